This is an optimization exercise on Yosys and OpenROAD, whose aim is small area and a short achievable clock period, not a production implementation. Where RTL was checked, it was by simulation tests only, not by an equivalence proof against the original. Order is by start time. A run may have started before the one above it ended, and the first run may already hold edits. The series may have gaps, and a smaller design here may also do less where the tests do not look. For runs 8, 10 to 13, 15 to 17, 22 to 24, 26 to 35, 41 and 42, only the layout was checked, not whether the RTL still works. No activity file was given, so power comes from the tool's default toggle rates.

==> flow/design.v <==
package mfb_frame_gen_pkg;
    localparam logic [15:0] LFSR_TAPS = 16'h002D;
    typedef enum logic [1:0] {
        ST_IDLE = 2'd0,
        ST_RUN  = 2'd1,
        ST_DONE = 2'd2
    } state_t;
    function automatic int sof_pos_w(input int region_size);
        sof_pos_w = (region_size > 1) ? $clog2(region_size) : 1;
    endfunction
    function automatic int eof_pos_w(input int region_size, input int block_size);
        eof_pos_w = (region_size * block_size > 1) ? $clog2(region_size * block_size) : 1;
    endfunction
    function automatic logic [15:0] lfsr_adv(input logic [15:0] v, input int n);
        logic [15:0] r;
        r = v;
        for (int k = 0; k < n; k++) r = {^(r & LFSR_TAPS), r[15:1]};
        lfsr_adv = r;
    endfunction
endpackage
import mfb_frame_gen_pkg::*;
module mfb_frame_gen_lfsr #(
    parameter logic [15:0] SEED  = 16'hACE1,
    parameter int          STEPS = 1,
    localparam int         SCW   = $clog2(STEPS + 1)
) (
    input  logic                   clk,
    input  logic                   reset,
    input  logic                   en,
    input  logic [SCW-1:0]         steps,
    output logic [STEPS:0][15:0]   ahead
);
    logic [15:0] q;
    always_ff @(posedge clk) begin
        if (reset) q <= SEED;
        else if (en) q <= ahead[steps];
    end
    always_comb begin
        ahead[0] = q;
        for (int k = 1; k <= STEPS; k++)
            ahead[k] = {^(ahead[k-1] & LFSR_TAPS), ahead[k-1][15:1]};
    end
endmodule
import mfb_frame_gen_pkg::*;
module mfb_frame_gen #(
    parameter int          REGIONS     = 1,
    parameter int          REGION_SIZE = 8,
    parameter int          BLOCK_SIZE  = 8,
    parameter int          ITEM_WIDTH  = 8,
    parameter int          CNT_WIDTH   = 32,
    parameter int          LEN_WIDTH   = 16,
    parameter logic [15:0] SEED        = 16'hACE1,
    localparam int         R   = REGION_SIZE * BLOCK_SIZE,
    localparam int         DW  = REGIONS * R * ITEM_WIDTH,
    localparam int         SW  = mfb_frame_gen_pkg::sof_pos_w(REGION_SIZE),
    localparam int         EW  = mfb_frame_gen_pkg::eof_pos_w(REGION_SIZE, BLOCK_SIZE),
    localparam int         SCW = $clog2(REGIONS + 1)
) (
    input  logic                    CLK,
    input  logic                    RESET,
    input  logic                    START,
    input  logic [CNT_WIDTH-1:0]    FRAMES,
    input  logic [LEN_WIDTH-1:0]    LEN_MIN,
    input  logic [LEN_WIDTH-1:0]    LEN_MAX,
    output logic                    BUSY,
    output logic                    DONE,
    output logic [CNT_WIDTH-1:0]    SENT_CNT,
    output logic [DW-1:0]           TX_DATA,
    output logic [REGIONS*SW-1:0]   TX_SOF_POS,
    output logic [REGIONS*EW-1:0]   TX_EOF_POS,
    output logic [REGIONS-1:0]      TX_SOF,
    output logic [REGIONS-1:0]      TX_EOF,
    output logic                    TX_SRC_RDY,
    input  logic                    TX_DST_RDY
);
    mfb_frame_gen_pkg::state_t state, nxt;
    logic [LEN_WIDTH-1:0] len_min_q, len_max_q, mask_q;
    logic                 span_q;       
    logic [CNT_WIDTH-1:0] left_q;       
    logic [CNT_WIDTH-1:0] fidx_q;       
    logic [LEN_WIDTH-1:0] rem_q;        
    logic [LEN_WIDTH-1:0] off_q;        
    logic                 in_frm_q;
    logic                 last_q;       
    logic start_ok, xfer, load;
    assign start_ok = (state == ST_IDLE) && START;
    assign xfer     = TX_SRC_RDY && TX_DST_RDY;
    assign load     = (state == ST_RUN) && !last_q && (!TX_SRC_RDY || TX_DST_RDY);
    logic [REGIONS-1:0]       sof_n, eof_n;
    logic [REGIONS*EW-1:0]    eofpos_n;
    logic [DW-1:0]            data_n;
    logic                     c_in;
    logic [LEN_WIDTH-1:0]     c_rem, c_off;
    logic [CNT_WIDTH-1:0]     c_fidx, c_left;
    logic [SCW-1:0]           c_steps;
    logic [REGIONS:0][15:0]   lfsr_ahead;
    mfb_frame_gen_lfsr #(.SEED(SEED), .STEPS(REGIONS)) lfsr_i (
        .clk   (CLK),
        .reset (RESET),
        .en    (load),
        .steps (c_steps),
        .ahead (lfsr_ahead)
    );
    function automatic logic [LEN_WIDTH-1:0] smear(input logic [LEN_WIDTH-1:0] d);
        logic [LEN_WIDTH-1:0] m;
        m = d;
        for (int s = 1; s < LEN_WIDTH; s = s * 2) m = m | (m >> s);
        smear = m;
    endfunction
    function automatic logic [LEN_WIDTH-1:0] pick_len(input logic [15:0] rnd);
        logic [LEN_WIDTH:0] sum;
        sum = {1'b0, len_min_q} + {1'b0, LEN_WIDTH'(rnd) & mask_q};
        if (!span_q) pick_len = len_min_q;
        else pick_len = (sum > {1'b0, len_max_q}) ? len_max_q : sum[LEN_WIDTH-1:0];
    endfunction
    always_ff @(posedge CLK) begin
        if (RESET) state <= ST_IDLE;
        else       state <= nxt;
    end
    always_comb begin
        nxt = state;
        case (state)
            ST_IDLE: if (START) nxt = (FRAMES == '0) ? ST_DONE : ST_RUN;
            ST_RUN:  if (xfer && last_q) nxt = ST_DONE;
            ST_DONE: nxt = ST_IDLE;
            default: nxt = ST_IDLE;
        endcase
    end
    always_comb begin
        BUSY = (state == ST_RUN);
        DONE = (state == ST_DONE);
    end
    always_comb begin
        sof_n    = '0;
        eof_n    = '0;
        eofpos_n = '0;
        data_n   = '0;
        c_in     = in_frm_q;
        c_rem    = rem_q;
        c_off    = off_q;
        c_fidx   = fidx_q;
        c_left   = left_q;
        c_steps  = '0;
        for (int r = 0; r < REGIONS; r++) begin
            if (!c_in && c_left != '0) begin
                c_rem    = pick_len(lfsr_ahead[c_steps]);
                c_off    = '0;
                c_in     = 1'b1;
                c_left   = c_left - 1'b1;
                c_steps  = c_steps + 1'b1;
                sof_n[r] = 1'b1;
            end
            if (c_in) begin
                for (int i = 0; i < R; i++) begin
                    if (i < int'(c_rem))
                        data_n[(r*R+i)*ITEM_WIDTH +: ITEM_WIDTH] =
                            ITEM_WIDTH'(c_fidx) + ITEM_WIDTH'(c_off) + ITEM_WIDTH'(i);
                end
                if (int'(c_rem) <= R) begin
                    eof_n[r]             = 1'b1;
                    eofpos_n[r*EW +: EW] = EW'(c_rem - 1'b1);
                    c_in                 = 1'b0;
                    c_fidx               = c_fidx + 1'b1;
                end else begin
                    c_rem = c_rem - LEN_WIDTH'(R);
                    c_off = c_off + LEN_WIDTH'(R);
                end
            end
        end
    end
    assign TX_SOF_POS = '0;
    always_ff @(posedge CLK) begin
        if (RESET) begin
            len_min_q  <= '0;
            len_max_q  <= '0;
            mask_q     <= '0;
            span_q     <= 1'b0;
            left_q     <= '0;
            fidx_q     <= '0;
            rem_q      <= '0;
            off_q      <= '0;
            in_frm_q   <= 1'b0;
            last_q     <= 1'b0;
            SENT_CNT   <= '0;
            TX_DATA    <= '0;
            TX_EOF_POS <= '0;
            TX_SOF     <= '0;
            TX_EOF     <= '0;
            TX_SRC_RDY <= 1'b0;
        end else begin
            if (start_ok) begin
                len_min_q <= LEN_MIN;
                len_max_q <= LEN_MAX;
                span_q    <= LEN_MIN < LEN_MAX;
                mask_q    <= smear(LEN_MAX - LEN_MIN);
                left_q    <= FRAMES;
                fidx_q    <= '0;
                in_frm_q  <= 1'b0;
                last_q    <= 1'b0;
                SENT_CNT  <= '0;
            end else if (xfer) begin
                logic [CNT_WIDTH:0] sum;
                sum = {1'b0, SENT_CNT} + (CNT_WIDTH+1)'($countones(TX_EOF));
                SENT_CNT <= sum[CNT_WIDTH] ? '1 : sum[CNT_WIDTH-1:0];
            end
            if (load) begin
                TX_DATA    <= data_n;
                TX_EOF_POS <= eofpos_n;
                TX_SOF     <= sof_n;
                TX_EOF     <= eof_n;
                TX_SRC_RDY <= 1'b1;
                in_frm_q   <= c_in;
                rem_q      <= c_rem;
                off_q      <= c_off;
                fidx_q     <= c_fidx;
                left_q     <= c_left;
                last_q     <= !c_in && (c_left == '0);
            end else if (xfer) begin
                TX_DATA    <= '0;
                TX_EOF_POS <= '0;
                TX_SOF     <= '0;
                TX_EOF     <= '0;
                TX_SRC_RDY <= 1'b0;
            end
        end
    end
endmodule
module mfb_frame_gen_top (
    input  logic          CLK,
    input  logic          RESET,
    input  logic          START,
    input  logic [31:0]   FRAMES,
    input  logic [15:0]   LEN_MIN,
    input  logic [15:0]   LEN_MAX,
    output logic          BUSY,
    output logic          DONE,
    output logic [31:0]   SENT_CNT,
    output logic [1023:0] TX_DATA,
    output logic [5:0]    TX_SOF_POS,
    output logic [11:0]   TX_EOF_POS,
    output logic [1:0]    TX_SOF,
    output logic [1:0]    TX_EOF,
    output logic          TX_SRC_RDY,
    input  logic          TX_DST_RDY
);
    mfb_frame_gen #(
        .REGIONS(2), .REGION_SIZE(8), .BLOCK_SIZE(8), .ITEM_WIDTH(8),
        .CNT_WIDTH(32), .LEN_WIDTH(16), .SEED(16'hACE1)
    ) gen_i (
        .CLK        (CLK),
        .RESET      (RESET),
        .START      (START),
        .FRAMES     (FRAMES),
        .LEN_MIN    (LEN_MIN),
        .LEN_MAX    (LEN_MAX),
        .BUSY       (BUSY),
        .DONE       (DONE),
        .SENT_CNT   (SENT_CNT),
        .TX_DATA    (TX_DATA),
        .TX_SOF_POS (TX_SOF_POS),
        .TX_EOF_POS (TX_EOF_POS),
        .TX_SOF     (TX_SOF),
        .TX_EOF     (TX_EOF),
        .TX_SRC_RDY (TX_SRC_RDY),
        .TX_DST_RDY (TX_DST_RDY)
    );
endmodule
==> flow/run.sh <==
#!/bin/bash
# synth_recipe.tcl (not shown) runs the flow's synth.tcl, then flattens the netlist and writes it again
# the make line also repeats each setting of config.mk as NAME=value (left out here)
make -C /OpenROAD-flow-scripts/flow DESIGN_CONFIG=/design/flow/config.mk WORK_HOME=/design/flow/orfs CLKGATE_MAP_FILE= SYNTH_SCRIPT=/design/flow/synth_recipe.tcl finish
==> flow/config.mk <==
export PLATFORM = sky130hd
export DESIGN_NAME = mfb_frame_gen_top
export DESIGN_NICKNAME = mfb_frame_gen_top
export VERILOG_FILES = /design/flow/design.v
export SDC_FILE = /design/flow/constraint.sdc
export NUM_CORES = 4
export LEC_CHECK = 0
export ABC_CLOCK_PERIOD_IN_PS = 6000
export CAP_MARGIN = 20
export CORE_AREA = 5 5 415 415
export DIE_AREA = 0 0 420 420
export SLEW_MARGIN = 20
==> flow/constraint.sdc <==
create_clock -name core_clock -period 12.0 [get_ports {CLK}]
set_input_delay 2.4000 -clock core_clock [delete_from_list [all_inputs] [get_ports {CLK}]]
set_output_delay 2.4000 -clock core_clock [all_outputs]
set_load 0.01 [all_outputs]
==> results of run 1 <==
## worst paths after layout
check / start / end / slack, ps
worst min register to register: gen_i.TX_DATA[999]$_SDFFE_PP0P_ / gen_i.TX_DATA[999]$_SDFFE_PP0P_ / 450
worst max register to register: flop / gen_i.TX_DATA[879]$_SDFFE_PP0P_ / 730
worst max-delay path: flop / gen_i.TX_DATA[879]$_SDFFE_PP0P_ / 730
worst min-delay path: gen_i.TX_DATA[999]$_SDFFE_PP0P_ / gen_i.TX_DATA[999]$_SDFFE_PP0P_ / 450
## final cells by class
| type | count | area share (%) |
|---|---|---|
| repair buffers | 1342 | 17.19 |
| flip-flops and latches | 1206 | 31.92 |
| well taps | 2204 | 3.646 |
| clock inverters | 51 | 0.9612 |
| multi-input cells | 4789 | 40.16 |
| diodes | 1 | 0.003309 |
| inverters | 134 | 0.6651 |
| clock buffers | 200 | 5.451 |
## worst max-delay path, delay by kind of cell, from the launching register on
kind            cells  cell delay (ps)
compound gates     18             5540
xor+xnor            2              280
fa+ha+maj           4             1170
buf+inv             6             1280
flops               1              450
simple gates        9             2410
## cells by family (layout without fill, tap and decap cells)
group,Yosys count,count (layout)
simple gates,2159,2159
fa+ha+maj,159,159
other cells,1,7
flops,1206,1206
xor+xnor,510,510
mux,31,31
buf+inv,632,1727
compound gates,1924,1924
## per-layer routing
| metal | track usage (%) | wire (um) |
|---|---|---|
| met1 | 39.46 | 117400 |
| met2 | 57.88 | 151400 |
| met3 | 8.574 | 28420 |
| met4 | 24.03 | 27160 |
| met5 | 0 | 0 |
## Yosys cell counts (22+ instances only)
library cell	instances
a211oi_1	54
a21boi_0	23
a21o_1	30
a21oi_1	363
a221oi_1	26
a22o_1	217
a22oi_1	435
a311oi_1	24
a31oi_1	40
a32o_1	95
a32oi_1	96
and2_1	75
and3_1	54
buf_1	33
buf_2	31
clkbuf_1	421
dfxtp_1	1206
ha_1	153
inv_1	126
mux2i_1	23
nand2_1	679
nand2b_1	28
nand3_1	87
nand4_1	49
nor2_1	916
nor2b_1	44
nor3_1	82
nor4_1	39
o211ai_1	37
o21a_1	22
o21ai_0	319
or3_1	26
xnor2_1	334
xor2_1	175
## cells in the final DEF (no fill, tap or decap), drive strengths merged, types with 40 or more instances in the layout
master	n
clkdlybuf4s50	1141
nor2b	44
nand2	679
buf	201
nor3	86
xnor2	335
and3	54
a31oi	40
o21ai	327
dfxtp	1206
a32o	95
xor2	175
nor2	918
nand4	50
inv	140
nand3	87
a211oi	55
and2	77
a22oi	435
clkbuf	200
a22o	217
a21oi	364
a32oi	96
nor4	41
ha	153
## repair_timing
action / 4_1_cts / 5_1_grt
setup endpoints to repair: 0 / 1
resized for setup: 0 / 1
endpoints found under the hold margin: 0 / 0
setup buffers: 0 / 0
## through the flow
| step | setup WS [ps] | std cells |
|---|---|---|
| 6_report | 731.7 | 9927 |
| 5_1_grt | 162.0 | 9926 |
| 4_1_cts | 862.9 | 9925 |
| 3_5_place_dp | 911.9 | 9674 |
| 3_3_place_gp | 1010 | 9672 |
| 2_1_floorplan | 2306 | 6627 |
## state kept, by name, indices dropped and copies added, names as in the netlist, 12 cells and up, named ones only
| signal | flops |
|---|---|
| gen_i.TX_DATA | 1024 |
| gen_i.SENT_CNT | 32 |
| gen_i.left_q | 32 |
| gen_i.len_max_q | 16 |
| gen_i.len_min_q | 16 |
| gen_i.mask_q | 16 |
| gen_i.rem_q | 16 |
| gen_i.TX_EOF_POS | 12 |
## where the power goes
group          total (mW)  internal [mW]  switching (mW)
clock network        4.54           2.64            1.91
logic                3.83           1.27            2.56
registers            4.59           4.31           0.280
total                13.0           8.22            4.74
==> flow_metrics.py, run 1 <==
metrics = {
    "timing": {
        "worst_pin_slew_ps": 1202,
        "setup_viol": 0,
        "fmax_ghz": 0.08874,
        "hold_violations": 0,
        "relSlewSlack_pct": 19.56,
        "min_period_ps": 11270,
        "finClkSkew_ps": 46.08,
        "rsz0062_at_grt": "no",
        "final_max_slew_viol_count": 0,
        "fin_setup_tns_ps": 0,
        "hold_ws_ps": 451.6,
        "period_share_pct": 93.90,
    },
    "layout": {
        "area_growth_pct": 33.84,
        "seq_area_um2": 24140,
        "final_util_pct": 45.23,
        "fin_nets": 7841,
        "fillers": 16423,
        "design_area_um2": 75630,
        "multi_input_area_um2": 30380,
        "drive_gt1_share_pct": 7.226,
    },
    "drt": {
        "wl_per_cell_um": 32.67,
        "drt_pass1_iterations": 6,
        "ant_nets": 0,
        "drt_iter0_drc": 6996,
        "num_vias": 58188,
        "drc": 0,
        "vias_per_cell": 5.862,
        "wl_um": 324400,
    },
    "hold_path": {
        "hp-class": "flop to flop",
        "whs_path_depth": 2,
    },
    "synthesis": {
        "synth-compound-area-share_pct": 24.07,
        "synthMuxAreaShare_pct": 0.5713,
        "synth_xor_area_share_pct": 7.918,
        "syn_area_per_cell_um2": 8.534,
        "ys_types": 95,
        "yosysTopAreaCell": "dfxtp_1",
        "yosys.area.top_type_share_pct": 42.72,
        "synth_seq_cells": 1206,
        "synth-simple-area-share_pct": 16.76,
        "synthCells": 6622,
        "yosys_warnings": 2,
        "synth.area.top_cells": "dfxtp_1 (43%), nor2_1 (6.1%), a22oi_1 (5.8%)",
        "synth-edff-count": 0,
        "synth_comb_area_leader": "compound AO/OA/AOI/OAI gates",
        "ys_seq_area_share_pct": 42.72,
        "synth-main-ff-cell": "dfxtp_1",
        "synthArstFlopShare_pct": 0,
        "synthAdderAreaFrac_pct": 3.600,
        "syn_area_um2": 56510,
    },
    "die": {
        "std_cell_rows": 150,
        "die_h_um": 420,
        "initial_core_util_pct": 33.79,
        "die_w_um": 420,
        "core_um2": 167200,
        "die_area_um2": 176400,
        "ios": 1149,
    },
    "grt": {
        "grt_antenna_before_repair": 3,
        "grt_pass1_wl_um": 441700,
        "grtUsageTotal_pct": 34.87,
        "gr-total-overflow": 0,
        "grt_max_degree": 202,
        "grt_pass1_vias": 54866,
    },
    "power": {
        "p_leak_nw": 27.79,
        "power.density_nw_per_um2": 171.4,
        "peakVddDrop_mv": 0.1590,
        "power_mw": 12.96,
    },
    "clock_network": {
        "htreeDepth": 4,
        "cts_tree": "done",
        "clockRootBuffer": "clkbuf_16",
        "cts_buffer_depth": 3,
        "cts_inserted_buffers": 141,
        "clk_latency_ps": 810,
        "clock-sinks": 1206,
        "clk_pin_slew_worst_paths_ps": 60,
        "cts_hold_buffers": 0,
    },
    "placed_design": {
        "port_buffers": 1142,
        "gp_congestion": 0.9655,
        "place_hpwl_um": 245600,
        "placed_area_um2": 70730,
    },
    "setup_path": {
        "worstSetupPathType": "flop to flop",
        "max_stage_delay_ps": 720,
        "critPathArrivalTime_ps": 12000,
        "end_kind": "flop",
        "critPathRequiredTime_ps": 12730,
        "cp_max_fo": 45,
        "critPathSlowestCell": "nor4_1",
        "rr_worst_depth": 39,
        "crit_path_start_kind": "flop",
    },
    "status": {
        "outcome": "timing/DRC/antenna clean",
    },
    "run": {
        "cap_violations": 0,
    },
}
==> run 2: changes to the inputs <==
==> flow/design.v (replaced) <==
package mfb_frame_gen_pkg;
    localparam logic [15:0] LFSR_TAPS = 16'h002D;
endpackage
module mfb_frame_gen_lfsr #(
    parameter logic [15:0] SEED = 16'hACE1
) (
    input  logic        clk,
    input  logic        reset,
    input  logic        en,
    input  logic        adv1,
    input  logic        adv2,
    output logic [15:0] ahead0,
    output logic [15:0] ahead1,
    output logic [15:0] ahead2
);
    logic [15:0] q;
    assign ahead0 = q;
    assign ahead1 = {^(ahead0 & mfb_frame_gen_pkg::LFSR_TAPS), ahead0[15:1]};
    assign ahead2 = {^(ahead1 & mfb_frame_gen_pkg::LFSR_TAPS), ahead1[15:1]};
    always_ff @(posedge clk) begin
        if (reset)     q <= SEED;
        else if (en) begin
            if (adv2)      q <= ahead2;
            else if (adv1) q <= ahead1;
        end
    end
endmodule
module mfb_frame_gen_items (
    input  logic [7:0]   base,
    output logic [511:0] items
);
    logic [2:0] lo, hi;
    logic [1:0] top;
    assign lo  = base[2:0];
    assign hi  = base[5:3];
    assign top = base[7:6];
    logic [7:0]      cl;         
    logic [7:0][2:0] sl;
    logic [7:0][2:0] h0, h1;
    logic [7:0]      g0, g1;     
    always_comb begin
        for (int j = 0; j < 8; j++) begin
            {cl[j], sl[j]} = {1'b0, lo} + 4'(j);
            {g0[j], h0[j]} = {1'b0, hi} + 4'(j);
            {g1[j], h1[j]} = {1'b0, hi} + 4'(j + 1);
        end
    end
    genvar i;
    generate
        for (i = 0; i < 64; i++) begin : g_item
            localparam int JL = i % 8;
            localparam int JH = i / 8;
            logic       c3, c6;
            logic [2:0] mid;
            assign c3  = cl[JL];
            assign mid = c3 ? h1[JH] : h0[JH];
            assign c6  = c3 ? g1[JH] : g0[JH];
            assign items[i*8 +: 8] = {top + {1'b0, c6}, mid, sl[JL]};
        end
    endgenerate
endmodule
module mfb_frame_gen (
    input  logic          CLK,
    input  logic          RESET,
    input  logic          START,
    input  logic [31:0]   FRAMES,
    input  logic [15:0]   LEN_MIN,
    input  logic [15:0]   LEN_MAX,
    output logic          BUSY,
    output logic          DONE,
    output logic [31:0]   SENT_CNT,
    output logic [1023:0] TX_DATA,
    output logic [5:0]    TX_SOF_POS,
    output logic [11:0]   TX_EOF_POS,
    output logic [1:0]    TX_SOF,
    output logic [1:0]    TX_EOF,
    output logic          TX_SRC_RDY,
    input  logic          TX_DST_RDY
);
    logic        busy_q, done_q;
    logic        idle;
    assign idle = !busy_q && !done_q;
    logic [15:0] lm1_q;      
    logic [15:0] lx1_q;      
    logic [15:0] d_q;        
    logic [15:0] mask_q;     
    logic [31:0] left_q;     
    logic [7:0]  fidx_q;     
    logic        in_q;       
    logic [9:0]  rr_q;       
    logic [5:0]  ep_q;       
    logic [1:0]  o_q;        
    logic        last_q;     
    logic [7:0]  base0_q, base1_q;
    logic xfer, load;
    assign xfer = TX_SRC_RDY && TX_DST_RDY;
    assign load = busy_q && !last_q && (!TX_SRC_RDY || TX_DST_RDY);
    logic [15:0] v0, v1, v2;
    logic        adv1, adv2;
    mfb_frame_gen_lfsr #(.SEED(16'hACE1)) lfsr_i (
        .clk    (CLK),
        .reset  (RESET),
        .en     (load),
        .adv1   (adv1),
        .adv2   (adv2),
        .ahead0 (v0),
        .ahead1 (v1),
        .ahead2 (v2)
    );
    logic [15:0] x0, x1, t0, t1;
    logic        sat0, sat1;
    assign x0   = v0 & mask_q;
    assign x1   = v1 & mask_q;
    assign sat0 = x0 > d_q;
    assign sat1 = x1 > d_q;
    assign t0   = sat0 ? lx1_q : lm1_q + x0;
    assign t1   = sat1 ? lx1_q : lm1_q + x1;
    logic one0, one1, two0;
    assign one0 = t0[15:6] == 10'd0;
    assign one1 = t1[15:6] == 10'd0;
    assign two0 = t0[15:7] == 9'd0;
    logic        left_nz, left_ge2, left_eq1, left_eq2;
    assign left_nz  = left_q != 32'd0;
    assign left_ge2 = left_q[31:1] != 31'd0;
    assign left_eq1 = left_q == 32'd1;
    assign left_eq2 = left_q == 32'd2;
    logic        sof0, sof1, eof0, eof1;
    logic [5:0]  ep0, ep1;
    logic [7:0]  b0, b1;
    logic        in_n;
    logic [9:0]  rr_n;
    logic [5:0]  ep_n;
    logic [1:0]  o_n;
    logic [7:0]  fidx_n;
    logic        last_n;
    logic [31:0] left_n;
    logic [7:0]  fidx_p1, fidx_p2;
    assign fidx_p1 = fidx_q + 8'd1;
    assign fidx_p2 = fidx_q + 8'd2;
    always_comb begin
        sof0 = !in_q;
        if (in_q) begin
            eof0 = rr_q == 10'd0;
            ep0  = ep_q;
            b0   = {fidx_q[7:6] + o_q, fidx_q[5:0]};
        end else begin
            eof0 = one0;
            ep0  = t0[5:0];
            b0   = fidx_q;
        end
        in_n   = 1'b0;
        rr_n   = rr_q;
        ep_n   = ep_q;
        o_n    = o_q;
        fidx_n = fidx_p1;
        sof1   = 1'b0;
        eof1   = 1'b0;
        ep1    = ep0;
        b1     = {b0[7:6] + 2'd1, b0[5:0]};
        if (!eof0) begin
            eof1 = in_q ? (rr_q == 10'd1) : two0;
            ep1  = ep0;
            if (!eof1) begin
                in_n   = 1'b1;
                rr_n   = (in_q ? rr_q : t0[15:6]) - 10'd2;
                ep_n   = ep0;
                o_n    = (in_q ? o_q : 2'd0) + 2'd2;
                fidx_n = fidx_q;
            end
        end else begin
            sof1 = in_q ? left_nz : left_ge2;
            b1   = fidx_p1;
            if (sof1) begin
                eof1 = in_q ? one0 : one1;
                ep1  = in_q ? t0[5:0] : t1[5:0];
                if (!eof1) begin
                    in_n   = 1'b1;
                    rr_n   = (in_q ? t0[15:6] : t1[15:6]) - 10'd1;
                    ep_n   = ep1;
                    o_n    = 2'd1;
                    fidx_n = fidx_p1;
                end else begin
                    fidx_n = fidx_p2;
                end
            end
        end
        adv1   = sof0 ^ sof1;
        adv2   = sof0 & sof1;
        left_n = left_q - {30'd0, adv2, adv1};
        if (adv2)      last_n = !in_n && left_eq2;
        else if (adv1) last_n = !in_n && left_eq1;
        else           last_n = !in_n && !left_nz;
    end
    function automatic logic [15:0] smear(input logic [15:0] d);
        logic [15:0] m;
        m = d;
        for (int s = 1; s < 16; s = s * 2) m = m | (m >> s);
        smear = m;
    endfunction
    logic [15:0] d_in;
    assign d_in = LEN_MAX - LEN_MIN;
    always_ff @(posedge CLK) begin
        if (RESET) begin
            busy_q <= 1'b0;
            done_q <= 1'b0;
        end else if (idle) begin
            busy_q <= START && (FRAMES != 32'd0);
            done_q <= START && (FRAMES == 32'd0);
        end else if (done_q) begin
            done_q <= 1'b0;
        end else if (xfer && last_q) begin
            busy_q <= 1'b0;
            done_q <= 1'b1;
        end
    end
    always_ff @(posedge CLK) begin
        if (RESET)                 SENT_CNT <= 32'd0;
        else if (idle && START)    SENT_CNT <= 32'd0;
        else if (xfer)             SENT_CNT <= SENT_CNT + {30'd0, TX_EOF[1] & TX_EOF[0], TX_EOF[1] ^ TX_EOF[0]};
    end
    always_ff @(posedge CLK) begin
        if (RESET)     TX_SRC_RDY <= 1'b0;
        else if (load) TX_SRC_RDY <= 1'b1;
        else if (xfer) TX_SRC_RDY <= 1'b0;
    end
    always_ff @(posedge CLK) begin
        if (idle) begin
            lm1_q  <= LEN_MIN - 16'd1;
            lx1_q  <= LEN_MAX - 16'd1;
            d_q    <= d_in;
            mask_q <= (LEN_MIN < LEN_MAX) ? smear(d_in) : 16'd0;
            left_q <= FRAMES;
            fidx_q <= 8'd0;
            in_q   <= 1'b0;
            last_q <= 1'b0;
        end else if (load) begin
            left_q <= left_n;
            fidx_q <= fidx_n;
            in_q   <= in_n;
            last_q <= last_n;
            rr_q   <= rr_n;
            ep_q   <= ep_n;
            o_q    <= o_n;
        end
    end
    always_ff @(posedge CLK) begin
        if (load) begin
            TX_SOF     <= {sof1, sof0};
            TX_EOF     <= {eof1, eof0};
            TX_EOF_POS <= {ep1, ep0};
            base0_q    <= b0;
            base1_q    <= b1;
        end
    end
    assign BUSY       = busy_q;
    assign DONE       = done_q;
    assign TX_SOF_POS = 6'd0;
    mfb_frame_gen_items items0_i (.base(base0_q), .items(TX_DATA[511:0]));
    mfb_frame_gen_items items1_i (.base(base1_q), .items(TX_DATA[1023:512]));
endmodule
module mfb_frame_gen_top (
    input  logic          CLK,
    input  logic          RESET,
    input  logic          START,
    input  logic [31:0]   FRAMES,
    input  logic [15:0]   LEN_MIN,
    input  logic [15:0]   LEN_MAX,
    output logic          BUSY,
    output logic          DONE,
    output logic [31:0]   SENT_CNT,
    output logic [1023:0] TX_DATA,
    output logic [5:0]    TX_SOF_POS,
    output logic [11:0]   TX_EOF_POS,
    output logic [1:0]    TX_SOF,
    output logic [1:0]    TX_EOF,
    output logic          TX_SRC_RDY,
    input  logic          TX_DST_RDY
);
    mfb_frame_gen gen_i (
        .CLK        (CLK),
        .RESET      (RESET),
        .START      (START),
        .FRAMES     (FRAMES),
        .LEN_MIN    (LEN_MIN),
        .LEN_MAX    (LEN_MAX),
        .BUSY       (BUSY),
        .DONE       (DONE),
        .SENT_CNT   (SENT_CNT),
        .TX_DATA    (TX_DATA),
        .TX_SOF_POS (TX_SOF_POS),
        .TX_EOF_POS (TX_EOF_POS),
        .TX_SOF     (TX_SOF),
        .TX_EOF     (TX_EOF),
        .TX_SRC_RDY (TX_SRC_RDY),
        .TX_DST_RDY (TX_DST_RDY)
    );
endmodule
==> run 2 against run 1 <==
Largest power group is now combinational logic. Via count fell by 60%. Synthesized area shrank 57%. Maximum frequency is 45% higher. Clock power shrank 84%. Total power down 70%. Highest routed layer is now met5.
==> flow_metrics.py, run 2 <==
metrics = {
    "timing": {
        "min_period_ps": 7775,
        "hold_violations": 0,
        "setup_viol": 0,
        "period_share_pct": 64.79,
        "fin_setup_tns_ps": 0,
        "worst_slack_ps": 4225,
        "final_max_slew_viol_count": 0,
        "fmax_ghz": 0.1286,
        "rsz0062_at_grt": "no",
        "finClkSkew_ps": 19.71,
        "hold_ws_ps": 525.4,
        "worst_pin_slew_ps": 1250,
        "relSlewSlack_pct": 16.07,
    },
    "clock_network": {
        "cts_tree": "done",
        "post_cts.repair.setup_buffers": 0,
        "clk_pin_slew_worst_paths_ps": 60,
        "clockRootBuffer": "clkbuf_16",
        "cts_inserted_buffers": 23,
        "clock-sinks": 207,
        "htreeDepth": 1,
        "cts_hold_buffers": 0,
        "cts_resized": 0,
        "clk_latency_ps": 550,
        "cts_buffer_depth": 3,
    },
    "placed_design": {
        "place_hpwl_um": 131600,
        "place_ws_ps": 4602,
        "placed_area_um2": 34340,
        "gp_congestion": 0.9171,
        "port_buffers": 1142,
    },
    "setup_path": {
        "rr_startpoint": "gen_i.mask_q[4]$_SDFFCE_PP0P_",
        "worstSetupPathType": "flop to primary output",
        "critPathRequiredTime_ps": 9600,
        "critPathArrivalTime_ps": 5370,
        "end_kind": "primary output",
        "worstSetupStartpoint": "gen_i.base1_q[2]$_DFFE_PP_",
        "crit_path_start_kind": "flop",
        "cp_max_fo": 22,
    },
    "synthesis": {
        "syn_area_per_cell_um2": 8.231,
        "yosys.area.top_type_share_pct": 18.25,
        "synth.top_cells.by_count": "buf_4 (526), ha_1 (239), inv_1 (217)",
        "yosys_warnings": 3,
        "synth.most_common_cell": "buf_4",
        "ys_types": 86,
        "synth-main-ff-cell": "edfxtp_1",
        "synthCells": 2918,
        "yosysTopAreaCell": "edfxtp_1",
        "synth.area.top_cells": "edfxtp_1 (18%), buf_4 (16%), ha_1 (12%)",
        "synthArstFlopShare_pct": 0,
        "synth_seq_cells": 207,
        "syn_area_um2": 24020,
        "ys_seq_area_share_pct": 23.34,
        "synth-edff-count": 146,
    },
    "layout": {
        "seq_area_um2": 5607,
        "design_area_um2": 35110,
        "multi_input_area_um2": 13270,
        "reg.largest.list": "gen_i.SENT_CNT: 32 flops, gen_i.left_q: 32 flops",
        "layout_common_cells": "clkdlybuf4s50_1 (1,142), ha_1 (237), nand2_1 (214)",
        "final_common_cell": "clkdlybuf4s50_1",
        "area_growth_pct": 46.18,
        "fillers": 18326,
        "fin_nets": 3809,
        "drive_gt1_share_pct": 4.467,
    },
    "power": {
        "p_leak_nw": 14.02,
        "power_mw": 3.856,
        "peakVddDrop_mv": 0.07202,
        "power.density_nw_per_um2": 109.8,
    },
    "hold_path": {
        "min-delay-start": "gen_i.SENT_CNT[31]$_SDFFE_PP0P_",
        "hp-class": "flop to flop",
    },
    "grt": {
        "grtUsageTotal_pct": 16.35,
        "grt_pass1_wl_um": 198900,
        "met2_usage_pct": 26.47,
        "grt_max_degree": 67,
        "grt_use_met3_pct": 5.498,
        "grt.busiest_layer": "met2",
        "grt_antenna_before_repair": 12,
        "gr-total-overflow": 0,
        "grt_pass1_vias": 22035,
        "use_met1_pct": 20.56,
    },
    "status": {
        "outcome": "timing/DRC/antenna clean",
    },
    "drt": {
        "wl_per_cell_um": 27.12,
        "vias_per_cell": 4.047,
        "wl_um": 155400,
        "num_vias": 23184,
        "ant_nets": 0,
        "drt_iter0_drc": 1965,
        "drt_pass1_iterations": 6,
        "drc": 0,
    },
    "die": {
        "die_w_um": 420,
        "core_um2": 167200,
        "std_cell_rows": 150,
        "die_area_um2": 176400,
        "ios": 1149,
        "die_h_um": 420,
        "initial_core_util_pct": 14.36,
    },
    "run": {
        "cap_violations": 0,
    },
}
## run 2: cell count changes after synthesis, moves of 146 or more
cell and change:
o21ai_0 -193, buf_4 +518, dfxtp_1 -1145, nor2_1 -725, a22o_1 -215, a21oi_1 -237, nand2_1 -464, xnor2_1 -210
clkbuf_1 -323, edfxtp_1 +146, a22oi_1 -432
## run 2: per-stage QoR
| stage | util, % | std cells |
|---|---|---|
| 2_1_floorplan | - | 2923 |
| 3_3_place_gp | 20.51 | 5675 |
| 3_5_place_dp | 20.54 | 5677 |
| 4_1_cts | 20.97 | 5719 |
| 5_1_grt | 20.98 | 5720 |
| 6_report | 21.00 | 5729 |
## run 2: cell families after synthesis
group                    count (synthesis)  synth area share (%)
buffers and inverters                  872                 22.02
AND/OR/NAND/NOR                        722                 14.40
AO/OA/AOI/OAI                          501                 13.55
XOR/XNOR                               317                 11.56
adder cells (fa/ha/maj)                244                 12.83
flip-flops                             207                 23.34
multiplexers                            54                 2.287
other                                    1               0.01561
## run 2: power breakdown
group | internal, mW | switching, mW
combinational | 0.945 | 1.25
clock | 0.401 | 0.320
sequential | 0.871 | 0.0706
## run 2: worst max-delay path: stages (launching register included)
cell,delay [ps]
edfxtp_1,800
inv_2,130
buf_4,440
ha_2,750
and2_1,980
a21boi_0,620
inv_1,250
clkdlybuf4s50_1,800
## run 2: cell type report
class                           count  share of cell area, %
Clock inverter                     14                 0.3991
Tap cell                         2204                  7.854
Sequential cell                   207                  15.97
Clock buffer                       28                  1.693
Multi-Input combinational cell   1844                  37.80
Inverter                          222                  2.381
Antenna cell                       10                0.07127
Timing Repair Buffer             1200                  33.83
## run 2: worst paths after layout
| path | to | slack [ps] | cells past startpoint |
|---|---|---|---|
| max | TX_DATA[1020] | 4230 | 7 |
| min | gen_i.SENT_CNT[31]$_SDFFE_PP0P_ | 530 | 2 |
| min reg2reg | gen_i.SENT_CNT[31]$_SDFFE_PP0P_ | 530 | 2 |
| max reg2reg | gen_i.left_q[31]$_DFFE_PP_ | 4570 | 27 |
## run 2: metal layers
| metal | vias to the layer above | share of wire (%) |
|---|---|---|
| li1 | 10559 | - |
| met4 | 3 | 3.1 |
| met2 | 1165 | 46 |
| met3 | 124 | 10 |
| met5 | - | 0.18 |
| met1 | 11333 | 41 |
==> run 3: changes to the inputs <==
--- a/flow/config.mk
+++ b/flow/config.mk
@@ -7,6 +7,7 @@
 export LEC_CHECK = 0
-export ABC_CLOCK_PERIOD_IN_PS = 6000
+export ABC_CLOCK_PERIOD_IN_PS = 4000
 export CAP_MARGIN = 20
-export CORE_AREA = 5 5 415 415
-export DIE_AREA = 0 0 420 420
+export CORE_AREA = 5 5 245 245
+export DIE_AREA = 0 0 250 250
+export SETUP_SLACK_MARGIN = 5
 export SLEW_MARGIN = 20
==> run 3 against run 2 <==
The flow now stops in 3_2_place_iop. Synthesized cell count did not move. Synthesized area did not move.
==> flow_metrics.py, run 3 <==
metrics = {
    "synthesis": {
        "synth_seq_cells": 207,
        "synth_xor_area_share_pct": 11.56,
        "synth.most_common_cell": "buf_4",
        "ys_seq_area_share_pct": 23.34,
        "ys_types": 86,
        "yosys_warnings": 3,
        "synth-edff-count": 146,
        "synth-main-ff-cell": "edfxtp_1",
        "synthCells": 2918,
        "syn_area_um2": 24020,
        "synth-compound-area-share_pct": 13.55,
        "yosys.area.top_type_share_pct": 18.25,
        "synthArstFlopShare_pct": 0,
        "yosysTopAreaCell": "edfxtp_1",
        "synth_comb_area_leader": "buffers and inverters",
        "syn_area_per_cell_um2": 8.231,
        "synth.top_cells.by_count": "buf_4 (526), ha_1 (239), inv_1 (217)",
        "synth.area.top_cells": "edfxtp_1 (18%), buf_4 (16%), ha_1 (12%)",
        "synthAdderAreaFrac_pct": 12.83,
        "synthMuxAreaShare_pct": 2.287,
        "synth-simple-area-share_pct": 14.40,
    },
    "die": {
        "initial_core_util_pct": 41.87,
        "die_h_um": 250,
        "std_cell_rows": 88,
        "die_w_um": 250,
    },
    "status": {
        "error_line": "[ERROR PPL-0024] Number of IO pins (1149) exceeds maximum number of available positions (900). Increase the die perimeter from 1000.00um to 1562.64um.",
        "outcome.stop_stage": "3_2_place_iop",
        "outcome": "did not finish",
    },
}
[run 3: cell counts after synthesis]
No cell type changed its count.
[run 3: cell families after synthesis]
logic type | Yosys count
buffers and inverters | 872
AND/OR/NAND/NOR | 722
AO/OA/AOI/OAI | 501
XOR/XNOR | 317
adder cells (fa/ha/maj) | 244
flip-flops | 207
multiplexers | 54
other | 1
==> run 4: changes to the inputs <==
==> flow/flow/run.sh (new file) <==
#!/bin/bash
set -euo pipefail
bash standard.sh \
  "BUFFER_PORTS_ARGS=-buffer_cell sky130_fd_sc_hd__buf_1" \
  SETUP_SLACK_MARGIN=8 \
  finish > make.log 2>&1
==> flow/standard.sh (new file) <==
#!/bin/bash
# synth_recipe.tcl (not shown) runs the flow's synth.tcl, then flattens the netlist and writes it again
# the make line also repeats each setting of config.mk as NAME=value (left out here)
make -C /OpenROAD-flow-scripts/flow DESIGN_CONFIG=/design/flow/config.mk WORK_HOME=/design/flow/orfs CLKGATE_MAP_FILE= SYNTH_SCRIPT=/design/flow/synth_recipe.tcl "${@:-finish}"
--- a/flow/config.mk
+++ b/flow/config.mk
@@ -11,3 +11,2 @@
 export DIE_AREA = 0 0 250 250
-export SETUP_SLACK_MARGIN = 5
 export SLEW_MARGIN = 20
removed: flow/run.sh
==> run 4 against run 3 <==
The run again fails in 3_2_place_iop. Synthesized area stayed put. Synthesized cell count did not move.
==> flow_metrics.py, run 4 <==
metrics = {
    "status": {
        "error_line": "[ERROR PPL-0024] Number of IO pins (1149) exceeds maximum number of available positions (900). Increase the die perimeter from 1000.00um to 1562.64um.",
        "outcome.stop_stage": "3_2_place_iop",
        "outcome": "did not finish",
    },
    "synthesis": {
        "ys_seq_area_share_pct": 23.34,
        "syn_area_um2": 24020,
        "synthArstFlopShare_pct": 0,
        "yosysTopAreaCell": "edfxtp_1",
        "yosys.area.top_type_share_pct": 18.25,
        "synth.most_common_cell": "buf_4",
        "synth.area.top_cells": "edfxtp_1 (18%), buf_4 (16%), ha_1 (12%)",
        "synth_seq_cells": 207,
        "synth.top_cells.by_count": "buf_4 (526), ha_1 (239), inv_1 (217)",
        "synthCells": 2918,
        "syn_area_per_cell_um2": 8.231,
        "yosys_warnings": 3,
        "synth-main-ff-cell": "edfxtp_1",
        "ys_types": 86,
        "synth-edff-count": 146,
    },
    "die": {
        "initial_core_util_pct": 41.87,
        "die_h_um": 250,
        "std_cell_rows": 88,
        "die_w_um": 250,
    },
}
==> run 4: cell counts after synthesis <==
Identical to the previous run, type by type.
==> run 4: logic make-up after synthesis <==
logic type / share of synthesized area, %
fa+ha+maj: 12.83
buf+inv: 22.02
simple gates: 14.40
mux: 2.287
flops: 23.34
compound gates: 13.55
other cells: 0.01561
xor+xnor: 11.56
==> run 5: changes to the inputs <==
--- a/flow/config.mk
+++ b/flow/config.mk
@@ -9,4 +9,4 @@
 export CAP_MARGIN = 20
-export CORE_AREA = 5 5 245 245
-export DIE_AREA = 0 0 250 250
+export CORE_AREA = 4 4 396 396
+export DIE_AREA = 0 0 400 400
 export SLEW_MARGIN = 20
==> run 5 against run 4 <==
Synthesized cell count did not move. The run now finishes clean. Synthesized area did not move.
==> flow_metrics.py, run 5 <==
metrics = {
    "die": {
        "die_w_um": 400,
        "core_um2": 152300,
        "die_h_um": 400,
        "std_cell_rows": 143,
        "initial_core_util_pct": 15.77,
        "ios": 1149,
        "die_area_um2": 160000,
    },
    "timing": {
        "worst_pin_slew_ps": 1122,
        "min_period_ps": 5517,
        "fmax_ghz": 0.1813,
        "fin_setup_tns_ps": 0,
        "period_share_pct": 45.98,
        "final_max_slew_viol_count": 0,
        "relSlewSlack_pct": 25.18,
        "setup_viol": 0,
        "hold_violations": 0,
        "finClkSkew_ps": 23.80,
        "rsz0062_at_grt": "yes",
    },
    "layout": {
        "seq_area_um2": 5613,
        "reg.largest.list": "gen_i.SENT_CNT: 32 flops, gen_i.left_q: 32 flops",
        "area_growth_pct": 117.8,
        "multi_input_area_um2": 20760,
        "final_common_cell": "buf_6",
        "final_util_pct": 34.35,
        "fillers": 14576,
        "drive_gt1_share_pct": 64.93,
        "layout_common_cells": "buf_6 (1,030), buf_4 (199), buf_1 (192)",
        "fin_nets": 4584,
    },
    "power": {
        "internal-power_mw": 2.795,
        "power.density_nw_per_um2": 94.28,
        "power_frac_comb_pct": 65.9,
        "seqPwrFrac_pct": 19.2,
        "pwr-share-clk_pct": 14.9,
        "p_sw_share_pct": 43.32,
        "p_leak_nw": 21.88,
        "switching_power_mw": 2.136,
        "peakVddDrop_mv": 0.08357,
    },
    "synthesis": {
        "ys_seq_area_share_pct": 23.34,
        "synth.area.top_cells": "edfxtp_1 (18%), buf_4 (16%), ha_1 (12%)",
        "synthCells": 2918,
        "synth-edff-count": 146,
        "synth-main-ff-cell": "edfxtp_1",
        "yosysTopAreaCell": "edfxtp_1",
        "synthArstFlopShare_pct": 0,
        "syn_area_um2": 24020,
        "synth.top_cells.by_count": "buf_4 (526), ha_1 (239), inv_1 (217)",
        "synth.most_common_cell": "buf_4",
        "yosys_warnings": 3,
        "syn_area_per_cell_um2": 8.231,
        "synth_seq_cells": 207,
        "yosys.area.top_type_share_pct": 18.25,
        "ys_types": 86,
    },
    "grt": {
        "grtUsageTotal_pct": 21.07,
        "gr-total-overflow": 0,
        "grt_pass1_vias": 26966,
        "grt_max_degree": 74,
        "grt_pass1_wl_um": 233600,
        "grt_antenna_before_repair": 11,
    },
    "setup_path": {
        "critPathSlowestCell": "a31oi_1",
        "end_kind": "flop",
        "critical_path.cell_chain": "and2_1, ha_1, a21o_1, a31oi_1, o21ai_0, a21oi_1, a21oi_1, nor3b_1, a32oi_2, or2_4, o21ai_4, nand3_4, ha_4, ha_4, inv_4, fa_2, buf_4, buf_6, nand2b_1, nor4_2, xnor2_1, o21ai_0",
        "critPathRequiredTime_ps": 12260,
        "crit_path_start_kind": "flop",
        "cpLargestDelayFamily": "compound AO/OA/AOI/OAI gates",
        "critPathArrivalTime_ps": 5770,
        "cp_max_fo": 9,
        "worstSetupPathType": "flop to flop",
        "path_buf_inv": 3,
        "max_stage_delay_ps": 470,
    },
    "drt": {
        "drt_pass1_iterations": 10,
        "wl_um": 192500,
        "drt_iter0_drc": 2749,
        "vias_per_cell": 4.501,
        "num_vias": 28473,
        "wl_per_cell_um": 30.44,
        "ant_nets": 0,
        "drc": 0,
    },
    "clock_network": {
        "cts_inserted_buffers": 24,
        "cts_buffer_depth": 3,
        "clk_latency_ps": 550,
        "clk_pin_slew_worst_paths_ps": 60,
        "htreeDepth": 1,
        "clockRootBuffer": "clkbuf_16",
        "clock-sinks": 207,
        "cts_tree": "done",
    },
    "run": {
        "cap_violations": 0,
    },
    "status": {
        "outcome": "timing/DRC/antenna clean",
    },
    "placed_design": {
        "gp_congestion": 0.9663,
        "port_buffers": 1142,
        "place_hpwl_um": 123000,
    },
    "hold_path": {
        "hp-class": "flop to flop",
    },
}
==> run 5: stage by stage <==
step	hold slack (ps)	setup WS (ps)	power, mW	cells	cell area (um^2)
3_5_place_dp	493.0	5320	2.856	5489	30400
4_1_cts	516.5	6471	4.479	6089	46540
3_3_place_gp	483.1	5426	2.857	5487	30370
2_1_floorplan	406.4	6413	2.383	2923	29380
6_report	518.0	6483	4.932	6326	52310
5_1_grt	543.8	6287	5.119	6324	52300
==> run 5: cells by family (layout without fill, tap and decap cells) <==
kind of cell,Yosys count,in the layout,share of synthesized area (%)
compound gates,501,502,13.55
xor+xnor,317,317,11.56
fa+ha+maj,244,244,12.83
buf+inv,872,2238,22.02
flops,207,207,23.34
mux,54,54,2.287
other cells,1,11,0.01561
simple gates,722,723,14.40
==> run 5: path summary, 6_finish.rpt <==
check | start | endpoint | slack [ps] | cells after the start
max | gen_i.mask_q[10]$_SDFFCE_PP0P_ | gen_i.left_q[12]$_DFFE_PP_ | 6480 | 22
min reg2reg | gen_i.lfsr_i.q[0]$_SDFFE_PP1P_ | gen_i.lfsr_i.q[0]$_SDFFE_PP1P_ | 520 | 1
min | gen_i.lfsr_i.q[0]$_SDFFE_PP1P_ | gen_i.lfsr_i.q[0]$_SDFFE_PP1P_ | 520 | 1
max reg2reg | gen_i.mask_q[10]$_SDFFCE_PP0P_ | gen_i.left_q[12]$_DFFE_PP_ | 6480 | 22
==> run 5: layer usage <==
layer  GRT usage (%)  share of wire, %  wire (um)
met2           32.77                44      84720
met3           8.325                11      21600
met1           26.20                39      74760
met5           1.786              0.39        756
met4           7.509               5.6      10720
==> run 5: area by class of cell <==
type                    instances  area share [%]
inverters                     222           2.516
flip-flops and latches        207           10.73
repair buffers               1966           40.59
well taps                    2030           4.856
repair inverters                6          0.1196
clock buffers                  31           1.296
multi-input cells            1846           39.70
diodes                          5         0.02392
clock inverters                13          0.1746
==> run 5: repair_timing <==
item | 4_1_cts | 5_1_grt
resized for setup | 2607 | 1076
cloned | 40 | 9
setup endpoints to repair | 1134 | 1114
pin swaps | 278 | 250
hold buffers | 0 | 0
setup buffers | 516 | 223
==> run 5: power groups by stage <==
stage / registers, mW / logic [mW] / clock network (mW)
floorplan: 0.943 / 1.44 / 0
global placement: 0.963 / 1.89 / 0
detailed placement: 0.963 / 1.89 / 0
CTS: 0.945 / 2.78 / 0.756
global route: 0.956 / 3.38 / 0.783
finish: 0.947 / 3.25 / 0.735
==> run 5: worst reg2reg max path, delay by kind of cell (launching register included) <==
family | cells | cell delay (ps)
compound gates | 8 | 1670
fa+ha+maj | 4 | 1260
xor+xnor | 1 | 150
flops | 1 | 380
buf+inv | 3 | 300
simple gates | 6 | 1500
==> run 6: changes to the inputs <==
==> flow/run.sh (new file) <==
#!/bin/bash
# synth_recipe.tcl (not shown) runs the flow's synth.tcl, then flattens the netlist and writes it again
# the make line also repeats each setting of config.mk as NAME=value (left out here)
make -C /OpenROAD-flow-scripts/flow DESIGN_CONFIG=/design/flow/config.mk WORK_HOME=/design/flow/orfs CLKGATE_MAP_FILE= SYNTH_SCRIPT=/design/flow/synth_recipe.tcl finish
--- a/flow/config.mk
+++ b/flow/config.mk
@@ -11,2 +11,3 @@
 export DIE_AREA = 0 0 400 400
+export SETUP_SLACK_MARGIN = 5
 export SLEW_MARGIN = 20
removed: flow/flow/run.sh
removed: flow/standard.sh
==> run 6 against run 5 <==
Sequential share of layout area rose by 5.2 points. Non-clock buffer count shrank 738. Global-route usage fell by 3.0 points. Clock power rose by 2%. Die area unchanged. Final cell count fell by 12%. Final area is 33% lower. Clock skew hardly changed. Critical endpoint is now TX_DATA[764]. Largest power group unchanged.
==> flow_metrics.py, run 6 <==
metrics = {
    "synthesis": {
        "yosys_warnings": 3,
        "synth.area.top_cells": "edfxtp_1 (18%), buf_4 (16%), ha_1 (12%)",
        "syn_area_um2": 24020,
        "synth-compound-area-share_pct": 13.55,
        "synth_seq_cells": 207,
        "synthMuxAreaShare_pct": 2.287,
        "synth_xor_area_share_pct": 11.56,
        "synthArstFlopShare_pct": 0,
        "synth-main-ff-cell": "edfxtp_1",
        "ys_seq_area_share_pct": 23.34,
        "synth-edff-count": 146,
        "synth.most_common_cell": "buf_4",
        "synth-simple-area-share_pct": 14.40,
        "ys_types": 86,
        "syn_area_per_cell_um2": 8.231,
        "yosysTopAreaCell": "edfxtp_1",
        "synth.top_cells.by_count": "buf_4 (526), ha_1 (239), inv_1 (217)",
        "synth_comb_area_leader": "buffers and inverters",
        "yosys.area.top_type_share_pct": 18.25,
        "synthCells": 2918,
        "synthAdderAreaFrac_pct": 12.83,
    },
    "setup_path": {
        "critical_path.cell_chain": "buf_4, clkinvlp_4, ha_4, and2_1, buf_4, a21boi_0, inv_1, clkdlybuf4s50_1",
        "cpMostUsedCell": "buf_4",
        "path_buf_inv": 5,
        "cp_max_fo": 22,
        "max_stage_delay_ps": 760,
        "r2r_end": "gen_i.left_q[31]$_DFFE_PP_",
        "cpLargestDelayFamily": "buffers and inverters",
        "critPathRequiredTime_ps": 9600,
        "rr_worst_depth": 28,
        "ff2ff_setup_slack_ps": 5160,
        "crit_path_start_kind": "flop",
        "critPathArrivalTime_ps": 4540,
        "rr_startpoint": "gen_i.mask_q[0]$_SDFFCE_PP0P_",
        "critPathSlowestCell": "clkdlybuf4s50_1",
        "worstSetupPathType": "flop to primary output",
        "end_kind": "primary output",
    },
    "clock_network": {
        "cts_hold_buffers": 0,
        "cts_buffer_depth": 3,
        "clock-sinks": 207,
        "clk_pin_slew_worst_paths_ps": 60,
        "clockRootBuffer": "clkbuf_16",
        "cts_tree": "done",
        "cts_inserted_buffers": 23,
        "clk_latency_ps": 550,
        "htreeDepth": 1,
    },
    "placed_design": {
        "dp.cells": 5514,
        "place_ws_ps": 4795,
        "port_buffers": 1142,
        "place_hpwl_um": 131100,
        "placed_area_um2": 34170,
        "gp_congestion": 0.9401,
    },
    "timing": {
        "relSlewSlack_pct": 21.28,
        "fin_setup_tns_ps": 0,
        "fmax_ghz": 0.1441,
        "final_max_slew_viol_count": 0,
        "rsz0062_at_grt": "yes",
        "worst_slack_ps": 5062,
        "period_share_pct": 57.82,
        "hold_violations": 0,
        "min_period_ps": 6938,
        "worst_pin_slew_ps": 1178,
        "setup_viol": 0,
        "hold_ws_ps": 503.3,
        "finClkSkew_ps": 23.90,
    },
    "grt": {
        "gr-total-overflow": 0,
        "grt_antenna_before_repair": 18,
        "grtUsageTotal_pct": 18.04,
        "grt_max_degree": 72,
        "grt_pass1_vias": 22185,
        "grt_pass1_wl_um": 199400,
    },
    "drt": {
        "ant_nets": 0,
        "drt_iter0_drc": 1992,
        "wl_per_cell_um": 27.75,
        "num_vias": 23288,
        "drt_pass1_iterations": 6,
        "wl_um": 154800,
        "drc": 0,
        "vias_per_cell": 4.176,
    },
    "power": {
        "p_leak_nw": 14.15,
        "power.density_nw_per_um2": 110.8,
        "peakVddDrop_mv": 0.08193,
    },
    "layout": {
        "fillers": 16606,
        "final_common_cell": "clkdlybuf4s50_1",
        "reg.largest.list": "gen_i.SENT_CNT: 32 flops, gen_i.left_q: 32 flops",
        "fin_nets": 3838,
        "layout_common_cells": "clkdlybuf4s50_1 (1,141), ha_1 (236), nand2_1 (213)",
        "design_area_um2": 35170,
        "final_cell_count_no_fill": 5577,
        "drive_gt1_share_pct": 5.617,
        "area_growth_pct": 46.42,
    },
    "die": {
        "initial_core_util_pct": 15.77,
        "die_w_um": 400,
        "std_cell_rows": 143,
        "die_area_um2": 160000,
        "ios": 1149,
        "core_um2": 152300,
        "die_h_um": 400,
    },
    "hold_path": {
        "whs_path_depth": 2,
        "hp-class": "flop to flop",
        "holdPathEnd": "gen_i.SENT_CNT[15]$_SDFFE_PP0P_",
        "min-delay-start": "gen_i.SENT_CNT[15]$_SDFFE_PP0P_",
    },
    "run": {
        "cap_violations": 0,
    },
    "status": {
        "outcome": "timing/DRC/antenna clean",
    },
}
## run 6: cell types whose count changed in the layout (fill, tap and decap cells not counted), moves of 138 or more
cell / before / now
buf_2: 165 / 1
inv_1: 73 / 211
ha_4: 158 / 1
buf_6: 1030 / 1
clkdlybuf4s50_1: 0 / 1141
buf_12: 171 / 1
ha_1: 71 / 236
buf_1: 192 / 0
## run 6: timing repair
action	4_1_cts	5_1_grt
gates cloned	0	1
endpoints found under the setup margin	60	15
gates resized for setup	17	5
setup buffers	9	8
pin swaps	2	3
## run 6: how the worst max path moves through the flow
| stage | start | endpoint | slack, ps | cells past startpoint |
|---|---|---|---|---|
| 6_report | gen_i.base1_q[1]$_DFFE_PP_ | TX_DATA[764] | 5060 | 8 |
| 5_1_grt | gen_i.mask_q[0]$_SDFFCE_PP0P_ | gen_i.left_q[31]$_DFFE_PP_ | 4920 | 28 |
| 4_1_cts | gen_i.base1_q[2]$_DFFE_PP_ | TX_DATA[751] | 5000 | 10 |
| 3_5_place_dp | gen_i.mask_q[4]$_SDFFCE_PP0P_ | gen_i.left_q[31]$_DFFE_PP_ | 4790 | 27 |
| 3_3_place_gp | gen_i.mask_q[4]$_SDFFCE_PP0P_ | gen_i.left_q[31]$_DFFE_PP_ | 4880 | 27 |
| 2_1_floorplan | gen_i.mask_q[0]$_SDFFCE_PP0P_ | gen_i.left_q[31]$_DFFE_PP_ | 5680 | 29 |
## run 6: cell type report
cell class / instances / area (um^2) / share of cell area, %
clock buffer: 30 / 644.4 / 1.832
inverter: 222 / 855.8 / 2.434
clock inverter: 11 / 121.4 / 0.3451
sequential: 207 / 5607 / 15.94
timing repair inverter: 1 / 5.005 / 0.01423
multi-input combinational: 1844 / 13290 / 37.80
timing repair buffer: 1228 / 12090 / 34.38
antenna: 4 / 10.01 / 0.02846
tap: 2030 / 2540 / 7.223
## run 6: metrics by stage
step	power (mW)	utilization, %
detailed placement	3.141	22.44
global placement	3.140	22.44
CTS	3.919	23.03
global route	4.098	23.09
finish	3.897	23.10
floorplan	2.105	-
## run 6: kinds of logic (layout without fill, tap and decap cells)
| family | count (synthesis) | after routing |
|---|---|---|
| AND/OR/NAND/NOR | 722 | 722 |
| adder cells (fa/ha/maj) | 244 | 244 |
| AO/OA/AOI/OAI | 501 | 501 |
| multiplexers | 54 | 54 |
| other | 1 | 10 |
| flip-flops | 207 | 207 |
| XOR/XNOR | 317 | 317 |
| buffers and inverters | 872 | 1492 |
## run 6: per-layer routing
metal  part of all wire (%)  wire, um  vias to the layer above  GRT usage [%]
met2                     45     69160                     1181          28.58
met4                    1.7      2664                        8          3.028
met5                   0.33       509                        -          2.278
met1                     41     64080                    11395          22.83
met3                     12     18350                       95          7.764
li1                       -         -                    10609              -
## run 6: worst min-delay path, cell delays in order (launching register included)
cell and delay, ps:
dfxtp_1 330, o21ai_0 70, a21oi_1 60
## run 6: where the power goes
part	switching, mW	leakage [nW]	internal, mW
sequential	0.0652	1.96	0.871
combinational	1.25	11.8	0.957
clock	0.324	0.372	0.426
total	1.64	14.1	2.25
==> run 7: changes to the inputs <==
--- a/flow/design.v
+++ b/flow/design.v
@@ -83,5 +83,5 @@
     logic [15:0] lm1_q;      
-    logic [15:0] lx1_q;      
     logic [15:0] d_q;        
-    logic [15:0] mask_q;     
+    logic        le64_q;     
+    logic        le128_q;    
     logic [31:0] left_q;     
@@ -90,2 +90,3 @@
     logic [9:0]  rr_q;       
+    logic        bias_q;     
     logic [5:0]  ep_q;       
@@ -109,19 +110,44 @@
     );
+    function automatic logic [15:0] smear(input logic [15:0] d);
+        logic [15:0] m;
+        m = d;
+        for (int s = 1; s < 16; s = s * 2) m = m | (m >> s);
+        smear = m;
+    endfunction
+    logic [15:0] mask;
+    assign mask = smear(d_q);
     logic [15:0] x0, x1, t0, t1;
     logic        sat0, sat1;
-    assign x0   = v0 & mask_q;
-    assign x1   = v1 & mask_q;
+    assign x0   = v0 & mask;
+    assign x1   = v1 & mask;
     assign sat0 = x0 > d_q;
     assign sat1 = x1 > d_q;
-    assign t0   = sat0 ? lx1_q : lm1_q + x0;
-    assign t1   = sat1 ? lx1_q : lm1_q + x1;
+    assign t0   = lm1_q + (sat0 ? d_q : x0);
+    assign t1   = lm1_q + (sat1 ? d_q : x1);
+    logic lm1_hi6, lm1_hi7;
+    assign lm1_hi6 = lm1_q[15:6] == 10'd0;
+    assign lm1_hi7 = lm1_q[15:7] == 9'd0;
+    logic [6:0] s0lo, s1lo;
+    assign s0lo = {1'b0, lm1_q[5:0]} + {1'b0, x0[5:0]};
+    assign s1lo = {1'b0, lm1_q[5:0]} + {1'b0, x1[5:0]};
+    logic [7:0] s0lo7;
+    assign s0lo7 = {1'b0, lm1_q[6:0]} + {1'b0, x0[6:0]};
     logic one0, one1, two0;
-    assign one0 = t0[15:6] == 10'd0;
-    assign one1 = t1[15:6] == 10'd0;
-    assign two0 = t0[15:7] == 9'd0;
-    logic        left_nz, left_ge2, left_eq1, left_eq2;
-    assign left_nz  = left_q != 32'd0;
-    assign left_ge2 = left_q[31:1] != 31'd0;
-    assign left_eq1 = left_q == 32'd1;
-    assign left_eq2 = left_q == 32'd2;
+    assign one0 = sat0 ? le64_q  : (lm1_hi6 && x0[15:6] == 10'd0 && !s0lo[6]);
+    assign one1 = sat1 ? le64_q  : (lm1_hi6 && x1[15:6] == 10'd0 && !s1lo[6]);
+    assign two0 = sat0 ? le128_q : (lm1_hi7 && x0[15:7] == 9'd0 && !s0lo7[7]);
+    logic        left_hi0, left_nz, left_ge2, left_eq1, left_eq2;
+    assign left_hi0 = left_q[31:2] == 30'd0;
+    assign left_ge2 = !left_hi0 || left_q[1];
+    assign left_nz  = left_ge2 || left_q[0];
+    assign left_eq1 = left_hi0 && !left_q[1] && left_q[0];
+    assign left_eq2 = left_hi0 && left_q[1] && !left_q[0];
+    logic [30:0] left_dec;
+    logic [31:0] left_m1, left_m2;
+    assign left_dec = left_q[31:1] - 31'd1;
+    assign left_m1  = left_q[0] ? {left_q[31:1], 1'b0} : {left_dec, 1'b1};
+    assign left_m2  = {left_dec, left_q[0]};
+    logic        c_eof0, c_eof1;
+    assign c_eof0 = bias_q ? (rr_q == 10'd1) : (rr_q == 10'd2);
+    assign c_eof1 = bias_q ? (rr_q == 10'd2) : (rr_q == 10'd3);
     logic        sof0, sof1, eof0, eof1;
@@ -131,2 +157,3 @@
     logic [9:0]  rr_n;
+    logic        bias_n;
     logic [5:0]  ep_n;
@@ -137,4 +164,6 @@
     logic [7:0]  fidx_p1, fidx_p2;
-    assign fidx_p1 = fidx_q + 8'd1;
-    assign fidx_p2 = fidx_q + 8'd2;
+    logic [6:0] fidx_inc;
+    assign fidx_inc = fidx_q[7:1] + 7'd1;
+    assign fidx_p1  = fidx_q[0] ? {fidx_inc, 1'b0} : {fidx_q[7:1], 1'b1};
+    assign fidx_p2  = {fidx_inc, fidx_q[0]};
     always_comb begin
@@ -142,3 +171,3 @@
         if (in_q) begin
-            eof0 = rr_q == 10'd0;
+            eof0 = c_eof0;
             ep0  = ep_q;
@@ -152,2 +181,3 @@
         rr_n   = rr_q;
+        bias_n = bias_q;
         ep_n   = ep_q;
@@ -160,7 +190,12 @@
         if (!eof0) begin
-            eof1 = in_q ? (rr_q == 10'd1) : two0;
-            ep1  = ep0;
+            eof1 = in_q ? c_eof1 : two0;
             if (!eof1) begin
                 in_n   = 1'b1;
-                rr_n   = (in_q ? rr_q : t0[15:6]) - 10'd2;
+                if (in_q) begin
+                    rr_n   = rr_q - 10'd2;
+                    bias_n = bias_q;
+                end else begin
+                    rr_n   = t0[15:6];
+                    bias_n = 1'b0;
+                end
                 ep_n   = ep0;
@@ -177,3 +212,4 @@
                     in_n   = 1'b1;
-                    rr_n   = (in_q ? t0[15:6] : t1[15:6]) - 10'd1;
+                    rr_n   = in_q ? t0[15:6] : t1[15:6];
+                    bias_n = 1'b1;
                     ep_n   = ep1;
@@ -188,15 +224,13 @@
         adv2   = sof0 & sof1;
-        left_n = left_q - {30'd0, adv2, adv1};
-        if (adv2)      last_n = !in_n && left_eq2;
-        else if (adv1) last_n = !in_n && left_eq1;
-        else           last_n = !in_n && !left_nz;
+        if (adv2) begin
+            left_n = left_m2;
+            last_n = !in_n && left_eq2;
+        end else if (adv1) begin
+            left_n = left_m1;
+            last_n = !in_n && left_eq1;
+        end else begin
+            left_n = left_q;
+            last_n = !in_n && !left_nz;
+        end
     end
-    function automatic logic [15:0] smear(input logic [15:0] d);
-        logic [15:0] m;
-        m = d;
-        for (int s = 1; s < 16; s = s * 2) m = m | (m >> s);
-        smear = m;
-    endfunction
-    logic [15:0] d_in;
-    assign d_in = LEN_MAX - LEN_MIN;
     always_ff @(posedge CLK) begin
@@ -215,2 +249,4 @@
     end
+    logic [30:0] sent_inc;
+    assign sent_inc = SENT_CNT[31:1] + 31'd1;
     always_ff @(posedge CLK) begin
@@ -218,3 +254,8 @@
         else if (idle && START)    SENT_CNT <= 32'd0;
-        else if (xfer)             SENT_CNT <= SENT_CNT + {30'd0, TX_EOF[1] & TX_EOF[0], TX_EOF[1] ^ TX_EOF[0]};
+        else if (xfer) begin
+            if (TX_EOF[1] & TX_EOF[0])
+                SENT_CNT <= {sent_inc, SENT_CNT[0]};
+            else if (TX_EOF[1] ^ TX_EOF[0])
+                SENT_CNT <= SENT_CNT[0] ? {sent_inc, 1'b0} : {SENT_CNT[31:1], 1'b1};
+        end
     end
@@ -225,20 +266,25 @@
     end
+    logic [15:0] diff;
+    logic        span;
+    assign diff = LEN_MAX - LEN_MIN;
+    assign span = LEN_MIN < LEN_MAX;
     always_ff @(posedge CLK) begin
         if (idle) begin
-            lm1_q  <= LEN_MIN - 16'd1;
-            lx1_q  <= LEN_MAX - 16'd1;
-            d_q    <= d_in;
-            mask_q <= (LEN_MIN < LEN_MAX) ? smear(d_in) : 16'd0;
-            left_q <= FRAMES;
-            fidx_q <= 8'd0;
-            in_q   <= 1'b0;
-            last_q <= 1'b0;
+            lm1_q   <= LEN_MIN - 16'd1;
+            d_q     <= span ? diff : 16'd0;
+            le64_q  <= LEN_MAX <= 16'd64;
+            le128_q <= LEN_MAX <= 16'd128;
+            left_q  <= FRAMES;
+            fidx_q  <= 8'd0;
+            in_q    <= 1'b0;
+            last_q  <= 1'b0;
         end else if (load) begin
-            left_q <= left_n;
-            fidx_q <= fidx_n;
-            in_q   <= in_n;
-            last_q <= last_n;
-            rr_q   <= rr_n;
-            ep_q   <= ep_n;
-            o_q    <= o_n;
+            left_q  <= left_n;
+            fidx_q  <= fidx_n;
+            in_q    <= in_n;
+            last_q  <= last_n;
+            rr_q    <= rr_n;
+            bias_q  <= bias_n;
+            ep_q    <= ep_n;
+            o_q     <= o_n;
         end
==> flow/flow/run.sh (new file) <==
#!/bin/bash
set -euo pipefail
bash standard.sh \
  "BUFFER_PORTS_ARGS=-buffer_cell sky130_fd_sc_hd__buf_1" \
  SETUP_SLACK_MARGIN=7 \
  finish > make.log 2>&1
==> flow/standard.sh (new file) <==
#!/bin/bash
# synth_recipe.tcl (not shown) runs the flow's synth.tcl, then flattens the netlist and writes it again
# the make line also repeats each setting of config.mk as NAME=value (left out here)
make -C /OpenROAD-flow-scripts/flow DESIGN_CONFIG=/design/flow/config.mk WORK_HOME=/design/flow/orfs CLKGATE_MAP_FILE= SYNTH_SCRIPT=/design/flow/synth_recipe.tcl "${@:-finish}"
--- a/flow/config.mk
+++ b/flow/config.mk
@@ -7,3 +7,3 @@
 export LEC_CHECK = 0
-export ABC_CLOCK_PERIOD_IN_PS = 4000
+export ABC_CLOCK_PERIOD_IN_PS = 3000
 export CAP_MARGIN = 20
@@ -11,3 +11,2 @@
 export DIE_AREA = 0 0 400 400
-export SETUP_SLACK_MARGIN = 5
 export SLEW_MARGIN = 20
removed: flow/run.sh
==> run 7 against run 6 <==
Critical path type is now flop to flop. Synthesized cell count fell by 3.7%. Count of clock-buffer cells in the layout fell by 13. Still clean. Maximum frequency rose by 22%. Worst setup slack improved by 1200 ps. Critical endpoint is now gen_i.rr_q[9]$_DFFE_PP_.
==> flow_metrics.py, run 7 <==
metrics = {
    "drt": {
        "m1WireLength_um": 67950,
        "wl_um": 170900,
        "wl_per_cell_um": 29.07,
        "num_vias": 25321,
        "drt_iter0_drc": 1854,
        "drc": 0,
        "drt_pass1_iterations": 6,
        "met3WireLength_um": 23470,
        "vias_per_cell": 4.306,
        "ant_nets": 0,
        "highest_layer": "met5",
        "dr_wl_met2_um": 72160,
    },
    "setup_path": {
        "cp_max_fo": 8,
        "critPathArrivalTime_ps": 5930,
        "ff2ff_setup_slack_ps": 6310,
        "end_kind": "flop",
        "worstSetupPathType": "flop to flop",
        "critPathRequiredTime_ps": 12230,
        "crit_path_start_kind": "flop",
    },
    "timing": {
        "period_share_pct": 47.44,
        "min_period_ps": 5693,
        "final_max_slew_viol_count": 0,
        "relSlewSlack_pct": 27.78,
        "finClkSkew_ps": 24.83,
        "fin_setup_tns_ps": 0,
        "setup_viol": 0,
        "rsz0062_at_grt": "yes",
        "fmax_ghz": 0.1757,
        "worst_pin_slew_ps": 1083,
        "hold_violations": 0,
    },
    "synthesis": {
        "synthArstFlopShare_pct": 0,
        "synth.top_cells.by_count": "buf_4 (527), ha_1 (251), nand2_1 (210)",
        "ys_types": 83,
        "synth-main-ff-cell": "edfxtp_1",
        "yosys_warnings": 3,
        "synthCells": 2811,
        "syn_area_per_cell_um2": 8.131,
        "synth.area.top_cells": "buf_4 (17%), edfxtp_1 (15%), ha_1 (14%)",
        "synth-edff-count": 117,
        "synth_seq_cells": 178,
        "yosysTopAreaCell": "buf_4",
        "ys_seq_area_share_pct": 20.71,
        "synth.most_common_cell": "buf_4",
        "yosys.area.top_type_share_pct": 17.31,
        "syn_area_um2": 22860,
    },
    "power": {
        "power_mw": 4.444,
        "p_leak_nw": 15.39,
        "power.density_nw_per_um2": 117.8,
        "peakVddDrop_mv": 0.1327,
    },
    "layout": {
        "drive_gt1_share_pct": 38.73,
        "fin_nets": 4154,
        "reg.largest.list": "gen_i.SENT_CNT: 32 flops, gen_i.left_q: 32 flops",
        "area_growth_pct": 65.12,
        "layout_common_cells": "buf_1 (771), buf_6 (283), buf_4 (259)",
        "final_common_cell": "buf_1",
        "final_cell_count_no_fill": 5881,
        "design_area_um2": 37740,
    },
    "die": {
        "core_um2": 152300,
        "initial_core_util_pct": 15.01,
        "die_w_um": 400,
        "die_area_um2": 160000,
        "std_cell_rows": 143,
        "die_h_um": 400,
        "ios": 1149,
    },
    "clock_network": {
        "clk_latency_ps": 510,
        "clock-sinks": 178,
        "cts_buffer_depth": 2,
        "htreeDepth": 4,
        "cts_inserted_buffers": 17,
        "clk_pin_slew_worst_paths_ps": 80,
        "clockRootBuffer": "clkbuf_16",
        "cts_tree": "done",
    },
    "grt": {
        "grt_pass1_wl_um": 209300,
        "gr-total-overflow": 0,
        "grt_antenna_before_repair": 25,
        "grt_max_degree": 78,
        "grtUsageTotal_pct": 19.47,
        "grt_pass1_vias": 22685,
    },
    "hold_path": {
        "hp-class": "flop to flop",
    },
    "placed_design": {
        "gp_congestion": 0.9532,
        "port_buffers": 1142,
        "placed_area_um2": 25940,
        "dp.cells": 5393,
        "place_hpwl_um": 124300,
    },
    "status": {
        "outcome": "timing/DRC/antenna clean",
    },
    "run": {
        "cap_violations": 0,
    },
}
run 7: power by group:
part	internal [mW]	switching (mW)
sequential	0.763	0.0830
combinational	1.24	1.76
clock	0.281	0.317
run 7: through the flow:
stage	util [%]	setup slack (ps)	hold slack [ps]
floorplan	-	6364	406.4
global placement	17.02	4566	486.6
detailed placement	17.04	4543	509.1
CTS	21.53	6305	523.0
global route	24.78	5992	554.7
finish	24.79	6307	525.8
run 7: layout make-up:
type	count	area, um^2
fill	16236	114500
multi-input combinational	1785	17000
timing repair buffer	1627	11740
sequential	178	4735
tap	2030	2540
inverter	215	1054
clock buffer	17	425.4
clock inverter	15	176.4
timing repair inverter	8	57.56
antenna	6	15.01
run 7: final timing paths:
check | endpoint | start | depth (start not counted)
setup / recovery | gen_i.rr_q[9]$_DFFE_PP_ | gen_i.d_q[15]$_SDFFCE_PP0P_ | 24
hold / removal | gen_i.SENT_CNT[20]$_SDFFE_PP0P_ | gen_i.SENT_CNT[20]$_SDFFE_PP0P_ | 2
setup reg to reg | gen_i.rr_q[9]$_DFFE_PP_ | gen_i.d_q[15]$_SDFFCE_PP0P_ | 24
hold reg to reg | gen_i.SENT_CNT[20]$_SDFFE_PP0P_ | gen_i.SENT_CNT[20]$_SDFFE_PP0P_ | 2
run 7: timing repair:
action,in CTS,in global routing
pin swaps,112,165
hold buffers,0,0
resized for setup,914,1024
endpoints found under the hold margin,0,0
setup buffers,264,155
setup endpoints to repair,923,557
gates cloned,25,6
run 7: cell families after synthesis:
| family | count (synthesis) | share of synthesized area (%) |
|---|---|---|
| mux | 72 | 3.241 |
| simple gates | 686 | 14.46 |
| flops | 178 | 20.71 |
| xor+xnor | 299 | 11.46 |
| compound gates | 464 | 13.24 |
| other cells | 1 | 0.01641 |
| buf+inv | 857 | 22.87 |
| fa+ha+maj | 254 | 14.00 |
run 7: routing by layer:
layer,vias to the layer above,GRT usage [%]
met5,-,0.4002
met4,30,7.236
met1,12511,24.60
met2,1407,28.33
met3,267,9.539
li1,11106,-
run 7: worst max-delay path, cell delays in order (launching register included):
cell and delay, ps:
edfxtp_1 410, or4_4 610, buf_6 160, or2_4 260
nor2_4 110, nor2b_2 60, ha_1 310, nand4_1 100
or2_4 270, nor3_4 230, o31a_1 280, a211oi_4 70
nor2_4 230, buf_6 140, mux2_4 320, ha_4 240
a211oi_4 270, o211ai_1 170, a31o_2 310, a32oi_4 230
a21oi_2 100, o211ai_1 220, nand2_1 90, o211ai_1 110
o211ai_1 130
==> run 8: changes to the inputs <==
--- a/flow/design.v
+++ b/flow/design.v
@@ -31,17 +31,8 @@
 );
-    logic [2:0] lo, hi;
-    logic [1:0] top;
-    assign lo  = base[2:0];
-    assign hi  = base[5:3];
-    assign top = base[7:6];
     logic [7:0]      cl;         
-    logic [7:0][2:0] sl;
-    logic [7:0][2:0] h0, h1;
-    logic [7:0]      g0, g1;     
+    logic [7:0][2:0] sl;         
+    logic [8:0][4:0] h;          
     always_comb begin
-        for (int j = 0; j < 8; j++) begin
-            {cl[j], sl[j]} = {1'b0, lo} + 4'(j);
-            {g0[j], h0[j]} = {1'b0, hi} + 4'(j);
-            {g1[j], h1[j]} = {1'b0, hi} + 4'(j + 1);
-        end
+        for (int j = 0; j < 8; j++) {cl[j], sl[j]} = {1'b0, base[2:0]} + 4'(j);
+        for (int m = 0; m < 9; m++) h[m] = base[7:3] + 5'(m);
     end
@@ -50,10 +41,3 @@
         for (i = 0; i < 64; i++) begin : g_item
-            localparam int JL = i % 8;
-            localparam int JH = i / 8;
-            logic       c3, c6;
-            logic [2:0] mid;
-            assign c3  = cl[JL];
-            assign mid = c3 ? h1[JH] : h0[JH];
-            assign c6  = c3 ? g1[JH] : g0[JH];
-            assign items[i*8 +: 8] = {top + {1'b0, c6}, mid, sl[JL]};
+            assign items[i*8 +: 8] = {cl[i % 8] ? h[i / 8 + 1] : h[i / 8], sl[i % 8]};
         end
@@ -83,3 +67,5 @@
     logic [15:0] lm1_q;      
+    logic [15:0] lx1_q;      
     logic [15:0] d_q;        
+    logic [15:0] mask_q;     
     logic        le64_q;     
@@ -117,3 +103,3 @@
     logic [15:0] mask;
-    assign mask = smear(d_q);
+    assign mask = mask_q;
     logic [15:0] x0, x1, t0, t1;
@@ -124,4 +110,4 @@
     assign sat1 = x1 > d_q;
-    assign t0   = lm1_q + (sat0 ? d_q : x0);
-    assign t1   = lm1_q + (sat1 ? d_q : x1);
+    assign t0   = sat0 ? lx1_q : lm1_q + x0;
+    assign t1   = sat1 ? lx1_q : lm1_q + x1;
     logic lm1_hi6, lm1_hi7;
@@ -273,3 +259,5 @@
             lm1_q   <= LEN_MIN - 16'd1;
+            lx1_q   <= LEN_MAX - 16'd1;
             d_q     <= span ? diff : 16'd0;
+            mask_q  <= span ? smear(diff) : 16'd0;
             le64_q  <= LEN_MAX <= 16'd64;
==> flow/flow/run.sh (replaced) <==
#!/bin/bash
set -euo pipefail
bash standard.sh \
  "BUFFER_PORTS_ARGS=-buffer_cell sky130_fd_sc_hd__buf_1" \
  SETUP_SLACK_MARGIN=5 \
  finish > make.log 2>&1
==> run 8 against run 7 <==
Via count down 7.5%. Global-route usage fell by 1.7 points. Clock power is 29% higher. Count of clock-buffer cells in the layout grew 14. Final area shrank 30%. Clock skew shrank 11 ps. Critical path type is now flop to primary output. Critical endpoint is now TX_DATA[220].
==> flow_metrics.py, run 8 <==
metrics = {
    "grt": {
        "grt_pass1_wl_um": 192800,
        "grt_pass1_vias": 20541,
        "grt_max_degree": 66,
        "grt_antenna_before_repair": 32,
        "gr-total-overflow": 0,
        "grtUsageTotal_pct": 17.72,
    },
    "synthesis": {
        "yosys_warnings": 3,
        "syn_area_per_cell_um2": 7.704,
        "yosys.area.top_type_share_pct": 19.82,
        "syn_area_um2": 22420,
        "synth-main-ff-cell": "edfxtp_1",
        "yosysTopAreaCell": "edfxtp_1",
        "synth-edff-count": 148,
        "synth.area.top_cells": "edfxtp_1 (20%), buf_4 (18%), ha_1 (6.6%)",
        "synthArstFlopShare_pct": 0,
        "ys_types": 84,
        "synth_seq_cells": 209,
        "ys_seq_area_share_pct": 25.27,
        "synthCells": 2910,
        "synth.most_common_cell": "buf_4",
        "synth.top_cells.by_count": "buf_4 (523), nand2_1 (300), nor2_1 (260)",
    },
    "run": {
        "cap_violations": 0,
    },
    "layout": {
        "final_common_cell": "buf_1",
        "area_growth_pct": 17.80,
        "reg.largest.list": "gen_i.SENT_CNT: 32 flops, gen_i.left_q: 32 flops",
        "drive_gt1_share_pct": 5.419,
        "multi_input_area_um2": 11720,
        "fillers": 17484,
        "seq_area_um2": 5665,
        "layout_common_cells": "buf_1 (1,141), nand2_1 (300), nor2_1 (260)",
        "design_area_um2": 26410,
        "fin_nets": 3676,
    },
    "die": {
        "core_um2": 152300,
        "std_cell_rows": 143,
        "initial_core_util_pct": 14.72,
        "die_w_um": 400,
        "die_h_um": 400,
        "ios": 1149,
        "die_area_um2": 160000,
    },
    "placed_design": {
        "port_buffers": 1142,
        "placed_area_um2": 25550,
        "gp_congestion": 0.9932,
        "place_ws_ps": 5039,
        "place_hpwl_um": 129300,
    },
    "drt": {
        "wl_um": 153300,
        "drt_pass1_iterations": 8,
        "drc": 0,
        "vias_per_cell": 4.228,
        "num_vias": 23429,
        "ant_nets": 0,
        "drt_iter0_drc": 2830,
        "wl_per_cell_um": 27.67,
    },
    "timing": {
        "fin_setup_tns_ps": 0,
        "finClkSkew_ps": 13.44,
        "worst_pin_slew_ps": 1248,
        "setup_viol": 0,
        "hold_ws_ps": 493.4,
        "worst_slack_ps": 5090,
        "fmax_ghz": 0.1447,
        "final_max_slew_viol_count": 0,
        "period_share_pct": 57.58,
        "hold_violations": 0,
        "rsz0062_at_grt": "no",
        "min_period_ps": 6910,
        "relSlewSlack_pct": 16.04,
    },
    "setup_path": {
        "worstSetupPathType": "flop to primary output",
        "end_kind": "primary output",
        "critPathRequiredTime_ps": 9600,
        "cp_max_fo": 21,
        "crit_path_start_kind": "flop",
        "critPathArrivalTime_ps": 4510,
    },
    "clock_network": {
        "clk_pin_slew_worst_paths_ps": 60,
        "cts_inserted_buffers": 25,
        "clk_latency_ps": 560,
        "clockRootBuffer": "clkbuf_16",
        "htreeDepth": 1,
        "clock-sinks": 209,
        "cts_tree": "done",
        "cts_buffer_depth": 3,
    },
    "power": {
        "power.density_nw_per_um2": 135.5,
        "power_frac_comb_pct": 51.9,
        "switching_power_mw": 1.742,
        "seqPwrFrac_pct": 26.6,
        "p_leak_nw": 9.806,
        "peakVddDrop_mv": 0.09238,
        "internal-power_mw": 1.836,
        "p_sw_share_pct": 48.69,
        "pwr-share-clk_pct": 21.5,
    },
    "hold_path": {
        "hp-class": "flop to flop",
    },
    "status": {
        "outcome": "timing/DRC/antenna clean",
    },
}
[run 8: routing by layer]
metal / vias up / GRT usage [%] / share of wire [%]
met4: 4 / 3.994 / 2.7
met2: 1486 / 25.55 / 41
met3: 192 / 8.268 / 14
met1: 11416 / 23.74 / 42
li1: 10331 / - / -
met5: - / 1.324 / 0.29
[run 8: area by class of cell]
type	instances	area share, %
clock buffer	31	2.454
tap	2030	9.618
sequential	209	21.45
antenna	6	0.05685
inverter	222	3.160
timing repair buffer	1211	18.29
multi-input combinational	1819	44.39
clock inverter	14	0.5827
[run 8: worst paths after layout]
check / startpoint / endpoint / slack, ps / depth (start not counted)
max: gen_i.base0_q[3]$_DFFE_PP_ / TX_DATA[220] / 5090 / 7
min: gen_i.SENT_CNT[31]$_SDFFE_PP0P_ / gen_i.SENT_CNT[31]$_SDFFE_PP0P_ / 490 / 2
max reg2reg: gen_i.mask_q[11]$_SDFFCE_PP0P_ / gen_i.left_q[28]$_DFFE_PP_ / 6260 / 16
min reg2reg: gen_i.SENT_CNT[31]$_SDFFE_PP0P_ / gen_i.SENT_CNT[31]$_SDFFE_PP0P_ / 490 / 2
[run 8: critical path: stages, from the launching register on]
cell and delay, ps:
edfxtp_1 340, buf_4 370, inv_1 460, ha_1 810, inv_1 360, a21boi_0 1040, inv_1 230, buf_1 230
[run 8: repair_timing]
action,in CTS,in global routing
setup buffers,1,0
pin swaps,0,0
hold buffers,0,0
setup endpoints to repair,38,13
gates resized for setup,3,3
[run 8: power groups by stage]
stage	Sequential [mW]	Clock [mW]	Combinational [mW]
floorplan	0.950	0	1.16
global placement	0.964	0	1.82
detailed placement	0.967	0	1.82
CTS	0.950	0.777	1.83
global route	0.960	0.810	1.99
finish	0.952	0.770	1.86
[run 8: through the flow]
step / utilization (%) / instances / power, mW
3_3_place_gp: 16.73 / 5488 / 2.780
2_1_floorplan: - / 2915 / 2.111
4_1_cts: 17.31 / 5536 / 3.559
5_1_grt: 17.34 / 5538 / 3.755
6_report: 17.34 / 5542 / 3.578
3_5_place_dp: 16.78 / 5490 / 2.789
[run 8: logic make-up (layout without fill, tap and decap cells)]
logic type / after synthesis / count (layout) / share of synthesized area, %
AO/OA/AOI/OAI: 534 / 534 / 14.28
multiplexers: 48 / 48 / 2.260
flip-flops: 209 / 209 / 25.27
AND/OR/NAND/NOR: 832 / 832 / 16.77
buffers and inverters: 887 / 1478 / 23.70
other: 1 / 12 / 0.01673
XOR/XNOR: 278 / 278 / 10.89
adder cells (fa/ha/maj): 121 / 121 / 6.809
==> run 9: changes to the inputs <==
--- a/flow/design.v
+++ b/flow/design.v
@@ -31,8 +31,17 @@
 );
+    logic [2:0] lo, hi;
+    logic [1:0] top;
+    assign lo  = base[2:0];
+    assign hi  = base[5:3];
+    assign top = base[7:6];
     logic [7:0]      cl;         
-    logic [7:0][2:0] sl;         
-    logic [8:0][4:0] h;          
+    logic [7:0][2:0] sl;
+    logic [7:0][2:0] h0, h1;
+    logic [7:0]      g0, g1;     
     always_comb begin
-        for (int j = 0; j < 8; j++) {cl[j], sl[j]} = {1'b0, base[2:0]} + 4'(j);
-        for (int m = 0; m < 9; m++) h[m] = base[7:3] + 5'(m);
+        for (int j = 0; j < 8; j++) begin
+            {cl[j], sl[j]} = {1'b0, lo} + 4'(j);
+            {g0[j], h0[j]} = {1'b0, hi} + 4'(j);
+            {g1[j], h1[j]} = {1'b0, hi} + 4'(j + 1);
+        end
     end
@@ -41,3 +50,10 @@
         for (i = 0; i < 64; i++) begin : g_item
-            assign items[i*8 +: 8] = {cl[i % 8] ? h[i / 8 + 1] : h[i / 8], sl[i % 8]};
+            localparam int JL = i % 8;
+            localparam int JH = i / 8;
+            logic       c3, c6;
+            logic [2:0] mid;
+            assign c3  = cl[JL];
+            assign mid = c3 ? h1[JH] : h0[JH];
+            assign c6  = c3 ? g1[JH] : g0[JH];
+            assign items[i*8 +: 8] = {top + {1'b0, c6}, mid, sl[JL]};
         end
@@ -67,5 +83,3 @@
     logic [15:0] lm1_q;      
-    logic [15:0] lx1_q;      
     logic [15:0] d_q;        
-    logic [15:0] mask_q;     
     logic        le64_q;     
@@ -103,3 +117,3 @@
     logic [15:0] mask;
-    assign mask = mask_q;
+    assign mask = smear(d_q);
     logic [15:0] x0, x1, t0, t1;
@@ -110,4 +124,4 @@
     assign sat1 = x1 > d_q;
-    assign t0   = sat0 ? lx1_q : lm1_q + x0;
-    assign t1   = sat1 ? lx1_q : lm1_q + x1;
+    assign t0   = lm1_q + (sat0 ? d_q : x0);
+    assign t1   = lm1_q + (sat1 ? d_q : x1);
     logic lm1_hi6, lm1_hi7;
@@ -259,5 +273,3 @@
             lm1_q   <= LEN_MIN - 16'd1;
-            lx1_q   <= LEN_MAX - 16'd1;
             d_q     <= span ? diff : 16'd0;
-            mask_q  <= span ? smear(diff) : 16'd0;
             le64_q  <= LEN_MAX <= 16'd64;
==> run 9 against run 8 <==
Utilization is 0.14 points higher. Critical endpoint is now TX_DATA[603]. First-iteration DRC count is 36% lower. Final area is 0.80% higher. Via count down 2.5%. Count of clock-buffer cells in the layout down 14. Final cell count is 1.6% lower. Flip-flop and latch count shrank 31. Synthesized area grew 2.0%. Synthesized cell count is 3.4% lower.
==> flow_metrics.py, run 9 <==
metrics = {
    "timing": {
        "hold_violations": 0,
        "fmax_ghz": 0.1467,
        "setup_viol": 0,
        "fin_setup_tns_ps": 0,
        "rsz0062_at_grt": "no",
        "worst_pin_slew_ps": 1232,
        "period_share_pct": 56.80,
        "min_period_ps": 6817,
        "relSlewSlack_pct": 17.87,
        "finClkSkew_ps": 17.50,
        "worst_slack_ps": 5183,
        "final_max_slew_viol_count": 0,
    },
    "clock_network": {
        "post_cts.repair.setup_buffers": 0,
        "cts_inserted_buffers": 17,
        "clk_latency_ps": 510,
        "cts_buffer_depth": 2,
        "clock-sinks": 178,
        "clk_pin_slew_worst_paths_ps": 80,
        "htreeDepth": 4,
        "cts_hold_buffers": 0,
        "cts_tree": "done",
        "clockRootBuffer": "clkbuf_16",
    },
    "layout": {
        "layout_common_cells": "buf_1 (1,142), ha_1 (251), nand2_1 (210)",
        "fin_nets": 3726,
        "final_common_cell": "buf_1",
        "area_growth_pct": 16.47,
        "reg.largest.list": "gen_i.SENT_CNT: 32 flops, gen_i.left_q: 32 flops",
        "drive_gt1_share_pct": 5.268,
    },
    "synthesis": {
        "synthAdderAreaFrac_pct": 14.00,
        "synth.top_cells.by_count": "buf_4 (527), ha_1 (251), nand2_1 (210)",
        "synth-edff-count": 117,
        "ys_seq_area_share_pct": 20.71,
        "syn_area_per_cell_um2": 8.131,
        "synthMuxAreaShare_pct": 3.241,
        "synth.area.top_cells": "buf_4 (17%), edfxtp_1 (15%), ha_1 (14%)",
        "syn_area_um2": 22860,
        "ys_types": 83,
        "synthCells": 2811,
        "synth-compound-area-share_pct": 13.24,
        "yosysTopAreaCell": "buf_4",
        "synth-simple-area-share_pct": 14.46,
        "synth-main-ff-cell": "edfxtp_1",
        "synthArstFlopShare_pct": 0,
        "synth.most_common_cell": "buf_4",
        "yosys_warnings": 3,
        "synth_comb_area_leader": "buffers and inverters",
        "yosys.area.top_type_share_pct": 17.31,
        "synth_seq_cells": 178,
        "synth_xor_area_share_pct": 11.46,
    },
    "drt": {
        "vias_per_cell": 4.187,
        "drt_pass1_iterations": 5,
        "ant_nets": 0,
        "drt_iter0_drc": 1816,
        "wl_um": 151100,
        "wl_per_cell_um": 27.71,
        "num_vias": 22837,
        "drc": 0,
    },
    "power": {
        "switching_power_mw": 1.872,
        "power_frac_comb_pct": 59.6,
        "p_sw_share_pct": 52.19,
        "peakVddDrop_mv": 0.1224,
        "seqPwrFrac_pct": 23.6,
        "p_leak_nw": 10.51,
        "power.density_nw_per_um2": 134.7,
        "internal-power_mw": 1.715,
        "pwr-share-clk_pct": 16.8,
    },
    "die": {
        "std_cell_rows": 143,
        "initial_core_util_pct": 15.01,
        "die_h_um": 400,
        "ios": 1149,
        "die_area_um2": 160000,
        "core_um2": 152300,
        "die_w_um": 400,
    },
    "placed_design": {
        "place_hpwl_um": 126700,
        "place_ws_ps": 5306,
        "gp_congestion": 0.9605,
        "port_buffers": 1142,
    },
    "grt": {
        "grtUsageTotal_pct": 17.63,
        "grt_antenna_before_repair": 28,
        "grt_pass1_wl_um": 190600,
        "gr-total-overflow": 0,
        "grt_pass1_vias": 20589,
        "grt_max_degree": 78,
    },
    "hold_path": {
        "whs_path_depth": 2,
        "hp-class": "flop to flop",
    },
    "setup_path": {
        "rr_worst_depth": 22,
        "end_kind": "primary output",
        "worstSetupPathType": "flop to primary output",
        "crit_path_start_kind": "flop",
        "cp_max_fo": 19,
        "critPathRequiredTime_ps": 9600,
        "critPathArrivalTime_ps": 4420,
    },
    "run": {
        "cap_violations": 0,
    },
    "status": {
        "outcome": "timing/DRC/antenna clean",
    },
}
## run 9: cell types whose count changed in the layout (fill, tap and decap cells not counted), sizes merged, moves of 10 or more
cell    previous run  this run
nand2            300       210
and2              36        19
a21boi             8        27
nor2b             10        20
ha               118       251
a21oi            175       101
edfxtp           148       117
o21ai            196       138
mux2i             30        56
xnor2            142       120
clkbuf            31        17
or3               10        20
nor2             260       176
xor2             136       179
## run 9: critical path, stage by stage (launching register included)
cell and delay, ps:
edfxtp_1 550, buf_4 400, inv_1 110, buf_4 280
ha_1 280, a21oi_2 910, xnor2_4 400, inv_1 470
buf_1 480
## run 9: kinds of logic (layout without fill, tap and decap cells)
family	Yosys count	after routing
muxes	72	72
adders and majority gates	254	254
DFF	178	178
other	1	13
and+or+nand+nor	686	686
buffers and inverters	857	1458
xor gates and xnor gates	299	299
AOI/OAI and AO/OA	464	464
## run 9: per-stage QoR
stage	instance area, um^2	power [mW]	hold slack (ps)	util, %	std cells
after global placement	25840	2.961	477.0	16.97	5412
after detailed placement	25930	2.969	500.4	17.03	5415
final	26620	3.587	516.2	17.48	5454
after floorplan	22870	2.287	406.4	-	2816
after global routing	26600	3.816	533.9	17.47	5448
after CTS	26550	3.598	513.1	17.44	5447
## run 9: power by group through the flow
stage / Combinational [mW] / Clock [mW] / Sequential (mW)
after floorplan: 1.45 / 0 / 0.842
after global placement: 2.10 / 0 / 0.858
after detailed placement: 2.11 / 0 / 0.858
after CTS: 2.12 / 0.630 / 0.845
after global routing: 2.31 / 0.646 / 0.856
final: 2.14 / 0.604 / 0.846
## run 9: final cells by class
class / instances / area [um^2]
Clock inverter: 15 / 193.9
Timing Repair Buffer: 1211 / 4840
Antenna cell: 7 / 17.52
Multi-Input combinational cell: 1781 / 13050
Inverter: 215 / 814.5
Sequential cell: 178 / 4735
Clock buffer: 17 / 425.4
Tap cell: 2030 / 2540
Fill cell: 17408 / 125600
## run 9: repair_timing
item                                    in CTS  in global routing
resized for setup                            1                  4
cloned                                       0                  0
endpoints found under the setup margin       1                 30
## run 9: per-layer routing
metal / vias to the layer above / part of all wire [%] / GRT usage (%)
li1: 10208 / - / -
met1: 11115 / 41 / 22.38
met2: 1305 / 41 / 24.81
met3: 179 / 14 / 8.897
met4: 30 / 4.3 / 7.223
met5: - / 0.45 / 2.371
## run 9: final timing paths
check | from | endpoint | slack (ps)
min | gen_i.SENT_CNT[20]$_SDFFE_PP0P_ | gen_i.SENT_CNT[20]$_SDFFE_PP0P_ | 520
min reg2reg | gen_i.SENT_CNT[20]$_SDFFE_PP0P_ | gen_i.SENT_CNT[20]$_SDFFE_PP0P_ | 520
max | gen_i.base1_q[1]$_DFFE_PP_ | TX_DATA[603] | 5180
max reg2reg | gen_i.d_q[15]$_SDFFCE_PP0P_ | gen_i.rr_q[9]$_DFFE_PP_ | 5490
==> run 10: changes to the inputs <==
--- a/flow/design.v
+++ b/flow/design.v
@@ -31,17 +31,8 @@
 );
-    logic [2:0] lo, hi;
-    logic [1:0] top;
-    assign lo  = base[2:0];
-    assign hi  = base[5:3];
-    assign top = base[7:6];
     logic [7:0]      cl;         
-    logic [7:0][2:0] sl;
-    logic [7:0][2:0] h0, h1;
-    logic [7:0]      g0, g1;     
+    logic [7:0][2:0] sl;         
+    logic [8:0][4:0] h;          
     always_comb begin
-        for (int j = 0; j < 8; j++) begin
-            {cl[j], sl[j]} = {1'b0, lo} + 4'(j);
-            {g0[j], h0[j]} = {1'b0, hi} + 4'(j);
-            {g1[j], h1[j]} = {1'b0, hi} + 4'(j + 1);
-        end
+        for (int j = 0; j < 8; j++) {cl[j], sl[j]} = {1'b0, base[2:0]} + 4'(j);
+        for (int m = 0; m < 9; m++) h[m] = base[7:3] + 5'(m);
     end
@@ -50,10 +41,3 @@
         for (i = 0; i < 64; i++) begin : g_item
-            localparam int JL = i % 8;
-            localparam int JH = i / 8;
-            logic       c3, c6;
-            logic [2:0] mid;
-            assign c3  = cl[JL];
-            assign mid = c3 ? h1[JH] : h0[JH];
-            assign c6  = c3 ? g1[JH] : g0[JH];
-            assign items[i*8 +: 8] = {top + {1'b0, c6}, mid, sl[JL]};
+            assign items[i*8 +: 8] = {cl[i % 8] ? h[i / 8 + 1] : h[i / 8], sl[i % 8]};
         end
@@ -83,3 +67,5 @@
     logic [15:0] lm1_q;      
+    logic [15:0] lx1_q;      
     logic [15:0] d_q;        
+    logic [15:0] mask_q;     
     logic        le64_q;     
@@ -117,3 +103,3 @@
     logic [15:0] mask;
-    assign mask = smear(d_q);
+    assign mask = mask_q;
     logic [15:0] x0, x1, t0, t1;
@@ -124,4 +110,4 @@
     assign sat1 = x1 > d_q;
-    assign t0   = lm1_q + (sat0 ? d_q : x0);
-    assign t1   = lm1_q + (sat1 ? d_q : x1);
+    assign t0   = sat0 ? lx1_q : lm1_q + x0;
+    assign t1   = sat1 ? lx1_q : lm1_q + x1;
     logic lm1_hi6, lm1_hi7;
@@ -273,3 +259,5 @@
             lm1_q   <= LEN_MIN - 16'd1;
+            lx1_q   <= LEN_MAX - 16'd1;
             d_q     <= span ? diff : 16'd0;
+            mask_q  <= span ? smear(diff) : 16'd0;
             le64_q  <= LEN_MAX <= 16'd64;
==> flow/flow/run.sh (replaced) <==
#!/bin/bash
set -euo pipefail
bash standard.sh \
  "BUFFER_PORTS_ARGS=-buffer_cell sky130_fd_sc_hd__buf_1" \
  SETUP_SLACK_MARGIN=6.5 \
  finish > make.log 2>&1
==> run 10 against run 9 <==
Utilization rose by 0.89 points. Sequential share of layout area rose by 2.5 points. Register-to-register slack improved by 1300 ps. Die area did not move. Hold slack got worse by 46 ps. Clock skew rose by 13 ps. Via count rose by 5.4%. Wire length rose by 5.2%. Count of clock-buffer cells in the layout rose by 12. Critical endpoint is now TX_DATA[868]. Largest cell class unchanged.
==> flow_metrics.py, run 10 <==
metrics = {
    "status": {
        "outcome": "timing/DRC/antenna clean",
    },
    "grt": {
        "met2_usage_pct": 25.99,
        "grt_pass1_vias": 20758,
        "grt_max_degree": 69,
        "grt_use_met3_pct": 8.105,
        "grtUsageTotal_pct": 18.35,
        "grt_pass1_wl_um": 199200,
        "use_met1_pct": 25.06,
        "gr-total-overflow": 0,
        "grt.busiest_layer": "met2",
        "grt_antenna_before_repair": 38,
    },
    "layout": {
        "fin_nets": 3744,
        "final_common_cell": "buf_1",
        "multi_input_area_um2": 12310,
        "design_area_um2": 27970,
        "fillers": 17355,
        "layout_common_cells": "buf_1 (1,107), nand2_1 (291), nor2_1 (258)",
        "seq_area_um2": 5665,
        "area_growth_pct": 24.79,
        "reg.largest.list": "gen_i.SENT_CNT: 32 flops, gen_i.left_q: 32 flops",
        "drive_gt1_share_pct": 11.02,
        "final_cell_count_no_fill": 5611,
    },
    "timing": {
        "relSlewSlack_pct": 22.97,
        "min_period_ps": 5618,
        "fin_setup_tns_ps": 0,
        "worst_slack_ps": 6382,
        "fmax_ghz": 0.1780,
        "final_max_slew_viol_count": 0,
        "setup_viol": 0,
        "worst_pin_slew_ps": 1155,
        "finClkSkew_ps": 30.86,
        "hold_violations": 0,
        "rsz0062_at_grt": "yes",
        "period_share_pct": 46.82,
    },
    "die": {
        "std_cell_rows": 143,
        "die_w_um": 400,
        "initial_core_util_pct": 14.72,
        "core_um2": 152300,
        "ios": 1149,
        "die_area_um2": 160000,
        "die_h_um": 400,
    },
    "synthesis": {
        "synth.top_cells.by_count": "buf_4 (523), nand2_1 (300), nor2_1 (260)",
        "synth.area.top_cells": "edfxtp_1 (20%), buf_4 (18%), ha_1 (6.6%)",
        "yosys_warnings": 3,
        "synth_xor_area_share_pct": 10.89,
        "yosys.area.top_type_share_pct": 19.82,
        "synth-compound-area-share_pct": 14.28,
        "yosysTopAreaCell": "edfxtp_1",
        "synth_seq_cells": 209,
        "synthAdderAreaFrac_pct": 6.809,
        "ys_types": 84,
        "synth_comb_area_leader": "buffers and inverters",
        "synthMuxAreaShare_pct": 2.260,
        "synth-simple-area-share_pct": 16.77,
        "syn_area_per_cell_um2": 7.704,
        "synthArstFlopShare_pct": 0,
        "syn_area_um2": 22420,
        "synth-main-ff-cell": "edfxtp_1",
        "synth.most_common_cell": "buf_4",
        "synth-edff-count": 148,
        "synthCells": 2910,
        "ys_seq_area_share_pct": 25.27,
    },
    "setup_path": {
        "worstSetupPathType": "flop to primary output",
        "rr_startpoint": "gen_i.mask_q[11]$_SDFFCE_PP0P_",
        "ff2ff_setup_slack_ps": 6810,
        "end_kind": "primary output",
        "cp_max_fo": 13,
        "worstSetupStartpoint": "gen_i.base1_q[4]$_DFFE_PP_",
        "critPathRequiredTime_ps": 9600,
        "rr_worst_depth": 15,
        "critPathArrivalTime_ps": 3220,
        "worstSetupEndpoint": "TX_DATA[868]",
        "r2r_end": "gen_i.left_q[28]$_DFFE_PP_",
        "crit_path_start_kind": "flop",
    },
    "placed_design": {
        "port_buffers": 1142,
        "place_hpwl_um": 132100,
        "gp_congestion": 1.029,
        "place_ws_ps": 5263,
        "placed_area_um2": 25510,
        "dp.cells": 5492,
    },
    "power": {
        "p_leak_nw": 10.40,
        "power.density_nw_per_um2": 134.8,
        "peakVddDrop_mv": 0.1052,
        "power_mw": 3.770,
    },
    "drt": {
        "vias_per_cell": 4.290,
        "wl_per_cell_um": 28.35,
        "num_vias": 24071,
        "drt_pass1_iterations": 9,
        "drt_iter0_drc": 3087,
        "ant_nets": 0,
        "drc": 0,
        "wl_um": 159100,
    },
    "clock_network": {
        "htreeDepth": 1,
        "cts_tree": "done",
        "cts_buffer_depth": 3,
        "clockRootBuffer": "clkbuf_16",
        "clk_pin_slew_worst_paths_ps": 70,
        "cts_inserted_buffers": 26,
        "clock-sinks": 209,
        "clk_latency_ps": 570,
    },
    "hold_path": {
        "hp-class": "flop to flop",
    },
    "run": {
        "cap_violations": 0,
    },
}
[run 10: timing repair]
item | 4_1_cts | 5_1_grt
pin swaps | 3 | 2
endpoints found under the setup margin | 599 | 227
gates resized for setup | 186 | 58
hold buffers | 0 | 0
setup buffers | 53 | 12
gates cloned | 1 | 0
[run 10: kinds of logic after synthesis]
group,Yosys count
AOI/OAI and AO/OA,534
adders and majority gates,121
buffers and inverters,887
DFF,209
xor gates and xnor gates,278
and+or+nand+nor,832
other,1
muxes,48
[run 10: critical path, cell delays in order, from the launching register on]
cell and delay, ps:
edfxtp_1 460, clkinvlp_4 270, ha_4 460, inv_1 230
mux2i_1 620, buf_1 600
[run 10: worst min path at each step]
stage | from | to | cells after the start
floorplan | gen_i.last_q$_SDFFE_PP0P_ | gen_i.last_q$_SDFFE_PP0P_ | 2
global placement | gen_i.last_q$_SDFFE_PP0P_ | gen_i.last_q$_SDFFE_PP0P_ | 2
detailed placement | gen_i.last_q$_SDFFE_PP0P_ | gen_i.last_q$_SDFFE_PP0P_ | 2
CTS | gen_i.last_q$_SDFFE_PP0P_ | gen_i.last_q$_SDFFE_PP0P_ | 2
global route | gen_i.last_q$_SDFFE_PP0P_ | gen_i.last_q$_SDFFE_PP0P_ | 2
finish | gen_i.last_q$_SDFFE_PP0P_ | gen_i.last_q$_SDFFE_PP0P_ | 2
[run 10: report_power, final]
part	switching, mW	leakage, nW	internal, mW
logic	1.40	7.98	0.566
registers	0.0761	1.99	0.880
clock network	0.353	0.434	0.496
total	1.83	10.4	1.94
[run 10: metal layers]
| layer | wire length (um) | part of all wire (%) |
|---|---|---|
| met5 | 782 | 0.49 |
| met4 | 4593 | 2.9 |
| met3 | 21830 | 14 |
| met2 | 63990 | 40 |
| met1 | 67860 | 43 |
[run 10: metrics by stage]
step | hold WS [ps] | utilization, %
5_1_grt | 493.3 | 18.37
4_1_cts | 467.3 | 18.17
3_5_place_dp | 462.7 | 16.76
6_report | 470.0 | 18.37
3_3_place_gp | 450.2 | 16.75
2_1_floorplan | 433.7 | -
[run 10: cell type report]
| cell class | count | area share (%) |
|---|---|---|
| clock buffer | 29 | 2.554 |
| antenna | 6 | 0.05367 |
| multi-input combinational | 1820 | 44.02 |
| inverter | 222 | 3.301 |
| sequential | 209 | 20.25 |
| clock inverter | 18 | 0.6933 |
| timing repair buffer | 1277 | 20.05 |
| tap | 2030 | 9.080 |
==> run 11: changes to the inputs <==
--- a/flow/config.mk
+++ b/flow/config.mk
@@ -9,4 +9,4 @@
 export CAP_MARGIN = 20
-export CORE_AREA = 4 4 396 396
-export DIE_AREA = 0 0 400 400
+export CORE_AREA = 4 4 326 326
+export DIE_AREA = 0 0 330 330
 export SLEW_MARGIN = 20
==> run 11 against run 10 <==
Clock skew fell by 9.2 ps. Global-route usage up 6.2 points. Maximum frequency grew 1.7%. Largest cell class unchanged. Count of clock-buffer cells in the layout up 5. Total power decreased by 2.7%. Sequential share of layout area is 0.75 points higher. Largest power group unchanged. Combinational power down 3%. Sequential power is 0.5% lower. Still clean on timing, DRC and antenna. Synthesized cell count did not move. Clock power is 4.7% lower. Synthesized area is the same.
==> flow_metrics.py, run 11 <==
metrics = {
    "synthesis": {
        "synth_comb_area_leader": "buffers and inverters",
        "synthMuxAreaShare_pct": 2.260,
        "synthArstFlopShare_pct": 0,
        "synthAdderAreaFrac_pct": 6.809,
        "yosysTopAreaCell": "edfxtp_1",
        "synth_seq_cells": 209,
        "synth.top_cells.by_count": "buf_4 (523), nand2_1 (300), nor2_1 (260)",
        "synthCells": 2910,
        "synth-compound-area-share_pct": 14.28,
        "synth_xor_area_share_pct": 10.89,
        "ys_types": 84,
        "yosys.area.top_type_share_pct": 19.82,
        "syn_area_per_cell_um2": 7.704,
        "yosys_warnings": 3,
        "synth.most_common_cell": "buf_4",
        "synth-main-ff-cell": "edfxtp_1",
        "ys_seq_area_share_pct": 25.27,
        "synth.area.top_cells": "edfxtp_1 (20%), buf_4 (18%), ha_1 (6.6%)",
        "syn_area_um2": 22420,
        "synth-simple-area-share_pct": 16.77,
        "synth-edff-count": 148,
    },
    "setup_path": {
        "crit_path_start_kind": "flop",
        "worstSetupStartpoint": "gen_i.base1_q[4]$_DFFE_PP_",
        "critPathRequiredTime_ps": 9600,
        "critPathArrivalTime_ps": 3130,
        "rr_startpoint": "gen_i.mask_q[12]$_SDFFCE_PP0P_",
        "end_kind": "primary output",
        "ff2ff_setup_slack_ps": 6890,
        "worstSetupPathType": "flop to primary output",
        "worstSetupEndpoint": "TX_DATA[996]",
        "r2r_end": "gen_i.left_q[19]$_DFFE_PP_",
        "rr_worst_depth": 15,
        "cp_max_fo": 17,
    },
    "power": {
        "p_leak_nw": 10.38,
        "pwr-share-clk_pct": 22.1,
        "peakVddDrop_mv": 0.08578,
        "seqPwrFrac_pct": 25.9,
        "p_sw_share_pct": 47.71,
        "power_frac_comb_pct": 52.0,
        "switching_power_mw": 1.750,
        "power.density_nw_per_um2": 136.0,
        "internal-power_mw": 1.918,
    },
    "clock_network": {
        "cts_inserted_buffers": 26,
        "htreeDepth": 1,
        "clockRootBuffer": "clkbuf_16",
        "clk_pin_slew_worst_paths_ps": 60,
        "clock-sinks": 209,
        "cts_buffer_depth": 3,
        "cts_tree": "done",
        "clk_latency_ps": 560,
        "cts_hold_buffers": 0,
    },
    "die": {
        "std_cell_rows": 117,
        "ios": 1149,
        "core_um2": 102300,
        "initial_core_util_pct": 21.91,
        "die_area_um2": 108900,
        "die_w_um": 330,
        "die_h_um": 330,
    },
    "grt": {
        "grt_max_degree": 75,
        "grt_pass1_wl_um": 184900,
        "gr-total-overflow": 0,
        "grt_antenna_before_repair": 11,
        "grt_pass1_vias": 21246,
        "grtUsageTotal_pct": 24.57,
    },
    "layout": {
        "seq_area_um2": 5665,
        "layout_common_cells": "buf_1 (1,101), nand2_1 (292), nor2_1 (259)",
        "fillers": 11394,
        "area_growth_pct": 20.32,
        "reg.largest.list": "gen_i.SENT_CNT: 32 flops, gen_i.left_q: 32 flops",
        "drive_gt1_share_pct": 10.17,
        "fin_nets": 3739,
        "final_util_pct": 26.36,
        "multi_input_area_um2": 12250,
        "final_common_cell": "buf_1",
    },
    "placed_design": {
        "gp_congestion": 1.057,
        "place_hpwl_um": 117700,
        "port_buffers": 1142,
    },
    "drt": {
        "drt_pass1_iterations": 9,
        "ant_nets": 0,
        "vias_per_cell": 4.792,
        "wl_um": 144600,
        "drc": 0,
        "wl_per_cell_um": 29.24,
        "num_vias": 23697,
        "drt_iter0_drc": 2568,
    },
    "timing": {
        "min_period_ps": 5526,
        "finClkSkew_ps": 21.68,
        "hold_violations": 0,
        "relSlewSlack_pct": 19.51,
        "fin_setup_tns_ps": 0,
        "setup_viol": 0,
        "fmax_ghz": 0.1810,
        "worst_pin_slew_ps": 1195,
        "period_share_pct": 46.05,
        "final_max_slew_viol_count": 0,
        "rsz0062_at_grt": "yes",
    },
    "hold_path": {
        "hp-class": "flop to flop",
    },
    "run": {
        "cap_violations": 0,
    },
    "status": {
        "outcome": "timing/DRC/antenna clean",
    },
}
[run 11: cell counts after synthesis]
No cell type changed its count.
[run 11: cell families after synthesis]
family / Yosys count
AO/OA/AOI/OAI: 534
XOR/XNOR: 278
adder cells (fa/ha/maj): 121
buffers and inverters: 887
flip-flops: 209
multiplexers: 48
other: 1
AND/OR/NAND/NOR: 832
[run 11: per-layer routing]
layer,global-route usage (%),vias up,part of all wire [%]
met4,6.351,14,2.8
met3,13.09,211,14
li1,-,10464,-
met2,36.00,1597,42
met5,3.461,-,0.57
met1,31.20,11411,41
[run 11: worst min path at each step]
stage,start,to,slack [ps],cells after the start
2_1_floorplan,gen_i.last_q$_SDFFE_PP0P_,gen_i.last_q$_SDFFE_PP0P_,430,2
3_3_place_gp,gen_i.SENT_CNT[31]$_SDFFE_PP0P_,gen_i.SENT_CNT[31]$_SDFFE_PP0P_,470,2
3_5_place_dp,gen_i.SENT_CNT[31]$_SDFFE_PP0P_,gen_i.SENT_CNT[31]$_SDFFE_PP0P_,490,2
4_1_cts,gen_i.SENT_CNT[31]$_SDFFE_PP0P_,gen_i.SENT_CNT[31]$_SDFFE_PP0P_,500,2
5_1_grt,gen_i.SENT_CNT[31]$_SDFFE_PP0P_,gen_i.SENT_CNT[31]$_SDFFE_PP0P_,530,2
6_report,gen_i.SENT_CNT[2]$_SDFFE_PP0P_,gen_i.SENT_CNT[2]$_SDFFE_PP0P_,500,2
[run 11: power groups by stage]
stage,registers (mW),logic [mW],clock network (mW)
floorplan,0.950,1.16,0
global placement,0.964,1.76,0
detailed placement,0.966,1.76,0
CTS,0.949,1.83,0.819
global route,0.960,2.01,0.847
finish,0.951,1.91,0.809
[run 11: timing repair]
action | 4_1_cts | 5_1_grt
cloned | 5 | 0
gates resized for setup | 159 | 60
setup buffers | 41 | 9
pin swaps | 3 | 2
hold endpoints to repair | 0 | 0
endpoints found under the setup margin | 630 | 233
[run 11: cell type report]
cell class,count,share of cell area (%)
Multi-Input combinational cell,1822,45.41
Sequential cell,209,21.00
Timing Repair Buffer,1269,20.54
Tap cell,1368,6.346
Inverter,222,3.377
Clock buffer,34,2.755
Clock inverter,14,0.4871
Antenna cell,6,0.05566
Timing Repair inverter,1,0.01855
[run 11: worst max-delay path, cell delays in order (launching register included)]
cell,delay (ps)
edfxtp_1,340
buf_6,290
clkinvlp_4,290
ha_4,330
buf_4,230
inv_1,220
mux2i_4,460
inv_1,220
buf_1,180
[run 11: per-stage QoR]
step                total power [mW]  setup slack [ps]  area [um^2]  hold slack (ps)  instances
detailed placement             2.728              5322        24630            489.4       4836
finish                         3.669              6474        26970            498.9       4945
global route                   3.813              6425        26970            531.9       4942
floorplan                      2.111              6618        22450            433.7       2915
global placement               2.725              5417        24620            468.9       4836
CTS                            3.602              6409        26630            497.7       4930
==> run 12: changes to the inputs <==
--- a/flow/design.v
+++ b/flow/design.v
@@ -69,3 +69,2 @@
     logic [15:0] d_q;        
-    logic [15:0] mask_q;     
     logic        le64_q;     
@@ -103,3 +102,3 @@
     logic [15:0] mask;
-    assign mask = mask_q;
+    assign mask = smear(d_q);
     logic [15:0] x0, x1, t0, t1;
@@ -261,3 +260,2 @@
             d_q     <= span ? diff : 16'd0;
-            mask_q  <= span ? smear(diff) : 16'd0;
             le64_q  <= LEN_MAX <= 16'd64;
--- a/flow/config.mk
+++ b/flow/config.mk
@@ -9,4 +9,4 @@
 export CAP_MARGIN = 20
-export CORE_AREA = 4 4 326 326
-export DIE_AREA = 0 0 330 330
+export CORE_AREA = 4 4 396 396
+export DIE_AREA = 0 0 400 400
 export SLEW_MARGIN = 20
==> run 12 against run 11 <==
Hold slack better by 4.9 ps. Combinational power is about 20% higher. Critical endpoint is now TX_DATA[755]. Final area increased by 4.2%. Largest power group unchanged. Global-route usage down 4.6 points. Worst setup slack gained 15 ps. Sequential power decreased by 5.4%.
==> flow_metrics.py, run 12 <==
metrics = {
    "status": {
        "outcome": "timing/DRC/antenna clean",
    },
    "grt": {
        "grt_use_met3_pct": 10.38,
        "use_met1_pct": 24.34,
        "met2_usage_pct": 30.09,
        "grtUsageTotal_pct": 19.98,
        "grt_antenna_before_repair": 29,
        "gr-total-overflow": 0,
        "grt.busiest_layer": "met2",
        "grt_pass1_vias": 21713,
        "grt_pass1_wl_um": 212800,
        "grt_max_degree": 51,
    },
    "drt": {
        "drt_iter0_drc": 2631,
        "drc": 0,
        "drt_pass1_iterations": 8,
        "wl_per_cell_um": 30.06,
        "wl_um": 169800,
        "vias_per_cell": 4.213,
        "ant_nets": 0,
        "num_vias": 23804,
    },
    "timing": {
        "min_period_ps": 5511,
        "period_share_pct": 45.93,
        "setup_viol": 0,
        "worst_pin_slew_ps": 1040,
        "rsz0062_at_grt": "yes",
        "fin_setup_tns_ps": 0,
        "final_max_slew_viol_count": 0,
        "fmax_ghz": 0.1814,
        "hold_violations": 0,
        "finClkSkew_ps": 28.50,
        "relSlewSlack_pct": 30.45,
    },
    "setup_path": {
        "critPathArrivalTime_ps": 3110,
        "critical_path.cell_chain": "buf_12, clkinv_4, buf_12, ha_4, buf_4, xnor2_2, inv_1, buf_1",
        "cpMostUsedCell": "buf_12",
        "cp_max_fo": 8,
        "end_kind": "primary output",
        "crit_path_start_kind": "flop",
        "critPathSlowestCell": "xnor2_2",
        "max_stage_delay_ps": 580,
        "path_buf_inv": 6,
        "worstSetupPathType": "flop to primary output",
        "critPathRequiredTime_ps": 9600,
        "cpLargestDelayFamily": "buffers and inverters",
    },
    "placed_design": {
        "port_buffers": 1142,
        "dp.cells": 5514,
        "place_hpwl_um": 140400,
        "gp_congestion": 0.9848,
    },
    "run": {
        "cap_violations": 0,
    },
    "synthesis": {
        "ys_seq_area_share_pct": 23.41,
        "yosysTopAreaCell": "edfxtp_1",
        "synth.area.top_cells": "edfxtp_1 (18%), buf_4 (18%), ha_1 (6.7%)",
        "synthArstFlopShare_pct": 0,
        "synthCells": 2922,
        "ys_types": 77,
        "synth-edff-count": 133,
        "syn_area_per_cell_um2": 7.623,
        "yosys_warnings": 3,
        "synth-main-ff-cell": "edfxtp_1",
        "synth.top_cells.by_count": "buf_4 (524), nand2_1 (292), nor2_1 (255)",
        "syn_area_um2": 22270,
        "synth_seq_cells": 194,
        "yosys.area.top_type_share_pct": 17.93,
        "synth.most_common_cell": "buf_4",
    },
    "layout": {
        "final_common_cell": "buf_1",
        "drive_gt1_share_pct": 11.69,
        "area_growth_pct": 26.22,
        "layout_common_cells": "buf_1 (1,103), nand2_1 (284), nor2_1 (252)",
        "fillers": 17460,
        "final_cell_count_no_fill": 5650,
        "reg.largest.list": "gen_i.SENT_CNT: 32 flops, gen_i.left_q: 32 flops",
        "fin_nets": 3787,
    },
    "clock_network": {
        "clock-sinks": 194,
        "cts_inserted_buffers": 17,
        "htreeDepth": 4,
        "clockRootBuffer": "clkbuf_16",
        "clk_pin_slew_worst_paths_ps": 80,
        "cts_hold_buffers": 0,
        "cts_buffer_depth": 2,
        "cts_tree": "done",
        "clk_latency_ps": 510,
    },
    "power": {
        "peakVddDrop_mv": 0.1301,
        "power.density_nw_per_um2": 136.0,
        "p_leak_nw": 10.49,
    },
    "die": {
        "std_cell_rows": 143,
        "core_um2": 152300,
        "die_w_um": 400,
        "initial_core_util_pct": 14.63,
        "die_area_um2": 160000,
        "die_h_um": 400,
        "ios": 1149,
    },
    "hold_path": {
        "hp-class": "flop to flop",
    },
}
run 12: final timing paths:
check / from / end / slack, ps / cells past startpoint
worst max-delay path: gen_i.base1_q[1]$_DFFE_PP_ / TX_DATA[755] / 6490 / 8
worst min-delay path: gen_i.last_q$_SDFFE_PP0P_ / gen_i.last_q$_SDFFE_PP0P_ / 500 / 1
worst max register to register: gen_i.d_q[15]$_SDFFCE_PP0P_ / gen_i.last_q$_SDFFE_PP0P_ / 6800 / 24
worst min register to register: gen_i.last_q$_SDFFE_PP0P_ / gen_i.last_q$_SDFFE_PP0P_ / 500 / 1
run 12: stage by stage:
step	instance area (um^2)	setup WS, ps	utilization (%)	hold slack (ps)	power, mW
detailed placement	25460	4959	16.72	501.4	3.053
finish	28110	6489	18.46	503.9	3.825
floorplan	22330	6520	-	406.4	2.254
global route	28110	6416	18.46	530.6	4.043
CTS	27700	6506	18.19	515.1	3.808
global placement	25450	4864	16.71	467.6	3.050
run 12: report_power, final:
| part | internal (mW) | switching, mW | total (mW) |
|---|---|---|---|
| Clock | 0.287 | 0.337 | 0.624 |
| Sequential | 0.820 | 0.0797 | 0.900 |
| Combinational | 0.699 | 1.60 | 2.30 |
run 12: repair_timing:
item,in CTS,in global routing
cloned,6,0
endpoints found under the setup margin,722,179
setup buffers,64,24
resized for setup,229,43
pin swaps,8,5
run 12: kinds of logic after synthesis:
kind of cell,share of synthesized area [%]
compound gates,14.87
xor+xnor,10.30
fa+ha+maj,6.954
buf+inv,23.90
flops,23.41
mux,4.061
other cells,0.01684
simple gates,16.48
run 12: final cells by class:
type	count	area, um^2	area share (%)
well taps	2030	2540	9.034
inverters	221	895.9	3.186
clock buffers	17	425.4	1.513
multi-input cells	1845	12680	45.12
clock inverters	15	195.2	0.6943
flip-flops and latches	194	5215	18.55
repair buffers	1318	6133	21.82
diodes	10	25.02	0.08901
run 12: per-layer routing:
| layer | share of wire [%] | vias up |
|---|---|---|
| met5 | 0.33 | - |
| met4 | 3.5 | 18 |
| met3 | 13 | 182 |
| met2 | 43 | 1309 |
| met1 | 40 | 11643 |
| li1 | - | 10652 |
==> run 13: changes to the inputs <==
==> flow/flow/run.sh (replaced) <==
#!/bin/bash
set -euo pipefail
bash standard.sh \
  "BUFFER_PORTS_ARGS=-buffer_cell sky130_fd_sc_hd__buf_1" \
  SETUP_SLACK_MARGIN=7.2 \
  finish > make.log 2>&1
--- a/flow/config.mk
+++ b/flow/config.mk
@@ -9,4 +9,4 @@
 export CAP_MARGIN = 20
-export CORE_AREA = 4 4 396 396
-export DIE_AREA = 0 0 400 400
+export CORE_AREA = 4 4 326 326
+export DIE_AREA = 0 0 330 330
 export SLEW_MARGIN = 20
==> run 13 against run 12 <==
Sequential share of layout area fell by 4.8 points. Synthesized area did not move. Synthesized cell count did not move. Via count rose by 17%. Critical path type unchanged. Non-clock buffer count rose by 409. Die area fell by 32%. Hold slack improved by 4.9 ps. Global-route usage rose by 9.7 points. Final area rose by 35%. Still clean. Utilization rose by 19 points. Largest power group unchanged. Critical path depth rose by 4.
==> flow_metrics.py, run 13 <==
metrics = {
    "status": {
        "outcome": "timing/DRC/antenna clean",
    },
    "synthesis": {
        "synth.top_cells.by_count": "buf_4 (524), nand2_1 (292), nor2_1 (255)",
        "ys_types": 77,
        "synth.area.top_cells": "edfxtp_1 (18%), buf_4 (18%), ha_1 (6.7%)",
        "synth.most_common_cell": "buf_4",
        "syn_area_per_cell_um2": 7.623,
        "yosys.area.top_type_share_pct": 17.93,
        "synth-main-ff-cell": "edfxtp_1",
        "syn_area_um2": 22270,
        "yosys_warnings": 3,
        "synth_seq_cells": 194,
        "synthCells": 2922,
        "synthArstFlopShare_pct": 0,
        "yosysTopAreaCell": "edfxtp_1",
        "synth-edff-count": 133,
        "ys_seq_area_share_pct": 23.41,
    },
    "clock_network": {
        "clock-sinks": 194,
        "cts_buffer_depth": 2,
        "clockRootBuffer": "clkbuf_16",
        "clk_pin_slew_worst_paths_ps": 90,
        "cts_inserted_buffers": 17,
        "cts_tree": "done",
        "clk_latency_ps": 490,
        "htreeDepth": 4,
    },
    "timing": {
        "hold_violations": 0,
        "rsz0062_at_grt": "yes",
        "min_period_ps": 5208,
        "period_share_pct": 43.40,
        "final_max_slew_viol_count": 0,
        "finClkSkew_ps": 19.10,
        "fmax_ghz": 0.1920,
        "relSlewSlack_pct": 33.37,
        "worst_pin_slew_ps": 999.5,
        "hold_ws_ps": 508.7,
        "setup_viol": 0,
        "fin_setup_tns_ps": 0,
    },
    "setup_path": {
        "crit_path_start_kind": "flop",
        "critical_path.cell_chain": "buf_12, clkinvlp_4, buf_8, ha_4, clkinvlp_4, buf_6, a21oi_4, buf_8, xnor2_4, clkinvlp_4, buf_12, buf_6",
        "critPathRequiredTime_ps": 9600,
        "cpMostUsedCell": "clkinvlp_4",
        "ff2ff_setup_slack_ps": 7290,
        "cp_max_fo": 6,
        "max_stage_delay_ps": 440,
        "critPathSlowestCell": "edfxtp_1",
        "rr_worst_depth": 19,
        "end_kind": "primary output",
        "worstSetupPathType": "flop to primary output",
        "critPathArrivalTime_ps": 2810,
    },
    "layout": {
        "fin_nets": 4207,
        "drive_gt1_share_pct": 42.41,
        "reg.largest.list": "gen_i.SENT_CNT: 32 flops, gen_i.left_q: 32 flops",
        "final_common_cell": "buf_1",
        "area_growth_pct": 70.51,
        "layout_common_cells": "buf_1 (674), buf_6 (332), buf_4 (301)",
    },
    "hold_path": {
        "hp-class": "flop to flop",
        "whs_path_depth": 1,
    },
    "run": {
        "cap_violations": 0,
    },
    "power": {
        "p_leak_nw": 15.78,
        "power.density_nw_per_um2": 123.7,
        "power_mw": 4.697,
        "peakVddDrop_mv": 0.1345,
    },
    "grt": {
        "grtUsageTotal_pct": 29.63,
        "grt_pass1_vias": 23455,
        "grt_max_degree": 58,
        "grt_antenna_before_repair": 10,
        "gr-total-overflow": 0,
        "grt_pass1_wl_um": 217400,
    },
    "die": {
        "die_h_um": 330,
        "initial_core_util_pct": 21.77,
        "std_cell_rows": 117,
        "core_um2": 102300,
        "ios": 1149,
        "die_area_um2": 108900,
        "die_w_um": 330,
    },
    "drt": {
        "drt_iter0_drc": 3385,
        "drc": 0,
        "vias_per_cell": 5.133,
        "dr_wl_met2_um": 75190,
        "met3WireLength_um": 25510,
        "m1WireLength_um": 65540,
        "drt_pass1_iterations": 12,
        "ant_nets": 0,
        "highest_layer": "met5",
        "num_vias": 27766,
        "wl_per_cell_um": 33.36,
        "wl_um": 180400,
    },
    "placed_design": {
        "place_hpwl_um": 125500,
        "port_buffers": 1142,
        "gp_congestion": 1.026,
    },
}
-- run 13: final timing paths --
check	startpoint	end
setup / recovery	gen_i.base1_q[1]$_DFFE_PP_	TX_DATA[1019]
hold / removal	gen_i.last_q$_SDFFE_PP0P_	gen_i.last_q$_SDFFE_PP0P_
setup reg to reg	gen_i.d_q[15]$_SDFFCE_PP0P_	gen_i.last_q$_SDFFE_PP0P_
hold reg to reg	gen_i.last_q$_SDFFE_PP0P_	gen_i.last_q$_SDFFE_PP0P_
-- run 13: what timing repair did --
| item | in CTS | in global routing |
|---|---|---|
| setup endpoints to repair | 980 | 674 |
| pin swaps | 110 | 167 |
| hold buffers | 0 | 0 |
| cloned | 38 | 7 |
| setup buffers | 333 | 157 |
| gates resized for setup | 1149 | 1028 |
-- run 13: area by class of cell --
type	instances	area (um^2)
antenna	11	27.53
clock buffer	17	425.4
clock inverter	15	203.9
fill	10068	64350
inverter	221	1061
multi-input combinational	1854	15820
sequential	194	5215
tap	1368	1712
timing repair buffer	1727	13500
timing repair inverter	2	12.51
-- run 13: where the power goes --
part / leakage (nW) / switching (mW) / internal [mW]
Combinational: 13.7 / 1.91 / 1.29
Clock: 0.300 / 0.317 / 0.287
Sequential: 1.83 / 0.0777 / 0.820
Total: 15.8 / 2.30 / 2.39
-- run 13: metal layers --
| layer | vias to the layer above | track usage, % |
|---|---|---|
| li1 | 11555 | - |
| met1 | 13493 | 34.61 |
| met2 | 2081 | 44.02 |
| met3 | 615 | 15.67 |
| met4 | 22 | 14.28 |
| met5 | - | 4.215 |
-- run 13: worst max-delay path: cells and delay by family (launching register included) --
| family | cells | cell delay, ps |
|---|---|---|
| adders and majority gates | 1 | 210 |
| buffers and inverters | 9 | 1290 |
| DFF | 1 | 440 |
| xor gates and xnor gates | 1 | 170 |
| AOI/OAI and AO/OA | 1 | 170 |
-- run 13: cell families after synthesis --
group	count (synthesis)	share of synthesized area, %
buf+inv	891	23.90
compound gates	556	14.87
mux	87	4.061
simple gates	809	16.48
xor+xnor	262	10.30
fa+ha+maj	122	6.954
other cells	1	0.01684
flops	194	23.41
-- run 13: through the flow --
stage | area [um^2] | setup WS (ps) | utilization (%) | std cells
after detailed placement | 24810 | 5118 | 24.25 | 4831
after global placement | 24810 | 5120 | 24.25 | 4831
after global routing | 37960 | 6803 | 37.10 | 5401
final | 37980 | 6792 | 37.12 | 5409
after CTS | 33380 | 6939 | 32.62 | 5234
after floorplan | 22950 | 6937 | - | 2927
==> run 14: changes to the inputs <==
--- a/flow/design.v
+++ b/flow/design.v
@@ -28,11 +28,22 @@
 module mfb_frame_gen_items (
-    input  logic [7:0]   base,
+    input  logic         clk,
+    input  logic         en,
+    input  logic [7:0]   base_n,
     output logic [511:0] items
 );
-    logic [7:0]      cl;         
+    logic [2:0]      lo_q;
+    logic [7:1]      cl_q;       
+    logic [8:0][4:0] h_q;        
+    always_ff @(posedge clk) begin
+        if (en) begin
+            lo_q <= base_n[2:0];
+            for (int j = 1; j < 8; j++) cl_q[j] <= ({1'b0, base_n[2:0]} + 4'(j)) >= 4'd8;
+            for (int m = 0; m < 9; m++) h_q[m] <= base_n[7:3] + 5'(m);
+        end
+    end
+    logic [7:0]      cl;
     logic [7:0][2:0] sl;         
-    logic [8:0][4:0] h;          
     always_comb begin
-        for (int j = 0; j < 8; j++) {cl[j], sl[j]} = {1'b0, base[2:0]} + 4'(j);
-        for (int m = 0; m < 9; m++) h[m] = base[7:3] + 5'(m);
+        cl = {cl_q, 1'b0};
+        for (int j = 0; j < 8; j++) sl[j] = lo_q + 3'(j);
     end
@@ -41,3 +52,3 @@
         for (i = 0; i < 64; i++) begin : g_item
-            assign items[i*8 +: 8] = {cl[i % 8] ? h[i / 8 + 1] : h[i / 8], sl[i % 8]};
+            assign items[i*8 +: 8] = {cl[i % 8] ? h_q[i / 8 + 1] : h_q[i / 8], sl[i % 8]};
         end
@@ -69,2 +80,3 @@
     logic [15:0] d_q;        
+    logic [15:0] mask_q;     
     logic        le64_q;     
@@ -79,3 +91,2 @@
     logic        last_q;     
-    logic [7:0]  base0_q, base1_q;
     logic xfer, load;
@@ -102,3 +113,3 @@
     logic [15:0] mask;
-    assign mask = smear(d_q);
+    assign mask = mask_q;
     logic [15:0] x0, x1, t0, t1;
@@ -260,2 +271,3 @@
             d_q     <= span ? diff : 16'd0;
+            mask_q  <= span ? smear(diff) : 16'd0;
             le64_q  <= LEN_MAX <= 16'd64;
@@ -282,4 +294,2 @@
             TX_EOF_POS <= {ep1, ep0};
-            base0_q    <= b0;
-            base1_q    <= b1;
         end
@@ -289,4 +299,4 @@
     assign TX_SOF_POS = 6'd0;
-    mfb_frame_gen_items items0_i (.base(base0_q), .items(TX_DATA[511:0]));
-    mfb_frame_gen_items items1_i (.base(base1_q), .items(TX_DATA[1023:512]));
+    mfb_frame_gen_items items0_i (.clk(CLK), .en(load), .base_n(b0), .items(TX_DATA[511:0]));
+    mfb_frame_gen_items items1_i (.clk(CLK), .en(load), .base_n(b1), .items(TX_DATA[1023:512]));
 endmodule
==> flow/flow/run.sh (replaced) <==
#!/bin/bash
set -euo pipefail
bash standard.sh \
  "BUFFER_PORTS_ARGS=-buffer_cell sky130_fd_sc_hd__buf_1" \
  SETUP_SLACK_MARGIN=7.5 \
  finish > make.log 2>&1
==> run 14 against run 13 <==
Critical path type unchanged. Critical path depth down 5. First-iteration DRC count down 49%. Largest cell class unchanged. Non-clock buffer count down 432.
==> flow_metrics.py, run 14 <==
metrics = {
    "grt": {
        "grt.busiest_layer": "met2",
        "use_met1_pct": 28.49,
        "grt_max_degree": 77,
        "grt_pass1_vias": 20993,
        "met2_usage_pct": 36.13,
        "gr-total-overflow": 0,
        "grt_pass1_wl_um": 171900,
        "grt_antenna_before_repair": 15,
        "grt_use_met3_pct": 6.379,
        "grtUsageTotal_pct": 22.58,
    },
    "timing": {
        "rsz0062_at_grt": "yes",
        "worst_pin_slew_ps": 990.7,
        "fmax_ghz": 0.2166,
        "setup_viol": 0,
        "finClkSkew_ps": 31.27,
        "hold_violations": 0,
        "final_max_slew_viol_count": 0,
        "relSlewSlack_pct": 33.95,
        "period_share_pct": 38.48,
        "min_period_ps": 4617,
        "fin_setup_tns_ps": 0,
    },
    "hold_path": {
        "hp-class": "flop to flop",
    },
    "setup_path": {
        "critPathRequiredTime_ps": 9600,
        "cp_max_fo": 8,
        "cpMostUsedCell": "buf_12",
        "critPathSlowestCell": "edfxtp_1",
        "critPathArrivalTime_ps": 2220,
        "cpLargestDelayFamily": "buffers and inverters",
        "path_buf_inv": 6,
        "worstSetupPathType": "flop to primary output",
        "max_stage_delay_ps": 440,
        "end_kind": "primary output",
        "crit_path_start_kind": "flop",
        "critical_path.cell_chain": "buf_12, clkinvlp_4, ha_4, buf_12, inv_8, buf_16, buf_8",
    },
    "die": {
        "ios": 1149,
        "die_area_um2": 108900,
        "std_cell_rows": 117,
        "core_um2": 102300,
        "initial_core_util_pct": 25.58,
        "die_w_um": 330,
        "die_h_um": 330,
    },
    "synthesis": {
        "synth-main-ff-cell": "edfxtp_1",
        "synth.area.top_cells": "edfxtp_1 (25%), mux2_2 (18%), buf_4 (17%)",
        "synthCells": 2743,
        "yosysTopAreaCell": "edfxtp_1",
        "synth_seq_cells": 277,
        "synth.top_cells.by_count": "buf_4 (588), mux2_2 (427), edfxtp_1 (216)",
        "yosys_warnings": 3,
        "syn_area_um2": 26180,
        "synth-edff-count": 216,
        "ys_types": 90,
        "ys_seq_area_share_pct": 29.44,
        "yosys.area.top_type_share_pct": 24.78,
        "synthArstFlopShare_pct": 0,
        "synth.most_common_cell": "buf_4",
        "syn_area_per_cell_um2": 9.543,
    },
    "drt": {
        "drt_iter0_drc": 1723,
        "drc": 0,
        "vias_per_cell": 4.821,
        "wl_per_cell_um": 28.08,
        "ant_nets": 0,
        "drt_pass1_iterations": 7,
        "num_vias": 22846,
        "wl_um": 133100,
    },
    "placed_design": {
        "place_hpwl_um": 102400,
        "port_buffers": 1142,
        "gp_congestion": 1.002,
    },
    "layout": {
        "drive_gt1_share_pct": 25.42,
        "seq_area_um2": 7707,
        "layout_common_cells": "buf_1 (1,015), mux2_2 (427), edfxtp_1 (216)",
        "final_common_cell": "buf_1",
        "area_growth_pct": 20.01,
        "multi_input_area_um2": 13520,
        "fin_nets": 3527,
        "fillers": 10648,
    },
    "clock_network": {
        "htreeDepth": 1,
        "cts_hold_buffers": 0,
        "clk_pin_slew_worst_paths_ps": 70,
        "cts_inserted_buffers": 29,
        "clockRootBuffer": "clkbuf_16",
        "clk_latency_ps": 600,
        "clock-sinks": 277,
        "cts_tree": "done",
        "cts_buffer_depth": 3,
    },
    "power": {
        "p_leak_nw": 11.39,
        "peakVddDrop_mv": 0.1423,
        "power.density_nw_per_um2": 137.3,
        "power_mw": 4.314,
    },
    "run": {
        "cap_violations": 0,
    },
    "status": {
        "outcome": "timing/DRC/antenna clean",
    },
}
## run 14: area by class of cell
type                       count  area share, %
clock inverter                20         0.5775
tap                         1368          5.448
sequential                   277          24.53
timing repair inverter         2        0.04779
inverter                     115          1.697
antenna                        3        0.02390
clock buffer                  34          2.370
multi-input combinational   1625          43.03
timing repair buffer        1295          22.28
## run 14: worst reg2reg max path, stage by stage, from the launching register on
cell and delay (ps):
dfxtp_1 440, and2_1 240, ha_1 270, a211oi_1 210
o21ai_0 120, o2bb2ai_1 220, a2111oi_4 540, or2_1 200
buf_4 330, o211ai_1 260, xnor2_4 410, inv_1 220
ha_1 230, inv_1 130, a21oi_1 100, xnor2_1 130
## run 14: cells by family after synthesis
kind of cell    Yosys count  synth area share (%)
compound gates          309                 7.896
mux                     469                 20.01
fa+ha+maj               115                 5.545
xor+xnor                188                 6.348
flops                   277                 29.44
buf+inv                 847                 20.76
simple gates            537                 9.980
other cells               1               0.01433
## run 14: power breakdown
part	switching (mW)	internal (mW)	total, mW	leakage [nW]
Combinational	1.24	0.831	2.07	8.35
Sequential	0.152	1.19	1.34	2.59
Clock	0.413	0.492	0.905	0.446
Total	1.80	2.51	4.31	11.4
## run 14: final timing paths
check / slack [ps] / endpoint / cells past startpoint / start
max reg2reg: 7680 / gen_i.items1_i.h_q[39]$_DFFE_PP_ / 15 / gen_i.lfsr_i.q[11]$_SDFFE_PP1P_
min: 500 / gen_i.last_q$_SDFFE_PP0P_ / 1 / gen_i.last_q$_SDFFE_PP0P_
min reg2reg: 500 / gen_i.last_q$_SDFFE_PP0P_ / 1 / gen_i.last_q$_SDFFE_PP0P_
max: 7380 / TX_DATA[985] / 7 / gen_i.items1_i.lo_q[0]$_DFFE_PP_
## run 14: layer usage
metal / wire (um) / vias to the layer above / part of all wire [%]
met1: 53440 / 11246 / 40
met5: 111 / - / 0.083
met3: 13180 / 163 / 9.9
li1: - / 10196 / -
met2: 60010 / 1239 / 45
met4: 6334 / 2 / 4.8
## run 14: what timing repair did
action,4_1_cts,5_1_grt
gates resized for setup,285,115
setup buffers,84,17
pin swaps,10,11
cloned,8,0
endpoints found under the setup margin,720,275
## run 14: stage by stage
step | instance area, um^2 | instances | hold WS [ps] | setup WS, ps | util [%]
2_1_floorplan | 26720 | 2748 | 434.8 | 6890 | -
3_3_place_gp | 27850 | 4572 | 486.4 | 5994 | 27.21
3_5_place_dp | 27890 | 4573 | 490.0 | 5934 | 27.26
4_1_cts | 30870 | 4719 | 507.4 | 7332 | 30.17
5_1_grt | 31420 | 4739 | 539.7 | 7311 | 30.70
6_report | 31420 | 4739 | 504.0 | 7383 | 30.70
==> run 15: changes to the inputs <==
--- a/flow/design.v
+++ b/flow/design.v
@@ -35,3 +35,4 @@
     logic [7:1]      cl_q;       
-    logic [8:0][4:0] h_q;        
+    logic [7:1]      cln_q;      
+    logic [8:0][4:0] hn_q;       
     always_ff @(posedge clk) begin
@@ -39,10 +40,11 @@
             lo_q <= base_n[2:0];
-            for (int j = 1; j < 8; j++) cl_q[j] <= ({1'b0, base_n[2:0]} + 4'(j)) >= 4'd8;
-            for (int m = 0; m < 9; m++) h_q[m] <= base_n[7:3] + 5'(m);
+            for (int j = 1; j < 8; j++) begin
+                cl_q[j]  <= ({1'b0, base_n[2:0]} + 4'(j)) >= 4'd8;
+                cln_q[j] <= ({1'b0, base_n[2:0]} + 4'(j)) <  4'd8;
+            end
+            for (int m = 0; m < 9; m++) hn_q[m] <= ~(base_n[7:3] + 5'(m));
         end
     end
-    logic [7:0]      cl;
     logic [7:0][2:0] sl;         
     always_comb begin
-        cl = {cl_q, 1'b0};
         for (int j = 0; j < 8; j++) sl[j] = lo_q + 3'(j);
@@ -52,3 +54,9 @@
         for (i = 0; i < 64; i++) begin : g_item
-            assign items[i*8 +: 8] = {cl[i % 8] ? h_q[i / 8 + 1] : h_q[i / 8], sl[i % 8]};
+            if (i % 8 == 0) begin : g_nc
+                assign items[i*8 +: 8] = {~hn_q[i / 8], sl[0]};
+            end else begin : g_c
+                assign items[i*8 +: 8] = {~((cl_q[i % 8] ? hn_q[i / 8 + 1] : 5'd0) |
+                                           (cln_q[i % 8] ? hn_q[i / 8] : 5'd0)),
+                                          sl[i % 8]};
+            end
         end
==> run 15 against run 14 <==
Still clean. Combinational power shrank 32%. Clock power increased by 24%. Die area is the same. Total power is 11% lower. Sequential share of layout area rose by 1.6 points. Utilization fell by 0.26 points. Critical path type is now input port to flop. Critical endpoint is now gen_i.mask_q[1]$_SDFFCE_PP0P_. Largest power group unchanged.
==> flow_metrics.py, run 15 <==
metrics = {
    "setup_path": {
        "critPathRequiredTime_ps": 12310,
        "ff2ff_setup_slack_ps": 7600,
        "path_buf_inv": 2,
        "cp_max_fo": 6,
        "worstSetupPathType": "input port to flop",
        "cpMostUsedCell": "o21a_1",
        "critPathSlowestCell": "or4_4",
        "max_stage_delay_ps": 530,
        "critical_path.cell_chain": "clkbuf_4, ha_4, nor2b_1, o21a_1, o21a_1, o211a_1, mux2i_1, nand3_2, or4_4, nor3b_4, buf_6, a41oi_2",
        "crit_path_start_kind": "input port",
        "cpLargestDelayFamily": "simple AND/OR/NAND/NOR gates",
        "critPathArrivalTime_ps": 4920,
        "end_kind": "flop",
    },
    "timing": {
        "worst_pin_slew_ps": 1021,
        "setup_viol": 0,
        "relSlewSlack_pct": 31.92,
        "rsz0062_at_grt": "yes",
        "hold_violations": 0,
        "finClkSkew_ps": 29.85,
        "final_max_slew_viol_count": 0,
        "fmax_ghz": 0.2171,
        "min_period_ps": 4606,
        "period_share_pct": 38.38,
        "fin_setup_tns_ps": 0,
    },
    "drt": {
        "num_vias": 25623,
        "drc": 0,
        "drt_pass1_iterations": 8,
        "vias_per_cell": 5.226,
        "wl_per_cell_um": 32.74,
        "drt_iter0_drc": 3172,
        "wl_um": 160500,
        "ant_nets": 0,
    },
    "grt": {
        "gr-total-overflow": 0,
        "grt_antenna_before_repair": 7,
        "grt_pass1_vias": 22924,
        "grtUsageTotal_pct": 27.39,
        "grt_pass1_wl_um": 203800,
        "grt_max_degree": 123,
    },
    "die": {
        "ios": 1149,
        "core_um2": 102300,
        "std_cell_rows": 117,
        "die_area_um2": 108900,
        "die_h_um": 330,
        "initial_core_util_pct": 24.41,
        "die_w_um": 330,
    },
    "synthesis": {
        "synth.most_common_cell": "buf_4",
        "ys_seq_area_share_pct": 32.54,
        "yosys.area.top_type_share_pct": 27.65,
        "yosys_warnings": 3,
        "ys_types": 88,
        "syn_area_um2": 24980,
        "syn_area_per_cell_um2": 8.918,
        "synthArstFlopShare_pct": 0,
        "synth_seq_cells": 291,
        "synth-main-ff-cell": "edfxtp_1",
        "synth.area.top_cells": "edfxtp_1 (28%), buf_4 (16%), a22oi_1 (13%)",
        "synthCells": 2801,
        "yosysTopAreaCell": "edfxtp_1",
        "synth-edff-count": 230,
        "synth.top_cells.by_count": "buf_4 (523), a22oi_1 (424), edfxtp_1 (230)",
    },
    "status": {
        "outcome": "timing/DRC/antenna clean",
    },
    "layout": {
        "fin_nets": 3683,
        "area_growth_pct": 24.69,
        "layout_common_cells": "buf_1 (1,015), a22oi_1 (385), edfxtp_1 (230)",
        "final_util_pct": 30.44,
        "final_common_cell": "buf_1",
        "fillers": 10866,
        "drive_gt1_share_pct": 16.30,
    },
    "placed_design": {
        "place_hpwl_um": 123500,
        "gp_congestion": 0.9891,
        "port_buffers": 1142,
    },
    "clock_network": {
        "htreeDepth": 2,
        "clk_latency_ps": 580,
        "cts_buffer_depth": 3,
        "clk_pin_slew_worst_paths_ps": 70,
        "clockRootBuffer": "clkbuf_16",
        "clock-sinks": 291,
        "cts_tree": "done",
        "cts_inserted_buffers": 35,
    },
    "run": {
        "cap_violations": 0,
    },
    "power": {
        "power.density_nw_per_um2": 123.9,
        "p_leak_nw": 12.26,
        "peakVddDrop_mv": 0.08491,
    },
    "hold_path": {
        "hp-class": "flop to flop",
    },
}
-- run 15: metrics by stage --
step / cells / area (um^2) / hold WS, ps / power, mW / setup slack (ps)
2_1_floorplan: 2806 / 25410 / 434.8 / 2.208 / 6972
3_3_place_gp: 4665 / 27100 / 481.3 / 2.580 / 6105
3_5_place_dp: 4669 / 27150 / 490.6 / 2.587 / 6032
4_1_cts: 4869 / 30430 / 505.4 / 3.820 / 7388
5_1_grt: 4902 / 31140 / 550.7 / 4.016 / 7304
6_report: 4903 / 31150 / 516.7 / 3.858 / 7394
-- run 15: layout make-up --
class | instances | area, um^2 | share of cell area (%)
Clock buffer | 39 | 890.9 | 2.860
Antenna cell | 1 | 2.502 | 0.008034
Tap cell | 1368 | 1712 | 5.495
Multi-Input combinational cell | 1624 | 12220 | 39.23
Timing Repair Buffer | 1379 | 7123 | 22.87
Sequential cell | 291 | 8128 | 26.09
Inverter | 176 | 790.8 | 2.539
Clock inverter | 25 | 282.8 | 0.9078
-- run 15: worst paths after layout --
path,to,depth (start not counted),start
setup / recovery,gen_i.mask_q[1]$_SDFFCE_PP0P_,12,LEN_MAX[1]
hold / removal,gen_i.last_q$_SDFFE_PP0P_,1,gen_i.last_q$_SDFFE_PP0P_
hold reg to reg,gen_i.last_q$_SDFFE_PP0P_,1,gen_i.last_q$_SDFFE_PP0P_
setup reg to reg,gen_i.last_q$_SDFFE_PP0P_,15,gen_i.mask_q[11]$_SDFFCE_PP0P_
-- run 15: power by group --
part           switching [mW]  total, mW  internal (mW)
logic                   0.894       1.41          0.518
registers               0.119       1.33           1.21
clock network           0.482       1.12          0.635
-- run 15: logic make-up (layout without fill, tap and decap cells) --
group,after synthesis,in the layout,synth area share [%]
buf+inv,892,1619,21.39
compound gates,736,737,21.14
simple gates,530,530,10.51
flops,291,291,32.54
xor+xnor,187,187,6.587
fa+ha+maj,108,108,5.470
mux,56,56,2.344
other cells,1,7,0.01501
-- run 15: what timing repair did --
item / in CTS / in global routing
cloned: 5 / 1
setup buffers: 131 / 32
gates resized for setup: 240 / 138
pin swaps: 46 / 21
setup endpoints to repair: 590 / 209
hold buffers: 0 / 0
-- run 15: metal layers --
layer,GRT usage (%),vias to the layer above,wire (um)
met5,0,-,311
met4,14.32,6,10340
met2,45.89,1659,75930
met3,6.830,288,14960
li1,-,10974,-
met1,32.41,12696,58970
-- run 15: worst register-to-register path, stage by stage (launching register included) --
cell	delay (ps)
edfxtp_1	440
and2_1	220
ha_1	290
nand4_1	110
nor3_1	400
o21ai_0	220
o22ai_1	350
a21o_1	200
a21o_1	200
clkinvlp_4	320
ha_4	380
or3_1	360
o21ai_0	150
nand4b_1	190
nor4_1	340
a22o_1	180
==> run 16: changes to the inputs <==
--- a/flow/design.v
+++ b/flow/design.v
@@ -21,6 +21,3 @@
         if (reset)     q <= SEED;
-        else if (en) begin
-            if (adv2)      q <= ahead2;
-            else if (adv1) q <= ahead1;
-        end
+        else if (en) q <= adv2 ? ahead2 : ahead1;
     end
@@ -86,3 +83,3 @@
     logic [15:0] lm1_q;      
-    logic [15:0] lx1_q;      
+    logic [15:0] lx1;        
     logic [15:0] d_q;        
@@ -99,5 +96,6 @@
     logic        last_q;     
-    logic xfer, load;
+    logic xfer, load, load_adv, adv_any;
     assign xfer = TX_SRC_RDY && TX_DST_RDY;
     assign load = busy_q && !last_q && (!TX_SRC_RDY || TX_DST_RDY);
+    assign load_adv = busy_q && !last_q && adv_any && (!TX_SRC_RDY || TX_DST_RDY);
     logic [15:0] v0, v1, v2;
@@ -107,3 +105,3 @@
         .reset  (RESET),
-        .en     (load),
+        .en     (load_adv),
         .adv1   (adv1),
@@ -128,4 +126,5 @@
     assign sat1 = x1 > d_q;
-    assign t0   = sat0 ? lx1_q : lm1_q + x0;
-    assign t1   = sat1 ? lx1_q : lm1_q + x1;
+    assign lx1  = lm1_q + d_q;
+    assign t0   = sat0 ? lx1 : lm1_q + x0;
+    assign t1   = sat1 ? lx1 : lm1_q + x1;
     logic lm1_hi6, lm1_hi7;
@@ -156,2 +155,3 @@
     assign c_eof1 = bias_q ? (rr_q == 10'd2) : (rr_q == 10'd3);
+    assign adv_any = !in_q || (c_eof0 && left_nz);
     logic        sof0, sof1, eof0, eof1;
@@ -184,6 +184,2 @@
         in_n   = 1'b0;
-        rr_n   = rr_q;
-        bias_n = bias_q;
-        ep_n   = ep_q;
-        o_n    = o_q;
         fidx_n = fidx_p1;
@@ -194,14 +190,9 @@
         if (!eof0) begin
-            eof1 = in_q ? c_eof1 : two0;
+            eof1   = in_q ? c_eof1 : two0;
+            rr_n   = in_q ? rr_q - 10'd2 : t0[15:6];
+            bias_n = in_q && bias_q;
+            ep_n   = ep0;
+            o_n    = (in_q ? o_q : 2'd0) + 2'd2;
             if (!eof1) begin
                 in_n   = 1'b1;
-                if (in_q) begin
-                    rr_n   = rr_q - 10'd2;
-                    bias_n = bias_q;
-                end else begin
-                    rr_n   = t0[15:6];
-                    bias_n = 1'b0;
-                end
-                ep_n   = ep0;
-                o_n    = (in_q ? o_q : 2'd0) + 2'd2;
                 fidx_n = fidx_q;
@@ -209,13 +200,13 @@
         end else begin
-            sof1 = in_q ? left_nz : left_ge2;
-            b1   = fidx_p1;
+            sof1   = in_q ? left_nz : left_ge2;
+            b1     = fidx_p1;
+            ep1    = in_q ? t0[5:0] : t1[5:0];
+            rr_n   = in_q ? t0[15:6] : t1[15:6];
+            bias_n = 1'b1;
+            ep_n   = ep1;
+            o_n    = 2'd1;
             if (sof1) begin
                 eof1 = in_q ? one0 : one1;
-                ep1  = in_q ? t0[5:0] : t1[5:0];
                 if (!eof1) begin
                     in_n   = 1'b1;
-                    rr_n   = in_q ? t0[15:6] : t1[15:6];
-                    bias_n = 1'b1;
-                    ep_n   = ep1;
-                    o_n    = 2'd1;
                     fidx_n = fidx_p1;
@@ -228,12 +219,6 @@
         adv2   = sof0 & sof1;
-        if (adv2) begin
-            left_n = left_m2;
-            last_n = !in_n && left_eq2;
-        end else if (adv1) begin
-            left_n = left_m1;
-            last_n = !in_n && left_eq1;
-        end else begin
-            left_n = left_q;
-            last_n = !in_n && !left_nz;
-        end
+        left_n = adv2 ? left_m2 : left_m1;
+        if (adv2)      last_n = !in_n && left_eq2;
+        else if (adv1) last_n = !in_n && left_eq1;
+        else           last_n = !in_n && !left_nz;
     end
@@ -277,7 +262,6 @@
             lm1_q   <= LEN_MIN - 16'd1;
-            lx1_q   <= LEN_MAX - 16'd1;
             d_q     <= span ? diff : 16'd0;
-            mask_q  <= span ? smear(diff) : 16'd0;
-            le64_q  <= LEN_MAX <= 16'd64;
-            le128_q <= LEN_MAX <= 16'd128;
+            mask_q  <= smear(diff);
+            le64_q  <= span ? LEN_MAX <= 16'd64  : LEN_MIN <= 16'd64;
+            le128_q <= span ? LEN_MAX <= 16'd128 : LEN_MIN <= 16'd128;
             left_q  <= FRAMES;
@@ -286,11 +270,13 @@
             last_q  <= 1'b0;
-        end else if (load) begin
-            left_q  <= left_n;
-            fidx_q  <= fidx_n;
-            in_q    <= in_n;
-            last_q  <= last_n;
-            rr_q    <= rr_n;
-            bias_q  <= bias_n;
-            ep_q    <= ep_n;
-            o_q     <= o_n;
+        end else begin
+            if (load_adv) left_q <= left_n;
+            if (load) begin
+                fidx_q <= fidx_n;
+                in_q   <= in_n;
+                last_q <= last_n;
+                rr_q   <= rr_n;
+                bias_q <= bias_n;
+                ep_q   <= ep_n;
+                o_q    <= o_n;
+            end
         end
==> run 16 against run 15 <==
Still clean. Combinational power is 64% higher. Sequential share of layout area shrank 1.9 points. Critical path depth is 2 higher. Critical path type unchanged. Critical endpoint is now gen_i.mask_q[6]$_DFFE_PP_. Largest cell class unchanged. Largest power group unchanged. Highest routed layer unchanged.
==> flow_metrics.py, run 16 <==
metrics = {
    "die": {
        "ios": 1149,
        "die_w_um": 330,
        "std_cell_rows": 117,
        "initial_core_util_pct": 24.18,
        "die_area_um2": 108900,
        "core_um2": 102300,
        "die_h_um": 330,
    },
    "placed_design": {
        "place_hpwl_um": 126100,
        "port_buffers": 1142,
        "place_ws_ps": 5200,
        "placed_area_um2": 26800,
        "gp_congestion": 0.9325,
    },
    "synthesis": {
        "synth.area.top_cells": "edfxtp_1 (26%), buf_4 (16%), a22oi_1 (13%)",
        "yosys.area.top_type_share_pct": 25.97,
        "synth-main-ff-cell": "edfxtp_1",
        "synth.top_cells.by_count": "buf_4 (528), a22oi_1 (422), edfxtp_1 (214)",
        "yosys_warnings": 3,
        "synth-edff-count": 214,
        "ys_seq_area_share_pct": 30.91,
        "synth_seq_cells": 275,
        "synthCells": 2827,
        "syn_area_per_cell_um2": 8.752,
        "synth.most_common_cell": "buf_4",
        "synthArstFlopShare_pct": 0,
        "syn_area_um2": 24740,
        "yosysTopAreaCell": "edfxtp_1",
        "ys_types": 91,
    },
    "hold_path": {
        "min-delay-start": "gen_i.last_q$_SDFFE_PP0P_",
        "whs_path_depth": 2,
        "hp-class": "flop to flop",
    },
    "setup_path": {
        "cpLargestDelayFamily": "simple AND/OR/NAND/NOR gates",
        "end_kind": "flop",
        "r2r_end": "gen_i.fidx_q[5]$_SDFFE_PP0P_",
        "crit_path_start_kind": "input port",
        "ff2ff_setup_slack_ps": 7660,
        "critPathSlowestCell": "or4_4",
        "rr_startpoint": "gen_i.lfsr_i.q[2]$_SDFFE_PP0P_",
        "rr_worst_depth": 16,
        "critical_path.cell_chain": "buf_6, ha_4, fa_2, nor2b_1, o21a_1, o21ai_2, a21oi_4, o221ai_4, mux2_4, o211ai_4, or3b_4, nor2b_4, inv_2, or4_4",
        "worstSetupPathType": "input port to flop",
        "worstSetupStartpoint": "LEN_MIN[0]",
        "cp_max_fo": 5,
        "worstSetupPathDepth": 14,
        "path_buf_inv": 2,
        "critPathRequiredTime_ps": 12330,
        "critPathArrivalTime_ps": 5210,
        "worstSetupEndpoint": "gen_i.mask_q[6]$_DFFE_PP_",
        "max_stage_delay_ps": 470,
    },
    "clock_network": {
        "clk_pin_slew_worst_paths_ps": 70,
        "clock-sinks": 275,
        "clockRootBuffer": "clkbuf_16",
        "htreeDepth": 1,
        "cts_inserted_buffers": 29,
        "cts_buffer_depth": 3,
        "clk_latency_ps": 590,
        "cts_hold_buffers": 0,
        "cts_tree": "done",
    },
    "layout": {
        "layout_common_cells": "buf_1 (950), a22oi_1 (371), edfxtp_1 (214)",
        "fillers": 10925,
        "multi_input_area_um2": 12440,
        "seq_area_um2": 7649,
        "design_area_um2": 31640,
        "final_common_cell": "buf_1",
        "fin_nets": 3727,
        "drive_gt1_share_pct": 18.60,
        "area_growth_pct": 27.87,
        "final_util_pct": 30.92,
    },
    "timing": {
        "setup_viol": 0,
        "worst_pin_slew_ps": 1055,
        "hold_violations": 0,
        "relSlewSlack_pct": 27.69,
        "fmax_ghz": 0.2048,
        "min_period_ps": 4882,
        "finClkSkew_ps": 12.93,
        "final_max_slew_viol_count": 0,
        "rsz0062_at_grt": "yes",
        "fin_setup_tns_ps": 0,
        "worst_slack_ps": 7118,
        "period_share_pct": 40.69,
    },
    "power": {
        "p_sw_share_pct": 42.87,
        "power.density_nw_per_um2": 146.7,
        "power_frac_comb_pct": 49.7,
        "internal-power_mw": 2.652,
        "p_leak_nw": 12.58,
        "switching_power_mw": 1.990,
        "power_mw": 4.642,
        "pwr-share-clk_pct": 22.4,
        "seqPwrFrac_pct": 27.9,
        "peakVddDrop_mv": 0.1160,
    },
    "drt": {
        "num_vias": 25671,
        "ant_nets": 0,
        "drc": 0,
        "wl_um": 164400,
        "vias_per_cell": 5.209,
        "drt_pass1_iterations": 8,
        "drt_iter0_drc": 3009,
        "wl_per_cell_um": 33.36,
    },
    "run": {
        "cap_violations": 0,
    },
    "grt": {
        "grtUsageTotal_pct": 28.07,
        "grt_max_degree": 92,
        "grt_antenna_before_repair": 9,
        "grt_pass1_wl_um": 209200,
        "grt_pass1_vias": 23283,
        "gr-total-overflow": 0,
    },
    "status": {
        "outcome": "timing/DRC/antenna clean",
    },
}
run 16: layout make-up:
type	count	area share (%)
Timing Repair Buffer	1388	25.15
Clock buffer	32	2.329
Antenna cell	1	0.007909
Inverter	184	2.511
Sequential cell	275	24.17
Multi-Input combinational cell	1658	39.31
Timing Repair inverter	1	0.02373
Clock inverter	21	1.088
Tap cell	1368	5.410
run 16: power by group through the flow:
stage | Sequential [mW] | Combinational, mW | Clock, mW
final | 1.29 | 2.31 | 1.04
after global routing | 1.30 | 2.43 | 1.09
after CTS | 1.29 | 2.20 | 1.06
after detailed placement | 1.37 | 1.84 | 0
after global placement | 1.37 | 1.84 | 0
after floorplan | 1.26 | 1.42 | 0
run 16: stage by stage:
step / instances / hold slack [ps]
after floorplan: 2832 / 402.9
after global placement: 4687 / 442.8
after detailed placement: 4690 / 451.2
after CTS: 4894 / 458.7
after global routing: 4927 / 486.2
final: 4928 / 455.1
run 16: tightest hold or removal path: cells and delay by family (launching register included):
kind,cells,cell delay (ps)
AOI/OAI and AO/OA,1,50
DFF,1,310
and+or+nand+nor,1,50
run 16: how the worst min path moves through the flow:
stage	slack [ps]	to
6_report	460	gen_i.last_q$_SDFFE_PP0P_
5_1_grt	490	gen_i.last_q$_SDFFE_PP0P_
4_1_cts	460	gen_i.last_q$_SDFFE_PP0P_
3_5_place_dp	450	gen_i.last_q$_SDFFE_PP0P_
3_3_place_gp	440	gen_i.last_q$_SDFFE_PP0P_
2_1_floorplan	400	gen_i.items0_i.lo_q[0]$_DFFE_PP_
run 16: kinds of logic after synthesis:
group | Yosys count | share of synthesized area, %
AOI/OAI and AO/OA | 736 | 20.94
xor gates and xnor gates | 194 | 6.973
adders and majority gates | 123 | 6.306
buffers and inverters | 899 | 21.79
DFF | 275 | 30.91
muxes | 35 | 1.537
other | 1 | 0.01516
and+or+nand+nor | 564 | 11.53
run 16: per-layer routing:
metal / GRT usage, % / vias to the layer above / part of all wire, %
met2: 47.60 / 1695 / 48
li1: - / 10993 / -
met5: 0 / - / 0.15
met4: 15.93 / 13 / 7.1
met1: 30.61 / 12625 / 35
met3: 9.680 / 345 / 10
run 16: timing repair:
| item | CTS | global route |
|---|---|---|
| setup buffers | 145 | 32 |
| resized for setup | 394 | 175 |
| gates cloned | 6 | 0 |
| setup endpoints to repair | 658 | 242 |
| pin swaps | 28 | 30 |
==> run 17: changes to the inputs <==
==> flow/flow/run.sh (replaced) <==
#!/bin/bash
set -euo pipefail
bash standard.sh \
  "BUFFER_PORTS_ARGS=-buffer_cell sky130_fd_sc_hd__buf_1" \
  SETUP_SLACK_MARGIN=7 \
  finish > make.log 2>&1
==> run 17 against run 16 <==
Synthesized cell count did not move. Wire length fell by 8.0%. Clock power fell by 12%.
==> flow_metrics.py, run 17 <==
metrics = {
    "synthesis": {
        "synth.top_cells.by_count": "buf_4 (528), a22oi_1 (422), edfxtp_1 (214)",
        "synth-edff-count": 214,
        "synth-main-ff-cell": "edfxtp_1",
        "synth_seq_cells": 275,
        "yosys.area.top_type_share_pct": 25.97,
        "ys_types": 91,
        "synth.area.top_cells": "edfxtp_1 (26%), buf_4 (16%), a22oi_1 (13%)",
        "synthCells": 2827,
        "synthArstFlopShare_pct": 0,
        "synth.most_common_cell": "buf_4",
        "ys_seq_area_share_pct": 30.91,
        "yosysTopAreaCell": "edfxtp_1",
        "yosys_warnings": 3,
        "syn_area_per_cell_um2": 8.752,
        "syn_area_um2": 24740,
    },
    "power": {
        "power.density_nw_per_um2": 144.7,
        "power_mw": 4.126,
        "peakVddDrop_mv": 0.08472,
        "p_leak_nw": 10.90,
    },
    "timing": {
        "period_share_pct": 41.99,
        "min_period_ps": 5039,
        "hold_violations": 0,
        "fin_setup_tns_ps": 0,
        "setup_viol": 0,
        "finClkSkew_ps": 24.41,
        "hold_ws_ps": 473.8,
        "relSlewSlack_pct": 14.00,
        "rsz0062_at_grt": "yes",
        "worst_pin_slew_ps": 1290,
        "final_max_slew_viol_count": 0,
        "fmax_ghz": 0.1984,
    },
    "drt": {
        "ant_nets": 0,
        "drt_pass1_iterations": 7,
        "drt_iter0_drc": 2699,
        "vias_per_cell": 5.151,
        "drc": 0,
        "wl_per_cell_um": 31.46,
        "wl_um": 151200,
        "num_vias": 24758,
    },
    "clock_network": {
        "cts_buffer_depth": 3,
        "clock-sinks": 275,
        "clockRootBuffer": "clkbuf_16",
        "htreeDepth": 1,
        "cts_tree": "done",
        "clk_pin_slew_worst_paths_ps": 60,
        "cts_hold_buffers": 0,
        "cts_inserted_buffers": 30,
        "clk_latency_ps": 600,
    },
    "grt": {
        "grt_antenna_before_repair": 4,
        "grtUsageTotal_pct": 25.76,
        "grt_pass1_vias": 22561,
        "grt_max_degree": 87,
        "grt_pass1_wl_um": 194200,
        "gr-total-overflow": 0,
    },
    "run": {
        "cap_violations": 0,
    },
    "setup_path": {
        "cp_max_fo": 30,
        "critPathSlowestCell": "a22oi_1",
        "crit_path_start_kind": "flop",
        "critPathArrivalTime_ps": 2640,
        "max_stage_delay_ps": 920,
        "worstSetupPathType": "flop to primary output",
        "end_kind": "primary output",
        "critical_path.cell_chain": "buf_4, a22oi_1, buf_1",
        "critPathRequiredTime_ps": 9600,
    },
    "die": {
        "std_cell_rows": 117,
        "initial_core_util_pct": 24.18,
        "ios": 1149,
        "die_w_um": 330,
        "core_um2": 102300,
        "die_h_um": 330,
        "die_area_um2": 108900,
    },
    "placed_design": {
        "place_hpwl_um": 121100,
        "port_buffers": 1142,
        "gp_congestion": 1.008,
    },
    "layout": {
        "area_growth_pct": 15.27,
        "layout_common_cells": "buf_1 (1,113), a22oi_1 (413), edfxtp_1 (214)",
        "final_common_cell": "buf_1",
        "fillers": 11200,
        "drive_gt1_share_pct": 8.940,
        "final_util_pct": 27.87,
        "fin_nets": 3600,
    },
    "status": {
        "outcome": "timing/DRC/antenna clean",
    },
    "hold_path": {
        "hp-class": "flop to flop",
    },
}
==> run 17: cell counts after synthesis <==
No cell type changed its count.
==> run 17: timing repair <==
item,in CTS,in global routing
pin swaps,13,15
resized for setup,59,32
endpoints found under the setup margin,178,47
setup buffers,38,11
gates cloned,2,0
==> run 17: power breakdown <==
part           total [mW]  switching, mW  leakage, nW  internal, mW
registers            1.31          0.145         2.44          1.17
clock network       0.920          0.413        0.485         0.507
logic                1.89           1.28         7.97         0.617
total                4.13           1.83         10.9          2.29
==> run 17: final timing paths <==
check	start	endpoint	slack, ps	cells after the start
worst max-delay path	gen_i.items1_i.cl_q[5]$_DFFE_PP_	TX_DATA[555]	6960	3
worst min-delay path	gen_i.last_q$_SDFFE_PP0P_	gen_i.last_q$_SDFFE_PP0P_	470	2
worst max register to register	gen_i.mask_q[0]$_DFFE_PP_	gen_i.items1_i.hn_q[27]$_DFFE_PP_	7470	15
worst min register to register	gen_i.last_q$_SDFFE_PP0P_	gen_i.last_q$_SDFFE_PP0P_	470	2
==> run 17: critical path, delay by kind of cell (launching register included) <==
family          cells  cell delay, ps
flops               1             370
compound gates      1             920
buf+inv             2             670
==> run 17: cell type report <==
type	instances	area (um^2)	share of cell area [%]
repair inverters	2	10.01	0.03510
multi-input cells	1658	12090	42.37
clock buffers	42	867.1	3.040
flip-flops and latches	275	7647	26.81
well taps	1368	1712	6.001
diodes	4	10.01	0.03510
inverters	184	737.0	2.584
repair buffers	1259	5349	18.75
clock inverters	14	103.9	0.3641
==> run 17: layer usage <==
layer	vias up	track usage [%]	part of all wire, %
met4	5	9.773	4.3
met1	12210	30.75	38
li1	10730	-	-
met2	1569	42.30	47
met5	-	0.7098	0.087
met3	244	9.374	11
==> run 17: cell families after synthesis <==
| kind of cell | after synthesis | synth area share (%) |
|---|---|---|
| mux | 35 | 1.537 |
| flops | 275 | 30.91 |
| buf+inv | 899 | 21.79 |
| compound gates | 736 | 20.94 |
| simple gates | 564 | 11.53 |
| xor+xnor | 194 | 6.973 |
| other cells | 1 | 0.01516 |
| fa+ha+maj | 123 | 6.306 |
==> run 17: stage by stage <==
| stage | area, um^2 | worst slack (ps) | instances |
|---|---|---|---|
| detailed placement | 26740 | 6206 | 4693 |
| global route | 28510 | 6920 | 4802 |
| floorplan | 24930 | 6489 | 2832 |
| CTS | 28270 | 7001 | 4789 |
| global placement | 26720 | 6174 | 4691 |
| finish | 28520 | 6961 | 4806 |
==> run 18: changes to the inputs <==
--- a/flow/design.v
+++ b/flow/design.v
@@ -21,3 +21,6 @@
         if (reset)     q <= SEED;
-        else if (en) q <= adv2 ? ahead2 : ahead1;
+        else if (en) begin
+            if (adv2)      q <= ahead2;
+            else if (adv1) q <= ahead1;
+        end
     end
@@ -96,6 +99,5 @@
     logic        last_q;     
-    logic xfer, load, load_adv, adv_any;
+    logic xfer, load;
     assign xfer = TX_SRC_RDY && TX_DST_RDY;
     assign load = busy_q && !last_q && (!TX_SRC_RDY || TX_DST_RDY);
-    assign load_adv = busy_q && !last_q && adv_any && (!TX_SRC_RDY || TX_DST_RDY);
     logic [15:0] v0, v1, v2;
@@ -105,3 +107,3 @@
         .reset  (RESET),
-        .en     (load_adv),
+        .en     (load),
         .adv1   (adv1),
@@ -155,3 +157,2 @@
     assign c_eof1 = bias_q ? (rr_q == 10'd2) : (rr_q == 10'd3);
-    assign adv_any = !in_q || (c_eof0 && left_nz);
     logic        sof0, sof1, eof0, eof1;
@@ -184,2 +185,6 @@
         in_n   = 1'b0;
+        rr_n   = rr_q;
+        bias_n = bias_q;
+        ep_n   = ep_q;
+        o_n    = o_q;
         fidx_n = fidx_p1;
@@ -190,9 +195,14 @@
         if (!eof0) begin
-            eof1   = in_q ? c_eof1 : two0;
-            rr_n   = in_q ? rr_q - 10'd2 : t0[15:6];
-            bias_n = in_q && bias_q;
-            ep_n   = ep0;
-            o_n    = (in_q ? o_q : 2'd0) + 2'd2;
+            eof1 = in_q ? c_eof1 : two0;
             if (!eof1) begin
                 in_n   = 1'b1;
+                if (in_q) begin
+                    rr_n   = rr_q - 10'd2;
+                    bias_n = bias_q;
+                end else begin
+                    rr_n   = t0[15:6];
+                    bias_n = 1'b0;
+                end
+                ep_n   = ep0;
+                o_n    = (in_q ? o_q : 2'd0) + 2'd2;
                 fidx_n = fidx_q;
@@ -200,13 +210,13 @@
         end else begin
-            sof1   = in_q ? left_nz : left_ge2;
-            b1     = fidx_p1;
-            ep1    = in_q ? t0[5:0] : t1[5:0];
-            rr_n   = in_q ? t0[15:6] : t1[15:6];
-            bias_n = 1'b1;
-            ep_n   = ep1;
-            o_n    = 2'd1;
+            sof1 = in_q ? left_nz : left_ge2;
+            b1   = fidx_p1;
             if (sof1) begin
                 eof1 = in_q ? one0 : one1;
+                ep1  = in_q ? t0[5:0] : t1[5:0];
                 if (!eof1) begin
                     in_n   = 1'b1;
+                    rr_n   = in_q ? t0[15:6] : t1[15:6];
+                    bias_n = 1'b1;
+                    ep_n   = ep1;
+                    o_n    = 2'd1;
                     fidx_n = fidx_p1;
@@ -219,6 +229,12 @@
         adv2   = sof0 & sof1;
-        left_n = adv2 ? left_m2 : left_m1;
-        if (adv2)      last_n = !in_n && left_eq2;
-        else if (adv1) last_n = !in_n && left_eq1;
-        else           last_n = !in_n && !left_nz;
+        if (adv2) begin
+            left_n = left_m2;
+            last_n = !in_n && left_eq2;
+        end else if (adv1) begin
+            left_n = left_m1;
+            last_n = !in_n && left_eq1;
+        end else begin
+            left_n = left_q;
+            last_n = !in_n && !left_nz;
+        end
     end
@@ -263,5 +279,5 @@
             d_q     <= span ? diff : 16'd0;
-            mask_q  <= smear(diff);
-            le64_q  <= span ? LEN_MAX <= 16'd64  : LEN_MIN <= 16'd64;
-            le128_q <= span ? LEN_MAX <= 16'd128 : LEN_MIN <= 16'd128;
+            mask_q  <= span ? smear(diff) : 16'd0;
+            le64_q  <= LEN_MAX <= 16'd64;
+            le128_q <= LEN_MAX <= 16'd128;
             left_q  <= FRAMES;
@@ -270,13 +286,11 @@
             last_q  <= 1'b0;
-        end else begin
-            if (load_adv) left_q <= left_n;
-            if (load) begin
-                fidx_q <= fidx_n;
-                in_q   <= in_n;
-                last_q <= last_n;
-                rr_q   <= rr_n;
-                bias_q <= bias_n;
-                ep_q   <= ep_n;
-                o_q    <= o_n;
-            end
+        end else if (load) begin
+            left_q  <= left_n;
+            fidx_q  <= fidx_n;
+            in_q    <= in_n;
+            last_q  <= last_n;
+            rr_q    <= rr_n;
+            bias_q  <= bias_n;
+            ep_q    <= ep_n;
+            o_q     <= o_n;
         end
==> flow/flow/run.sh (replaced) <==
#!/bin/bash
set -euo pipefail
bash standard.sh \
  "BUFFER_PORTS_ARGS=-buffer_cell sky130_fd_sc_hd__buf_1" \
  SETUP_SLACK_MARGIN=7.5 \
  finish > make.log 2>&1
==> run 18 against run 17 <==
Flip-flop and latch count unchanged. Non-clock buffer count is 79 higher. Maximum frequency increased by 10%. Final area increased by 7.7%. Clock power grew 4.2%. Combinational power fell by 23%. Worst setup slack improved by 460 ps. Critical path type is now input port to flop. Register-to-register slack better by 250 ps. Via count rose by 0.95%.
==> flow_metrics.py, run 18 <==
metrics = {
    "status": {
        "outcome": "timing/DRC/antenna clean",
    },
    "drt": {
        "drt_pass1_iterations": 8,
        "vias_per_cell": 5.121,
        "ant_nets": 0,
        "num_vias": 24992,
        "drc": 0,
        "drt_iter0_drc": 2775,
        "wl_um": 149100,
        "wl_per_cell_um": 30.55,
    },
    "layout": {
        "multi_input_area_um2": 12620,
        "layout_common_cells": "buf_1 (1,014), a22oi_1 (384), edfxtp_1 (214)",
        "seq_area_um2": 7647,
        "drive_gt1_share_pct": 16.41,
        "final_util_pct": 30.01,
        "area_growth_pct": 23.30,
        "fillers": 10954,
        "final_common_cell": "buf_1",
        "fin_nets": 3672,
    },
    "placed_design": {
        "port_buffers": 1142,
        "gp_congestion": 0.9710,
        "place_hpwl_um": 116200,
    },
    "grt": {
        "gr-total-overflow": 0,
        "grt_antenna_before_repair": 11,
        "grt_pass1_vias": 22754,
        "grt_max_degree": 85,
        "grt_pass1_wl_um": 193100,
        "grtUsageTotal_pct": 25.47,
    },
    "timing": {
        "hold_violations": 0,
        "setup_viol": 0,
        "fin_setup_tns_ps": 0,
        "relSlewSlack_pct": 29.80,
        "finClkSkew_ps": 14.54,
        "min_period_ps": 4581,
        "rsz0062_at_grt": "yes",
        "fmax_ghz": 0.2183,
        "period_share_pct": 38.18,
        "final_max_slew_viol_count": 0,
        "worst_pin_slew_ps": 1053,
    },
    "power": {
        "peakVddDrop_mv": 0.1196,
        "power_mw": 3.673,
        "p_leak_nw": 12.02,
        "power.density_nw_per_um2": 119.6,
    },
    "synthesis": {
        "yosys_warnings": 3,
        "synth.top_cells.by_count": "buf_4 (524), a22oi_1 (425), edfxtp_1 (214)",
        "synth-edff-count": 214,
        "synth-main-ff-cell": "edfxtp_1",
        "synth.area.top_cells": "edfxtp_1 (26%), buf_4 (16%), a22oi_1 (13%)",
        "syn_area_per_cell_um2": 8.827,
        "yosysTopAreaCell": "edfxtp_1",
        "ys_types": 100,
        "syn_area_um2": 24910,
        "yosys.area.top_type_share_pct": 25.80,
        "synthArstFlopShare_pct": 0,
        "ys_seq_area_share_pct": 30.70,
        "synth_seq_cells": 275,
        "synth.most_common_cell": "buf_4",
        "synthCells": 2822,
    },
    "die": {
        "die_w_um": 330,
        "die_area_um2": 108900,
        "initial_core_util_pct": 24.34,
        "core_um2": 102300,
        "ios": 1149,
        "die_h_um": 330,
        "std_cell_rows": 117,
    },
    "clock_network": {
        "cts_hold_buffers": 0,
        "cts_buffer_depth": 3,
        "cts_inserted_buffers": 29,
        "clockRootBuffer": "clkbuf_16",
        "cts_tree": "done",
        "clock-sinks": 275,
        "htreeDepth": 1,
        "clk_latency_ps": 600,
        "clk_pin_slew_worst_paths_ps": 70,
    },
    "setup_path": {
        "critical_path.cell_chain": "buf_8, inv_12, ha_4, fa_2, nor2b_4, o31a_1, o31ai_4, a211oi_2, nor2_2, xnor2_2, or4_4, nor2_4, a41oi_2",
        "critPathSlowestCell": "or4_4",
        "critPathArrivalTime_ps": 4900,
        "critPathRequiredTime_ps": 12320,
        "crit_path_start_kind": "input port",
        "cp_max_fo": 6,
        "end_kind": "flop",
        "max_stage_delay_ps": 500,
        "worstSetupPathType": "input port to flop",
    },
    "run": {
        "cap_violations": 0,
    },
    "hold_path": {
        "hp-class": "flop to flop",
    },
}
## run 18: cell types whose count changed in the layout (fill, tap and decap cells not counted), sizes merged, moves of 9 or more
cell   delta
and2     -10
mux2     +13
o21a      +9
xor2     -11
mux2i    +10
nand3    -20
a21o     -12
buf      +65
## run 18: final timing paths
path | depth (start not counted) | start | slack, ps | endpoint
worst max-delay path | 13 | LEN_MAX[0] | 7420 | gen_i.mask_q[0]$_SDFFCE_PP0P_
worst min register to register | 1 | gen_i.last_q$_SDFFE_PP0P_ | 500 | gen_i.last_q$_SDFFE_PP0P_
worst min-delay path | 1 | gen_i.last_q$_SDFFE_PP0P_ | 500 | gen_i.last_q$_SDFFE_PP0P_
worst max register to register | 12 | gen_i.mask_q[7]$_SDFFCE_PP0P_ | 7720 | gen_i.items1_i.hn_q[39]$_DFFE_PP_
## run 18: layer usage
metal	track usage [%]	routed length, um	vias to the layer above
met4	10.49	7413	8
li1	-	-	10927
met5	0.9317	245	-
met3	7.124	14670	285
met2	43.36	71360	1609
met1	30.13	55390	12163
## run 18: cells by family after synthesis
family	after synthesis	share of synthesized area [%]
other	1	0.01505
AND/OR/NAND/NOR	542	10.90
AO/OA/AOI/OAI	752	21.64
XOR/XNOR	176	6.475
multiplexers	58	2.451
adder cells (fa/ha/maj)	122	6.219
flip-flops	275	30.70
buffers and inverters	896	21.60
## run 18: layout make-up
type / count / share of cell area [%]
clock buffer: 37 / 2.697
timing repair inverter: 1 / 0.02444
antenna: 7 / 0.05703
tap: 1368 / 5.573
inverter: 180 / 2.489
multi-input combinational: 1657 / 41.10
sequential: 275 / 24.90
clock inverter: 17 / 0.5663
timing repair buffer: 1338 / 22.60
## run 18: what timing repair did
action                                  in CTS  in global routing
setup buffers                              110                 20
endpoints found under the setup margin     594                221
pin swaps                                   32                 15
hold endpoints to repair                     0                  0
gates resized for setup                    272                128
cloned                                       5                  0
## run 18: power breakdown
| group | internal, mW | leakage (nW) | switching, mW |
|---|---|---|---|
| combinational | 0.553 | 9.06 | 0.902 |
| clock | 0.538 | 0.496 | 0.421 |
| sequential | 1.14 | 2.47 | 0.114 |
| total | 2.24 | 12.0 | 1.44 |
## run 18: stage by stage
step	hold WS, ps	worst slack, ps	cell area (um^2)	cells
6_report	502.6	7419	30710	4880
3_5_place_dp	492.6	6419	26970	4684
4_1_cts	508.4	7390	30050	4853
2_1_floorplan	434.8	6678	25420	2827
5_1_grt	522.9	7351	30700	4875
3_3_place_gp	480.8	6439	26970	4683
## run 18: critical path, delay by kind of cell
| family | cells | cell delay (ps) |
|---|---|---|
| AOI/OAI and AO/OA | 4 | 770 |
| xor gates and xnor gates | 1 | 150 |
| adders and majority gates | 2 | 520 |
| buffers and inverters | 2 | 120 |
| and+or+nand+nor | 4 | 930 |
==> run 19: changes to the inputs <==
--- a/flow/design.v
+++ b/flow/design.v
@@ -37,2 +37,8 @@
     logic [8:0][4:0] hn_q;       
+    logic [8:0][4:0] hn;
+    function automatic bit kept(input int m, input int k);
+        if (k < 3)       kept = ((m >> k) & 1) == 0;
+        else if (k == 3) kept = m != 8;
+        else             kept = 1'b1;
+    endfunction
     always_ff @(posedge clk) begin
@@ -47,2 +53,9 @@
     end
+    always_comb begin
+        for (int m = 0; m < 9; m++)
+            for (int k = 0; k < 5; k++)
+                if (kept(m, k))  hn[m][k] = hn_q[m][k];
+                else if (k < 3)  hn[m][k] = ~hn_q[m - (1 << k)][k];
+                else             hn[m][k] = ~hn_q[0][k];
+    end
     logic [7:0][2:0] sl;         
@@ -55,6 +68,6 @@
             if (i % 8 == 0) begin : g_nc
-                assign items[i*8 +: 8] = {~hn_q[i / 8], sl[0]};
+                assign items[i*8 +: 8] = {~hn[i / 8], sl[0]};
             end else begin : g_c
-                assign items[i*8 +: 8] = {~((cl_q[i % 8] ? hn_q[i / 8 + 1] : 5'd0) |
-                                           (cln_q[i % 8] ? hn_q[i / 8] : 5'd0)),
+                assign items[i*8 +: 8] = {~((cl_q[i % 8] ? hn[i / 8 + 1] : 5'd0) |
+                                           (cln_q[i % 8] ? hn[i / 8] : 5'd0)),
                                           sl[i % 8]};
==> run 19 against run 18 <==
Still clean on timing, DRC and antenna. Utilization shrank 0.61 points. Total power is essentially flat. Sequential share of layout area shrank 1.1 points. Flip-flop and latch count shrank 16. First-iteration DRC count grew 0.61%. Clock power shrank 7.4%. Via count grew 0.43%.
==> flow_metrics.py, run 19 <==
metrics = {
    "synthesis": {
        "syn_area_per_cell_um2": 8.636,
        "syn_area_um2": 24570,
        "yosys.area.top_type_share_pct": 24.20,
        "synth.top_cells.by_count": "buf_4 (555), a22oi_1 (395), edfxtp_1 (198)",
        "synthCells": 2845,
        "synth_seq_cells": 259,
        "synth-edff-count": 198,
        "synth-main-ff-cell": "edfxtp_1",
        "ys_seq_area_share_pct": 29.17,
        "synth.area.top_cells": "edfxtp_1 (24%), buf_4 (17%), a22oi_1 (12%)",
        "yosys_warnings": 3,
        "synth.most_common_cell": "buf_4",
        "ys_types": 87,
        "synthArstFlopShare_pct": 0,
        "yosysTopAreaCell": "edfxtp_1",
    },
    "timing": {
        "setup_viol": 0,
        "worst_slack_ps": 7346,
        "relSlewSlack_pct": 28.92,
        "fmax_ghz": 0.2149,
        "worst_pin_slew_ps": 1039,
        "min_period_ps": 4654,
        "rsz0062_at_grt": "yes",
        "final_max_slew_viol_count": 0,
        "hold_violations": 0,
        "period_share_pct": 38.79,
        "finClkSkew_ps": 53.62,
        "fin_setup_tns_ps": 0,
    },
    "die": {
        "initial_core_util_pct": 24.01,
        "die_w_um": 330,
        "die_area_um2": 108900,
        "die_h_um": 330,
        "ios": 1149,
        "core_um2": 102300,
        "std_cell_rows": 117,
    },
    "drt": {
        "vias_per_cell": 5.157,
        "num_vias": 25100,
        "drt_pass1_iterations": 9,
        "ant_nets": 0,
        "wl_um": 148200,
        "drc": 0,
        "drt_iter0_drc": 2792,
        "wl_per_cell_um": 30.45,
    },
    "grt": {
        "grtUsageTotal_pct": 25.12,
        "grt_max_degree": 87,
        "grt_pass1_wl_um": 190900,
        "grt_antenna_before_repair": 7,
        "grt_pass1_vias": 22529,
        "gr-total-overflow": 0,
    },
    "placed_design": {
        "place_ws_ps": 6323,
        "place_hpwl_um": 112900,
        "port_buffers": 1142,
        "placed_area_um2": 26470,
        "gp_congestion": 0.9499,
    },
    "clock_network": {
        "cts_hold_buffers": 0,
        "htreeDepth": 1,
        "cts_buffer_depth": 3,
        "clock-sinks": 259,
        "clockRootBuffer": "clkbuf_16",
        "clk_latency_ps": 610,
        "clk_pin_slew_worst_paths_ps": 70,
        "cts_tree": "done",
        "cts_inserted_buffers": 28,
    },
    "layout": {
        "seq_area_um2": 7168,
        "fillers": 10962,
        "reg.largest.list": "gen_i.SENT_CNT: 32 flops, gen_i.left_q: 32 flops",
        "final_common_cell": "buf_1",
        "design_area_um2": 30090,
        "area_growth_pct": 22.48,
        "fin_nets": 3664,
        "layout_common_cells": "buf_1 (1,019), a22oi_1 (383), edfxtp_1 (198)",
        "drive_gt1_share_pct": 15.16,
        "final_util_pct": 29.41,
        "multi_input_area_um2": 12750,
    },
    "setup_path": {
        "critPathRequiredTime_ps": 9600,
        "critPathSlowestCell": "edfxtp_1",
        "worstSetupPathType": "flop to primary output",
        "end_kind": "primary output",
        "crit_path_start_kind": "flop",
        "cpLargestDelayFamily": "buffers and inverters",
        "max_stage_delay_ps": 460,
        "critical_path.cell_chain": "buf_12, buf_8, ha_4, xnor2_4, buf_12, clkinvlp_4, buf_12, buf_6",
        "cpMostUsedCell": "buf_12",
        "path_buf_inv": 6,
        "cp_max_fo": 3,
        "critPathArrivalTime_ps": 2250,
    },
    "hold_path": {
        "hp-class": "flop to flop",
    },
    "power": {
        "p_leak_nw": 11.34,
        "power.density_nw_per_um2": 122.1,
        "peakVddDrop_mv": 0.1223,
    },
    "run": {
        "cap_violations": 0,
    },
    "status": {
        "outcome": "timing/DRC/antenna clean",
    },
}
run 19: cell count changes after synthesis, sizes merged, moves of 9 or more:
cell,previous run,this run
nor3,44,33
nand2b,16,7
o21a,20,9
buf,541,583
xor2,51,65
clkbuf,175,165
mux2i,37,66
mux2,21,6
a22oi,427,395
inv,179,162
edfxtp,214,198
nand2,149,135
run 19: power breakdown:
part	switching (mW)	internal (mW)
combinational	1.01	0.574
clock	0.394	0.494
sequential	0.107	1.09
total	1.51	2.16
run 19: final cells by class:
cell class                      count  area share [%]
Timing Repair Buffer             1338           22.53
Antenna cell                        3         0.02495
Multi-Input combinational cell   1681           42.36
Tap cell                         1368           5.688
Inverter                          165           2.503
Clock buffer                       37           2.549
Timing Repair inverter              1         0.02495
Sequential cell                   259           23.82
Clock inverter                     15          0.5031
run 19: cells by family after synthesis:
group	synth area share [%]
compound gates	21.41
flops	29.17
other cells	0.01526
xor+xnor	6.488
simple gates	11.06
mux	2.979
fa+ha+maj	6.345
buf+inv	22.53
run 19: layer usage:
metal | share of wire, % | vias up | track usage [%]
li1 | - | 10970 | -
met1 | 38 | 12273 | 30.06
met2 | 47 | 1575 | 41.53
met3 | 10 | 276 | 7.826
met4 | 5.2 | 6 | 10.57
met5 | 0.22 | - | 1.775
run 19: tightest hold or removal path, cell delays in order (launching register included):
cell,delay [ps]
dfxtp_1,330
o21ai_0,80
a21oi_1,60
run 19: final timing paths:
| path | endpoint | start | slack (ps) | depth (start not counted) |
|---|---|---|---|---|
| max | TX_DATA[586] | gen_i.items1_i.lo_q[1]$_DFFE_PP_ | 7350 | 8 |
| min reg2reg | gen_i.SENT_CNT[23]$_SDFFE_PP0P_ | gen_i.SENT_CNT[23]$_SDFFE_PP0P_ | 510 | 2 |
| min | gen_i.SENT_CNT[23]$_SDFFE_PP0P_ | gen_i.SENT_CNT[23]$_SDFFE_PP0P_ | 510 | 2 |
| max reg2reg | gen_i.last_q$_SDFFE_PP0P_ | gen_i.lfsr_i.q[0]$_SDFFE_PP1P_ | 7610 | 18 |
run 19: through the flow:
step / hold WS, ps / cells / total power [mW]
floorplan: 438.5 / 2850 / 2.233
global placement: 480.3 / 4678 / 2.613
detailed placement: 495.3 / 4680 / 2.623
CTS: 505.1 / 4826 / 3.624
global route: 525.8 / 4864 / 3.844
finish: 508.2 / 4867 / 3.673
run 19: timing repair:
action | in CTS | in global routing
setup endpoints to repair | 650 | 289
pin swaps | 21 | 28
gates cloned | 5 | 2
gates resized for setup | 285 | 124
setup buffers | 89 | 35
==> run 20: changes to the inputs <==
--- a/flow/config.mk
+++ b/flow/config.mk
@@ -11,2 +11,3 @@
 export DIE_AREA = 0 0 330 330
+export PLACE_DENSITY = 0.75
 export SLEW_MARGIN = 20
==> run 20 against run 19 <==
Still clean on timing, DRC and antenna. Count of clock-buffer cells in the layout is 3 lower. Utilization is 1.3 points higher. Wire length grew 0.81%. Register-to-register slack improved by 40 ps. Clock power rose by 5.9%. Die area is the same. First-iteration DRC count is 15% higher. Combinational power increased by 8%. Final cell count grew 0.68%. Critical path type unchanged. Highest routed layer unchanged.
==> flow_metrics.py, run 20 <==
metrics = {
    "grt": {
        "gr-total-overflow": 0,
        "grtUsageTotal_pct": 25.04,
        "grt_antenna_before_repair": 4,
        "grt_max_degree": 90,
        "grt_pass1_wl_um": 190200,
        "grt_pass1_vias": 22586,
    },
    "drt": {
        "wl_um": 149400,
        "drt_iter0_drc": 3209,
        "vias_per_cell": 5.249,
        "drt_pass1_iterations": 9,
        "num_vias": 25718,
        "ant_nets": 0,
        "wl_per_cell_um": 30.49,
        "drc": 0,
    },
    "clock_network": {
        "clk_latency_ps": 600,
        "clk_pin_slew_worst_paths_ps": 70,
        "clock-sinks": 259,
        "cts_hold_buffers": 0,
        "cts_tree": "done",
        "htreeDepth": 1,
        "cts_buffer_depth": 3,
        "cts_inserted_buffers": 27,
        "clockRootBuffer": "clkbuf_16",
    },
    "power": {
        "peakVddDrop_mv": 0.1117,
        "power.density_nw_per_um2": 122.5,
        "p_leak_nw": 12.01,
        "power_mw": 3.851,
    },
    "hold_path": {
        "hp-class": "flop to flop",
    },
    "timing": {
        "fmax_ghz": 0.2162,
        "period_share_pct": 38.54,
        "hold_violations": 0,
        "final_max_slew_viol_count": 0,
        "worst_pin_slew_ps": 1073,
        "min_period_ps": 4625,
        "relSlewSlack_pct": 28.48,
        "setup_viol": 0,
        "fin_setup_tns_ps": 0,
        "rsz0062_at_grt": "yes",
        "finClkSkew_ps": 42.33,
        "worst_slack_ps": 7376,
    },
    "placed_design": {
        "place_hpwl_um": 110300,
        "gp_congestion": 0.9818,
        "port_buffers": 1142,
        "placed_area_um2": 26440,
        "place_ws_ps": 5594,
    },
    "die": {
        "std_cell_rows": 117,
        "initial_core_util_pct": 24.01,
        "die_w_um": 330,
        "die_area_um2": 108900,
        "ios": 1149,
        "core_um2": 102300,
        "die_h_um": 330,
    },
    "synthesis": {
        "synth-edff-count": 198,
        "synth-main-ff-cell": "edfxtp_1",
        "synth.most_common_cell": "buf_4",
        "yosys_warnings": 3,
        "ys_types": 87,
        "synth_seq_cells": 259,
        "ys_seq_area_share_pct": 29.17,
        "yosys.area.top_type_share_pct": 24.20,
        "synthCells": 2845,
        "synth.area.top_cells": "edfxtp_1 (24%), buf_4 (17%), a22oi_1 (12%)",
        "syn_area_um2": 24570,
        "yosysTopAreaCell": "edfxtp_1",
        "synthArstFlopShare_pct": 0,
        "synth.top_cells.by_count": "buf_4 (555), a22oi_1 (395), edfxtp_1 (198)",
        "syn_area_per_cell_um2": 8.636,
    },
    "status": {
        "outcome": "timing/DRC/antenna clean",
    },
    "setup_path": {
        "critPathSlowestCell": "edfxtp_1",
        "cpMostUsedCell": "buf_12",
        "path_buf_inv": 6,
        "critical_path.cell_chain": "buf_12, buf_12, ha_4, xnor2_4, buf_6, clkinvlp_4, buf_12, buf_6",
        "cpLargestDelayFamily": "buffers and inverters",
        "critPathRequiredTime_ps": 9600,
        "critPathArrivalTime_ps": 2220,
        "cp_max_fo": 3,
        "max_stage_delay_ps": 430,
        "worstSetupPathType": "flop to primary output",
        "end_kind": "primary output",
        "crit_path_start_kind": "flop",
    },
    "layout": {
        "design_area_um2": 31430,
        "reg.largest.list": "gen_i.SENT_CNT: 32 flops, gen_i.left_q: 32 flops",
        "layout_common_cells": "buf_1 (951), a22oi_1 (371), edfxtp_1 (198)",
        "final_common_cell": "buf_1",
        "area_growth_pct": 27.94,
        "fin_nets": 3696,
        "final_util_pct": 30.72,
        "drive_gt1_share_pct": 18.40,
    },
    "run": {
        "cap_violations": 0,
    },
}
[run 20: cell counts after synthesis]
Identical to the previous run, type by type.
[run 20: kinds of logic (layout without fill, tap and decap cells)]
| group | Yosys count | in the layout | synth area share [%] |
|---|---|---|---|
| AOI/OAI and AO/OA | 746 | 749 | 21.41 |
| xor gates and xnor gates | 182 | 182 | 6.488 |
| adders and majority gates | 123 | 123 | 6.345 |
| buffers and inverters | 913 | 1587 | 22.53 |
| DFF | 259 | 259 | 29.17 |
| muxes | 72 | 72 | 2.979 |
| other | 1 | 11 | 0.01526 |
| and+or+nand+nor | 549 | 549 | 11.06 |
[run 20: path summary, 6_finish.rpt]
path	slack, ps	cells past startpoint	from	end
min reg2reg	470	2	gen_i.last_q$_SDFFE_PP0P_	gen_i.last_q$_SDFFE_PP0P_
min	470	2	gen_i.last_q$_SDFFE_PP0P_	gen_i.last_q$_SDFFE_PP0P_
max reg2reg	7650	17	gen_i.mask_q[7]$_SDFFCE_PP0P_	gen_i.last_q$_SDFFE_PP0P_
max	7380	8	gen_i.items1_i.lo_q[0]$_DFFE_PP_	TX_DATA[586]
[run 20: worst reg2reg max path, delay by kind of cell (launching register included)]
family | cells | cell delay [ps]
flops | 1 | 420
compound gates | 4 | 600
mux | 1 | 380
simple gates | 8 | 1920
xor+xnor | 1 | 160
fa+ha+maj | 2 | 680
buf+inv | 1 | 150
[run 20: per-layer routing]
metal	up-vias	wire (um)	track usage (%)	share of wire, %
li1	11056	-	-	-
met1	12425	54120	29.29	36
met2	1880	68610	40.63	46
met3	355	16970	8.630	11
met4	2	9468	12.59	6.3
met5	-	220	1.464	0.15
[run 20: cell type report]
| type | count | area, um^2 |
|---|---|---|
| clock buffer | 34 | 735.7 |
| antenna | 5 | 12.51 |
| clock inverter | 16 | 242.7 |
| timing repair buffer | 1371 | 7920 |
| multi-input combinational | 1681 | 12860 |
| inverter | 165 | 779.5 |
| tap | 1368 | 1712 |
| timing repair inverter | 1 | 7.507 |
| fill | 10608 | 70890 |
| sequential | 259 | 7168 |
[run 20: timing repair]
action | in CTS | in global routing
setup buffers | 106 | 50
gates cloned | 7 | 5
endpoints found under the setup margin | 725 | 249
pin swaps | 28 | 21
gates resized for setup | 407 | 237
[run 20: report_power, final]
part / total (mW) / internal [mW] / switching (mW)
logic: 1.72 / 0.669 / 1.05
registers: 1.19 / 1.09 / 0.104
clock network: 0.940 / 0.549 / 0.392
total: 3.85 / 2.31 / 1.54
[run 20: metrics by stage]
stage / cells / hold slack, ps
final: 4900 / 466.5
after global routing: 4896 / 489.3
after CTS: 4839 / 495.7
after detailed placement: 4676 / 480.5
after global placement: 4675 / 454.0
after floorplan: 2850 / 438.5
==> run 21: changes to the inputs <==
--- a/flow/config.mk
+++ b/flow/config.mk
@@ -11,3 +11,3 @@
 export DIE_AREA = 0 0 330 330
-export PLACE_DENSITY = 0.75
+export PLACE_DENSITY = 0.45
 export SLEW_MARGIN = 20
==> run 21 against run 20 <==
Still clean on timing, DRC and antenna. Die area did not move. Sequential share of layout area rose by 0.26 points. Utilization shrank 0.35 points. Worst setup slack lost 180 ps. Critical endpoint is now TX_DATA[970]. Largest cell class unchanged.
==> flow_metrics.py, run 21 <==
metrics = {
    "status": {
        "outcome": "timing/DRC/antenna clean",
    },
    "drt": {
        "wl_per_cell_um": 29.37,
        "vias_per_cell": 5.065,
        "drt_iter0_drc": 2671,
        "wl_um": 143300,
        "drt_pass1_iterations": 10,
        "num_vias": 24703,
        "ant_nets": 0,
        "drc": 0,
    },
    "synthesis": {
        "synth-edff-count": 198,
        "syn_area_um2": 24570,
        "syn_area_per_cell_um2": 8.636,
        "synth_seq_cells": 259,
        "yosysTopAreaCell": "edfxtp_1",
        "synth.area.top_cells": "edfxtp_1 (24%), buf_4 (17%), a22oi_1 (12%)",
        "synth.top_cells.by_count": "buf_4 (555), a22oi_1 (395), edfxtp_1 (198)",
        "synthCells": 2845,
        "synth.most_common_cell": "buf_4",
        "synth-main-ff-cell": "edfxtp_1",
        "ys_types": 87,
        "yosys_warnings": 3,
        "synthArstFlopShare_pct": 0,
        "yosys.area.top_type_share_pct": 24.20,
        "ys_seq_area_share_pct": 29.17,
    },
    "clock_network": {
        "clockRootBuffer": "clkbuf_16",
        "cts_inserted_buffers": 29,
        "clk_pin_slew_worst_paths_ps": 70,
        "cts_buffer_depth": 3,
        "cts_hold_buffers": 0,
        "htreeDepth": 1,
        "cts_tree": "done",
        "clk_latency_ps": 600,
        "clock-sinks": 259,
    },
    "placed_design": {
        "gp_congestion": 0.9632,
        "place_hpwl_um": 109400,
        "place_ws_ps": 6353,
        "placed_area_um2": 26460,
        "dp.cells": 4679,
        "port_buffers": 1142,
    },
    "die": {
        "core_um2": 102300,
        "die_h_um": 330,
        "std_cell_rows": 117,
        "initial_core_util_pct": 24.01,
        "die_area_um2": 108900,
        "die_w_um": 330,
        "ios": 1149,
    },
    "layout": {
        "layout_common_cells": "buf_1 (946), a22oi_1 (373), edfxtp_1 (198)",
        "design_area_um2": 31080,
        "area_growth_pct": 26.49,
        "final_common_cell": "buf_1",
        "seq_area_um2": 7168,
        "fillers": 11014,
        "drive_gt1_share_pct": 18.04,
        "antenna_cells": 0,
        "reg.largest.list": "gen_i.SENT_CNT: 32 flops, gen_i.left_q: 32 flops",
        "final_cell_count_no_fill": 4877,
        "fin_nets": 3676,
        "final_util_pct": 30.37,
        "multi_input_area_um2": 12880,
    },
    "setup_path": {
        "critPathArrivalTime_ps": 2400,
        "cp_max_fo": 6,
        "critPathSlowestCell": "edfxtp_1",
        "end_kind": "primary output",
        "max_stage_delay_ps": 420,
        "critical_path.cell_chain": "buf_6, buf_6, buf_6, buf_16, ha_4, xnor2_4, buf_12, clkinvlp_4, buf_12, buf_6",
        "worstSetupPathType": "flop to primary output",
        "critPathRequiredTime_ps": 9600,
        "crit_path_start_kind": "flop",
        "cpMostUsedCell": "buf_6",
    },
    "timing": {
        "min_period_ps": 4802,
        "setup_viol": 0,
        "relSlewSlack_pct": 31.33,
        "worst_slack_ps": 7198,
        "hold_ws_ps": 486.0,
        "finClkSkew_ps": 28.76,
        "fin_setup_tns_ps": 0,
        "period_share_pct": 40.01,
        "final_max_slew_viol_count": 0,
        "worst_pin_slew_ps": 1004,
        "rsz0062_at_grt": "yes",
        "hold_violations": 0,
        "fmax_ghz": 0.2083,
    },
    "grt": {
        "grt_antenna_before_repair": 7,
        "grt_pass1_vias": 22506,
        "gr-total-overflow": 0,
        "grt_pass1_wl_um": 187000,
        "grtUsageTotal_pct": 24.24,
        "grt_max_degree": 51,
    },
    "hold_path": {
        "hp-class": "flop to flop",
    },
    "run": {
        "cap_violations": 0,
    },
    "power": {
        "power.density_nw_per_um2": 123.7,
        "peakVddDrop_mv": 0.1181,
        "p_leak_nw": 11.92,
        "power_mw": 3.844,
    },
}
-- run 21: metal layers --
layer | routed length, um | up-vias | GRT usage [%]
met5 | 380 | - | 2.351
met4 | 5633 | 6 | 8.019
met3 | 13950 | 213 | 6.529
met2 | 65910 | 1399 | 39.22
met1 | 57390 | 12104 | 31.14
li1 | - | 10981 | -
-- run 21: power by group --
group	total [mW]	leakage, nW	switching, mW	internal, mW
logic	1.68	9.11	1.03	0.654
clock network	0.968	0.491	0.411	0.557
registers	1.20	2.32	0.107	1.09
-- run 21: cell families (layout without fill, tap and decap cells) --
| group | count (synthesis) | after routing | share of synthesized area [%] |
|---|---|---|---|
| xor+xnor | 182 | 182 | 6.488 |
| compound gates | 746 | 748 | 21.41 |
| mux | 72 | 72 | 2.979 |
| buf+inv | 913 | 1570 | 22.53 |
| other cells | 1 | 6 | 0.01526 |
| flops | 259 | 259 | 29.17 |
| fa+ha+maj | 123 | 123 | 6.345 |
| simple gates | 549 | 549 | 11.06 |
-- run 21: timing repair --
item	in CTS	in global routing
pin swaps	26	27
gates resized for setup	327	314
endpoints found under the setup margin	713	338
setup buffers	98	36
hold endpoints to repair	0	0
gates cloned	7	3
-- run 21: area by class of cell --
cell class              instances  area share, %
flip-flops and latches        259          23.07
repair buffers               1349          24.28
multi-input cells            1680          41.45
well taps                    1368          5.508
repair inverters                2        0.04831
clock inverters                23         0.8978
inverters                     165          2.387
clock buffers                  31          2.359
-- run 21: critical path: cells and delay by family, from the launching register on --
kind | cells | cell delay [ps]
xor+xnor | 1 | 190
buf+inv | 8 | 1040
flops | 1 | 420
fa+ha+maj | 1 | 170
-- run 21: final timing paths --
kind / depth (start not counted) / slack, ps / to / from
min: 2 / 490 / gen_i.last_q$_SDFFE_PP0P_ / gen_i.last_q$_SDFFE_PP0P_
max: 10 / 7200 / TX_DATA[970] / gen_i.items1_i.lo_q[0]$_DFFE_PP_
max reg2reg: 15 / 7720 / gen_i.items1_i.hn_q[19]$_DFFE_PP_ / gen_i.mask_q[0]$_SDFFCE_PP0P_
min reg2reg: 2 / 490 / gen_i.last_q$_SDFFE_PP0P_ / gen_i.last_q$_SDFFE_PP0P_
==> run 22: changes to the inputs <==
--- a/flow/design.v
+++ b/flow/design.v
@@ -101,3 +101,3 @@
     logic [15:0] d_q;        
-    logic [15:0] mask_q;     
+    logic [15:0] ws_q;       
     logic        le64_q;     
@@ -127,10 +127,17 @@
     );
-    function automatic logic [15:0] smear(input logic [15:0] d);
+    function automatic logic [15:0] smear4(input logic [15:0] d);
         logic [15:0] m;
-        m = d;
-        for (int s = 1; s < 16; s = s * 2) m = m | (m >> s);
-        smear = m;
+        for (int k = 0; k < 16; k++) begin
+            m[k] = d[k];
+            for (int i = k + 1; i < (k / 4) * 4 + 4; i++) m[k] = m[k] | d[i];
+        end
+        smear4 = m;
     endfunction
     logic [15:0] mask;
-    assign mask = mask_q;
+    always_comb begin
+        for (int k = 0; k < 16; k++) begin
+            mask[k] = ws_q[k];
+            for (int g = k / 4 + 1; g < 4; g++) mask[k] = mask[k] | ws_q[4 * g];
+        end
+    end
     logic [15:0] x0, x1, t0, t1;
@@ -292,3 +299,3 @@
             d_q     <= span ? diff : 16'd0;
-            mask_q  <= span ? smear(diff) : 16'd0;
+            ws_q    <= span ? smear4(diff) : 16'd0;
             le64_q  <= LEN_MAX <= 16'd64;
--- a/flow/config.mk
+++ b/flow/config.mk
@@ -11,3 +11,2 @@
 export DIE_AREA = 0 0 330 330
-export PLACE_DENSITY = 0.45
 export SLEW_MARGIN = 20
==> run 22 against run 21 <==
Still clean on timing, DRC and antenna. Sequential share of layout area fell by 0.082 points. Wire length rose by 7.5%. Flip-flop and latch count fell by 3. Sequential power barely moved. Clock power fell by 6.5%. Register-to-register slack got worse by 150 ps. Maximum frequency rose by 4.9%.
==> flow_metrics.py, run 22 <==
metrics = {
    "status": {
        "outcome": "timing/DRC/antenna clean",
    },
    "synthesis": {
        "synth.most_common_cell": "buf_4",
        "syn_area_per_cell_um2": 8.740,
        "syn_area_um2": 24490,
        "yosys.area.top_type_share_pct": 23.91,
        "yosysTopAreaCell": "edfxtp_1",
        "synth.top_cells.by_count": "buf_4 (552), a22oi_1 (394), edfxtp_1 (195)",
        "synth.area.top_cells": "edfxtp_1 (24%), buf_4 (17%), a22oi_1 (12%)",
        "ys_seq_area_share_pct": 28.90,
        "synth_seq_cells": 256,
        "synth-edff-count": 195,
        "ys_types": 88,
        "synth-main-ff-cell": "edfxtp_1",
        "synthCells": 2802,
        "yosys_warnings": 3,
        "synthArstFlopShare_pct": 0,
    },
    "power": {
        "seqPwrFrac_pct": 31.2,
        "power.density_nw_per_um2": 124.1,
        "internal-power_mw": 2.242,
        "pwr-share-clk_pct": 23.7,
        "p_sw_share_pct": 41.31,
        "power_frac_comb_pct": 45.1,
        "p_leak_nw": 11.85,
        "peakVddDrop_mv": 0.1144,
        "switching_power_mw": 1.578,
    },
    "timing": {
        "hold_violations": 0,
        "worst_pin_slew_ps": 1013,
        "finClkSkew_ps": 23.03,
        "relSlewSlack_pct": 30.55,
        "period_share_pct": 38.13,
        "final_max_slew_viol_count": 0,
        "fmax_ghz": 0.2186,
        "min_period_ps": 4575,
        "hold_ws_ps": 507.0,
        "setup_viol": 0,
        "fin_setup_tns_ps": 0,
        "rsz0062_at_grt": "yes",
    },
    "clock_network": {
        "cts_tree": "done",
        "clockRootBuffer": "clkbuf_16",
        "clk_latency_ps": 590,
        "cts_inserted_buffers": 27,
        "cts_hold_buffers": 0,
        "htreeDepth": 1,
        "clk_pin_slew_worst_paths_ps": 70,
        "clock-sinks": 256,
        "cts_buffer_depth": 3,
    },
    "placed_design": {
        "place_hpwl_um": 115800,
        "port_buffers": 1142,
        "gp_congestion": 0.9680,
        "placed_area_um2": 26350,
    },
    "setup_path": {
        "rr_worst_depth": 16,
        "cpLargestDelayFamily": "buffers and inverters",
        "cpMostUsedCell": "buf_6",
        "critPathSlowestCell": "edfxtp_1",
        "worstSetupPathDepth": 8,
        "critPathArrivalTime_ps": 2180,
        "critPathRequiredTime_ps": 9600,
        "critical_path.cell_chain": "buf_6, clkinvlp_4, buf_8, ha_4, xnor2_4, buf_12, inv_16, buf_6",
        "end_kind": "primary output",
        "path_buf_inv": 6,
        "worstSetupPathType": "flop to primary output",
        "max_stage_delay_ps": 430,
        "crit_path_start_kind": "flop",
        "cp_max_fo": 8,
    },
    "drt": {
        "wl_per_cell_um": 31.49,
        "drt_pass1_iterations": 7,
        "ant_nets": 0,
        "num_vias": 25379,
        "drt_iter0_drc": 3032,
        "drc": 0,
        "wl_um": 153900,
        "vias_per_cell": 5.192,
    },
    "layout": {
        "area_growth_pct": 25.74,
        "final_common_cell": "buf_1",
        "fin_nets": 3684,
        "reg.largest.list": "gen_i.SENT_CNT: 32 flops, gen_i.left_q: 32 flops",
        "design_area_um2": 30790,
        "layout_common_cells": "buf_1 (997), a22oi_1 (370), edfxtp_1 (195)",
        "drive_gt1_share_pct": 17.79,
    },
    "hold_path": {
        "hp-class": "flop to flop",
        "whs_path_depth": 2,
    },
    "die": {
        "die_w_um": 330,
        "ios": 1149,
        "die_area_um2": 108900,
        "die_h_um": 330,
        "std_cell_rows": 117,
        "initial_core_util_pct": 23.93,
        "core_um2": 102300,
    },
    "grt": {
        "grt_pass1_vias": 22744,
        "grtUsageTotal_pct": 26.13,
        "grt_max_degree": 108,
        "gr-total-overflow": 0,
        "grt_pass1_wl_um": 197700,
        "grt_antenna_before_repair": 10,
    },
    "run": {
        "cap_violations": 0,
    },
}
-- run 22: changes by cell type after synthesis, sizes merged, moves of 7 or more --
cell	before	now
a21oi	82	67
and2	36	17
mux2	6	14
mux2i	66	75
nand2b	7	19
nor2	148	131
nor3	33	40
o21a	9	32
o21ai	95	85
or4	15	3
xnor2	117	108
xor2	65	72
-- run 22: worst register-to-register path: stages (launching register included) --
cell      delay (ps)
edfxtp_1         490
or3_4            440
o21a_1           220
ha_2             190
fa_2             410
a31oi_1          160
o21ai_1          130
a31o_2           270
or4_4            490
o211ai_4         210
and3_4           300
inv_4             50
ha_4             180
nand2b_4         200
buf_12           180
buf_4            130
a211o_1          270
-- run 22: power groups by stage --
stage	logic [mW]	clock network (mW)	registers, mW
finish	1.72	0.905	1.19
detailed placement	1.48	0	1.22
floorplan	1.15	0	1.17
global placement	1.47	0	1.22
global route	1.85	0.953	1.20
CTS	1.63	0.920	1.19
-- run 22: repair_timing --
action                                 in CTS  in global routing
pin swaps                                  16                 18
setup endpoints to repair                 769                346
cloned                                      5                  4
endpoints found under the hold margin       0                  0
resized for setup                         264                202
setup buffers                             135                 59
-- run 22: per-stage QoR --
| step | setup slack [ps] | std cells | utilization [%] | power (mW) |
|---|---|---|---|---|
| floorplan | 6960 | 2807 | - | 2.314 |
| global placement | 6129 | 4628 | 25.73 | 2.690 |
| detailed placement | 6056 | 4628 | 25.75 | 2.700 |
| CTS | 7388 | 4818 | 28.90 | 3.740 |
| global route | 7354 | 4882 | 30.08 | 4.005 |
| finish | 7425 | 4888 | 30.09 | 3.821 |
-- run 22: final timing paths --
kind         slack (ps)                               to                             start
min reg2reg         510        gen_i.last_q$_SDFFE_PP0P_         gen_i.last_q$_SDFFE_PP0P_
min                 510        gen_i.last_q$_SDFFE_PP0P_         gen_i.last_q$_SDFFE_PP0P_
max reg2reg        7570  gen_i.lfsr_i.q[10]$_SDFFE_PP1P_       gen_i.ws_q[8]$_SDFFCE_PP0P_
max                7420                    TX_DATA[1018]  gen_i.items1_i.lo_q[0]$_DFFE_PP_
-- run 22: final cells by class --
class | instances | area (um^2)
clock inverter | 15 | 181.4
timing repair buffer | 1396 | 7517
fill | 10928 | 71540
timing repair inverter | 2 | 15.01
inverter | 159 | 748.2
tap | 1368 | 1712
sequential | 256 | 7077
clock buffer | 35 | 747.0
multi-input combinational | 1650 | 12780
antenna | 7 | 17.52
-- run 22: kinds of logic after synthesis --
kind of cell    count (synthesis)  synth area share [%]
buf+inv                       907                 22.48
compound gates                721                 21.14
simple gates                  523                 10.77
flops                         256                 28.90
xor+xnor                      180                 6.438
fa+ha+maj                     125                 6.504
mux                            89                 3.760
other cells                     1               0.01531
-- run 22: routing by layer --
layer	vias to the layer above	part of all wire (%)	track usage, %
met5	-	0.11	2.573
met4	8	4.8	10.14
met3	310	11	8.390
met2	1720	47	43.49
met1	12412	37	31.14
li1	10929	-	-
==> run 23: changes to the inputs <==
==> flow/flow/run.sh (replaced) <==
#!/bin/bash
set -euo pipefail
bash standard.sh \
  "BUFFER_PORTS_ARGS=-buffer_cell sky130_fd_sc_hd__buf_1" \
  SETUP_SLACK_MARGIN=8 \
  finish > make.log 2>&1
==> run 23 against run 22 <==
Hold slack got worse by 37 ps. Still clean on timing, DRC and antenna. Synthesized area unchanged. Combinational power increased by about 50%. Register-to-register slack got worse by 30 ps. First-iteration DRC count increased by 21%. Count of clock-buffer cells in the layout decreased by 2. Sequential power about the same. Worst setup slack got worse by 82 ps.
==> flow_metrics.py, run 23 <==
metrics = {
    "timing": {
        "setup_viol": 0,
        "fmax_ghz": 0.2147,
        "hold_violations": 0,
        "fin_setup_tns_ps": 0,
        "worst_slack_ps": 7343,
        "relSlewSlack_pct": 22.81,
        "min_period_ps": 4657,
        "final_max_slew_viol_count": 0,
        "finClkSkew_ps": 69.69,
        "rsz0062_at_grt": "yes",
        "worst_pin_slew_ps": 1158,
        "period_share_pct": 38.81,
    },
    "synthesis": {
        "synth.top_cells.by_count": "buf_4 (552), a22oi_1 (394), edfxtp_1 (195)",
        "synth-edff-count": 195,
        "syn_area_per_cell_um2": 8.740,
        "synth.most_common_cell": "buf_4",
        "synth-main-ff-cell": "edfxtp_1",
        "syn_area_um2": 24490,
        "ys_seq_area_share_pct": 28.90,
        "synth_seq_cells": 256,
        "yosys.area.top_type_share_pct": 23.91,
        "ys_types": 88,
        "yosysTopAreaCell": "edfxtp_1",
        "synth.area.top_cells": "edfxtp_1 (24%), buf_4 (17%), a22oi_1 (12%)",
        "synthCells": 2802,
        "yosys_warnings": 3,
        "synthArstFlopShare_pct": 0,
    },
    "hold_path": {
        "hp-class": "flop to flop",
    },
    "power": {
        "peakVddDrop_mv": 0.1415,
        "power.density_nw_per_um2": 100.9,
        "power_mw": 4.673,
        "p_leak_nw": 19.73,
    },
    "grt": {
        "grt_pass1_vias": 27497,
        "grt_use_met3_pct": 13.05,
        "grtUsageTotal_pct": 31.42,
        "met2_usage_pct": 50.00,
        "gr-total-overflow": 0,
        "use_met1_pct": 36.01,
        "grt_pass1_wl_um": 236100,
        "grt_antenna_before_repair": 5,
        "grt_max_degree": 86,
        "grt.busiest_layer": "met2",
    },
    "die": {
        "die_area_um2": 108900,
        "die_h_um": 330,
        "core_um2": 102300,
        "die_w_um": 330,
        "initial_core_util_pct": 23.93,
        "ios": 1149,
        "std_cell_rows": 117,
    },
    "clock_network": {
        "clockRootBuffer": "clkbuf_16",
        "cts_tree": "done",
        "cts_buffer_depth": 3,
        "cts_hold_buffers": 0,
        "cts_inserted_buffers": 28,
        "clk_pin_slew_worst_paths_ps": 70,
        "htreeDepth": 1,
        "clk_latency_ps": 630,
        "clock-sinks": 256,
    },
    "setup_path": {
        "worstSetupPathType": "flop to primary output",
        "crit_path_start_kind": "flop",
        "end_kind": "primary output",
        "cp_max_fo": 8,
        "critPathRequiredTime_ps": 9600,
        "critPathArrivalTime_ps": 2260,
    },
    "placed_design": {
        "dp.cells": 4628,
        "port_buffers": 1142,
        "gp_congestion": 0.9712,
        "place_ws_ps": 5672,
        "place_hpwl_um": 115400,
    },
    "layout": {
        "area_growth_pct": 89.04,
        "final_cell_count_no_fill": 5395,
        "final_common_cell": "buf_6",
        "final_util_pct": 45.24,
        "layout_common_cells": "buf_6 (697), buf_2 (412), a22oi_2 (379)",
        "fin_nets": 4196,
        "drive_gt1_share_pct": 61.95,
        "seq_area_um2": 7077,
        "fillers": 8972,
        "reg.largest.list": "gen_i.SENT_CNT: 32 flops, gen_i.left_q: 32 flops",
        "multi_input_area_um2": 15890,
    },
    "drt": {
        "drt_iter0_drc": 3658,
        "num_vias": 29980,
        "ant_nets": 0,
        "wl_per_cell_um": 35.58,
        "vias_per_cell": 5.557,
        "wl_um": 192000,
        "drt_pass1_iterations": 13,
        "drc": 0,
    },
    "run": {
        "cap_violations": 0,
    },
    "status": {
        "outcome": "timing/DRC/antenna clean",
    },
}
## run 23: metrics by stage
step | area [um^2] | hold WS, ps
2_1_floorplan | 25370 | 428.9
3_3_place_gp | 26550 | 459.3
3_5_place_dp | 26600 | 463.0
4_1_cts | 42250 | 471.3
5_1_grt | 46290 | 527.0
6_report | 46290 | 469.8
## run 23: critical path: stages, from the launching register on
cell and delay [ps]:
edfxtp_1 420, buf_12 160, clkinvlp_4 100, buf_12 140
ha_4 170, xnor2_4 280, inv_6 170, buf_2 210
## run 23: layout make-up
type / instances / share of cell area (%)
inverter: 159 / 1.741
tap: 1368 / 3.697
antenna: 1 / 0.005406
clock inverter: 19 / 0.4784
clock buffer: 33 / 1.554
timing repair inverter: 3 / 0.05135
timing repair buffer: 1905 / 42.85
sequential: 256 / 15.29
multi-input combinational: 1651 / 34.33
## run 23: power breakdown
part	total, mW	internal [mW]	switching [mW]
Sequential	1.17	1.08	0.0936
Combinational	2.58	1.22	1.37
Clock	0.913	0.503	0.410
Total	4.67	2.80	1.87
## run 23: final timing paths
kind | depth (start not counted) | start | end | slack [ps]
worst max-delay path | 7 | gen_i.items1_i.lo_q[0]$_DFFE_PP_ | TX_DATA[1018] | 7340
worst min-delay path | 2 | gen_i.last_q$_SDFFE_PP0P_ | gen_i.last_q$_SDFFE_PP0P_ | 470
worst max register to register | 17 | gen_i.ws_q[8]$_SDFFCE_PP0P_ | gen_i.left_q[9]$_DFFE_PP_ | 7540
worst min register to register | 2 | gen_i.last_q$_SDFFE_PP0P_ | gen_i.last_q$_SDFFE_PP0P_ | 470
## run 23: what timing repair did
action / in CTS / in global routing
pin swaps: 327 / 184
resized for setup: 2443 / 744
gates cloned: 78 / 12
setup endpoints to repair: 1194 / 1153
setup buffers: 506 / 118
## run 23: kinds of logic (layout without fill, tap and decap cells)
logic type / after synthesis / after routing / synth area share, %
buffers and inverters: 907 / 2119 / 22.48
AOI/OAI and AO/OA: 721 / 725 / 21.14
and+or+nand+nor: 523 / 526 / 10.77
DFF: 256 / 256 / 28.90
xor gates and xnor gates: 180 / 180 / 6.438
adders and majority gates: 125 / 125 / 6.504
muxes: 89 / 89 / 3.760
other: 1 / 7 / 0.01531
## run 23: metal layers
metal  vias up  routed length [um]  part of all wire (%)
met5         -                 732                  0.38
met4        18               14470                   7.5
met3       841               24100                    13
met2      2357               85730                    45
met1     14725               66940                    35
li1      12039                   -                     -
==> run 24: changes to the inputs <==
--- a/flow/design.v
+++ b/flow/design.v
@@ -21,6 +21,3 @@
         if (reset)     q <= SEED;
-        else if (en) begin
-            if (adv2)      q <= ahead2;
-            else if (adv1) q <= ahead1;
-        end
+        else if (en) q <= adv2 ? ahead2 : ahead1;
     end
@@ -112,5 +109,6 @@
     logic        last_q;     
-    logic xfer, load;
+    logic xfer, load, load_adv, adv_any;
     assign xfer = TX_SRC_RDY && TX_DST_RDY;
     assign load = busy_q && !last_q && (!TX_SRC_RDY || TX_DST_RDY);
+    assign load_adv = busy_q && !last_q && adv_any && (!TX_SRC_RDY || TX_DST_RDY);
     logic [15:0] v0, v1, v2;
@@ -120,3 +118,3 @@
         .reset  (RESET),
-        .en     (load),
+        .en     (load_adv),
         .adv1   (adv1),
@@ -177,2 +175,3 @@
     assign c_eof1 = bias_q ? (rr_q == 10'd2) : (rr_q == 10'd3);
+    assign adv_any = !in_q || (c_eof0 && left_nz);
     logic        sof0, sof1, eof0, eof1;
@@ -205,6 +204,2 @@
         in_n   = 1'b0;
-        rr_n   = rr_q;
-        bias_n = bias_q;
-        ep_n   = ep_q;
-        o_n    = o_q;
         fidx_n = fidx_p1;
@@ -215,14 +210,9 @@
         if (!eof0) begin
-            eof1 = in_q ? c_eof1 : two0;
+            eof1   = in_q ? c_eof1 : two0;
+            rr_n   = in_q ? rr_q - 10'd2 : t0[15:6];
+            bias_n = in_q && bias_q;
+            ep_n   = ep0;
+            o_n    = (in_q ? o_q : 2'd0) + 2'd2;
             if (!eof1) begin
                 in_n   = 1'b1;
-                if (in_q) begin
-                    rr_n   = rr_q - 10'd2;
-                    bias_n = bias_q;
-                end else begin
-                    rr_n   = t0[15:6];
-                    bias_n = 1'b0;
-                end
-                ep_n   = ep0;
-                o_n    = (in_q ? o_q : 2'd0) + 2'd2;
                 fidx_n = fidx_q;
@@ -230,13 +220,13 @@
         end else begin
-            sof1 = in_q ? left_nz : left_ge2;
-            b1   = fidx_p1;
+            sof1   = in_q ? left_nz : left_ge2;
+            b1     = fidx_p1;
+            ep1    = in_q ? t0[5:0] : t1[5:0];
+            rr_n   = in_q ? t0[15:6] : t1[15:6];
+            bias_n = 1'b1;
+            ep_n   = ep1;
+            o_n    = 2'd1;
             if (sof1) begin
                 eof1 = in_q ? one0 : one1;
-                ep1  = in_q ? t0[5:0] : t1[5:0];
                 if (!eof1) begin
                     in_n   = 1'b1;
-                    rr_n   = in_q ? t0[15:6] : t1[15:6];
-                    bias_n = 1'b1;
-                    ep_n   = ep1;
-                    o_n    = 2'd1;
                     fidx_n = fidx_p1;
@@ -249,12 +239,6 @@
         adv2   = sof0 & sof1;
-        if (adv2) begin
-            left_n = left_m2;
-            last_n = !in_n && left_eq2;
-        end else if (adv1) begin
-            left_n = left_m1;
-            last_n = !in_n && left_eq1;
-        end else begin
-            left_n = left_q;
-            last_n = !in_n && !left_nz;
-        end
+        left_n = adv2 ? left_m2 : left_m1;
+        if (adv2)      last_n = !in_n && left_eq2;
+        else if (adv1) last_n = !in_n && left_eq1;
+        else           last_n = !in_n && !left_nz;
     end
@@ -306,11 +290,13 @@
             last_q  <= 1'b0;
-        end else if (load) begin
-            left_q  <= left_n;
-            fidx_q  <= fidx_n;
-            in_q    <= in_n;
-            last_q  <= last_n;
-            rr_q    <= rr_n;
-            bias_q  <= bias_n;
-            ep_q    <= ep_n;
-            o_q     <= o_n;
+        end else begin
+            if (load_adv) left_q <= left_n;
+            if (load) begin
+                fidx_q <= fidx_n;
+                in_q   <= in_n;
+                last_q <= last_n;
+                rr_q   <= rr_n;
+                bias_q <= bias_n;
+                ep_q   <= ep_n;
+                o_q    <= o_n;
+            end
         end
==> flow/flow/run.sh (replaced) <==
#!/bin/bash
set -euo pipefail
bash standard.sh \
  "BUFFER_PORTS_ARGS=-buffer_cell sky130_fd_sc_hd__buf_1" \
  SETUP_SLACK_MARGIN=7.5 \
  finish > make.log 2>&1
==> run 24 against run 23 <==
Still clean. Final cell count down 9.8%. Maximum frequency about the same. Combinational power down 33%. Clock skew down 26 ps. Synthesized cell count up 0.93%. Total power down 18%. Non-clock buffer count down 549. Sequential share of layout area up 8.0 points. Register-to-register slack better by 160 ps. Critical path type unchanged. Largest cell class is now multi-input gates. Highest routed layer unchanged.
==> flow_metrics.py, run 24 <==
metrics = {
    "die": {
        "die_h_um": 330,
        "ios": 1149,
        "std_cell_rows": 117,
        "die_w_um": 330,
        "initial_core_util_pct": 23.89,
        "core_um2": 102300,
        "die_area_um2": 108900,
    },
    "clock_network": {
        "cts_hold_buffers": 0,
        "cts_tree": "done",
        "cts_buffer_depth": 3,
        "clockRootBuffer": "clkbuf_16",
        "htreeDepth": 1,
        "clk_latency_ps": 590,
        "cts_inserted_buffers": 28,
        "clock-sinks": 255,
        "clk_pin_slew_worst_paths_ps": 70,
    },
    "timing": {
        "fmax_ghz": 0.2146,
        "rsz0062_at_grt": "yes",
        "worst_slack_ps": 7339,
        "finClkSkew_ps": 43.20,
        "period_share_pct": 38.84,
        "hold_violations": 0,
        "setup_viol": 0,
        "relSlewSlack_pct": 28.47,
        "worst_pin_slew_ps": 1073,
        "fin_setup_tns_ps": 0,
        "final_max_slew_viol_count": 0,
        "min_period_ps": 4661,
    },
    "grt": {
        "gr-total-overflow": 0,
        "grt_pass1_vias": 22712,
        "grt_use_met3_pct": 9.110,
        "grtUsageTotal_pct": 25.51,
        "met2_usage_pct": 40.78,
        "grt_antenna_before_repair": 11,
        "use_met1_pct": 31.97,
        "grt_max_degree": 82,
        "grt.busiest_layer": "met2",
        "grt_pass1_wl_um": 194100,
    },
    "synthesis": {
        "synth.top_cells.by_count": "buf_4 (553), a22oi_1 (395), edfxtp_1 (194)",
        "synthArstFlopShare_pct": 0,
        "synthCells": 2828,
        "ys_seq_area_share_pct": 28.83,
        "yosys_warnings": 3,
        "syn_area_per_cell_um2": 8.644,
        "syn_area_um2": 24440,
        "synth-main-ff-cell": "edfxtp_1",
        "synth-edff-count": 194,
        "synth_seq_cells": 255,
        "ys_types": 94,
        "synth.most_common_cell": "buf_4",
        "yosys.area.top_type_share_pct": 23.83,
        "yosysTopAreaCell": "edfxtp_1",
        "synth.area.top_cells": "edfxtp_1 (24%), buf_4 (17%), a22oi_1 (12%)",
    },
    "layout": {
        "reg.largest.list": "gen_i.SENT_CNT: 32 flops, gen_i.left_q: 32 flops",
        "final_cell_count_no_fill": 4866,
        "layout_common_cells": "buf_1 (996), a22oi_1 (376), edfxtp_1 (194)",
        "area_growth_pct": 23.78,
        "fin_nets": 3657,
        "final_common_cell": "buf_1",
        "drive_gt1_share_pct": 16.13,
        "design_area_um2": 30260,
    },
    "drt": {
        "num_vias": 25369,
        "ant_nets": 0,
        "vias_per_cell": 5.214,
        "wl_um": 150300,
        "wl_per_cell_um": 30.89,
        "drt_iter0_drc": 3277,
        "drt_pass1_iterations": 8,
        "drc": 0,
    },
    "setup_path": {
        "critPathArrivalTime_ps": 2260,
        "end_kind": "primary output",
        "cp_max_fo": 8,
        "crit_path_start_kind": "flop",
        "worstSetupPathType": "flop to primary output",
        "critPathRequiredTime_ps": 9600,
    },
    "status": {
        "outcome": "timing/DRC/antenna clean",
    },
    "placed_design": {
        "port_buffers": 1142,
        "place_hpwl_um": 115700,
        "placed_area_um2": 26280,
        "gp_congestion": 1.002,
        "place_ws_ps": 5676,
        "dp.cells": 4657,
    },
    "run": {
        "cap_violations": 0,
    },
    "hold_path": {
        "hp-class": "flop to flop",
    },
    "power": {
        "power.density_nw_per_um2": 127.1,
        "p_leak_nw": 11.64,
        "peakVddDrop_mv": 0.1293,
    },
}
==> run 24: cell types whose count changed after synthesis, moves of 7 or more <==
cell	before	now
nand4_1	24	17
a211o_1	10	3
nand2_1	132	166
nand2b_1	19	26
a21oi_1	66	80
xor2_1	72	63
or3_1	14	22
o211ai_1	14	25
==> run 24: final timing paths <==
check | depth (start not counted) | end | from | slack (ps)
min reg2reg | 2 | gen_i.last_q$_SDFFE_PP0P_ | gen_i.last_q$_SDFFE_PP0P_ | 490
min | 2 | gen_i.last_q$_SDFFE_PP0P_ | gen_i.last_q$_SDFFE_PP0P_ | 490
max reg2reg | 16 | gen_i.items1_i.hn_q[34]$_DFFE_PP_ | gen_i.ws_q[8]$_SDFFCE_PP0P_ | 7700
max | 7 | TX_DATA[74] | gen_i.items0_i.lo_q[0]$_DFFE_PP_ | 7340
==> run 24: through the flow <==
step	utilization (%)	hold WS (ps)	power, mW
detailed placement	25.68	479.9	2.707
global placement	25.66	470.6	2.699
floorplan	-	406.4	2.295
CTS	28.84	492.3	3.784
finish	29.57	493.7	3.845
global route	29.55	507.4	4.016
==> run 24: routing by layer <==
metal,vias to the layer above,share of wire (%)
li1,10870,-
met2,1700,45
met3,283,11
met4,12,3.9
met1,12504,39
met5,-,0.15
==> run 24: cell families after synthesis <==
| kind of cell | after synthesis | synth area share, % |
|---|---|---|
| buf+inv | 907 | 22.45 |
| fa+ha+maj | 122 | 6.357 |
| mux | 86 | 3.685 |
| xor+xnor | 178 | 6.516 |
| flops | 255 | 28.83 |
| compound gates | 733 | 21.25 |
| other cells | 1 | 0.01534 |
| simple gates | 546 | 10.90 |
==> run 24: repair_timing <==
| action | 4_1_cts | 5_1_grt |
|---|---|---|
| setup endpoints to repair | 637 | 331 |
| pin swaps | 13 | 11 |
| gates cloned | 5 | 1 |
| resized for setup | 296 | 138 |
| setup buffers | 113 | 30 |
==> run 24: area by class of cell <==
cell class              count  area, um^2
diodes                      8       20.02
clock buffers              29       714.4
clock inverters            23       279.0
fillers                 10957       72070
inverters                 155       705.7
multi-input cells        1671       12610
flip-flops and latches    255        7047
well taps                1368        1712
repair buffers           1356        7162
repair inverters            1       7.507
==> run 24: where the power goes <==
group | internal, mW | switching [mW] | leakage [nW]
clock network | 0.545 | 0.388 | 0.485
registers | 1.08 | 0.107 | 2.29
logic | 0.647 | 1.08 | 8.86
==> run 24: worst max-delay path: stages (launching register included) <==
cell	delay (ps)
edfxtp_1	400
buf_6	140
buf_12	130
ha_4	170
xnor2_4	300
clkinvlp_4	180
buf_12	170
buf_8	140
==> run 25: changes to the inputs <==
==> flow/design.v: back to that of run 19 <==
==> flow/flow/run.sh (replaced) <==
#!/bin/bash
set -euo pipefail
bash standard.sh \
  "BUFFER_PORTS_ARGS=-buffer_cell sky130_fd_sc_hd__buf_1" \
  SETUP_SLACK_MARGIN=7.3 \
  finish > make.log 2>&1
==> run 25 against run 24 <==
Worst setup slack got worse by 81 ps. Count of clock-buffer cells in the layout grew 7. Still clean on timing, DRC and antenna. Synthesized area is 0.51% higher. Critical endpoint is now TX_DATA[204]. Critical path depth fell by 4.
==> flow_metrics.py, run 25 <==
metrics = {
    "timing": {
        "relSlewSlack_pct": 28.59,
        "hold_violations": 0,
        "final_max_slew_viol_count": 0,
        "rsz0062_at_grt": "yes",
        "setup_viol": 0,
        "finClkSkew_ps": 26.96,
        "min_period_ps": 4742,
        "fin_setup_tns_ps": 0,
        "period_share_pct": 39.51,
        "fmax_ghz": 0.2109,
        "worst_pin_slew_ps": 1071,
    },
    "synthesis": {
        "yosys_warnings": 3,
        "synth-main-ff-cell": "edfxtp_1",
        "yosysTopAreaCell": "edfxtp_1",
        "ys_seq_area_share_pct": 29.17,
        "synth.most_common_cell": "buf_4",
        "synth.top_cells.by_count": "buf_4 (555), a22oi_1 (395), edfxtp_1 (198)",
        "syn_area_per_cell_um2": 8.636,
        "yosys.area.top_type_share_pct": 24.20,
        "synthArstFlopShare_pct": 0,
        "synth-edff-count": 198,
        "synth.area.top_cells": "edfxtp_1 (24%), buf_4 (17%), a22oi_1 (12%)",
        "synthCells": 2845,
        "ys_types": 87,
        "synth_seq_cells": 259,
        "syn_area_um2": 24570,
    },
    "layout": {
        "area_growth_pct": 16.45,
        "final_common_cell": "buf_1",
        "final_util_pct": 27.96,
        "reg.largest.list": "gen_i.SENT_CNT: 32 flops, gen_i.left_q: 32 flops",
        "fin_nets": 3612,
        "fillers": 11125,
        "final_cell_count_no_fill": 4819,
        "layout_common_cells": "buf_1 (1,099), a22oi_1 (388), edfxtp_1 (198)",
        "drive_gt1_share_pct": 10.40,
    },
    "clock_network": {
        "cts_hold_buffers": 0,
        "clk_pin_slew_worst_paths_ps": 70,
        "cts_inserted_buffers": 27,
        "clk_latency_ps": 590,
        "htreeDepth": 1,
        "clockRootBuffer": "clkbuf_16",
        "clock-sinks": 259,
        "cts_tree": "done",
        "cts_buffer_depth": 3,
    },
    "grt": {
        "grt_pass1_wl_um": 184500,
        "grt_max_degree": 53,
        "gr-total-overflow": 0,
        "grt_pass1_vias": 21983,
        "grtUsageTotal_pct": 24.02,
        "grt_antenna_before_repair": 6,
    },
    "drt": {
        "ant_nets": 0,
        "drt_iter0_drc": 2941,
        "vias_per_cell": 5.200,
        "wl_um": 143100,
        "num_vias": 25059,
        "drt_pass1_iterations": 8,
        "drc": 0,
        "wl_per_cell_um": 29.70,
    },
    "setup_path": {
        "crit_path_start_kind": "flop",
        "worstSetupPathType": "flop to primary output",
        "critPathArrivalTime_ps": 2340,
        "critPathRequiredTime_ps": 9600,
        "r2r_end": "gen_i.last_q$_SDFFE_PP0P_",
        "ff2ff_setup_slack_ps": 7440,
        "rr_worst_depth": 17,
        "rr_startpoint": "gen_i.mask_q[14]$_SDFFCE_PP0P_",
        "end_kind": "primary output",
        "cp_max_fo": 16,
    },
    "placed_design": {
        "port_buffers": 1142,
        "gp_congestion": 0.9792,
        "place_hpwl_um": 109200,
        "dp.cells": 4679,
    },
    "hold_path": {
        "hp-class": "flop to flop",
        "min-delay-start": "gen_i.last_q$_SDFFE_PP0P_",
        "holdPathEnd": "gen_i.last_q$_SDFFE_PP0P_",
        "whs_path_depth": 2,
    },
    "die": {
        "std_cell_rows": 117,
        "ios": 1149,
        "die_h_um": 330,
        "die_w_um": 330,
        "core_um2": 102300,
        "die_area_um2": 108900,
        "initial_core_util_pct": 24.01,
    },
    "power": {
        "peakVddDrop_mv": 0.09810,
        "power.density_nw_per_um2": 123.4,
        "p_leak_nw": 10.64,
        "power_mw": 3.531,
    },
    "status": {
        "outcome": "timing/DRC/antenna clean",
    },
    "run": {
        "cap_violations": 0,
    },
}
run 25: changes by cell type in the layout (fill, tap and decap cells not counted), moves of 19 or more:
cell and change:
buf_4 -38, clkbuf_2 -21, nor2_1 +20, nand2_1 -30, inv_1 +19, buf_6 -70, o21a_1 -23, buf_12 -25
buf_1 +103
run 25: power by group:
part / total, mW / switching, mW / internal (mW)
Sequential: 1.20 / 0.111 / 1.09
Combinational: 1.49 / 0.983 / 0.509
Clock: 0.838 / 0.389 / 0.449
run 25: what timing repair did:
action / in CTS / in global routing
setup buffers: 53 / 23
endpoints found under the setup margin: 513 / 193
pin swaps: 8 / 13
resized for setup: 119 / 44
gates cloned: 2 / 4
run 25: worst max path at each step:
stage	slack (ps)	cells past startpoint	start	endpoint
global placement	6360	5	gen_i.items0_i.lo_q[0]$_DFFE_PP_	TX_DATA[89]
finish	7260	3	gen_i.items0_i.hn_q[26]$_DFFE_PP_	TX_DATA[204]
CTS	7110	6	gen_i.items0_i.lo_q[0]$_DFFE_PP_	TX_DATA[89]
detailed placement	6290	5	gen_i.items0_i.lo_q[0]$_DFFE_PP_	TX_DATA[89]
floorplan	7010	5	gen_i.items0_i.lo_q[0]$_DFFE_PP_	TX_DATA[122]
global route	7280	5	TX_DST_RDY	gen_i.items1_i.hn_q[19]$_DFFE_PP_
run 25: cell type report:
type / instances / area [um^2] / area share, %
diodes: 8 / 20.02 / 0.06997
clock buffers: 36 / 719.4 / 2.514
clock inverters: 14 / 125.1 / 0.4373
inverters: 165 / 701.9 / 2.453
multi-input cells: 1681 / 12490 / 43.65
flip-flops and latches: 259 / 7168 / 25.05
well taps: 1368 / 1712 / 5.982
repair buffers: 1287 / 5670 / 19.82
repair inverters: 1 / 5.005 / 0.01749
run 25: per-layer routing:
metal / share of wire (%) / track usage [%] / vias up
met1: 36 / 28.30 / 12141
met3: 12 / 8.420 / 277
met4: 4.7 / 9.280 / 10
li1: - / - / 10873
met2: 47 / 39.91 / 1758
met5: 0.27 / 1.908 / -
run 25: worst max-delay path, stage by stage, from the launching register on:
cell	delay, ps
edfxtp_1	440
inv_1	330
a22oi_1	740
buf_1	250
run 25: logic make-up (layout without fill, tap and decap cells):
logic type      after synthesis  after routing  share of synthesized area (%)
mux                          72             72                          2.979
buf+inv                     913           1503                          22.53
fa+ha+maj                   123            123                          6.345
simple gates                549            549                          11.06
xor+xnor                    182            182                          6.488
other cells                   1             14                        0.01526
flops                       259            259                          29.17
compound gates              746            749                          21.41
run 25: stage by stage:
step / cell area (um^2) / hold slack, ps / setup slack (ps)
floorplan: 24840 / 438.5 / 7008
global placement: 26360 / 465.4 / 6359
detailed placement: 26390 / 476.7 / 6290
CTS: 28160 / 487.5 / 7108
global route: 28590 / 514.5 / 7276
finish: 28610 / 492.9 / 7258
==> run 26: changes to the inputs <==
==> flow/design.v: back to that of run 24 <==
==> run 26 against run 25 <==
First-iteration DRC count fell by 5.0%. Still clean on timing, DRC and antenna. Flip-flop and latch count fell by 4. Clock skew rose by 7.8 ps. Utilization fell by 0.16 points. Register-to-register slack barely moved.
==> flow_metrics.py, run 26 <==
metrics = {
    "status": {
        "outcome": "timing/DRC/antenna clean",
    },
    "setup_path": {
        "critPathRequiredTime_ps": 9600,
        "cp_max_fo": 19,
        "rr_startpoint": "gen_i.ws_q[8]$_SDFFCE_PP0P_",
        "worstSetupPathType": "flop to primary output",
        "crit_path_start_kind": "flop",
        "end_kind": "primary output",
        "worstSetupStartpoint": "gen_i.items1_i.hn_q[40]$_DFFE_PP_",
        "critPathArrivalTime_ps": 2430,
        "rr_worst_depth": 14,
    },
    "die": {
        "die_w_um": 330,
        "core_um2": 102300,
        "ios": 1149,
        "die_h_um": 330,
        "std_cell_rows": 117,
        "initial_core_util_pct": 23.89,
        "die_area_um2": 108900,
    },
    "power": {
        "power_frac_comb_pct": 42.9,
        "internal-power_mw": 2.171,
        "p_sw_share_pct": 41.58,
        "power.density_nw_per_um2": 130.7,
        "seqPwrFrac_pct": 32.2,
        "p_leak_nw": 10.72,
        "pwr-share-clk_pct": 24.9,
        "switching_power_mw": 1.546,
        "peakVddDrop_mv": 0.1092,
    },
    "placed_design": {
        "port_buffers": 1142,
        "dp.cells": 4656,
        "place_hpwl_um": 112300,
        "gp_congestion": 1.021,
        "placed_area_um2": 26150,
    },
    "layout": {
        "drive_gt1_share_pct": 10.16,
        "final_common_cell": "buf_1",
        "fin_nets": 3585,
        "area_growth_pct": 16.36,
        "seq_area_um2": 7047,
        "final_cell_count_no_fill": 4791,
        "layout_common_cells": "buf_1 (1,096), a22oi_1 (387), edfxtp_1 (194)",
        "reg.largest.list": "gen_i.SENT_CNT: 32 flops, gen_i.left_q: 32 flops",
        "design_area_um2": 28440,
        "multi_input_area_um2": 12300,
        "fillers": 11080,
    },
    "timing": {
        "fmax_ghz": 0.2069,
        "fin_setup_tns_ps": 0,
        "hold_violations": 0,
        "setup_viol": 0,
        "worst_pin_slew_ps": 1161,
        "relSlewSlack_pct": 22.59,
        "final_max_slew_viol_count": 0,
        "min_period_ps": 4834,
        "rsz0062_at_grt": "yes",
        "period_share_pct": 40.28,
        "finClkSkew_ps": 34.73,
    },
    "synthesis": {
        "yosys_warnings": 3,
        "ys_types": 94,
        "synth.top_cells.by_count": "buf_4 (553), a22oi_1 (395), edfxtp_1 (194)",
        "synth.area.top_cells": "edfxtp_1 (24%), buf_4 (17%), a22oi_1 (12%)",
        "yosys.area.top_type_share_pct": 23.83,
        "ys_seq_area_share_pct": 28.83,
        "synthCells": 2828,
        "syn_area_um2": 24440,
        "synth_seq_cells": 255,
        "synth-edff-count": 194,
        "yosysTopAreaCell": "edfxtp_1",
        "synth-main-ff-cell": "edfxtp_1",
        "synthArstFlopShare_pct": 0,
        "synth.most_common_cell": "buf_4",
        "syn_area_per_cell_um2": 8.644,
    },
    "grt": {
        "grt_antenna_before_repair": 11,
        "grtUsageTotal_pct": 24.57,
        "grt_max_degree": 82,
        "gr-total-overflow": 0,
        "grt_pass1_vias": 22494,
        "grt_pass1_wl_um": 187300,
    },
    "hold_path": {
        "min-delay-start": "gen_i.last_q$_SDFFE_PP0P_",
        "hp-class": "flop to flop",
        "whs_path_depth": 2,
    },
    "drt": {
        "met3WireLength_um": 19070,
        "vias_per_cell": 5.204,
        "m1WireLength_um": 55010,
        "wl_per_cell_um": 30.26,
        "drt_pass1_iterations": 7,
        "dr_wl_met2_um": 63910,
        "drc": 0,
        "num_vias": 24930,
        "ant_nets": 0,
        "highest_layer": "met5",
        "wl_um": 145000,
        "drt_iter0_drc": 2794,
    },
    "clock_network": {
        "clk_pin_slew_worst_paths_ps": 60,
        "clk_latency_ps": 580,
        "htreeDepth": 1,
        "cts_inserted_buffers": 27,
        "clockRootBuffer": "clkbuf_16",
        "cts_hold_buffers": 0,
        "clock-sinks": 255,
        "cts_buffer_depth": 3,
        "cts_tree": "done",
    },
    "run": {
        "cap_violations": 0,
    },
}
-- run 26: changes by cell type in the layout (fill, tap and decap cells not counted), moves of 10 or more --
cell	delta
mux2i_1	+11
a21o_1	-10
nand2b_1	+19
nor2_1	-19
nand2_1	+31
inv_1	-12
o21a_1	+23
and2_1	-14
-- run 26: what timing repair did --
item                                    CTS  global route
pin swaps                                 6             5
endpoints found under the setup margin  400           171
gates cloned                              2             1
gates resized for setup                 113            53
setup buffers                            56            20
-- run 26: final timing paths --
| kind | end | slack [ps] |
|---|---|---|
| setup / recovery | TX_DATA[587] | 7170 |
| hold reg to reg | gen_i.last_q$_SDFFE_PP0P_ | 490 |
| setup reg to reg | gen_i.TX_EOF_POS[9]$_DFFE_PP_ | 7440 |
| hold / removal | gen_i.last_q$_SDFFE_PP0P_ | 490 |
-- run 26: per-stage QoR --
step	total power, mW	util [%]	setup WS (ps)	hold WS, ps
after floorplan	2.288	-	7021	406.4
after global placement	2.696	25.56	6244	470.9
after detailed placement	2.706	25.56	6174	480.5
after CTS	3.691	27.42	7163	491.4
after global routing	3.879	27.79	7247	517.7
final	3.717	27.80	7166	489.2
-- run 26: per-layer routing --
metal | GRT usage (%) | vias to the layer above
met4 | 9.659 | 8
met3 | 9.584 | 309
li1 | - | 10721
met2 | 37.71 | 1750
met1 | 30.80 | 12142
met5 | 2.351 | -
-- run 26: final cells by class --
class,count,share of cell area [%]
clock inverter,23,1.038
timing repair inverter,1,0.02639
timing repair buffer,1285,20.15
multi-input combinational,1671,43.24
antenna,6,0.05278
clock buffer,27,2.375
sequential,255,24.77
tap,1368,6.017
inverter,155,2.331
-- run 26: power by group through the flow --
stage	logic, mW	clock network [mW]	registers, mW
after floorplan	1.13	0	1.16
after global placement	1.49	0	1.21
after detailed placement	1.49	0	1.21
after CTS	1.55	0.943	1.19
after global routing	1.70	0.972	1.21
final	1.59	0.927	1.20
-- run 26: cells by family (layout without fill, tap and decap cells) --
group / Yosys count / after routing / synth area share [%]
buffers and inverters: 907 / 1491 / 22.45
AO/OA/AOI/OAI: 733 / 733 / 21.25
AND/OR/NAND/NOR: 546 / 546 / 10.90
flip-flops: 255 / 255 / 28.83
XOR/XNOR: 178 / 178 / 6.516
adder cells (fa/ha/maj): 122 / 122 / 6.357
multiplexers: 86 / 86 / 3.685
other: 1 / 12 / 0.01534
-- run 26: critical path, cell delays in order (launching register included) --
cell and delay (ps):
edfxtp_1 360, buf_4 390, mux2i_1 570, buf_1 520
==> run 27: changes to the inputs <==
--- a/flow/design.v
+++ b/flow/design.v
@@ -30,3 +30,3 @@
 );
-    logic [2:0]      lo_q;
+    logic [7:0][2:0] sl_q;       
     logic [7:1]      cl_q;       
@@ -42,3 +42,3 @@
         if (en) begin
-            lo_q <= base_n[2:0];
+            for (int j = 0; j < 8; j++) sl_q[j] <= base_n[2:0] + 3'(j);
             for (int j = 1; j < 8; j++) begin
@@ -57,5 +57,8 @@
     end
-    logic [7:0][2:0] sl;         
+    logic [7:0][2:0] sl;
     always_comb begin
-        for (int j = 0; j < 8; j++) sl[j] = lo_q + 3'(j);
+        for (int j = 0; j < 8; j++)
+            for (int k = 0; k < 3; k++)
+                if (j % (2 << k) < (1 << k)) sl[j][k] = sl_q[j % (1 << k)][k];
+                else                         sl[j][k] = ~sl_q[j % (1 << k)][k];
     end
==> run 27 against run 26 <==
Register-to-register slack lost 50 ps. Utilization shrank 0.22 points. First-iteration DRC count grew 24%. Maximum frequency shrank 1.3%. Combinational power shrank 19%. Total power shrank 8.3%. Clock skew shrank 1.7 ps.
==> flow_metrics.py, run 27 <==
metrics = {
    "status": {
        "outcome": "timing/DRC/antenna clean",
    },
    "layout": {
        "area_growth_pct": 14.79,
        "seq_area_um2": 7317,
        "drive_gt1_share_pct": 9.051,
        "fin_nets": 3571,
        "fillers": 11044,
        "design_area_um2": 28220,
        "multi_input_area_um2": 12210,
        "layout_common_cells": "buf_1 (1,128), a22oi_1 (377), edfxtp_1 (203)",
        "final_common_cell": "buf_1",
        "final_cell_count_no_fill": 4773,
        "reg.largest.list": "gen_i.SENT_CNT: 32 flops, gen_i.left_q: 32 flops",
    },
    "power": {
        "peakVddDrop_mv": 0.1117,
        "switching_power_mw": 1.315,
        "p_sw_share_pct": 38.60,
        "power_frac_comb_pct": 37.9,
        "pwr-share-clk_pct": 26.5,
        "power.density_nw_per_um2": 120.7,
        "p_leak_nw": 10.56,
        "seqPwrFrac_pct": 35.7,
        "internal-power_mw": 2.092,
    },
    "clock_network": {
        "clockRootBuffer": "clkbuf_16",
        "clk_pin_slew_worst_paths_ps": 60,
        "clk_latency_ps": 580,
        "cts_inserted_buffers": 27,
        "htreeDepth": 1,
        "clock-sinks": 264,
        "cts_hold_buffers": 0,
        "cts_buffer_depth": 3,
        "cts_tree": "done",
    },
    "die": {
        "die_h_um": 330,
        "std_cell_rows": 117,
        "core_um2": 102300,
        "initial_core_util_pct": 24.02,
        "die_area_um2": 108900,
        "ios": 1149,
        "die_w_um": 330,
    },
    "setup_path": {
        "end_kind": "primary output",
        "worstSetupPathType": "flop to primary output",
        "crit_path_start_kind": "flop",
        "cp_max_fo": 19,
        "critPathArrivalTime_ps": 2500,
        "ff2ff_setup_slack_ps": 7390,
        "critPathRequiredTime_ps": 9600,
    },
    "grt": {
        "met2_usage_pct": 35.19,
        "grt_use_met3_pct": 7.904,
        "grt.busiest_layer": "met2",
        "grt_pass1_wl_um": 174600,
        "grtUsageTotal_pct": 22.64,
        "grt_pass1_vias": 21481,
        "grt_antenna_before_repair": 16,
        "gr-total-overflow": 0,
        "use_met1_pct": 29.35,
        "grt_max_degree": 83,
    },
    "placed_design": {
        "gp_congestion": 0.9860,
        "placed_area_um2": 26350,
        "place_hpwl_um": 106000,
        "port_buffers": 1142,
        "dp.cells": 4655,
    },
    "drt": {
        "ant_nets": 0,
        "drc": 0,
        "vias_per_cell": 5.152,
        "drt_pass1_iterations": 9,
        "num_vias": 24592,
        "wl_um": 134400,
        "wl_per_cell_um": 28.17,
        "drt_iter0_drc": 3456,
    },
    "timing": {
        "worst_pin_slew_ps": 1132,
        "hold_violations": 0,
        "min_period_ps": 4897,
        "period_share_pct": 40.81,
        "setup_viol": 0,
        "finClkSkew_ps": 33.01,
        "relSlewSlack_pct": 22.39,
        "final_max_slew_viol_count": 0,
        "fin_setup_tns_ps": 0,
        "fmax_ghz": 0.2042,
        "rsz0062_at_grt": "yes",
    },
    "synthesis": {
        "synthCells": 2812,
        "synth-main-ff-cell": "edfxtp_1",
        "synth.top_cells.by_count": "buf_4 (553), a22oi_1 (394), edfxtp_1 (203)",
        "synth-edff-count": 203,
        "yosys.area.top_type_share_pct": 24.80,
        "yosysTopAreaCell": "edfxtp_1",
        "ys_seq_area_share_pct": 29.77,
        "ys_types": 91,
        "synth.area.top_cells": "edfxtp_1 (25%), buf_4 (17%), a22oi_1 (12%)",
        "synthArstFlopShare_pct": 0,
        "synth.most_common_cell": "buf_4",
        "synth_seq_cells": 264,
        "syn_area_um2": 24580,
        "syn_area_per_cell_um2": 8.742,
        "yosys_warnings": 3,
    },
    "hold_path": {
        "hp-class": "flop to flop",
    },
    "run": {
        "cap_violations": 0,
    },
}
## run 27: changes by cell type after synthesis, sizes merged, moves of 11 or more
cell	previous run	this run
nand2	167	133
xor2	63	50
xnor2	115	130
inv	152	163
mux2i	77	63
o21ai	88	110
o211ai	25	13
## run 27: area by class of cell
cell class,instances,area share [%]
Multi-Input combinational cell,1644,43.26
Sequential cell,264,25.93
Timing Repair Buffer,1271,19.00
Tap cell,1368,6.066
Clock buffer,31,2.598
Inverter,165,2.301
Clock inverter,17,0.7360
Antenna cell,13,0.1153
## run 27: worst max-delay path: stages (launching register included)
cell      delay, ps
edfxtp_1        320
buf_4           390
mux2i_1         980
buf_1           230
## run 27: worst paths after layout
path | start | to | depth (start not counted)
worst max register to register | gen_i.ws_q[12]$_SDFFCE_PP0P_ | gen_i.items1_i.hn_q[29]$_DFFE_PP_ | 18
worst max-delay path | gen_i.items1_i.hn_q[40]$_DFFE_PP_ | TX_DATA[779] | 3
worst min register to register | gen_i.SENT_CNT[7]$_SDFFE_PP0P_ | gen_i.SENT_CNT[7]$_SDFFE_PP0P_ | 2
worst min-delay path | gen_i.SENT_CNT[7]$_SDFFE_PP0P_ | gen_i.SENT_CNT[7]$_SDFFE_PP0P_ | 2
## run 27: cells by family after synthesis
kind of cell             count (synthesis)  share of synthesized area [%]
other                                    1                        0.01525
buffers and inverters                  910                          22.46
AND/OR/NAND/NOR                        504                          9.930
XOR/XNOR                               180                          6.474
adder cells (fa/ha/maj)                132                          6.820
AO/OA/AOI/OAI                          748                          21.49
multiplexers                            73                          3.039
flip-flops                             264                          29.77
## run 27: what timing repair did
item                       in CTS  in global routing
resized for setup              56                 39
gates cloned                    1                  0
setup endpoints to repair     305                 83
setup buffers                  35                 21
pin swaps                       9                 16
## run 27: routing by layer
| layer | up-vias | routed length (um) |
|---|---|---|
| met2 | 1730 | 59830 |
| met3 | 248 | 15210 |
| met4 | 6 | 4659 |
| met5 | - | 195 |
| li1 | 10650 | - |
| met1 | 11958 | 54550 |
## run 27: per-stage QoR
step                      utilization [%]  hold WS (ps)  setup slack, ps  total power [mW]
final                               27.58         522.6             7103             3.407
after floorplan                         -         445.8             6232             2.109
after global routing                27.55         527.0             7148             3.575
after CTS                           27.19         510.2             7067             3.392
after global placement              25.74         474.9             6266             2.453
after detailed placement            25.75         502.3             6189             2.457
## run 27: power by group through the flow
stage               sequential [mW]  combinational [mW]  clock (mW)
global placement               1.24                1.21           0
global route                   1.22                1.40       0.956
CTS                            1.21                1.26       0.924
detailed placement             1.24                1.22           0
finish                         1.22                1.29       0.902
floorplan                      1.19               0.918           0
==> run 28: changes to the inputs <==
==> flow/flow/run.sh (replaced) <==
#!/bin/bash
set -euo pipefail
bash standard.sh \
  "BUFFER_PORTS_ARGS=-buffer_cell sky130_fd_sc_hd__buf_1" \
  SETUP_SLACK_MARGIN=7.1 \
  finish > make.log 2>&1
==> run 28 against run 27 <==
Non-clock buffer count shrank 27. Clock power decreased by 8.3%. Total power fell by 2.8%. Worst setup slack worse by 21 ps. First-iteration DRC count down 9.3%. Die area did not move. Critical path depth increased by 1. Via count decreased by 0.18%. Final cell count fell by 0.71%.
==> flow_metrics.py, run 28 <==
metrics = {
    "die": {
        "die_h_um": 330,
        "die_area_um2": 108900,
        "die_w_um": 330,
        "std_cell_rows": 117,
        "initial_core_util_pct": 24.02,
        "ios": 1149,
        "core_um2": 102300,
    },
    "clock_network": {
        "cts_tree": "done",
        "htreeDepth": 1,
        "cts_inserted_buffers": 27,
        "cts_buffer_depth": 3,
        "clock-sinks": 264,
        "clk_pin_slew_worst_paths_ps": 60,
        "clockRootBuffer": "clkbuf_16",
        "clk_latency_ps": 580,
    },
    "timing": {
        "finClkSkew_ps": 24.93,
        "min_period_ps": 4918,
        "period_share_pct": 40.98,
        "fin_setup_tns_ps": 0,
        "final_max_slew_viol_count": 0,
        "hold_ws_ps": 485.6,
        "worst_pin_slew_ps": 1185,
        "rsz0062_at_grt": "yes",
        "fmax_ghz": 0.2033,
        "hold_violations": 0,
        "setup_viol": 0,
        "relSlewSlack_pct": 18.75,
    },
    "hold_path": {
        "whs_path_depth": 1,
        "hp-class": "flop to flop",
    },
    "placed_design": {
        "dp.cells": 4650,
        "place_hpwl_um": 107000,
        "placed_area_um2": 26280,
        "gp_congestion": 1.002,
        "port_buffers": 1142,
    },
    "grt": {
        "grt_max_degree": 83,
        "grt_pass1_vias": 21938,
        "grt_antenna_before_repair": 16,
        "gr-total-overflow": 0,
        "grt_pass1_wl_um": 176400,
        "grtUsageTotal_pct": 22.83,
    },
    "setup_path": {
        "critical_path.cell_chain": "buf_4, inv_1, a22oi_1, buf_1",
        "critPathRequiredTime_ps": 9600,
        "worstSetupPathType": "flop to primary output",
        "end_kind": "primary output",
        "rr_worst_depth": 13,
        "crit_path_start_kind": "flop",
        "cp_max_fo": 16,
        "critPathSlowestCell": "buf_1",
        "max_stage_delay_ps": 540,
        "critPathArrivalTime_ps": 2520,
    },
    "drt": {
        "wl_um": 135000,
        "drt_pass1_iterations": 9,
        "drt_iter0_drc": 3136,
        "wl_per_cell_um": 28.49,
        "ant_nets": 0,
        "drc": 0,
        "vias_per_cell": 5.180,
        "num_vias": 24547,
    },
    "layout": {
        "area_growth_pct": 12.57,
        "final_cell_count_no_fill": 4739,
        "fin_nets": 3544,
        "design_area_um2": 27670,
        "layout_common_cells": "buf_1 (1,130), a22oi_1 (388), edfxtp_1 (203)",
        "fillers": 11130,
        "final_common_cell": "buf_1",
        "reg.largest.list": "gen_i.SENT_CNT: 32 flops, gen_i.left_q: 32 flops",
        "drive_gt1_share_pct": 7.281,
    },
    "synthesis": {
        "synthCells": 2812,
        "ys_seq_area_share_pct": 29.77,
        "synth-compound-area-share_pct": 21.49,
        "synth.area.top_cells": "edfxtp_1 (25%), buf_4 (17%), a22oi_1 (12%)",
        "yosysTopAreaCell": "edfxtp_1",
        "synth-edff-count": 203,
        "synthAdderAreaFrac_pct": 6.820,
        "synthMuxAreaShare_pct": 3.039,
        "yosys_warnings": 3,
        "synth_seq_cells": 264,
        "synth.most_common_cell": "buf_4",
        "synthArstFlopShare_pct": 0,
        "syn_area_per_cell_um2": 8.742,
        "synth-simple-area-share_pct": 9.930,
        "synth_comb_area_leader": "buffers and inverters",
        "syn_area_um2": 24580,
        "ys_types": 91,
        "synth-main-ff-cell": "edfxtp_1",
        "synth_xor_area_share_pct": 6.474,
        "yosys.area.top_type_share_pct": 24.80,
        "synth.top_cells.by_count": "buf_4 (553), a22oi_1 (394), edfxtp_1 (203)",
    },
    "power": {
        "peakVddDrop_mv": 0.08276,
        "power_mw": 3.312,
        "power.density_nw_per_um2": 119.7,
        "p_leak_nw": 10.38,
    },
    "run": {
        "cap_violations": 0,
    },
    "status": {
        "outcome": "timing/DRC/antenna clean",
    },
}
## run 28: path summary, 6_finish.rpt
kind / startpoint / endpoint / slack, ps
worst max register to register: gen_i.ws_q[12]$_SDFFCE_PP0P_ / gen_i.fidx_q[2]$_SDFFE_PP0P_ / 7270
worst max-delay path: gen_i.items1_i.hn_q[17]$_DFFE_PP_ / TX_DATA[997] / 7080
worst min-delay path: gen_i.last_q$_SDFFE_PP0P_ / gen_i.last_q$_SDFFE_PP0P_ / 490
worst min register to register: gen_i.last_q$_SDFFE_PP0P_ / gen_i.last_q$_SDFFE_PP0P_ / 490
## run 28: through the flow
step	util [%]	worst slack (ps)
after floorplan	-	6232
after global placement	25.68	6154
after detailed placement	25.68	6109
after CTS	26.85	7090
after global routing	27.03	7096
final	27.04	7082
## run 28: report_power, final
group          switching [mW]  internal, mW  leakage, nW
Combinational           0.818         0.444         7.59
Clock                   0.375         0.452        0.416
Sequential              0.117          1.11         2.38
## run 28: critical path, delay by kind of cell (launching register included)
family | cells | cell delay [ps]
AO/OA/AOI/OAI | 1 | 320
buffers and inverters | 3 | 1300
flip-flops | 1 | 320
## run 28: kinds of logic after synthesis
group                    after synthesis
XOR/XNOR                             180
AND/OR/NAND/NOR                      504
other                                  1
flip-flops                           264
buffers and inverters                910
multiplexers                          73
adder cells (fa/ha/maj)              132
AO/OA/AOI/OAI                        748
## run 28: timing repair
action                     CTS  global route
hold buffers                 0             0
setup buffers               19            14
hold endpoints to repair     0             0
gates resized for setup     38            18
pin swaps                    5            11
setup endpoints to repair  283            66
gates cloned                 1             0
## run 28: area by class of cell
cell class / instances / area (um^2) / share of cell area, %
clock buffer: 33 / 719.4 / 2.600
inverter: 165 / 644.4 / 2.329
antenna: 6 / 15.01 / 0.05426
timing repair buffer: 1244 / 5100 / 18.43
multi-input combinational: 1644 / 12040 / 43.50
sequential: 264 / 7317 / 26.44
tap: 1368 / 1712 / 6.186
clock inverter: 15 / 127.6 / 0.4612
## run 28: metal layers
layer	track usage [%]	vias up	wire, um
met5	1.597	-	494
met4	10.20	14	6552
met3	8.144	279	16180
met2	35.05	1758	59470
met1	28.65	11896	52310
li1	-	10600	-
==> run 29: changes to the inputs <==
==> flow/flow/run.sh (replaced) <==
#!/bin/bash
# The standard ORFS layout (standard.sh, with the standard synthesis), with
#  - the smallest buffer on the ports,
#  - the TX_DATA pins that one register or gate drives placed side by side
#    (place_pins -group_pins), so that those nets stay short, and
set -euo pipefail

# Item i of region r is TX_DATA[(r*64+i)*8 +: 8]. Bit b < 3 of an item comes
# from a register (or its complement) shared by the items with the same
# i mod 2^b; bit 3 is shared by the items with the same i mod 16 (as i/8 mod
# 2, i mod 8) and bit 4 by those with the same i mod 32.
groups=""
group() {  # $1: bit, $2: modulus; one group per residue
    local r=$3 b=$1 n=$2 g i list
    for ((g = 0; g < n; g++)); do
        list=""
        for ((i = g; i < 64; i += n)); do
            list+=" TX_DATA[$(( (r * 64 + i) * 8 + b ))]"
        done
        groups+=" -group_pins {${list# }}"
    done
}
for r in 0 1; do
    group 0 1 $r
    group 1 2 $r
    group 2 4 $r
    group 3 16 $r
    group 4 32 $r
done

bash standard.sh \
  "BUFFER_PORTS_ARGS=-buffer_cell sky130_fd_sc_hd__buf_1" \
  "PLACE_PINS_ARGS=${groups# }" \
  SETUP_SLACK_MARGIN=7.3 \
  finish > make.log 2>&1
==> run 29 against run 28 <==
The flow now stops in 3_2_place_iop. Synthesized cell count stayed put. Synthesized area is the same.
==> flow_metrics.py, run 29 <==
metrics = {
    "synthesis": {
        "synth-main-ff-cell": "edfxtp_1",
        "synth_seq_cells": 264,
        "synth-edff-count": 203,
        "yosys.area.top_type_share_pct": 24.80,
        "synth.area.top_cells": "edfxtp_1 (25%), buf_4 (17%), a22oi_1 (12%)",
        "synth.most_common_cell": "buf_4",
        "syn_area_per_cell_um2": 8.742,
        "synthArstFlopShare_pct": 0,
        "synthCells": 2812,
        "synth.top_cells.by_count": "buf_4 (553), a22oi_1 (394), edfxtp_1 (203)",
        "yosys_warnings": 3,
        "yosysTopAreaCell": "edfxtp_1",
        "ys_seq_area_share_pct": 29.77,
        "syn_area_um2": 24580,
        "ys_types": 91,
    },
    "die": {
        "std_cell_rows": 117,
        "die_w_um": 330,
        "die_h_um": 330,
        "initial_core_util_pct": 24.02,
    },
    "status": {
        "error_line": "[ERROR PPL-0086] Pin group of size 4 was not assigned.",
        "outcome.stop_stage": "3_2_place_iop",
        "outcome": "did not finish",
    },
}
-- run 29: cell counts after synthesis --
No cell type changed its count.
-- run 29: cells by family after synthesis --
| kind of cell | Yosys count | synth area share [%] |
|---|---|---|
| AND/OR/NAND/NOR | 504 | 9.930 |
| buffers and inverters | 910 | 22.46 |
| adder cells (fa/ha/maj) | 132 | 6.820 |
| AO/OA/AOI/OAI | 748 | 21.49 |
| multiplexers | 73 | 3.039 |
| XOR/XNOR | 180 | 6.474 |
| other | 1 | 0.01525 |
| flip-flops | 264 | 29.77 |
==> run 30: changes to the inputs <==
--- a/flow/config.mk
+++ b/flow/config.mk
@@ -9,4 +9,4 @@
 export CAP_MARGIN = 20
-export CORE_AREA = 4 4 326 326
-export DIE_AREA = 0 0 330 330
+export CORE_AREA = 4 4 366 366
+export DIE_AREA = 0 0 370 370
 export SLEW_MARGIN = 20
==> run 30 against run 29 <==
Synthesized area stayed put. The flow again stops in 3_2_place_iop. Synthesized cell count stayed put.
==> flow_metrics.py, run 30 <==
metrics = {
    "status": {
        "outcome": "did not finish",
        "outcome.stop_stage": "3_2_place_iop",
        "error_line": "[ERROR PPL-0086] Pin group of size 64 was not assigned.",
    },
    "synthesis": {
        "ys_types": 91,
        "synthCells": 2812,
        "yosys.area.top_type_share_pct": 24.80,
        "synth.most_common_cell": "buf_4",
        "yosys_warnings": 3,
        "syn_area_per_cell_um2": 8.742,
        "yosysTopAreaCell": "edfxtp_1",
        "syn_area_um2": 24580,
        "synth_seq_cells": 264,
        "synth_xor_area_share_pct": 6.474,
        "ys_seq_area_share_pct": 29.77,
        "synthArstFlopShare_pct": 0,
        "synthAdderAreaFrac_pct": 6.820,
        "synth-compound-area-share_pct": 21.49,
        "synthMuxAreaShare_pct": 3.039,
        "synth_comb_area_leader": "buffers and inverters",
        "synth-edff-count": 203,
        "synth.area.top_cells": "edfxtp_1 (25%), buf_4 (17%), a22oi_1 (12%)",
        "synth-main-ff-cell": "edfxtp_1",
        "synth-simple-area-share_pct": 9.930,
        "synth.top_cells.by_count": "buf_4 (553), a22oi_1 (394), edfxtp_1 (203)",
    },
    "die": {
        "die_h_um": 370,
        "initial_core_util_pct": 18.94,
        "std_cell_rows": 132,
        "die_w_um": 370,
    },
}
[run 30: kinds of logic after synthesis]
logic type,count (synthesis)
flip-flops,264
AND/OR/NAND/NOR,504
multiplexers,73
AO/OA/AOI/OAI,748
XOR/XNOR,180
adder cells (fa/ha/maj),132
other,1
buffers and inverters,910
==> run 31: changes to the inputs <==
--- a/flow/flow/run.sh
+++ b/flow/flow/run.sh
@@ -10,3 +10,3 @@
 # i mod 2^b; bit 3 is shared by the items with the same i mod 16 (as i/8 mod
-# 2, i mod 8) and bit 4 by those with the same i mod 32.
+# 2, i mod 8) and bit 4 by those with the same i mod 32; only the groups for bits 0-2 are made here.
 groups=""
@@ -26,4 +26,4 @@
     group 2 4 $r
-    group 3 16 $r
-    group 4 32 $r
+    :
+    :
 done
--- a/flow/config.mk
+++ b/flow/config.mk
@@ -9,4 +9,4 @@
 export CAP_MARGIN = 20
-export CORE_AREA = 4 4 366 366
-export DIE_AREA = 0 0 370 370
+export CORE_AREA = 4 4 326 326
+export DIE_AREA = 0 0 330 330
 export SLEW_MARGIN = 20
==> run 31 against run 30 <==
The flow again stops in 3_2_place_iop. Synthesized cell count is the same. Synthesized area unchanged.
==> flow_metrics.py, run 31 <==
metrics = {
    "synthesis": {
        "synth_seq_cells": 264,
        "yosysTopAreaCell": "edfxtp_1",
        "ys_types": 91,
        "synth.area.top_cells": "edfxtp_1 (25%), buf_4 (17%), a22oi_1 (12%)",
        "synth-edff-count": 203,
        "yosys_warnings": 3,
        "synthCells": 2812,
        "yosys.area.top_type_share_pct": 24.80,
        "syn_area_um2": 24580,
        "synthArstFlopShare_pct": 0,
        "synth.top_cells.by_count": "buf_4 (553), a22oi_1 (394), edfxtp_1 (203)",
        "synth.most_common_cell": "buf_4",
        "synth-main-ff-cell": "edfxtp_1",
        "ys_seq_area_share_pct": 29.77,
        "syn_area_per_cell_um2": 8.742,
    },
    "die": {
        "std_cell_rows": 117,
        "initial_core_util_pct": 24.02,
        "die_h_um": 330,
        "die_w_um": 330,
    },
    "status": {
        "error_line": "[ERROR PPL-0086] Pin group of size 64 was not assigned.",
        "outcome.stop_stage": "3_2_place_iop",
        "outcome": "did not finish",
    },
}
-- run 31: kinds of logic after synthesis --
logic type | after synthesis | synth area share (%)
muxes | 73 | 3.039
adders and majority gates | 132 | 6.820
DFF | 264 | 29.77
and+or+nand+nor | 504 | 9.930
other | 1 | 0.01525
AOI/OAI and AO/OA | 748 | 21.49
buffers and inverters | 910 | 22.46
xor gates and xnor gates | 180 | 6.474
==> run 32: changes to the inputs <==
--- a/flow/flow/run.sh
+++ b/flow/flow/run.sh
@@ -13,9 +13,16 @@
 group() {  # $1: bit, $2: modulus; one group per residue
-    local r=$3 b=$1 n=$2 g i list
+    local r=$3 b=$1 n=$2 g i k list
     for ((g = 0; g < n; g++)); do
         list=""
+        k=0
         for ((i = g; i < 64; i += n)); do
             list+=" TX_DATA[$(( (r * 64 + i) * 8 + b ))]"
+            # at most 16 pins a group, which place_pins can always fit
+            if (( ++k == 16 )); then
+                groups+=" -group_pins {${list# }}"
+                list=""
+                k=0
+            fi
         done
-        groups+=" -group_pins {${list# }}"
+        if [[ -n $list ]]; then groups+=" -group_pins {${list# }}"; fi
     done
==> run 32 against run 31 <==
Synthesized area did not move. Now clean on timing, DRC and antenna. Synthesized cell count did not move.
==> flow_metrics.py, run 32 <==
metrics = {
    "status": {
        "outcome": "timing/DRC/antenna clean",
    },
    "run": {
        "cap_violations": 0,
    },
    "synthesis": {
        "synth_seq_cells": 264,
        "synthArstFlopShare_pct": 0,
        "synth-edff-count": 203,
        "ys_types": 91,
        "synth.area.top_cells": "edfxtp_1 (25%), buf_4 (17%), a22oi_1 (12%)",
        "syn_area_per_cell_um2": 8.742,
        "yosys_warnings": 3,
        "synth.most_common_cell": "buf_4",
        "syn_area_um2": 24580,
        "yosysTopAreaCell": "edfxtp_1",
        "synth.top_cells.by_count": "buf_4 (553), a22oi_1 (394), edfxtp_1 (203)",
        "yosys.area.top_type_share_pct": 24.80,
        "synth-main-ff-cell": "edfxtp_1",
        "ys_seq_area_share_pct": 29.77,
        "synthCells": 2812,
    },
    "die": {
        "std_cell_rows": 117,
        "initial_core_util_pct": 24.02,
        "die_h_um": 330,
        "ios": 1149,
        "die_w_um": 330,
        "die_area_um2": 108900,
        "core_um2": 102300,
    },
    "clock_network": {
        "cts_hold_buffers": 0,
        "clockRootBuffer": "clkbuf_16",
        "cts_tree": "done",
        "cts_inserted_buffers": 36,
        "htreeDepth": 2,
        "clock-sinks": 264,
        "clk_latency_ps": 560,
        "cts_buffer_depth": 3,
        "clk_pin_slew_worst_paths_ps": 60,
    },
    "layout": {
        "drive_gt1_share_pct": 9.293,
        "fin_nets": 3581,
        "reg.largest.list": "gen_i.SENT_CNT: 32 flops, gen_i.left_q: 32 flops",
        "final_common_cell": "buf_1",
        "layout_common_cells": "buf_1 (1,125), a22oi_1 (382), edfxtp_1 (203)",
        "area_growth_pct": 16.31,
        "fillers": 10987,
        "design_area_um2": 28590,
        "final_cell_count_no_fill": 4783,
    },
    "timing": {
        "period_share_pct": 39.31,
        "hold_violations": 0,
        "relSlewSlack_pct": 19.88,
        "fin_setup_tns_ps": 0,
        "min_period_ps": 4717,
        "worst_pin_slew_ps": 1202,
        "fmax_ghz": 0.2120,
        "rsz0062_at_grt": "yes",
        "finClkSkew_ps": 19.87,
        "final_max_slew_viol_count": 0,
        "worst_slack_ps": 7283,
        "setup_viol": 0,
    },
    "grt": {
        "grt_max_degree": 86,
        "grtUsageTotal_pct": 21.70,
        "grt_antenna_before_repair": 8,
        "gr-total-overflow": 0,
        "grt_pass1_wl_um": 168700,
        "grt_pass1_vias": 21703,
    },
    "setup_path": {
        "crit_path_start_kind": "flop",
        "end_kind": "primary output",
        "cp_max_fo": 15,
        "critPathRequiredTime_ps": 9600,
        "worstSetupPathType": "flop to primary output",
        "critPathArrivalTime_ps": 2320,
    },
    "drt": {
        "vias_per_cell": 5.073,
        "drt_pass1_iterations": 6,
        "num_vias": 24265,
        "drc": 0,
        "drt_iter0_drc": 2738,
        "wl_per_cell_um": 26.82,
        "ant_nets": 0,
        "wl_um": 128300,
    },
    "power": {
        "p_leak_nw": 10.77,
        "power.density_nw_per_um2": 125.6,
        "peakVddDrop_mv": 0.09602,
    },
    "placed_design": {
        "place_hpwl_um": 100900,
        "port_buffers": 1142,
        "placed_area_um2": 26290,
        "dp.cells": 4642,
        "place_ws_ps": 6348,
        "gp_congestion": 1.024,
    },
    "hold_path": {
        "hp-class": "flop to flop",
    },
}
==> run 32: cell counts after synthesis <==
No cell type changed its count.
==> run 32: worst max-delay path: stages (launching register included) <==
cell,delay (ps)
edfxtp_1,380
buf_12,180
buf_4,150
mux2i_1,650
buf_1,390
==> run 32: layer usage <==
layer / part of all wire (%) / GRT usage, % / up-vias
met2: 46 / 34.96 / 1643
met3: 12 / 8.132 / 265
met4: 3.5 / 7.251 / 7
met1: 38 / 26.60 / 11672
li1: - / - / 10678
met5: 0.28 / 1.597 / -
==> run 32: final cells by class <==
cell class | instances | area, um^2 | area share [%]
inverter | 165 | 641.9 | 2.245
multi-input combinational | 1645 | 12220 | 42.75
tap | 1368 | 1712 | 5.986
clock buffer | 52 | 1028 | 3.597
sequential | 264 | 7317 | 25.59
antenna | 4 | 10.01 | 0.03501
timing repair buffer | 1271 | 5499 | 19.23
clock inverter | 14 | 161.4 | 0.5645
==> run 32: metrics by stage <==
stage               hold slack [ps]  utilization [%]  total power [mW]
floorplan                     445.8                -             2.109
global placement              486.2            25.69             2.441
detailed placement            501.0            25.69             2.440
CTS                           509.2            27.56             3.588
global route                  542.7            27.94             3.787
finish                        511.2            27.94             3.591
==> run 32: cells by family (layout without fill, tap and decap cells) <==
| group | Yosys count | count (layout) | share of synthesized area (%) |
|---|---|---|---|
| buffers and inverters | 910 | 1502 | 22.46 |
| AOI/OAI and AO/OA | 748 | 749 | 21.49 |
| and+or+nand+nor | 504 | 505 | 9.930 |
| DFF | 264 | 264 | 29.77 |
| xor gates and xnor gates | 180 | 180 | 6.474 |
| adders and majority gates | 132 | 132 | 6.820 |
| muxes | 73 | 73 | 3.039 |
| other | 1 | 10 | 0.01525 |
==> run 32: worst paths after layout <==
| check | cells after the start | start | end | slack [ps] |
|---|---|---|---|---|
| max | 4 | gen_i.items1_i.hn_q[40]$_DFFE_PP_ | TX_DATA[1003] | 7280 |
| min | 2 | gen_i.SENT_CNT[7]$_SDFFE_PP0P_ | gen_i.SENT_CNT[7]$_SDFFE_PP0P_ | 510 |
| max reg2reg | 18 | gen_i.ws_q[12]$_SDFFCE_PP0P_ | gen_i.items1_i.hn_q[39]$_DFFE_PP_ | 7400 |
| min reg2reg | 2 | gen_i.SENT_CNT[7]$_SDFFE_PP0P_ | gen_i.SENT_CNT[7]$_SDFFE_PP0P_ | 510 |
==> run 32: repair_timing <==
action                                  in CTS  in global routing
hold endpoints to repair                     0                  0
pin swaps                                   10                 13
cloned                                       2                  2
resized for setup                           57                 39
setup buffers                               47                 20
endpoints found under the setup margin     374                109
==> run 32: power breakdown <==
part / internal (mW) / switching [mW]
Clock: 0.646 / 0.442
Sequential: 1.11 / 0.121
Combinational: 0.467 / 0.808
Total: 2.22 / 1.37
==> run 33: changes to the inputs <==
--- a/flow/flow/run.sh
+++ b/flow/flow/run.sh
@@ -10,3 +10,3 @@
 # i mod 2^b; bit 3 is shared by the items with the same i mod 16 (as i/8 mod
-# 2, i mod 8) and bit 4 by those with the same i mod 32; only the groups for bits 0-2 are made here.
+# 2, i mod 8) and bit 4 by those with the same i mod 32.
 groups=""
@@ -33,4 +33,4 @@
     group 2 4 $r
-    :
-    :
+    group 3 16 $r
+    group 4 32 $r
 done
--- a/flow/config.mk
+++ b/flow/config.mk
@@ -9,4 +9,4 @@
 export CAP_MARGIN = 20
-export CORE_AREA = 4 4 326 326
-export DIE_AREA = 0 0 330 330
+export CORE_AREA = 4 4 366 366
+export DIE_AREA = 0 0 370 370
 export SLEW_MARGIN = 20
==> run 33 against run 32 <==
The flow now stops in 3_2_place_iop. Synthesized cell count unchanged. Synthesized area unchanged.
==> flow_metrics.py, run 33 <==
metrics = {
    "status": {
        "outcome": "did not finish",
        "outcome.stop_stage": "3_2_place_iop",
        "error_line": "[ERROR PPL-0086] Pin group of size 16 was not assigned.",
    },
    "synthesis": {
        "synth-main-ff-cell": "edfxtp_1",
        "synth.most_common_cell": "buf_4",
        "yosys_warnings": 3,
        "ys_seq_area_share_pct": 29.77,
        "synthCells": 2812,
        "synth-edff-count": 203,
        "syn_area_per_cell_um2": 8.742,
        "synth.top_cells.by_count": "buf_4 (553), a22oi_1 (394), edfxtp_1 (203)",
        "yosys.area.top_type_share_pct": 24.80,
        "synthArstFlopShare_pct": 0,
        "yosysTopAreaCell": "edfxtp_1",
        "syn_area_um2": 24580,
        "ys_types": 91,
        "synth_seq_cells": 264,
        "synth.area.top_cells": "edfxtp_1 (25%), buf_4 (17%), a22oi_1 (12%)",
    },
    "die": {
        "std_cell_rows": 132,
        "initial_core_util_pct": 18.94,
        "die_w_um": 370,
        "die_h_um": 370,
    },
}
-- run 33: kinds of logic after synthesis --
family,Yosys count,share of synthesized area [%]
adders and majority gates,132,6.820
buffers and inverters,910,22.46
DFF,264,29.77
muxes,73,3.039
and+or+nand+nor,504,9.930
AOI/OAI and AO/OA,748,21.49
xor gates and xnor gates,180,6.474
other,1,0.01525
==> run 34: changes to the inputs <==
--- a/flow/flow/run.sh
+++ b/flow/flow/run.sh
@@ -10,3 +10,3 @@
 # i mod 2^b; bit 3 is shared by the items with the same i mod 16 (as i/8 mod
-# 2, i mod 8) and bit 4 by those with the same i mod 32.
+# 2, i mod 8) and bit 4 by those with the same i mod 32. place_pins anneals (-annealing) to fit the groups.
 groups=""
@@ -39,3 +39,3 @@
   "BUFFER_PORTS_ARGS=-buffer_cell sky130_fd_sc_hd__buf_1" \
-  "PLACE_PINS_ARGS=${groups# }" \
+  "PLACE_PINS_ARGS=-annealing ${groups# }" \
   SETUP_SLACK_MARGIN=7.3 \
--- a/flow/config.mk
+++ b/flow/config.mk
@@ -9,4 +9,4 @@
 export CAP_MARGIN = 20
-export CORE_AREA = 4 4 366 366
-export DIE_AREA = 0 0 370 370
+export CORE_AREA = 4 4 326 326
+export DIE_AREA = 0 0 330 330
 export SLEW_MARGIN = 20
==> run 34 against run 33 <==
The run again fails in 3_2_place_iop. Synthesized cell count stayed put. Synthesized area stayed put.
==> flow_metrics.py, run 34 <==
metrics = {
    "status": {
        "outcome": "did not finish",
        "outcome.stop_stage": "3_2_place_iop",
        "error_line": "[ERROR PPL-0107] Invalid pin placement.",
    },
    "die": {
        "die_w_um": 330,
        "die_h_um": 330,
        "std_cell_rows": 117,
        "initial_core_util_pct": 24.02,
    },
    "synthesis": {
        "yosysTopAreaCell": "edfxtp_1",
        "synth.top_cells.by_count": "buf_4 (553), a22oi_1 (394), edfxtp_1 (203)",
        "ys_seq_area_share_pct": 29.77,
        "synth.area.top_cells": "edfxtp_1 (25%), buf_4 (17%), a22oi_1 (12%)",
        "synthCells": 2812,
        "syn_area_per_cell_um2": 8.742,
        "yosys.area.top_type_share_pct": 24.80,
        "synth.most_common_cell": "buf_4",
        "synth-edff-count": 203,
        "yosys_warnings": 3,
        "synthArstFlopShare_pct": 0,
        "synth-main-ff-cell": "edfxtp_1",
        "ys_types": 91,
        "syn_area_um2": 24580,
        "synth_seq_cells": 264,
    },
}
## run 34: cell families after synthesis
kind of cell | count (synthesis) | share of synthesized area (%)
xor gates and xnor gates | 180 | 6.474
DFF | 264 | 29.77
muxes | 73 | 3.039
other | 1 | 0.01525
and+or+nand+nor | 504 | 9.930
adders and majority gates | 132 | 6.820
buffers and inverters | 910 | 22.46
AOI/OAI and AO/OA | 748 | 21.49
==> run 35: changes to the inputs <==
--- a/flow/flow/run.sh
+++ b/flow/flow/run.sh
@@ -10,3 +10,3 @@
 # i mod 2^b; bit 3 is shared by the items with the same i mod 16 (as i/8 mod
-# 2, i mod 8) and bit 4 by those with the same i mod 32. place_pins anneals (-annealing) to fit the groups.
+# 2, i mod 8) and bit 4 by those with the same i mod 32; only the groups for bits 0-3 are made here.
 groups=""
@@ -34,3 +34,3 @@
     group 3 16 $r
-    group 4 32 $r
+    :
 done
@@ -39,3 +39,3 @@
   "BUFFER_PORTS_ARGS=-buffer_cell sky130_fd_sc_hd__buf_1" \
-  "PLACE_PINS_ARGS=-annealing ${groups# }" \
+  "PLACE_PINS_ARGS=${groups# }" \
   SETUP_SLACK_MARGIN=7.3 \
==> run 35 against run 34 <==
The run again fails in 3_2_place_iop. Synthesized cell count unchanged. Synthesized area unchanged.
==> flow_metrics.py, run 35 <==
metrics = {
    "status": {
        "error_line": "[ERROR PPL-0086] Pin group of size 16 was not assigned.",
        "outcome.stop_stage": "3_2_place_iop",
        "outcome": "did not finish",
    },
    "synthesis": {
        "synth_seq_cells": 264,
        "yosysTopAreaCell": "edfxtp_1",
        "syn_area_um2": 24580,
        "synth.most_common_cell": "buf_4",
        "yosys_warnings": 3,
        "synth.area.top_cells": "edfxtp_1 (25%), buf_4 (17%), a22oi_1 (12%)",
        "yosys.area.top_type_share_pct": 24.80,
        "ys_seq_area_share_pct": 29.77,
        "synth-edff-count": 203,
        "synth-main-ff-cell": "edfxtp_1",
        "synthCells": 2812,
        "ys_types": 91,
        "synthArstFlopShare_pct": 0,
        "syn_area_per_cell_um2": 8.742,
        "synth.top_cells.by_count": "buf_4 (553), a22oi_1 (394), edfxtp_1 (203)",
    },
    "die": {
        "die_w_um": 330,
        "initial_core_util_pct": 24.02,
        "die_h_um": 330,
        "std_cell_rows": 117,
    },
}
-- run 35: cell counts after synthesis --
No cell type changed its count.
-- run 35: logic make-up after synthesis --
kind of cell,Yosys count,synth area share [%]
buffers and inverters,910,22.46
AOI/OAI and AO/OA,748,21.49
and+or+nand+nor,504,9.930
DFF,264,29.77
xor gates and xnor gates,180,6.474
adders and majority gates,132,6.820
muxes,73,3.039
other,1,0.01525
==> run 36: changes to the inputs <==
--- a/flow/design.v
+++ b/flow/design.v
@@ -105,2 +105,3 @@
     logic [31:0] left_q;     
+    logic [1:0]  lag_q;      
     logic [7:0]  fidx_q;     
@@ -164,8 +165,10 @@
     assign two0 = sat0 ? le128_q : (lm1_hi7 && x0[15:7] == 9'd0 && !s0lo7[7]);
-    logic        left_hi0, left_nz, left_ge2, left_eq1, left_eq2;
-    assign left_hi0 = left_q[31:2] == 30'd0;
-    assign left_ge2 = !left_hi0 || left_q[1];
-    assign left_nz  = left_ge2 || left_q[0];
-    assign left_eq1 = left_hi0 && !left_q[1] && left_q[0];
-    assign left_eq2 = left_hi0 && left_q[1] && !left_q[0];
+    logic        left_small, left_nz, left_ge2, left_eq1, left_eq2;
+    logic [2:0]  left_lo;
+    assign left_small = left_q[31:3] == 29'd0;
+    assign left_lo    = left_q[2:0];
+    assign left_nz    = !left_small || left_lo > {1'b0, lag_q};
+    assign left_ge2   = !left_small || left_lo >= {1'b0, lag_q} + 3'd2;
+    assign left_eq1   = left_small && left_lo == {1'b0, lag_q} + 3'd1;
+    assign left_eq2   = left_small && left_lo == {1'b0, lag_q} + 3'd2;
     logic [30:0] left_dec;
@@ -189,3 +192,2 @@
     logic        last_n;
-    logic [31:0] left_n;
     logic [7:0]  fidx_p1, fidx_p2;
@@ -242,3 +244,2 @@
         adv2   = sof0 & sof1;
-        left_n = adv2 ? left_m2 : left_m1;
         if (adv2)      last_n = !in_n && left_eq2;
@@ -290,2 +291,3 @@
             left_q  <= FRAMES;
+            lag_q   <= 2'd0;
             fidx_q  <= 8'd0;
@@ -294,3 +296,5 @@
         end else begin
-            if (load_adv) left_q <= left_n;
+            if (lag_q == 2'd2)      left_q <= left_m2;
+            else if (lag_q == 2'd1) left_q <= left_m1;
+            lag_q <= load ? {adv2, adv1} : 2'd0;
             if (load) begin
--- a/flow/flow/run.sh
+++ b/flow/flow/run.sh
@@ -10,3 +10,3 @@
 # i mod 2^b; bit 3 is shared by the items with the same i mod 16 (as i/8 mod
-# 2, i mod 8) and bit 4 by those with the same i mod 32; only the groups for bits 0-3 are made here.
+# 2, i mod 8) and bit 4 by those with the same i mod 32; only the groups for bits 0-2 are made here.
 groups=""
@@ -33,3 +33,3 @@
     group 2 4 $r
-    group 3 16 $r
+    :
     :
==> run 36 against run 35 <==
The run now finishes clean. Synthesized area rose by 1.6%. Synthesized cell count rose by 1.8%.
==> flow_metrics.py, run 36 <==
metrics = {
    "status": {
        "outcome": "timing/DRC/antenna clean",
    },
    "power": {
        "peakVddDrop_mv": 0.1110,
        "power.density_nw_per_um2": 120.0,
        "p_leak_nw": 10.69,
    },
    "timing": {
        "hold_ws_ps": 512.4,
        "setup_viol": 0,
        "min_period_ps": 4748,
        "fin_setup_tns_ps": 0,
        "period_share_pct": 39.56,
        "worst_pin_slew_ps": 1183,
        "relSlewSlack_pct": 21.13,
        "hold_violations": 0,
        "finClkSkew_ps": 27.33,
        "fmax_ghz": 0.2106,
        "rsz0062_at_grt": "yes",
        "final_max_slew_viol_count": 0,
    },
    "setup_path": {
        "path_buf_inv": 2,
        "end_kind": "primary output",
        "critPathSlowestCell": "mux2i_1",
        "crit_path_start_kind": "flop",
        "cp_max_fo": 30,
        "critPathArrivalTime_ps": 2350,
        "critical_path.cell_chain": "buf_4, mux2i_1, buf_1",
        "worstSetupPathType": "flop to primary output",
        "cpLargestDelayFamily": "multiplexers",
        "critPathRequiredTime_ps": 9600,
        "max_stage_delay_ps": 810,
    },
    "placed_design": {
        "gp_congestion": 0.9821,
        "placed_area_um2": 26700,
        "place_hpwl_um": 111500,
        "port_buffers": 1142,
        "dp.cells": 4693,
    },
    "die": {
        "std_cell_rows": 117,
        "die_h_um": 330,
        "die_w_um": 330,
        "core_um2": 102300,
        "ios": 1149,
        "die_area_um2": 108900,
        "initial_core_util_pct": 24.40,
    },
    "synthesis": {
        "ys_seq_area_share_pct": 29.35,
        "synth-edff-count": 202,
        "yosysTopAreaCell": "edfxtp_1",
        "syn_area_um2": 24970,
        "yosys.area.top_type_share_pct": 24.30,
        "synthArstFlopShare_pct": 0,
        "synth_seq_cells": 265,
        "synth.area.top_cells": "edfxtp_1 (24%), buf_4 (17%), a22oi_1 (12%)",
        "synth.most_common_cell": "buf_4",
        "synthCells": 2864,
        "synth.top_cells.by_count": "buf_4 (556), a22oi_1 (393), edfxtp_1 (202)",
        "yosys_warnings": 3,
        "synth-main-ff-cell": "edfxtp_1",
        "syn_area_per_cell_um2": 8.717,
        "ys_types": 90,
    },
    "drt": {
        "drt_iter0_drc": 3393,
        "drc": 0,
        "m1WireLength_um": 54450,
        "wl_per_cell_um": 29.37,
        "dr_wl_met2_um": 64040,
        "num_vias": 25052,
        "ant_nets": 0,
        "vias_per_cell": 5.204,
        "highest_layer": "met4",
        "wl_um": 141400,
        "drt_pass1_iterations": 8,
        "met3WireLength_um": 17230,
    },
    "layout": {
        "layout_common_cells": "buf_1 (1,116), a22oi_1 (382), edfxtp_1 (202)",
        "area_growth_pct": 14.52,
        "fin_nets": 3615,
        "drive_gt1_share_pct": 8.771,
        "final_common_cell": "buf_1",
        "reg.largest.list": "gen_i.SENT_CNT: 32 flops, gen_i.left_q: 32 flops",
        "design_area_um2": 28590,
        "final_cell_count_no_fill": 4814,
    },
    "clock_network": {
        "cts_buffer_depth": 3,
        "clk_pin_slew_worst_paths_ps": 60,
        "clk_latency_ps": 590,
        "cts_tree": "done",
        "clock-sinks": 265,
        "clockRootBuffer": "clkbuf_16",
        "cts_hold_buffers": 0,
        "cts_inserted_buffers": 29,
        "htreeDepth": 1,
    },
    "hold_path": {
        "hp-class": "flop to flop",
    },
    "run": {
        "cap_violations": 0,
    },
    "grt": {
        "grt_max_degree": 75,
        "grt_pass1_wl_um": 183100,
        "grt_antenna_before_repair": 5,
        "gr-total-overflow": 0,
        "grt_pass1_vias": 22276,
        "grtUsageTotal_pct": 23.91,
    },
}
-- run 36: cell types whose count changed after synthesis, moves of 6 or more --
cell / previous run / this run
nor2_1: 138 / 149
nor3_1: 37 / 50
o21ai_0: 107 / 91
a21o_1: 21 / 15
nand2_1: 133 / 139
o21a_1: 26 / 32
or3_1: 20 / 13
-- run 36: where the power goes --
group,internal (mW),switching [mW],leakage [nW]
logic,0.460,0.846,7.88
registers,1.11,0.135,2.37
clock network,0.482,0.395,0.439
-- run 36: final timing paths --
path                                  endpoint  cells past startpoint                         startpoint  slack (ps)
max                               TX_DATA[547]                      3  gen_i.items1_i.cln_q[4]$_DFFE_PP_        7250
max reg2reg  gen_i.items1_i.hn_q[29]$_DFFE_PP_                     16        gen_i.ws_q[8]$_SDFFCE_PP0P_        7490
min             gen_i.SENT_CNT[6]$_SDFFE_PP0P_                      2     gen_i.SENT_CNT[6]$_SDFFE_PP0P_         510
min reg2reg     gen_i.SENT_CNT[6]$_SDFFE_PP0P_                      2     gen_i.SENT_CNT[6]$_SDFFE_PP0P_         510
-- run 36: final cells by class --
type	count	area, um^2
diodes	3	7.507
clock inverters	9	63.81
fillers	11026	73740
repair buffers	1271	5490
multi-input cells	1683	12480
flip-flops and latches	265	7327
well taps	1368	1712
inverters	169	671.9
clock buffers	45	837.1
repair inverters	1	5.005
-- run 36: routing by layer --
metal  up-vias  global-route usage, %
met5         -                      0
met2      1782                  38.43
met4         0                  7.782
li1      10840                      -
met3       315                  8.996
met1     12115                  29.58
-- run 36: cell families after synthesis --
logic type	synth area share, %
AND/OR/NAND/NOR	10.36
buffers and inverters	22.26
other	0.01502
adder cells (fa/ha/maj)	6.485
AO/OA/AOI/OAI	21.82
XOR/XNOR	6.425
flip-flops	29.35
multiplexers	3.283
-- run 36: stage by stage --
stage / power (mW) / worst slack, ps / utilization [%]
2_1_floorplan: 2.154 / 7309 / -
3_3_place_gp: 2.522 / 6266 / 25.97
3_5_place_dp: 2.518 / 6496 / 26.09
4_1_cts: 3.425 / 7303 / 27.77
5_1_grt: 3.604 / 7292 / 27.93
6_report: 3.430 / 7252 / 27.94
-- run 36: repair_timing --
item	in CTS	in global routing
endpoints found under the setup margin	351	61
setup buffers	53	9
gates resized for setup	68	25
cloned	1	0
pin swaps	5	3
-- run 36: tightest hold or removal path, stage by stage, from the launching register on --
cell and delay (ps):
dfxtp_1 330, o21ai_0 80, a21oi_1 60
==> run 37: changes to the inputs <==
--- a/flow/flow/run.sh
+++ b/flow/flow/run.sh
@@ -40,3 +40,3 @@
   "PLACE_PINS_ARGS=${groups# }" \
-  SETUP_SLACK_MARGIN=7.3 \
+  SETUP_SLACK_MARGIN=7.7 \
   finish > make.log 2>&1
==> run 37 against run 36 <==
Still clean. Flip-flop and latch count did not move. Utilization grew 2.9 points. First-iteration DRC count shrank 12%. Clock power decreased by 3.9%. Synthesized area is the same. Clock skew shrank 12 ps. Hold slack lost 3.0 ps. Combinational power up 8%. Total power rose by 1.3%. Largest cell class unchanged.
==> flow_metrics.py, run 37 <==
metrics = {
    "status": {
        "outcome": "timing/DRC/antenna clean",
    },
    "drt": {
        "vias_per_cell": 5.134,
        "wl_per_cell_um": 28.12,
        "drt_pass1_iterations": 10,
        "num_vias": 25482,
        "ant_nets": 0,
        "wl_um": 139600,
        "drc": 0,
        "drt_iter0_drc": 2995,
    },
    "timing": {
        "setup_viol": 0,
        "finClkSkew_ps": 14.98,
        "fin_setup_tns_ps": 0,
        "final_max_slew_viol_count": 0,
        "worst_pin_slew_ps": 965.8,
        "period_share_pct": 36.93,
        "relSlewSlack_pct": 35.53,
        "hold_violations": 0,
        "rsz0062_at_grt": "yes",
        "min_period_ps": 4432,
        "fmax_ghz": 0.2257,
    },
    "layout": {
        "fin_nets": 3771,
        "final_common_cell": "buf_1",
        "drive_gt1_share_pct": 19.11,
        "reg.largest.list": "gen_i.SENT_CNT: 32 flops, gen_i.left_q: 32 flops",
        "fillers": 10780,
        "layout_common_cells": "buf_1 (987), a22oi_1 (337), buf_4 (213)",
        "final_util_pct": 30.85,
        "design_area_um2": 31570,
        "area_growth_pct": 26.45,
        "antenna_cells": 0,
        "final_cell_count_no_fill": 4963,
    },
    "synthesis": {
        "synth.area.top_cells": "edfxtp_1 (24%), buf_4 (17%), a22oi_1 (12%)",
        "synth.top_cells.by_count": "buf_4 (556), a22oi_1 (393), edfxtp_1 (202)",
        "synthArstFlopShare_pct": 0,
        "syn_area_um2": 24970,
        "syn_area_per_cell_um2": 8.717,
        "yosysTopAreaCell": "edfxtp_1",
        "synth-edff-count": 202,
        "ys_types": 90,
        "synth_seq_cells": 265,
        "yosys_warnings": 3,
        "ys_seq_area_share_pct": 29.35,
        "synthCells": 2864,
        "synth.most_common_cell": "buf_4",
        "synth-main-ff-cell": "edfxtp_1",
        "yosys.area.top_type_share_pct": 24.30,
    },
    "die": {
        "initial_core_util_pct": 24.40,
        "die_area_um2": 108900,
        "die_h_um": 330,
        "ios": 1149,
        "die_w_um": 330,
        "std_cell_rows": 117,
        "core_um2": 102300,
    },
    "run": {
        "cap_violations": 0,
    },
    "placed_design": {
        "placed_area_um2": 26720,
        "port_buffers": 1142,
        "place_hpwl_um": 109200,
        "dp.cells": 4692,
        "gp_congestion": 0.9889,
    },
    "hold_path": {
        "whs_path_depth": 2,
        "hp-class": "flop to flop",
        "holdPathEnd": "gen_i.SENT_CNT[6]$_SDFFE_PP0P_",
        "min-delay-start": "gen_i.SENT_CNT[6]$_SDFFE_PP0P_",
    },
    "clock_network": {
        "clk_pin_slew_worst_paths_ps": 60,
        "cts_buffer_depth": 3,
        "cts_hold_buffers": 0,
        "clock-sinks": 265,
        "cts_tree": "done",
        "htreeDepth": 1,
        "cts_inserted_buffers": 27,
        "clk_latency_ps": 570,
        "clockRootBuffer": "clkbuf_16",
    },
    "grt": {
        "gr-total-overflow": 0,
        "grt_max_degree": 69,
        "grt_pass1_vias": 22719,
        "grt_pass1_wl_um": 181200,
        "grtUsageTotal_pct": 23.52,
        "grt_antenna_before_repair": 4,
    },
    "power": {
        "power_mw": 3.474,
        "p_sw_share_pct": 39.44,
        "switching_power_mw": 1.370,
        "seqPwrFrac_pct": 35.1,
        "pwr-share-clk_pct": 24.2,
        "internal-power_mw": 2.104,
        "peakVddDrop_mv": 0.1154,
        "p_leak_nw": 12.10,
        "power.density_nw_per_um2": 110.1,
        "power_frac_comb_pct": 40.7,
    },
    "setup_path": {
        "path_buf_inv": 5,
        "critPathRequiredTime_ps": 9600,
        "rr_startpoint": "gen_i.ws_q[12]$_SDFFCE_PP0P_",
        "critPathArrivalTime_ps": 2030,
        "crit_path_start_kind": "flop",
        "critPathSlowestCell": "edfxtp_1",
        "critical_path.cell_chain": "buf_12, clkinvlp_4, buf_6, buf_12, a22oi_2, buf_6",
        "max_stage_delay_ps": 470,
        "end_kind": "primary output",
        "ff2ff_setup_slack_ps": 7790,
        "cpLargestDelayFamily": "buffers and inverters",
        "cp_max_fo": 5,
        "worstSetupPathType": "flop to primary output",
        "r2r_end": "gen_i.rr_q[9]$_DFFE_PP_",
        "rr_worst_depth": 13,
    },
}
## run 37: cell counts after synthesis
Identical to the previous run, type by type.
## run 37: worst max-delay path by stage
stage | startpoint | end | slack [ps] | depth (start not counted)
after global routing | gen_i.items1_i.hn_q[41]$_DFFE_PP_ | TX_DATA[604] | 7570 | 6
after floorplan | LEN_MAX[0] | gen_i.ws_q[12]$_SDFFCE_PP0P_ | 7400 | 13
final | gen_i.items1_i.hn_q[41]$_DFFE_PP_ | TX_DATA[604] | 7570 | 6
after global placement | TX_DST_RDY | gen_i.last_q$_SDFFE_PP0P_ | 6740 | 8
after detailed placement | TX_DST_RDY | gen_i.last_q$_SDFFE_PP0P_ | 6730 | 8
after CTS | gen_i.items0_i.cln_q[5]$_DFFE_PP_ | TX_DATA[491] | 7580 | 4
## run 37: metrics by stage
step           worst slack (ps)  hold WS (ps)
6_report                   7568         509.5
5_1_grt                    7568         531.9
4_1_cts                    7578         502.8
3_5_place_dp               6729         493.1
3_3_place_gp               6738         495.5
2_1_floorplan              7404         432.4
## run 37: layout make-up
type                       instances  area [um^2]  area share, %
multi-input combinational       1683        13010          41.20
timing repair buffer            1428         7943          25.16
sequential                       265         7327          23.21
tap                             1368         1712          5.422
inverter                         169        714.4          2.263
clock buffer                      33        698.2          2.212
clock inverter                    15        151.4         0.4796
timing repair inverter             2        15.01        0.04756
## run 37: metal layers
| layer | track usage (%) | part of all wire (%) | vias to the layer above |
|---|---|---|---|
| li1 | - | - | 11159 |
| met1 | 28.37 | 37 | 12333 |
| met2 | 37.62 | 46 | 1693 |
| met3 | 9.260 | 12 | 293 |
| met4 | 8.844 | 3.9 | 4 |
| met5 | 1.952 | 0.23 | - |
## run 37: power by group through the flow
stage / combinational, mW / sequential (mW) / clock [mW]
after floorplan: 0.959 / 1.20 / 0
after detailed placement: 1.23 / 1.27 / 0
final: 1.41 / 1.22 / 0.843
after global routing: 1.52 / 1.23 / 0.896
after CTS: 1.34 / 1.22 / 0.862
after global placement: 1.22 / 1.27 / 0
## run 37: worst reg2reg max path: stages (launching register included)
cell and delay [ps]:
edfxtp_1 500, or3_4 450, o21ai_2 210, inv_1 100
ha_1 310, a211oi_2 350, o21ai_1 230, a2111oi_4 490
a211oi_1 180, o31ai_1 350, a21oi_1 120, o31ai_1 290
xnor2_1 200, o221ai_1 150
## run 37: logic make-up (layout without fill, tap and decap cells)
family	count (synthesis)	after routing	share of synthesized area [%]
multiplexers	78	78	3.283
buffers and inverters	921	1647	22.26
adder cells (fa/ha/maj)	127	127	6.485
XOR/XNOR	181	181	6.425
flip-flops	265	265	29.35
AND/OR/NAND/NOR	535	535	10.36
other	1	6	0.01502
AO/OA/AOI/OAI	756	756	21.82
## run 37: timing repair
action | CTS | global route
gates cloned | 5 | 2
setup endpoints to repair | 778 | 346
pin swaps | 28 | 51
gates resized for setup | 324 | 273
setup buffers | 173 | 43
==> run 38: changes to the inputs <==
--- a/flow/flow/run.sh
+++ b/flow/flow/run.sh
@@ -40,3 +40,3 @@
   "PLACE_PINS_ARGS=${groups# }" \
-  SETUP_SLACK_MARGIN=7.7 \
+  SETUP_SLACK_MARGIN=7.9 \
   finish > make.log 2>&1
==> run 38 against run 37 <==
Still clean. Count of clock-buffer cells in the layout increased by 3. Final area grew 23%. First-iteration DRC count fell by 0.57%. Clock power is 18% higher. Clock skew increased by 3.7 ps. Maximum frequency fell by 1.0%. Non-clock buffer count is 227 higher. Combinational power is 23% higher. Register-to-register slack lost 60 ps. Sequential share of layout area fell by 4.3 points. Largest power group unchanged. Highest routed layer unchanged.
==> flow_metrics.py, run 38 <==
metrics = {
    "layout": {
        "fin_nets": 4005,
        "final_util_pct": 37.82,
        "area_growth_pct": 55.03,
        "final_cell_count_no_fill": 5204,
        "final_common_cell": "buf_1",
        "fillers": 10035,
        "reg.largest.list": "gen_i.SENT_CNT: 32 flops, gen_i.left_q: 32 flops",
        "layout_common_cells": "buf_1 (596), buf_2 (345), a22oi_2 (291)",
        "drive_gt1_share_pct": 42.92,
        "design_area_um2": 38700,
    },
    "synthesis": {
        "synth_comb_area_leader": "buffers and inverters",
        "synth-simple-area-share_pct": 10.36,
        "synth-compound-area-share_pct": 21.82,
        "yosys.area.top_type_share_pct": 24.30,
        "yosys_warnings": 3,
        "ys_types": 90,
        "synth.top_cells.by_count": "buf_4 (556), a22oi_1 (393), edfxtp_1 (202)",
        "synthArstFlopShare_pct": 0,
        "synth_xor_area_share_pct": 6.425,
        "synth.area.top_cells": "edfxtp_1 (24%), buf_4 (17%), a22oi_1 (12%)",
        "ys_seq_area_share_pct": 29.35,
        "synth.most_common_cell": "buf_4",
        "yosysTopAreaCell": "edfxtp_1",
        "synth-main-ff-cell": "edfxtp_1",
        "syn_area_um2": 24970,
        "synth_seq_cells": 265,
        "syn_area_per_cell_um2": 8.717,
        "synth-edff-count": 202,
        "synthAdderAreaFrac_pct": 6.485,
        "synthCells": 2864,
        "synthMuxAreaShare_pct": 3.283,
    },
    "setup_path": {
        "cp_max_fo": 6,
        "critPathRequiredTime_ps": 9600,
        "path_buf_inv": 6,
        "worstSetupPathType": "flop to primary output",
        "rr_worst_depth": 20,
        "max_stage_delay_ps": 420,
        "critPathArrivalTime_ps": 2080,
        "critPathSlowestCell": "edfxtp_1",
        "cpMostUsedCell": "buf_12",
        "r2r_end": "gen_i.items1_i.hn_q[19]$_DFFE_PP_",
        "cpLargestDelayFamily": "buffers and inverters",
        "critical_path.cell_chain": "buf_12, buf_12, buf_12, buf_6, mux2i_4, buf_12, buf_6",
        "rr_startpoint": "gen_i.ws_q[12]$_SDFFCE_PP0P_",
        "end_kind": "primary output",
        "crit_path_start_kind": "flop",
        "ff2ff_setup_slack_ps": 7730,
    },
    "placed_design": {
        "gp_congestion": 0.9690,
        "place_hpwl_um": 109100,
        "dp.cells": 4692,
        "port_buffers": 1142,
        "place_ws_ps": 6536,
        "placed_area_um2": 26770,
    },
    "clock_network": {
        "cts_inserted_buffers": 29,
        "clock-sinks": 265,
        "clockRootBuffer": "clkbuf_16",
        "htreeDepth": 1,
        "cts_buffer_depth": 3,
        "clk_latency_ps": 600,
        "clk_pin_slew_worst_paths_ps": 70,
        "cts_tree": "done",
    },
    "drt": {
        "vias_per_cell": 5.314,
        "wl_um": 164100,
        "ant_nets": 0,
        "drc": 0,
        "drt_iter0_drc": 2978,
        "wl_per_cell_um": 31.53,
        "drt_pass1_iterations": 7,
        "num_vias": 27656,
    },
    "power": {
        "peakVddDrop_mv": 0.1036,
        "power.density_nw_per_um2": 102.0,
        "p_leak_nw": 15.80,
        "power_mw": 3.947,
    },
    "hold_path": {
        "min-delay-start": "gen_i.last_q$_SDFFE_PP0P_",
        "hp-class": "flop to flop",
        "whs_path_depth": 2,
        "holdPathEnd": "gen_i.last_q$_SDFFE_PP0P_",
    },
    "grt": {
        "grt_max_degree": 86,
        "grt_pass1_vias": 24726,
        "grt_pass1_wl_um": 200400,
        "grt_antenna_before_repair": 2,
        "grtUsageTotal_pct": 26.19,
        "gr-total-overflow": 0,
    },
    "die": {
        "ios": 1149,
        "die_area_um2": 108900,
        "initial_core_util_pct": 24.40,
        "std_cell_rows": 117,
        "core_um2": 102300,
        "die_h_um": 330,
        "die_w_um": 330,
    },
    "timing": {
        "finClkSkew_ps": 18.72,
        "fmax_ghz": 0.2234,
        "period_share_pct": 37.31,
        "fin_setup_tns_ps": 0,
        "min_period_ps": 4477,
        "rsz0062_at_grt": "yes",
        "final_max_slew_viol_count": 0,
        "hold_ws_ps": 506.4,
        "worst_slack_ps": 7523,
        "relSlewSlack_pct": 25.36,
        "worst_pin_slew_ps": 1120,
        "setup_viol": 0,
        "hold_violations": 0,
    },
    "run": {
        "cap_violations": 0,
    },
    "status": {
        "outcome": "timing/DRC/antenna clean",
    },
}
==> run 38: cell counts after synthesis <==
No cell type changed its count.
==> run 38: repair_timing <==
| item | 4_1_cts | 5_1_grt |
|---|---|---|
| setup endpoints to repair | 998 | 732 |
| pin swaps | 181 | 149 |
| gates resized for setup | 1203 | 589 |
| hold buffers | 0 | 0 |
| gates cloned | 33 | 20 |
| setup buffers | 297 | 105 |
==> run 38: area by class of cell <==
cell class	instances	area, um^2	share of cell area, %
Sequential cell	265	7327	18.93
Timing Repair inverter	7	63.81	0.1649
Clock inverter	18	267.8	0.6918
Inverter	169	748.2	1.933
Multi-Input combinational cell	1683	14900	38.49
Tap cell	1368	1712	4.422
Timing Repair Buffer	1655	12920	33.38
Clock buffer	36	762.0	1.969
Antenna cell	3	7.507	0.01940
==> run 38: worst max-delay path by stage <==
stage                                      startpoint                               to  slack (ps)  cells after the start
finish              gen_i.items0_i.hn_q[40]$_DFFE_PP_                     TX_DATA[435]        7520                      7
global route        gen_i.items0_i.hn_q[40]$_DFFE_PP_                     TX_DATA[179]        7500                      7
CTS                 gen_i.items0_i.hn_q[40]$_DFFE_PP_                     TX_DATA[307]        7530                      7
detailed placement       gen_i.ws_q[12]$_SDFFCE_PP0P_  gen_i.lfsr_i.q[10]$_SDFFE_PP1P_        6540                     17
global placement    gen_i.items0_i.hn_q[40]$_DFFE_PP_                     TX_DATA[491]        6270                      2
floorplan                                  LEN_MAX[0]     gen_i.ws_q[12]$_SDFFCE_PP0P_        7400                     13
==> run 38: layer usage <==
| layer | track usage [%] | wire, um | share of wire (%) |
|---|---|---|---|
| met1 | 31.29 | 59920 | 37 |
| met5 | 0.3106 | 214 | 0.13 |
| met4 | 9.621 | 8166 | 5.0 |
| met3 | 10.13 | 20380 | 12 |
| met2 | 42.71 | 75390 | 46 |
==> run 38: report_power, final <==
part	total [mW]	internal, mW	switching (mW)
combinational	1.74	0.709	1.03
clock	0.995	0.584	0.411
sequential	1.21	1.11	0.0966
==> run 38: logic make-up after synthesis <==
kind of cell | Yosys count
AOI/OAI and AO/OA | 756
xor gates and xnor gates | 181
buffers and inverters | 921
DFF | 265
and+or+nand+nor | 535
adders and majority gates | 127
muxes | 78
other | 1
==> run 38: tightest hold or removal path, cell delays in order, from the launching register on <==
cell	delay [ps]
dfxtp_1	330
nand2_1	70
o41ai_2	60
==> run 39: changes to the inputs <==
--- a/flow/flow/run.sh
+++ b/flow/flow/run.sh
@@ -40,3 +40,3 @@
   "PLACE_PINS_ARGS=${groups# }" \
-  SETUP_SLACK_MARGIN=7.9 \
+  SETUP_SLACK_MARGIN=7.5 \
   finish > make.log 2>&1
==> run 39 against run 38 <==
Still clean. Synthesized area is the same. Global-route usage shrank 2.8 points. Final area shrank 24%. Final cell count shrank 6.5%. Register-to-register slack lost 50 ps. Flip-flop and latch count is the same. Worst setup slack lost 24 ps. Critical path depth shrank 4. Non-clock buffer count shrank 329. Sequential power is essentially flat. Combinational power shrank 22%. Critical path type unchanged. Highest routed layer is now met4.
==> flow_metrics.py, run 39 <==
metrics = {
    "status": {
        "outcome": "timing/DRC/antenna clean",
    },
    "synthesis": {
        "synth-main-ff-cell": "edfxtp_1",
        "yosys_warnings": 3,
        "synthCells": 2864,
        "ys_types": 90,
        "synth.top_cells.by_count": "buf_4 (556), a22oi_1 (393), edfxtp_1 (202)",
        "syn_area_per_cell_um2": 8.717,
        "ys_seq_area_share_pct": 29.35,
        "syn_area_um2": 24970,
        "synth.area.top_cells": "edfxtp_1 (24%), buf_4 (17%), a22oi_1 (12%)",
        "yosysTopAreaCell": "edfxtp_1",
        "synth_seq_cells": 265,
        "synth.most_common_cell": "buf_4",
        "synth-edff-count": 202,
        "synthArstFlopShare_pct": 0,
        "yosys.area.top_type_share_pct": 24.30,
    },
    "clock_network": {
        "clk_latency_ps": 590,
        "cts_inserted_buffers": 29,
        "cts_hold_buffers": 0,
        "clock-sinks": 265,
        "cts_buffer_depth": 3,
        "htreeDepth": 1,
        "cts_tree": "done",
        "clockRootBuffer": "clkbuf_16",
        "clk_pin_slew_worst_paths_ps": 60,
    },
    "drt": {
        "drc": 0,
        "num_vias": 24913,
        "vias_per_cell": 5.118,
        "wl_um": 138100,
        "drt_pass1_iterations": 9,
        "ant_nets": 0,
        "wl_per_cell_um": 28.36,
        "drt_iter0_drc": 2993,
    },
    "power": {
        "p_leak_nw": 11.13,
        "switching_power_mw": 1.385,
        "p_sw_share_pct": 39.21,
        "power_frac_comb_pct": 38.2,
        "power.density_nw_per_um2": 119.4,
        "pwr-share-clk_pct": 27.2,
        "peakVddDrop_mv": 0.1207,
        "seqPwrFrac_pct": 34.6,
        "internal-power_mw": 2.148,
        "power_mw": 3.533,
    },
    "timing": {
        "worst_pin_slew_ps": 1106,
        "fmax_ghz": 0.2222,
        "relSlewSlack_pct": 25.71,
        "min_period_ps": 4500,
        "setup_viol": 0,
        "fin_setup_tns_ps": 0,
        "finClkSkew_ps": 14.93,
        "final_max_slew_viol_count": 0,
        "hold_violations": 0,
        "rsz0062_at_grt": "yes",
        "period_share_pct": 37.50,
        "worst_slack_ps": 7500,
    },
    "die": {
        "core_um2": 102300,
        "initial_core_util_pct": 24.40,
        "std_cell_rows": 117,
        "die_h_um": 330,
        "die_area_um2": 108900,
        "ios": 1149,
        "die_w_um": 330,
    },
    "layout": {
        "fin_nets": 3671,
        "reg.largest.list": "gen_i.SENT_CNT: 32 flops, gen_i.left_q: 32 flops",
        "layout_common_cells": "buf_1 (1,086), a22oi_1 (377), edfxtp_1 (202)",
        "drive_gt1_share_pct": 12.17,
        "area_growth_pct": 18.56,
        "final_common_cell": "buf_1",
        "final_cell_count_no_fill": 4868,
    },
    "placed_design": {
        "place_ws_ps": 6444,
        "port_buffers": 1142,
        "gp_congestion": 0.9774,
        "place_hpwl_um": 109000,
        "dp.cells": 4691,
    },
    "setup_path": {
        "critPathRequiredTime_ps": 9600,
        "rr_startpoint": "gen_i.ws_q[12]$_SDFFCE_PP0P_",
        "worstSetupEndpoint": "TX_DATA[723]",
        "path_buf_inv": 2,
        "cpLargestDelayFamily": "buffers and inverters",
        "r2r_end": "gen_i.items1_i.hn_q[29]$_DFFE_PP_",
        "worstSetupPathType": "flop to primary output",
        "worstSetupStartpoint": "gen_i.items1_i.cl_q[2]$_DFFE_PP_",
        "cp_max_fo": 30,
        "worstSetupPathDepth": 3,
        "critPathArrivalTime_ps": 2100,
        "end_kind": "primary output",
        "ff2ff_setup_slack_ps": 7680,
        "crit_path_start_kind": "flop",
        "rr_worst_depth": 17,
        "critical_path.cell_chain": "buf_4, mux2i_1, buf_1",
        "critPathSlowestCell": "mux2i_1",
        "max_stage_delay_ps": 480,
    },
    "grt": {
        "grt_pass1_wl_um": 180000,
        "grtUsageTotal_pct": 23.39,
        "grt_use_met3_pct": 8.198,
        "gr-total-overflow": 0,
        "grt_max_degree": 79,
        "grt.busiest_layer": "met2",
        "grt_antenna_before_repair": 4,
        "met2_usage_pct": 38.12,
        "grt_pass1_vias": 22271,
        "use_met1_pct": 28.83,
    },
    "run": {
        "cap_violations": 0,
    },
    "hold_path": {
        "min-delay-start": "gen_i.last_q$_SDFFE_PP0P_",
        "hp-class": "flop to flop",
    },
}
==> run 39: power groups by stage <==
stage	Combinational, mW	Clock, mW	Sequential (mW)
2_1_floorplan	0.956	0	1.20
3_3_place_gp	1.25	0	1.26
3_5_place_dp	1.25	0	1.26
4_1_cts	1.31	0.980	1.23
5_1_grt	1.46	1.01	1.23
6_report	1.35	0.960	1.22
==> run 39: how the worst min path moves through the flow <==
stage / cells after the start / to / slack, ps
floorplan: 2 / gen_i.last_q$_SDFFE_PP0P_ / 430
global placement: 2 / gen_i.SENT_CNT[29]$_SDFFE_PP0P_ / 500
detailed placement: 2 / gen_i.SENT_CNT[25]$_SDFFE_PP0P_ / 510
CTS: 2 / gen_i.last_q$_SDFFE_PP0P_ / 520
global route: 2 / gen_i.SENT_CNT[31]$_SDFFE_PP0P_ / 540
finish: 2 / gen_i.last_q$_SDFFE_PP0P_ / 510
==> run 39: cell families (layout without fill, tap and decap cells) <==
group           count (synthesis)  in the layout  share of synthesized area (%)
buf+inv                       921           1551                          22.26
compound gates                756            756                          21.82
simple gates                  535            535                          10.36
flops                         265            265                          29.35
xor+xnor                      181            181                          6.425
fa+ha+maj                     127            127                          6.485
mux                            78             78                          3.283
other cells                     1              7                        0.01502
==> run 39: worst reg2reg max path, cell delays in order (launching register included) <==
cell and delay [ps]:
edfxtp_1 480, or3_4 410, o21a_1 210, ha_1 210
fa_2 390, a31oi_2 160, o211ai_1 160, o21ai_2 120
nand4_1 200, buf_4 200, a211oi_4 240, buf_6 160
o21ai_1 140, xnor2_2 360, inv_1 110, ha_1 250
a21oi_1 180, xor2_1 80
==> run 39: timing repair <==
item / 4_1_cts / 5_1_grt
endpoints found under the setup margin: 495 / 262
setup buffers: 89 / 29
gates cloned: 0 / 4
pin swaps: 11 / 9
resized for setup: 119 / 66
==> run 39: per-layer routing <==
| layer | wire, um | share of wire, % | vias to the layer above |
|---|---|---|---|
| met1 | 52460 | 38 | 12027 |
| met4 | 5339 | 3.9 | 0 |
| li1 | - | - | 10949 |
| met5 | 0 | 0 | - |
| met3 | 16450 | 12 | 249 |
| met2 | 63810 | 46 | 1688 |
==> run 39: through the flow <==
step / util (%) / instance area (um^2) / hold WS, ps
floorplan: - / 25090 / 432.4
global placement: 26.00 / 26600 / 498.8
detailed placement: 26.08 / 26690 / 508.4
CTS: 28.35 / 29010 / 517.6
global route: 28.93 / 29600 / 542.1
finish: 28.93 / 29600 / 510.0
==> run 39: final cells by class <==
cell class,count,area (um^2)
timing repair buffer,1326,6236
clock buffer,30,729.5
sequential,265,7327
antenna,1,2.502
clock inverter,24,269.0
inverter,169,700.7
tap,1368,1712
multi-input combinational,1683,12610
timing repair inverter,2,15.01
fill,10896,72730
==> run 40: changes to the inputs <==
--- a/flow/flow/run.sh
+++ b/flow/flow/run.sh
@@ -40,3 +40,3 @@
   "PLACE_PINS_ARGS=${groups# }" \
-  SETUP_SLACK_MARGIN=7.5 \
+  SETUP_SLACK_MARGIN=7.6 \
   finish > make.log 2>&1
==> run 40 against run 39 <==
Still clean. Register-to-register slack gained 50 ps. Die area is the same. Synthesized area is the same. Critical path depth is the same. Final cell count grew 1.1%. Total power grew 4.0%. Largest cell class unchanged.
==> flow_metrics.py, run 40 <==
metrics = {
    "timing": {
        "min_period_ps": 4420,
        "hold_violations": 0,
        "worst_pin_slew_ps": 1047,
        "fmax_ghz": 0.2263,
        "hold_ws_ps": 506.0,
        "setup_viol": 0,
        "fin_setup_tns_ps": 0,
        "rsz0062_at_grt": "yes",
        "period_share_pct": 36.83,
        "final_max_slew_viol_count": 0,
        "finClkSkew_ps": 36.31,
        "relSlewSlack_pct": 28.22,
    },
    "grt": {
        "gr-total-overflow": 0,
        "grt_pass1_wl_um": 184400,
        "grt_max_degree": 77,
        "grtUsageTotal_pct": 24.22,
        "grt_antenna_before_repair": 8,
        "grt_pass1_vias": 22567,
    },
    "layout": {
        "reg.largest.list": "gen_i.SENT_CNT: 32 flops, gen_i.left_q: 32 flops",
        "drive_gt1_share_pct": 15.02,
        "area_growth_pct": 22.96,
        "fin_nets": 3723,
        "final_common_cell": "buf_1",
        "layout_common_cells": "buf_1 (1,056), a22oi_1 (366), edfxtp_1 (202)",
        "antenna_cells": 0,
        "final_util_pct": 30.00,
        "final_cell_count_no_fill": 4923,
    },
    "setup_path": {
        "worstSetupPathType": "flop to primary output",
        "cp_max_fo": 29,
        "critPathRequiredTime_ps": 9600,
        "end_kind": "primary output",
        "crit_path_start_kind": "flop",
        "path_buf_inv": 2,
        "critical_path.cell_chain": "buf_4, a22oi_2, buf_1",
        "critPathSlowestCell": "a22oi_2",
        "max_stage_delay_ps": 490,
        "critPathArrivalTime_ps": 2020,
        "cpLargestDelayFamily": "buffers and inverters",
    },
    "synthesis": {
        "synthMuxAreaShare_pct": 3.283,
        "synthCells": 2864,
        "syn_area_per_cell_um2": 8.717,
        "ys_types": 90,
        "synth.area.top_cells": "edfxtp_1 (24%), buf_4 (17%), a22oi_1 (12%)",
        "syn_area_um2": 24970,
        "synth.top_cells.by_count": "buf_4 (556), a22oi_1 (393), edfxtp_1 (202)",
        "yosys_warnings": 3,
        "ys_seq_area_share_pct": 29.35,
        "synth-compound-area-share_pct": 21.82,
        "synthAdderAreaFrac_pct": 6.485,
        "synth_xor_area_share_pct": 6.425,
        "synthArstFlopShare_pct": 0,
        "synth.most_common_cell": "buf_4",
        "synth_comb_area_leader": "buffers and inverters",
        "synth-simple-area-share_pct": 10.36,
        "synth-edff-count": 202,
        "synth_seq_cells": 265,
        "yosys.area.top_type_share_pct": 24.30,
        "synth-main-ff-cell": "edfxtp_1",
        "yosysTopAreaCell": "edfxtp_1",
    },
    "die": {
        "die_area_um2": 108900,
        "core_um2": 102300,
        "ios": 1149,
        "die_w_um": 330,
        "die_h_um": 330,
        "std_cell_rows": 117,
        "initial_core_util_pct": 24.40,
    },
    "drt": {
        "wl_per_cell_um": 28.95,
        "wl_um": 142500,
        "drt_iter0_drc": 3132,
        "num_vias": 25543,
        "drt_pass1_iterations": 9,
        "ant_nets": 0,
        "vias_per_cell": 5.189,
        "drc": 0,
    },
    "clock_network": {
        "clockRootBuffer": "clkbuf_16",
        "htreeDepth": 2,
        "cts_hold_buffers": 0,
        "clk_pin_slew_worst_paths_ps": 60,
        "cts_buffer_depth": 3,
        "cts_tree": "done",
        "clk_latency_ps": 560,
        "clock-sinks": 265,
        "cts_inserted_buffers": 36,
    },
    "hold_path": {
        "hp-class": "flop to flop",
    },
    "power": {
        "p_leak_nw": 11.58,
        "peakVddDrop_mv": 0.08668,
        "power.density_nw_per_um2": 119.8,
        "power_mw": 3.676,
    },
    "placed_design": {
        "dp.cells": 4690,
        "gp_congestion": 0.9853,
        "place_hpwl_um": 110500,
        "port_buffers": 1142,
    },
    "run": {
        "cap_violations": 0,
    },
    "status": {
        "outcome": "timing/DRC/antenna clean",
    },
}
-- run 40: cell counts after synthesis --
Identical to the previous run, type by type.
-- run 40: final cells by class --
cell class / instances / area, um^2
clock inverter: 12 / 137.6
tap: 1368 / 1712
fill: 10825 / 71630
multi-input combinational: 1683 / 12820
sequential: 265 / 7327
clock buffer: 53 / 1016
inverter: 169 / 723.2
timing repair inverter: 3 / 18.77
timing repair buffer: 1370 / 6948
-- run 40: logic make-up (layout without fill, tap and decap cells) --
kind of cell               count (synthesis)  after routing
AOI/OAI and AO/OA                        756            756
xor gates and xnor gates                 181            181
adders and majority gates                127            127
buffers and inverters                    921           1607
DFF                                      265            265
muxes                                     78             78
other                                      1              6
and+or+nand+nor                          535            535
-- run 40: what timing repair did --
| action | in CTS | in global routing |
|---|---|---|
| setup buffers | 123 | 39 |
| setup endpoints to repair | 636 | 236 |
| gates cloned | 2 | 4 |
| pin swaps | 14 | 34 |
| hold endpoints to repair | 0 | 0 |
| resized for setup | 175 | 155 |
-- run 40: worst reg2reg max path, stage by stage, from the launching register on --
cell	delay [ps]
edfxtp_1	480
buf_4	220
o21a_1	230
ha_1	300
nand4_1	210
nor4_4	380
nand2_1	80
or3_4	390
a41o_4	350
nor2_4	230
clkinv_8	150
a221o_2	470
ha_2	230
a21oi_2	150
xor2_1	190
-- run 40: routing by layer --
metal	global-route usage (%)	vias to the layer above	wire, um
met5	0	-	42
met4	7.460	4	5084
met3	10.08	308	18080
met2	38.93	1845	65460
met1	29.54	12306	53850
li1	-	11080	-
-- run 40: final timing paths --
check | from | cells after the start | slack (ps) | end
max | gen_i.items0_i.cl_q[3]$_DFFE_PP_ | 3 | 7580 | TX_DATA[476]
max reg2reg | gen_i.ws_q[12]$_SDFFCE_PP0P_ | 14 | 7730 | gen_i.items1_i.hn_q[29]$_DFFE_PP_
min reg2reg | gen_i.SENT_CNT[30]$_SDFFE_PP0P_ | 2 | 510 | gen_i.SENT_CNT[30]$_SDFFE_PP0P_
min | gen_i.SENT_CNT[30]$_SDFFE_PP0P_ | 2 | 510 | gen_i.SENT_CNT[30]$_SDFFE_PP0P_
-- run 40: through the flow --
step	worst slack [ps]	instance area (um^2)
floorplan	7404	25110
global placement	6533	26590
detailed placement	6480	26670
CTS	7588	29780
finish	7580	30700
global route	7455	30700
-- run 40: power breakdown --
part	total, mW	leakage, nW	switching (mW)	internal [mW]
sequential	1.22	2.37	0.110	1.11
combinational	1.39	8.65	0.894	0.501
clock	1.06	0.556	0.443	0.617
==> run 41: changes to the inputs <==
--- a/flow/design.v
+++ b/flow/design.v
@@ -35,2 +35,4 @@
     logic [8:0][4:0] hn;
+    logic [8:0][1:0] hb_q;
+    logic [8:0][1:0] hnb;
     function automatic bit kept(input int m, input int k);
@@ -48,2 +50,3 @@
             for (int m = 0; m < 9; m++) hn_q[m] <= ~(base_n[7:3] + 5'(m));
+            for (int m = 0; m < 9; m++) hb_q[m] <= base_n[4:3] + 2'(m);
         end
@@ -56,2 +59,6 @@
                 else             hn[m][k] = ~hn_q[0][k];
+        for (int m = 0; m < 9; m++)
+            for (int k = 0; k < 2; k++)
+                if (kept(m, k))  hnb[m][k] = ~hb_q[m][k];
+                else             hnb[m][k] = hb_q[m - (1 << k)][k];
     end
@@ -67,5 +74,7 @@
         for (i = 0; i < 64; i++) begin : g_item
-            if (i % 8 == 0) begin : g_nc
+            if (i % 8 == 0 && i < 32) begin : g_nc
                 assign items[i*8 +: 8] = {~hn[i / 8], sl[0]};
-            end else begin : g_c
+            end else if (i % 8 == 0) begin : g_ncb
+                assign items[i*8 +: 8] = {~{hn[i / 8][4:2], hnb[i / 8]}, sl[0]};
+            end else if (i < 32) begin : g_c
                 assign items[i*8 +: 8] = {~((cl_q[i % 8] ? hn[i / 8 + 1] : 5'd0) |
@@ -73,2 +82,6 @@
                                           sl[i % 8]};
+            end else begin : g_cb
+                assign items[i*8 +: 8] = {~((cl_q[i % 8] ? {hn[i / 8 + 1][4:2], hnb[i / 8 + 1]} : 5'd0) |
+                                           (cln_q[i % 8] ? {hn[i / 8][4:2], hnb[i / 8]} : 5'd0)),
+                                          sl[i % 8]};
             end
--- a/flow/flow/run.sh
+++ b/flow/flow/run.sh
@@ -40,3 +40,3 @@
   "PLACE_PINS_ARGS=${groups# }" \
-  SETUP_SLACK_MARGIN=7.6 \
+  SETUP_SLACK_MARGIN=7.5 \
   finish > make.log 2>&1
==> run 41 against run 40 <==
Global-route usage decreased by 1.4 points. Still clean on timing, DRC and antenna. Worst setup slack got worse by 99 ps. First-iteration DRC count decreased by 5.6%. Die area unchanged. Largest power group unchanged. Sequential share of layout area increased by 1.1 points. Total power decreased by 0.53%. Critical path type is now flop to flop. Final area decreased by 1.9%. Sequential power increased by 3%. Critical path depth increased by 13. Flip-flop and latch count increased by 6. Synthesized cell count increased by 1.2%.
==> flow_metrics.py, run 41 <==
metrics = {
    "synthesis": {
        "synthMuxAreaShare_pct": 4.326,
        "syn_area_um2": 25170,
        "synth_xor_area_share_pct": 6.409,
        "synth_seq_cells": 271,
        "yosysTopAreaCell": "edfxtp_1",
        "synth-edff-count": 208,
        "yosys.area.top_type_share_pct": 24.82,
        "synthArstFlopShare_pct": 0,
        "yosys_warnings": 3,
        "synth.top_cells.by_count": "buf_4 (459), a22oi_1 (449), edfxtp_1 (208)",
        "synth-compound-area-share_pct": 22.68,
        "synthCells": 2897,
        "synth-main-ff-cell": "edfxtp_1",
        "synth.most_common_cell": "buf_4",
        "ys_types": 81,
        "synth.area.top_cells": "edfxtp_1 (25%), buf_4 (14%), a22oi_1 (13%)",
        "syn_area_per_cell_um2": 8.687,
        "synthAdderAreaFrac_pct": 6.434,
        "synth-simple-area-share_pct": 10.50,
        "synth_comb_area_leader": "compound AO/OA/AOI/OAI gates",
        "ys_seq_area_share_pct": 29.83,
    },
    "timing": {
        "worst_pin_slew_ps": 1099,
        "period_share_pct": 37.66,
        "final_max_slew_viol_count": 0,
        "hold_ws_ps": 511.0,
        "fmax_ghz": 0.2213,
        "hold_violations": 0,
        "relSlewSlack_pct": 26.77,
        "finClkSkew_ps": 23.22,
        "worst_slack_ps": 7481,
        "rsz0062_at_grt": "yes",
        "setup_viol": 0,
        "min_period_ps": 4519,
        "fin_setup_tns_ps": 0,
    },
    "power": {
        "p_leak_nw": 11.55,
        "pwr-share-clk_pct": 26.0,
        "power_frac_comb_pct": 39.5,
        "peakVddDrop_mv": 0.08756,
        "power.density_nw_per_um2": 121.4,
        "internal-power_mw": 2.221,
        "p_sw_share_pct": 39.25,
        "seqPwrFrac_pct": 34.5,
        "switching_power_mw": 1.435,
    },
    "drt": {
        "drt_pass1_iterations": 8,
        "wl_per_cell_um": 27.33,
        "drt_iter0_drc": 2958,
        "wl_um": 135400,
        "vias_per_cell": 5.240,
        "drc": 0,
        "num_vias": 25965,
        "ant_nets": 0,
    },
    "layout": {
        "design_area_um2": 30130,
        "layout_common_cells": "buf_1 (1,115), a22oi_1 (447), edfxtp_1 (208)",
        "area_growth_pct": 19.71,
        "seq_area_um2": 7507,
        "reg.largest.list": "gen_i.SENT_CNT: 32 flops, gen_i.left_q: 32 flops",
        "final_common_cell": "buf_1",
        "fillers": 10902,
        "drive_gt1_share_pct": 10.43,
        "multi_input_area_um2": 13190,
        "fin_nets": 3759,
        "final_cell_count_no_fill": 4955,
    },
    "grt": {
        "grtUsageTotal_pct": 22.79,
        "grt_pass1_vias": 23135,
        "grt_max_degree": 84,
        "gr-total-overflow": 0,
        "grt_antenna_before_repair": 5,
        "grt_pass1_wl_um": 178000,
    },
    "clock_network": {
        "cts_tree": "done",
        "cts_inserted_buffers": 28,
        "clk_latency_ps": 570,
        "htreeDepth": 1,
        "cts_buffer_depth": 3,
        "clockRootBuffer": "clkbuf_16",
        "clk_pin_slew_worst_paths_ps": 70,
        "clock-sinks": 271,
        "cts_hold_buffers": 0,
    },
    "placed_design": {
        "dp.cells": 4774,
        "placed_area_um2": 27380,
        "port_buffers": 1142,
        "place_ws_ps": 6401,
        "gp_congestion": 0.9762,
        "place_hpwl_um": 106500,
    },
    "setup_path": {
        "worstSetupPathType": "flop to flop",
        "end_kind": "flop",
        "crit_path_start_kind": "flop",
        "critPathArrivalTime_ps": 4840,
        "critPathRequiredTime_ps": 12320,
        "cp_max_fo": 4,
    },
    "run": {
        "cap_violations": 0,
    },
    "die": {
        "die_area_um2": 108900,
        "die_h_um": 330,
        "die_w_um": 330,
        "ios": 1149,
        "core_um2": 102300,
        "initial_core_util_pct": 24.59,
        "std_cell_rows": 117,
    },
    "hold_path": {
        "hp-class": "flop to flop",
    },
    "status": {
        "outcome": "timing/DRC/antenna clean",
    },
}
[run 41: cell count changes after synthesis, sizes merged, moves of 12 or more]
cell / delta
a22oi: +56
clkbuf: +29
and3: +15
mux2i: +29
buf: -85
xnor2: -14
xor2: +12
[run 41: per-stage QoR]
step	power, mW	utilization (%)
5_1_grt	3.842	29.44
4_1_cts	3.625	29.06
3_3_place_gp	2.598	26.75
6_report	3.657	29.44
2_1_floorplan	2.234	-
3_5_place_dp	2.605	26.76
[run 41: cell families after synthesis]
family	count (synthesis)
buffers and inverters	867
XOR/XNOR	179
flip-flops	271
multiplexers	107
AND/OR/NAND/NOR	538
adder cells (fa/ha/maj)	127
AO/OA/AOI/OAI	807
other	1
[run 41: per-layer routing]
metal | wire [um] | track usage (%) | share of wire [%]
met4 | 6494 | 9.517 | 4.8
met3 | 16480 | 8.240 | 12
met2 | 62000 | 36.81 | 46
met5 | 30 | 0.2218 | 0.022
met1 | 50420 | 27.42 | 37
[run 41: repair_timing]
item,in CTS,in global routing
cloned,2,2
resized for setup,96,48
endpoints found under the setup margin,557,140
setup buffers,109,15
endpoints found under the hold margin,0,0
pin swaps,11,11
[run 41: worst max-delay path, cell delays in order, from the launching register on]
cell and delay (ps):
edfxtp_1 420, or3_4 410, o21a_1 230, ha_4 180, fa_2 350, a31oi_1 140
o21ai_1 110, a311o_1 330, or4b_4 520, o211ai_4 310, buf_6 170, nand4_4 120
xnor2_4 310, inv_2 90, ha_4 180, and2_1 130, a221o_1 260
[run 41: power by group through the flow]
stage | Clock (mW) | Sequential [mW] | Combinational, mW
global placement | 0 | 1.30 | 1.30
detailed placement | 0 | 1.30 | 1.31
CTS | 0.968 | 1.26 | 1.40
global route | 1.01 | 1.27 | 1.56
floorplan | 0 | 1.23 | 1.01
finish | 0.950 | 1.26 | 1.44
[run 41: area by class of cell]
cell class / instances / area share (%)
Multi-Input combinational cell: 1766 / 43.77
Sequential cell: 271 / 24.92
Timing Repair Buffer: 1324 / 19.82
Tap cell: 1368 / 5.682
Inverter: 171 / 2.455
Clock buffer: 32 / 2.446
Clock inverter: 20 / 0.8348
Timing Repair inverter: 2 / 0.06230
Antenna cell: 1 / 0.008307
[run 41: final timing paths]
path	depth (start not counted)	to	slack (ps)	from
setup / recovery	16	gen_i.items1_i.hn_q[39]$_DFFE_PP_	7480	gen_i.ws_q[8]$_SDFFCE_PP0P_
hold / removal	2	gen_i.SENT_CNT[17]$_SDFFE_PP0P_	510	gen_i.SENT_CNT[17]$_SDFFE_PP0P_
setup reg to reg	16	gen_i.items1_i.hn_q[39]$_DFFE_PP_	7480	gen_i.ws_q[8]$_SDFFCE_PP0P_
hold reg to reg	2	gen_i.SENT_CNT[17]$_SDFFE_PP0P_	510	gen_i.SENT_CNT[17]$_SDFFE_PP0P_
==> run 42: changes to the inputs <==
--- a/flow/flow/run.sh
+++ b/flow/flow/run.sh
@@ -40,3 +40,3 @@
   "PLACE_PINS_ARGS=${groups# }" \
-  SETUP_SLACK_MARGIN=7.5 \
+  SETUP_SLACK_MARGIN=7.7 \
   finish > make.log 2>&1
==> run 42 against run 41 <==
Non-clock buffer count increased by 71. Wire length is 2.1% higher. Synthesized cell count did not move. Worst setup slack lost 24 ps. Via count is 1.7% higher. Final area grew 7.3%. Total power up 2.4%. Maximum frequency down 0.53%. Utilization up 2.2 points. Register-to-register slack got worse by 20 ps. First-iteration DRC count rose by 2.9%. Hold slack got worse by 11 ps. Highest routed layer unchanged.
==> flow_metrics.py, run 42 <==
metrics = {
    "setup_path": {
        "critPathRequiredTime_ps": 12330,
        "cpLargestDelayFamily": "compound AO/OA/AOI/OAI gates",
        "r2r_end": "gen_i.items1_i.hn_q[39]$_DFFE_PP_",
        "worstSetupStartpoint": "gen_i.ws_q[12]$_SDFFCE_PP0P_",
        "critical_path.cell_chain": "or3_4, o21a_1, ha_4, fa_2, a31oi_1, o21ai_1, a311o_1, or4b_4, o211ai_4, buf_12, buf_8, nand4_4, xnor2_4, ha_4, o21ai_1, a221o_1",
        "crit_path_start_kind": "flop",
        "ff2ff_setup_slack_ps": 7460,
        "worstSetupEndpoint": "gen_i.items1_i.hn_q[39]$_DFFE_PP_",
        "critPathSlowestCell": "or4b_4",
        "cp_max_fo": 5,
        "critPathArrivalTime_ps": 4880,
        "rr_worst_depth": 16,
        "max_stage_delay_ps": 550,
        "end_kind": "flop",
        "worstSetupPathType": "flop to flop",
        "path_buf_inv": 2,
        "rr_startpoint": "gen_i.ws_q[12]$_SDFFCE_PP0P_",
        "worstSetupPathDepth": 16,
    },
    "synthesis": {
        "syn_area_per_cell_um2": 8.687,
        "synth-edff-count": 208,
        "syn_area_um2": 25170,
        "yosys.area.top_type_share_pct": 24.82,
        "synth.most_common_cell": "buf_4",
        "ys_types": 81,
        "synthCells": 2897,
        "synth.top_cells.by_count": "buf_4 (459), a22oi_1 (449), edfxtp_1 (208)",
        "synth.area.top_cells": "edfxtp_1 (25%), buf_4 (14%), a22oi_1 (13%)",
        "ys_seq_area_share_pct": 29.83,
        "synthArstFlopShare_pct": 0,
        "yosysTopAreaCell": "edfxtp_1",
        "synth-main-ff-cell": "edfxtp_1",
        "synth_seq_cells": 271,
        "yosys_warnings": 3,
    },
    "timing": {
        "relSlewSlack_pct": 31.36,
        "hold_ws_ps": 500.1,
        "min_period_ps": 4543,
        "setup_viol": 0,
        "worst_slack_ps": 7457,
        "fmax_ghz": 0.2201,
        "final_max_slew_viol_count": 0,
        "fin_setup_tns_ps": 0,
        "rsz0062_at_grt": "yes",
        "worst_pin_slew_ps": 1022,
        "finClkSkew_ps": 27.04,
        "period_share_pct": 37.86,
        "hold_violations": 0,
    },
    "drt": {
        "dr_wl_met2_um": 63770,
        "wl_per_cell_um": 27.47,
        "ant_nets": 0,
        "drt_iter0_drc": 3043,
        "drc": 0,
        "met3WireLength_um": 16190,
        "highest_layer": "met5",
        "drt_pass1_iterations": 10,
        "vias_per_cell": 5.248,
        "wl_um": 138300,
        "num_vias": 26417,
        "m1WireLength_um": 50240,
    },
    "clock_network": {
        "cts_inserted_buffers": 28,
        "cts_buffer_depth": 3,
        "clk_latency_ps": 590,
        "clock-sinks": 271,
        "clk_pin_slew_worst_paths_ps": 70,
        "clockRootBuffer": "clkbuf_16",
        "cts_tree": "done",
        "htreeDepth": 1,
    },
    "die": {
        "ios": 1149,
        "die_h_um": 330,
        "initial_core_util_pct": 24.59,
        "die_area_um2": 108900,
        "std_cell_rows": 117,
        "core_um2": 102300,
        "die_w_um": 330,
    },
    "grt": {
        "grt_pass1_vias": 23783,
        "gr-total-overflow": 0,
        "grtUsageTotal_pct": 23.15,
        "grt_pass1_wl_um": 181700,
        "grt_antenna_before_repair": 7,
        "grt_max_degree": 85,
    },
    "run": {
        "cap_violations": 0,
    },
    "layout": {
        "drive_gt1_share_pct": 17.45,
        "fillers": 10678,
        "layout_common_cells": "buf_1 (1,057), a22oi_1 (413), edfxtp_1 (208)",
        "final_util_pct": 31.60,
        "area_growth_pct": 28.47,
        "design_area_um2": 32330,
        "reg.largest.list": "gen_i.SENT_CNT: 32 flops, gen_i.left_q: 32 flops",
        "final_common_cell": "buf_1",
        "fin_nets": 3834,
    },
    "status": {
        "outcome": "timing/DRC/antenna clean",
    },
    "power": {
        "switching_power_mw": 1.498,
        "p_sw_share_pct": 40.01,
        "power.density_nw_per_um2": 115.8,
        "internal-power_mw": 2.246,
        "power_frac_comb_pct": 42.1,
        "p_leak_nw": 12.41,
        "pwr-share-clk_pct": 24.6,
        "peakVddDrop_mv": 0.1010,
        "seqPwrFrac_pct": 33.4,
    },
    "placed_design": {
        "placed_area_um2": 27470,
        "gp_congestion": 0.9592,
        "place_ws_ps": 6283,
        "place_hpwl_um": 104600,
        "port_buffers": 1142,
    },
    "hold_path": {
        "hp-class": "flop to flop",
    },
}
run 42: cell types whose count changed in the layout (fill, tap and decap cells not counted), sizes merged:
cell / change
clkinv: +3
clkinvlp: +5
buf: +61
diode: +4
a21o: +1
clkbuf: +7
bufinv: -2
run 42: worst min-delay path by stage:
stage | cells past startpoint | start | to
2_1_floorplan | 0 | gen_i.fidx_q[3]$_SDFFE_PP0P_ | gen_i.items0_i.hn_q[35]$_DFFE_PP_
3_3_place_gp | 2 | gen_i.SENT_CNT[31]$_SDFFE_PP0P_ | gen_i.SENT_CNT[31]$_SDFFE_PP0P_
3_5_place_dp | 2 | gen_i.SENT_CNT[31]$_SDFFE_PP0P_ | gen_i.SENT_CNT[31]$_SDFFE_PP0P_
4_1_cts | 2 | gen_i.SENT_CNT[31]$_SDFFE_PP0P_ | gen_i.SENT_CNT[31]$_SDFFE_PP0P_
5_1_grt | 2 | gen_i.SENT_CNT[31]$_SDFFE_PP0P_ | gen_i.SENT_CNT[31]$_SDFFE_PP0P_
6_report | 2 | gen_i.SENT_CNT[31]$_SDFFE_PP0P_ | gen_i.SENT_CNT[31]$_SDFFE_PP0P_
run 42: through the flow:
stage	std cells	total power [mW]
after detailed placement	4777	2.609
after CTS	4982	3.681
final	5034	3.745
after global placement	4776	2.606
after global routing	5033	3.928
after floorplan	2902	2.241
run 42: worst min-delay path: stages (launching register included):
cell	delay (ps)
dfxtp_1	320
o21ai_0	70
a21oi_1	60
run 42: routing by layer:
layer / GRT usage [%] / up-vias
met5: 1.863 / -
met4: 10.61 / 5
met3: 7.922 / 336
met2: 37.80 / 1865
met1: 27.31 / 12695
li1: - / 11516
run 42: kinds of logic (layout without fill, tap and decap cells):
kind of cell    count (synthesis)  count (layout)  share of synthesized area [%]
mux                           107             107                          4.326
simple gates                  538             538                          10.50
buf+inv                       867            1623                          19.81
compound gates                807             810                          22.68
other cells                     1              11                        0.01490
flops                         271             271                          29.83
fa+ha+maj                     127             127                          6.434
xor+xnor                      179             179                          6.409
run 42: layout make-up:
type | count | area (um^2) | area share (%)
clock buffer | 29 | 704.4 | 2.179
tap | 1368 | 1712 | 5.294
inverter | 171 | 760.7 | 2.353
timing repair buffer | 1395 | 7346 | 22.72
multi-input combinational | 1767 | 13990 | 43.28
clock inverter | 23 | 247.7 | 0.7663
timing repair inverter | 5 | 47.55 | 0.1471
antenna | 5 | 12.51 | 0.03870
sequential | 271 | 7508 | 23.22
run 42: power by group through the flow:
stage / Sequential, mW / Combinational (mW) / Clock, mW
finish: 1.25 / 1.57 / 0.919
global route: 1.26 / 1.69 / 0.972
CTS: 1.25 / 1.49 / 0.939
detailed placement: 1.29 / 1.32 / 0
global placement: 1.29 / 1.32 / 0
floorplan: 1.23 / 1.01 / 0
run 42: repair_timing:
| item | in CTS | in global routing |
|---|---|---|
| setup endpoints to repair | 665 | 342 |
| pin swaps | 58 | 51 |
| gates cloned | 7 | 4 |
| resized for setup | 331 | 193 |
| setup buffers | 146 | 42 |
| hold buffers | 0 | 0 |
==> run 43: changes to the inputs <==
--- a/flow/design.v
+++ b/flow/design.v
@@ -35,4 +35,2 @@
     logic [8:0][4:0] hn;
-    logic [8:0][1:0] hb_q;
-    logic [8:0][1:0] hnb;
     function automatic bit kept(input int m, input int k);
@@ -50,3 +48,2 @@
             for (int m = 0; m < 9; m++) hn_q[m] <= ~(base_n[7:3] + 5'(m));
-            for (int m = 0; m < 9; m++) hb_q[m] <= base_n[4:3] + 2'(m);
         end
@@ -59,6 +56,2 @@
                 else             hn[m][k] = ~hn_q[0][k];
-        for (int m = 0; m < 9; m++)
-            for (int k = 0; k < 2; k++)
-                if (kept(m, k))  hnb[m][k] = ~hb_q[m][k];
-                else             hnb[m][k] = hb_q[m - (1 << k)][k];
     end
@@ -74,7 +67,5 @@
         for (i = 0; i < 64; i++) begin : g_item
-            if (i % 8 == 0 && i < 32) begin : g_nc
+            if (i % 8 == 0) begin : g_nc
                 assign items[i*8 +: 8] = {~hn[i / 8], sl[0]};
-            end else if (i % 8 == 0) begin : g_ncb
-                assign items[i*8 +: 8] = {~{hn[i / 8][4:2], hnb[i / 8]}, sl[0]};
-            end else if (i < 32) begin : g_c
+            end else begin : g_c
                 assign items[i*8 +: 8] = {~((cl_q[i % 8] ? hn[i / 8 + 1] : 5'd0) |
@@ -82,6 +73,2 @@
                                           sl[i % 8]};
-            end else begin : g_cb
-                assign items[i*8 +: 8] = {~((cl_q[i % 8] ? {hn[i / 8 + 1][4:2], hnb[i / 8 + 1]} : 5'd0) |
-                                           (cln_q[i % 8] ? {hn[i / 8][4:2], hnb[i / 8]} : 5'd0)),
-                                          sl[i % 8]};
             end
--- a/flow/flow/run.sh
+++ b/flow/flow/run.sh
@@ -40,3 +40,3 @@
   "PLACE_PINS_ARGS=${groups# }" \
-  SETUP_SLACK_MARGIN=7.7 \
+  SETUP_SLACK_MARGIN=7.5 \
   finish > make.log 2>&1
--- a/flow/config.mk
+++ b/flow/config.mk
@@ -9,4 +9,4 @@
 export CAP_MARGIN = 20
-export CORE_AREA = 4 4 326 326
-export DIE_AREA = 0 0 330 330
+export CORE_AREA = 4 4 314 314
+export DIE_AREA = 0 0 318 318
 export SLEW_MARGIN = 20
==> run 43 against run 42 <==
Synthesized area fell by 0.80%. Synthesized cell count decreased by 1.1%. The run now fails in 3_2_place_iop.
==> flow_metrics.py, run 43 <==
metrics = {
    "status": {
        "outcome": "did not finish",
        "outcome.stop_stage": "3_2_place_iop",
        "error_line": "[ERROR PPL-0024] Number of IO pins (1149) exceeds maximum number of available positions (1148). Increase the die perimeter from 1272.00um to 1562.64um.",
    },
    "synthesis": {
        "synthArstFlopShare_pct": 0,
        "ys_seq_area_share_pct": 29.35,
        "synth.top_cells.by_count": "buf_4 (556), a22oi_1 (393), edfxtp_1 (202)",
        "syn_area_per_cell_um2": 8.717,
        "yosys.area.top_type_share_pct": 24.30,
        "synth-main-ff-cell": "edfxtp_1",
        "synthCells": 2864,
        "yosys_warnings": 3,
        "synth.most_common_cell": "buf_4",
        "synth.area.top_cells": "edfxtp_1 (24%), buf_4 (17%), a22oi_1 (12%)",
        "synth-edff-count": 202,
        "ys_types": 90,
        "yosysTopAreaCell": "edfxtp_1",
        "syn_area_um2": 24970,
        "synth_seq_cells": 265,
    },
    "die": {
        "initial_core_util_pct": 26.24,
        "std_cell_rows": 113,
        "die_w_um": 318,
        "die_h_um": 318,
    },
}
[run 43: cell types whose count changed after synthesis, moves of 7 or more]
cell	delta
buf_4	+97
a22oi_1	-56
mux2i_1	-30
clkbuf_1	-29
xnor2_1	+16
and3_1	-15
buf_1	-12
xor2_1	-12
a21o_1	-9
nor2_1	+8
a21oi_1	-7
nor3_1	+7
[run 43: kinds of logic after synthesis]
family | after synthesis | share of synthesized area, %
adder cells (fa/ha/maj) | 127 | 6.485
buffers and inverters | 921 | 22.26
multiplexers | 78 | 3.283
AO/OA/AOI/OAI | 756 | 21.82
XOR/XNOR | 181 | 6.425
AND/OR/NAND/NOR | 535 | 10.36
other | 1 | 0.01502
flip-flops | 265 | 29.35
==> run 44: changes to the inputs <==
--- a/flow/config.mk
+++ b/flow/config.mk
@@ -9,4 +9,4 @@
 export CAP_MARGIN = 20
-export CORE_AREA = 4 4 314 314
-export DIE_AREA = 0 0 318 318
+export CORE_AREA = 4 4 341 341
+export DIE_AREA = 0 0 345 345
 export SLEW_MARGIN = 20
==> run 44 against run 43 <==
The run now finishes clean. Synthesized area unchanged. Synthesized cell count stayed put.
==> flow_metrics.py, run 44 <==
metrics = {
    "power": {
        "p_leak_nw": 11.33,
        "power_mw": 3.536,
        "power.density_nw_per_um2": 117.0,
        "peakVddDrop_mv": 0.1118,
    },
    "synthesis": {
        "synth.area.top_cells": "edfxtp_1 (24%), buf_4 (17%), a22oi_1 (12%)",
        "synth_comb_area_leader": "buffers and inverters",
        "yosys_warnings": 3,
        "yosysTopAreaCell": "edfxtp_1",
        "synthAdderAreaFrac_pct": 6.485,
        "syn_area_per_cell_um2": 8.717,
        "synth-compound-area-share_pct": 21.82,
        "synth.most_common_cell": "buf_4",
        "synth.top_cells.by_count": "buf_4 (556), a22oi_1 (393), edfxtp_1 (202)",
        "synthCells": 2864,
        "synth_xor_area_share_pct": 6.425,
        "yosys.area.top_type_share_pct": 24.30,
        "synth-main-ff-cell": "edfxtp_1",
        "synth-simple-area-share_pct": 10.36,
        "ys_types": 90,
        "ys_seq_area_share_pct": 29.35,
        "synth-edff-count": 202,
        "synthMuxAreaShare_pct": 3.283,
        "synth_seq_cells": 265,
        "synthArstFlopShare_pct": 0,
        "syn_area_um2": 24970,
    },
    "layout": {
        "fillers": 12242,
        "reg.largest.list": "gen_i.SENT_CNT: 32 flops, gen_i.left_q: 32 flops",
        "area_growth_pct": 21.03,
        "layout_common_cells": "buf_1 (1,082), a22oi_1 (366), edfxtp_1 (202)",
        "final_util_pct": 26.82,
        "fin_nets": 3710,
        "final_common_cell": "buf_1",
        "final_cell_count_no_fill": 5043,
        "drive_gt1_share_pct": 13.62,
    },
    "timing": {
        "fmax_ghz": 0.2187,
        "relSlewSlack_pct": 25.71,
        "finClkSkew_ps": 53.04,
        "fin_setup_tns_ps": 0,
        "rsz0062_at_grt": "yes",
        "min_period_ps": 4572,
        "setup_viol": 0,
        "final_max_slew_viol_count": 0,
        "period_share_pct": 38.10,
        "hold_violations": 0,
        "worst_pin_slew_ps": 1106,
        "worst_slack_ps": 7428,
    },
    "setup_path": {
        "crit_path_start_kind": "flop",
        "critPathArrivalTime_ps": 2170,
        "end_kind": "primary output",
        "r2r_end": "gen_i.items1_i.hn_q[29]$_DFFE_PP_",
        "rr_startpoint": "gen_i.ws_q[8]$_SDFFCE_PP0P_",
        "critPathRequiredTime_ps": 9600,
        "cp_max_fo": 8,
        "rr_worst_depth": 15,
        "worstSetupPathType": "flop to primary output",
        "ff2ff_setup_slack_ps": 7620,
    },
    "grt": {
        "grt_max_degree": 78,
        "grtUsageTotal_pct": 21.94,
        "grt_pass1_vias": 23016,
        "grt_pass1_wl_um": 188700,
        "grt_antenna_before_repair": 9,
        "gr-total-overflow": 0,
    },
    "clock_network": {
        "cts_hold_buffers": 0,
        "clk_latency_ps": 620,
        "clockRootBuffer": "clkbuf_16",
        "htreeDepth": 1,
        "clock-sinks": 265,
        "cts_inserted_buffers": 30,
        "clk_pin_slew_worst_paths_ps": 70,
        "cts_buffer_depth": 3,
        "cts_tree": "done",
    },
    "drt": {
        "wl_um": 140500,
        "ant_nets": 0,
        "vias_per_cell": 5.002,
        "drt_pass1_iterations": 7,
        "drc": 0,
        "wl_per_cell_um": 27.87,
        "num_vias": 25224,
        "drt_iter0_drc": 3057,
    },
    "die": {
        "initial_core_util_pct": 22.16,
        "std_cell_rows": 123,
        "die_w_um": 345,
        "ios": 1149,
        "die_h_um": 345,
        "core_um2": 112700,
        "die_area_um2": 119000,
    },
    "hold_path": {
        "min-delay-start": "gen_i.SENT_CNT[29]$_SDFFE_PP0P_",
        "holdPathEnd": "gen_i.SENT_CNT[29]$_SDFFE_PP0P_",
        "hp-class": "flop to flop",
        "whs_path_depth": 2,
    },
    "placed_design": {
        "port_buffers": 1142,
        "dp.cells": 4826,
        "place_hpwl_um": 111400,
        "place_ws_ps": 6493,
        "gp_congestion": 1.010,
    },
    "status": {
        "outcome": "timing/DRC/antenna clean",
    },
    "run": {
        "cap_violations": 0,
    },
}
run 44: cell counts after synthesis:
Identical to the previous run, type by type.
run 44: worst max-delay path by stage:
stage | startpoint | end | slack (ps)
CTS | gen_i.items1_i.hn_q[41]$_DFFE_PP_ | TX_DATA[1012] | 7360
floorplan | LEN_MAX[0] | gen_i.ws_q[12]$_SDFFCE_PP0P_ | 7400
global route | gen_i.items1_i.hn_q[41]$_DFFE_PP_ | TX_DATA[588] | 7370
global placement | gen_i.items0_i.hn_q[40]$_DFFE_PP_ | TX_DATA[75] | 6440
detailed placement | gen_i.ws_q[12]$_SDFFCE_PP0P_ | gen_i.lfsr_i.q[5]$_SDFFE_PP1P_ | 6490
finish | gen_i.items1_i.hn_q[41]$_DFFE_PP_ | TX_DATA[612] | 7430
run 44: layout make-up:
type                    count  area, um^2  area share (%)
inverters                 169       711.9           2.356
multi-input cells        1683       12690           42.00
repair buffers           1364        6565           21.73
clock inverters            12       103.9          0.3437
well taps                1500        1877           6.211
diodes                      4       10.01         0.03313
clock buffers              44       917.1           3.035
repair inverters            2       12.51         0.04141
flip-flops and latches    265        7327           24.25
run 44: kinds of logic after synthesis:
| family | count (synthesis) |
|---|---|
| compound gates | 756 |
| mux | 78 |
| other cells | 1 |
| buf+inv | 921 |
| fa+ha+maj | 127 |
| xor+xnor | 181 |
| flops | 265 |
| simple gates | 535 |
run 44: routing by layer:
layer	up-vias	global-route usage (%)	part of all wire, %
met5	-	0	0.015
met4	4	5.736	3.0
met3	231	7.751	12
met2	1632	35.75	46
met1	12327	27.53	40
li1	11030	-	-
run 44: where the power goes:
part / leakage (nW) / internal, mW / switching [mW]
Combinational: 8.45 / 0.494 / 0.872
Clock: 0.502 / 0.535 / 0.411
Sequential: 2.37 / 1.11 / 0.112
Total: 11.3 / 2.14 / 1.40
run 44: worst max-delay path, cell delays in order, from the launching register on:
cell and delay (ps):
edfxtp_1 480, buf_6 140, buf_6 90, buf_12 100
clkinvlp_4 80, buf_8 150, buf_6 140, a22oi_2 210
buf_6 180
run 44: through the flow:
step	hold WS [ps]	area, um^2
finish	502.0	30220
global route	539.9	30210
CTS	501.4	29420
detailed placement	493.7	26840
global placement	486.8	26800
floorplan	432.4	25090
run 44: timing repair:
item,in CTS,in global routing
cloned,1,2
setup buffers,105,49
pin swaps,9,21
gates resized for setup,157,112
setup endpoints to repair,611,249
hold endpoints to repair,0,0
==> run 45: changes to the inputs <==
--- a/flow/config.mk
+++ b/flow/config.mk
@@ -9,4 +9,4 @@
 export CAP_MARGIN = 20
-export CORE_AREA = 4 4 341 341
-export DIE_AREA = 0 0 345 345
+export CORE_AREA = 4 4 320 320
+export DIE_AREA = 0 0 324 324
 export SLEW_MARGIN = 20
==> run 45 against run 44 <==
Worst setup slack better by 32 ps. Count of clock-buffer cells in the layout is 11 lower. Critical path type unchanged. Final cell count down 5.4%. Register-to-register slack improved by 40 ps.
==> flow_metrics.py, run 45 <==
metrics = {
    "setup_path": {
        "max_stage_delay_ps": 400,
        "cp_max_fo": 4,
        "critPathRequiredTime_ps": 9600,
        "cpLargestDelayFamily": "buffers and inverters",
        "ff2ff_setup_slack_ps": 7660,
        "crit_path_start_kind": "flop",
        "rr_worst_depth": 17,
        "worstSetupPathType": "flop to primary output",
        "critPathSlowestCell": "a22oi_2",
        "critical_path.cell_chain": "buf_12, clkinvlp_4, buf_4, a22oi_2, buf_1",
        "path_buf_inv": 4,
        "critPathArrivalTime_ps": 2140,
        "r2r_end": "gen_i.items1_i.hn_q[29]$_DFFE_PP_",
        "end_kind": "primary output",
        "rr_startpoint": "gen_i.ws_q[12]$_SDFFCE_PP0P_",
    },
    "power": {
        "power_frac_comb_pct": 37.9,
        "pwr-share-clk_pct": 27.8,
        "switching_power_mw": 1.404,
        "p_sw_share_pct": 39.25,
        "peakVddDrop_mv": 0.1199,
        "internal-power_mw": 2.172,
        "seqPwrFrac_pct": 34.4,
        "p_leak_nw": 11.02,
        "power.density_nw_per_um2": 122.2,
    },
    "layout": {
        "layout_common_cells": "buf_1 (1,088), a22oi_1 (376), edfxtp_1 (202)",
        "final_util_pct": 29.64,
        "drive_gt1_share_pct": 11.65,
        "fillers": 10565,
        "area_growth_pct": 17.20,
        "final_common_cell": "buf_1",
        "fin_nets": 3657,
        "reg.largest.list": "gen_i.SENT_CNT: 32 flops, gen_i.left_q: 32 flops",
        "seq_area_um2": 7327,
        "multi_input_area_um2": 12570,
    },
    "timing": {
        "fmax_ghz": 0.2203,
        "worst_pin_slew_ps": 1040,
        "final_max_slew_viol_count": 0,
        "rsz0062_at_grt": "yes",
        "setup_viol": 0,
        "period_share_pct": 37.83,
        "finClkSkew_ps": 29.62,
        "hold_violations": 0,
        "relSlewSlack_pct": 30.19,
        "min_period_ps": 4540,
        "fin_setup_tns_ps": 0,
    },
    "drt": {
        "vias_per_cell": 5.245,
        "wl_per_cell_um": 28.67,
        "drt_iter0_drc": 2905,
        "ant_nets": 0,
        "wl_um": 136800,
        "drc": 0,
        "num_vias": 25034,
        "drt_pass1_iterations": 8,
    },
    "placed_design": {
        "place_hpwl_um": 108500,
        "port_buffers": 1142,
        "gp_congestion": 0.9728,
    },
    "die": {
        "initial_core_util_pct": 25.29,
        "core_um2": 98710,
        "die_area_um2": 105000,
        "die_w_um": 324,
        "die_h_um": 324,
        "ios": 1149,
        "std_cell_rows": 115,
    },
    "synthesis": {
        "synth-compound-area-share_pct": 21.82,
        "synthCells": 2864,
        "yosysTopAreaCell": "edfxtp_1",
        "ys_seq_area_share_pct": 29.35,
        "synthArstFlopShare_pct": 0,
        "syn_area_um2": 24970,
        "ys_types": 90,
        "synth-simple-area-share_pct": 10.36,
        "synth.most_common_cell": "buf_4",
        "yosys.area.top_type_share_pct": 24.30,
        "yosys_warnings": 3,
        "synth_seq_cells": 265,
        "synth-main-ff-cell": "edfxtp_1",
        "synth-edff-count": 202,
        "synth_comb_area_leader": "buffers and inverters",
        "syn_area_per_cell_um2": 8.717,
        "synthMuxAreaShare_pct": 3.283,
        "synthAdderAreaFrac_pct": 6.485,
        "synth_xor_area_share_pct": 6.425,
        "synth.area.top_cells": "edfxtp_1 (24%), buf_4 (17%), a22oi_1 (12%)",
        "synth.top_cells.by_count": "buf_4 (556), a22oi_1 (393), edfxtp_1 (202)",
    },
    "clock_network": {
        "cts_tree": "done",
        "clock-sinks": 265,
        "htreeDepth": 1,
        "clockRootBuffer": "clkbuf_16",
        "clk_pin_slew_worst_paths_ps": 70,
        "cts_hold_buffers": 0,
        "cts_inserted_buffers": 29,
        "clk_latency_ps": 590,
        "cts_buffer_depth": 3,
    },
    "grt": {
        "grt_pass1_wl_um": 178700,
        "grtUsageTotal_pct": 24.07,
        "grt_max_degree": 69,
        "gr-total-overflow": 0,
        "grt_pass1_vias": 22424,
        "grt_antenna_before_repair": 4,
    },
    "hold_path": {
        "holdPathEnd": "gen_i.SENT_CNT[29]$_SDFFE_PP0P_",
        "min-delay-start": "gen_i.SENT_CNT[29]$_SDFFE_PP0P_",
        "whs_path_depth": 2,
        "hp-class": "flop to flop",
    },
    "status": {
        "outcome": "timing/DRC/antenna clean",
    },
    "run": {
        "cap_violations": 0,
    },
}
[run 45: power groups by stage]
stage | Combinational [mW] | Sequential (mW) | Clock [mW]
2_1_floorplan | 0.956 | 1.20 | 0
3_3_place_gp | 1.27 | 1.26 | 0
3_5_place_dp | 1.27 | 1.27 | 0
4_1_cts | 1.32 | 1.24 | 1.02
5_1_grt | 1.46 | 1.24 | 1.05
6_report | 1.35 | 1.23 | 0.993
[run 45: cell type report]
cell class                 count  share of cell area, %
clock buffer                  33                  2.600
tap                         1287                  5.504
multi-input combinational   1683                  42.96
timing repair buffer        1314                  20.56
inverter                     169                  2.378
sequential                   265                  25.04
antenna                        1               0.008552
clock inverter                21                 0.9408
[run 45: cells by family after synthesis]
family                   after synthesis
XOR/XNOR                             181
AND/OR/NAND/NOR                      535
multiplexers                          78
other                                  1
AO/OA/AOI/OAI                        756
adder cells (fa/ha/maj)              127
buffers and inverters                921
flip-flops                           265
[run 45: timing repair]
| item | CTS | global route |
|---|---|---|
| gates resized for setup | 86 | 78 |
| endpoints found under the setup margin | 481 | 222 |
| pin swaps | 11 | 7 |
| setup buffers | 81 | 29 |
[run 45: worst register-to-register path, cell delays in order (launching register included)]
cell and delay (ps):
edfxtp_1 470, or3_4 410, o21a_1 210, ha_1 210, fa_1 430, o21ai_0 240
o211ai_1 200, o21ai_2 150, nand4_1 110, buf_4 170, a211oi_4 230, buf_4 230
o21ai_1 170, xnor2_2 260, inv_1 90, ha_1 240, a21oi_1 200, xor2_1 80
[run 45: worst max path at each step]
stage               slack, ps  cells after the start                              start                                end
floorplan                7400                     13                         LEN_MAX[0]       gen_i.ws_q[12]$_SDFFCE_PP0P_
global placement         5930                      2  gen_i.items0_i.hn_q[40]$_DFFE_PP_                       TX_DATA[475]
detailed placement       6110                     16       gen_i.ws_q[12]$_SDFFCE_PP0P_     gen_i.lfsr_i.q[0]$_SDFFE_PP1P_
CTS                      7280                      3  gen_i.items0_i.hn_q[40]$_DFFE_PP_                       TX_DATA[147]
global route             7420                     17       gen_i.ws_q[12]$_SDFFCE_PP0P_  gen_i.items1_i.hn_q[29]$_DFFE_PP_
finish                   7460                      5  gen_i.items0_i.hn_q[26]$_DFFE_PP_                       TX_DATA[140]
[run 45: per-layer routing]
metal | vias to the layer above | part of all wire (%) | global-route usage, % | wire, um
li1 | 10928 | - | - | -
met1 | 12101 | 38 | 28.83 | 51500
met2 | 1691 | 46 | 39.37 | 63130
met3 | 314 | 12 | 9.122 | 16250
met4 | 0 | 4.4 | 8.805 | 5961
met5 | - | 0 | 0 | 0
[run 45: stage by stage]
step	hold WS, ps	instance area [um^2]	setup WS [ps]	total power [mW]	cells
finish	506.9	29260	7460	3.576	4773
global placement	483.7	26460	5932	2.537	4601
CTS	509.4	28710	7279	3.569	4743
global route	534.6	29260	7417	3.750	4772
floorplan	432.4	25090	7404	2.156	2869
detailed placement	498.2	26610	6109	2.534	4608
==> run 46: changes to the inputs <==
--- a/flow/flow/run.sh
+++ b/flow/flow/run.sh
@@ -41,2 +41,3 @@
   SETUP_SLACK_MARGIN=7.5 \
+  SKIP_CTS_REPAIR_TIMING=1 \
   finish > make.log 2>&1
--- a/flow/config.mk
+++ b/flow/config.mk
@@ -9,4 +9,4 @@
 export CAP_MARGIN = 20
-export CORE_AREA = 4 4 320 320
-export DIE_AREA = 0 0 324 324
+export CORE_AREA = 4 4 326 326
+export DIE_AREA = 0 0 330 330
 export SLEW_MARGIN = 20
==> run 46 against run 45 <==
Still clean on timing, DRC and antenna. Flip-flop and latch count did not move. First-iteration DRC count fell by 5.0%. Non-clock buffer count rose by 15. Register-to-register slack got worse by 60 ps. Largest power group unchanged.
==> flow_metrics.py, run 46 <==
metrics = {
    "synthesis": {
        "ys_seq_area_share_pct": 29.35,
        "ys_types": 90,
        "synth_comb_area_leader": "buffers and inverters",
        "syn_area_per_cell_um2": 8.717,
        "synth-main-ff-cell": "edfxtp_1",
        "synth.top_cells.by_count": "buf_4 (556), a22oi_1 (393), edfxtp_1 (202)",
        "synth.area.top_cells": "edfxtp_1 (24%), buf_4 (17%), a22oi_1 (12%)",
        "synthArstFlopShare_pct": 0,
        "synth_xor_area_share_pct": 6.425,
        "synthMuxAreaShare_pct": 3.283,
        "yosysTopAreaCell": "edfxtp_1",
        "synth.most_common_cell": "buf_4",
        "synth-compound-area-share_pct": 21.82,
        "synthAdderAreaFrac_pct": 6.485,
        "synth-simple-area-share_pct": 10.36,
        "synth-edff-count": 202,
        "yosys.area.top_type_share_pct": 24.30,
        "synth_seq_cells": 265,
        "synthCells": 2864,
        "yosys_warnings": 3,
        "syn_area_um2": 24970,
    },
    "layout": {
        "area_growth_pct": 18.63,
        "design_area_um2": 29620,
        "drive_gt1_share_pct": 12.34,
        "reg.largest.list": "gen_i.SENT_CNT: 32 flops, gen_i.left_q: 32 flops",
        "final_common_cell": "buf_1",
        "final_cell_count_no_fill": 4872,
        "layout_common_cells": "buf_1 (1,089), a22oi_1 (378), edfxtp_1 (202)",
        "fin_nets": 3674,
    },
    "drt": {
        "vias_per_cell": 5.104,
        "wl_per_cell_um": 28.24,
        "drc": 0,
        "drt_pass1_iterations": 9,
        "wl_um": 137600,
        "ant_nets": 0,
        "num_vias": 24869,
        "drt_iter0_drc": 2761,
    },
    "setup_path": {
        "cp_max_fo": 17,
        "end_kind": "primary output",
        "crit_path_start_kind": "flop",
        "worstSetupPathType": "flop to primary output",
        "max_stage_delay_ps": 550,
        "critical_path.cell_chain": "buf_12, clkinvlp_4, buf_12, buf_4, buf_1",
        "critPathArrivalTime_ps": 2170,
        "worstSetupPathDepth": 5,
        "critPathRequiredTime_ps": 9600,
        "cpMostUsedCell": "buf_12",
        "critPathSlowestCell": "buf_1",
        "rr_worst_depth": 16,
        "cpLargestDelayFamily": "buffers and inverters",
        "path_buf_inv": 5,
    },
    "grt": {
        "use_met1_pct": 27.88,
        "grt_max_degree": 79,
        "grt_pass1_vias": 21812,
        "gr-total-overflow": 0,
        "grtUsageTotal_pct": 23.18,
        "met2_usage_pct": 37.88,
        "grt.busiest_layer": "met2",
        "grt_antenna_before_repair": 7,
        "grt_pass1_wl_um": 177900,
        "grt_use_met3_pct": 9.338,
    },
    "timing": {
        "finClkSkew_ps": 13.39,
        "final_max_slew_viol_count": 0,
        "hold_violations": 0,
        "min_period_ps": 4566,
        "fin_setup_tns_ps": 0,
        "relSlewSlack_pct": 26.47,
        "rsz0062_at_grt": "yes",
        "worst_pin_slew_ps": 1095,
        "period_share_pct": 38.05,
        "fmax_ghz": 0.2190,
        "setup_viol": 0,
    },
    "status": {
        "outcome": "timing/DRC/antenna clean",
    },
    "clock_network": {
        "htreeDepth": 1,
        "clk_latency_ps": 590,
        "cts_buffer_depth": 3,
        "cts_tree": "done",
        "clock-sinks": 265,
        "cts_inserted_buffers": 29,
        "clk_pin_slew_worst_paths_ps": 60,
        "clockRootBuffer": "clkbuf_16",
    },
    "run": {
        "cap_violations": 0,
    },
    "die": {
        "die_w_um": 330,
        "die_h_um": 330,
        "std_cell_rows": 117,
        "initial_core_util_pct": 24.40,
        "core_um2": 102300,
        "ios": 1149,
        "die_area_um2": 108900,
    },
    "power": {
        "power.density_nw_per_um2": 119.5,
        "peakVddDrop_mv": 0.1209,
        "power_mw": 3.539,
        "p_leak_nw": 11.08,
    },
    "hold_path": {
        "hp-class": "flop to flop",
        "whs_path_depth": 2,
    },
    "placed_design": {
        "port_buffers": 1142,
        "place_hpwl_um": 109000,
        "placed_area_um2": 26690,
        "gp_congestion": 0.9774,
        "dp.cells": 4691,
    },
}
-- run 46: cell types whose count changed in the layout (fill, tap and decap cells not counted), moves of 4 or more --
cell / previous run / this run
buf_6: 9 / 13
buf_2: 33 / 4
buf_4: 137 / 147
clkinvlp_4: 13 / 18
clkbuf_2: 16 / 43
buf_8: 5 / 1
clkinv_1: 5 / 10
-- run 46: path summary, 6_finish.rpt --
path                                     start                                 to  slack (ps)
max          gen_i.items1_i.hn_q[26]$_DFFE_PP_                       TX_DATA[580]        7430
min reg2reg          gen_i.last_q$_SDFFE_PP0P_          gen_i.last_q$_SDFFE_PP0P_         510
max reg2reg       gen_i.ws_q[12]$_SDFFCE_PP0P_  gen_i.items1_i.hn_q[29]$_DFFE_PP_        7600
min                  gen_i.last_q$_SDFFE_PP0P_          gen_i.last_q$_SDFFE_PP0P_         510
-- run 46: report_power, final --
part	internal, mW	leakage [nW]	switching (mW)
logic	0.489	8.23	0.870
registers	1.11	2.37	0.111
clock network	0.553	0.481	0.404
total	2.15	11.1	1.39
-- run 46: area by class of cell --
cell class                      count  area [um^2]
Tap cell                         1368         1712
Fill cell                       10897        72710
Timing Repair inverter              2        15.01
Clock inverter                     24        269.0
Clock buffer                       30        729.5
Sequential cell                   265         7327
Inverter                          169        705.7
Antenna cell                        2        5.005
Timing Repair Buffer             1329         6186
Multi-Input combinational cell   1683        12670
-- run 46: per-stage QoR --
stage	worst slack (ps)	util, %	hold slack, ps
floorplan	7404	-	432.4
global placement	6569	26.00	498.8
detailed placement	6444	26.08	508.4
CTS	6319	27.06	517.6
global route	7428	28.94	542.1
finish	7434	28.94	510.5
-- run 46: per-layer routing --
metal	up-vias	share of wire [%]
met5	-	0.075
met4	4	3.6
met3	215	12
met2	1658	47
met1	12032	38
li1	10960	-
-- run 46: logic make-up (layout without fill, tap and decap cells) --
| kind of cell | Yosys count | count (layout) |
|---|---|---|
| adders and majority gates | 127 | 127 |
| AOI/OAI and AO/OA | 756 | 756 |
| DFF | 265 | 265 |
| other | 1 | 8 |
| muxes | 78 | 78 |
| and+or+nand+nor | 535 | 535 |
| xor gates and xnor gates | 181 | 181 |
| buffers and inverters | 921 | 1554 |
-- run 46: worst register-to-register path, delay by kind of cell, from the launching register on --
kind / cells / cell delay (ps)
XOR/XNOR: 1 / 70
adder cells (fa/ha/maj): 2 / 560
buffers and inverters: 3 / 560
flip-flops: 1 / 350
AO/OA/AOI/OAI: 6 / 1610
AND/OR/NAND/NOR: 4 / 980
==> run 47: changes to the inputs <==
--- a/flow/flow/run.sh
+++ b/flow/flow/run.sh
@@ -40,3 +40,3 @@
   "PLACE_PINS_ARGS=${groups# }" \
-  SETUP_SLACK_MARGIN=7.5 \
+  SETUP_SLACK_MARGIN=7.6 \
   SKIP_CTS_REPAIR_TIMING=1 \
==> run 47 against run 46 <==
Die area is the same. Still clean. Non-clock buffer count grew 49. Combinational power grew 4%. Highest routed layer unchanged. Utilization grew 0.90 points. Sequential share of layout area shrank 0.75 points. Critical endpoint is now TX_DATA[621]. Worst setup slack gained 61 ps. Final area grew 3.1%.
==> flow_metrics.py, run 47 <==
metrics = {
    "layout": {
        "drive_gt1_share_pct": 14.54,
        "fin_nets": 3731,
        "design_area_um2": 30540,
        "area_growth_pct": 22.32,
        "final_util_pct": 29.84,
        "final_cell_count_no_fill": 4933,
        "reg.largest.list": "gen_i.SENT_CNT: 32 flops, gen_i.left_q: 32 flops",
        "layout_common_cells": "buf_1 (1,076), a22oi_1 (368), edfxtp_1 (202)",
        "final_common_cell": "buf_1",
    },
    "clock_network": {
        "cts_inserted_buffers": 36,
        "clk_pin_slew_worst_paths_ps": 60,
        "clockRootBuffer": "clkbuf_16",
        "cts_tree": "done",
        "htreeDepth": 2,
        "clock-sinks": 265,
        "cts_buffer_depth": 3,
        "clk_latency_ps": 570,
    },
    "placed_design": {
        "port_buffers": 1142,
        "place_ws_ps": 6480,
        "placed_area_um2": 26670,
        "gp_congestion": 0.9853,
        "place_hpwl_um": 110500,
        "dp.cells": 4690,
    },
    "synthesis": {
        "synth-edff-count": 202,
        "synthArstFlopShare_pct": 0,
        "yosys_warnings": 3,
        "ys_types": 90,
        "syn_area_um2": 24970,
        "synth.area.top_cells": "edfxtp_1 (24%), buf_4 (17%), a22oi_1 (12%)",
        "yosys.area.top_type_share_pct": 24.30,
        "synthCells": 2864,
        "yosysTopAreaCell": "edfxtp_1",
        "ys_seq_area_share_pct": 29.35,
        "synth-main-ff-cell": "edfxtp_1",
        "synth.top_cells.by_count": "buf_4 (556), a22oi_1 (393), edfxtp_1 (202)",
        "synth_seq_cells": 265,
        "syn_area_per_cell_um2": 8.717,
        "synth.most_common_cell": "buf_4",
    },
    "setup_path": {
        "cpLargestDelayFamily": "buffers and inverters",
        "critPathArrivalTime_ps": 2110,
        "max_stage_delay_ps": 470,
        "critPathSlowestCell": "edfxtp_1",
        "cp_max_fo": 24,
        "end_kind": "primary output",
        "crit_path_start_kind": "flop",
        "path_buf_inv": 2,
        "critical_path.cell_chain": "buf_4, a22oi_1, buf_1",
        "critPathRequiredTime_ps": 9600,
        "worstSetupPathType": "flop to primary output",
    },
    "power": {
        "power_frac_comb_pct": 38.2,
        "p_sw_share_pct": 39.35,
        "internal-power_mw": 2.246,
        "p_leak_nw": 11.51,
        "seqPwrFrac_pct": 33.1,
        "peakVddDrop_mv": 0.08921,
        "power.density_nw_per_um2": 121.3,
        "switching_power_mw": 1.458,
        "pwr-share-clk_pct": 28.8,
        "power_mw": 3.704,
    },
    "die": {
        "std_cell_rows": 117,
        "core_um2": 102300,
        "initial_core_util_pct": 24.40,
        "die_area_um2": 108900,
        "die_w_um": 330,
        "ios": 1149,
        "die_h_um": 330,
    },
    "timing": {
        "rsz0062_at_grt": "yes",
        "worst_slack_ps": 7495,
        "fin_setup_tns_ps": 0,
        "min_period_ps": 4505,
        "hold_violations": 0,
        "relSlewSlack_pct": 26.57,
        "final_max_slew_viol_count": 0,
        "hold_ws_ps": 506.4,
        "setup_viol": 0,
        "fmax_ghz": 0.2220,
        "finClkSkew_ps": 38.04,
        "period_share_pct": 37.54,
        "worst_pin_slew_ps": 1071,
    },
    "drt": {
        "wl_per_cell_um": 28.63,
        "drt_iter0_drc": 2882,
        "drt_pass1_iterations": 9,
        "wl_um": 141300,
        "vias_per_cell": 5.133,
        "drc": 0,
        "num_vias": 25319,
        "ant_nets": 0,
    },
    "grt": {
        "grt_antenna_before_repair": 6,
        "grt_pass1_wl_um": 179900,
        "grtUsageTotal_pct": 23.62,
        "gr-total-overflow": 0,
        "grt_pass1_vias": 21932,
        "grt_max_degree": 77,
    },
    "hold_path": {
        "hp-class": "flop to flop",
    },
    "run": {
        "cap_violations": 0,
    },
    "status": {
        "outcome": "timing/DRC/antenna clean",
    },
}
run 47: cell count changes in the layout (fill, tap and decap cells not counted), moves of 4 or more:
cell,delta
a22oi_1,-10
a22oi_2,+10
buf_1,-13
buf_12,+15
buf_4,+38
bufinv_16,-4
clkbuf_1,+12
clkbuf_16,+8
clkbuf_4,+6
clkinv_1,-7
mux2i_2,-7
mux2i_4,+9
run 47: cell families after synthesis:
family,after synthesis,synth area share (%)
AO/OA/AOI/OAI,756,21.82
flip-flops,265,29.35
other,1,0.01502
buffers and inverters,921,22.26
XOR/XNOR,181,6.425
AND/OR/NAND/NOR,535,10.36
multiplexers,78,3.283
adder cells (fa/ha/maj),127,6.485
run 47: power groups by stage:
| stage | Combinational (mW) | Sequential (mW) | Clock [mW] |
|---|---|---|---|
| finish | 1.41 | 1.23 | 1.06 |
| global route | 1.53 | 1.23 | 1.13 |
| CTS | 1.27 | 1.25 | 1.09 |
| detailed placement | 1.26 | 1.27 | 0 |
| global placement | 1.26 | 1.27 | 0 |
| floorplan | 0.958 | 1.20 | 0 |
run 47: cell type report:
| class | instances | area (um^2) |
|---|---|---|
| Fill cell | 10855 | 71790 |
| Multi-Input combinational cell | 1684 | 12820 |
| Sequential cell | 265 | 7327 |
| Timing Repair Buffer | 1378 | 6797 |
| Tap cell | 1368 | 1712 |
| Clock buffer | 53 | 1016 |
| Inverter | 169 | 713.2 |
| Clock inverter | 12 | 137.6 |
| Timing Repair inverter | 2 | 12.51 |
| Antenna cell | 2 | 5.005 |
run 47: path summary, 6_finish.rpt:
check | startpoint | end | slack (ps) | cells past startpoint
worst max-delay path | gen_i.items1_i.cln_q[5]$_DFFE_PP_ | TX_DATA[621] | 7490 | 3
worst max register to register | gen_i.ws_q[8]$_SDFFCE_PP0P_ | gen_i.items1_i.hn_q[29]$_DFFE_PP_ | 7690 | 16
worst min register to register | gen_i.SENT_CNT[30]$_SDFFE_PP0P_ | gen_i.SENT_CNT[30]$_SDFFE_PP0P_ | 510 | 2
worst min-delay path | gen_i.SENT_CNT[30]$_SDFFE_PP0P_ | gen_i.SENT_CNT[30]$_SDFFE_PP0P_ | 510 | 2
run 47: tightest hold or removal path, cell delays in order (launching register included):
cell     delay, ps
dfxtp_1        330
o21ai_0         70
a21oi_1         60
run 47: layer usage:
layer	global-route usage, %	wire length [um]	vias up
li1	-	-	11069
met1	29.04	53430	12215
met2	37.81	65060	1731
met3	9.500	17570	294
met4	7.384	5021	10
met5	0.7986	168	-

[afterwards: timing with drivers on the ports]
How much do the figures lean on ideal ports? The routed layouts below were timed once more, with nothing changed but the port constraints.
Step 1 (the two cells are an assumption about what drives the block):
set clk [get_ports {CLK}]
set_driving_cell -lib_cell sky130_fd_sc_hd__clkbuf_16 $clk
set_driving_cell -lib_cell sky130_fd_sc_hd__buf_2 [delete_from_list [all_inputs] $clk]
Step 2 times the ports against the registers' clock, not the clock port: input delays grow and output delays shrink by t, the midpoint of the rising clock arrivals with the driver on.
a / b / c = ideal ports / drivers / drivers and shift; a / b = the first two.
run | t (ns) | setup slack, ns | worst hold slack (ns) | worst setup path at the end | cell pins on the clock port's net
run 1 | 0.878 | 0.732 / 0.732 / 0.732 | 0.452 / 0.452 / 0.452 | register to register | 1
run 2 | 0.582 | 4.225 / 4.186 / 4.574 | 0.525 / 0.525 / 0.525 | register to register | 1
run 5 | 0.599 | 6.483 / 6.483 / 6.483 | 0.518 / 0.518 / 0.518 | register to register | 1
run 6 | 0.591 | 5.062 / 5.011 / 5.112 | 0.503 / 0.503 / 0.503 | input to register | 1
run 7 | 0.558 | 6.307 / 6.307 / 6.307 | 0.526 / 0.526 / 0.526 | register to register | 1
run 8 | 0.604 | 5.090 / 5.039 / 5.643 | 0.493 / 0.493 / 0.493 | register to output | 1
run 9 | 0.556 | 5.183 / 5.125 / 5.492 | 0.516 / 0.516 / 0.516 | register to register | 1
run 10 | 0.605 | 6.382 / 6.330 / 6.122 | 0.470 / 0.470 / 0.470 | input to register | 1
run 11 | 0.609 | 6.474 / 6.411 / 6.280 | 0.499 / 0.499 / 0.499 | input to register | 1
run 12 | 0.551 | 6.489 / 6.436 / 6.243 | 0.504 / 0.504 / 0.504 | input to register | 1
run 13 | 0.528 | 6.792 / 6.740 / 6.718 | 0.509 / 0.509 / 0.509 | input to register | 1
run 14 | 0.647 | 7.383 / 7.319 / 6.911 | 0.504 / 0.504 / 0.504 | input to register | 1
run 15 | 0.625 | 7.394 / 7.364 / 6.785 | 0.517 / 0.517 / 0.517 | input to register | 1
run 16 | 0.653 | 7.118 / 7.123 / 6.470 | 0.455 / 0.455 / 0.455 | input to register | 1
run 17 | 0.645 | 6.961 / 6.904 / 6.405 | 0.474 / 0.474 / 0.474 | input to register | 1
run 18 | 0.649 | 7.419 / 7.383 / 6.772 | 0.503 / 0.503 / 0.503 | input to register | 1
run 19 | 0.649 | 7.346 / 7.284 / 6.814 | 0.508 / 0.508 / 0.508 | input to register | 1
run 20 | 0.636 | 7.375 / 7.318 / 6.795 | 0.466 / 0.466 / 0.466 | input to register | 1
run 21 | 0.649 | 7.198 / 7.137 / 6.743 | 0.486 / 0.486 / 0.486 | input to register | 1
run 22 | 0.641 | 7.425 / 7.364 / 6.993 | 0.507 / 0.507 / 0.507 | input to register | 1
run 23 | 0.649 | 7.343 / 7.287 / 7.099 | 0.470 / 0.470 / 0.470 | input to register | 1
run 24 | 0.629 | 7.339 / 7.280 / 6.941 | 0.494 / 0.494 / 0.494 | input to register | 1
run 25 | 0.639 | 7.258 / 7.198 / 6.785 | 0.493 / 0.493 / 0.493 | input to register | 1
run 26 | 0.625 | 7.166 / 7.107 / 6.783 | 0.489 / 0.489 / 0.489 | input to register | 1
run 27 | 0.627 | 7.103 / 7.043 / 6.840 | 0.523 / 0.523 / 0.523 | input to register | 1
run 28 | 0.621 | 7.082 / 7.026 / 6.684 | 0.486 / 0.486 / 0.486 | input to register | 1
run 32 | 0.615 | 7.283 / 7.217 / 6.824 | 0.511 / 0.511 / 0.511 | input to register | 1
run 36 | 0.641 | 7.252 / 7.193 / 6.854 | 0.512 / 0.512 / 0.512 | input to register | 1
run 37 | 0.623 | 7.568 / 7.511 / 7.081 | 0.509 / 0.509 / 0.509 | input to register | 1
run 38 | 0.649 | 7.523 / 7.461 / 7.179 | 0.506 / 0.506 / 0.506 | input to register | 1
run 39 | 0.647 | 7.500 / 7.436 / 6.994 | 0.510 / 0.510 / 0.510 | input to register | 1
run 40 | 0.613 | 7.580 / 7.513 / 7.066 | 0.506 / 0.506 / 0.506 | input to register | 1
run 41 | 0.613 | 7.481 / 7.444 / 7.016 | 0.511 / 0.511 / 0.511 | input to register | 1
run 42 | 0.629 | 7.457 / 7.457 / 7.101 | 0.500 / 0.500 / 0.500 | input to register | 1
run 44 | 0.651 | 7.428 / 7.372 / 6.978 | 0.502 / 0.502 / 0.502 | input to register | 1
run 45 | 0.629 | 7.460 / 7.402 / 6.983 | 0.507 / 0.507 / 0.507 | input to register | 1
run 46 | 0.645 | 7.434 / 7.372 / 6.999 | 0.510 / 0.510 / 0.510 | input to register | 1
run 47 | 0.623 | 7.495 / 7.423 / 7.090 | 0.506 / 0.506 / 0.506 | input to register | 1
After both steps every run listed still meets setup and hold. The setup slack of run 16, which loses most, moves by +0.005 ns with the drivers and by -0.648 ns with both steps.
